This design comes from an exercise in tuning for small area, a short achievable clock period and few clock cycles per item on the open sky130 flow, not from production work.
Function was checked by simulation only, so behaviour that the tests miss may differ from the original.
Order is by start time. A run may have started before the one above it ended, and the first run may already hold edits.
Some runs may be left out. An edit can pass the tests and still lose a function that they never use.

$ cat config.mk
export PLATFORM = sky130hd
export DESIGN_NAME = dot_engine_top
export DESIGN_NICKNAME = dot_engine_top
export VERILOG_FILES = /design/flow/design.v
export SDC_FILE = /design/flow/constraint.sdc
export NUM_CORES = 4
export LEC_CHECK = 0
export CAP_MARGIN = 20
export CORE_MARGIN = 2
export CORE_UTILIZATION = 40
export SLEW_MARGIN = 20
$ cat constraint.sdc
create_clock -name core_clock -period 5.0 [get_ports {clk}]
set_input_delay 1.0000 -clock core_clock [delete_from_list [all_inputs] [get_ports {clk}]]
set_output_delay 1.0000 -clock core_clock [all_outputs]
set_load 0.01 [all_outputs]
$ cat design.v
`default_nettype none
package dot_pkg;
  localparam int N_LANES = 4;
  localparam int LANE_W = 8;
  localparam int WORD_W = N_LANES * LANE_W;
  localparam int PROD_W = 2 * LANE_W;
  localparam int ACC_W = 32;
  localparam int VEC_DEPTH = 16;
  localparam int ADDR_W = 4;
  localparam int DP_LATENCY = 4;
  localparam logic [1:0] ST_IDLE = 2'd0;
  localparam logic [1:0] ST_STREAM = 2'd1;
  localparam logic [1:0] ST_DRAIN = 2'd2;
  typedef union packed {
    logic [WORD_W-1:0] raw;
    logic [N_LANES-1:0][LANE_W-1:0] lanes;
  } operand_word_t;
endpackage
`default_nettype wire
`default_nettype none
module dp_unit (
  input wire logic clk,
  input wire logic reset,
  input wire logic enable,
  input wire logic [dot_pkg::WORD_W-1:0] in_a,
  input wire logic [dot_pkg::WORD_W-1:0] in_b,
  input wire logic [1:0] in_valid,
  output logic signed [dot_pkg::ACC_W-1:0] out
);
  logic signed [dot_pkg::LANE_W-1:0] op_a_q [dot_pkg::N_LANES];
  logic signed [dot_pkg::LANE_W-1:0] op_b_q [dot_pkg::N_LANES];
  logic signed [dot_pkg::PROD_W-1:0] prod_q [dot_pkg::N_LANES];
  logic signed [dot_pkg::ACC_W-1:0] pair_q [dot_pkg::N_LANES/2];
  logic signed [dot_pkg::ACC_W-1:0] tree_q;
  logic signed [dot_pkg::ACC_W-1:0] out_q;
  assign out = out_q;
  always_ff @(posedge clk) begin
    if (reset) begin
      for (int i = 0; i < dot_pkg::N_LANES; i++) begin
        op_a_q[i] <= '0;
        op_b_q[i] <= '0;
      end
    end else if (enable) begin
      if (in_valid[1]) begin
        for (int i = 0; i < dot_pkg::N_LANES; i++) begin
          op_a_q[i] <= $signed(in_a[i*dot_pkg::LANE_W +: dot_pkg::LANE_W]);
        end
      end
      if (in_valid[0]) begin
        for (int i = 0; i < dot_pkg::N_LANES; i++) begin
          op_b_q[i] <= $signed(in_b[i*dot_pkg::LANE_W +: dot_pkg::LANE_W]);
        end
      end
    end
  end
  always_ff @(posedge clk) begin
    if (reset) begin
      for (int i = 0; i < dot_pkg::N_LANES; i++) begin
        prod_q[i] <= '0;
      end
      for (int i = 0; i < dot_pkg::N_LANES / 2; i++) begin
        pair_q[i] <= '0;
      end
      tree_q <= '0;
      out_q <= '0;
    end else if (enable) begin
      for (int i = 0; i < dot_pkg::N_LANES; i++) begin
        prod_q[i] <= op_a_q[i] * op_b_q[i];
      end
      for (int i = 0; i < dot_pkg::N_LANES / 2; i++) begin
        pair_q[i] <= dot_pkg::ACC_W'(prod_q[2*i]) + dot_pkg::ACC_W'(prod_q[2*i+1]);
      end
      tree_q <= pair_q[0] + pair_q[1];
      out_q <= tree_q;
    end
  end
endmodule
`default_nettype wire
`default_nettype none
module weight_buffer (
  input wire logic clk,
  input wire logic reset,
  input wire logic wr_en,
  input wire logic [dot_pkg::ADDR_W-1:0] wr_addr,
  input wire logic [dot_pkg::WORD_W-1:0] wr_data,
  input wire logic rd_en,
  input wire logic [dot_pkg::ADDR_W-1:0] rd_addr,
  output logic [dot_pkg::WORD_W-1:0] rd_data
);
  logic [dot_pkg::WORD_W-1:0] mem [dot_pkg::VEC_DEPTH];
  logic [dot_pkg::WORD_W-1:0] rd_data_q;
  assign rd_data = rd_data_q;
  always_ff @(posedge clk) begin
    if (wr_en) begin
      mem[wr_addr] <= wr_data;
    end
  end
  always_ff @(posedge clk) begin
    if (reset) begin
      rd_data_q <= '0;
    end else if (rd_en) begin
      rd_data_q <= mem[rd_addr];
    end
  end
endmodule
`default_nettype wire
`default_nettype none
module dot_accumulator (
  input wire logic clk,
  input wire logic reset,
  input wire logic clear,
  input wire logic add,
  input wire logic signed [dot_pkg::ACC_W-1:0] sum_in,
  output logic signed [dot_pkg::ACC_W-1:0] acc
);
  logic signed [dot_pkg::ACC_W-1:0] acc_q;
  logic signed [dot_pkg::ACC_W-1:0] acc_next;
  assign acc = acc_q;
  always_comb begin
    acc_next = acc_q;
    if (clear) begin
      acc_next = '0;
    end else if (add) begin
      acc_next = acc_q + sum_in;
    end
  end
  always_ff @(posedge clk) begin
    if (reset) begin
      acc_q <= '0;
    end else begin
      acc_q <= acc_next;
    end
  end
endmodule
`default_nettype wire
`default_nettype none
module dot_ctrl (
  input wire logic clk,
  input wire logic reset,
  input wire logic start,
  input wire logic [dot_pkg::ADDR_W-1:0] vec_last,
  input wire logic act_valid,
  input wire logic [dot_pkg::WORD_W-1:0] act_data,
  input wire logic w_wr,
  output logic busy,
  output logic done,
  output logic buf_wr_en,
  output logic rd_en,
  output logic [dot_pkg::ADDR_W-1:0] rd_addr,
  output logic [dot_pkg::WORD_W-1:0] op_a,
  output logic lat_a,
  output logic lat_b,
  output logic dp_enable,
  output logic acc_clear,
  output logic acc_add
);
  logic [1:0] state_q;
  logic [dot_pkg::ADDR_W-1:0] cnt_q;
  logic [dot_pkg::ADDR_W-1:0] last_q;
  logic lat_q;
  logic [dot_pkg::DP_LATENCY-1:0] pipe_q;
  logic add_q;
  logic done_q;
  logic [dot_pkg::WORD_W-1:0] op_a_q;
  logic is_idle;
  logic accept;
  logic finish;
  assign is_idle = (state_q == dot_pkg::ST_IDLE);
  assign accept = act_valid && (state_q == dot_pkg::ST_STREAM);
  assign finish = (state_q == dot_pkg::ST_DRAIN) && add_q && !lat_q && (pipe_q == '0);
  assign busy = !is_idle;
  assign done = done_q;
  assign buf_wr_en = w_wr && is_idle;
  assign rd_en = accept;
  assign rd_addr = cnt_q;
  assign op_a = op_a_q;
  assign lat_a = lat_q;
  assign lat_b = lat_q;
  assign dp_enable = busy;
  assign acc_clear = start && is_idle;
  assign acc_add = add_q;
  always_ff @(posedge clk) begin
    if (reset) begin
      state_q <= dot_pkg::ST_IDLE;
      cnt_q <= '0;
      last_q <= '0;
      done_q <= 1'b0;
    end else begin
      done_q <= finish;
      case (state_q)
        dot_pkg::ST_IDLE: begin
          if (start) begin
            state_q <= dot_pkg::ST_STREAM;
            cnt_q <= '0;
            last_q <= vec_last;
          end
        end
        dot_pkg::ST_STREAM: begin
          if (accept) begin
            cnt_q <= cnt_q + 1'b1;
            if (cnt_q == last_q) begin
              state_q <= dot_pkg::ST_DRAIN;
            end
          end
        end
        dot_pkg::ST_DRAIN: begin
          if (finish) begin
            state_q <= dot_pkg::ST_IDLE;
          end
        end
        default: state_q <= dot_pkg::ST_IDLE;
      endcase
    end
  end
  always_ff @(posedge clk) begin
    if (accept) begin
      op_a_q <= act_data;
    end
  end
  always_ff @(posedge clk) begin
    if (reset) begin
      lat_q <= 1'b0;
      pipe_q <= '0;
      add_q <= 1'b0;
    end else begin
      lat_q <= accept;
      pipe_q <= {pipe_q[dot_pkg::DP_LATENCY-2:0], lat_q};
      add_q <= pipe_q[dot_pkg::DP_LATENCY-1];
    end
  end
endmodule
`default_nettype wire
`default_nettype none
module dot_engine_top (
  input wire logic clk,
  input wire logic reset,
  input wire logic w_wr,
  input wire logic [dot_pkg::ADDR_W-1:0] w_addr,
  input wire logic [dot_pkg::WORD_W-1:0] w_data,
  input wire logic start,
  input wire logic [dot_pkg::ADDR_W-1:0] vec_last,
  input wire logic act_valid,
  input wire logic [dot_pkg::WORD_W-1:0] act_data,
  output logic busy,
  output logic done,
  output logic signed [dot_pkg::ACC_W-1:0] result
);
  logic buf_wr_en;
  logic rd_en;
  logic [dot_pkg::ADDR_W-1:0] rd_addr;
  logic [dot_pkg::WORD_W-1:0] rd_data;
  logic [dot_pkg::WORD_W-1:0] op_a;
  logic [dot_pkg::WORD_W-1:0] wr_word;
  logic lat_a;
  logic lat_b;
  logic dp_enable;
  logic acc_clear;
  logic acc_add;
  logic signed [dot_pkg::ACC_W-1:0] dp_out;
  assign wr_word = w_data;
  dot_ctrl dot_ctrl_i (
    .clk, .reset, .start, .vec_last, .act_valid, .act_data, .w_wr,
    .busy, .done, .buf_wr_en, .rd_en, .rd_addr, .op_a,
    .lat_a, .lat_b, .dp_enable, .acc_clear, .acc_add
  );
  weight_buffer weight_buffer_i (
    .clk, .reset, .wr_en(buf_wr_en), .wr_addr(w_addr), .wr_data(wr_word),
    .rd_en, .rd_addr, .rd_data
  );
  dp_unit dp_unit_i (
    .clk, .reset, .enable(dp_enable), .in_a(op_a), .in_b(rd_data),
    .in_valid({lat_a, lat_b}), .out(dp_out)
  );
  dot_accumulator dot_accumulator_i (
    .clk, .reset, .clear(acc_clear), .add(acc_add), .sum_in(dp_out), .acc(result)
  );
endmodule
`default_nettype wire
$ cat run.sh
#!/bin/bash
# synth_recipe.tcl (not shown) runs the flow's synth.tcl, then flattens the netlist and writes it again
# the make line also repeats each setting of config.mk as NAME=value (left out here)
make -C /OpenROAD-flow-scripts/flow DESIGN_CONFIG=/design/flow/config.mk WORK_HOME=/design/flow/orfs CLKGATE_MAP_FILE= SYNTH_SCRIPT=/design/flow/synth_recipe.tcl finish
==> impl_metrics.json, run 1 <==
{
  "status": "finished clean",
  "clkLatencyLatePin_ns": 0.69,
  "area_growth_pct": 13.3,
  "cts_hold_buf": 0,
  "grt-ovfl-total": 0,
  "die_w_um": 336,
  "maxSlewHeadroom_pct": 42.1,
  "wl_per_cell_um": 18.8,
  "layout_commonest_cell": "edfxtp_1",
  "final_cell_mix": "edfxtp_1, nand2_1, inv_1, dfxtp_1, a21oi_1",
  "top_register": "weight_buffer_i.mem",
  "postRouteAntennaNets": 0,
  "cts_buffers": 90,
  "avgSynthCellArea_um2": 12.1,
  "grt_pass1_wl_mm": 156,
  "yosysTopAreaCell": "edfxtp_1",
  "synth_edf_count": 544,
  "rows": 121,
  "yosysTopAreaCellShare_pct": 36.9,
  "grt_max_degree": 182,
  "numClockSinks": 851,
  "largest_register_ffs": 512,
  "top_regs": "weight_buffer_i.mem: 512 flops, dp_unit_i.prod_q: 64 flops, dp_unit_i.pair_q: 34 flops",
  "setup-violations-final": 0,
  "core_area_um2": 109000,
  "arrival_ns": 5.11,
  "yosysSeqAreaShare_pct": 50.8,
  "slowest_delay_ns": 0.66,
  "ctsRootBufferMaster": "clkbuf_16",
  "avgViaCountPerCell": 5.11,
  "hpwl_mm": 65.8,
  "fin_nets": 4249,
  "max_freq_ghz": 0.220,
  "path_common_cell": "fa_1",
  "yosys_warnings": 8,
  "multiInputGateArea_um2": 20000,
  "fin_hold_ws_ns": 0.453,
  "finalCritPeriodShare_pct": 90.9,
  "end_kind": "register",
  "post_cts_buffers": 0,
  "start_util_pct": 40.5,
  "syn_inst": 3657,
  "clk_pin_slew_ns": 0.06,
  "cap_viol_max_count": 0,
  "async_flop_share_pct": 0,
  "fin_crit_ns": 4.55,
  "cp_num_buf_inv": 3,
  "clock-skew-final_ns": 0.0430,
  "ys_ff_latch": 851,
  "crit_chain": "nand2_1 -> fa_1 -> fa_1 -> inv_1 -> fa_1 -> inv_1 -> fa_1 -> inv_1 -> ha_1 -> and2_1 -> o21ai_0 -> o21ai_0 -> o41ai_1 -> xnor2_1 -> a211oi_1",
  "grt_antenna_before_repair": 8,
  "ys_top_cells_by_area": "edfxtp_1, dfxtp_1, fa_1",
  "tightest_slew_ns": 0.868,
  "dr.pass1.iters": 7,
  "clock_path_buffers": 3,
  "drt_iter0_drc": 1859,
  "cts_tree": "done",
  "fillers": 10080,
  "drcViolationCount": 0,
  "layoutNonFillerInstCount": 5302,
  "globalplace.congestion": 0.841,
  "start_kind": "register",
  "path_class": "reg2reg",
  "setup-tns-final_ns": 0,
  "path_max_fanout": 9,
  "critical-path-top-delay-family": "adder cells",
  "synth_fp_nets": 4155,
  "synthDistinctLibCells": 67,
  "rsz0062_at_grt": "no",
  "num_antenna_cells": 0,
  "ys_dominant_reg_cell": "edfxtp_1",
  "h-tree-depth": 3,
  "synthesis.area_um2": 44200,
  "crit_path_top_delay_cell": "fa_1",
  "ios": 111,
  "hold_violations": 0,
  "drv_slew": 0,
  "wirelength_mm": 99.5,
  "cts_resized": 0,
  "port_buffers": 110,
  "grt_usage_pct": 17.8,
  "die_area_um2": 113000,
  "seqCellArea_um2": 22500,
  "final_layout_size_suffix_gt1_share_pct": 10.2,
  "grt_pass1_vias": 27723,
  "vias": 27084,
  "crit_required_ns": 5.57,
  "hold_path.class": "reg2reg",
  "fp.dieH_um": 336,
  "place_inst": 5135
}
[logic make-up after synthesis]
logic type / share of synthesized area, %
simple gates: 11.0
flops: 50.8
fa+ha+maj: 15.7
buf+inv: 4.30
xor+xnor: 2.26
mux: 8.91
compound gates: 6.99
[worst register-to-register path, delay by kind of cell, from the launching register on]
family,cells,cell delay [ns]
adder cells (fa/ha/maj),5,2.46
AO/OA/AOI/OAI,4,0.84
flip-flops,1,0.51
AND/OR/NAND/NOR,2,0.35
buffers and inverters,3,0.14
XOR/XNOR,1,0.13
[through the flow]
step	setup WS, ns	utilization (%)	cell area [um^2]
2_1_floorplan	0.764	-	44200
3_3_place_gp	0.537	43.1	47100
3_5_place_dp	0.501	43.1	47100
4_1_cts	0.437	45.8	50100
5_1_grt	0.125	45.9	50100
6_report	0.454	45.9	50100
[metal layers]
metal  GRT usage [%]  up-vias  part of all wire [%]
met5               0        -                 0.071
met3            2.75      146                   5.0
met2            30.1      533                    49
li1                -    12898                     -
met1            23.6    13495                    43
met4            5.38       12                   2.6
[cell type report]
class / count / share of cell area, %
inverter: 354 / 2.66
timing repair buffer: 151 / 3.00
clock buffer: 116 / 4.92
clock inverter: 51 / 1.04
multi-input combinational: 2303 / 39.8
sequential: 851 / 44.9
tap: 1476 / 3.68
[path summary, 6_finish.rpt]
kind | to | slack, ns | start | depth (start not counted)
worst max register to register | dp_unit_i.prod_q[0][15]$_SDFFE_PP0N_ | 0.45 | dp_unit_i.op_b_q[0][2]$_SDFFE_PP0P_ | 15
worst min-delay path | dp_unit_i.out_q[5]$_SDFFE_PP0N_ | 0.45 | dp_unit_i.out_q[5]$_SDFFE_PP0N_ | 2
worst min register to register | dp_unit_i.out_q[5]$_SDFFE_PP0N_ | 0.45 | dp_unit_i.out_q[5]$_SDFFE_PP0N_ | 2
worst max-delay path | dp_unit_i.prod_q[0][15]$_SDFFE_PP0N_ | 0.45 | dp_unit_i.op_b_q[0][2]$_SDFFE_PP0P_ | 15
[synthesized netlist by cell type (5+ instances only)]
cell	count
nand3b_1	7
edfxtp_1	544
nand2_1	516
mux4_2	160
a21o_1	39
a21oi_1	300
nand3_1	42
or3_1	11
ha_1	197
nor2_1	152
clkbuf_1	117
o21a_1	13
and2_1	171
nand2b_1	21
and3_1	12
fa_1	224
buf_1	22
o21ai_0	62
nor4b_1	11
xnor2_1	80
mux2i_1	29
dfxtp_1	307
a211oi_1	27
xor2_1	34
buf_2	10
nor3b_1	6
o211ai_1	5
o21bai_1	11
nor3_1	35
inv_1	352
nor2b_1	55
nand4_1	5
a31oi_1	14
Testbench counts, summed over its fixed seeds: cycles 19,979, items 1,280.
Power of run 1 is not shown: the default activity estimate is doubtful for this run.
==> inputs of run 2 (changes only) <==
==> design.v (replaced) <==
`default_nettype none
package dot_pkg;
  localparam int N_LANES = 4;
  localparam int LANE_W = 8;
  localparam int WORD_W = N_LANES * LANE_W;
  localparam int RES_W = 32;
  localparam int ACC_W = 22;
  localparam int VEC_DEPTH = 16;
  localparam int ADDR_W = 4;
endpackage
`default_nettype wire
`default_nettype none
module dp_unit (
  input wire logic clk,
  input wire logic [31:0] act_data,
  input wire logic [31:0] w_word,
  output logic [21:0] x_out,
  output logic [21:0] y_out
);
  logic [31:0] act_q;
  logic [3:0][3:0] one_q;
  logic [3:0][3:0] two_q;
  logic [3:0][3:0] neg_q;
  logic [8:0] nrow_q;
  logic [3:0][3:0] one_d;
  logic [3:0][3:0] two_d;
  logic [3:0][3:0] neg_d;
  logic [8:0] nrow_d;
  for (genvar i = 0; i < 4; i++) begin : g_enc_lane
    for (genvar k = 0; k < 4; k++) begin : g_enc_digit
      logic b2, b1, b0;
      assign b2 = w_word[i*8 + 2*k + 1];
      assign b1 = w_word[i*8 + 2*k];
      if (k == 0) begin : g_lsb
        assign b0 = 1'b0;
      end else begin : g_mid
        assign b0 = w_word[i*8 + 2*k - 1];
      end
      assign one_d[i][k] = b1 ^ b0;
      assign two_d[i][k] = (b2 & ~b1 & ~b0) | (~b2 & b1 & b0);
      assign neg_d[i][k] = b2;
    end
  end
  logic [3:0][8:0] nlane;
  for (genvar i = 0; i < 4; i++) begin : g_nrow
    assign nlane[i] = {2'b00, neg_d[i][3], 1'b0, neg_d[i][2], 1'b0, neg_d[i][1], 1'b0, neg_d[i][0]};
  end
  assign nrow_d = nlane[0] + nlane[1] + nlane[2] + nlane[3];
  always_ff @(posedge clk) begin
    act_q <= act_data;
    one_q <= one_d;
    two_q <= two_d;
    neg_q <= neg_d;
    nrow_q <= nrow_d;
  end
  logic [3:0][3:0][8:0] pp;
  for (genvar i = 0; i < 4; i++) begin : g_pp_lane
    logic [8:0] a1, a2;
    assign a1 = {act_q[i*8 + 7], act_q[i*8 +: 8]};
    assign a2 = {act_q[i*8 +: 8], 1'b0};
    for (genvar k = 0; k < 4; k++) begin : g_pp_digit
      assign pp[i][k] = ({9{one_q[i][k]}} & a1 | {9{two_q[i][k]}} & a2) ^ {9{neg_q[i][k]}};
    end
  end
  logic sb0_1;
  logic cb0_2;
  logic sb0_3;
  logic cb0_4;
  logic sb0_5;
  logic cb0_6;
  logic sb0_7;
  logic cb0_8;
  logic sb0_9;
  logic cb0_10;
  logic sb0_11;
  logic cb0_12;
  logic sb0_13;
  logic cb0_14;
  logic sb0_15;
  logic cb0_16;
  logic sb0_17;
  logic cb0_18;
  logic sb0_19;
  logic cb0_20;
  logic sb0_21;
  logic cb0_22;
  logic sb0_23;
  logic cb0_24;
  logic sb1_25;
  logic cb1_26;
  logic sb1_27;
  logic cb1_28;
  logic sb1_29;
  logic cb1_30;
  logic sb1_31;
  logic cb1_32;
  logic sb1_33;
  logic cb1_34;
  logic sb1_35;
  logic cb1_36;
  logic sb1_37;
  logic cb1_38;
  logic sb1_39;
  logic cb1_40;
  logic sb1_41;
  logic cb1_42;
  logic sb1_43;
  logic cb1_44;
  logic sb1_45;
  logic cb1_46;
  logic sb1_47;
  logic cb1_48;
  logic sb1_49;
  logic cb1_50;
  logic sb1_51;
  logic cb1_52;
  logic sb1_53;
  logic cb1_54;
  logic sb1_55;
  logic cb1_56;
  logic sb1_57;
  logic cb1_58;
  logic sb1_59;
  logic cb1_60;
  logic sb1_61;
  logic cb1_62;
  logic sb1_63;
  logic cb1_64;
  logic sb1_65;
  logic cb1_66;
  logic sb1_67;
  logic cb1_68;
  logic sb1_69;
  logic cb1_70;
  logic sb1_71;
  logic cb1_72;
  logic sb1_73;
  logic cb1_74;
  logic sb1_75;
  logic cb1_76;
  logic sb1_77;
  logic cb1_78;
  logic sb1_79;
  logic cb1_80;
  logic sb1_81;
  logic cb1_82;
  logic sb2_83;
  logic cb2_84;
  logic sb2_85;
  logic cb2_86;
  logic sb2_87;
  logic cb2_88;
  logic sb2_89;
  logic cb2_90;
  logic sb2_91;
  logic cb2_92;
  logic sb2_93;
  logic cb2_94;
  logic sb2_95;
  logic cb2_96;
  logic sb2_97;
  logic cb2_98;
  logic sb2_99;
  logic cb2_100;
  logic sb2_101;
  logic cb2_102;
  logic sb2_103;
  logic cb2_104;
  logic sb2_105;
  logic cb2_106;
  logic sb2_107;
  logic cb2_108;
  logic sb2_109;
  logic cb2_110;
  logic sb2_111;
  logic cb2_112;
  logic sb2_113;
  logic cb2_114;
  logic sb2_115;
  logic cb2_116;
  logic sb2_117;
  logic cb2_118;
  logic sb2_119;
  logic cb2_120;
  logic sb2_121;
  logic cb2_122;
  logic sb2_123;
  logic cb2_124;
  logic sb2_125;
  logic cb2_126;
  logic sb2_127;
  logic cb2_128;
  logic sb2_129;
  logic cb2_130;
  logic sb2_131;
  logic cb2_132;
  logic sb2_133;
  logic cb2_134;
  logic sb2_135;
  logic cb2_136;
  logic sb2_137;
  logic cb2_138;
  logic sb2_139;
  logic cb2_140;
  logic sb2_141;
  logic cb2_142;
  logic sb2_143;
  logic cb2_144;
  logic sb2_145;
  logic cb2_146;
  logic sb2_147;
  logic cb2_148;
  logic sb2_149;
  logic cb2_150;
  logic sc0_151;
  logic cc0_152;
  logic sc0_153;
  logic cc0_154;
  logic sc0_155;
  logic cc0_156;
  logic sc0_157;
  logic cc0_158;
  logic sc0_159;
  logic cc0_160;
  logic sc0_161;
  logic cc0_162;
  logic sc0_163;
  logic cc0_164;
  logic sc0_165;
  logic cc0_166;
  logic sc0_167;
  logic cc0_168;
  logic sc0_169;
  logic cc0_170;
  logic sc0_171;
  logic cc0_172;
  logic sc0_173;
  logic cc0_174;
  logic sc0_175;
  logic cc0_176;
  logic sc0_177;
  logic cc0_178;
  logic sc0_179;
  logic cc0_180;
  logic sc0_181;
  logic cc0_182;
  logic sc0_183;
  logic cc0_184;
  logic sc0_185;
  logic cc0_186;
  logic sc0_187;
  logic cc0_188;
  logic sc0_189;
  logic cc0_190;
  logic sc0_191;
  logic cc0_192;
  logic sc0_193;
  logic cc0_194;
  logic sc0_195;
  logic cc0_196;
  logic sc0_197;
  logic cc0_198;
  logic sc0_199;
  logic cc0_200;
  logic sc0_201;
  logic cc0_202;
  logic sc0_203;
  logic cc0_204;
  logic sc0_205;
  logic cc0_206;
  logic sc1_207;
  logic cc1_208;
  logic sc1_209;
  logic cc1_210;
  logic sc1_211;
  logic cc1_212;
  logic sc1_213;
  logic cc1_214;
  logic sc1_215;
  logic cc1_216;
  logic sc1_217;
  logic cc1_218;
  logic sc1_219;
  logic cc1_220;
  logic sc1_221;
  logic cc1_222;
  logic sc1_223;
  logic cc1_224;
  logic sc1_225;
  logic cc1_226;
  logic sc1_227;
  logic cc1_228;
  logic sc1_229;
  logic cc1_230;
  logic sc1_231;
  logic cc1_232;
  logic sc1_233;
  logic cc1_234;
  logic sc1_235;
  logic cc1_236;
  logic sc1_237;
  logic cc1_238;
  logic sc2_239;
  logic cc2_240;
  logic sc2_241;
  logic cc2_242;
  logic sc2_243;
  logic cc2_244;
  logic sc2_245;
  logic cc2_246;
  logic sc2_247;
  logic cc2_248;
  logic sc2_249;
  logic cc2_250;
  logic sc2_251;
  logic cc2_252;
  logic sc2_253;
  logic cc2_254;
  logic sc2_255;
  logic cc2_256;
  logic sc2_257;
  logic cc2_258;
  logic sc2_259;
  logic cc2_260;
  logic sc2_261;
  logic cc2_262;
  logic sc2_263;
  logic cc2_264;
  logic sc2_265;
  logic cc2_266;
  logic sc2_267;
  logic cc2_268;
  logic sc2_269;
  logic cc2_270;
  assign sb0_1 = pp[0][0][6] ^ pp[0][1][4] ^ pp[0][2][2];
  assign cb0_2 = (pp[0][0][6] & pp[0][1][4]) | (pp[0][0][6] & pp[0][2][2]) | (pp[0][1][4] & pp[0][2][2]);
  assign sb0_3 = pp[0][3][0] ^ pp[1][0][6] ^ pp[1][1][4];
  assign cb0_4 = (pp[0][3][0] & pp[1][0][6]) | (pp[0][3][0] & pp[1][1][4]) | (pp[1][0][6] & pp[1][1][4]);
  assign sb0_5 = pp[0][0][7] ^ pp[0][1][5] ^ pp[0][2][3];
  assign cb0_6 = (pp[0][0][7] & pp[0][1][5]) | (pp[0][0][7] & pp[0][2][3]) | (pp[0][1][5] & pp[0][2][3]);
  assign sb0_7 = pp[0][3][1] ^ pp[1][0][7] ^ pp[1][1][5];
  assign cb0_8 = (pp[0][3][1] & pp[1][0][7]) | (pp[0][3][1] & pp[1][1][5]) | (pp[1][0][7] & pp[1][1][5]);
  assign sb0_9 = pp[1][2][3] ^ pp[1][3][1] ^ pp[2][0][7];
  assign cb0_10 = (pp[1][2][3] & pp[1][3][1]) | (pp[1][2][3] & pp[2][0][7]) | (pp[1][3][1] & pp[2][0][7]);
  assign sb0_11 = ~pp[0][0][8] ^ pp[0][1][6] ^ pp[0][2][4];
  assign cb0_12 = (~pp[0][0][8] & pp[0][1][6]) | (~pp[0][0][8] & pp[0][2][4]) | (pp[0][1][6] & pp[0][2][4]);
  assign sb0_13 = pp[0][3][2] ^ ~pp[1][0][8] ^ pp[1][1][6];
  assign cb0_14 = (pp[0][3][2] & ~pp[1][0][8]) | (pp[0][3][2] & pp[1][1][6]) | (~pp[1][0][8] & pp[1][1][6]);
  assign sb0_15 = pp[1][2][4] ^ pp[1][3][2] ^ ~pp[2][0][8];
  assign cb0_16 = (pp[1][2][4] & pp[1][3][2]) | (pp[1][2][4] & ~pp[2][0][8]) | (pp[1][3][2] & ~pp[2][0][8]);
  assign sb0_17 = pp[2][1][6] ^ pp[2][2][4];
  assign cb0_18 = pp[2][1][6] & pp[2][2][4];
  assign sb0_19 = pp[0][1][7] ^ pp[0][2][5] ^ pp[0][3][3];
  assign cb0_20 = (pp[0][1][7] & pp[0][2][5]) | (pp[0][1][7] & pp[0][3][3]) | (pp[0][2][5] & pp[0][3][3]);
  assign sb0_21 = pp[1][1][7] ^ pp[1][2][5];
  assign cb0_22 = pp[1][1][7] & pp[1][2][5];
  assign sb0_23 = ~pp[0][1][8] ^ pp[0][2][6] ^ pp[0][3][4];
  assign cb0_24 = (~pp[0][1][8] & pp[0][2][6]) | (~pp[0][1][8] & pp[0][3][4]) | (pp[0][2][6] & pp[0][3][4]);
  assign sb1_25 = pp[0][0][4] ^ pp[0][1][2] ^ pp[0][2][0];
  assign cb1_26 = (pp[0][0][4] & pp[0][1][2]) | (pp[0][0][4] & pp[0][2][0]) | (pp[0][1][2] & pp[0][2][0]);
  assign sb1_27 = pp[1][0][4] ^ pp[1][1][2] ^ pp[1][2][0];
  assign cb1_28 = (pp[1][0][4] & pp[1][1][2]) | (pp[1][0][4] & pp[1][2][0]) | (pp[1][1][2] & pp[1][2][0]);
  assign sb1_29 = pp[0][0][5] ^ pp[0][1][3] ^ pp[0][2][1];
  assign cb1_30 = (pp[0][0][5] & pp[0][1][3]) | (pp[0][0][5] & pp[0][2][1]) | (pp[0][1][3] & pp[0][2][1]);
  assign sb1_31 = pp[1][0][5] ^ pp[1][1][3] ^ pp[1][2][1];
  assign cb1_32 = (pp[1][0][5] & pp[1][1][3]) | (pp[1][0][5] & pp[1][2][1]) | (pp[1][1][3] & pp[1][2][1]);
  assign sb1_33 = pp[2][0][5] ^ pp[2][1][3] ^ pp[2][2][1];
  assign cb1_34 = (pp[2][0][5] & pp[2][1][3]) | (pp[2][0][5] & pp[2][2][1]) | (pp[2][1][3] & pp[2][2][1]);
  assign sb1_35 = pp[1][2][2] ^ pp[1][3][0] ^ pp[2][0][6];
  assign cb1_36 = (pp[1][2][2] & pp[1][3][0]) | (pp[1][2][2] & pp[2][0][6]) | (pp[1][3][0] & pp[2][0][6]);
  assign sb1_37 = pp[2][1][4] ^ pp[2][2][2] ^ pp[2][3][0];
  assign cb1_38 = (pp[2][1][4] & pp[2][2][2]) | (pp[2][1][4] & pp[2][3][0]) | (pp[2][2][2] & pp[2][3][0]);
  assign sb1_39 = pp[3][0][6] ^ pp[3][1][4] ^ pp[3][2][2];
  assign cb1_40 = (pp[3][0][6] & pp[3][1][4]) | (pp[3][0][6] & pp[3][2][2]) | (pp[3][1][4] & pp[3][2][2]);
  assign sb1_41 = pp[3][3][0] ^ nrow_q[6];
  assign cb1_42 = pp[3][3][0] & nrow_q[6];
  assign sb1_43 = pp[2][1][5] ^ pp[2][2][3] ^ pp[2][3][1];
  assign cb1_44 = (pp[2][1][5] & pp[2][2][3]) | (pp[2][1][5] & pp[2][3][1]) | (pp[2][2][3] & pp[2][3][1]);
  assign sb1_45 = pp[3][0][7] ^ pp[3][1][5] ^ pp[3][2][3];
  assign cb1_46 = (pp[3][0][7] & pp[3][1][5]) | (pp[3][0][7] & pp[3][2][3]) | (pp[3][1][5] & pp[3][2][3]);
  assign sb1_47 = pp[3][3][1] ^ nrow_q[7] ^ cb0_2;
  assign cb1_48 = (pp[3][3][1] & nrow_q[7]) | (pp[3][3][1] & cb0_2) | (nrow_q[7] & cb0_2);
  assign sb1_49 = cb0_4 ^ sb0_5 ^ sb0_7;
  assign cb1_50 = (cb0_4 & sb0_5) | (cb0_4 & sb0_7) | (sb0_5 & sb0_7);
  assign sb1_51 = pp[2][3][2] ^ ~pp[3][0][8] ^ pp[3][1][6];
  assign cb1_52 = (pp[2][3][2] & ~pp[3][0][8]) | (pp[2][3][2] & pp[3][1][6]) | (~pp[3][0][8] & pp[3][1][6]);
  assign sb1_53 = pp[3][2][4] ^ pp[3][3][2] ^ nrow_q[8];
  assign cb1_54 = (pp[3][2][4] & pp[3][3][2]) | (pp[3][2][4] & nrow_q[8]) | (pp[3][3][2] & nrow_q[8]);
  assign sb1_55 = cb0_6 ^ cb0_8 ^ cb0_10;
  assign cb1_56 = (cb0_6 & cb0_8) | (cb0_6 & cb0_10) | (cb0_8 & cb0_10);
  assign sb1_57 = sb0_11 ^ sb0_13 ^ sb0_15;
  assign cb1_58 = (sb0_11 & sb0_13) | (sb0_11 & sb0_15) | (sb0_13 & sb0_15);
  assign sb1_59 = pp[1][3][3] ^ pp[2][1][7] ^ pp[2][2][5];
  assign cb1_60 = (pp[1][3][3] & pp[2][1][7]) | (pp[1][3][3] & pp[2][2][5]) | (pp[2][1][7] & pp[2][2][5]);
  assign sb1_61 = pp[2][3][3] ^ pp[3][1][7] ^ pp[3][2][5];
  assign cb1_62 = (pp[2][3][3] & pp[3][1][7]) | (pp[2][3][3] & pp[3][2][5]) | (pp[3][1][7] & pp[3][2][5]);
  assign sb1_63 = pp[3][3][3] ^ cb0_12 ^ cb0_14;
  assign cb1_64 = (pp[3][3][3] & cb0_12) | (pp[3][3][3] & cb0_14) | (cb0_12 & cb0_14);
  assign sb1_65 = cb0_16 ^ cb0_18 ^ sb0_19;
  assign cb1_66 = (cb0_16 & cb0_18) | (cb0_16 & sb0_19) | (cb0_18 & sb0_19);
  assign sb1_67 = ~pp[1][1][8] ^ pp[1][2][6] ^ pp[1][3][4];
  assign cb1_68 = (~pp[1][1][8] & pp[1][2][6]) | (~pp[1][1][8] & pp[1][3][4]) | (pp[1][2][6] & pp[1][3][4]);
  assign sb1_69 = ~pp[2][1][8] ^ pp[2][2][6] ^ pp[2][3][4];
  assign cb1_70 = (~pp[2][1][8] & pp[2][2][6]) | (~pp[2][1][8] & pp[2][3][4]) | (pp[2][2][6] & pp[2][3][4]);
  assign sb1_71 = ~pp[3][1][8] ^ pp[3][2][6] ^ pp[3][3][4];
  assign cb1_72 = (~pp[3][1][8] & pp[3][2][6]) | (~pp[3][1][8] & pp[3][3][4]) | (pp[3][2][6] & pp[3][3][4]);
  assign sb1_73 = 1'b1 ^ cb0_20 ^ cb0_22;
  assign cb1_74 = (1'b1 & cb0_20) | (1'b1 & cb0_22) | (cb0_20 & cb0_22);
  assign sb1_75 = pp[0][2][7] ^ pp[0][3][5] ^ pp[1][2][7];
  assign cb1_76 = (pp[0][2][7] & pp[0][3][5]) | (pp[0][2][7] & pp[1][2][7]) | (pp[0][3][5] & pp[1][2][7]);
  assign sb1_77 = pp[1][3][5] ^ pp[2][2][7] ^ pp[2][3][5];
  assign cb1_78 = (pp[1][3][5] & pp[2][2][7]) | (pp[1][3][5] & pp[2][3][5]) | (pp[2][2][7] & pp[2][3][5]);
  assign sb1_79 = pp[3][2][7] ^ pp[3][3][5];
  assign cb1_80 = pp[3][2][7] & pp[3][3][5];
  assign sb1_81 = ~pp[0][2][8] ^ pp[0][3][6] ^ ~pp[1][2][8];
  assign cb1_82 = (~pp[0][2][8] & pp[0][3][6]) | (~pp[0][2][8] & ~pp[1][2][8]) | (pp[0][3][6] & ~pp[1][2][8]);
  assign sb2_83 = pp[0][0][2] ^ pp[0][1][0] ^ pp[1][0][2];
  assign cb2_84 = (pp[0][0][2] & pp[0][1][0]) | (pp[0][0][2] & pp[1][0][2]) | (pp[0][1][0] & pp[1][0][2]);
  assign sb2_85 = pp[1][1][0] ^ pp[2][0][2];
  assign cb2_86 = pp[1][1][0] & pp[2][0][2];
  assign sb2_87 = pp[0][0][3] ^ pp[0][1][1] ^ pp[1][0][3];
  assign cb2_88 = (pp[0][0][3] & pp[0][1][1]) | (pp[0][0][3] & pp[1][0][3]) | (pp[0][1][1] & pp[1][0][3]);
  assign sb2_89 = pp[1][1][1] ^ pp[2][0][3] ^ pp[2][1][1];
  assign cb2_90 = (pp[1][1][1] & pp[2][0][3]) | (pp[1][1][1] & pp[2][1][1]) | (pp[2][0][3] & pp[2][1][1]);
  assign sb2_91 = pp[3][0][3] ^ pp[3][1][1];
  assign cb2_92 = pp[3][0][3] & pp[3][1][1];
  assign sb2_93 = pp[2][0][4] ^ pp[2][1][2] ^ pp[2][2][0];
  assign cb2_94 = (pp[2][0][4] & pp[2][1][2]) | (pp[2][0][4] & pp[2][2][0]) | (pp[2][1][2] & pp[2][2][0]);
  assign sb2_95 = pp[3][0][4] ^ pp[3][1][2] ^ pp[3][2][0];
  assign cb2_96 = (pp[3][0][4] & pp[3][1][2]) | (pp[3][0][4] & pp[3][2][0]) | (pp[3][1][2] & pp[3][2][0]);
  assign sb2_97 = nrow_q[4] ^ sb1_25 ^ sb1_27;
  assign cb2_98 = (nrow_q[4] & sb1_25) | (nrow_q[4] & sb1_27) | (sb1_25 & sb1_27);
  assign sb2_99 = pp[3][0][5] ^ pp[3][1][3] ^ pp[3][2][1];
  assign cb2_100 = (pp[3][0][5] & pp[3][1][3]) | (pp[3][0][5] & pp[3][2][1]) | (pp[3][1][3] & pp[3][2][1]);
  assign sb2_101 = nrow_q[5] ^ cb1_26 ^ cb1_28;
  assign cb2_102 = (nrow_q[5] & cb1_26) | (nrow_q[5] & cb1_28) | (cb1_26 & cb1_28);
  assign sb2_103 = sb1_29 ^ sb1_31 ^ sb1_33;
  assign cb2_104 = (sb1_29 & sb1_31) | (sb1_29 & sb1_33) | (sb1_31 & sb1_33);
  assign sb2_105 = sb0_1 ^ sb0_3 ^ cb1_30;
  assign cb2_106 = (sb0_1 & sb0_3) | (sb0_1 & cb1_30) | (sb0_3 & cb1_30);
  assign sb2_107 = cb1_32 ^ cb1_34 ^ sb1_35;
  assign cb2_108 = (cb1_32 & cb1_34) | (cb1_32 & sb1_35) | (cb1_34 & sb1_35);
  assign sb2_109 = sb1_37 ^ sb1_39 ^ sb1_41;
  assign cb2_110 = (sb1_37 & sb1_39) | (sb1_37 & sb1_41) | (sb1_39 & sb1_41);
  assign sb2_111 = sb0_9 ^ cb1_36 ^ cb1_38;
  assign cb2_112 = (sb0_9 & cb1_36) | (sb0_9 & cb1_38) | (cb1_36 & cb1_38);
  assign sb2_113 = cb1_40 ^ cb1_42 ^ sb1_43;
  assign cb2_114 = (cb1_40 & cb1_42) | (cb1_40 & sb1_43) | (cb1_42 & sb1_43);
  assign sb2_115 = sb1_45 ^ sb1_47 ^ sb1_49;
  assign cb2_116 = (sb1_45 & sb1_47) | (sb1_45 & sb1_49) | (sb1_47 & sb1_49);
  assign sb2_117 = sb0_17 ^ cb1_44 ^ cb1_46;
  assign cb2_118 = (sb0_17 & cb1_44) | (sb0_17 & cb1_46) | (cb1_44 & cb1_46);
  assign sb2_119 = cb1_48 ^ cb1_50 ^ sb1_51;
  assign cb2_120 = (cb1_48 & cb1_50) | (cb1_48 & sb1_51) | (cb1_50 & sb1_51);
  assign sb2_121 = sb1_53 ^ sb1_55 ^ sb1_57;
  assign cb2_122 = (sb1_53 & sb1_55) | (sb1_53 & sb1_57) | (sb1_55 & sb1_57);
  assign sb2_123 = sb0_21 ^ cb1_52 ^ cb1_54;
  assign cb2_124 = (sb0_21 & cb1_52) | (sb0_21 & cb1_54) | (cb1_52 & cb1_54);
  assign sb2_125 = cb1_56 ^ cb1_58 ^ sb1_59;
  assign cb2_126 = (cb1_56 & cb1_58) | (cb1_56 & sb1_59) | (cb1_58 & sb1_59);
  assign sb2_127 = sb1_61 ^ sb1_63 ^ sb1_65;
  assign cb2_128 = (sb1_61 & sb1_63) | (sb1_61 & sb1_65) | (sb1_63 & sb1_65);
  assign sb2_129 = sb0_23 ^ cb1_60 ^ cb1_62;
  assign cb2_130 = (sb0_23 & cb1_60) | (sb0_23 & cb1_62) | (cb1_60 & cb1_62);
  assign sb2_131 = cb1_64 ^ cb1_66 ^ sb1_67;
  assign cb2_132 = (cb1_64 & cb1_66) | (cb1_64 & sb1_67) | (cb1_66 & sb1_67);
  assign sb2_133 = sb1_69 ^ sb1_71 ^ sb1_73;
  assign cb2_134 = (sb1_69 & sb1_71) | (sb1_69 & sb1_73) | (sb1_71 & sb1_73);
  assign sb2_135 = 1'b1 ^ cb0_24 ^ cb1_68;
  assign cb2_136 = (1'b1 & cb0_24) | (1'b1 & cb1_68) | (cb0_24 & cb1_68);
  assign sb2_137 = cb1_70 ^ cb1_72 ^ cb1_74;
  assign cb2_138 = (cb1_70 & cb1_72) | (cb1_70 & cb1_74) | (cb1_72 & cb1_74);
  assign sb2_139 = sb1_75 ^ sb1_77 ^ sb1_79;
  assign cb2_140 = (sb1_75 & sb1_77) | (sb1_75 & sb1_79) | (sb1_77 & sb1_79);
  assign sb2_141 = pp[1][3][6] ^ ~pp[2][2][8] ^ pp[2][3][6];
  assign cb2_142 = (pp[1][3][6] & ~pp[2][2][8]) | (pp[1][3][6] & pp[2][3][6]) | (~pp[2][2][8] & pp[2][3][6]);
  assign sb2_143 = ~pp[3][2][8] ^ pp[3][3][6] ^ cb1_76;
  assign cb2_144 = (~pp[3][2][8] & pp[3][3][6]) | (~pp[3][2][8] & cb1_76) | (pp[3][3][6] & cb1_76);
  assign sb2_145 = cb1_78 ^ cb1_80 ^ sb1_81;
  assign cb2_146 = (cb1_78 & cb1_80) | (cb1_78 & sb1_81) | (cb1_80 & sb1_81);
  assign sb2_147 = pp[0][3][7] ^ pp[1][3][7] ^ pp[2][3][7];
  assign cb2_148 = (pp[0][3][7] & pp[1][3][7]) | (pp[0][3][7] & pp[2][3][7]) | (pp[1][3][7] & pp[2][3][7]);
  assign sb2_149 = pp[3][3][7] ^ 1'b1;
  assign cb2_150 = pp[3][3][7] & 1'b1;
  assign sc0_151 = cut_q[0] ^ cut_q[1];
  assign cc0_152 = cut_q[0] & cut_q[1];
  assign sc0_153 = cut_q[5] ^ cut_q[6] ^ cut_q[7];
  assign cc0_154 = (cut_q[5] & cut_q[6]) | (cut_q[5] & cut_q[7]) | (cut_q[6] & cut_q[7]);
  assign sc0_155 = cut_q[10] ^ cut_q[11] ^ cut_q[12];
  assign cc0_156 = (cut_q[10] & cut_q[11]) | (cut_q[10] & cut_q[12]) | (cut_q[11] & cut_q[12]);
  assign sc0_157 = cut_q[13] ^ cut_q[14];
  assign cc0_158 = cut_q[13] & cut_q[14];
  assign sc0_159 = cut_q[16] ^ cut_q[17] ^ cut_q[18];
  assign cc0_160 = (cut_q[16] & cut_q[17]) | (cut_q[16] & cut_q[18]) | (cut_q[17] & cut_q[18]);
  assign sc0_161 = cut_q[19] ^ cut_q[20] ^ cut_q[21];
  assign cc0_162 = (cut_q[19] & cut_q[20]) | (cut_q[19] & cut_q[21]) | (cut_q[20] & cut_q[21]);
  assign sc0_163 = cut_q[22] ^ cut_q[23] ^ cut_q[24];
  assign cc0_164 = (cut_q[22] & cut_q[23]) | (cut_q[22] & cut_q[24]) | (cut_q[23] & cut_q[24]);
  assign sc0_165 = cut_q[25] ^ cut_q[26] ^ cut_q[27];
  assign cc0_166 = (cut_q[25] & cut_q[26]) | (cut_q[25] & cut_q[27]) | (cut_q[26] & cut_q[27]);
  assign sc0_167 = cut_q[28] ^ cut_q[29] ^ cut_q[30];
  assign cc0_168 = (cut_q[28] & cut_q[29]) | (cut_q[28] & cut_q[30]) | (cut_q[29] & cut_q[30]);
  assign sc0_169 = cut_q[31] ^ cut_q[32] ^ cut_q[33];
  assign cc0_170 = (cut_q[31] & cut_q[32]) | (cut_q[31] & cut_q[33]) | (cut_q[32] & cut_q[33]);
  assign sc0_171 = cut_q[34] ^ cut_q[35] ^ cut_q[36];
  assign cc0_172 = (cut_q[34] & cut_q[35]) | (cut_q[34] & cut_q[36]) | (cut_q[35] & cut_q[36]);
  assign sc0_173 = cut_q[37] ^ cut_q[38] ^ cut_q[39];
  assign cc0_174 = (cut_q[37] & cut_q[38]) | (cut_q[37] & cut_q[39]) | (cut_q[38] & cut_q[39]);
  assign sc0_175 = cut_q[40] ^ cut_q[41] ^ cut_q[42];
  assign cc0_176 = (cut_q[40] & cut_q[41]) | (cut_q[40] & cut_q[42]) | (cut_q[41] & cut_q[42]);
  assign sc0_177 = cut_q[43] ^ cut_q[44] ^ cut_q[45];
  assign cc0_178 = (cut_q[43] & cut_q[44]) | (cut_q[43] & cut_q[45]) | (cut_q[44] & cut_q[45]);
  assign sc0_179 = cut_q[46] ^ cut_q[47] ^ cut_q[48];
  assign cc0_180 = (cut_q[46] & cut_q[47]) | (cut_q[46] & cut_q[48]) | (cut_q[47] & cut_q[48]);
  assign sc0_181 = cut_q[49] ^ cut_q[50] ^ cut_q[51];
  assign cc0_182 = (cut_q[49] & cut_q[50]) | (cut_q[49] & cut_q[51]) | (cut_q[50] & cut_q[51]);
  assign sc0_183 = cut_q[52] ^ cut_q[53] ^ cut_q[54];
  assign cc0_184 = (cut_q[52] & cut_q[53]) | (cut_q[52] & cut_q[54]) | (cut_q[53] & cut_q[54]);
  assign sc0_185 = cut_q[55] ^ cut_q[56] ^ cut_q[57];
  assign cc0_186 = (cut_q[55] & cut_q[56]) | (cut_q[55] & cut_q[57]) | (cut_q[56] & cut_q[57]);
  assign sc0_187 = cut_q[58] ^ cut_q[59] ^ cut_q[60];
  assign cc0_188 = (cut_q[58] & cut_q[59]) | (cut_q[58] & cut_q[60]) | (cut_q[59] & cut_q[60]);
  assign sc0_189 = cut_q[61] ^ cut_q[62] ^ cut_q[63];
  assign cc0_190 = (cut_q[61] & cut_q[62]) | (cut_q[61] & cut_q[63]) | (cut_q[62] & cut_q[63]);
  assign sc0_191 = cut_q[64] ^ cut_q[65] ^ cut_q[66];
  assign cc0_192 = (cut_q[64] & cut_q[65]) | (cut_q[64] & cut_q[66]) | (cut_q[65] & cut_q[66]);
  assign sc0_193 = cut_q[67] ^ cut_q[68] ^ cut_q[69];
  assign cc0_194 = (cut_q[67] & cut_q[68]) | (cut_q[67] & cut_q[69]) | (cut_q[68] & cut_q[69]);
  assign sc0_195 = cut_q[70] ^ cut_q[71] ^ cut_q[72];
  assign cc0_196 = (cut_q[70] & cut_q[71]) | (cut_q[70] & cut_q[72]) | (cut_q[71] & cut_q[72]);
  assign sc0_197 = cut_q[73] ^ cut_q[74] ^ cut_q[75];
  assign cc0_198 = (cut_q[73] & cut_q[74]) | (cut_q[73] & cut_q[75]) | (cut_q[74] & cut_q[75]);
  assign sc0_199 = cut_q[76] ^ cut_q[77] ^ cut_q[78];
  assign cc0_200 = (cut_q[76] & cut_q[77]) | (cut_q[76] & cut_q[78]) | (cut_q[77] & cut_q[78]);
  assign sc0_201 = cut_q[79] ^ cut_q[80] ^ cut_q[81];
  assign cc0_202 = (cut_q[79] & cut_q[80]) | (cut_q[79] & cut_q[81]) | (cut_q[80] & cut_q[81]);
  assign sc0_203 = cut_q[82] ^ cut_q[83] ^ cut_q[84];
  assign cc0_204 = (cut_q[82] & cut_q[83]) | (cut_q[82] & cut_q[84]) | (cut_q[83] & cut_q[84]);
  assign sc0_205 = cut_q[85] ^ cut_q[86] ^ cut_q[87];
  assign cc0_206 = (cut_q[85] & cut_q[86]) | (cut_q[85] & cut_q[87]) | (cut_q[86] & cut_q[87]);
  assign sc1_207 = cut_q[2] ^ cut_q[3];
  assign cc1_208 = cut_q[2] & cut_q[3];
  assign sc1_209 = cut_q[8] ^ cut_q[9] ^ cc0_152;
  assign cc1_210 = (cut_q[8] & cut_q[9]) | (cut_q[8] & cc0_152) | (cut_q[9] & cc0_152);
  assign sc1_211 = cut_q[15] ^ cc0_154 ^ sc0_155;
  assign cc1_212 = (cut_q[15] & cc0_154) | (cut_q[15] & sc0_155) | (cc0_154 & sc0_155);
  assign sc1_213 = cc0_156 ^ cc0_158 ^ sc0_159;
  assign cc1_214 = (cc0_156 & cc0_158) | (cc0_156 & sc0_159) | (cc0_158 & sc0_159);
  assign sc1_215 = cc0_160 ^ cc0_162 ^ sc0_163;
  assign cc1_216 = (cc0_160 & cc0_162) | (cc0_160 & sc0_163) | (cc0_162 & sc0_163);
  assign sc1_217 = cc0_164 ^ cc0_166 ^ sc0_167;
  assign cc1_218 = (cc0_164 & cc0_166) | (cc0_164 & sc0_167) | (cc0_166 & sc0_167);
  assign sc1_219 = cc0_168 ^ cc0_170 ^ sc0_171;
  assign cc1_220 = (cc0_168 & cc0_170) | (cc0_168 & sc0_171) | (cc0_170 & sc0_171);
  assign sc1_221 = cc0_172 ^ cc0_174 ^ sc0_175;
  assign cc1_222 = (cc0_172 & cc0_174) | (cc0_172 & sc0_175) | (cc0_174 & sc0_175);
  assign sc1_223 = cc0_176 ^ cc0_178 ^ sc0_179;
  assign cc1_224 = (cc0_176 & cc0_178) | (cc0_176 & sc0_179) | (cc0_178 & sc0_179);
  assign sc1_225 = cc0_180 ^ cc0_182 ^ sc0_183;
  assign cc1_226 = (cc0_180 & cc0_182) | (cc0_180 & sc0_183) | (cc0_182 & sc0_183);
  assign sc1_227 = cc0_184 ^ cc0_186 ^ sc0_187;
  assign cc1_228 = (cc0_184 & cc0_186) | (cc0_184 & sc0_187) | (cc0_186 & sc0_187);
  assign sc1_229 = cc0_188 ^ cc0_190 ^ sc0_191;
  assign cc1_230 = (cc0_188 & cc0_190) | (cc0_188 & sc0_191) | (cc0_190 & sc0_191);
  assign sc1_231 = cc0_192 ^ cc0_194 ^ sc0_195;
  assign cc1_232 = (cc0_192 & cc0_194) | (cc0_192 & sc0_195) | (cc0_194 & sc0_195);
  assign sc1_233 = cc0_196 ^ cc0_198 ^ sc0_199;
  assign cc1_234 = (cc0_196 & cc0_198) | (cc0_196 & sc0_199) | (cc0_198 & sc0_199);
  assign sc1_235 = cc0_200 ^ cc0_202 ^ sc0_203;
  assign cc1_236 = (cc0_200 & cc0_202) | (cc0_200 & sc0_203) | (cc0_202 & sc0_203);
  assign sc1_237 = 1'b1 ^ cc0_204;
  assign cc1_238 = 1'b1 & cc0_204;
  assign sc2_239 = cut_q[4] ^ sc0_151;
  assign cc2_240 = cut_q[4] & sc0_151;
  assign sc2_241 = sc0_153 ^ cc1_208 ^ sc1_209;
  assign cc2_242 = (sc0_153 & cc1_208) | (sc0_153 & sc1_209) | (cc1_208 & sc1_209);
  assign sc2_243 = sc0_157 ^ cc1_210 ^ sc1_211;
  assign cc2_244 = (sc0_157 & cc1_210) | (sc0_157 & sc1_211) | (cc1_210 & sc1_211);
  assign sc2_245 = sc0_161 ^ cc1_212 ^ sc1_213;
  assign cc2_246 = (sc0_161 & cc1_212) | (sc0_161 & sc1_213) | (cc1_212 & sc1_213);
  assign sc2_247 = sc0_165 ^ cc1_214 ^ sc1_215;
  assign cc2_248 = (sc0_165 & cc1_214) | (sc0_165 & sc1_215) | (cc1_214 & sc1_215);
  assign sc2_249 = sc0_169 ^ cc1_216 ^ sc1_217;
  assign cc2_250 = (sc0_169 & cc1_216) | (sc0_169 & sc1_217) | (cc1_216 & sc1_217);
  assign sc2_251 = sc0_173 ^ cc1_218 ^ sc1_219;
  assign cc2_252 = (sc0_173 & cc1_218) | (sc0_173 & sc1_219) | (cc1_218 & sc1_219);
  assign sc2_253 = sc0_177 ^ cc1_220 ^ sc1_221;
  assign cc2_254 = (sc0_177 & cc1_220) | (sc0_177 & sc1_221) | (cc1_220 & sc1_221);
  assign sc2_255 = sc0_181 ^ cc1_222 ^ sc1_223;
  assign cc2_256 = (sc0_181 & cc1_222) | (sc0_181 & sc1_223) | (cc1_222 & sc1_223);
  assign sc2_257 = sc0_185 ^ cc1_224 ^ sc1_225;
  assign cc2_258 = (sc0_185 & cc1_224) | (sc0_185 & sc1_225) | (cc1_224 & sc1_225);
  assign sc2_259 = sc0_189 ^ cc1_226 ^ sc1_227;
  assign cc2_260 = (sc0_189 & cc1_226) | (sc0_189 & sc1_227) | (cc1_226 & sc1_227);
  assign sc2_261 = sc0_193 ^ cc1_228 ^ sc1_229;
  assign cc2_262 = (sc0_193 & cc1_228) | (sc0_193 & sc1_229) | (cc1_228 & sc1_229);
  assign sc2_263 = sc0_197 ^ cc1_230 ^ sc1_231;
  assign cc2_264 = (sc0_197 & cc1_230) | (sc0_197 & sc1_231) | (cc1_230 & sc1_231);
  assign sc2_265 = sc0_201 ^ cc1_232 ^ sc1_233;
  assign cc2_266 = (sc0_201 & cc1_232) | (sc0_201 & sc1_233) | (cc1_232 & sc1_233);
  assign sc2_267 = sc0_205 ^ cc1_234 ^ sc1_235;
  assign cc2_268 = (sc0_205 & cc1_234) | (sc0_205 & sc1_235) | (cc1_234 & sc1_235);
  assign sc2_269 = cc0_206 ^ cc1_236 ^ sc1_237;
  assign cc2_270 = (cc0_206 & cc1_236) | (cc0_206 & sc1_237) | (cc1_236 & sc1_237);
  logic [87:0] cut_q;
  logic [21:0] x_q;
  logic [21:0] y_q;
  always_ff @(posedge clk) begin
      cut_q[0] <= pp[0][0][0];
      cut_q[1] <= pp[1][0][0];
      cut_q[2] <= pp[2][0][0];
      cut_q[3] <= pp[3][0][0];
      cut_q[4] <= nrow_q[0];
      cut_q[5] <= pp[0][0][1];
      cut_q[6] <= pp[1][0][1];
      cut_q[7] <= pp[2][0][1];
      cut_q[8] <= pp[3][0][1];
      cut_q[9] <= nrow_q[1];
      cut_q[10] <= pp[2][1][0];
      cut_q[11] <= pp[3][0][2];
      cut_q[12] <= pp[3][1][0];
      cut_q[13] <= nrow_q[2];
      cut_q[14] <= sb2_83;
      cut_q[15] <= sb2_85;
      cut_q[16] <= nrow_q[3];
      cut_q[17] <= cb2_84;
      cut_q[18] <= cb2_86;
      cut_q[19] <= sb2_87;
      cut_q[20] <= sb2_89;
      cut_q[21] <= sb2_91;
      cut_q[22] <= cb2_88;
      cut_q[23] <= cb2_90;
      cut_q[24] <= cb2_92;
      cut_q[25] <= sb2_93;
      cut_q[26] <= sb2_95;
      cut_q[27] <= sb2_97;
      cut_q[28] <= cb2_94;
      cut_q[29] <= cb2_96;
      cut_q[30] <= cb2_98;
      cut_q[31] <= sb2_99;
      cut_q[32] <= sb2_101;
      cut_q[33] <= sb2_103;
      cut_q[34] <= cb2_100;
      cut_q[35] <= cb2_102;
      cut_q[36] <= cb2_104;
      cut_q[37] <= sb2_105;
      cut_q[38] <= sb2_107;
      cut_q[39] <= sb2_109;
      cut_q[40] <= cb2_106;
      cut_q[41] <= cb2_108;
      cut_q[42] <= cb2_110;
      cut_q[43] <= sb2_111;
      cut_q[44] <= sb2_113;
      cut_q[45] <= sb2_115;
      cut_q[46] <= cb2_112;
      cut_q[47] <= cb2_114;
      cut_q[48] <= cb2_116;
      cut_q[49] <= sb2_117;
      cut_q[50] <= sb2_119;
      cut_q[51] <= sb2_121;
      cut_q[52] <= cb2_118;
      cut_q[53] <= cb2_120;
      cut_q[54] <= cb2_122;
      cut_q[55] <= sb2_123;
      cut_q[56] <= sb2_125;
      cut_q[57] <= sb2_127;
      cut_q[58] <= cb2_124;
      cut_q[59] <= cb2_126;
      cut_q[60] <= cb2_128;
      cut_q[61] <= sb2_129;
      cut_q[62] <= sb2_131;
      cut_q[63] <= sb2_133;
      cut_q[64] <= cb2_130;
      cut_q[65] <= cb2_132;
      cut_q[66] <= cb2_134;
      cut_q[67] <= sb2_135;
      cut_q[68] <= sb2_137;
      cut_q[69] <= sb2_139;
      cut_q[70] <= cb2_136;
      cut_q[71] <= cb2_138;
      cut_q[72] <= cb2_140;
      cut_q[73] <= sb2_141;
      cut_q[74] <= sb2_143;
      cut_q[75] <= sb2_145;
      cut_q[76] <= cb1_82;
      cut_q[77] <= cb2_142;
      cut_q[78] <= cb2_144;
      cut_q[79] <= cb2_146;
      cut_q[80] <= sb2_147;
      cut_q[81] <= sb2_149;
      cut_q[82] <= ~pp[0][3][8];
      cut_q[83] <= ~pp[1][3][8];
      cut_q[84] <= ~pp[2][3][8];
      cut_q[85] <= ~pp[3][3][8];
      cut_q[86] <= cb2_148;
      cut_q[87] <= cb2_150;
  end
  always_ff @(posedge clk) begin
      x_q[0] <= sc1_207;
      x_q[1] <= cc2_240;
      x_q[2] <= cc2_242;
      x_q[3] <= cc2_244;
      x_q[4] <= cc2_246;
      x_q[5] <= cc2_248;
      x_q[6] <= cc2_250;
      x_q[7] <= cc2_252;
      x_q[8] <= cc2_254;
      x_q[9] <= cc2_256;
      x_q[10] <= cc2_258;
      x_q[11] <= cc2_260;
      x_q[12] <= cc2_262;
      x_q[13] <= cc2_264;
      x_q[14] <= cc2_266;
      x_q[15] <= cc2_268;
      x_q[16] <= cc1_238;
      x_q[17] <= 1'b1;
      x_q[18] <= 1'b1;
      x_q[19] <= 1'b1;
      x_q[20] <= 1'b1;
      x_q[21] <= 1'b1;
      y_q[0] <= sc2_239;
      y_q[1] <= sc2_241;
      y_q[2] <= sc2_243;
      y_q[3] <= sc2_245;
      y_q[4] <= sc2_247;
      y_q[5] <= sc2_249;
      y_q[6] <= sc2_251;
      y_q[7] <= sc2_253;
      y_q[8] <= sc2_255;
      y_q[9] <= sc2_257;
      y_q[10] <= sc2_259;
      y_q[11] <= sc2_261;
      y_q[12] <= sc2_263;
      y_q[13] <= sc2_265;
      y_q[14] <= sc2_267;
      y_q[15] <= sc2_269;
      y_q[16] <= cc2_270;
      y_q[17] <= 1'b0;
      y_q[18] <= 1'b0;
      y_q[19] <= 1'b0;
      y_q[20] <= 1'b0;
      y_q[21] <= 1'b0;
  end
  assign x_out = x_q;
  assign y_out = y_q;
endmodule
`default_nettype wire
`default_nettype none
module weight_buffer (
  input wire logic clk,
  input wire logic wr_en,
  input wire logic [dot_pkg::ADDR_W-1:0] wr_addr,
  input wire logic [dot_pkg::WORD_W-1:0] wr_data,
  input wire logic [dot_pkg::ADDR_W-1:0] rd_addr,
  output logic [dot_pkg::WORD_W-1:0] rd_data
);
  logic [dot_pkg::WORD_W-1:0] mem [dot_pkg::VEC_DEPTH];
  always_ff @(posedge clk) begin
    if (wr_en) begin
      mem[wr_addr] <= wr_data;
    end
  end
  assign rd_data = mem[rd_addr];
endmodule
`default_nettype wire
`default_nettype none
module dot_accumulator (
  input wire logic clk,
  input wire logic clear,
  input wire logic add,
  input wire logic [dot_pkg::ACC_W-1:0] x_in,
  input wire logic [dot_pkg::ACC_W-1:0] y_in,
  output logic signed [dot_pkg::RES_W-1:0] acc
);
  logic [dot_pkg::ACC_W-1:0] acc_q;
  assign acc = dot_pkg::RES_W'($signed(acc_q));
  always_ff @(posedge clk) begin
    if (clear) begin
      acc_q <= '0;
    end else if (add) begin
      acc_q <= acc_q + x_in + y_in;
    end
  end
endmodule
`default_nettype wire
`default_nettype none
module dot_ctrl (
  input wire logic clk,
  input wire logic reset,
  input wire logic start,
  input wire logic [dot_pkg::ADDR_W-1:0] vec_last,
  input wire logic act_valid,
  input wire logic w_wr,
  output logic busy,
  output logic done,
  output logic buf_wr_en,
  output logic [dot_pkg::ADDR_W-1:0] rd_addr,
  output logic acc_clear,
  output logic acc_add
);
  logic busy_q;
  logic strm_q;
  logic [dot_pkg::ADDR_W-1:0] cnt_q;
  logic [dot_pkg::ADDR_W-1:0] last_q;
  logic done_q;
  logic [2:0] vld_q;
  logic [2:0] fin_q;
  logic is_idle;
  logic accept;
  logic finish;
  assign is_idle = !busy_q;
  assign accept = act_valid && strm_q;
  assign finish = vld_q[2] && fin_q[2];
  assign busy = busy_q;
  assign done = done_q;
  assign buf_wr_en = w_wr && is_idle;
  assign rd_addr = cnt_q;
  assign acc_clear = start && is_idle;
  assign acc_add = vld_q[2];
  always_ff @(posedge clk) begin
    if (reset) begin
      busy_q <= 1'b0;
      strm_q <= 1'b0;
      cnt_q <= '0;
      last_q <= '0;
      done_q <= 1'b0;
      vld_q <= '0;
      fin_q <= '0;
    end else begin
      done_q <= finish;
      vld_q <= {vld_q[1:0], accept};
      fin_q <= {fin_q[1:0], accept && (cnt_q == last_q)};
      if (is_idle) begin
        if (start) begin
          busy_q <= 1'b1;
          strm_q <= 1'b1;
          cnt_q <= '0;
          last_q <= vec_last;
        end
      end else begin
        if (accept) begin
          cnt_q <= cnt_q + 1'b1;
          if (cnt_q == last_q) begin
            strm_q <= 1'b0;
          end
        end
        if (finish) begin
          busy_q <= 1'b0;
        end
      end
    end
  end
endmodule
`default_nettype wire
`default_nettype none
module dot_engine_top (
  input wire logic clk,
  input wire logic reset,
  input wire logic w_wr,
  input wire logic [dot_pkg::ADDR_W-1:0] w_addr,
  input wire logic [dot_pkg::WORD_W-1:0] w_data,
  input wire logic start,
  input wire logic [dot_pkg::ADDR_W-1:0] vec_last,
  input wire logic act_valid,
  input wire logic [dot_pkg::WORD_W-1:0] act_data,
  output logic busy,
  output logic done,
  output logic signed [dot_pkg::RES_W-1:0] result
);
  logic buf_wr_en;
  logic [dot_pkg::ADDR_W-1:0] rd_addr;
  logic [dot_pkg::WORD_W-1:0] rd_data;
  logic acc_clear;
  logic acc_add;
  logic [dot_pkg::ACC_W-1:0] x_sum;
  logic [dot_pkg::ACC_W-1:0] y_sum;
  dot_ctrl dot_ctrl_i (
    .clk, .reset, .start, .vec_last, .act_valid, .w_wr,
    .busy, .done, .buf_wr_en, .rd_addr, .acc_clear, .acc_add
  );
  weight_buffer weight_buffer_i (
    .clk, .wr_en(buf_wr_en), .wr_addr(w_addr), .wr_data(w_data),
    .rd_addr, .rd_data
  );
  dp_unit dp_unit_i (
    .clk, .act_data, .w_word(rd_data), .x_out(x_sum), .y_out(y_sum)
  );
  dot_accumulator dot_accumulator_i (
    .clk, .clear(acc_clear), .add(acc_add), .x_in(x_sum), .y_in(y_sum), .acc(result)
  );
endmodule
`default_nettype wire
==> run 2 against run 1 <==
Effect of this change: cell count fell by 39%; via count decreased by 37%; register-to-register slack better by 0.75 ns; largest cell class unchanged.
==> impl_metrics.json, run 2 <==
{
  "path_max_fanout": 20,
  "yosys.area_share.simple_pct": 2.96,
  "start_kind": "register",
  "clk_pin_slew_ns": 0.06,
  "synth_xor_area_share_pct": 4.69,
  "core_area_um2": 81700,
  "grt_pass1_wl_mm": 115,
  "ys_ff_latch": 766,
  "numClockSinks": 766,
  "yosysTopAreaCellShare_pct": 46.8,
  "area_growth_pct": 14.9,
  "synth_fp_nets": 2294,
  "crit_chain": "buf_4 -> mux4_2 -> mux4_2 -> ha_1 -> inv_1 -> fa_1 -> inv_1 -> ha_1 -> a31oi_1 -> o21bai_1",
  "avgViaCountPerCell": 5.28,
  "drv_slew": 0,
  "hold_path_depth": 0,
  "yosysSeqAreaShare_pct": 62.3,
  "setup-violations-final": 0,
  "yosysMostFrequentCell": "edfxtp_1",
  "async_flop_share_pct": 0,
  "fp.dieH_um": 291,
  "cts_hold_buf": 0,
  "syn_inst": 2032,
  "maxSlewHeadroom_pct": 33.5,
  "crit_path_top_delay_cell": "dfxtp_4",
  "hpwl_mm": 51.0,
  "clock-skew-final_ns": 0.0542,
  "drcViolationCount": 0,
  "vias": 17188,
  "finalCritPeriodShare_pct": 76.0,
  "final_cell_mix": "edfxtp_1, dfxtp_1, inv_1, mux4_2, fa_1",
  "cap_viol_max_count": 0,
  "dr.pass1.iters": 5,
  "cts_tree": "done",
  "max_freq_ghz": 0.263,
  "path_class": "reg2reg",
  "fin_nets": 2381,
  "grt_antenna_before_repair": 8,
  "grt_usage_pct": 18.3,
  "synthTopCellsByCount": "edfxtp_1, dfxtp_1, inv_1",
  "synthMuxAreaShare_pct": 11.3,
  "ios": 111,
  "ys_dominant_reg_cell": "edfxtp_1",
  "rsz0062_at_grt": "no",
  "wl_per_cell_um": 23.6,
  "layout_commonest_cell": "edfxtp_1",
  "clock_path_buffers": 3,
  "status": "finished clean",
  "cts_buffers": 81,
  "fillers": 7017,
  "arrival_ns": 4.30,
  "yosys.area_share.adder_pct": 10.3,
  "top_regs": "weight_buffer_i.mem: 512 flops, dp_unit_i.cut_q: 88 flops, dp_unit_i.act_q: 32 flops",
  "avgSynthCellArea_um2": 16.2,
  "clkLatencyLatePin_ns": 0.64,
  "yosys_warnings": 4,
  "h-tree-depth": 3,
  "post_cts_buffers": 0,
  "port_buffers": 110,
  "wirelength_mm": 76.8,
  "setup-tns-final_ns": 0,
  "synth_edf_count": 512,
  "synthDistinctLibCells": 58,
  "rr_worst_depth": 10,
  "synth_compound_area_share_pct": 4.58,
  "synth_comb_area_leader": "multiplexers",
  "ctsRootBufferMaster": "clkbuf_16",
  "crit_required_ns": 5.50,
  "hold_path.class": "reg2reg",
  "start_util_pct": 40.2,
  "die_area_um2": 84500,
  "end_kind": "register",
  "slowest_delay_ns": 0.60,
  "postRouteAntennaNets": 0,
  "top_register": "weight_buffer_i.mem",
  "synthesis.area_um2": 32900,
  "ys_top_cells_by_area": "edfxtp_1, dfxtp_1, mux4_2",
  "grt-ovfl-total": 0,
  "fin_crit_ns": 3.80,
  "tightest_slew_ns": 0.997,
  "globalplace.congestion": 0.830,
  "rows": 105,
  "final_layout_size_suffix_gt1_share_pct": 15.2,
  "grt_max_degree": 47,
  "die_w_um": 291,
  "yosysTopAreaCell": "edfxtp_1",
  "cts_resized": 0,
  "drt_iter0_drc": 1423,
  "grt_pass1_vias": 17937,
  "hold_violations": 0,
  "largest_register_ffs": 512
}
run 2: cell types whose count changed in the layout (fill, tap and decap cells not counted), moves of 32 or more:
cell,previous run,this run
a22oi_1,0,112
nor2b_1,55,6
and2_1,170,3
edfxtp_1,544,512
a21oi_1,300,29
dfxtp_1,302,250
fa_1,224,143
a21o_1,39,7
xor2_1,34,79
ha_1,197,42
o21ai_0,62,30
inv_1,351,170
nor2_1,139,29
nand2_1,515,61
run 2: area by class of cell:
type	instances	area [um^2]	area share, %
flip-flops and latches	766	20500	54.2
multi-input cells	959	11200	29.8
clock buffers	111	2260	6.00
repair buffers	140	1350	3.58
well taps	1070	1340	3.55
inverters	171	642	1.70
clock inverters	38	434	1.15
diodes	3	7.51	0.0199
run 2: through the flow:
stage | area (um^2) | hold WS (ns) | setup slack [ns] | std cells | utilization, %
4_1_cts | 37700 | 0.331 | 1.15 | 3255 | 46.2
3_3_place_gp | 35000 | 0.319 | 1.16 | 3106 | 42.9
3_5_place_dp | 35000 | 0.318 | 1.16 | 3106 | 42.9
2_1_floorplan | 32900 | 0.310 | 0.782 | 2032 | -
5_1_grt | 37700 | 0.339 | 0.866 | 3258 | 46.2
6_report | 37700 | 0.329 | 1.20 | 3258 | 46.2
run 2: cells by family after synthesis:
logic type,after synthesis
AOI/OAI and AO/OA,222
xor gates and xnor gates,176
muxes,173
adders and majority gates,185
and+or+nand+nor,203
DFF,766
buffers and inverters,307
run 2: per-layer routing:
layer | up-vias | global-route usage, % | part of all wire [%]
li1 | 7602 | - | -
met5 | - | 0 | 0.034
met2 | 535 | 31.1 | 51
met1 | 8921 | 23.9 | 41
met3 | 126 | 2.89 | 5.1
met4 | 4 | 6.31 | 3.0
run 2: worst max-delay path: cells and delay by family, from the launching register on:
family          cells  cell delay, ns
buf+inv             3            0.54
fa+ha+maj           3            0.97
compound gates      2            0.41
flops               1            0.60
mux                 2            1.15
run 2: worst paths after layout:
| check | from | end | slack, ns |
|---|---|---|---|
| worst max-delay path | register | dp_unit_i.nrow_q[8]$_DFF_P_ | 1.20 |
| worst min-delay path | dp_unit_i.nrow_q[0]$_DFF_P_ | dp_unit_i.cut_q[4]$_DFF_P_ | 0.33 |
| worst max register to register | register | dp_unit_i.nrow_q[8]$_DFF_P_ | 1.20 |
| worst min register to register | dp_unit_i.nrow_q[0]$_DFF_P_ | dp_unit_i.cut_q[4]$_DFF_P_ | 0.33 |
Testbench counts for the RTL of run 2, summed over its fixed seeds: cycles 16,139, items 1,280.
Power of run 2 is not shown: the default activity estimate is doubtful for this run.
==> inputs of run 3 (changes only) <==
==> design.v (replaced) <==
`default_nettype none
package dot_pkg;
  localparam int N_LANES = 4;
  localparam int LANE_W = 8;
  localparam int WORD_W = N_LANES * LANE_W;
  localparam int RES_W = 32;
  localparam int ACC_W = 22;
  localparam int VEC_DEPTH = 16;
  localparam int ADDR_W = 4;
endpackage
`default_nettype wire
`default_nettype none
module dp_unit (
  input wire logic clk,
  input wire logic [31:0] act_data,
  input wire logic [31:0] w_word,
  input wire logic cut_vld,
  output logic [21:0] x_out,
  output logic [21:0] y_out
);
  logic [31:0] act_q;
  logic [3:0][3:0] one_q;
  logic [3:0][3:0] two_q;
  logic [3:0][3:0] neg_q;
  logic [3:0][2:0] ncnt_q;
  logic [3:0][3:0] one_d;
  logic [3:0][3:0] two_d;
  logic [3:0][3:0] neg_d;
  logic [3:0][2:0] ncnt_d;
  for (genvar i = 0; i < 4; i++) begin : g_enc_lane
    for (genvar k = 0; k < 4; k++) begin : g_enc_digit
      logic b2, b1, b0;
      assign b2 = w_word[i*8 + 2*k + 1];
      assign b1 = w_word[i*8 + 2*k];
      if (k == 0) begin : g_lsb
        assign b0 = 1'b0;
      end else begin : g_mid
        assign b0 = w_word[i*8 + 2*k - 1];
      end
      assign one_d[i][k] = b1 ^ b0;
      assign two_d[i][k] = (b2 & ~b1 & ~b0) | (~b2 & b1 & b0);
      assign neg_d[i][k] = b2;
    end
  end
  for (genvar k = 0; k < 4; k++) begin : g_ncnt
    assign ncnt_d[k] = 3'(neg_d[0][k]) + 3'(neg_d[1][k]) + 3'(neg_d[2][k]) + 3'(neg_d[3][k]);
  end
  always_ff @(posedge clk) begin
    act_q <= act_data;
    one_q <= one_d;
    two_q <= two_d;
    neg_q <= neg_d;
    ncnt_q <= ncnt_d;
  end
  logic [3:0][3:0][8:0] pp;
  for (genvar i = 0; i < 4; i++) begin : g_pp_lane
    logic [8:0] a1, a2;
    assign a1 = {act_q[i*8 + 7], act_q[i*8 +: 8]};
    assign a2 = {act_q[i*8 +: 8], 1'b0};
    for (genvar k = 0; k < 4; k++) begin : g_pp_digit
      assign pp[i][k] = ({9{one_q[i][k]}} & a1 | {9{two_q[i][k]}} & a2) ^ {9{neg_q[i][k]}};
    end
  end
  logic sb0_1;
  logic cb0_2;
  logic sb0_3;
  logic cb0_4;
  logic sb0_5;
  logic cb0_6;
  logic sb0_7;
  logic cb0_8;
  logic sb0_9;
  logic cb0_10;
  logic sb0_11;
  logic cb0_12;
  logic sb0_13;
  logic cb0_14;
  logic sb0_15;
  logic cb0_16;
  logic sb0_17;
  logic cb0_18;
  logic sb0_19;
  logic cb0_20;
  logic sb0_21;
  logic cb0_22;
  logic sb0_23;
  logic cb0_24;
  logic sb0_25;
  logic cb0_26;
  logic sb0_27;
  logic cb0_28;
  logic sb0_29;
  logic cb0_30;
  logic sb0_31;
  logic cb0_32;
  logic sb1_33;
  logic cb1_34;
  logic sb1_35;
  logic cb1_36;
  logic sb1_37;
  logic cb1_38;
  logic sb1_39;
  logic cb1_40;
  logic sb1_41;
  logic cb1_42;
  logic sb1_43;
  logic cb1_44;
  logic sb1_45;
  logic cb1_46;
  logic sb1_47;
  logic cb1_48;
  logic sb1_49;
  logic cb1_50;
  logic sb1_51;
  logic cb1_52;
  logic sb1_53;
  logic cb1_54;
  logic sb1_55;
  logic cb1_56;
  logic sb1_57;
  logic cb1_58;
  logic sb1_59;
  logic cb1_60;
  logic sb1_61;
  logic cb1_62;
  logic sb1_63;
  logic cb1_64;
  logic sb1_65;
  logic cb1_66;
  logic sb1_67;
  logic cb1_68;
  logic sb1_69;
  logic cb1_70;
  logic sb1_71;
  logic cb1_72;
  logic sb1_73;
  logic cb1_74;
  logic sb1_75;
  logic cb1_76;
  logic sb1_77;
  logic cb1_78;
  logic sb1_79;
  logic cb1_80;
  logic sb1_81;
  logic cb1_82;
  logic sb1_83;
  logic cb1_84;
  logic sb1_85;
  logic cb1_86;
  logic sb1_87;
  logic cb1_88;
  logic sb1_89;
  logic cb1_90;
  logic sb1_91;
  logic cb1_92;
  logic sb1_93;
  logic cb1_94;
  logic sb1_95;
  logic cb1_96;
  logic sb1_97;
  logic cb1_98;
  logic sb2_99;
  logic cb2_100;
  logic sb2_101;
  logic cb2_102;
  logic sb2_103;
  logic cb2_104;
  logic sb2_105;
  logic cb2_106;
  logic sb2_107;
  logic cb2_108;
  logic sb2_109;
  logic cb2_110;
  logic sb2_111;
  logic cb2_112;
  logic sb2_113;
  logic cb2_114;
  logic sb2_115;
  logic cb2_116;
  logic sb2_117;
  logic cb2_118;
  logic sb2_119;
  logic cb2_120;
  logic sb2_121;
  logic cb2_122;
  logic sb2_123;
  logic cb2_124;
  logic sb2_125;
  logic cb2_126;
  logic sb2_127;
  logic cb2_128;
  logic sb2_129;
  logic cb2_130;
  logic sb2_131;
  logic cb2_132;
  logic sb2_133;
  logic cb2_134;
  logic sb2_135;
  logic cb2_136;
  logic sb2_137;
  logic cb2_138;
  logic sb2_139;
  logic cb2_140;
  logic sb2_141;
  logic cb2_142;
  logic sb2_143;
  logic cb2_144;
  logic sb2_145;
  logic cb2_146;
  logic sb2_147;
  logic cb2_148;
  logic sb2_149;
  logic cb2_150;
  logic sb2_151;
  logic cb2_152;
  logic sb2_153;
  logic cb2_154;
  logic sb2_155;
  logic cb2_156;
  logic sb2_157;
  logic cb2_158;
  logic sb2_159;
  logic cb2_160;
  logic sb2_161;
  logic cb2_162;
  logic sb2_163;
  logic cb2_164;
  logic sb2_165;
  logic cb2_166;
  logic sc0_167;
  logic cc0_168;
  logic sc0_169;
  logic cc0_170;
  logic sc0_171;
  logic cc0_172;
  logic sc0_173;
  logic cc0_174;
  logic sc0_175;
  logic cc0_176;
  logic sc0_177;
  logic cc0_178;
  logic sc0_179;
  logic cc0_180;
  logic sc0_181;
  logic cc0_182;
  logic sc0_183;
  logic cc0_184;
  logic sc0_185;
  logic cc0_186;
  logic sc0_187;
  logic cc0_188;
  logic sc0_189;
  logic cc0_190;
  logic sc0_191;
  logic cc0_192;
  logic sc0_193;
  logic cc0_194;
  logic sc0_195;
  logic cc0_196;
  logic sc0_197;
  logic cc0_198;
  logic sc0_199;
  logic cc0_200;
  logic sc0_201;
  logic cc0_202;
  logic sc0_203;
  logic cc0_204;
  logic sc0_205;
  logic cc0_206;
  logic sc0_207;
  logic cc0_208;
  logic sc0_209;
  logic cc0_210;
  logic sc0_211;
  logic cc0_212;
  logic sc0_213;
  logic cc0_214;
  logic sc0_215;
  logic cc0_216;
  logic sc0_217;
  logic cc0_218;
  logic sc0_219;
  logic cc0_220;
  logic sc0_221;
  logic cc0_222;
  logic sc1_223;
  logic cc1_224;
  logic sc1_225;
  logic cc1_226;
  logic sc1_227;
  logic cc1_228;
  logic sc1_229;
  logic cc1_230;
  logic sc1_231;
  logic cc1_232;
  logic sc1_233;
  logic cc1_234;
  logic sc1_235;
  logic cc1_236;
  logic sc1_237;
  logic cc1_238;
  logic sc1_239;
  logic cc1_240;
  logic sc1_241;
  logic cc1_242;
  logic sc1_243;
  logic cc1_244;
  logic sc1_245;
  logic cc1_246;
  logic sc1_247;
  logic cc1_248;
  logic sc1_249;
  logic cc1_250;
  logic sc1_251;
  logic cc1_252;
  logic sc1_253;
  logic cc1_254;
  logic sc2_255;
  logic cc2_256;
  logic sc2_257;
  logic cc2_258;
  logic sc2_259;
  logic cc2_260;
  logic sc2_261;
  logic cc2_262;
  logic sc2_263;
  logic cc2_264;
  logic sc2_265;
  logic cc2_266;
  logic sc2_267;
  logic cc2_268;
  logic sc2_269;
  logic cc2_270;
  logic sc2_271;
  logic cc2_272;
  logic sc2_273;
  logic cc2_274;
  logic sc2_275;
  logic cc2_276;
  logic sc2_277;
  logic cc2_278;
  logic sc2_279;
  logic cc2_280;
  logic sc2_281;
  logic cc2_282;
  logic sc2_283;
  logic cc2_284;
  logic sc2_285;
  logic cc2_286;
  assign sb0_1 = pp[0][0][4] ^ pp[0][1][2];
  assign cb0_2 = pp[0][0][4] & pp[0][1][2];
  assign sb0_3 = pp[0][0][5] ^ pp[0][1][3];
  assign cb0_4 = pp[0][0][5] & pp[0][1][3];
  assign sb0_5 = pp[0][0][6] ^ pp[0][1][4] ^ pp[0][2][2];
  assign cb0_6 = (pp[0][0][6] & pp[0][1][4]) | (pp[0][0][6] & pp[0][2][2]) | (pp[0][1][4] & pp[0][2][2]);
  assign sb0_7 = pp[0][3][0] ^ pp[1][0][6] ^ pp[1][1][4];
  assign cb0_8 = (pp[0][3][0] & pp[1][0][6]) | (pp[0][3][0] & pp[1][1][4]) | (pp[1][0][6] & pp[1][1][4]);
  assign sb0_9 = pp[1][2][2] ^ pp[1][3][0] ^ pp[2][0][6];
  assign cb0_10 = (pp[1][2][2] & pp[1][3][0]) | (pp[1][2][2] & pp[2][0][6]) | (pp[1][3][0] & pp[2][0][6]);
  assign sb0_11 = pp[0][0][7] ^ pp[0][1][5] ^ pp[0][2][3];
  assign cb0_12 = (pp[0][0][7] & pp[0][1][5]) | (pp[0][0][7] & pp[0][2][3]) | (pp[0][1][5] & pp[0][2][3]);
  assign sb0_13 = pp[0][3][1] ^ pp[1][0][7] ^ pp[1][1][5];
  assign cb0_14 = (pp[0][3][1] & pp[1][0][7]) | (pp[0][3][1] & pp[1][1][5]) | (pp[1][0][7] & pp[1][1][5]);
  assign sb0_15 = pp[1][2][3] ^ pp[1][3][1] ^ pp[2][0][7];
  assign cb0_16 = (pp[1][2][3] & pp[1][3][1]) | (pp[1][2][3] & pp[2][0][7]) | (pp[1][3][1] & pp[2][0][7]);
  assign sb0_17 = pp[2][1][5] ^ pp[2][2][3];
  assign cb0_18 = pp[2][1][5] & pp[2][2][3];
  assign sb0_19 = ~pp[0][0][8] ^ pp[0][1][6] ^ pp[0][2][4];
  assign cb0_20 = (~pp[0][0][8] & pp[0][1][6]) | (~pp[0][0][8] & pp[0][2][4]) | (pp[0][1][6] & pp[0][2][4]);
  assign sb0_21 = pp[0][3][2] ^ ~pp[1][0][8] ^ pp[1][1][6];
  assign cb0_22 = (pp[0][3][2] & ~pp[1][0][8]) | (pp[0][3][2] & pp[1][1][6]) | (~pp[1][0][8] & pp[1][1][6]);
  assign sb0_23 = pp[1][2][4] ^ pp[1][3][2] ^ ~pp[2][0][8];
  assign cb0_24 = (pp[1][2][4] & pp[1][3][2]) | (pp[1][2][4] & ~pp[2][0][8]) | (pp[1][3][2] & ~pp[2][0][8]);
  assign sb0_25 = pp[2][1][6] ^ pp[2][2][4] ^ pp[2][3][2];
  assign cb0_26 = (pp[2][1][6] & pp[2][2][4]) | (pp[2][1][6] & pp[2][3][2]) | (pp[2][2][4] & pp[2][3][2]);
  assign sb0_27 = pp[0][1][7] ^ pp[0][2][5] ^ pp[0][3][3];
  assign cb0_28 = (pp[0][1][7] & pp[0][2][5]) | (pp[0][1][7] & pp[0][3][3]) | (pp[0][2][5] & pp[0][3][3]);
  assign sb0_29 = pp[1][1][7] ^ pp[1][2][5];
  assign cb0_30 = pp[1][1][7] & pp[1][2][5];
  assign sb0_31 = ~pp[0][1][8] ^ pp[0][2][6] ^ pp[0][3][4];
  assign cb0_32 = (~pp[0][1][8] & pp[0][2][6]) | (~pp[0][1][8] & pp[0][3][4]) | (pp[0][2][6] & pp[0][3][4]);
  assign sb1_33 = pp[0][0][2] ^ pp[0][1][0];
  assign cb1_34 = pp[0][0][2] & pp[0][1][0];
  assign sb1_35 = pp[0][0][3] ^ pp[0][1][1];
  assign cb1_36 = pp[0][0][3] & pp[0][1][1];
  assign sb1_37 = pp[0][2][0] ^ pp[1][0][4] ^ pp[1][1][2];
  assign cb1_38 = (pp[0][2][0] & pp[1][0][4]) | (pp[0][2][0] & pp[1][1][2]) | (pp[1][0][4] & pp[1][1][2]);
  assign sb1_39 = pp[1][2][0] ^ pp[2][0][4] ^ pp[2][1][2];
  assign cb1_40 = (pp[1][2][0] & pp[2][0][4]) | (pp[1][2][0] & pp[2][1][2]) | (pp[2][0][4] & pp[2][1][2]);
  assign sb1_41 = pp[2][2][0] ^ pp[3][0][4];
  assign cb1_42 = pp[2][2][0] & pp[3][0][4];
  assign sb1_43 = pp[0][2][1] ^ pp[1][0][5] ^ pp[1][1][3];
  assign cb1_44 = (pp[0][2][1] & pp[1][0][5]) | (pp[0][2][1] & pp[1][1][3]) | (pp[1][0][5] & pp[1][1][3]);
  assign sb1_45 = pp[1][2][1] ^ pp[2][0][5] ^ pp[2][1][3];
  assign cb1_46 = (pp[1][2][1] & pp[2][0][5]) | (pp[1][2][1] & pp[2][1][3]) | (pp[2][0][5] & pp[2][1][3]);
  assign sb1_47 = pp[2][2][1] ^ pp[3][0][5] ^ pp[3][1][3];
  assign cb1_48 = (pp[2][2][1] & pp[3][0][5]) | (pp[2][2][1] & pp[3][1][3]) | (pp[3][0][5] & pp[3][1][3]);
  assign sb1_49 = pp[3][2][1] ^ ncnt_q[2][1];
  assign cb1_50 = pp[3][2][1] & ncnt_q[2][1];
  assign sb1_51 = pp[2][1][4] ^ pp[2][2][2] ^ pp[2][3][0];
  assign cb1_52 = (pp[2][1][4] & pp[2][2][2]) | (pp[2][1][4] & pp[2][3][0]) | (pp[2][2][2] & pp[2][3][0]);
  assign sb1_53 = pp[3][0][6] ^ pp[3][1][4] ^ pp[3][2][2];
  assign cb1_54 = (pp[3][0][6] & pp[3][1][4]) | (pp[3][0][6] & pp[3][2][2]) | (pp[3][1][4] & pp[3][2][2]);
  assign sb1_55 = pp[3][3][0] ^ ncnt_q[2][2] ^ ncnt_q[3][0];
  assign cb1_56 = (pp[3][3][0] & ncnt_q[2][2]) | (pp[3][3][0] & ncnt_q[3][0]) | (ncnt_q[2][2] & ncnt_q[3][0]);
  assign sb1_57 = cb0_4 ^ sb0_5 ^ sb0_7;
  assign cb1_58 = (cb0_4 & sb0_5) | (cb0_4 & sb0_7) | (sb0_5 & sb0_7);
  assign sb1_59 = pp[2][3][1] ^ pp[3][0][7] ^ pp[3][1][5];
  assign cb1_60 = (pp[2][3][1] & pp[3][0][7]) | (pp[2][3][1] & pp[3][1][5]) | (pp[3][0][7] & pp[3][1][5]);
  assign sb1_61 = pp[3][2][3] ^ pp[3][3][1] ^ ncnt_q[3][1];
  assign cb1_62 = (pp[3][2][3] & pp[3][3][1]) | (pp[3][2][3] & ncnt_q[3][1]) | (pp[3][3][1] & ncnt_q[3][1]);
  assign sb1_63 = cb0_6 ^ cb0_8 ^ cb0_10;
  assign cb1_64 = (cb0_6 & cb0_8) | (cb0_6 & cb0_10) | (cb0_8 & cb0_10);
  assign sb1_65 = sb0_11 ^ sb0_13 ^ sb0_15;
  assign cb1_66 = (sb0_11 & sb0_13) | (sb0_11 & sb0_15) | (sb0_13 & sb0_15);
  assign sb1_67 = ~pp[3][0][8] ^ pp[3][1][6] ^ pp[3][2][4];
  assign cb1_68 = (~pp[3][0][8] & pp[3][1][6]) | (~pp[3][0][8] & pp[3][2][4]) | (pp[3][1][6] & pp[3][2][4]);
  assign sb1_69 = pp[3][3][2] ^ ncnt_q[3][2] ^ cb0_12;
  assign cb1_70 = (pp[3][3][2] & ncnt_q[3][2]) | (pp[3][3][2] & cb0_12) | (ncnt_q[3][2] & cb0_12);
  assign sb1_71 = cb0_14 ^ cb0_16 ^ cb0_18;
  assign cb1_72 = (cb0_14 & cb0_16) | (cb0_14 & cb0_18) | (cb0_16 & cb0_18);
  assign sb1_73 = sb0_19 ^ sb0_21 ^ sb0_23;
  assign cb1_74 = (sb0_19 & sb0_21) | (sb0_19 & sb0_23) | (sb0_21 & sb0_23);
  assign sb1_75 = pp[1][3][3] ^ pp[2][1][7] ^ pp[2][2][5];
  assign cb1_76 = (pp[1][3][3] & pp[2][1][7]) | (pp[1][3][3] & pp[2][2][5]) | (pp[2][1][7] & pp[2][2][5]);
  assign sb1_77 = pp[2][3][3] ^ pp[3][1][7] ^ pp[3][2][5];
  assign cb1_78 = (pp[2][3][3] & pp[3][1][7]) | (pp[2][3][3] & pp[3][2][5]) | (pp[3][1][7] & pp[3][2][5]);
  assign sb1_79 = pp[3][3][3] ^ cb0_20 ^ cb0_22;
  assign cb1_80 = (pp[3][3][3] & cb0_20) | (pp[3][3][3] & cb0_22) | (cb0_20 & cb0_22);
  assign sb1_81 = cb0_24 ^ cb0_26 ^ sb0_27;
  assign cb1_82 = (cb0_24 & cb0_26) | (cb0_24 & sb0_27) | (cb0_26 & sb0_27);
  assign sb1_83 = ~pp[1][1][8] ^ pp[1][2][6] ^ pp[1][3][4];
  assign cb1_84 = (~pp[1][1][8] & pp[1][2][6]) | (~pp[1][1][8] & pp[1][3][4]) | (pp[1][2][6] & pp[1][3][4]);
  assign sb1_85 = ~pp[2][1][8] ^ pp[2][2][6] ^ pp[2][3][4];
  assign cb1_86 = (~pp[2][1][8] & pp[2][2][6]) | (~pp[2][1][8] & pp[2][3][4]) | (pp[2][2][6] & pp[2][3][4]);
  assign sb1_87 = ~pp[3][1][8] ^ pp[3][2][6] ^ pp[3][3][4];
  assign cb1_88 = (~pp[3][1][8] & pp[3][2][6]) | (~pp[3][1][8] & pp[3][3][4]) | (pp[3][2][6] & pp[3][3][4]);
  assign sb1_89 = 1'b1 ^ cb0_28 ^ cb0_30;
  assign cb1_90 = (1'b1 & cb0_28) | (1'b1 & cb0_30) | (cb0_28 & cb0_30);
  assign sb1_91 = pp[0][2][7] ^ pp[0][3][5] ^ pp[1][2][7];
  assign cb1_92 = (pp[0][2][7] & pp[0][3][5]) | (pp[0][2][7] & pp[1][2][7]) | (pp[0][3][5] & pp[1][2][7]);
  assign sb1_93 = pp[1][3][5] ^ pp[2][2][7] ^ pp[2][3][5];
  assign cb1_94 = (pp[1][3][5] & pp[2][2][7]) | (pp[1][3][5] & pp[2][3][5]) | (pp[2][2][7] & pp[2][3][5]);
  assign sb1_95 = pp[3][2][7] ^ pp[3][3][5];
  assign cb1_96 = pp[3][2][7] & pp[3][3][5];
  assign sb1_97 = ~pp[0][2][8] ^ pp[0][3][6] ^ ~pp[1][2][8];
  assign cb1_98 = (~pp[0][2][8] & pp[0][3][6]) | (~pp[0][2][8] & ~pp[1][2][8]) | (pp[0][3][6] & ~pp[1][2][8]);
  assign sb2_99 = pp[1][0][2] ^ pp[1][1][0] ^ pp[2][0][2];
  assign cb2_100 = (pp[1][0][2] & pp[1][1][0]) | (pp[1][0][2] & pp[2][0][2]) | (pp[1][1][0] & pp[2][0][2]);
  assign sb2_101 = pp[2][1][0] ^ pp[3][0][2];
  assign cb2_102 = pp[2][1][0] & pp[3][0][2];
  assign sb2_103 = pp[1][0][3] ^ pp[1][1][1] ^ pp[2][0][3];
  assign cb2_104 = (pp[1][0][3] & pp[1][1][1]) | (pp[1][0][3] & pp[2][0][3]) | (pp[1][1][1] & pp[2][0][3]);
  assign sb2_105 = pp[2][1][1] ^ pp[3][0][3] ^ pp[3][1][1];
  assign cb2_106 = (pp[2][1][1] & pp[3][0][3]) | (pp[2][1][1] & pp[3][1][1]) | (pp[3][0][3] & pp[3][1][1]);
  assign sb2_107 = ncnt_q[1][1] ^ cb1_34;
  assign cb2_108 = ncnt_q[1][1] & cb1_34;
  assign sb2_109 = pp[3][1][2] ^ pp[3][2][0] ^ ncnt_q[1][2];
  assign cb2_110 = (pp[3][1][2] & pp[3][2][0]) | (pp[3][1][2] & ncnt_q[1][2]) | (pp[3][2][0] & ncnt_q[1][2]);
  assign sb2_111 = ncnt_q[2][0] ^ sb0_1 ^ cb1_36;
  assign cb2_112 = (ncnt_q[2][0] & sb0_1) | (ncnt_q[2][0] & cb1_36) | (sb0_1 & cb1_36);
  assign sb2_113 = sb1_37 ^ sb1_39 ^ sb1_41;
  assign cb2_114 = (sb1_37 & sb1_39) | (sb1_37 & sb1_41) | (sb1_39 & sb1_41);
  assign sb2_115 = cb0_2 ^ sb0_3 ^ cb1_38;
  assign cb2_116 = (cb0_2 & sb0_3) | (cb0_2 & cb1_38) | (sb0_3 & cb1_38);
  assign sb2_117 = cb1_40 ^ cb1_42 ^ sb1_43;
  assign cb2_118 = (cb1_40 & cb1_42) | (cb1_40 & sb1_43) | (cb1_42 & sb1_43);
  assign sb2_119 = sb1_45 ^ sb1_47 ^ sb1_49;
  assign cb2_120 = (sb1_45 & sb1_47) | (sb1_45 & sb1_49) | (sb1_47 & sb1_49);
  assign sb2_121 = sb0_9 ^ cb1_44 ^ cb1_46;
  assign cb2_122 = (sb0_9 & cb1_44) | (sb0_9 & cb1_46) | (cb1_44 & cb1_46);
  assign sb2_123 = cb1_48 ^ cb1_50 ^ sb1_51;
  assign cb2_124 = (cb1_48 & cb1_50) | (cb1_48 & sb1_51) | (cb1_50 & sb1_51);
  assign sb2_125 = sb1_53 ^ sb1_55 ^ sb1_57;
  assign cb2_126 = (sb1_53 & sb1_55) | (sb1_53 & sb1_57) | (sb1_55 & sb1_57);
  assign sb2_127 = sb0_17 ^ cb1_52 ^ cb1_54;
  assign cb2_128 = (sb0_17 & cb1_52) | (sb0_17 & cb1_54) | (cb1_52 & cb1_54);
  assign sb2_129 = cb1_56 ^ cb1_58 ^ sb1_59;
  assign cb2_130 = (cb1_56 & cb1_58) | (cb1_56 & sb1_59) | (cb1_58 & sb1_59);
  assign sb2_131 = sb1_61 ^ sb1_63 ^ sb1_65;
  assign cb2_132 = (sb1_61 & sb1_63) | (sb1_61 & sb1_65) | (sb1_63 & sb1_65);
  assign sb2_133 = sb0_25 ^ cb1_60 ^ cb1_62;
  assign cb2_134 = (sb0_25 & cb1_60) | (sb0_25 & cb1_62) | (cb1_60 & cb1_62);
  assign sb2_135 = cb1_64 ^ cb1_66 ^ sb1_67;
  assign cb2_136 = (cb1_64 & cb1_66) | (cb1_64 & sb1_67) | (cb1_66 & sb1_67);
  assign sb2_137 = sb1_69 ^ sb1_71 ^ sb1_73;
  assign cb2_138 = (sb1_69 & sb1_71) | (sb1_69 & sb1_73) | (sb1_71 & sb1_73);
  assign sb2_139 = sb0_29 ^ cb1_68 ^ cb1_70;
  assign cb2_140 = (sb0_29 & cb1_68) | (sb0_29 & cb1_70) | (cb1_68 & cb1_70);
  assign sb2_141 = cb1_72 ^ cb1_74 ^ sb1_75;
  assign cb2_142 = (cb1_72 & cb1_74) | (cb1_72 & sb1_75) | (cb1_74 & sb1_75);
  assign sb2_143 = sb1_77 ^ sb1_79 ^ sb1_81;
  assign cb2_144 = (sb1_77 & sb1_79) | (sb1_77 & sb1_81) | (sb1_79 & sb1_81);
  assign sb2_145 = sb0_31 ^ cb1_76 ^ cb1_78;
  assign cb2_146 = (sb0_31 & cb1_76) | (sb0_31 & cb1_78) | (cb1_76 & cb1_78);
  assign sb2_147 = cb1_80 ^ cb1_82 ^ sb1_83;
  assign cb2_148 = (cb1_80 & cb1_82) | (cb1_80 & sb1_83) | (cb1_82 & sb1_83);
  assign sb2_149 = sb1_85 ^ sb1_87 ^ sb1_89;
  assign cb2_150 = (sb1_85 & sb1_87) | (sb1_85 & sb1_89) | (sb1_87 & sb1_89);
  assign sb2_151 = 1'b1 ^ cb0_32 ^ cb1_84;
  assign cb2_152 = (1'b1 & cb0_32) | (1'b1 & cb1_84) | (cb0_32 & cb1_84);
  assign sb2_153 = cb1_86 ^ cb1_88 ^ cb1_90;
  assign cb2_154 = (cb1_86 & cb1_88) | (cb1_86 & cb1_90) | (cb1_88 & cb1_90);
  assign sb2_155 = sb1_91 ^ sb1_93 ^ sb1_95;
  assign cb2_156 = (sb1_91 & sb1_93) | (sb1_91 & sb1_95) | (sb1_93 & sb1_95);
  assign sb2_157 = pp[1][3][6] ^ ~pp[2][2][8] ^ pp[2][3][6];
  assign cb2_158 = (pp[1][3][6] & ~pp[2][2][8]) | (pp[1][3][6] & pp[2][3][6]) | (~pp[2][2][8] & pp[2][3][6]);
  assign sb2_159 = ~pp[3][2][8] ^ pp[3][3][6] ^ cb1_92;
  assign cb2_160 = (~pp[3][2][8] & pp[3][3][6]) | (~pp[3][2][8] & cb1_92) | (pp[3][3][6] & cb1_92);
  assign sb2_161 = cb1_94 ^ cb1_96 ^ sb1_97;
  assign cb2_162 = (cb1_94 & cb1_96) | (cb1_94 & sb1_97) | (cb1_96 & sb1_97);
  assign sb2_163 = pp[0][3][7] ^ pp[1][3][7] ^ pp[2][3][7];
  assign cb2_164 = (pp[0][3][7] & pp[1][3][7]) | (pp[0][3][7] & pp[2][3][7]) | (pp[1][3][7] & pp[2][3][7]);
  assign sb2_165 = pp[3][3][7] ^ 1'b1;
  assign cb2_166 = pp[3][3][7] & 1'b1;
  assign sc0_167 = cut_q[0] ^ cut_q[1];
  assign cc0_168 = cut_q[0] & cut_q[1];
  assign sc0_169 = cut_q[5] ^ cut_q[6] ^ cut_q[7];
  assign cc0_170 = (cut_q[5] & cut_q[6]) | (cut_q[5] & cut_q[7]) | (cut_q[6] & cut_q[7]);
  assign sc0_171 = cut_q[10] ^ cut_q[11] ^ cut_q[12];
  assign cc0_172 = (cut_q[10] & cut_q[11]) | (cut_q[10] & cut_q[12]) | (cut_q[11] & cut_q[12]);
  assign sc0_173 = cut_q[13] ^ cut_q[14];
  assign cc0_174 = cut_q[13] & cut_q[14];
  assign sc0_175 = cut_q[16] ^ cut_q[17] ^ cut_q[18];
  assign cc0_176 = (cut_q[16] & cut_q[17]) | (cut_q[16] & cut_q[18]) | (cut_q[17] & cut_q[18]);
  assign sc0_177 = cut_q[19] ^ cut_q[20] ^ cut_q[21];
  assign cc0_178 = (cut_q[19] & cut_q[20]) | (cut_q[19] & cut_q[21]) | (cut_q[20] & cut_q[21]);
  assign sc0_179 = cut_q[22] ^ cut_q[23] ^ cut_q[24];
  assign cc0_180 = (cut_q[22] & cut_q[23]) | (cut_q[22] & cut_q[24]) | (cut_q[23] & cut_q[24]);
  assign sc0_181 = cut_q[25] ^ cut_q[26] ^ cut_q[27];
  assign cc0_182 = (cut_q[25] & cut_q[26]) | (cut_q[25] & cut_q[27]) | (cut_q[26] & cut_q[27]);
  assign sc0_183 = cut_q[28] ^ cut_q[29] ^ cut_q[30];
  assign cc0_184 = (cut_q[28] & cut_q[29]) | (cut_q[28] & cut_q[30]) | (cut_q[29] & cut_q[30]);
  assign sc0_185 = cut_q[31] ^ cut_q[32] ^ cut_q[33];
  assign cc0_186 = (cut_q[31] & cut_q[32]) | (cut_q[31] & cut_q[33]) | (cut_q[32] & cut_q[33]);
  assign sc0_187 = cut_q[34] ^ cut_q[35] ^ cut_q[36];
  assign cc0_188 = (cut_q[34] & cut_q[35]) | (cut_q[34] & cut_q[36]) | (cut_q[35] & cut_q[36]);
  assign sc0_189 = cut_q[37] ^ cut_q[38] ^ cut_q[39];
  assign cc0_190 = (cut_q[37] & cut_q[38]) | (cut_q[37] & cut_q[39]) | (cut_q[38] & cut_q[39]);
  assign sc0_191 = cut_q[40] ^ cut_q[41] ^ cut_q[42];
  assign cc0_192 = (cut_q[40] & cut_q[41]) | (cut_q[40] & cut_q[42]) | (cut_q[41] & cut_q[42]);
  assign sc0_193 = cut_q[43] ^ cut_q[44] ^ cut_q[45];
  assign cc0_194 = (cut_q[43] & cut_q[44]) | (cut_q[43] & cut_q[45]) | (cut_q[44] & cut_q[45]);
  assign sc0_195 = cut_q[46] ^ cut_q[47] ^ cut_q[48];
  assign cc0_196 = (cut_q[46] & cut_q[47]) | (cut_q[46] & cut_q[48]) | (cut_q[47] & cut_q[48]);
  assign sc0_197 = cut_q[49] ^ cut_q[50] ^ cut_q[51];
  assign cc0_198 = (cut_q[49] & cut_q[50]) | (cut_q[49] & cut_q[51]) | (cut_q[50] & cut_q[51]);
  assign sc0_199 = cut_q[52] ^ cut_q[53] ^ cut_q[54];
  assign cc0_200 = (cut_q[52] & cut_q[53]) | (cut_q[52] & cut_q[54]) | (cut_q[53] & cut_q[54]);
  assign sc0_201 = cut_q[55] ^ cut_q[56] ^ cut_q[57];
  assign cc0_202 = (cut_q[55] & cut_q[56]) | (cut_q[55] & cut_q[57]) | (cut_q[56] & cut_q[57]);
  assign sc0_203 = cut_q[58] ^ cut_q[59] ^ cut_q[60];
  assign cc0_204 = (cut_q[58] & cut_q[59]) | (cut_q[58] & cut_q[60]) | (cut_q[59] & cut_q[60]);
  assign sc0_205 = cut_q[61] ^ cut_q[62] ^ cut_q[63];
  assign cc0_206 = (cut_q[61] & cut_q[62]) | (cut_q[61] & cut_q[63]) | (cut_q[62] & cut_q[63]);
  assign sc0_207 = cut_q[64] ^ cut_q[65] ^ cut_q[66];
  assign cc0_208 = (cut_q[64] & cut_q[65]) | (cut_q[64] & cut_q[66]) | (cut_q[65] & cut_q[66]);
  assign sc0_209 = cut_q[67] ^ cut_q[68] ^ cut_q[69];
  assign cc0_210 = (cut_q[67] & cut_q[68]) | (cut_q[67] & cut_q[69]) | (cut_q[68] & cut_q[69]);
  assign sc0_211 = cut_q[70] ^ cut_q[71] ^ cut_q[72];
  assign cc0_212 = (cut_q[70] & cut_q[71]) | (cut_q[70] & cut_q[72]) | (cut_q[71] & cut_q[72]);
  assign sc0_213 = cut_q[73] ^ cut_q[74] ^ cut_q[75];
  assign cc0_214 = (cut_q[73] & cut_q[74]) | (cut_q[73] & cut_q[75]) | (cut_q[74] & cut_q[75]);
  assign sc0_215 = cut_q[76] ^ cut_q[77] ^ cut_q[78];
  assign cc0_216 = (cut_q[76] & cut_q[77]) | (cut_q[76] & cut_q[78]) | (cut_q[77] & cut_q[78]);
  assign sc0_217 = cut_q[79] ^ cut_q[80] ^ cut_q[81];
  assign cc0_218 = (cut_q[79] & cut_q[80]) | (cut_q[79] & cut_q[81]) | (cut_q[80] & cut_q[81]);
  assign sc0_219 = cut_q[82] ^ cut_q[83] ^ cut_q[84];
  assign cc0_220 = (cut_q[82] & cut_q[83]) | (cut_q[82] & cut_q[84]) | (cut_q[83] & cut_q[84]);
  assign sc0_221 = cut_q[85] ^ cut_q[86] ^ cut_q[87];
  assign cc0_222 = (cut_q[85] & cut_q[86]) | (cut_q[85] & cut_q[87]) | (cut_q[86] & cut_q[87]);
  assign sc1_223 = cut_q[2] ^ cut_q[3];
  assign cc1_224 = cut_q[2] & cut_q[3];
  assign sc1_225 = cut_q[8] ^ cut_q[9] ^ cc0_168;
  assign cc1_226 = (cut_q[8] & cut_q[9]) | (cut_q[8] & cc0_168) | (cut_q[9] & cc0_168);
  assign sc1_227 = cut_q[15] ^ cc0_170 ^ sc0_171;
  assign cc1_228 = (cut_q[15] & cc0_170) | (cut_q[15] & sc0_171) | (cc0_170 & sc0_171);
  assign sc1_229 = cc0_172 ^ cc0_174 ^ sc0_175;
  assign cc1_230 = (cc0_172 & cc0_174) | (cc0_172 & sc0_175) | (cc0_174 & sc0_175);
  assign sc1_231 = cc0_176 ^ cc0_178 ^ sc0_179;
  assign cc1_232 = (cc0_176 & cc0_178) | (cc0_176 & sc0_179) | (cc0_178 & sc0_179);
  assign sc1_233 = cc0_180 ^ cc0_182 ^ sc0_183;
  assign cc1_234 = (cc0_180 & cc0_182) | (cc0_180 & sc0_183) | (cc0_182 & sc0_183);
  assign sc1_235 = cc0_184 ^ cc0_186 ^ sc0_187;
  assign cc1_236 = (cc0_184 & cc0_186) | (cc0_184 & sc0_187) | (cc0_186 & sc0_187);
  assign sc1_237 = cc0_188 ^ cc0_190 ^ sc0_191;
  assign cc1_238 = (cc0_188 & cc0_190) | (cc0_188 & sc0_191) | (cc0_190 & sc0_191);
  assign sc1_239 = cc0_192 ^ cc0_194 ^ sc0_195;
  assign cc1_240 = (cc0_192 & cc0_194) | (cc0_192 & sc0_195) | (cc0_194 & sc0_195);
  assign sc1_241 = cc0_196 ^ cc0_198 ^ sc0_199;
  assign cc1_242 = (cc0_196 & cc0_198) | (cc0_196 & sc0_199) | (cc0_198 & sc0_199);
  assign sc1_243 = cc0_200 ^ cc0_202 ^ sc0_203;
  assign cc1_244 = (cc0_200 & cc0_202) | (cc0_200 & sc0_203) | (cc0_202 & sc0_203);
  assign sc1_245 = cc0_204 ^ cc0_206 ^ sc0_207;
  assign cc1_246 = (cc0_204 & cc0_206) | (cc0_204 & sc0_207) | (cc0_206 & sc0_207);
  assign sc1_247 = cc0_208 ^ cc0_210 ^ sc0_211;
  assign cc1_248 = (cc0_208 & cc0_210) | (cc0_208 & sc0_211) | (cc0_210 & sc0_211);
  assign sc1_249 = cc0_212 ^ cc0_214 ^ sc0_215;
  assign cc1_250 = (cc0_212 & cc0_214) | (cc0_212 & sc0_215) | (cc0_214 & sc0_215);
  assign sc1_251 = cc0_216 ^ cc0_218 ^ sc0_219;
  assign cc1_252 = (cc0_216 & cc0_218) | (cc0_216 & sc0_219) | (cc0_218 & sc0_219);
  assign sc1_253 = 1'b1 ^ cc0_220;
  assign cc1_254 = 1'b1 & cc0_220;
  assign sc2_255 = cut_q[4] ^ sc0_167;
  assign cc2_256 = cut_q[4] & sc0_167;
  assign sc2_257 = sc0_169 ^ cc1_224 ^ sc1_225;
  assign cc2_258 = (sc0_169 & cc1_224) | (sc0_169 & sc1_225) | (cc1_224 & sc1_225);
  assign sc2_259 = sc0_173 ^ cc1_226 ^ sc1_227;
  assign cc2_260 = (sc0_173 & cc1_226) | (sc0_173 & sc1_227) | (cc1_226 & sc1_227);
  assign sc2_261 = sc0_177 ^ cc1_228 ^ sc1_229;
  assign cc2_262 = (sc0_177 & cc1_228) | (sc0_177 & sc1_229) | (cc1_228 & sc1_229);
  assign sc2_263 = sc0_181 ^ cc1_230 ^ sc1_231;
  assign cc2_264 = (sc0_181 & cc1_230) | (sc0_181 & sc1_231) | (cc1_230 & sc1_231);
  assign sc2_265 = sc0_185 ^ cc1_232 ^ sc1_233;
  assign cc2_266 = (sc0_185 & cc1_232) | (sc0_185 & sc1_233) | (cc1_232 & sc1_233);
  assign sc2_267 = sc0_189 ^ cc1_234 ^ sc1_235;
  assign cc2_268 = (sc0_189 & cc1_234) | (sc0_189 & sc1_235) | (cc1_234 & sc1_235);
  assign sc2_269 = sc0_193 ^ cc1_236 ^ sc1_237;
  assign cc2_270 = (sc0_193 & cc1_236) | (sc0_193 & sc1_237) | (cc1_236 & sc1_237);
  assign sc2_271 = sc0_197 ^ cc1_238 ^ sc1_239;
  assign cc2_272 = (sc0_197 & cc1_238) | (sc0_197 & sc1_239) | (cc1_238 & sc1_239);
  assign sc2_273 = sc0_201 ^ cc1_240 ^ sc1_241;
  assign cc2_274 = (sc0_201 & cc1_240) | (sc0_201 & sc1_241) | (cc1_240 & sc1_241);
  assign sc2_275 = sc0_205 ^ cc1_242 ^ sc1_243;
  assign cc2_276 = (sc0_205 & cc1_242) | (sc0_205 & sc1_243) | (cc1_242 & sc1_243);
  assign sc2_277 = sc0_209 ^ cc1_244 ^ sc1_245;
  assign cc2_278 = (sc0_209 & cc1_244) | (sc0_209 & sc1_245) | (cc1_244 & sc1_245);
  assign sc2_279 = sc0_213 ^ cc1_246 ^ sc1_247;
  assign cc2_280 = (sc0_213 & cc1_246) | (sc0_213 & sc1_247) | (cc1_246 & sc1_247);
  assign sc2_281 = sc0_217 ^ cc1_248 ^ sc1_249;
  assign cc2_282 = (sc0_217 & cc1_248) | (sc0_217 & sc1_249) | (cc1_248 & sc1_249);
  assign sc2_283 = sc0_221 ^ cc1_250 ^ sc1_251;
  assign cc2_284 = (sc0_221 & cc1_250) | (sc0_221 & sc1_251) | (cc1_250 & sc1_251);
  assign sc2_285 = cc0_222 ^ cc1_252 ^ sc1_253;
  assign cc2_286 = (cc0_222 & cc1_252) | (cc0_222 & sc1_253) | (cc1_252 & sc1_253);
  logic [87:0] cut_q;
  logic [21:0] x_q;
  logic [21:0] y_q;
  always_ff @(posedge clk) begin
      cut_q[0] <= pp[0][0][0];
      cut_q[1] <= pp[1][0][0];
      cut_q[2] <= pp[2][0][0];
      cut_q[3] <= pp[3][0][0];
      cut_q[4] <= ncnt_q[0][0];
      cut_q[5] <= pp[0][0][1];
      cut_q[6] <= pp[1][0][1];
      cut_q[7] <= pp[2][0][1];
      cut_q[8] <= pp[3][0][1];
      cut_q[9] <= ncnt_q[0][1];
      cut_q[10] <= pp[3][1][0];
      cut_q[11] <= ncnt_q[0][2];
      cut_q[12] <= ncnt_q[1][0];
      cut_q[13] <= sb1_33;
      cut_q[14] <= sb2_99;
      cut_q[15] <= sb2_101;
      cut_q[16] <= sb1_35;
      cut_q[17] <= cb2_100;
      cut_q[18] <= cb2_102;
      cut_q[19] <= sb2_103;
      cut_q[20] <= sb2_105;
      cut_q[21] <= sb2_107;
      cut_q[22] <= cb2_104;
      cut_q[23] <= cb2_106;
      cut_q[24] <= cb2_108;
      cut_q[25] <= sb2_109;
      cut_q[26] <= sb2_111;
      cut_q[27] <= sb2_113;
      cut_q[28] <= cb2_110;
      cut_q[29] <= cb2_112;
      cut_q[30] <= cb2_114;
      cut_q[31] <= sb2_115;
      cut_q[32] <= sb2_117;
      cut_q[33] <= sb2_119;
      cut_q[34] <= cb2_116;
      cut_q[35] <= cb2_118;
      cut_q[36] <= cb2_120;
      cut_q[37] <= sb2_121;
      cut_q[38] <= sb2_123;
      cut_q[39] <= sb2_125;
      cut_q[40] <= cb2_122;
      cut_q[41] <= cb2_124;
      cut_q[42] <= cb2_126;
      cut_q[43] <= sb2_127;
      cut_q[44] <= sb2_129;
      cut_q[45] <= sb2_131;
      cut_q[46] <= cb2_128;
      cut_q[47] <= cb2_130;
      cut_q[48] <= cb2_132;
      cut_q[49] <= sb2_133;
      cut_q[50] <= sb2_135;
      cut_q[51] <= sb2_137;
      cut_q[52] <= cb2_134;
      cut_q[53] <= cb2_136;
      cut_q[54] <= cb2_138;
      cut_q[55] <= sb2_139;
      cut_q[56] <= sb2_141;
      cut_q[57] <= sb2_143;
      cut_q[58] <= cb2_140;
      cut_q[59] <= cb2_142;
      cut_q[60] <= cb2_144;
      cut_q[61] <= sb2_145;
      cut_q[62] <= sb2_147;
      cut_q[63] <= sb2_149;
      cut_q[64] <= cb2_146;
      cut_q[65] <= cb2_148;
      cut_q[66] <= cb2_150;
      cut_q[67] <= sb2_151;
      cut_q[68] <= sb2_153;
      cut_q[69] <= sb2_155;
      cut_q[70] <= cb2_152;
      cut_q[71] <= cb2_154;
      cut_q[72] <= cb2_156;
      cut_q[73] <= sb2_157;
      cut_q[74] <= sb2_159;
      cut_q[75] <= sb2_161;
      cut_q[76] <= cb1_98;
      cut_q[77] <= cb2_158;
      cut_q[78] <= cb2_160;
      cut_q[79] <= cb2_162;
      cut_q[80] <= sb2_163;
      cut_q[81] <= sb2_165;
      cut_q[82] <= ~pp[0][3][8];
      cut_q[83] <= ~pp[1][3][8];
      cut_q[84] <= ~pp[2][3][8];
      cut_q[85] <= ~pp[3][3][8];
      cut_q[86] <= cb2_164;
      cut_q[87] <= cb2_166;
  end
  always_ff @(posedge clk) begin
      x_q[0] <= cut_vld & sc1_223;
      x_q[1] <= cut_vld & cc2_256;
      x_q[2] <= cut_vld & cc2_258;
      x_q[3] <= cut_vld & cc2_260;
      x_q[4] <= cut_vld & cc2_262;
      x_q[5] <= cut_vld & cc2_264;
      x_q[6] <= cut_vld & cc2_266;
      x_q[7] <= cut_vld & cc2_268;
      x_q[8] <= cut_vld & cc2_270;
      x_q[9] <= cut_vld & cc2_272;
      x_q[10] <= cut_vld & cc2_274;
      x_q[11] <= cut_vld & cc2_276;
      x_q[12] <= cut_vld & cc2_278;
      x_q[13] <= cut_vld & cc2_280;
      x_q[14] <= cut_vld & cc2_282;
      x_q[15] <= cut_vld & cc2_284;
      x_q[16] <= cut_vld & cc1_254;
      x_q[17] <= cut_vld & 1'b1;
      x_q[18] <= cut_vld & 1'b1;
      x_q[19] <= cut_vld & 1'b1;
      x_q[20] <= cut_vld & 1'b1;
      x_q[21] <= cut_vld & 1'b1;
      y_q[0] <= cut_vld & sc2_255;
      y_q[1] <= cut_vld & sc2_257;
      y_q[2] <= cut_vld & sc2_259;
      y_q[3] <= cut_vld & sc2_261;
      y_q[4] <= cut_vld & sc2_263;
      y_q[5] <= cut_vld & sc2_265;
      y_q[6] <= cut_vld & sc2_267;
      y_q[7] <= cut_vld & sc2_269;
      y_q[8] <= cut_vld & sc2_271;
      y_q[9] <= cut_vld & sc2_273;
      y_q[10] <= cut_vld & sc2_275;
      y_q[11] <= cut_vld & sc2_277;
      y_q[12] <= cut_vld & sc2_279;
      y_q[13] <= cut_vld & sc2_281;
      y_q[14] <= cut_vld & sc2_283;
      y_q[15] <= cut_vld & sc2_285;
      y_q[16] <= cut_vld & cc2_286;
      y_q[17] <= cut_vld & 1'b0;
      y_q[18] <= cut_vld & 1'b0;
      y_q[19] <= cut_vld & 1'b0;
      y_q[20] <= cut_vld & 1'b0;
      y_q[21] <= cut_vld & 1'b0;
  end
  assign x_out = x_q;
  assign y_out = y_q;
endmodule
`default_nettype wire
`default_nettype none
module weight_buffer (
  input wire logic clk,
  input wire logic wr_en,
  input wire logic [dot_pkg::ADDR_W-1:0] wr_addr,
  input wire logic [dot_pkg::WORD_W-1:0] wr_data,
  input wire logic [dot_pkg::VEC_DEPTH-1:0] rd_sel,
  output logic [dot_pkg::WORD_W-1:0] rd_data
);
  logic [dot_pkg::WORD_W-1:0] mem [dot_pkg::VEC_DEPTH];
  always_ff @(posedge clk) begin
    if (wr_en) begin
      mem[wr_addr] <= wr_data;
    end
  end
  always_comb begin
    rd_data = '0;
    for (int k = 0; k < dot_pkg::VEC_DEPTH; k++) begin
      rd_data = rd_data | (mem[k] & {dot_pkg::WORD_W{rd_sel[k]}});
    end
  end
endmodule
`default_nettype wire
`default_nettype none
module dot_accumulator (
  input wire logic clk,
  input wire logic clear,
  input wire logic [dot_pkg::ACC_W-1:0] x_in,
  input wire logic [dot_pkg::ACC_W-1:0] y_in,
  output logic signed [dot_pkg::RES_W-1:0] acc
);
  logic [dot_pkg::ACC_W-1:0] acc_q;
  logic [dot_pkg::ACC_W-1:0] s3;
  logic [dot_pkg::ACC_W-1:0] c3;
  assign acc = dot_pkg::RES_W'($signed(acc_q));
  assign s3 = acc_q ^ x_in ^ y_in;
  assign c3 = (acc_q & x_in) | (acc_q & y_in) | (x_in & y_in);
  always_ff @(posedge clk) begin
    if (clear) begin
      acc_q <= '0;
    end else begin
      acc_q <= s3 + {c3[dot_pkg::ACC_W-2:0], 1'b0};
    end
  end
endmodule
`default_nettype wire
`default_nettype none
module dot_ctrl (
  input wire logic clk,
  input wire logic reset,
  input wire logic start,
  input wire logic [dot_pkg::ADDR_W-1:0] vec_last,
  input wire logic act_valid,
  input wire logic w_wr,
  output logic busy,
  output logic done,
  output logic buf_wr_en,
  output logic [dot_pkg::VEC_DEPTH-1:0] rd_sel,
  output logic acc_clear,
  output logic cut_vld
);
  logic busy_q;
  logic strm_q;
  logic [dot_pkg::VEC_DEPTH-1:0] ptr_q;
  logic [dot_pkg::VEC_DEPTH-1:0] last_q;
  logic done_q;
  logic [2:0] vld_q;
  logic [2:0] fin_q;
  logic is_idle;
  logic accept;
  logic finish;
  logic is_last;
  assign is_idle = !busy_q;
  assign accept = act_valid && strm_q;
  assign finish = vld_q[2] && fin_q[2];
  assign busy = busy_q;
  assign done = done_q;
  assign buf_wr_en = w_wr && is_idle;
  assign rd_sel = ptr_q;
  assign is_last = |(ptr_q & last_q);
  assign acc_clear = start && is_idle;
  assign cut_vld = vld_q[1];
  always_ff @(posedge clk) begin
    if (reset) begin
      busy_q <= 1'b0;
      strm_q <= 1'b0;
      ptr_q <= '0;
      last_q <= '0;
      done_q <= 1'b0;
      vld_q <= '0;
      fin_q <= '0;
    end else begin
      done_q <= finish;
      vld_q <= {vld_q[1:0], accept};
      fin_q <= {fin_q[1:0], accept && is_last};
      if (is_idle) begin
        if (start) begin
          busy_q <= 1'b1;
          strm_q <= 1'b1;
          ptr_q <= dot_pkg::VEC_DEPTH'(1);
          last_q <= dot_pkg::VEC_DEPTH'(1) << vec_last;
        end
      end else begin
        if (accept) begin
          ptr_q <= ptr_q << 1;
          if (is_last) begin
            strm_q <= 1'b0;
          end
        end
        if (finish) begin
          busy_q <= 1'b0;
        end
      end
    end
  end
endmodule
`default_nettype wire
`default_nettype none
module dot_engine_top (
  input wire logic clk,
  input wire logic reset,
  input wire logic w_wr,
  input wire logic [dot_pkg::ADDR_W-1:0] w_addr,
  input wire logic [dot_pkg::WORD_W-1:0] w_data,
  input wire logic start,
  input wire logic [dot_pkg::ADDR_W-1:0] vec_last,
  input wire logic act_valid,
  input wire logic [dot_pkg::WORD_W-1:0] act_data,
  output logic busy,
  output logic done,
  output logic signed [dot_pkg::RES_W-1:0] result
);
  logic buf_wr_en;
  logic [dot_pkg::VEC_DEPTH-1:0] rd_sel;
  logic [dot_pkg::WORD_W-1:0] rd_data;
  logic acc_clear;
  logic cut_vld;
  logic [dot_pkg::ACC_W-1:0] x_sum;
  logic [dot_pkg::ACC_W-1:0] y_sum;
  dot_ctrl dot_ctrl_i (
    .clk, .reset, .start, .vec_last, .act_valid, .w_wr,
    .busy, .done, .buf_wr_en, .rd_sel, .acc_clear, .cut_vld
  );
  weight_buffer weight_buffer_i (
    .clk, .wr_en(buf_wr_en), .wr_addr(w_addr), .wr_data(w_data),
    .rd_sel, .rd_data
  );
  dp_unit dp_unit_i (
    .clk, .act_data, .w_word(rd_data), .cut_vld, .x_out(x_sum), .y_out(y_sum)
  );
  dot_accumulator dot_accumulator_i (
    .clk, .clear(acc_clear), .x_in(x_sum), .y_in(y_sum), .acc(result)
  );
endmodule
`default_nettype wire
--- a/config.mk
+++ b/config.mk
@@ -9,3 +9,4 @@
 export CORE_MARGIN = 2
-export CORE_UTILIZATION = 40
+export CORE_UTILIZATION = 50
+export SETUP_SLACK_MARGIN = 2.6
 export SLEW_MARGIN = 20
==> run 3 against run 2 <==
Effect of this change: sequential share of layout area fell by 0.59 points; hold slack improved by 0.0023 ns; wire length grew 21%; critical path depth up 1; core utilization is 15 points higher; cell count grew 4.8%; worst setup slack improved by 1.1 ns; global-route usage increased by 9.2 points; count of clock-buffer cells in the layout decreased by 1; synthesized cell count increased by 13%; still clean; first-iteration DRC count increased by 38%; highest routed layer is now met4.
==> impl_metrics.json, run 3 <==
{
  "postRouteAntennaNets": 0,
  "place_inst": 3151,
  "maxSlewHeadroom_pct": 37.7,
  "synth_fp_nets": 2577,
  "end_kind": "register",
  "hpwl_mm": 58.2,
  "rr_worst_depth": 11,
  "ys_dominant_reg_cell": "edfxtp_1",
  "start_kind": "register",
  "layout_commonest_cell": "edfxtp_1",
  "rsz0062_at_grt": "yes",
  "cts_buffers": 82,
  "critical-path-top-delay-family": "adder cells",
  "crit_required_ns": 5.54,
  "ys_top_cells_by_area": "edfxtp_1, dfxtp_1, fa_1",
  "slowest_delay_ns": 0.53,
  "final_cell_mix": "edfxtp_1, a22oi_1, dfxtp_1, inv_1, fa_1",
  "grt_antenna_before_repair": 3,
  "crit_chain": "fa_1 -> ha_2 -> inv_2 -> fa_2 -> nand2b_4 -> a21oi_4 -> o211ai_1 -> o211ai_1 -> a311oi_1 -> o21bai_1 -> mux2i_1",
  "path_max_fanout": 4,
  "area_growth_pct": 21.0,
  "status": "finished clean",
  "ys_ff_latch": 790,
  "dr.pass1.iters": 8,
  "hold_path_depth": 0,
  "yosys_warnings": 4,
  "synth_edf_count": 512,
  "yosysTopAreaCellShare_pct": 47.2,
  "yosysSeqAreaShare_pct": 64.2,
  "fin_crit_ns": 2.68,
  "top_register": "weight_buffer_i.mem",
  "die_w_um": 259,
  "cp_num_buf_inv": 1,
  "grt_usage_pct": 27.5,
  "final_layout_size_suffix_gt1_share_pct": 20.9,
  "globalplace.congestion": 0.868,
  "numClockSinks": 790,
  "drv_slew": 0,
  "drcViolationCount": 0,
  "clkLatencyLatePin_ns": 0.65,
  "yosysMostFrequentCell": "edfxtp_1",
  "clock-skew-final_ns": 0.0314,
  "synthesis.area_um2": 32600,
  "post-route-util_pct": 61.2,
  "top_regs": "weight_buffer_i.mem: 512 flops, dp_unit_i.cut_q: 88 flops, dp_unit_i.act_q: 32 flops",
  "fin_nets": 2768,
  "setup-violations-final": 0,
  "synthDistinctLibCells": 54,
  "grt_max_degree": 42,
  "ctsRootBufferMaster": "clkbuf_16",
  "setup-tns-final_ns": 0,
  "rows": 93,
  "start_util_pct": 50.6,
  "wl_per_cell_um": 27.2,
  "finalCritPeriodShare_pct": 53.7,
  "die_area_um2": 67300,
  "path_common_cell": "o211ai_1",
  "yosysTopAreaCell": "edfxtp_1",
  "ios": 111,
  "grt_pass1_wl_mm": 134,
  "hold_path.class": "reg2reg",
  "avgViaCountPerCell": 5.86,
  "port_buffers": 110,
  "path_class": "reg2reg",
  "layoutNonFillerInstCount": 3416,
  "wirelength_mm": 93.0,
  "max_freq_ghz": 0.373,
  "tightest_slew_ns": 0.931,
  "arrival_ns": 3.22,
  "grt_pass1_vias": 20204,
  "drt_iter0_drc": 1966,
  "fp.dieH_um": 259,
  "grt-ovfl-total": 0,
  "cap_viol_max_count": 0,
  "synthTopCellsByCount": "edfxtp_1, dfxtp_1, a22oi_1",
  "h-tree-depth": 3,
  "vias": 20003,
  "largest_register_ffs": 512,
  "avgSynthCellArea_um2": 14.1,
  "worst-path-stages": 11,
  "syn_inst": 2305,
  "hold_violations": 0,
  "clk_pin_slew_ns": 0.06,
  "async_flop_share_pct": 0,
  "core_area_um2": 64500,
  "crit_path_top_delay_cell": "fa_1",
  "clock_path_buffers": 3,
  "cts_tree": "done"
}
run 3: cell types whose count changed in the layout (fill, tap and decap cells not counted), moves of 61 or more:
cell,previous run,this run
a22o_1,1,76
a22oi_1,112,209
buf_4,28,118
dfxtp_1,250,189
a221oi_1,2,63
mux4_2,158,0
run 3: worst reg2reg max path: cells and delay by family, from the launching register on:
kind / cells / cell delay (ns)
adders and majority gates: 3 / 1.05
muxes: 1 / 0.19
buffers and inverters: 1 / 0.04
AOI/OAI and AO/OA: 5 / 0.84
and+or+nand+nor: 1 / 0.17
DFF: 1 / 0.32
run 3: final timing paths:
check / from / end / slack, ns
worst max register to register: dp_unit_i.x_q[1]$_DFF_P_ / dot_accumulator_i.acc_q[21]$_SDFF_PP0_ / 2.32
worst min-delay path: dp_unit_i.ncnt_q[2]$_DFF_P_ / dp_unit_i.cut_q[11]$_DFF_P_ / 0.33
worst min register to register: dp_unit_i.ncnt_q[2]$_DFF_P_ / dp_unit_i.cut_q[11]$_DFF_P_ / 0.33
worst max-delay path: dp_unit_i.x_q[1]$_DFF_P_ / dot_accumulator_i.acc_q[21]$_SDFF_PP0_ / 2.32
run 3: layer usage:
| metal | global-route usage [%] | vias to the layer above | wire length (um) |
|---|---|---|---|
| li1 | - | 8748 | - |
| met1 | 33.9 | 10168 | 35300 |
| met2 | 48.0 | 873 | 47100 |
| met3 | 4.33 | 214 | 6210 |
| met4 | 11.9 | 0 | 4430 |
| met5 | 0 | - | 0 |
run 3: repair_timing:
action | in CTS | in global routing
endpoints found under the setup margin | 553 | 138
hold buffers | 0 | 0
resized for setup | 231 | 82
setup buffers | 82 | 29
gates cloned | 3 | 2
pin swaps | 58 | 55
run 3: logic make-up after synthesis:
| kind of cell | share of synthesized area [%] |
|---|---|
| buffers and inverters | 4.29 |
| DFF | 64.2 |
| xor gates and xnor gates | 4.62 |
| and+or+nand+nor | 4.48 |
| adders and majority gates | 10.8 |
| AOI/OAI and AO/OA | 11.5 |
| muxes | 0.0307 |
run 3: stage by stage:
stage | setup slack (ns) | area, um^2 | hold WS (ns)
detailed placement | 1.37 | 34700 | 0.318
floorplan | 2.24 | 32900 | 0.310
finish | 2.32 | 39500 | 0.331
global route | 2.15 | 39500 | 0.341
global placement | 1.44 | 34700 | 0.314
CTS | 2.29 | 38800 | 0.331
run 3: cell type report:
type / instances / area, um^2
Fill cell: 4938 / 25000
Timing Repair Buffer: 273 / 2710
Inverter: 183 / 692
Antenna cell: 2 / 5.00
Clock buffer: 110 / 2300
Clock inverter: 37 / 454
Tap cell: 855 / 1070
Multi-Input combinational cell: 1166 / 11100
Sequential cell: 790 / 21200
Testbench counts for the RTL of run 3, summed over its fixed seeds: cycles 16,139, items 1,280.
Power of run 3 is not shown: the default activity estimate is doubtful for this run.
==> inputs of run 4 (changes only) <==
==> design.v (replaced) <==
`default_nettype none
package dot_pkg;
  localparam int N_LANES = 4;
  localparam int LANE_W = 8;
  localparam int WORD_W = N_LANES * LANE_W;
  localparam int RES_W = 32;
  localparam int ACC_W = 22;
  localparam int VEC_DEPTH = 16;
  localparam int ADDR_W = 4;
endpackage
`default_nettype wire
`default_nettype none
module dp_unit (
  input wire logic clk,
  input wire logic [31:0] act_data,
  input wire logic [31:0] w_word,
  input wire logic enc_load,
  input wire logic cut_vld,
  output logic [21:0] x_out,
  output logic [21:0] y_out
);
  logic [3:0][3:0] one_q;
  logic [3:0][3:0] two_q;
  logic [3:0][3:0] neg_q;
  logic [3:0][2:0] ncnt_q;
  logic [3:0][3:0] one_d;
  logic [3:0][3:0] two_d;
  logic [3:0][3:0] neg_d;
  logic [3:0][2:0] ncnt_d;
  for (genvar i = 0; i < 4; i++) begin : g_enc_lane
    for (genvar k = 0; k < 4; k++) begin : g_enc_digit
      logic b2, b1, b0;
      assign b2 = w_word[i*8 + 2*k + 1];
      assign b1 = w_word[i*8 + 2*k];
      if (k == 0) begin : g_lsb
        assign b0 = 1'b0;
      end else begin : g_mid
        assign b0 = w_word[i*8 + 2*k - 1];
      end
      assign one_d[i][k] = b1 ^ b0;
      assign two_d[i][k] = (b2 & ~b1 & ~b0) | (~b2 & b1 & b0);
      assign neg_d[i][k] = b2;
    end
  end
  for (genvar k = 0; k < 4; k++) begin : g_ncnt
    assign ncnt_d[k] = 3'(neg_d[0][k]) + 3'(neg_d[1][k]) + 3'(neg_d[2][k]) + 3'(neg_d[3][k]);
  end
  always_ff @(posedge clk) begin
    if (enc_load) begin
      one_q <= one_d;
      two_q <= two_d;
      neg_q <= neg_d;
      ncnt_q <= ncnt_d;
    end
  end
  logic [3:0][3:0][8:0] pp;
  for (genvar i = 0; i < 4; i++) begin : g_pp_lane
    logic [8:0] a1, a2;
    assign a1 = {act_data[i*8 + 7], act_data[i*8 +: 8]};
    assign a2 = {act_data[i*8 +: 8], 1'b0};
    for (genvar k = 0; k < 4; k++) begin : g_pp_digit
      assign pp[i][k] = ({9{one_q[i][k]}} & a1 | {9{two_q[i][k]}} & a2) ^ {9{neg_q[i][k]}};
    end
  end
  logic sb0_1;
  logic cb0_2;
  logic sb0_3;
  logic cb0_4;
  logic sb0_5;
  logic cb0_6;
  logic sb0_7;
  logic cb0_8;
  logic sb0_9;
  logic cb0_10;
  logic sb0_11;
  logic cb0_12;
  logic sb0_13;
  logic cb0_14;
  logic sb0_15;
  logic cb0_16;
  logic sb0_17;
  logic cb0_18;
  logic sb0_19;
  logic cb0_20;
  logic sb0_21;
  logic cb0_22;
  logic sb0_23;
  logic cb0_24;
  logic sb0_25;
  logic cb0_26;
  logic sb0_27;
  logic cb0_28;
  logic sb0_29;
  logic cb0_30;
  logic sb0_31;
  logic cb0_32;
  logic sb1_33;
  logic cb1_34;
  logic sb1_35;
  logic cb1_36;
  logic sb1_37;
  logic cb1_38;
  logic sb1_39;
  logic cb1_40;
  logic sb1_41;
  logic cb1_42;
  logic sb1_43;
  logic cb1_44;
  logic sb1_45;
  logic cb1_46;
  logic sb1_47;
  logic cb1_48;
  logic sb1_49;
  logic cb1_50;
  logic sb1_51;
  logic cb1_52;
  logic sb1_53;
  logic cb1_54;
  logic sb1_55;
  logic cb1_56;
  logic sb1_57;
  logic cb1_58;
  logic sb1_59;
  logic cb1_60;
  logic sb1_61;
  logic cb1_62;
  logic sb1_63;
  logic cb1_64;
  logic sb1_65;
  logic cb1_66;
  logic sb1_67;
  logic cb1_68;
  logic sb1_69;
  logic cb1_70;
  logic sb1_71;
  logic cb1_72;
  logic sb1_73;
  logic cb1_74;
  logic sb1_75;
  logic cb1_76;
  logic sb1_77;
  logic cb1_78;
  logic sb1_79;
  logic cb1_80;
  logic sb1_81;
  logic cb1_82;
  logic sb1_83;
  logic cb1_84;
  logic sb1_85;
  logic cb1_86;
  logic sb1_87;
  logic cb1_88;
  logic sb1_89;
  logic cb1_90;
  logic sb1_91;
  logic cb1_92;
  logic sb1_93;
  logic cb1_94;
  logic sb1_95;
  logic cb1_96;
  logic sb1_97;
  logic cb1_98;
  logic sc0_99;
  logic cc0_100;
  logic sc0_101;
  logic cc0_102;
  logic sc0_103;
  logic cc0_104;
  logic sc0_105;
  logic cc0_106;
  logic sc0_107;
  logic cc0_108;
  logic sc0_109;
  logic cc0_110;
  logic sc0_111;
  logic cc0_112;
  logic sc0_113;
  logic cc0_114;
  logic sc0_115;
  logic cc0_116;
  logic sc0_117;
  logic cc0_118;
  logic sc0_119;
  logic cc0_120;
  logic sc0_121;
  logic cc0_122;
  logic sc0_123;
  logic cc0_124;
  logic sc0_125;
  logic cc0_126;
  logic sc0_127;
  logic cc0_128;
  logic sc0_129;
  logic cc0_130;
  logic sc0_131;
  logic cc0_132;
  logic sc0_133;
  logic cc0_134;
  logic sc0_135;
  logic cc0_136;
  logic sc0_137;
  logic cc0_138;
  logic sc0_139;
  logic cc0_140;
  logic sc0_141;
  logic cc0_142;
  logic sc0_143;
  logic cc0_144;
  logic sc0_145;
  logic cc0_146;
  logic sc0_147;
  logic cc0_148;
  logic sc0_149;
  logic cc0_150;
  logic sc0_151;
  logic cc0_152;
  logic sc0_153;
  logic cc0_154;
  logic sc0_155;
  logic cc0_156;
  logic sc0_157;
  logic cc0_158;
  logic sc0_159;
  logic cc0_160;
  logic sc0_161;
  logic cc0_162;
  logic sc0_163;
  logic cc0_164;
  logic sc0_165;
  logic cc0_166;
  logic sc1_167;
  logic cc1_168;
  logic sc1_169;
  logic cc1_170;
  logic sc1_171;
  logic cc1_172;
  logic sc1_173;
  logic cc1_174;
  logic sc1_175;
  logic cc1_176;
  logic sc1_177;
  logic cc1_178;
  logic sc1_179;
  logic cc1_180;
  logic sc1_181;
  logic cc1_182;
  logic sc1_183;
  logic cc1_184;
  logic sc1_185;
  logic cc1_186;
  logic sc1_187;
  logic cc1_188;
  logic sc1_189;
  logic cc1_190;
  logic sc1_191;
  logic cc1_192;
  logic sc1_193;
  logic cc1_194;
  logic sc1_195;
  logic cc1_196;
  logic sc1_197;
  logic cc1_198;
  logic sc1_199;
  logic cc1_200;
  logic sc1_201;
  logic cc1_202;
  logic sc1_203;
  logic cc1_204;
  logic sc1_205;
  logic cc1_206;
  logic sc1_207;
  logic cc1_208;
  logic sc1_209;
  logic cc1_210;
  logic sc1_211;
  logic cc1_212;
  logic sc1_213;
  logic cc1_214;
  logic sc1_215;
  logic cc1_216;
  logic sc1_217;
  logic cc1_218;
  logic sc1_219;
  logic cc1_220;
  logic sc1_221;
  logic cc1_222;
  logic sc2_223;
  logic cc2_224;
  logic sc2_225;
  logic cc2_226;
  logic sc2_227;
  logic cc2_228;
  logic sc2_229;
  logic cc2_230;
  logic sc2_231;
  logic cc2_232;
  logic sc2_233;
  logic cc2_234;
  logic sc2_235;
  logic cc2_236;
  logic sc2_237;
  logic cc2_238;
  logic sc2_239;
  logic cc2_240;
  logic sc2_241;
  logic cc2_242;
  logic sc2_243;
  logic cc2_244;
  logic sc2_245;
  logic cc2_246;
  logic sc2_247;
  logic cc2_248;
  logic sc2_249;
  logic cc2_250;
  logic sc2_251;
  logic cc2_252;
  logic sc2_253;
  logic cc2_254;
  logic sc3_255;
  logic cc3_256;
  logic sc3_257;
  logic cc3_258;
  logic sc3_259;
  logic cc3_260;
  logic sc3_261;
  logic cc3_262;
  logic sc3_263;
  logic cc3_264;
  logic sc3_265;
  logic cc3_266;
  logic sc3_267;
  logic cc3_268;
  logic sc3_269;
  logic cc3_270;
  logic sc3_271;
  logic cc3_272;
  logic sc3_273;
  logic cc3_274;
  logic sc3_275;
  logic cc3_276;
  logic sc3_277;
  logic cc3_278;
  logic sc3_279;
  logic cc3_280;
  logic sc3_281;
  logic cc3_282;
  logic sc3_283;
  logic cc3_284;
  logic sc3_285;
  logic cc3_286;
  assign sb0_1 = pp[0][0][4] ^ pp[0][1][2];
  assign cb0_2 = pp[0][0][4] & pp[0][1][2];
  assign sb0_3 = pp[0][0][5] ^ pp[0][1][3];
  assign cb0_4 = pp[0][0][5] & pp[0][1][3];
  assign sb0_5 = pp[0][0][6] ^ pp[0][1][4] ^ pp[0][2][2];
  assign cb0_6 = (pp[0][0][6] & pp[0][1][4]) | (pp[0][0][6] & pp[0][2][2]) | (pp[0][1][4] & pp[0][2][2]);
  assign sb0_7 = pp[0][3][0] ^ pp[1][0][6] ^ pp[1][1][4];
  assign cb0_8 = (pp[0][3][0] & pp[1][0][6]) | (pp[0][3][0] & pp[1][1][4]) | (pp[1][0][6] & pp[1][1][4]);
  assign sb0_9 = pp[1][2][2] ^ pp[1][3][0] ^ pp[2][0][6];
  assign cb0_10 = (pp[1][2][2] & pp[1][3][0]) | (pp[1][2][2] & pp[2][0][6]) | (pp[1][3][0] & pp[2][0][6]);
  assign sb0_11 = pp[0][0][7] ^ pp[0][1][5] ^ pp[0][2][3];
  assign cb0_12 = (pp[0][0][7] & pp[0][1][5]) | (pp[0][0][7] & pp[0][2][3]) | (pp[0][1][5] & pp[0][2][3]);
  assign sb0_13 = pp[0][3][1] ^ pp[1][0][7] ^ pp[1][1][5];
  assign cb0_14 = (pp[0][3][1] & pp[1][0][7]) | (pp[0][3][1] & pp[1][1][5]) | (pp[1][0][7] & pp[1][1][5]);
  assign sb0_15 = pp[1][2][3] ^ pp[1][3][1] ^ pp[2][0][7];
  assign cb0_16 = (pp[1][2][3] & pp[1][3][1]) | (pp[1][2][3] & pp[2][0][7]) | (pp[1][3][1] & pp[2][0][7]);
  assign sb0_17 = pp[2][1][5] ^ pp[2][2][3];
  assign cb0_18 = pp[2][1][5] & pp[2][2][3];
  assign sb0_19 = ~pp[0][0][8] ^ pp[0][1][6] ^ pp[0][2][4];
  assign cb0_20 = (~pp[0][0][8] & pp[0][1][6]) | (~pp[0][0][8] & pp[0][2][4]) | (pp[0][1][6] & pp[0][2][4]);
  assign sb0_21 = pp[0][3][2] ^ ~pp[1][0][8] ^ pp[1][1][6];
  assign cb0_22 = (pp[0][3][2] & ~pp[1][0][8]) | (pp[0][3][2] & pp[1][1][6]) | (~pp[1][0][8] & pp[1][1][6]);
  assign sb0_23 = pp[1][2][4] ^ pp[1][3][2] ^ ~pp[2][0][8];
  assign cb0_24 = (pp[1][2][4] & pp[1][3][2]) | (pp[1][2][4] & ~pp[2][0][8]) | (pp[1][3][2] & ~pp[2][0][8]);
  assign sb0_25 = pp[2][1][6] ^ pp[2][2][4] ^ pp[2][3][2];
  assign cb0_26 = (pp[2][1][6] & pp[2][2][4]) | (pp[2][1][6] & pp[2][3][2]) | (pp[2][2][4] & pp[2][3][2]);
  assign sb0_27 = pp[0][1][7] ^ pp[0][2][5] ^ pp[0][3][3];
  assign cb0_28 = (pp[0][1][7] & pp[0][2][5]) | (pp[0][1][7] & pp[0][3][3]) | (pp[0][2][5] & pp[0][3][3]);
  assign sb0_29 = pp[1][1][7] ^ pp[1][2][5];
  assign cb0_30 = pp[1][1][7] & pp[1][2][5];
  assign sb0_31 = ~pp[0][1][8] ^ pp[0][2][6] ^ pp[0][3][4];
  assign cb0_32 = (~pp[0][1][8] & pp[0][2][6]) | (~pp[0][1][8] & pp[0][3][4]) | (pp[0][2][6] & pp[0][3][4]);
  assign sb1_33 = pp[0][0][2] ^ pp[0][1][0];
  assign cb1_34 = pp[0][0][2] & pp[0][1][0];
  assign sb1_35 = pp[0][0][3] ^ pp[0][1][1];
  assign cb1_36 = pp[0][0][3] & pp[0][1][1];
  assign sb1_37 = pp[0][2][0] ^ pp[1][0][4] ^ pp[1][1][2];
  assign cb1_38 = (pp[0][2][0] & pp[1][0][4]) | (pp[0][2][0] & pp[1][1][2]) | (pp[1][0][4] & pp[1][1][2]);
  assign sb1_39 = pp[1][2][0] ^ pp[2][0][4] ^ pp[2][1][2];
  assign cb1_40 = (pp[1][2][0] & pp[2][0][4]) | (pp[1][2][0] & pp[2][1][2]) | (pp[2][0][4] & pp[2][1][2]);
  assign sb1_41 = pp[2][2][0] ^ pp[3][0][4];
  assign cb1_42 = pp[2][2][0] & pp[3][0][4];
  assign sb1_43 = pp[0][2][1] ^ pp[1][0][5] ^ pp[1][1][3];
  assign cb1_44 = (pp[0][2][1] & pp[1][0][5]) | (pp[0][2][1] & pp[1][1][3]) | (pp[1][0][5] & pp[1][1][3]);
  assign sb1_45 = pp[1][2][1] ^ pp[2][0][5] ^ pp[2][1][3];
  assign cb1_46 = (pp[1][2][1] & pp[2][0][5]) | (pp[1][2][1] & pp[2][1][3]) | (pp[2][0][5] & pp[2][1][3]);
  assign sb1_47 = pp[2][2][1] ^ pp[3][0][5] ^ pp[3][1][3];
  assign cb1_48 = (pp[2][2][1] & pp[3][0][5]) | (pp[2][2][1] & pp[3][1][3]) | (pp[3][0][5] & pp[3][1][3]);
  assign sb1_49 = pp[3][2][1] ^ ncnt_q[2][1];
  assign cb1_50 = pp[3][2][1] & ncnt_q[2][1];
  assign sb1_51 = pp[2][1][4] ^ pp[2][2][2] ^ pp[2][3][0];
  assign cb1_52 = (pp[2][1][4] & pp[2][2][2]) | (pp[2][1][4] & pp[2][3][0]) | (pp[2][2][2] & pp[2][3][0]);
  assign sb1_53 = pp[3][0][6] ^ pp[3][1][4] ^ pp[3][2][2];
  assign cb1_54 = (pp[3][0][6] & pp[3][1][4]) | (pp[3][0][6] & pp[3][2][2]) | (pp[3][1][4] & pp[3][2][2]);
  assign sb1_55 = pp[3][3][0] ^ ncnt_q[2][2] ^ ncnt_q[3][0];
  assign cb1_56 = (pp[3][3][0] & ncnt_q[2][2]) | (pp[3][3][0] & ncnt_q[3][0]) | (ncnt_q[2][2] & ncnt_q[3][0]);
  assign sb1_57 = cb0_4 ^ sb0_5 ^ sb0_7;
  assign cb1_58 = (cb0_4 & sb0_5) | (cb0_4 & sb0_7) | (sb0_5 & sb0_7);
  assign sb1_59 = pp[2][3][1] ^ pp[3][0][7] ^ pp[3][1][5];
  assign cb1_60 = (pp[2][3][1] & pp[3][0][7]) | (pp[2][3][1] & pp[3][1][5]) | (pp[3][0][7] & pp[3][1][5]);
  assign sb1_61 = pp[3][2][3] ^ pp[3][3][1] ^ ncnt_q[3][1];
  assign cb1_62 = (pp[3][2][3] & pp[3][3][1]) | (pp[3][2][3] & ncnt_q[3][1]) | (pp[3][3][1] & ncnt_q[3][1]);
  assign sb1_63 = cb0_6 ^ cb0_8 ^ cb0_10;
  assign cb1_64 = (cb0_6 & cb0_8) | (cb0_6 & cb0_10) | (cb0_8 & cb0_10);
  assign sb1_65 = sb0_11 ^ sb0_13 ^ sb0_15;
  assign cb1_66 = (sb0_11 & sb0_13) | (sb0_11 & sb0_15) | (sb0_13 & sb0_15);
  assign sb1_67 = ~pp[3][0][8] ^ pp[3][1][6] ^ pp[3][2][4];
  assign cb1_68 = (~pp[3][0][8] & pp[3][1][6]) | (~pp[3][0][8] & pp[3][2][4]) | (pp[3][1][6] & pp[3][2][4]);
  assign sb1_69 = pp[3][3][2] ^ ncnt_q[3][2] ^ cb0_12;
  assign cb1_70 = (pp[3][3][2] & ncnt_q[3][2]) | (pp[3][3][2] & cb0_12) | (ncnt_q[3][2] & cb0_12);
  assign sb1_71 = cb0_14 ^ cb0_16 ^ cb0_18;
  assign cb1_72 = (cb0_14 & cb0_16) | (cb0_14 & cb0_18) | (cb0_16 & cb0_18);
  assign sb1_73 = sb0_19 ^ sb0_21 ^ sb0_23;
  assign cb1_74 = (sb0_19 & sb0_21) | (sb0_19 & sb0_23) | (sb0_21 & sb0_23);
  assign sb1_75 = pp[1][3][3] ^ pp[2][1][7] ^ pp[2][2][5];
  assign cb1_76 = (pp[1][3][3] & pp[2][1][7]) | (pp[1][3][3] & pp[2][2][5]) | (pp[2][1][7] & pp[2][2][5]);
  assign sb1_77 = pp[2][3][3] ^ pp[3][1][7] ^ pp[3][2][5];
  assign cb1_78 = (pp[2][3][3] & pp[3][1][7]) | (pp[2][3][3] & pp[3][2][5]) | (pp[3][1][7] & pp[3][2][5]);
  assign sb1_79 = pp[3][3][3] ^ cb0_20 ^ cb0_22;
  assign cb1_80 = (pp[3][3][3] & cb0_20) | (pp[3][3][3] & cb0_22) | (cb0_20 & cb0_22);
  assign sb1_81 = cb0_24 ^ cb0_26 ^ sb0_27;
  assign cb1_82 = (cb0_24 & cb0_26) | (cb0_24 & sb0_27) | (cb0_26 & sb0_27);
  assign sb1_83 = ~pp[1][1][8] ^ pp[1][2][6] ^ pp[1][3][4];
  assign cb1_84 = (~pp[1][1][8] & pp[1][2][6]) | (~pp[1][1][8] & pp[1][3][4]) | (pp[1][2][6] & pp[1][3][4]);
  assign sb1_85 = ~pp[2][1][8] ^ pp[2][2][6] ^ pp[2][3][4];
  assign cb1_86 = (~pp[2][1][8] & pp[2][2][6]) | (~pp[2][1][8] & pp[2][3][4]) | (pp[2][2][6] & pp[2][3][4]);
  assign sb1_87 = ~pp[3][1][8] ^ pp[3][2][6] ^ pp[3][3][4];
  assign cb1_88 = (~pp[3][1][8] & pp[3][2][6]) | (~pp[3][1][8] & pp[3][3][4]) | (pp[3][2][6] & pp[3][3][4]);
  assign sb1_89 = 1'b1 ^ cb0_28 ^ cb0_30;
  assign cb1_90 = (1'b1 & cb0_28) | (1'b1 & cb0_30) | (cb0_28 & cb0_30);
  assign sb1_91 = pp[0][2][7] ^ pp[0][3][5] ^ pp[1][2][7];
  assign cb1_92 = (pp[0][2][7] & pp[0][3][5]) | (pp[0][2][7] & pp[1][2][7]) | (pp[0][3][5] & pp[1][2][7]);
  assign sb1_93 = pp[1][3][5] ^ pp[2][2][7] ^ pp[2][3][5];
  assign cb1_94 = (pp[1][3][5] & pp[2][2][7]) | (pp[1][3][5] & pp[2][3][5]) | (pp[2][2][7] & pp[2][3][5]);
  assign sb1_95 = pp[3][2][7] ^ pp[3][3][5];
  assign cb1_96 = pp[3][2][7] & pp[3][3][5];
  assign sb1_97 = ~pp[0][2][8] ^ pp[0][3][6] ^ ~pp[1][2][8];
  assign cb1_98 = (~pp[0][2][8] & pp[0][3][6]) | (~pp[0][2][8] & ~pp[1][2][8]) | (pp[0][3][6] & ~pp[1][2][8]);
  assign sc0_99 = cut_q[10] ^ cut_q[11] ^ cut_q[12];
  assign cc0_100 = (cut_q[10] & cut_q[11]) | (cut_q[10] & cut_q[12]) | (cut_q[11] & cut_q[12]);
  assign sc0_101 = cut_q[13] ^ cut_q[14];
  assign cc0_102 = cut_q[13] & cut_q[14];
  assign sc0_103 = cut_q[19] ^ cut_q[20] ^ cut_q[21];
  assign cc0_104 = (cut_q[19] & cut_q[20]) | (cut_q[19] & cut_q[21]) | (cut_q[20] & cut_q[21]);
  assign sc0_105 = cut_q[22] ^ cut_q[23] ^ cut_q[24];
  assign cc0_106 = (cut_q[22] & cut_q[23]) | (cut_q[22] & cut_q[24]) | (cut_q[23] & cut_q[24]);
  assign sc0_107 = cut_q[25] ^ cut_q[26];
  assign cc0_108 = cut_q[25] & cut_q[26];
  assign sc0_109 = cut_q[28] ^ cut_q[29] ^ cut_q[30];
  assign cc0_110 = (cut_q[28] & cut_q[29]) | (cut_q[28] & cut_q[30]) | (cut_q[29] & cut_q[30]);
  assign sc0_111 = cut_q[31] ^ cut_q[32] ^ cut_q[33];
  assign cc0_112 = (cut_q[31] & cut_q[32]) | (cut_q[31] & cut_q[33]) | (cut_q[32] & cut_q[33]);
  assign sc0_113 = cut_q[34] ^ cut_q[35] ^ cut_q[36];
  assign cc0_114 = (cut_q[34] & cut_q[35]) | (cut_q[34] & cut_q[36]) | (cut_q[35] & cut_q[36]);
  assign sc0_115 = cut_q[37] ^ cut_q[38] ^ cut_q[39];
  assign cc0_116 = (cut_q[37] & cut_q[38]) | (cut_q[37] & cut_q[39]) | (cut_q[38] & cut_q[39]);
  assign sc0_117 = cut_q[40] ^ cut_q[41] ^ cut_q[42];
  assign cc0_118 = (cut_q[40] & cut_q[41]) | (cut_q[40] & cut_q[42]) | (cut_q[41] & cut_q[42]);
  assign sc0_119 = cut_q[43] ^ cut_q[44] ^ cut_q[45];
  assign cc0_120 = (cut_q[43] & cut_q[44]) | (cut_q[43] & cut_q[45]) | (cut_q[44] & cut_q[45]);
  assign sc0_121 = cut_q[46] ^ cut_q[47] ^ cut_q[48];
  assign cc0_122 = (cut_q[46] & cut_q[47]) | (cut_q[46] & cut_q[48]) | (cut_q[47] & cut_q[48]);
  assign sc0_123 = cut_q[49] ^ cut_q[50] ^ cut_q[51];
  assign cc0_124 = (cut_q[49] & cut_q[50]) | (cut_q[49] & cut_q[51]) | (cut_q[50] & cut_q[51]);
  assign sc0_125 = cut_q[52] ^ cut_q[53] ^ cut_q[54];
  assign cc0_126 = (cut_q[52] & cut_q[53]) | (cut_q[52] & cut_q[54]) | (cut_q[53] & cut_q[54]);
  assign sc0_127 = cut_q[55] ^ cut_q[56] ^ cut_q[57];
  assign cc0_128 = (cut_q[55] & cut_q[56]) | (cut_q[55] & cut_q[57]) | (cut_q[56] & cut_q[57]);
  assign sc0_129 = cut_q[58] ^ cut_q[59] ^ cut_q[60];
  assign cc0_130 = (cut_q[58] & cut_q[59]) | (cut_q[58] & cut_q[60]) | (cut_q[59] & cut_q[60]);
  assign sc0_131 = cut_q[61] ^ cut_q[62] ^ cut_q[63];
  assign cc0_132 = (cut_q[61] & cut_q[62]) | (cut_q[61] & cut_q[63]) | (cut_q[62] & cut_q[63]);
  assign sc0_133 = cut_q[64] ^ cut_q[65] ^ cut_q[66];
  assign cc0_134 = (cut_q[64] & cut_q[65]) | (cut_q[64] & cut_q[66]) | (cut_q[65] & cut_q[66]);
  assign sc0_135 = cut_q[67] ^ cut_q[68] ^ cut_q[69];
  assign cc0_136 = (cut_q[67] & cut_q[68]) | (cut_q[67] & cut_q[69]) | (cut_q[68] & cut_q[69]);
  assign sc0_137 = cut_q[70] ^ cut_q[71] ^ cut_q[72];
  assign cc0_138 = (cut_q[70] & cut_q[71]) | (cut_q[70] & cut_q[72]) | (cut_q[71] & cut_q[72]);
  assign sc0_139 = cut_q[73] ^ cut_q[74] ^ cut_q[75];
  assign cc0_140 = (cut_q[73] & cut_q[74]) | (cut_q[73] & cut_q[75]) | (cut_q[74] & cut_q[75]);
  assign sc0_141 = cut_q[76] ^ cut_q[77] ^ cut_q[78];
  assign cc0_142 = (cut_q[76] & cut_q[77]) | (cut_q[76] & cut_q[78]) | (cut_q[77] & cut_q[78]);
  assign sc0_143 = cut_q[79] ^ cut_q[80] ^ cut_q[81];
  assign cc0_144 = (cut_q[79] & cut_q[80]) | (cut_q[79] & cut_q[81]) | (cut_q[80] & cut_q[81]);
  assign sc0_145 = cut_q[82] ^ cut_q[83] ^ cut_q[84];
  assign cc0_146 = (cut_q[82] & cut_q[83]) | (cut_q[82] & cut_q[84]) | (cut_q[83] & cut_q[84]);
  assign sc0_147 = cut_q[85] ^ cut_q[86] ^ cut_q[87];
  assign cc0_148 = (cut_q[85] & cut_q[86]) | (cut_q[85] & cut_q[87]) | (cut_q[86] & cut_q[87]);
  assign sc0_149 = cut_q[88] ^ cut_q[89] ^ cut_q[90];
  assign cc0_150 = (cut_q[88] & cut_q[89]) | (cut_q[88] & cut_q[90]) | (cut_q[89] & cut_q[90]);
  assign sc0_151 = 1'b1 ^ cut_q[91] ^ cut_q[92];
  assign cc0_152 = (1'b1 & cut_q[91]) | (1'b1 & cut_q[92]) | (cut_q[91] & cut_q[92]);
  assign sc0_153 = cut_q[93] ^ cut_q[94] ^ cut_q[95];
  assign cc0_154 = (cut_q[93] & cut_q[94]) | (cut_q[93] & cut_q[95]) | (cut_q[94] & cut_q[95]);
  assign sc0_155 = cut_q[96] ^ cut_q[97] ^ cut_q[98];
  assign cc0_156 = (cut_q[96] & cut_q[97]) | (cut_q[96] & cut_q[98]) | (cut_q[97] & cut_q[98]);
  assign sc0_157 = cut_q[99] ^ cut_q[100] ^ cut_q[101];
  assign cc0_158 = (cut_q[99] & cut_q[100]) | (cut_q[99] & cut_q[101]) | (cut_q[100] & cut_q[101]);
  assign sc0_159 = cut_q[102] ^ cut_q[103] ^ cut_q[104];
  assign cc0_160 = (cut_q[102] & cut_q[103]) | (cut_q[102] & cut_q[104]) | (cut_q[103] & cut_q[104]);
  assign sc0_161 = cut_q[105] ^ cut_q[106] ^ cut_q[107];
  assign cc0_162 = (cut_q[105] & cut_q[106]) | (cut_q[105] & cut_q[107]) | (cut_q[106] & cut_q[107]);
  assign sc0_163 = cut_q[108] ^ cut_q[109] ^ cut_q[110];
  assign cc0_164 = (cut_q[108] & cut_q[109]) | (cut_q[108] & cut_q[110]) | (cut_q[109] & cut_q[110]);
  assign sc0_165 = cut_q[111] ^ 1'b1;
  assign cc0_166 = cut_q[111] & 1'b1;
  assign sc1_167 = cut_q[0] ^ cut_q[1];
  assign cc1_168 = cut_q[0] & cut_q[1];
  assign sc1_169 = cut_q[5] ^ cut_q[6] ^ cut_q[7];
  assign cc1_170 = (cut_q[5] & cut_q[6]) | (cut_q[5] & cut_q[7]) | (cut_q[6] & cut_q[7]);
  assign sc1_171 = cut_q[15] ^ cut_q[16] ^ cut_q[17];
  assign cc1_172 = (cut_q[15] & cut_q[16]) | (cut_q[15] & cut_q[17]) | (cut_q[16] & cut_q[17]);
  assign sc1_173 = cut_q[18] ^ sc0_99;
  assign cc1_174 = cut_q[18] & sc0_99;
  assign sc1_175 = cut_q[27] ^ cc0_100 ^ cc0_102;
  assign cc1_176 = (cut_q[27] & cc0_100) | (cut_q[27] & cc0_102) | (cc0_100 & cc0_102);
  assign sc1_177 = sc0_103 ^ sc0_105 ^ sc0_107;
  assign cc1_178 = (sc0_103 & sc0_105) | (sc0_103 & sc0_107) | (sc0_105 & sc0_107);
  assign sc1_179 = cc0_104 ^ cc0_106 ^ cc0_108;
  assign cc1_180 = (cc0_104 & cc0_106) | (cc0_104 & cc0_108) | (cc0_106 & cc0_108);
  assign sc1_181 = sc0_109 ^ sc0_111 ^ sc0_113;
  assign cc1_182 = (sc0_109 & sc0_111) | (sc0_109 & sc0_113) | (sc0_111 & sc0_113);
  assign sc1_183 = cc0_110 ^ cc0_112 ^ cc0_114;
  assign cc1_184 = (cc0_110 & cc0_112) | (cc0_110 & cc0_114) | (cc0_112 & cc0_114);
  assign sc1_185 = sc0_115 ^ sc0_117 ^ sc0_119;
  assign cc1_186 = (sc0_115 & sc0_117) | (sc0_115 & sc0_119) | (sc0_117 & sc0_119);
  assign sc1_187 = cc0_116 ^ cc0_118 ^ cc0_120;
  assign cc1_188 = (cc0_116 & cc0_118) | (cc0_116 & cc0_120) | (cc0_118 & cc0_120);
  assign sc1_189 = sc0_121 ^ sc0_123 ^ sc0_125;
  assign cc1_190 = (sc0_121 & sc0_123) | (sc0_121 & sc0_125) | (sc0_123 & sc0_125);
  assign sc1_191 = cc0_122 ^ cc0_124 ^ cc0_126;
  assign cc1_192 = (cc0_122 & cc0_124) | (cc0_122 & cc0_126) | (cc0_124 & cc0_126);
  assign sc1_193 = sc0_127 ^ sc0_129 ^ sc0_131;
  assign cc1_194 = (sc0_127 & sc0_129) | (sc0_127 & sc0_131) | (sc0_129 & sc0_131);
  assign sc1_195 = cc0_128 ^ cc0_130 ^ cc0_132;
  assign cc1_196 = (cc0_128 & cc0_130) | (cc0_128 & cc0_132) | (cc0_130 & cc0_132);
  assign sc1_197 = sc0_133 ^ sc0_135 ^ sc0_137;
  assign cc1_198 = (sc0_133 & sc0_135) | (sc0_133 & sc0_137) | (sc0_135 & sc0_137);
  assign sc1_199 = cc0_134 ^ cc0_136 ^ cc0_138;
  assign cc1_200 = (cc0_134 & cc0_136) | (cc0_134 & cc0_138) | (cc0_136 & cc0_138);
  assign sc1_201 = sc0_139 ^ sc0_141 ^ sc0_143;
  assign cc1_202 = (sc0_139 & sc0_141) | (sc0_139 & sc0_143) | (sc0_141 & sc0_143);
  assign sc1_203 = cc0_140 ^ cc0_142 ^ cc0_144;
  assign cc1_204 = (cc0_140 & cc0_142) | (cc0_140 & cc0_144) | (cc0_142 & cc0_144);
  assign sc1_205 = sc0_145 ^ sc0_147 ^ sc0_149;
  assign cc1_206 = (sc0_145 & sc0_147) | (sc0_145 & sc0_149) | (sc0_147 & sc0_149);
  assign sc1_207 = cc0_146 ^ cc0_148 ^ cc0_150;
  assign cc1_208 = (cc0_146 & cc0_148) | (cc0_146 & cc0_150) | (cc0_148 & cc0_150);
  assign sc1_209 = sc0_151 ^ sc0_153 ^ sc0_155;
  assign cc1_210 = (sc0_151 & sc0_153) | (sc0_151 & sc0_155) | (sc0_153 & sc0_155);
  assign sc1_211 = cc0_152 ^ cc0_154 ^ cc0_156;
  assign cc1_212 = (cc0_152 & cc0_154) | (cc0_152 & cc0_156) | (cc0_154 & cc0_156);
  assign sc1_213 = sc0_157 ^ sc0_159 ^ sc0_161;
  assign cc1_214 = (sc0_157 & sc0_159) | (sc0_157 & sc0_161) | (sc0_159 & sc0_161);
  assign sc1_215 = cut_q[112] ^ cc0_158 ^ cc0_160;
  assign cc1_216 = (cut_q[112] & cc0_158) | (cut_q[112] & cc0_160) | (cc0_158 & cc0_160);
  assign sc1_217 = cc0_162 ^ sc0_163 ^ sc0_165;
  assign cc1_218 = (cc0_162 & sc0_163) | (cc0_162 & sc0_165) | (sc0_163 & sc0_165);
  assign sc1_219 = cut_q[113] ^ cut_q[114] ^ cut_q[115];
  assign cc1_220 = (cut_q[113] & cut_q[114]) | (cut_q[113] & cut_q[115]) | (cut_q[114] & cut_q[115]);
  assign sc1_221 = cut_q[116] ^ cc0_164 ^ cc0_166;
  assign cc1_222 = (cut_q[116] & cc0_164) | (cut_q[116] & cc0_166) | (cc0_164 & cc0_166);
  assign sc2_223 = cut_q[2] ^ cut_q[3];
  assign cc2_224 = cut_q[2] & cut_q[3];
  assign sc2_225 = cut_q[8] ^ cut_q[9] ^ cc1_168;
  assign cc2_226 = (cut_q[8] & cut_q[9]) | (cut_q[8] & cc1_168) | (cut_q[9] & cc1_168);
  assign sc2_227 = sc0_101 ^ cc1_170 ^ sc1_171;
  assign cc2_228 = (sc0_101 & cc1_170) | (sc0_101 & sc1_171) | (cc1_170 & sc1_171);
  assign sc2_229 = cc1_172 ^ cc1_174 ^ sc1_175;
  assign cc2_230 = (cc1_172 & cc1_174) | (cc1_172 & sc1_175) | (cc1_174 & sc1_175);
  assign sc2_231 = cc1_176 ^ cc1_178 ^ sc1_179;
  assign cc2_232 = (cc1_176 & cc1_178) | (cc1_176 & sc1_179) | (cc1_178 & sc1_179);
  assign sc2_233 = cc1_180 ^ cc1_182 ^ sc1_183;
  assign cc2_234 = (cc1_180 & cc1_182) | (cc1_180 & sc1_183) | (cc1_182 & sc1_183);
  assign sc2_235 = cc1_184 ^ cc1_186 ^ sc1_187;
  assign cc2_236 = (cc1_184 & cc1_186) | (cc1_184 & sc1_187) | (cc1_186 & sc1_187);
  assign sc2_237 = cc1_188 ^ cc1_190 ^ sc1_191;
  assign cc2_238 = (cc1_188 & cc1_190) | (cc1_188 & sc1_191) | (cc1_190 & sc1_191);
  assign sc2_239 = cc1_192 ^ cc1_194 ^ sc1_195;
  assign cc2_240 = (cc1_192 & cc1_194) | (cc1_192 & sc1_195) | (cc1_194 & sc1_195);
  assign sc2_241 = cc1_196 ^ cc1_198 ^ sc1_199;
  assign cc2_242 = (cc1_196 & cc1_198) | (cc1_196 & sc1_199) | (cc1_198 & sc1_199);
  assign sc2_243 = cc1_200 ^ cc1_202 ^ sc1_203;
  assign cc2_244 = (cc1_200 & cc1_202) | (cc1_200 & sc1_203) | (cc1_202 & sc1_203);
  assign sc2_245 = cc1_204 ^ cc1_206 ^ sc1_207;
  assign cc2_246 = (cc1_204 & cc1_206) | (cc1_204 & sc1_207) | (cc1_206 & sc1_207);
  assign sc2_247 = cc1_208 ^ cc1_210 ^ sc1_211;
  assign cc2_248 = (cc1_208 & cc1_210) | (cc1_208 & sc1_211) | (cc1_210 & sc1_211);
  assign sc2_249 = cc1_212 ^ cc1_214 ^ sc1_215;
  assign cc2_250 = (cc1_212 & cc1_214) | (cc1_212 & sc1_215) | (cc1_214 & sc1_215);
  assign sc2_251 = cc1_216 ^ cc1_218 ^ sc1_219;
  assign cc2_252 = (cc1_216 & cc1_218) | (cc1_216 & sc1_219) | (cc1_218 & sc1_219);
  assign sc2_253 = 1'b1 ^ cc1_220;
  assign cc2_254 = 1'b1 & cc1_220;
  assign sc3_255 = cut_q[4] ^ sc1_167;
  assign cc3_256 = cut_q[4] & sc1_167;
  assign sc3_257 = sc1_169 ^ cc2_224 ^ sc2_225;
  assign cc3_258 = (sc1_169 & cc2_224) | (sc1_169 & sc2_225) | (cc2_224 & sc2_225);
  assign sc3_259 = sc1_173 ^ cc2_226 ^ sc2_227;
  assign cc3_260 = (sc1_173 & cc2_226) | (sc1_173 & sc2_227) | (cc2_226 & sc2_227);
  assign sc3_261 = sc1_177 ^ cc2_228 ^ sc2_229;
  assign cc3_262 = (sc1_177 & cc2_228) | (sc1_177 & sc2_229) | (cc2_228 & sc2_229);
  assign sc3_263 = sc1_181 ^ cc2_230 ^ sc2_231;
  assign cc3_264 = (sc1_181 & cc2_230) | (sc1_181 & sc2_231) | (cc2_230 & sc2_231);
  assign sc3_265 = sc1_185 ^ cc2_232 ^ sc2_233;
  assign cc3_266 = (sc1_185 & cc2_232) | (sc1_185 & sc2_233) | (cc2_232 & sc2_233);
  assign sc3_267 = sc1_189 ^ cc2_234 ^ sc2_235;
  assign cc3_268 = (sc1_189 & cc2_234) | (sc1_189 & sc2_235) | (cc2_234 & sc2_235);
  assign sc3_269 = sc1_193 ^ cc2_236 ^ sc2_237;
  assign cc3_270 = (sc1_193 & cc2_236) | (sc1_193 & sc2_237) | (cc2_236 & sc2_237);
  assign sc3_271 = sc1_197 ^ cc2_238 ^ sc2_239;
  assign cc3_272 = (sc1_197 & cc2_238) | (sc1_197 & sc2_239) | (cc2_238 & sc2_239);
  assign sc3_273 = sc1_201 ^ cc2_240 ^ sc2_241;
  assign cc3_274 = (sc1_201 & cc2_240) | (sc1_201 & sc2_241) | (cc2_240 & sc2_241);
  assign sc3_275 = sc1_205 ^ cc2_242 ^ sc2_243;
  assign cc3_276 = (sc1_205 & cc2_242) | (sc1_205 & sc2_243) | (cc2_242 & sc2_243);
  assign sc3_277 = sc1_209 ^ cc2_244 ^ sc2_245;
  assign cc3_278 = (sc1_209 & cc2_244) | (sc1_209 & sc2_245) | (cc2_244 & sc2_245);
  assign sc3_279 = sc1_213 ^ cc2_246 ^ sc2_247;
  assign cc3_280 = (sc1_213 & cc2_246) | (sc1_213 & sc2_247) | (cc2_246 & sc2_247);
  assign sc3_281 = sc1_217 ^ cc2_248 ^ sc2_249;
  assign cc3_282 = (sc1_217 & cc2_248) | (sc1_217 & sc2_249) | (cc2_248 & sc2_249);
  assign sc3_283 = sc1_221 ^ cc2_250 ^ sc2_251;
  assign cc3_284 = (sc1_221 & cc2_250) | (sc1_221 & sc2_251) | (cc2_250 & sc2_251);
  assign sc3_285 = cc1_222 ^ cc2_252 ^ sc2_253;
  assign cc3_286 = (cc1_222 & cc2_252) | (cc1_222 & sc2_253) | (cc2_252 & sc2_253);
  logic [116:0] cut_q;
  logic [21:0] x_q;
  logic [21:0] y_q;
  always_ff @(posedge clk) begin
      cut_q[0] <= pp[0][0][0];
      cut_q[1] <= pp[1][0][0];
      cut_q[2] <= pp[2][0][0];
      cut_q[3] <= pp[3][0][0];
      cut_q[4] <= ncnt_q[0][0];
      cut_q[5] <= pp[0][0][1];
      cut_q[6] <= pp[1][0][1];
      cut_q[7] <= pp[2][0][1];
      cut_q[8] <= pp[3][0][1];
      cut_q[9] <= ncnt_q[0][1];
      cut_q[10] <= pp[1][0][2];
      cut_q[11] <= pp[1][1][0];
      cut_q[12] <= pp[2][0][2];
      cut_q[13] <= pp[2][1][0];
      cut_q[14] <= pp[3][0][2];
      cut_q[15] <= pp[3][1][0];
      cut_q[16] <= ncnt_q[0][2];
      cut_q[17] <= ncnt_q[1][0];
      cut_q[18] <= sb1_33;
      cut_q[19] <= pp[1][0][3];
      cut_q[20] <= pp[1][1][1];
      cut_q[21] <= pp[2][0][3];
      cut_q[22] <= pp[2][1][1];
      cut_q[23] <= pp[3][0][3];
      cut_q[24] <= pp[3][1][1];
      cut_q[25] <= ncnt_q[1][1];
      cut_q[26] <= cb1_34;
      cut_q[27] <= sb1_35;
      cut_q[28] <= pp[3][1][2];
      cut_q[29] <= pp[3][2][0];
      cut_q[30] <= ncnt_q[1][2];
      cut_q[31] <= ncnt_q[2][0];
      cut_q[32] <= sb0_1;
      cut_q[33] <= cb1_36;
      cut_q[34] <= sb1_37;
      cut_q[35] <= sb1_39;
      cut_q[36] <= sb1_41;
      cut_q[37] <= cb0_2;
      cut_q[38] <= sb0_3;
      cut_q[39] <= cb1_38;
      cut_q[40] <= cb1_40;
      cut_q[41] <= cb1_42;
      cut_q[42] <= sb1_43;
      cut_q[43] <= sb1_45;
      cut_q[44] <= sb1_47;
      cut_q[45] <= sb1_49;
      cut_q[46] <= sb0_9;
      cut_q[47] <= cb1_44;
      cut_q[48] <= cb1_46;
      cut_q[49] <= cb1_48;
      cut_q[50] <= cb1_50;
      cut_q[51] <= sb1_51;
      cut_q[52] <= sb1_53;
      cut_q[53] <= sb1_55;
      cut_q[54] <= sb1_57;
      cut_q[55] <= sb0_17;
      cut_q[56] <= cb1_52;
      cut_q[57] <= cb1_54;
      cut_q[58] <= cb1_56;
      cut_q[59] <= cb1_58;
      cut_q[60] <= sb1_59;
      cut_q[61] <= sb1_61;
      cut_q[62] <= sb1_63;
      cut_q[63] <= sb1_65;
      cut_q[64] <= sb0_25;
      cut_q[65] <= cb1_60;
      cut_q[66] <= cb1_62;
      cut_q[67] <= cb1_64;
      cut_q[68] <= cb1_66;
      cut_q[69] <= sb1_67;
      cut_q[70] <= sb1_69;
      cut_q[71] <= sb1_71;
      cut_q[72] <= sb1_73;
      cut_q[73] <= sb0_29;
      cut_q[74] <= cb1_68;
      cut_q[75] <= cb1_70;
      cut_q[76] <= cb1_72;
      cut_q[77] <= cb1_74;
      cut_q[78] <= sb1_75;
      cut_q[79] <= sb1_77;
      cut_q[80] <= sb1_79;
      cut_q[81] <= sb1_81;
      cut_q[82] <= sb0_31;
      cut_q[83] <= cb1_76;
      cut_q[84] <= cb1_78;
      cut_q[85] <= cb1_80;
      cut_q[86] <= cb1_82;
      cut_q[87] <= sb1_83;
      cut_q[88] <= sb1_85;
      cut_q[89] <= sb1_87;
      cut_q[90] <= sb1_89;
      cut_q[91] <= cb0_32;
      cut_q[92] <= cb1_84;
      cut_q[93] <= cb1_86;
      cut_q[94] <= cb1_88;
      cut_q[95] <= cb1_90;
      cut_q[96] <= sb1_91;
      cut_q[97] <= sb1_93;
      cut_q[98] <= sb1_95;
      cut_q[99] <= pp[1][3][6];
      cut_q[100] <= ~pp[2][2][8];
      cut_q[101] <= pp[2][3][6];
      cut_q[102] <= ~pp[3][2][8];
      cut_q[103] <= pp[3][3][6];
      cut_q[104] <= cb1_92;
      cut_q[105] <= cb1_94;
      cut_q[106] <= cb1_96;
      cut_q[107] <= sb1_97;
      cut_q[108] <= pp[0][3][7];
      cut_q[109] <= pp[1][3][7];
      cut_q[110] <= pp[2][3][7];
      cut_q[111] <= pp[3][3][7];
      cut_q[112] <= cb1_98;
      cut_q[113] <= ~pp[0][3][8];
      cut_q[114] <= ~pp[1][3][8];
      cut_q[115] <= ~pp[2][3][8];
      cut_q[116] <= ~pp[3][3][8];
  end
  always_ff @(posedge clk) begin
      x_q[0] <= cut_vld & sc2_223;
      x_q[1] <= cut_vld & cc3_256;
      x_q[2] <= cut_vld & cc3_258;
      x_q[3] <= cut_vld & cc3_260;
      x_q[4] <= cut_vld & cc3_262;
      x_q[5] <= cut_vld & cc3_264;
      x_q[6] <= cut_vld & cc3_266;
      x_q[7] <= cut_vld & cc3_268;
      x_q[8] <= cut_vld & cc3_270;
      x_q[9] <= cut_vld & cc3_272;
      x_q[10] <= cut_vld & cc3_274;
      x_q[11] <= cut_vld & cc3_276;
      x_q[12] <= cut_vld & cc3_278;
      x_q[13] <= cut_vld & cc3_280;
      x_q[14] <= cut_vld & cc3_282;
      x_q[15] <= cut_vld & cc3_284;
      x_q[16] <= cut_vld & cc2_254;
      x_q[17] <= cut_vld & 1'b1;
      x_q[18] <= cut_vld & 1'b1;
      x_q[19] <= cut_vld & 1'b1;
      x_q[20] <= cut_vld & 1'b1;
      x_q[21] <= cut_vld & 1'b1;
      y_q[0] <= cut_vld & sc3_255;
      y_q[1] <= cut_vld & sc3_257;
      y_q[2] <= cut_vld & sc3_259;
      y_q[3] <= cut_vld & sc3_261;
      y_q[4] <= cut_vld & sc3_263;
      y_q[5] <= cut_vld & sc3_265;
      y_q[6] <= cut_vld & sc3_267;
      y_q[7] <= cut_vld & sc3_269;
      y_q[8] <= cut_vld & sc3_271;
      y_q[9] <= cut_vld & sc3_273;
      y_q[10] <= cut_vld & sc3_275;
      y_q[11] <= cut_vld & sc3_277;
      y_q[12] <= cut_vld & sc3_279;
      y_q[13] <= cut_vld & sc3_281;
      y_q[14] <= cut_vld & sc3_283;
      y_q[15] <= cut_vld & sc3_285;
      y_q[16] <= cut_vld & cc3_286;
      y_q[17] <= cut_vld & 1'b0;
      y_q[18] <= cut_vld & 1'b0;
      y_q[19] <= cut_vld & 1'b0;
      y_q[20] <= cut_vld & 1'b0;
      y_q[21] <= cut_vld & 1'b0;
  end
  assign x_out = x_q;
  assign y_out = y_q;
endmodule
`default_nettype wire
`default_nettype none
module weight_buffer (
  input wire logic clk,
  input wire logic wr_en,
  input wire logic [dot_pkg::ADDR_W-1:0] wr_addr,
  input wire logic [dot_pkg::WORD_W-1:0] wr_data,
  input wire logic [dot_pkg::VEC_DEPTH-1:0] rd_sel,
  output logic [dot_pkg::WORD_W-1:0] rd_data
);
  logic [dot_pkg::WORD_W-1:0] mem [dot_pkg::VEC_DEPTH];
  always_ff @(posedge clk) begin
    if (wr_en) begin
      mem[wr_addr] <= wr_data;
    end
  end
  always_comb begin
    rd_data = '0;
    for (int k = 0; k < dot_pkg::VEC_DEPTH; k++) begin
      rd_data = rd_data | (mem[k] & {dot_pkg::WORD_W{rd_sel[k]}});
    end
  end
endmodule
`default_nettype wire
`default_nettype none
module dot_accumulator (
  input wire logic clk,
  input wire logic clear,
  input wire logic [dot_pkg::ACC_W-1:0] x_in,
  input wire logic [dot_pkg::ACC_W-1:0] y_in,
  output logic signed [dot_pkg::RES_W-1:0] acc
);
  logic [dot_pkg::ACC_W-1:0] acc_q;
  logic [dot_pkg::ACC_W-1:0] s3;
  logic [dot_pkg::ACC_W-1:0] c3;
  assign acc = dot_pkg::RES_W'($signed(acc_q));
  assign s3 = acc_q ^ x_in ^ y_in;
  assign c3 = (acc_q & x_in) | (acc_q & y_in) | (x_in & y_in);
  always_ff @(posedge clk) begin
    if (clear) begin
      acc_q <= '0;
    end else begin
      acc_q <= s3 + {c3[dot_pkg::ACC_W-2:0], 1'b0};
    end
  end
endmodule
`default_nettype wire
`default_nettype none
module dot_ctrl (
  input wire logic clk,
  input wire logic reset,
  input wire logic start,
  input wire logic [dot_pkg::ADDR_W-1:0] vec_last,
  input wire logic act_valid,
  input wire logic w_wr,
  input wire logic [dot_pkg::ADDR_W-1:0] w_addr,
  output logic busy,
  output logic done,
  output logic buf_wr_en,
  output logic [dot_pkg::VEC_DEPTH-1:0] rd_sel,
  output logic enc_load,
  output logic w0_bypass,
  output logic acc_clear,
  output logic cut_vld
);
  logic busy_q;
  logic strm_q;
  logic [dot_pkg::VEC_DEPTH-1:0] ptr_q;
  logic [dot_pkg::VEC_DEPTH-1:0] last_q;
  logic done_q;
  logic [1:0] vld_q;
  logic [1:0] fin_q;
  logic is_idle;
  logic accept;
  logic finish;
  logic is_last;
  assign is_idle = !busy_q;
  assign accept = act_valid && strm_q;
  assign finish = vld_q[1] && fin_q[1];
  assign busy = busy_q;
  assign done = done_q;
  assign buf_wr_en = w_wr && is_idle;
  assign rd_sel = is_idle ? dot_pkg::VEC_DEPTH'(1) : (ptr_q << 1);
  assign enc_load = is_idle || accept;
  assign w0_bypass = is_idle && w_wr && (w_addr == '0);
  assign is_last = |(ptr_q & last_q);
  assign acc_clear = start && is_idle;
  assign cut_vld = vld_q[0];
  always_ff @(posedge clk) begin
    if (reset) begin
      busy_q <= 1'b0;
      strm_q <= 1'b0;
      ptr_q <= '0;
      last_q <= '0;
      done_q <= 1'b0;
      vld_q <= '0;
      fin_q <= '0;
    end else begin
      done_q <= finish;
      vld_q <= {vld_q[0], accept};
      fin_q <= {fin_q[0], accept && is_last};
      if (is_idle) begin
        if (start) begin
          busy_q <= 1'b1;
          strm_q <= 1'b1;
          ptr_q <= dot_pkg::VEC_DEPTH'(1);
          last_q <= dot_pkg::VEC_DEPTH'(1) << vec_last;
        end
      end else begin
        if (accept) begin
          ptr_q <= ptr_q << 1;
          if (is_last) begin
            strm_q <= 1'b0;
          end
        end
        if (finish) begin
          busy_q <= 1'b0;
        end
      end
    end
  end
endmodule
`default_nettype wire
`default_nettype none
module dot_engine_top (
  input wire logic clk,
  input wire logic reset,
  input wire logic w_wr,
  input wire logic [dot_pkg::ADDR_W-1:0] w_addr,
  input wire logic [dot_pkg::WORD_W-1:0] w_data,
  input wire logic start,
  input wire logic [dot_pkg::ADDR_W-1:0] vec_last,
  input wire logic act_valid,
  input wire logic [dot_pkg::WORD_W-1:0] act_data,
  output logic busy,
  output logic done,
  output logic signed [dot_pkg::RES_W-1:0] result
);
  logic buf_wr_en;
  logic [dot_pkg::VEC_DEPTH-1:0] rd_sel;
  logic [dot_pkg::WORD_W-1:0] rd_data;
  logic acc_clear;
  logic cut_vld;
  logic enc_load;
  logic w0_bypass;
  logic [dot_pkg::WORD_W-1:0] w_next;
  logic [dot_pkg::ACC_W-1:0] x_sum;
  logic [dot_pkg::ACC_W-1:0] y_sum;
  dot_ctrl dot_ctrl_i (
    .clk, .reset, .start, .vec_last, .act_valid, .w_wr, .w_addr,
    .busy, .done, .buf_wr_en, .rd_sel, .enc_load, .w0_bypass, .acc_clear, .cut_vld
  );
  weight_buffer weight_buffer_i (
    .clk, .wr_en(buf_wr_en), .wr_addr(w_addr), .wr_data(w_data),
    .rd_sel, .rd_data
  );
  assign w_next = w0_bypass ? w_data : rd_data;
  dp_unit dp_unit_i (
    .clk, .act_data, .w_word(w_next), .enc_load, .cut_vld, .x_out(x_sum), .y_out(y_sum)
  );
  dot_accumulator dot_accumulator_i (
    .clk, .clear(acc_clear), .x_in(x_sum), .y_in(y_sum), .acc(result)
  );
endmodule
`default_nettype wire
==> run 4 against run 3 <==
Effect of this change: sequential share of layout area fell by 0.62 points; global-route usage barely moved; maximum frequency fell by 6.3%; hold slack improved by 0.020 ns; non-clock buffer count fell by 8; critical path type is now in2reg; largest cell class unchanged; worst setup slack got worse by 0.18 ns; first-iteration DRC count rose by 24%; clock skew rose by 0.0040 ns; die area rose by 3.2%.
==> impl_metrics.json, run 4 <==
{
  "status": "finished clean",
  "h-tree-depth": 3,
  "clk_pin_slew_ns": 0.06,
  "clock-skew-final_ns": 0.0354,
  "fin_hold_ws_ns": 0.351,
  "crit_required_ns": 5.39,
  "cts_buffers": 83,
  "rows": 95,
  "drv_slew": 0,
  "yosys_warnings": 4,
  "path_max_fanout": 8,
  "synthesis.area_um2": 33700,
  "dr.pass1.iters": 6,
  "async_flop_share_pct": 0,
  "min-delay-start": "dp_unit_i.ncnt_q[2]$_DFFE_PN_",
  "num_antenna_cells": 0,
  "hpwl_mm": 60.1,
  "maxSlewHeadroom_pct": 42.6,
  "ys_ff_latch": 785,
  "fp.dieH_um": 263,
  "yosysTopAreaCellShare_pct": 51.0,
  "syn_inst": 2409,
  "avgSynthCellArea_um2": 14.0,
  "globalplace.congestion": 0.886,
  "largest_register_ffs": 512,
  "ys_dominant_reg_cell": "edfxtp_1",
  "top_register": "weight_buffer_i.mem",
  "grt_antenna_before_repair": 2,
  "worst_slack_ns": 2.14,
  "yosysSeqAreaShare_pct": 63.7,
  "synth_edf_count": 572,
  "final_cell_mix": "edfxtp_1, a22oi_1, dfxtp_1, nand2_1, xnor2_1",
  "fillers": 5087,
  "area_growth_pct": 20.8,
  "die_w_um": 263,
  "top_regs": "weight_buffer_i.mem: 512 flops, dp_unit_i.cut_q: 117 flops, dot_accumulator_i.acc_q: 22 flops",
  "setup-violations-final": 0,
  "cap_viol_max_count": 0,
  "start_util_pct": 50.3,
  "max_freq_ghz": 0.349,
  "vias": 21097,
  "yosysTopAreaCell": "edfxtp_1",
  "tightest_slew_ns": 0.860,
  "hold_violations": 0,
  "clock_path_buffers": 3,
  "synthDistinctLibCells": 58,
  "postRouteAntennaNets": 0,
  "critPathLaunch": "w_addr[2]",
  "timing.rr.start": "dot_ctrl_i.busy_q$_SDFF_PP0_",
  "finalCritPeriodShare_pct": 57.3,
  "grt_pass1_wl_mm": 140,
  "numClockSinks": 785,
  "setup-tns-final_ns": 0,
  "grt-ovfl-total": 0,
  "layout_commonest_cell": "edfxtp_1",
  "avgViaCountPerCell": 5.99,
  "core_area_um2": 66900,
  "ios": 111,
  "fin_nets": 2850,
  "port_buffers": 110,
  "drt_iter0_drc": 2439,
  "synthTopCellsByCount": "edfxtp_1, a22oi_1, dfxtp_1",
  "final_layout_size_suffix_gt1_share_pct": 23.1,
  "hold_path.class": "reg2reg",
  "ys_top_cells_by_area": "edfxtp_1, dfxtp_1, fa_1",
  "ctsRootBufferMaster": "clkbuf_16",
  "arrival_ns": 3.25,
  "grt_pass1_vias": 21210,
  "wl_per_cell_um": 27.1,
  "die_area_um2": 69400,
  "path_class": "in2reg",
  "grt_max_degree": 42,
  "wirelength_mm": 95.3,
  "drcViolationCount": 0,
  "r2r_slack_ns": 2.20,
  "fin_crit_ns": 2.86,
  "pre_cts_slack_ns": 0.585,
  "cts_tree": "done",
  "start_kind": "input pin",
  "grt_usage_pct": 27.5,
  "yosysMostFrequentCell": "edfxtp_1",
  "end_kind": "register",
  "clkLatencyLatePin_ns": 0.63,
  "cts_hold_buf": 0,
  "rsz0062_at_grt": "yes",
  "synth_fp_nets": 2681
}
==> run 4: cell type report <==
class	count	area, um^2	area share (%)
inverters	133	499	1.23
well taps	873	1090	2.69
repair buffers	265	2660	6.54
multi-input cells	1310	12100	29.8
clock inverters	53	504	1.24
flip-flops and latches	785	21600	53.0
clock buffers	102	2210	5.44
==> run 4: through the flow <==
| step | cells | cell area, um^2 | utilization, % |
|---|---|---|---|
| floorplan | 2409 | 34300 | - |
| global placement | 3275 | 36100 | 53.9 |
| detailed placement | 3275 | 36100 | 54.0 |
| CTS | 3496 | 40200 | 60.1 |
| global route | 3521 | 40700 | 60.8 |
| finish | 3521 | 40700 | 60.8 |
==> run 4: cell families after synthesis <==
group,count (synthesis),synth area share [%]
AOI/OAI and AO/OA,504,11.2
xor gates and xnor gates,167,4.34
adders and majority gates,195,10.5
buffers and inverters,314,3.79
DFF,785,63.7
muxes,12,0.357
and+or+nand+nor,432,6.14
==> run 4: final timing paths <==
path / endpoint / depth (start not counted)
hold / removal: dp_unit_i.cut_q[16]$_DFF_P_ / 0
setup reg to reg: dp_unit_i.ncnt_q[4]$_DFFE_PN_ / 10
hold reg to reg: dp_unit_i.cut_q[16]$_DFF_P_ / 0
setup / recovery: dp_unit_i.ncnt_q[4]$_DFFE_PN_ / 11
==> run 4: worst max-delay path: stages <==
cell and delay (ns):
buf_8 0.09, or4b_4 0.58, nor3_4 0.17, buf_12 0.18, buf_16 0.17, o31ai_4 0.09
ha_1 0.32, inv_2 0.04, fa_2 0.32, inv_2 0.07, ha_4 0.19
==> run 4: metal layers <==
metal	global-route usage [%]	part of all wire, %
met1	36.4	39
met2	45.2	49
met3	4.77	7.9
met4	11.0	4.3
met5	0	0.030
==> run 4: timing repair <==
| action | in CTS | in global routing |
|---|---|---|
| pin swaps | 87 | 56 |
| setup buffers | 61 | 25 |
| gates cloned | 5 | 0 |
| endpoints found under the setup margin | 611 | 171 |
| gates resized for setup | 286 | 101 |
Testbench counts for the RTL of run 4, summed over its fixed seeds: cycles 14,859, items 1,280.
Power of run 4 is not shown: the default activity estimate is doubtful for this run.
==> inputs of run 5 (changes only) <==
--- a/design.v
+++ b/design.v
@@ -24,3 +24,2 @@
   logic [3:0][3:0] neg_q;
-  logic [3:0][2:0] ncnt_q;
   logic [3:0][3:0] one_d;
@@ -28,3 +27,2 @@
   logic [3:0][3:0] neg_d;
-  logic [3:0][2:0] ncnt_d;
   for (genvar i = 0; i < 4; i++) begin : g_enc_lane
@@ -44,5 +42,2 @@
   end
-  for (genvar k = 0; k < 4; k++) begin : g_ncnt
-    assign ncnt_d[k] = 3'(neg_d[0][k]) + 3'(neg_d[1][k]) + 3'(neg_d[2][k]) + 3'(neg_d[3][k]);
-  end
   always_ff @(posedge clk) begin
@@ -52,5 +47,8 @@
       neg_q <= neg_d;
-      ncnt_q <= ncnt_d;
     end
   end
+  logic [3:0][2:0] ncnt;
+  for (genvar k = 0; k < 4; k++) begin : g_ncnt
+    assign ncnt[k] = 3'(neg_q[0][k]) + 3'(neg_q[1][k]) + 3'(neg_q[2][k]) + 3'(neg_q[3][k]);
+  end
   logic [3:0][3:0][8:0] pp;
@@ -398,4 +396,4 @@
   assign cb1_48 = (pp[2][2][1] & pp[3][0][5]) | (pp[2][2][1] & pp[3][1][3]) | (pp[3][0][5] & pp[3][1][3]);
-  assign sb1_49 = pp[3][2][1] ^ ncnt_q[2][1];
-  assign cb1_50 = pp[3][2][1] & ncnt_q[2][1];
+  assign sb1_49 = pp[3][2][1] ^ ncnt[2][1];
+  assign cb1_50 = pp[3][2][1] & ncnt[2][1];
   assign sb1_51 = pp[2][1][4] ^ pp[2][2][2] ^ pp[2][3][0];
@@ -404,4 +402,4 @@
   assign cb1_54 = (pp[3][0][6] & pp[3][1][4]) | (pp[3][0][6] & pp[3][2][2]) | (pp[3][1][4] & pp[3][2][2]);
-  assign sb1_55 = pp[3][3][0] ^ ncnt_q[2][2] ^ ncnt_q[3][0];
-  assign cb1_56 = (pp[3][3][0] & ncnt_q[2][2]) | (pp[3][3][0] & ncnt_q[3][0]) | (ncnt_q[2][2] & ncnt_q[3][0]);
+  assign sb1_55 = pp[3][3][0] ^ ncnt[2][2] ^ ncnt[3][0];
+  assign cb1_56 = (pp[3][3][0] & ncnt[2][2]) | (pp[3][3][0] & ncnt[3][0]) | (ncnt[2][2] & ncnt[3][0]);
   assign sb1_57 = cb0_4 ^ sb0_5 ^ sb0_7;
@@ -410,4 +408,4 @@
   assign cb1_60 = (pp[2][3][1] & pp[3][0][7]) | (pp[2][3][1] & pp[3][1][5]) | (pp[3][0][7] & pp[3][1][5]);
-  assign sb1_61 = pp[3][2][3] ^ pp[3][3][1] ^ ncnt_q[3][1];
-  assign cb1_62 = (pp[3][2][3] & pp[3][3][1]) | (pp[3][2][3] & ncnt_q[3][1]) | (pp[3][3][1] & ncnt_q[3][1]);
+  assign sb1_61 = pp[3][2][3] ^ pp[3][3][1] ^ ncnt[3][1];
+  assign cb1_62 = (pp[3][2][3] & pp[3][3][1]) | (pp[3][2][3] & ncnt[3][1]) | (pp[3][3][1] & ncnt[3][1]);
   assign sb1_63 = cb0_6 ^ cb0_8 ^ cb0_10;
@@ -418,4 +416,4 @@
   assign cb1_68 = (~pp[3][0][8] & pp[3][1][6]) | (~pp[3][0][8] & pp[3][2][4]) | (pp[3][1][6] & pp[3][2][4]);
-  assign sb1_69 = pp[3][3][2] ^ ncnt_q[3][2] ^ cb0_12;
-  assign cb1_70 = (pp[3][3][2] & ncnt_q[3][2]) | (pp[3][3][2] & cb0_12) | (ncnt_q[3][2] & cb0_12);
+  assign sb1_69 = pp[3][3][2] ^ ncnt[3][2] ^ cb0_12;
+  assign cb1_70 = (pp[3][3][2] & ncnt[3][2]) | (pp[3][3][2] & cb0_12) | (ncnt[3][2] & cb0_12);
   assign sb1_71 = cb0_14 ^ cb0_16 ^ cb0_18;
@@ -644,3 +642,3 @@
       cut_q[3] <= pp[3][0][0];
-      cut_q[4] <= ncnt_q[0][0];
+      cut_q[4] <= ncnt[0][0];
       cut_q[5] <= pp[0][0][1];
@@ -649,3 +647,3 @@
       cut_q[8] <= pp[3][0][1];
-      cut_q[9] <= ncnt_q[0][1];
+      cut_q[9] <= ncnt[0][1];
       cut_q[10] <= pp[1][0][2];
@@ -656,4 +654,4 @@
       cut_q[15] <= pp[3][1][0];
-      cut_q[16] <= ncnt_q[0][2];
-      cut_q[17] <= ncnt_q[1][0];
+      cut_q[16] <= ncnt[0][2];
+      cut_q[17] <= ncnt[1][0];
       cut_q[18] <= sb1_33;
@@ -665,3 +663,3 @@
       cut_q[24] <= pp[3][1][1];
-      cut_q[25] <= ncnt_q[1][1];
+      cut_q[25] <= ncnt[1][1];
       cut_q[26] <= cb1_34;
@@ -670,4 +668,4 @@
       cut_q[29] <= pp[3][2][0];
-      cut_q[30] <= ncnt_q[1][2];
-      cut_q[31] <= ncnt_q[2][0];
+      cut_q[30] <= ncnt[1][2];
+      cut_q[31] <= ncnt[2][0];
       cut_q[32] <= sb0_1;
@@ -876,2 +874,5 @@
   logic [dot_pkg::VEC_DEPTH-1:0] last_q;
+  logic [dot_pkg::VEC_DEPTH-1:0] rsel_q;
+  logic [dot_pkg::VEC_DEPTH-1:0] ptr_d;
+  logic busy_d;
   logic done_q;
@@ -889,3 +890,3 @@
   assign buf_wr_en = w_wr && is_idle;
-  assign rd_sel = is_idle ? dot_pkg::VEC_DEPTH'(1) : (ptr_q << 1);
+  assign rd_sel = rsel_q;
   assign enc_load = is_idle || accept;
@@ -895,2 +896,19 @@
   assign cut_vld = vld_q[0];
+  always_comb begin
+    busy_d = busy_q;
+    ptr_d = ptr_q;
+    if (is_idle) begin
+      if (start) begin
+        busy_d = 1'b1;
+        ptr_d = dot_pkg::VEC_DEPTH'(1);
+      end
+    end else begin
+      if (accept) begin
+        ptr_d = ptr_q << 1;
+      end
+      if (finish) begin
+        busy_d = 1'b0;
+      end
+    end
+  end
   always_ff @(posedge clk) begin
@@ -900,2 +918,3 @@
       ptr_q <= '0;
+      rsel_q <= dot_pkg::VEC_DEPTH'(1);
       last_q <= '0;
@@ -908,19 +927,12 @@
       fin_q <= {fin_q[0], accept && is_last};
+      busy_q <= busy_d;
+      ptr_q <= ptr_d;
+      rsel_q <= busy_d ? (ptr_d << 1) : dot_pkg::VEC_DEPTH'(1);
       if (is_idle) begin
         if (start) begin
-          busy_q <= 1'b1;
           strm_q <= 1'b1;
-          ptr_q <= dot_pkg::VEC_DEPTH'(1);
           last_q <= dot_pkg::VEC_DEPTH'(1) << vec_last;
         end
-      end else begin
-        if (accept) begin
-          ptr_q <= ptr_q << 1;
-          if (is_last) begin
-            strm_q <= 1'b0;
-          end
-        end
-        if (finish) begin
-          busy_q <= 1'b0;
-        end
+      end else if (accept && is_last) begin
+        strm_q <= 1'b0;
       end
==> run 5 against run 4 <==
Effect of this change: area after synthesis fell by 0.79%; design area decreased by 2.3%; largest cell class unchanged; cell count fell by 5.2%; global-route usage decreased by 0.15 points; die area down 0.78%; register-to-register slack improved by 0.14 ns; first-iteration DRC count shrank 17%; clock skew fell by 0.0045 ns; hold slack improved by 0.086 ns; count of clock-buffer cells in the layout is 5 higher; core utilization down 0.53 points; synthesized cell count is 5.8% lower.
==> impl_metrics.json, run 5 <==
{
  "yosysSeqAreaShare_pct": 64.1,
  "maxSlewHeadroom_pct": 38.8,
  "yosysTopAreaCellShare_pct": 50.4,
  "area_growth_pct": 19.0,
  "clock-skew-final_ns": 0.0309,
  "path_max_fanout": 4,
  "grt_max_degree": 49,
  "top_register": "weight_buffer_i.mem",
  "wirelength_mm": 93.9,
  "top_regs": "weight_buffer_i.mem: 512 flops, dp_unit_i.cut_q: 117 flops, dot_accumulator_i.acc_q: 22 flops",
  "hold_path.class": "reg2reg",
  "cts_hold_buf": 0,
  "final_layout_size_suffix_gt1_share_pct": 20.6,
  "fp.dieH_um": 262,
  "setup-tns-final_ns": 0,
  "yosysTopAreaCell": "edfxtp_1",
  "rr_worst_depth": 10,
  "clock_path_buffers": 3,
  "grt_pass1_vias": 20565,
  "synth_edf_count": 560,
  "syn_inst": 2270,
  "clkLatencyLatePin_ns": 0.65,
  "synthDistinctLibCells": 57,
  "drt_iter0_drc": 2023,
  "cts_tree": "done",
  "yosys_warnings": 4,
  "postRouteAntennaNets": 0,
  "largest_register_ffs": 512,
  "post-route-util_pct": 60.2,
  "finalCritPeriodShare_pct": 53.2,
  "async_flop_share_pct": 0,
  "end_kind": "register",
  "drv_slew": 0,
  "max_freq_ghz": 0.376,
  "ys_dominant_reg_cell": "edfxtp_1",
  "port_buffers": 110,
  "status": "finished clean",
  "vias": 20337,
  "grt_antenna_before_repair": 5,
  "fin_nets": 2673,
  "die_area_um2": 68900,
  "start_util_pct": 50.6,
  "arrival_ns": 3.23,
  "avgSynthCellArea_um2": 14.7,
  "wl_per_cell_um": 28.1,
  "rsz0062_at_grt": "yes",
  "yosysMostFrequentCell": "edfxtp_1",
  "synthesis.area_um2": 33400,
  "ios": 111,
  "hold_violations": 0,
  "cap_viol_max_count": 0,
  "dr.pass1.iters": 5,
  "core_area_um2": 66000,
  "drcViolationCount": 0,
  "cts_buffers": 85,
  "layout_commonest_cell": "edfxtp_1",
  "grt_usage_pct": 27.3,
  "path_class": "reg2reg",
  "globalplace.congestion": 0.837,
  "start_kind": "register",
  "ys_top_cells_by_area": "edfxtp_1, dfxtp_1, fa_1",
  "hold_path_depth": 2,
  "avgViaCountPerCell": 6.09,
  "fin_crit_ns": 2.66,
  "crit_required_ns": 5.57,
  "ctsRootBufferMaster": "clkbuf_16",
  "ys_ff_latch": 789,
  "die_w_um": 262,
  "numClockSinks": 789,
  "hpwl_mm": 57.5,
  "rows": 94,
  "synthTopCellsByCount": "edfxtp_1, dfxtp_1, a22oi_1",
  "clk_pin_slew_ns": 0.06,
  "grt-ovfl-total": 0,
  "final_cell_mix": "edfxtp_1, a22oi_1, dfxtp_1, xnor2_1, a22o_1",
  "h-tree-depth": 3,
  "synth_fp_nets": 2542,
  "tightest_slew_ns": 0.917,
  "grt_pass1_wl_mm": 138,
  "setup-violations-final": 0
}
## run 5: cells by family (layout without fill, tap and decap cells)
group,after synthesis,after routing,share of synthesized area [%]
flops,789,789,64.1
compound gates,501,501,11.7
simple gates,313,315,4.90
buf+inv,274,474,3.29
fa+ha+maj,195,195,10.6
xor+xnor,166,166,4.35
mux,32,32,1.08
other cells,0,1,0
## run 5: cell type report
cell class	instances	area [um^2]
fillers	5077	26200
flip-flops and latches	789	21500
multi-input cells	1209	11700
clock buffers	107	2310
repair buffers	204	2010
well taps	864	1080
clock inverters	51	687
inverters	112	424
diodes	1	2.50
## run 5: metal layers
layer | vias up | share of wire (%) | global-route usage [%]
met4 | 4 | 4.9 | 12.8
li1 | 8762 | - | -
met1 | 10427 | 38 | 34.6
met2 | 918 | 50 | 46.7
met5 | - | 0.031 | 0
met3 | 226 | 7.1 | 3.87
## run 5: worst paths after layout
kind / to / start / slack (ns)
min reg2reg: dot_ctrl_i.done_q$_SDFF_PP0_ / dot_ctrl_i.fin_q[1]$_SDFF_PP0_ / 0.44
max reg2reg: dot_accumulator_i.acc_q[21]$_SDFF_PP0_ / dp_unit_i.x_q[1]$_DFF_P_ / 2.34
max: dot_accumulator_i.acc_q[21]$_SDFF_PP0_ / dp_unit_i.x_q[1]$_DFF_P_ / 2.34
min: dot_ctrl_i.done_q$_SDFF_PP0_ / dot_ctrl_i.fin_q[1]$_SDFF_PP0_ / 0.44
## run 5: repair_timing
action | CTS | global route
gates cloned | 5 | 0
pin swaps | 70 | 48
gates resized for setup | 219 | 74
endpoints found under the setup margin | 537 | 68
setup buffers | 25 | 14
## run 5: metrics by stage
step	area (um^2)	hold slack, ns	worst slack (ns)	std cells
2_1_floorplan	33900	0.398	2.15	2270
3_3_place_gp	35700	0.418	1.08	3134
3_5_place_dp	35700	0.432	1.03	3134
4_1_cts	39400	0.440	2.37	3322
5_1_grt	39800	0.459	2.18	3337
6_report	39800	0.437	2.34	3337
## run 5: worst max-delay path, stage by stage, from the launching register on
cell      delay [ns]
dfxtp_2         0.34
fa_1            0.55
ha_2            0.19
inv_2           0.04
fa_2            0.34
nor2b_2         0.14
o31a_1          0.27
o311ai_2        0.13
a211o_1         0.30
a211o_1         0.26
nand2_1         0.05
Testbench counts for the RTL of run 5, summed over its fixed seeds: cycles 14,859, items 1,280.
Power of run 5 is not shown: the default activity estimate is doubtful for this run.
==> inputs of run 6 (changes only) <==
--- a/config.mk
+++ b/config.mk
@@ -10,2 +10,4 @@
 export CORE_UTILIZATION = 50
+export CTS_CLUSTER_DIAMETER = 80
+export CTS_CLUSTER_SIZE = 30
 export SETUP_SLACK_MARGIN = 2.6
==> run 6 against run 5 <==
Effect of this change: non-clock buffer count up 7; sequential share of layout area increased by 2.2 points; register-to-register slack worse by 0.05 ns; design area down 3.8%; count of clock-buffer cells in the layout is 66 lower; area after synthesis unchanged; hold slack gained 0.0061 ns; critical endpoint is now dot_accumulator_i.acc_q[19]$_SDFF_PP0_; highest routed layer unchanged; die area did not move; global-route usage is 0.42 points lower; maximum frequency decreased by 1.8%.
==> impl_metrics.json, run 6 <==
{
  "yosysSeqAreaShare_pct": 64.1,
  "worst_slack_ns": 2.29,
  "wirelength_mm": 93.2,
  "synthesis.area_um2": 33400,
  "grt_usage_pct": 26.9,
  "setup-tns-final_ns": 0,
  "cts_buffers": 38,
  "arrival_ns": 3.24,
  "tightest_slew_ns": 0.920,
  "largest_register_ffs": 512,
  "end_kind": "register",
  "top_regs": "weight_buffer_i.mem: 512 flops, dp_unit_i.cut_q: 117 flops, dot_accumulator_i.acc_q: 22 flops",
  "dr.pass1.iters": 7,
  "final_cell_mix": "edfxtp_1, a22oi_1, dfxtp_1, xnor2_1, a22o_1",
  "ctsRootBufferMaster": "clkbuf_16",
  "status": "finished clean",
  "fin_nets": 2633,
  "path_max_fanout": 4,
  "clk_pin_slew_ns": 0.10,
  "globalplace.congestion": 0.837,
  "crit_chain": "fa_1 -> ha_2 -> inv_2 -> fa_2 -> nor2b_2 -> o31a_1 -> o311ai_4 -> and2_4 -> or3b_4 -> nand3_2",
  "die_area_um2": 68900,
  "max_freq_ghz": 0.369,
  "path_class": "reg2reg",
  "fin_hold_ws_ns": 0.443,
  "avgViaCountPerCell": 6.20,
  "start_util_pct": 50.6,
  "top_register": "weight_buffer_i.mem",
  "drcViolationCount": 0,
  "maxSlewHeadroom_pct": 38.6,
  "ys_ff_latch": 789,
  "clkLatencyLatePin_ns": 0.63,
  "yosysTopAreaCellShare_pct": 50.4,
  "final_area_um2": 38200,
  "yosysTopAreaCell": "edfxtp_1",
  "postRouteAntennaNets": 0,
  "ys_dominant_reg_cell": "edfxtp_1",
  "grt_antenna_before_repair": 3,
  "hold_violations": 0,
  "rsz0062_at_grt": "yes",
  "yosys_warnings": 4,
  "fillers": 5241,
  "yosysMostFrequentCell": "edfxtp_1",
  "hold_path_depth": 2,
  "hpwl_mm": 57.5,
  "hold_path.class": "reg2reg",
  "synthTopCellsByCount": "edfxtp_1, dfxtp_1, a22oi_1",
  "drt_iter0_drc": 2078,
  "setup-violations-final": 0,
  "finalCritPeriodShare_pct": 54.2,
  "grt-ovfl-total": 0,
  "synth_edf_count": 560,
  "slowest_delay_ns": 0.55,
  "port_buffers": 110,
  "async_flop_share_pct": 0,
  "final_layout_size_suffix_gt1_share_pct": 19.4,
  "area_growth_pct": 14.5,
  "synthDistinctLibCells": 57,
  "cts_hold_buf": 0,
  "fin_crit_ns": 2.71,
  "numClockSinks": 789,
  "grt_pass1_wl_mm": 136,
  "rr_worst_depth": 10,
  "syn_inst": 2270,
  "ys_top_cells_by_area": "edfxtp_1, dfxtp_1, fa_1",
  "wl_per_cell_um": 28.7,
  "h-tree-depth": 2,
  "grt_pass1_vias": 20141,
  "avgSynthCellArea_um2": 14.7,
  "rows": 94,
  "ios": 111,
  "vias": 20136,
  "core_area_um2": 66000,
  "die_w_um": 262,
  "start_kind": "register",
  "grt_max_degree": 49,
  "clock-skew-final_ns": 0.0402,
  "pre_cts_slack_ns": 1.03,
  "synth_fp_nets": 2542,
  "cap_viol_max_count": 0,
  "placed_cell_area_um2": 35700,
  "crit_required_ns": 5.53,
  "clock_path_buffers": 3,
  "crit_path_top_delay_cell": "fa_1",
  "cts_tree": "done",
  "layout_commonest_cell": "edfxtp_1",
  "drv_slew": 0,
  "fp.dieH_um": 262
}
## run 6: cell types whose count changed in the layout (fill, tap and decap cells not counted), sizes merged
cell,before,now
clkinv,32,8
clkinvlp,3,1
bufinv,13,0
diode,1,2
dlygate4sd2,53,46
clkdlybuf4s15,2,3
inv,115,122
clkdlybuf4s50,48,49
clkbuf,110,47
dlymetal6s2s,2,3
buf,94,102
## run 6: cells by family after synthesis
group | after synthesis | synth area share (%)
flip-flops | 789 | 64.1
adder cells (fa/ha/maj) | 195 | 10.6
multiplexers | 32 | 1.08
XOR/XNOR | 166 | 4.35
buffers and inverters | 274 | 3.29
AND/OR/NAND/NOR | 313 | 4.90
AO/OA/AOI/OAI | 501 | 11.7
## run 6: final cells by class
| cell class | count | area [um^2] | share of cell area (%) |
|---|---|---|---|
| Antenna cell | 2 | 5.00 | 0.0131 |
| Clock buffer | 41 | 993 | 2.60 |
| Clock inverter | 19 | 280 | 0.733 |
| Inverter | 112 | 424 | 1.11 |
| Multi-Input combinational cell | 1209 | 11800 | 30.8 |
| Sequential cell | 789 | 21500 | 56.3 |
| Tap cell | 864 | 1080 | 2.83 |
| Timing Repair Buffer | 211 | 2130 | 5.57 |
## run 6: what timing repair did
item / CTS / global route
resized for setup: 234 / 87
pin swaps: 63 / 44
setup buffers: 27 / 17
setup endpoints to repair: 549 / 92
cloned: 7 / 0
endpoints found under the hold margin: 0 / 0
## run 6: per-layer routing
metal  vias to the layer above  global-route usage (%)  part of all wire (%)
met1                     10499                    34.3                    38
met5                         -                       0                 0.031
met3                       198                    3.27                   6.3
li1                       8618                       -                     -
met4                         4                    11.4                   4.8
met2                       817                    46.7                    51
## run 6: path summary, 6_finish.rpt
check	startpoint	end	slack, ns
min reg2reg	dot_ctrl_i.fin_q[1]$_SDFF_PP0_	dot_ctrl_i.done_q$_SDFF_PP0_	0.44
max reg2reg	dp_unit_i.x_q[1]$_DFF_P_	dot_accumulator_i.acc_q[19]$_SDFF_PP0_	2.29
min	dot_ctrl_i.fin_q[1]$_SDFF_PP0_	dot_ctrl_i.done_q$_SDFF_PP0_	0.44
max	dp_unit_i.x_q[1]$_DFF_P_	dot_accumulator_i.acc_q[19]$_SDFF_PP0_	2.29
## run 6: critical path, delay by kind of cell, from the launching register on
kind,cells,cell delay (ns)
buf+inv,1,0.04
compound gates,2,0.43
flops,1,0.35
simple gates,4,0.76
fa+ha+maj,3,1.08
## run 6: per-stage QoR
| stage | cells | util [%] |
|---|---|---|
| 5_1_grt | 3246 | 57.9 |
| 4_1_cts | 3228 | 57.4 |
| 2_1_floorplan | 2270 | - |
| 3_5_place_dp | 3134 | 54.2 |
| 6_report | 3247 | 57.9 |
| 3_3_place_gp | 3134 | 54.2 |
Power of run 6 is not shown: the default activity estimate is doubtful for this run.
==> inputs of run 7 (changes only) <==
--- a/design.v
+++ b/design.v
@@ -843,2 +843,25 @@
   assign c3 = (acc_q & x_in) | (acc_q & y_in) | (x_in & y_in);
+  logic [dot_pkg::ACC_W-1:0] pa;
+  logic [dot_pkg::ACC_W-1:0] pb;
+  logic [dot_pkg::ACC_W-1:0] sum;
+  logic [dot_pkg::ACC_W-1:0] gen [6];
+  logic [dot_pkg::ACC_W-1:0] prp [6];
+  assign pa = s3;
+  assign pb = {c3[dot_pkg::ACC_W-2:0], 1'b0};
+  always_comb begin
+    gen[0] = pa & pb;
+    prp[0] = pa ^ pb;
+    for (int l = 0; l < 5; l++) begin
+      for (int i = 0; i < dot_pkg::ACC_W; i++) begin
+        if (i >= (1 << l)) begin
+          gen[l+1][i] = gen[l][i] | (prp[l][i] & gen[l][i - (1 << l)]);
+          prp[l+1][i] = prp[l][i] & prp[l][i - (1 << l)];
+        end else begin
+          gen[l+1][i] = gen[l][i];
+          prp[l+1][i] = prp[l][i];
+        end
+      end
+    end
+    sum = prp[0] ^ {gen[5][dot_pkg::ACC_W-2:0], 1'b0};
+  end
   always_ff @(posedge clk) begin
@@ -847,3 +870,3 @@
     end else begin
-      acc_q <= s3 + {c3[dot_pkg::ACC_W-2:0], 1'b0};
+      acc_q <= sum;
     end
@@ -872,7 +895,6 @@
   logic strm_q;
-  logic [dot_pkg::VEC_DEPTH-1:0] ptr_q;
-  logic [dot_pkg::VEC_DEPTH-1:0] last_q;
+  logic [dot_pkg::ADDR_W-1:0] cnt_q;
+  logic [dot_pkg::ADDR_W-1:0] last_q;
   logic [dot_pkg::VEC_DEPTH-1:0] rsel_q;
-  logic [dot_pkg::VEC_DEPTH-1:0] ptr_d;
-  logic busy_d;
+  logic [dot_pkg::VEC_DEPTH-1:0] rsel_d;
   logic done_q;
@@ -893,3 +915,3 @@
   assign w0_bypass = is_idle && w_wr && (w_addr == '0);
-  assign is_last = |(ptr_q & last_q);
+  assign is_last = (cnt_q == last_q);
   assign acc_clear = start && is_idle;
@@ -897,16 +919,9 @@
   always_comb begin
-    busy_d = busy_q;
-    ptr_d = ptr_q;
+    rsel_d = rsel_q;
     if (is_idle) begin
-      if (start) begin
-        busy_d = 1'b1;
-        ptr_d = dot_pkg::VEC_DEPTH'(1);
-      end
-    end else begin
-      if (accept) begin
-        ptr_d = ptr_q << 1;
-      end
-      if (finish) begin
-        busy_d = 1'b0;
-      end
+      rsel_d = start ? dot_pkg::VEC_DEPTH'(2) : dot_pkg::VEC_DEPTH'(1);
+    end else if (finish) begin
+      rsel_d = dot_pkg::VEC_DEPTH'(1);
+    end else if (accept) begin
+      rsel_d = rsel_q << 1;
     end
@@ -917,3 +932,3 @@
       strm_q <= 1'b0;
-      ptr_q <= '0;
+      cnt_q <= '0;
       rsel_q <= dot_pkg::VEC_DEPTH'(1);
@@ -927,12 +942,20 @@
       fin_q <= {fin_q[0], accept && is_last};
-      busy_q <= busy_d;
-      ptr_q <= ptr_d;
-      rsel_q <= busy_d ? (ptr_d << 1) : dot_pkg::VEC_DEPTH'(1);
+      rsel_q <= rsel_d;
       if (is_idle) begin
         if (start) begin
+          busy_q <= 1'b1;
           strm_q <= 1'b1;
-          last_q <= dot_pkg::VEC_DEPTH'(1) << vec_last;
+          cnt_q <= '0;
+          last_q <= vec_last;
+        end
+      end else begin
+        if (accept) begin
+          cnt_q <= cnt_q + 1'b1;
+          if (is_last) begin
+            strm_q <= 1'b0;
+          end
+        end
+        if (finish) begin
+          busy_q <= 1'b0;
         end
-      end else if (accept && is_last) begin
-        strm_q <= 1'b0;
       end
--- a/config.mk
+++ b/config.mk
@@ -10,4 +10,2 @@
 export CORE_UTILIZATION = 50
-export CTS_CLUSTER_DIAMETER = 80
-export CTS_CLUSTER_SIZE = 30
 export SETUP_SLACK_MARGIN = 2.6
==> run 7 against run 6 <==
Effect of this change: maximum frequency is 1.2% higher; non-clock buffer count stayed put; hold slack better by 0.016 ns; global-route usage is 0.72 points higher; wire length is 0.71% lower; clock skew is 0.0044 ns lower; area after synthesis is 2.1% lower; critical path depth is 1 higher; die area is 2.1% lower.
==> impl_metrics.json, run 7 <==
{
  "path_max_fanout": 3,
  "grt-ovfl-total": 0,
  "grt_pass1_vias": 20091,
  "ys_dominant_reg_cell": "edfxtp_1",
  "grt_antenna_before_repair": 7,
  "finalCritPeriodShare_pct": 53.6,
  "ios": 111,
  "hold_violations": 0,
  "max_freq_ghz": 0.373,
  "fillers": 5005,
  "ys_top_cells_by_area": "edfxtp_1, dfxtp_1, fa_1",
  "hpwl_mm": 57.3,
  "ys_ff_latch": 765,
  "fin_nets": 2625,
  "status": "finished clean",
  "end_kind": "register",
  "area_growth_pct": 18.1,
  "grt_pass1_wl_mm": 134,
  "cap_viol_max_count": 0,
  "cts_buffers": 79,
  "setup-tns-final_ns": 0,
  "arrival_ns": 3.17,
  "fp.dieH_um": 260,
  "synth_fp_nets": 2503,
  "start_kind": "register",
  "num_antenna_cells": 0,
  "maxSlewHeadroom_pct": 33.0,
  "yosysMostFrequentCell": "edfxtp_1",
  "grt_usage_pct": 27.6,
  "slowest_delay_ns": 0.54,
  "path_class": "reg2reg",
  "yosysTopAreaCell": "edfxtp_1",
  "seqCellArea_um2": 21000,
  "top_usage_layer": "met2",
  "fin_crit_ns": 2.68,
  "syn_inst": 2230,
  "wl_per_cell_um": 28.3,
  "rsz0062_at_grt": "yes",
  "cts_tree": "done",
  "rr_worst_depth": 11,
  "h-tree-depth": 3,
  "drv_slew": 0,
  "yosys_warnings": 6,
  "grt_max_degree": 49,
  "yosysTopAreaCellShare_pct": 51.4,
  "hold_path.class": "reg2reg",
  "drcViolationCount": 0,
  "use_met2_pct": 46.9,
  "drt_iter0_drc": 1986,
  "synthTopCellsByCount": "edfxtp_1, dfxtp_1, a22oi_1",
  "wirelength_mm": 92.6,
  "synth_edf_count": 560,
  "grt_use_met1_pct": 35.3,
  "layout_commonest_cell": "edfxtp_1",
  "avgViaCountPerCell": 6.06,
  "crit_chain": "fa_1 -> ha_2 -> inv_2 -> fa_2 -> nand2b_4 -> a211oi_4 -> o2111ai_2 -> a31oi_2 -> buf_4 -> o21a_1 -> nor3_1",
  "final_layout_size_suffix_gt1_share_pct": 20.2,
  "largest_register_ffs": 512,
  "crit_required_ns": 5.49,
  "worst-path-stages": 11,
  "ctsRootBufferMaster": "clkbuf_16",
  "crit_path_top_delay_cell": "fa_1",
  "yosysSeqAreaShare_pct": 64.0,
  "setup-violations-final": 0,
  "synthDistinctLibCells": 55,
  "grtUsageMet3_pct": 4.49,
  "clock_path_buffers": 3,
  "clock-skew-final_ns": 0.0358,
  "die_area_um2": 67400,
  "multiInputGateArea_um2": 11400,
  "numClockSinks": 765,
  "async_flop_share_pct": 0,
  "synthesis.area_um2": 32700,
  "dr.pass1.iters": 7,
  "hold_path_depth": 1,
  "top_regs": "weight_buffer_i.mem: 512 flops, dp_unit_i.cut_q: 117 flops, dot_accumulator_i.acc_q: 22 flops",
  "avgSynthCellArea_um2": 14.7,
  "tightest_slew_ns": 1.00,
  "vias": 19817,
  "core_area_um2": 64600,
  "globalplace.congestion": 0.837,
  "final_cell_mix": "edfxtp_1, a22oi_1, dfxtp_1, xnor2_1, a22o_1",
  "rows": 93,
  "top_register": "weight_buffer_i.mem",
  "port_buffers": 110,
  "clk_pin_slew_ns": 0.06,
  "start_util_pct": 50.6,
  "postRouteAntennaNets": 0,
  "cts_hold_buf": 0,
  "die_w_um": 260,
  "clkLatencyLatePin_ns": 0.64,
  "cp_num_buf_inv": 2,
  "critical-path-top-delay-family": "adder cells"
}
-- run 7: layout make-up --
cell class                      instances  share of cell area (%)
Tap cell                              855                    2.77
Multi-Input combinational cell       1180                    29.6
Clock buffer                          103                    5.54
Clock inverter                         41                    1.23
Timing Repair Buffer                  211                    5.23
Sequential cell                       765                    54.5
Inverter                              115                    1.13
-- run 7: stage by stage --
step / util (%) / hold WS, ns / worst slack [ns] / instance area [um^2] / instances
2_1_floorplan: - / 0.398 / 2.17 / 33200 / 2230
3_3_place_gp: 54.0 / 0.435 / 1.01 / 34900 / 3067
3_5_place_dp: 54.0 / 0.458 / 0.975 / 34900 / 3067
4_1_cts: 59.1 / 0.465 / 2.33 / 38200 / 3249
5_1_grt: 59.7 / 0.466 / 2.20 / 38600 / 3270
6_report: 59.7 / 0.458 / 2.32 / 38600 / 3270
-- run 7: final timing paths --
check	start	endpoint	slack (ns)
setup / recovery	dp_unit_i.x_q[1]$_DFF_P_	dot_accumulator_i.acc_q[19]$_SDFF_PP0_	2.32
hold reg to reg	dot_ctrl_i.fin_q[0]$_SDFF_PP0_	dot_ctrl_i.fin_q[1]$_SDFF_PP0_	0.46
hold / removal	dot_ctrl_i.fin_q[0]$_SDFF_PP0_	dot_ctrl_i.fin_q[1]$_SDFF_PP0_	0.46
setup reg to reg	dp_unit_i.x_q[1]$_DFF_P_	dot_accumulator_i.acc_q[19]$_SDFF_PP0_	2.32
-- run 7: cell families after synthesis --
family	share of synthesized area, %
fa+ha+maj	10.9
compound gates	11.5
mux	1.10
buf+inv	3.51
flops	64.0
xor+xnor	4.56
simple gates	4.45
-- run 7: metal layers --
layer  wire, um  up-vias
met5         26        -
met4       4250        4
met3       6810      207
met2      45700      887
met1      35800    10174
li1           -     8545
-- run 7: timing repair --
action	CTS	global route
gates cloned	8	2
setup endpoints to repair	558	232
setup buffers	30	19
gates resized for setup	241	85
endpoints found under the hold margin	0	0
pin swaps	72	63
Testbench counts for the RTL of run 7, summed over its fixed seeds: cycles 14,859, items 1,280.
Power of run 7 is not shown: the default activity estimate is doubtful for this run.
==> inputs of run 8 (changes only) <==
==> flow/run.sh (new file) <==
#!/bin/bash
# The standard layout (standard.sh), except that the buffers that
# buffer_ports puts on every input and output port are buf_1 cells; the
# resizer sizes them up where timing needs it.
set -euo pipefail
bash standard.sh "BUFFER_PORTS_ARGS=-buffer_cell sky130_fd_sc_hd__buf_1" finish > flow_standard.log 2>&1
==> standard.sh (new file) <==
#!/bin/bash
# synth_recipe.tcl (not shown) runs the flow's synth.tcl, then flattens the netlist and writes it again
# the make line also repeats each setting of config.mk as NAME=value (left out here)
make -C /OpenROAD-flow-scripts/flow DESIGN_CONFIG=/design/flow/config.mk WORK_HOME=/design/flow/orfs CLKGATE_MAP_FILE= SYNTH_SCRIPT=/design/flow/synth_recipe.tcl "${@:-finish}"
removed: run.sh
==> run 8 against run 7 <==
Effect of this change: die area unchanged; clock skew fell by 0.0086 ns; sequential cell count stayed put; maximum frequency grew 0.84%; wire length grew 1.9%; worst setup slack gained 0.022 ns; first-iteration DRC count up 7.9%; via count increased by 1.0%; hold slack worse by 0.018 ns; count of clock-buffer cells in the layout shrank 3; sequential share of layout area is 0.54 points higher; critical path type unchanged.
==> impl_metrics.json, run 8 <==
{
  "status": "finished clean",
  "rr_worst_depth": 10,
  "grt_usage_pct": 27.3,
  "grt_max_degree": 50,
  "tightest_slew_ns": 1.02,
  "die_area_um2": 67400,
  "yosysTopAreaCellShare_pct": 51.4,
  "cts_buffers": 81,
  "top_register": "weight_buffer_i.mem",
  "fin_nets": 2644,
  "rsz0062_at_grt": "yes",
  "yosysMostFrequentCell": "edfxtp_1",
  "ios": 111,
  "port_buffers": 110,
  "layoutNonFillerInstCount": 3294,
  "core_area_um2": 64600,
  "cts_tree": "done",
  "wirelength_mm": 94.3,
  "vias": 20016,
  "clkLatencyLatePin_ns": 0.65,
  "hold_path.class": "reg2reg",
  "synthesis.area_um2": 32700,
  "hpwl_mm": 58.6,
  "start_kind": "register",
  "ys_dominant_reg_cell": "edfxtp_1",
  "h-tree-depth": 3,
  "clk_pin_slew_ns": 0.06,
  "hold_violations": 0,
  "max_freq_ghz": 0.376,
  "clock-skew-final_ns": 0.0272,
  "start_util_pct": 50.6,
  "fillers": 4986,
  "ys_top_cells_by_area": "edfxtp_1, dfxtp_1, fa_1",
  "setup-tns-final_ns": 0,
  "synth_fp_nets": 2503,
  "end_kind": "register",
  "numClockSinks": 765,
  "final_layout_size_suffix_gt1_share_pct": 20.6,
  "clock_path_buffers": 3,
  "finalCritPeriodShare_pct": 53.1,
  "fin_crit_ns": 2.66,
  "final_cell_mix": "edfxtp_1, a22oi_1, dfxtp_1, xnor2_1, buf_1",
  "cap_viol_max_count": 0,
  "yosys_warnings": 6,
  "layout_commonest_cell": "edfxtp_1",
  "avgSynthCellArea_um2": 14.7,
  "cts_hold_buf": 0,
  "largest_register_ffs": 512,
  "setup-violations-final": 0,
  "syn_inst": 2230,
  "async_flop_share_pct": 0,
  "arrival_ns": 3.16,
  "ctsRootBufferMaster": "clkbuf_16",
  "place_inst": 3071,
  "critPathLaunch": "dp_unit_i.x_q[1]$_DFF_P_",
  "dr.pass1.iters": 5,
  "wl_per_cell_um": 28.6,
  "synthTopCellsByCount": "edfxtp_1, dfxtp_1, a22oi_1",
  "grt_antenna_before_repair": 7,
  "synth_edf_count": 560,
  "maxSlewHeadroom_pct": 31.7,
  "crit_path_end": "dot_accumulator_i.acc_q[21]$_SDFF_PP0_",
  "synthDistinctLibCells": 55,
  "postRouteAntennaNets": 0,
  "top_regs": "weight_buffer_i.mem: 512 flops, dp_unit_i.cut_q: 117 flops, dot_accumulator_i.acc_q: 22 flops",
  "timing.rr.start": "dp_unit_i.x_q[1]$_DFF_P_",
  "crit_required_ns": 5.50,
  "drcViolationCount": 0,
  "grt_pass1_vias": 20178,
  "drt_iter0_drc": 2142,
  "yosysSeqAreaShare_pct": 64.0,
  "r2r_slack_ns": 2.34,
  "drv_slew": 0,
  "yosysTopAreaCell": "edfxtp_1",
  "path_max_fanout": 3,
  "path_class": "reg2reg",
  "ys_ff_latch": 765,
  "area_growth_pct": 17.0,
  "rr_endpoint": "dot_accumulator_i.acc_q[21]$_SDFF_PP0_",
  "fp.dieH_um": 260,
  "die_w_um": 260,
  "rows": 93,
  "grt-ovfl-total": 0,
  "avgViaCountPerCell": 6.08,
  "grt_pass1_wl_mm": 134,
  "globalplace.congestion": 0.865
}
-- run 8: cell types whose count changed in the layout (fill, tap and decap cells not counted), moves of 6 or more --
cell             delta
dlygate4sd2_1      -50
clkdlybuf4s50_1    -48
buf_1             +109
buf_4              +21
clkinv_2            +6
-- run 8: worst min-delay path by stage --
stage / start / endpoint / depth (start not counted)
floorplan: dot_ctrl_i.vld_q[0]$_SDFF_PP0_ / dp_unit_i.x_q[17]$_DFF_P_ / 0
global placement: dot_ctrl_i.fin_q[0]$_SDFF_PP0_ / dot_ctrl_i.fin_q[1]$_SDFF_PP0_ / 1
detailed placement: dot_ctrl_i.fin_q[0]$_SDFF_PP0_ / dot_ctrl_i.fin_q[1]$_SDFF_PP0_ / 1
CTS: dot_ctrl_i.fin_q[0]$_SDFF_PP0_ / dot_ctrl_i.fin_q[1]$_SDFF_PP0_ / 1
global route: dot_ctrl_i.fin_q[0]$_SDFF_PP0_ / dot_ctrl_i.fin_q[1]$_SDFF_PP0_ / 1
finish: dot_ctrl_i.fin_q[0]$_SDFF_PP0_ / dot_ctrl_i.fin_q[1]$_SDFF_PP0_ / 1
-- run 8: cell families after synthesis --
group / after synthesis / share of synthesized area [%]
flops: 765 / 64.0
compound gates: 489 / 11.5
buf+inv: 292 / 3.51
simple gates: 287 / 4.45
fa+ha+maj: 196 / 10.9
xor+xnor: 170 / 4.56
mux: 31 / 1.10
-- run 8: timing repair --
action,4_1_cts,5_1_grt
pin swaps,57,72
setup endpoints to repair,337,175
gates cloned,0,7
resized for setup,131,85
setup buffers,23,42
-- run 8: metrics by stage --
step	worst slack [ns]	utilization (%)	instance area [um^2]	hold slack [ns]
after floorplan	2.17	-	33200	0.398
after global placement	1.65	53.0	34300	0.421
after detailed placement	1.60	53.0	34300	0.429
after CTS	2.35	58.1	37500	0.442
after global routing	2.19	59.2	38200	0.458
final	2.34	59.2	38200	0.440
-- run 8: cell type report --
cell class | instances | area [um^2] | area share, %
flip-flops and latches | 765 | 21000 | 55.0
well taps | 855 | 1070 | 2.80
multi-input cells | 1175 | 11400 | 29.8
diodes | 1 | 2.50 | 0.00655
clock inverters | 50 | 584 | 1.53
repair buffers | 233 | 1570 | 4.12
clock buffers | 100 | 2140 | 5.60
inverters | 115 | 435 | 1.14
-- run 8: critical path, stage by stage, from the launching register on --
cell and delay (ns):
dfxtp_2 0.32, fa_1 0.55, ha_2 0.19, inv_2 0.04, fa_2 0.34, nand2b_4 0.16
a211oi_4 0.29, o2111ai_2 0.16, a31oi_4 0.27, o41ai_4 0.09, mux2i_1 0.13
-- run 8: metal layers --
layer  part of all wire (%)  track usage (%)  routed length, um  vias up
met4                    3.9             9.61               3710        4
met3                    7.7             4.69               7260      188
met1                     39             36.2              36300    10343
met2                     50             45.7              47000      910
li1                       -                -                  -     8571
met5                  0.032                0                 30        -
Power of run 8 is not shown: the default activity estimate is doubtful for this run.
==> run 9: too many edits to list; what changed since run 8 <==
design.v: 1007 -> 1004 lines; modules unchanged: 2
  dp_unit: edited, 793 -> 774 lines, shown in part
  dot_accumulator: edited, 44 -> 58 lines
  dot_engine_top: edited, 40 -> 40 lines
  code outside the modules changed too, not shown
==> module dp_unit, changes in run 9, first 70 of 610 lines <==
@@ -6,4 +6,4 @@
   input wire logic cut_vld,
-  output logic [21:0] x_out,
-  output logic [21:0] y_out
+  output logic [17:0] x_out,
+  output logic [17:0] y_out
 );
@@ -146,4 +146,4 @@
   logic cb1_96;
-  logic sb1_97;
-  logic cb1_98;
+  logic sc0_97;
+  logic cc0_98;
   logic sc0_99;
@@ -212,6 +212,6 @@
   logic cc0_162;
-  logic sc0_163;
-  logic cc0_164;
-  logic sc0_165;
-  logic cc0_166;
+  logic sc1_163;
+  logic cc1_164;
+  logic sc1_165;
+  logic cc1_166;
   logic sc1_167;
@@ -268,6 +268,6 @@
   logic cc1_218;
-  logic sc1_219;
-  logic cc1_220;
-  logic sc1_221;
-  logic cc1_222;
+  logic sc2_219;
+  logic cc2_220;
+  logic sc2_221;
+  logic cc2_222;
   logic sc2_223;
@@ -298,8 +298,8 @@
   logic cc2_248;
-  logic sc2_249;
-  logic cc2_250;
-  logic sc2_251;
-  logic cc2_252;
-  logic sc2_253;
-  logic cc2_254;
+  logic sc3_249;
+  logic cc3_250;
+  logic sc3_251;
+  logic cc3_252;
+  logic sc3_253;
+  logic cc3_254;
   logic sc3_255;
@@ -330,8 +330,2 @@
   logic cc3_280;
-  logic sc3_281;
-  logic cc3_282;
-  logic sc3_283;
-  logic cc3_284;
-  logic sc3_285;
-  logic cc3_286;
   assign sb0_1 = pp[0][0][4] ^ pp[0][1][2];
@@ -366,4 +360,4 @@
   assign cb0_30 = pp[1][1][7] & pp[1][2][5];
-  assign sb0_31 = ~pp[0][1][8] ^ pp[0][2][6] ^ pp[0][3][4];
-  assign cb0_32 = (~pp[0][1][8] & pp[0][2][6]) | (~pp[0][1][8] & pp[0][3][4]) | (pp[0][2][6] & pp[0][3][4]);
+  assign sb0_31 = ~pp[0][1][8] ^ pp[0][2][6];
+  assign cb0_32 = ~pp[0][1][8] & pp[0][2][6];
   assign sb1_33 = pp[0][0][2] ^ pp[0][1][0];
@@ -418,10 +412,10 @@
   assign cb1_82 = (cb0_24 & cb0_26) | (cb0_24 & sb0_27) | (cb0_26 & sb0_27);
-  assign sb1_83 = ~pp[1][1][8] ^ pp[1][2][6] ^ pp[1][3][4];
==> module dot_accumulator, changes in run 9 <==
@@ -3,4 +3,5 @@
   input wire logic clear,
-  input wire logic [dot_pkg::ACC_W-1:0] x_in,
-  input wire logic [dot_pkg::ACC_W-1:0] y_in,
+  input wire logic [dot_pkg::ADDR_W-1:0] vec_last,
+  input wire logic [dot_pkg::SUM_W-1:0] x_in,
+  input wire logic [dot_pkg::SUM_W-1:0] y_in,
   output logic signed [dot_pkg::RES_W-1:0] acc
@@ -8,2 +9,5 @@
   logic [dot_pkg::ACC_W-1:0] acc_q;
+  logic [dot_pkg::ACC_W-1:0] acc_init;
+  logic [dot_pkg::ACC_W-1:0] x_ext;
+  logic [dot_pkg::ACC_W-1:0] y_ext;
   logic [dot_pkg::ACC_W-1:0] s3;
@@ -11,4 +15,14 @@
   assign acc = dot_pkg::RES_W'($signed(acc_q));
-  assign s3 = acc_q ^ x_in ^ y_in;
-  assign c3 = (acc_q & x_in) | (acc_q & y_in) | (x_in & y_in);
+  always_comb begin
+    acc_init = '0;
+    for (int n = 0; n < dot_pkg::VEC_DEPTH; n++) begin
+      if (vec_last == dot_pkg::ADDR_W'(n)) begin
+        acc_init = dot_pkg::ACC_W'((n + 1) * dot_pkg::WORD_OFFSET);
+      end
+    end
+  end
+  assign x_ext = dot_pkg::ACC_W'(x_in);
+  assign y_ext = dot_pkg::ACC_W'(y_in);
+  assign s3 = acc_q ^ x_ext ^ y_ext;
+  assign c3 = (acc_q & x_ext) | (acc_q & y_ext) | (x_ext & y_ext);
   logic [dot_pkg::ACC_W-1:0] pa;
@@ -38,3 +52,3 @@
     if (clear) begin
-      acc_q <= '0;
+      acc_q <= acc_init;
     end else begin
==> module dot_engine_top, changes in run 9 <==
@@ -22,4 +22,4 @@
   logic [dot_pkg::WORD_W-1:0] w_next;
-  logic [dot_pkg::ACC_W-1:0] x_sum;
-  logic [dot_pkg::ACC_W-1:0] y_sum;
+  logic [dot_pkg::SUM_W-1:0] x_sum;
+  logic [dot_pkg::SUM_W-1:0] y_sum;
   dot_ctrl dot_ctrl_i (
@@ -37,3 +37,3 @@
   dot_accumulator dot_accumulator_i (
-    .clk, .clear(acc_clear), .x_in(x_sum), .y_in(y_sum), .acc(result)
+    .clk, .clear(acc_clear), .vec_last, .x_in(x_sum), .y_in(y_sum), .acc(result)
   );
--- a/config.mk
+++ b/config.mk
@@ -10,2 +10,4 @@
 export CORE_UTILIZATION = 50
+export CTS_CLUSTER_DIAMETER = 80
+export CTS_CLUSTER_SIZE = 30
 export SETUP_SLACK_MARGIN = 2.6
==> run 9 against run 8 <==
Effect of this change: first-iteration DRC count increased by 9.3%; maximum frequency is 4.5% lower; sequential cell count shrank 1; still clean on timing, DRC and antenna; synthesized cell count down 0.85%; critical path type unchanged; count of clock-buffer cells in the layout is 57 lower; die area shrank 0.36%; design area is 4.4% lower; via count shrank 1.9%; non-clock buffer count up 1.
==> impl_metrics.json, run 9 <==
{
  "clock-skew-final_ns": 0.0377,
  "r2r_slack_ns": 2.22,
  "port_buffers": 110,
  "end_kind": "register",
  "ys_top_cells_by_area": "edfxtp_1, dfxtp_1, fa_1",
  "fin_nets": 2573,
  "h-tree-depth": 2,
  "critPathLaunch": "dp_unit_i.x_q[2]$_DFF_P_",
  "multiInputGateArea_um2": 11300,
  "die_area_um2": 67200,
  "finalCritPeriodShare_pct": 55.7,
  "ctsRootBufferMaster": "clkbuf_16",
  "final_layout_size_suffix_gt1_share_pct": 19.3,
  "ys_dominant_reg_cell": "edfxtp_1",
  "grt_pass1_wl_mm": 131,
  "start_util_pct": 50.5,
  "grt_usage_pct": 27.1,
  "grt_pass1_vias": 19250,
  "maxSlewHeadroom_pct": 28.4,
  "rsz0062_at_grt": "yes",
  "largest_register_ffs": 512,
  "clock_path_buffers": 3,
  "synthesis.area_um2": 32600,
  "drt_iter0_drc": 2342,
  "wl_per_cell_um": 28.9,
  "rr_endpoint": "dot_accumulator_i.acc_q[18]$_DFF_P_",
  "hpwl_mm": 59.0,
  "fin_hold_ws_ns": 0.451,
  "die_w_um": 259,
  "syn_inst": 2211,
  "cap_viol_max_count": 0,
  "start_kind": "register",
  "max_freq_ghz": 0.359,
  "crit_required_ns": 5.48,
  "ios": 111,
  "fin_crit_ns": 2.78,
  "avgSynthCellArea_um2": 14.7,
  "arrival_ns": 3.26,
  "path_max_fanout": 3,
  "async_flop_share_pct": 0,
  "grt-ovfl-total": 0,
  "synth_fp_nets": 2476,
  "synthTopCellsByCount": "edfxtp_1, dfxtp_1, a22oi_1",
  "area_growth_pct": 12.2,
  "numClockSinks": 764,
  "seqCellArea_um2": 21000,
  "hold_path.class": "reg2reg",
  "clk_pin_slew_ns": 0.11,
  "clkLatencyLatePin_ns": 0.60,
  "top_register": "weight_buffer_i.mem",
  "setup-violations-final": 0,
  "fillers": 5160,
  "postRouteAntennaNets": 0,
  "core_area_um2": 64500,
  "layout_commonest_cell": "edfxtp_1",
  "wirelength_mm": 92.2,
  "final_cell_mix": "edfxtp_1, a22oi_1, dfxtp_1, xnor2_1, buf_4",
  "vias": 19632,
  "yosysSeqAreaShare_pct": 64.2,
  "yosys_warnings": 6,
  "ys_ff_latch": 764,
  "setup-tns-final_ns": 0,
  "cts_hold_buf": 0,
  "hold_violations": 0,
  "path_class": "reg2reg",
  "crit_chain": "fa_1 -> ha_1 -> a21o_1 -> a221oi_4 -> o211ai_1 -> a311oi_2 -> buf_4 -> xor2_1 -> o21ai_1",
  "yosysTopAreaCellShare_pct": 51.6,
  "drv_slew": 0,
  "avgViaCountPerCell": 6.15,
  "dr.pass1.iters": 5,
  "drcViolationCount": 0,
  "fp.dieH_um": 259,
  "tightest_slew_ns": 1.07,
  "globalplace.congestion": 0.869,
  "synth_edf_count": 560,
  "crit_path_end": "dot_accumulator_i.acc_q[18]$_DFF_P_",
  "synthDistinctLibCells": 54,
  "hold_path_depth": 1,
  "yosysTopAreaCell": "edfxtp_1",
  "cts_buffers": 38,
  "top_regs": "weight_buffer_i.mem: 512 flops, dp_unit_i.cut_q: 118 flops, dot_accumulator_i.acc_q: 22 flops",
  "slowest_delay_ns": 0.57,
  "yosysMostFrequentCell": "edfxtp_1",
  "cts_tree": "done",
  "rr_worst_depth": 9,
  "grt_max_degree": 49,
  "grt_antenna_before_repair": 9,
  "status": "finished clean",
  "rows": 93,
  "timing.rr.start": "dp_unit_i.x_q[2]$_DFF_P_",
  "crit_path_top_delay_cell": "fa_1"
}
-- run 9: changes by cell type after synthesis, sizes merged, moves of 5 or more --
cell    previous run  this run
o21a               8         2
buf               31        37
nor3              17         9
xor2              37        48
ha                50        44
o211ai             2         7
a21oi             39        33
xnor2            133       127
inv              115       105
-- run 9: repair_timing --
item,4_1_cts,5_1_grt
cloned,2,3
endpoints found under the setup margin,348,126
pin swaps,55,52
gates resized for setup,140,77
setup buffers,30,33
-- run 9: area by class of cell --
cell class	count	area share (%)
Sequential cell	764	57.5
Multi-Input combinational cell	1165	30.8
Timing Repair Buffer	234	4.02
Tap cell	855	2.93
Clock buffer	43	2.71
Inverter	105	1.09
Clock inverter	22	0.876
Antenna cell	4	0.0274
-- run 9: worst max-delay path: cells and delay by family, from the launching register on --
kind	cells	cell delay [ns]
compound gates	5	1.21
xor+xnor	1	0.15
fa+ha+maj	2	0.81
buf+inv	1	0.16
flops	1	0.34
-- run 9: worst min path at each step --
stage,start,end,slack [ns]
global route,dot_ctrl_i.fin_q[0]$_SDFF_PP0_,dot_ctrl_i.fin_q[1]$_SDFF_PP0_,0.47
detailed placement,dot_ctrl_i.fin_q[0]$_SDFF_PP0_,dot_ctrl_i.fin_q[1]$_SDFF_PP0_,0.43
floorplan,dot_ctrl_i.fin_q[0]$_SDFF_PP0_,dot_ctrl_i.fin_q[1]$_SDFF_PP0_,0.41
global placement,dot_ctrl_i.fin_q[0]$_SDFF_PP0_,dot_ctrl_i.fin_q[1]$_SDFF_PP0_,0.43
CTS,dot_ctrl_i.fin_q[0]$_SDFF_PP0_,dot_ctrl_i.fin_q[1]$_SDFF_PP0_,0.46
finish,dot_ctrl_i.fin_q[0]$_SDFF_PP0_,dot_ctrl_i.fin_q[1]$_SDFF_PP0_,0.45
-- run 9: cells by family after synthesis --
| logic type | count (synthesis) | share of synthesized area [%] |
|---|---|---|
| adder cells (fa/ha/maj) | 188 | 10.5 |
| buffers and inverters | 287 | 3.53 |
| multiplexers | 32 | 1.10 |
| AO/OA/AOI/OAI | 492 | 11.7 |
| XOR/XNOR | 175 | 4.71 |
| AND/OR/NAND/NOR | 273 | 4.28 |
| flip-flops | 764 | 64.2 |
-- run 9: per-layer routing --
metal  wire, um  vias up  GRT usage, %  part of all wire, %
met2      47400      905          47.4                   51
met5         13        -             0                0.014
met1      34800    10179          34.8                   38
met3       6640      150          3.57                  7.2
met4       3420        2          9.66                  3.7
li1           -     8396             -                    -
-- run 9: metrics by stage --
step | cells | area, um^2 | util, % | setup slack, ns
2_1_floorplan | 2211 | 33100 | - | 2.18
3_3_place_gp | 3055 | 34100 | 52.9 | 1.38
3_5_place_dp | 3055 | 34100 | 52.9 | 1.33
4_1_cts | 3152 | 36000 | 55.9 | 2.22
5_1_grt | 3191 | 36500 | 56.7 | 2.11
6_report | 3192 | 36600 | 56.7 | 2.22
Testbench counts for the RTL of run 9, summed over its fixed seeds: cycles 14,859, items 1,280.
Power of run 9 is not shown: the default activity estimate is doubtful for this run.
==> inputs of run 10 (changes only) <==
--- a/config.mk
+++ b/config.mk
@@ -9,3 +9,3 @@
 export CORE_MARGIN = 2
-export CORE_UTILIZATION = 50
+export CORE_UTILIZATION = 65
 export CTS_CLUSTER_DIAMETER = 80
==> run 10 against run 9 <==
Effect of this change: sequential share of layout area barely moved; register-to-register slack improved by 0.05 ns; count of clock-buffer cells in the layout rose by 2; area after synthesis did not move; critical path depth did not move; design area barely moved; wire length fell by 2.1%; cell count fell by 5.5%; worst setup slack improved by 0.054 ns; critical endpoint unchanged; highest routed layer unchanged.
==> impl_metrics.json, run 10 <==
{
  "rr_endpoint": "dot_accumulator_i.acc_q[18]$_DFF_P_",
  "ios": 111,
  "seqCellArea_um2": 21000,
  "max_freq_ghz": 0.366,
  "rsz0062_at_grt": "yes",
  "clock_path_buffers": 3,
  "yosysTopAreaCell": "edfxtp_1",
  "dr.pass1.iters": 5,
  "start_util_pct": 65.4,
  "fin_nets": 2588,
  "clk_pin_slew_ns": 0.11,
  "timing.rr.start": "dot_accumulator_i.acc_q[2]$_SDFF_PP0_",
  "fin_crit_ns": 2.73,
  "clock-skew-final_ns": 0.0416,
  "avgSynthCellArea_um2": 14.7,
  "grt_max_degree": 49,
  "grt_usage_pct": 34.9,
  "rows": 82,
  "start_kind": "register",
  "synth_edf_count": 560,
  "drt_iter0_drc": 2388,
  "clkLatencyLatePin_ns": 0.61,
  "synthDistinctLibCells": 54,
  "post-route-util_pct": 73.4,
  "maxSlewHeadroom_pct": 30.9,
  "h-tree-depth": 2,
  "yosysMostFrequentCell": "edfxtp_1",
  "port_buffers": 110,
  "grt-ovfl-total": 0,
  "yosysSeqAreaShare_pct": 64.2,
  "grt_antenna_before_repair": 4,
  "numClockSinks": 764,
  "cts_buffers": 35,
  "setup-tns-final_ns": 0,
  "r2r_slack_ns": 2.27,
  "globalplace.congestion": 0.896,
  "largest_register_ffs": 512,
  "drv_slew": 0,
  "drcViolationCount": 0,
  "fp.dieH_um": 228,
  "crit_required_ns": 5.46,
  "wirelength_mm": 90.3,
  "hold_violations": 0,
  "finalCritPeriodShare_pct": 54.6,
  "end_kind": "register",
  "path_max_fanout": 4,
  "fillers": 3222,
  "crit_path_end": "dot_accumulator_i.acc_q[18]$_DFF_P_",
  "avgViaCountPerCell": 6.60,
  "cts_hold_buf": 0,
  "cap_viol_max_count": 0,
  "hold_path.class": "reg2reg",
  "tightest_slew_ns": 1.04,
  "synthesis.area_um2": 32600,
  "multiInputGateArea_um2": 11300,
  "die_area_um2": 51900,
  "arrival_ns": 3.19,
  "synth_fp_nets": 2476,
  "vias": 19920,
  "grt_pass1_wl_mm": 130,
  "grt_pass1_vias": 19696,
  "status": "finished clean",
  "ctsRootBufferMaster": "clkbuf_16",
  "yosysTopAreaCellShare_pct": 51.6,
  "top_regs": "weight_buffer_i.mem: 512 flops, dp_unit_i.cut_q: 118 flops, dot_accumulator_i.acc_q: 22 flops",
  "final_cell_mix": "edfxtp_1, a22oi_1, dfxtp_1, xnor2_1, buf_4",
  "syn_inst": 2211,
  "layout_commonest_cell": "edfxtp_1",
  "ys_ff_latch": 764,
  "ys_top_cells_by_area": "edfxtp_1, dfxtp_1, fa_1",
  "async_flop_share_pct": 0,
  "critPathLaunch": "dot_accumulator_i.acc_q[2]$_SDFF_PP0_",
  "area_growth_pct": 12.2,
  "setup-violations-final": 0,
  "top_register": "weight_buffer_i.mem",
  "rr_worst_depth": 9,
  "hpwl_mm": 56.9,
  "core_area_um2": 49800,
  "synthTopCellsByCount": "edfxtp_1, dfxtp_1, a22oi_1",
  "path_class": "reg2reg",
  "cts_tree": "done",
  "yosys_warnings": 6,
  "ys_dominant_reg_cell": "edfxtp_1",
  "wl_per_cell_um": 29.9,
  "die_w_um": 228,
  "final_layout_size_suffix_gt1_share_pct": 20.4,
  "postRouteAntennaNets": 0
}
-- run 10: cell counts after synthesis --
No cell type changed its count.
-- run 10: worst min-delay path by stage --
stage / end / start / slack, ns / cells after the start
after floorplan: dot_ctrl_i.fin_q[1]$_SDFF_PP0_ / dot_ctrl_i.fin_q[0]$_SDFF_PP0_ / 0.41 / 1
after global placement: dot_ctrl_i.fin_q[1]$_SDFF_PP0_ / dot_ctrl_i.fin_q[0]$_SDFF_PP0_ / 0.43 / 1
after detailed placement: dot_ctrl_i.fin_q[1]$_SDFF_PP0_ / dot_ctrl_i.fin_q[0]$_SDFF_PP0_ / 0.44 / 1
after CTS: dot_ctrl_i.fin_q[1]$_SDFF_PP0_ / dot_ctrl_i.fin_q[0]$_SDFF_PP0_ / 0.46 / 1
after global routing: dot_ctrl_i.fin_q[1]$_SDFF_PP0_ / dot_ctrl_i.fin_q[0]$_SDFF_PP0_ / 0.47 / 1
final: dot_ctrl_i.fin_q[1]$_SDFF_PP0_ / dot_ctrl_i.fin_q[0]$_SDFF_PP0_ / 0.45 / 1
-- run 10: final cells by class --
cell class,count,share of cell area [%]
well taps,672,2.30
clock inverters,13,0.545
clock buffers,45,2.62
inverters,105,1.09
multi-input cells,1163,31.0
diodes,2,0.0137
flip-flops and latches,764,57.6
repair buffers,254,4.87
-- run 10: through the flow --
stage	hold slack (ns)	instance area (um^2)	std cells	setup slack, ns
final	0.454	36500	3018	2.27
after detailed placement	0.435	33800	2864	1.24
after CTS	0.458	35900	2975	2.31
after global placement	0.427	33800	2864	1.28
after global routing	0.469	36500	3017	2.16
after floorplan	0.414	33100	2211	2.18
-- run 10: cell families (layout without fill, tap and decap cells) --
kind of cell / count (synthesis) / in the layout / share of synthesized area (%)
compound gates: 492 / 492 / 11.7
flops: 764 / 764 / 64.2
xor+xnor: 175 / 175 / 4.71
fa+ha+maj: 188 / 188 / 10.5
simple gates: 273 / 276 / 4.28
mux: 32 / 32 / 1.10
other cells: 0 / 2 / 0
buf+inv: 287 / 417 / 3.53
-- run 10: timing repair --
item                                    CTS  global route
cloned                                    4             1
gates resized for setup                 171            90
pin swaps                                74            52
endpoints found under the setup margin  305           286
setup buffers                            49            40
-- run 10: critical path: stages, from the launching register on --
cell and delay [ns]:
dfxtp_2 0.35, fa_1 0.58, ha_1 0.24, a21o_1 0.21, a221oi_4 0.32, o211ai_1 0.22, a311oi_2 0.31, buf_4 0.17
xor2_1 0.13, o21ai_1 0.07
-- run 10: metal layers --
layer	wire (um)	GRT usage, %	part of all wire [%]	vias up
met2	46000	59.7	51	1159
met3	8170	5.30	9.1	224
li1	-	-	-	8417
met4	5020	18.4	5.6	2
met1	31100	43.3	34	10118
met5	10	0	0.011	-
Power of run 10 is not shown: the default activity estimate is doubtful for this run.
==> inputs of run 11 (changes only) <==
==> design.v (replaced) <==
`default_nettype none
package dot_pkg;
  localparam int N_LANES = 4;
  localparam int LANE_W = 8;
  localparam int WORD_W = N_LANES * LANE_W;
  localparam int RES_W = 32;
  localparam int ACC_W = 22;
  localparam int SUM_W = 18;
  localparam int WORD_OFFSET = -87040;
  localparam int VEC_DEPTH = 16;
  localparam int ADDR_W = 4;
endpackage
`default_nettype wire
`default_nettype none
module dp_unit (
  input wire logic clk,
  input wire logic [31:0] act_data,
  input wire logic [31:0] w_word,
  input wire logic enc_load,
  input wire logic cut_vld,
  output logic [17:0] x_out,
  output logic [17:0] y_out
);
  logic [3:0][3:0] one_q;
  logic [3:0][3:0] two_q;
  logic [3:0][3:0] neg_q;
  logic [3:0][3:0] one_d;
  logic [3:0][3:0] two_d;
  logic [3:0][3:0] neg_d;
  for (genvar i = 0; i < 4; i++) begin : g_enc_lane
    for (genvar k = 0; k < 4; k++) begin : g_enc_digit
      logic b2, b1, b0;
      assign b2 = w_word[i*8 + 2*k + 1];
      assign b1 = w_word[i*8 + 2*k];
      if (k == 0) begin : g_lsb
        assign b0 = 1'b0;
      end else begin : g_mid
        assign b0 = w_word[i*8 + 2*k - 1];
      end
      assign one_d[i][k] = b1 ^ b0;
      assign two_d[i][k] = (b2 & ~b1 & ~b0) | (~b2 & b1 & b0);
      assign neg_d[i][k] = b2;
    end
  end
  always_ff @(posedge clk) begin
    if (enc_load) begin
      one_q <= one_d;
      two_q <= two_d;
      neg_q <= neg_d;
    end
  end
  logic [3:0][2:0] ncnt;
  for (genvar k = 0; k < 4; k++) begin : g_ncnt
    assign ncnt[k] = 3'(neg_q[0][k]) + 3'(neg_q[1][k]) + 3'(neg_q[2][k]) + 3'(neg_q[3][k]);
  end
  logic [3:0][3:0][8:0] pp;
  for (genvar i = 0; i < 4; i++) begin : g_pp_lane
    logic [8:0] a1, a2;
    assign a1 = {act_data[i*8 + 7], act_data[i*8 +: 8]};
    assign a2 = {act_data[i*8 +: 8], 1'b0};
    for (genvar k = 0; k < 4; k++) begin : g_pp_digit
      assign pp[i][k] = ({9{one_q[i][k]}} & a1 | {9{two_q[i][k]}} & a2) ^ {9{neg_q[i][k]}};
    end
  end
  logic sb0_1;
  logic cb0_2;
  logic sb0_3;
  logic cb0_4;
  logic sb0_5;
  logic cb0_6;
  logic sb0_7;
  logic cb0_8;
  logic sb0_9;
  logic cb0_10;
  logic sb0_11;
  logic cb0_12;
  logic sb0_13;
  logic cb0_14;
  logic sb0_15;
  logic cb0_16;
  logic sb0_17;
  logic cb0_18;
  logic sb0_19;
  logic cb0_20;
  logic sb0_21;
  logic cb0_22;
  logic sb0_23;
  logic cb0_24;
  logic sb0_25;
  logic cb0_26;
  logic sb0_27;
  logic cb0_28;
  logic sb0_29;
  logic cb0_30;
  logic sb0_31;
  logic cb0_32;
  logic sb0_33;
  logic cb0_34;
  logic sb0_35;
  logic cb0_36;
  logic sb0_37;
  logic cb0_38;
  logic sb0_39;
  logic cb0_40;
  logic sb0_41;
  logic cb0_42;
  logic sb0_43;
  logic cb0_44;
  logic sb0_45;
  logic cb0_46;
  logic sb0_47;
  logic cb0_48;
  logic sb0_49;
  logic cb0_50;
  logic sb0_51;
  logic cb0_52;
  logic sb0_53;
  logic cb0_54;
  logic sb0_55;
  logic cb0_56;
  logic sb0_57;
  logic cb0_58;
  logic sb0_59;
  logic cb0_60;
  logic sb0_61;
  logic cb0_62;
  logic sb0_63;
  logic cb0_64;
  logic sb0_65;
  logic cb0_66;
  logic sb0_67;
  logic cb0_68;
  logic sb0_69;
  logic cb0_70;
  logic sb0_71;
  logic cb0_72;
  logic sb0_73;
  logic cb0_74;
  logic sb0_75;
  logic cb0_76;
  logic sb0_77;
  logic cb0_78;
  logic sb0_79;
  logic cb0_80;
  logic sb0_81;
  logic cb0_82;
  logic sb0_83;
  logic cb0_84;
  logic sb0_85;
  logic cb0_86;
  logic sb0_87;
  logic cb0_88;
  logic sb0_89;
  logic cb0_90;
  logic sb0_91;
  logic cb0_92;
  logic sb1_93;
  logic cb1_94;
  logic sb1_95;
  logic cb1_96;
  logic sb1_97;
  logic cb1_98;
  logic sb1_99;
  logic cb1_100;
  logic sb1_101;
  logic cb1_102;
  logic sb1_103;
  logic cb1_104;
  logic sb1_105;
  logic cb1_106;
  logic sb1_107;
  logic cb1_108;
  logic sb1_109;
  logic cb1_110;
  logic sb1_111;
  logic cb1_112;
  logic sb1_113;
  logic cb1_114;
  logic sb1_115;
  logic cb1_116;
  logic sb1_117;
  logic cb1_118;
  logic sb1_119;
  logic cb1_120;
  logic sb1_121;
  logic cb1_122;
  logic sb1_123;
  logic cb1_124;
  logic sb1_125;
  logic cb1_126;
  logic sb1_127;
  logic cb1_128;
  logic sb1_129;
  logic cb1_130;
  logic sb1_131;
  logic cb1_132;
  logic sb1_133;
  logic cb1_134;
  logic sb1_135;
  logic cb1_136;
  logic sb1_137;
  logic cb1_138;
  logic sb1_139;
  logic cb1_140;
  logic sb1_141;
  logic cb1_142;
  logic sb1_143;
  logic cb1_144;
  logic sb1_145;
  logic cb1_146;
  logic sb1_147;
  logic cb1_148;
  logic sb1_149;
  logic cb1_150;
  logic sb1_151;
  logic cb1_152;
  logic sb1_153;
  logic cb1_154;
  logic sb1_155;
  logic cb1_156;
  logic sb1_157;
  logic cb1_158;
  logic sc0_159;
  logic cc0_160;
  logic sc0_161;
  logic cc0_162;
  logic sc0_163;
  logic cc0_164;
  logic sc0_165;
  logic cc0_166;
  logic sc0_167;
  logic cc0_168;
  logic sc0_169;
  logic cc0_170;
  logic sc0_171;
  logic cc0_172;
  logic sc0_173;
  logic cc0_174;
  logic sc0_175;
  logic cc0_176;
  logic sc0_177;
  logic cc0_178;
  logic sc1_179;
  logic cc1_180;
  logic sc1_181;
  logic cc1_182;
  logic sc1_183;
  logic cc1_184;
  logic sc1_185;
  logic cc1_186;
  logic sc1_187;
  logic cc1_188;
  logic sc1_189;
  logic cc1_190;
  logic sc1_191;
  logic cc1_192;
  logic sc1_193;
  logic cc1_194;
  logic sc1_195;
  logic cc1_196;
  logic sc1_197;
  logic cc1_198;
  logic sc1_199;
  logic cc1_200;
  logic sc1_201;
  logic cc1_202;
  logic sc1_203;
  logic cc1_204;
  logic sc1_205;
  logic cc1_206;
  logic sc1_207;
  logic cc1_208;
  logic sc1_209;
  logic cc1_210;
  logic sc1_211;
  logic cc1_212;
  logic sc1_213;
  logic cc1_214;
  logic sc2_215;
  logic cc2_216;
  logic sc2_217;
  logic cc2_218;
  logic sc2_219;
  logic cc2_220;
  logic sc2_221;
  logic cc2_222;
  logic sc2_223;
  logic cc2_224;
  logic sc2_225;
  logic cc2_226;
  logic sc2_227;
  logic cc2_228;
  logic sc2_229;
  logic cc2_230;
  logic sc2_231;
  logic cc2_232;
  logic sc2_233;
  logic cc2_234;
  logic sc2_235;
  logic cc2_236;
  logic sc2_237;
  logic cc2_238;
  logic sc2_239;
  logic cc2_240;
  logic sc3_241;
  logic cc3_242;
  logic sc3_243;
  logic cc3_244;
  logic sc3_245;
  logic cc3_246;
  logic sc3_247;
  logic cc3_248;
  logic sc3_249;
  logic cc3_250;
  logic sc3_251;
  logic cc3_252;
  logic sc3_253;
  logic cc3_254;
  logic sc3_255;
  logic cc3_256;
  logic sc3_257;
  logic cc3_258;
  logic sc3_259;
  logic cc3_260;
  logic sc3_261;
  logic cc3_262;
  logic sc3_263;
  logic cc3_264;
  logic sc3_265;
  logic cc3_266;
  logic sc3_267;
  logic cc3_268;
  logic sc3_269;
  logic cc3_270;
  assign sb0_1 = pp[0][0][0] ^ pp[1][0][0] ^ pp[2][0][0];
  assign cb0_2 = (pp[0][0][0] & pp[1][0][0]) | (pp[0][0][0] & pp[2][0][0]) | (pp[1][0][0] & pp[2][0][0]);
  assign sb0_3 = pp[0][0][1] ^ pp[1][0][1] ^ pp[2][0][1];
  assign cb0_4 = (pp[0][0][1] & pp[1][0][1]) | (pp[0][0][1] & pp[2][0][1]) | (pp[1][0][1] & pp[2][0][1]);
  assign sb0_5 = pp[0][0][2] ^ pp[0][1][0] ^ pp[1][0][2];
  assign cb0_6 = (pp[0][0][2] & pp[0][1][0]) | (pp[0][0][2] & pp[1][0][2]) | (pp[0][1][0] & pp[1][0][2]);
  assign sb0_7 = pp[1][1][0] ^ pp[2][0][2] ^ pp[2][1][0];
  assign cb0_8 = (pp[1][1][0] & pp[2][0][2]) | (pp[1][1][0] & pp[2][1][0]) | (pp[2][0][2] & pp[2][1][0]);
  assign sb0_9 = pp[3][0][2] ^ pp[3][1][0] ^ ncnt[0][2];
  assign cb0_10 = (pp[3][0][2] & pp[3][1][0]) | (pp[3][0][2] & ncnt[0][2]) | (pp[3][1][0] & ncnt[0][2]);
  assign sb0_11 = pp[0][0][3] ^ pp[0][1][1] ^ pp[1][0][3];
  assign cb0_12 = (pp[0][0][3] & pp[0][1][1]) | (pp[0][0][3] & pp[1][0][3]) | (pp[0][1][1] & pp[1][0][3]);
  assign sb0_13 = pp[1][1][1] ^ pp[2][0][3] ^ pp[2][1][1];
  assign cb0_14 = (pp[1][1][1] & pp[2][0][3]) | (pp[1][1][1] & pp[2][1][1]) | (pp[2][0][3] & pp[2][1][1]);
  assign sb0_15 = pp[3][0][3] ^ pp[3][1][1] ^ ncnt[1][1];
  assign cb0_16 = (pp[3][0][3] & pp[3][1][1]) | (pp[3][0][3] & ncnt[1][1]) | (pp[3][1][1] & ncnt[1][1]);
  assign sb0_17 = pp[0][0][4] ^ pp[0][1][2] ^ pp[0][2][0];
  assign cb0_18 = (pp[0][0][4] & pp[0][1][2]) | (pp[0][0][4] & pp[0][2][0]) | (pp[0][1][2] & pp[0][2][0]);
  assign sb0_19 = pp[1][0][4] ^ pp[1][1][2] ^ pp[1][2][0];
  assign cb0_20 = (pp[1][0][4] & pp[1][1][2]) | (pp[1][0][4] & pp[1][2][0]) | (pp[1][1][2] & pp[1][2][0]);
  assign sb0_21 = pp[2][0][4] ^ pp[2][1][2] ^ pp[2][2][0];
  assign cb0_22 = (pp[2][0][4] & pp[2][1][2]) | (pp[2][0][4] & pp[2][2][0]) | (pp[2][1][2] & pp[2][2][0]);
  assign sb0_23 = pp[3][0][4] ^ pp[3][1][2] ^ pp[3][2][0];
  assign cb0_24 = (pp[3][0][4] & pp[3][1][2]) | (pp[3][0][4] & pp[3][2][0]) | (pp[3][1][2] & pp[3][2][0]);
  assign sb0_25 = pp[0][0][5] ^ pp[0][1][3] ^ pp[0][2][1];
  assign cb0_26 = (pp[0][0][5] & pp[0][1][3]) | (pp[0][0][5] & pp[0][2][1]) | (pp[0][1][3] & pp[0][2][1]);
  assign sb0_27 = pp[1][0][5] ^ pp[1][1][3] ^ pp[1][2][1];
  assign cb0_28 = (pp[1][0][5] & pp[1][1][3]) | (pp[1][0][5] & pp[1][2][1]) | (pp[1][1][3] & pp[1][2][1]);
  assign sb0_29 = pp[2][0][5] ^ pp[2][1][3] ^ pp[2][2][1];
  assign cb0_30 = (pp[2][0][5] & pp[2][1][3]) | (pp[2][0][5] & pp[2][2][1]) | (pp[2][1][3] & pp[2][2][1]);
  assign sb0_31 = pp[3][0][5] ^ pp[3][1][3] ^ pp[3][2][1];
  assign cb0_32 = (pp[3][0][5] & pp[3][1][3]) | (pp[3][0][5] & pp[3][2][1]) | (pp[3][1][3] & pp[3][2][1]);
  assign sb0_33 = pp[0][0][6] ^ pp[0][1][4] ^ pp[0][2][2];
  assign cb0_34 = (pp[0][0][6] & pp[0][1][4]) | (pp[0][0][6] & pp[0][2][2]) | (pp[0][1][4] & pp[0][2][2]);
  assign sb0_35 = pp[0][3][0] ^ pp[1][0][6] ^ pp[1][1][4];
  assign cb0_36 = (pp[0][3][0] & pp[1][0][6]) | (pp[0][3][0] & pp[1][1][4]) | (pp[1][0][6] & pp[1][1][4]);
  assign sb0_37 = pp[1][2][2] ^ pp[1][3][0] ^ pp[2][0][6];
  assign cb0_38 = (pp[1][2][2] & pp[1][3][0]) | (pp[1][2][2] & pp[2][0][6]) | (pp[1][3][0] & pp[2][0][6]);
  assign sb0_39 = pp[2][1][4] ^ pp[2][2][2] ^ pp[2][3][0];
  assign cb0_40 = (pp[2][1][4] & pp[2][2][2]) | (pp[2][1][4] & pp[2][3][0]) | (pp[2][2][2] & pp[2][3][0]);
  assign sb0_41 = pp[3][0][6] ^ pp[3][1][4] ^ pp[3][2][2];
  assign cb0_42 = (pp[3][0][6] & pp[3][1][4]) | (pp[3][0][6] & pp[3][2][2]) | (pp[3][1][4] & pp[3][2][2]);
  assign sb0_43 = pp[3][3][0] ^ ncnt[2][2] ^ ncnt[3][0];
  assign cb0_44 = (pp[3][3][0] & ncnt[2][2]) | (pp[3][3][0] & ncnt[3][0]) | (ncnt[2][2] & ncnt[3][0]);
  assign sb0_45 = pp[0][0][7] ^ pp[0][1][5] ^ pp[0][2][3];
  assign cb0_46 = (pp[0][0][7] & pp[0][1][5]) | (pp[0][0][7] & pp[0][2][3]) | (pp[0][1][5] & pp[0][2][3]);
  assign sb0_47 = pp[0][3][1] ^ pp[1][0][7] ^ pp[1][1][5];
  assign cb0_48 = (pp[0][3][1] & pp[1][0][7]) | (pp[0][3][1] & pp[1][1][5]) | (pp[1][0][7] & pp[1][1][5]);
  assign sb0_49 = pp[1][2][3] ^ pp[1][3][1] ^ pp[2][0][7];
  assign cb0_50 = (pp[1][2][3] & pp[1][3][1]) | (pp[1][2][3] & pp[2][0][7]) | (pp[1][3][1] & pp[2][0][7]);
  assign sb0_51 = pp[2][1][5] ^ pp[2][2][3] ^ pp[2][3][1];
  assign cb0_52 = (pp[2][1][5] & pp[2][2][3]) | (pp[2][1][5] & pp[2][3][1]) | (pp[2][2][3] & pp[2][3][1]);
  assign sb0_53 = pp[3][0][7] ^ pp[3][1][5] ^ pp[3][2][3];
  assign cb0_54 = (pp[3][0][7] & pp[3][1][5]) | (pp[3][0][7] & pp[3][2][3]) | (pp[3][1][5] & pp[3][2][3]);
  assign sb0_55 = ~pp[0][0][8] ^ pp[0][1][6] ^ pp[0][2][4];
  assign cb0_56 = (~pp[0][0][8] & pp[0][1][6]) | (~pp[0][0][8] & pp[0][2][4]) | (pp[0][1][6] & pp[0][2][4]);
  assign sb0_57 = pp[0][3][2] ^ ~pp[1][0][8] ^ pp[1][1][6];
  assign cb0_58 = (pp[0][3][2] & ~pp[1][0][8]) | (pp[0][3][2] & pp[1][1][6]) | (~pp[1][0][8] & pp[1][1][6]);
  assign sb0_59 = pp[1][2][4] ^ pp[1][3][2] ^ ~pp[2][0][8];
  assign cb0_60 = (pp[1][2][4] & pp[1][3][2]) | (pp[1][2][4] & ~pp[2][0][8]) | (pp[1][3][2] & ~pp[2][0][8]);
  assign sb0_61 = pp[2][1][6] ^ pp[2][2][4] ^ pp[2][3][2];
  assign cb0_62 = (pp[2][1][6] & pp[2][2][4]) | (pp[2][1][6] & pp[2][3][2]) | (pp[2][2][4] & pp[2][3][2]);
  assign sb0_63 = ~pp[3][0][8] ^ pp[3][1][6] ^ pp[3][2][4];
  assign cb0_64 = (~pp[3][0][8] & pp[3][1][6]) | (~pp[3][0][8] & pp[3][2][4]) | (pp[3][1][6] & pp[3][2][4]);
  assign sb0_65 = pp[0][1][7] ^ pp[0][2][5] ^ pp[0][3][3];
  assign cb0_66 = (pp[0][1][7] & pp[0][2][5]) | (pp[0][1][7] & pp[0][3][3]) | (pp[0][2][5] & pp[0][3][3]);
  assign sb0_67 = pp[1][1][7] ^ pp[1][2][5] ^ pp[1][3][3];
  assign cb0_68 = (pp[1][1][7] & pp[1][2][5]) | (pp[1][1][7] & pp[1][3][3]) | (pp[1][2][5] & pp[1][3][3]);
  assign sb0_69 = pp[2][1][7] ^ pp[2][2][5] ^ pp[2][3][3];
  assign cb0_70 = (pp[2][1][7] & pp[2][2][5]) | (pp[2][1][7] & pp[2][3][3]) | (pp[2][2][5] & pp[2][3][3]);
  assign sb0_71 = pp[3][1][7] ^ pp[3][2][5] ^ pp[3][3][3];
  assign cb0_72 = (pp[3][1][7] & pp[3][2][5]) | (pp[3][1][7] & pp[3][3][3]) | (pp[3][2][5] & pp[3][3][3]);
  assign sb0_73 = ~pp[0][1][8] ^ pp[0][2][6] ^ pp[0][3][4];
  assign cb0_74 = (~pp[0][1][8] & pp[0][2][6]) | (~pp[0][1][8] & pp[0][3][4]) | (pp[0][2][6] & pp[0][3][4]);
  assign sb0_75 = ~pp[1][1][8] ^ pp[1][2][6] ^ pp[1][3][4];
  assign cb0_76 = (~pp[1][1][8] & pp[1][2][6]) | (~pp[1][1][8] & pp[1][3][4]) | (pp[1][2][6] & pp[1][3][4]);
  assign sb0_77 = ~pp[2][1][8] ^ pp[2][2][6] ^ pp[2][3][4];
  assign cb0_78 = (~pp[2][1][8] & pp[2][2][6]) | (~pp[2][1][8] & pp[2][3][4]) | (pp[2][2][6] & pp[2][3][4]);
  assign sb0_79 = ~pp[3][1][8] ^ pp[3][2][6] ^ pp[3][3][4];
  assign cb0_80 = (~pp[3][1][8] & pp[3][2][6]) | (~pp[3][1][8] & pp[3][3][4]) | (pp[3][2][6] & pp[3][3][4]);
  assign sb0_81 = pp[0][2][7] ^ pp[0][3][5] ^ pp[1][2][7];
  assign cb0_82 = (pp[0][2][7] & pp[0][3][5]) | (pp[0][2][7] & pp[1][2][7]) | (pp[0][3][5] & pp[1][2][7]);
  assign sb0_83 = pp[1][3][5] ^ pp[2][2][7] ^ pp[2][3][5];
  assign cb0_84 = (pp[1][3][5] & pp[2][2][7]) | (pp[1][3][5] & pp[2][3][5]) | (pp[2][2][7] & pp[2][3][5]);
  assign sb0_85 = ~pp[0][2][8] ^ pp[0][3][6] ^ ~pp[1][2][8];
  assign cb0_86 = (~pp[0][2][8] & pp[0][3][6]) | (~pp[0][2][8] & ~pp[1][2][8]) | (pp[0][3][6] & ~pp[1][2][8]);
  assign sb0_87 = pp[1][3][6] ^ ~pp[2][2][8] ^ pp[2][3][6];
  assign cb0_88 = (pp[1][3][6] & ~pp[2][2][8]) | (pp[1][3][6] & pp[2][3][6]) | (~pp[2][2][8] & pp[2][3][6]);
  assign sb0_89 = pp[0][3][7] ^ pp[1][3][7] ^ pp[2][3][7];
  assign cb0_90 = (pp[0][3][7] & pp[1][3][7]) | (pp[0][3][7] & pp[2][3][7]) | (pp[1][3][7] & pp[2][3][7]);
  assign sb0_91 = ~pp[0][3][8] ^ ~pp[1][3][8] ^ ~pp[2][3][8];
  assign cb0_92 = (~pp[0][3][8] & ~pp[1][3][8]) | (~pp[0][3][8] & ~pp[2][3][8]) | (~pp[1][3][8] & ~pp[2][3][8]);
  assign sb1_93 = pp[3][0][0] ^ ncnt[0][0] ^ sb0_1;
  assign cb1_94 = (pp[3][0][0] & ncnt[0][0]) | (pp[3][0][0] & sb0_1) | (ncnt[0][0] & sb0_1);
  assign sb1_95 = pp[3][0][1] ^ ncnt[0][1] ^ cb0_2;
  assign cb1_96 = (pp[3][0][1] & ncnt[0][1]) | (pp[3][0][1] & cb0_2) | (ncnt[0][1] & cb0_2);
  assign sb1_97 = ncnt[1][0] ^ cb0_4 ^ sb0_5;
  assign cb1_98 = (ncnt[1][0] & cb0_4) | (ncnt[1][0] & sb0_5) | (cb0_4 & sb0_5);
  assign sb1_99 = cb0_6 ^ cb0_8 ^ cb0_10;
  assign cb1_100 = (cb0_6 & cb0_8) | (cb0_6 & cb0_10) | (cb0_8 & cb0_10);
  assign sb1_101 = sb0_11 ^ sb0_13 ^ sb0_15;
  assign cb1_102 = (sb0_11 & sb0_13) | (sb0_11 & sb0_15) | (sb0_13 & sb0_15);
  assign sb1_103 = ncnt[1][2] ^ ncnt[2][0] ^ cb0_12;
  assign cb1_104 = (ncnt[1][2] & ncnt[2][0]) | (ncnt[1][2] & cb0_12) | (ncnt[2][0] & cb0_12);
  assign sb1_105 = cb0_14 ^ cb0_16 ^ sb0_17;
  assign cb1_106 = (cb0_14 & cb0_16) | (cb0_14 & sb0_17) | (cb0_16 & sb0_17);
  assign sb1_107 = sb0_19 ^ sb0_21 ^ sb0_23;
  assign cb1_108 = (sb0_19 & sb0_21) | (sb0_19 & sb0_23) | (sb0_21 & sb0_23);
  assign sb1_109 = ncnt[2][1] ^ cb0_18 ^ cb0_20;
  assign cb1_110 = (ncnt[2][1] & cb0_18) | (ncnt[2][1] & cb0_20) | (cb0_18 & cb0_20);
  assign sb1_111 = cb0_22 ^ cb0_24 ^ sb0_25;
  assign cb1_112 = (cb0_22 & cb0_24) | (cb0_22 & sb0_25) | (cb0_24 & sb0_25);
  assign sb1_113 = sb0_27 ^ sb0_29 ^ sb0_31;
  assign cb1_114 = (sb0_27 & sb0_29) | (sb0_27 & sb0_31) | (sb0_29 & sb0_31);
  assign sb1_115 = cb0_26 ^ cb0_28 ^ cb0_30;
  assign cb1_116 = (cb0_26 & cb0_28) | (cb0_26 & cb0_30) | (cb0_28 & cb0_30);
  assign sb1_117 = cb0_32 ^ sb0_33 ^ sb0_35;
  assign cb1_118 = (cb0_32 & sb0_33) | (cb0_32 & sb0_35) | (sb0_33 & sb0_35);
  assign sb1_119 = sb0_37 ^ sb0_39 ^ sb0_41;
  assign cb1_120 = (sb0_37 & sb0_39) | (sb0_37 & sb0_41) | (sb0_39 & sb0_41);
  assign sb1_121 = pp[3][3][1] ^ ncnt[3][1] ^ cb0_34;
  assign cb1_122 = (pp[3][3][1] & ncnt[3][1]) | (pp[3][3][1] & cb0_34) | (ncnt[3][1] & cb0_34);
  assign sb1_123 = cb0_36 ^ cb0_38 ^ cb0_40;
  assign cb1_124 = (cb0_36 & cb0_38) | (cb0_36 & cb0_40) | (cb0_38 & cb0_40);
  assign sb1_125 = cb0_42 ^ cb0_44 ^ sb0_45;
  assign cb1_126 = (cb0_42 & cb0_44) | (cb0_42 & sb0_45) | (cb0_44 & sb0_45);
  assign sb1_127 = sb0_47 ^ sb0_49 ^ sb0_51;
  assign cb1_128 = (sb0_47 & sb0_49) | (sb0_47 & sb0_51) | (sb0_49 & sb0_51);
  assign sb1_129 = pp[3][3][2] ^ ncnt[3][2] ^ cb0_46;
  assign cb1_130 = (pp[3][3][2] & ncnt[3][2]) | (pp[3][3][2] & cb0_46) | (ncnt[3][2] & cb0_46);
  assign sb1_131 = cb0_48 ^ cb0_50 ^ cb0_52;
  assign cb1_132 = (cb0_48 & cb0_50) | (cb0_48 & cb0_52) | (cb0_50 & cb0_52);
  assign sb1_133 = cb0_54 ^ sb0_55 ^ sb0_57;
  assign cb1_134 = (cb0_54 & sb0_55) | (cb0_54 & sb0_57) | (sb0_55 & sb0_57);
  assign sb1_135 = sb0_59 ^ sb0_61 ^ sb0_63;
  assign cb1_136 = (sb0_59 & sb0_61) | (sb0_59 & sb0_63) | (sb0_61 & sb0_63);
  assign sb1_137 = cb0_56 ^ cb0_58 ^ cb0_60;
  assign cb1_138 = (cb0_56 & cb0_58) | (cb0_56 & cb0_60) | (cb0_58 & cb0_60);
  assign sb1_139 = cb0_62 ^ cb0_64 ^ sb0_65;
  assign cb1_140 = (cb0_62 & cb0_64) | (cb0_62 & sb0_65) | (cb0_64 & sb0_65);
  assign sb1_141 = sb0_67 ^ sb0_69 ^ sb0_71;
  assign cb1_142 = (sb0_67 & sb0_69) | (sb0_67 & sb0_71) | (sb0_69 & sb0_71);
  assign sb1_143 = cb0_66 ^ cb0_68 ^ cb0_70;
  assign cb1_144 = (cb0_66 & cb0_68) | (cb0_66 & cb0_70) | (cb0_68 & cb0_70);
  assign sb1_145 = cb0_72 ^ sb0_73 ^ sb0_75;
  assign cb1_146 = (cb0_72 & sb0_73) | (cb0_72 & sb0_75) | (sb0_73 & sb0_75);
  assign sb1_147 = pp[3][2][7] ^ pp[3][3][5] ^ cb0_74;
  assign cb1_148 = (pp[3][2][7] & pp[3][3][5]) | (pp[3][2][7] & cb0_74) | (pp[3][3][5] & cb0_74);
  assign sb1_149 = cb0_76 ^ cb0_78 ^ cb0_80;
  assign cb1_150 = (cb0_76 & cb0_78) | (cb0_76 & cb0_80) | (cb0_78 & cb0_80);
  assign sb1_151 = ~pp[3][2][8] ^ pp[3][3][6] ^ cb0_82;
  assign cb1_152 = (~pp[3][2][8] & pp[3][3][6]) | (~pp[3][2][8] & cb0_82) | (pp[3][3][6] & cb0_82);
  assign sb1_153 = cb0_84 ^ sb0_85 ^ sb0_87;
  assign cb1_154 = (cb0_84 & sb0_85) | (cb0_84 & sb0_87) | (sb0_85 & sb0_87);
  assign sb1_155 = pp[3][3][7] ^ cb0_86 ^ cb0_88;
  assign cb1_156 = (pp[3][3][7] & cb0_86) | (pp[3][3][7] & cb0_88) | (cb0_86 & cb0_88);
  assign sb1_157 = ~pp[3][3][8] ^ cb0_90 ^ sb0_91;
  assign cb1_158 = (~pp[3][3][8] & cb0_90) | (~pp[3][3][8] & sb0_91) | (cb0_90 & sb0_91);
  assign sc0_159 = cut_q[22] ^ cut_q[23];
  assign cc0_160 = cut_q[22] & cut_q[23];
  assign sc0_161 = cut_q[29] ^ cut_q[30] ^ cut_q[31];
  assign cc0_162 = (cut_q[29] & cut_q[30]) | (cut_q[29] & cut_q[31]) | (cut_q[30] & cut_q[31]);
  assign sc0_163 = cut_q[32] ^ cut_q[33];
  assign cc0_164 = cut_q[32] & cut_q[33];
  assign sc0_165 = cut_q[37] ^ cut_q[38] ^ cut_q[39];
  assign cc0_166 = (cut_q[37] & cut_q[38]) | (cut_q[37] & cut_q[39]) | (cut_q[38] & cut_q[39]);
  assign sc0_167 = cut_q[40] ^ cut_q[41] ^ cut_q[42];
  assign cc0_168 = (cut_q[40] & cut_q[41]) | (cut_q[40] & cut_q[42]) | (cut_q[41] & cut_q[42]);
  assign sc0_169 = cut_q[45] ^ cut_q[46] ^ cut_q[47];
  assign cc0_170 = (cut_q[45] & cut_q[46]) | (cut_q[45] & cut_q[47]) | (cut_q[46] & cut_q[47]);
  assign sc0_171 = cut_q[48] ^ cut_q[49];
  assign cc0_172 = cut_q[48] & cut_q[49];
  assign sc0_173 = cut_q[52] ^ cut_q[53] ^ cut_q[54];
  assign cc0_174 = (cut_q[52] & cut_q[53]) | (cut_q[52] & cut_q[54]) | (cut_q[53] & cut_q[54]);
  assign sc0_175 = cut_q[55] ^ cut_q[56];
  assign cc0_176 = cut_q[55] & cut_q[56];
  assign sc0_177 = cut_q[59] ^ cut_q[60] ^ cut_q[61];
  assign cc0_178 = (cut_q[59] & cut_q[60]) | (cut_q[59] & cut_q[61]) | (cut_q[60] & cut_q[61]);
  assign sc1_179 = cut_q[11] ^ cut_q[12];
  assign cc1_180 = cut_q[11] & cut_q[12];
  assign sc1_181 = cut_q[16] ^ cut_q[17] ^ cut_q[18];
  assign cc1_182 = (cut_q[16] & cut_q[17]) | (cut_q[16] & cut_q[18]) | (cut_q[17] & cut_q[18]);
  assign sc1_183 = cut_q[19] ^ cut_q[20];
  assign cc1_184 = cut_q[19] & cut_q[20];
  assign sc1_185 = cut_q[24] ^ cut_q[25] ^ cut_q[26];
  assign cc1_186 = (cut_q[24] & cut_q[25]) | (cut_q[24] & cut_q[26]) | (cut_q[25] & cut_q[26]);
  assign sc1_187 = cut_q[27] ^ cut_q[28] ^ sc0_159;
  assign cc1_188 = (cut_q[27] & cut_q[28]) | (cut_q[27] & sc0_159) | (cut_q[28] & sc0_159);
  assign sc1_189 = cut_q[34] ^ cut_q[35] ^ cut_q[36];
  assign cc1_190 = (cut_q[34] & cut_q[35]) | (cut_q[34] & cut_q[36]) | (cut_q[35] & cut_q[36]);
  assign sc1_191 = cc0_160 ^ sc0_161 ^ sc0_163;
  assign cc1_192 = (cc0_160 & sc0_161) | (cc0_160 & sc0_163) | (sc0_161 & sc0_163);
  assign sc1_193 = cut_q[43] ^ cut_q[44] ^ cc0_162;
  assign cc1_194 = (cut_q[43] & cut_q[44]) | (cut_q[43] & cc0_162) | (cut_q[44] & cc0_162);
  assign sc1_195 = cc0_164 ^ sc0_165 ^ sc0_167;
  assign cc1_196 = (cc0_164 & sc0_165) | (cc0_164 & sc0_167) | (sc0_165 & sc0_167);
  assign sc1_197 = cut_q[50] ^ cut_q[51] ^ cc0_166;
  assign cc1_198 = (cut_q[50] & cut_q[51]) | (cut_q[50] & cc0_166) | (cut_q[51] & cc0_166);
  assign sc1_199 = cc0_168 ^ sc0_169 ^ sc0_171;
  assign cc1_200 = (cc0_168 & sc0_169) | (cc0_168 & sc0_171) | (sc0_169 & sc0_171);
  assign sc1_201 = cut_q[57] ^ cut_q[58] ^ cc0_170;
  assign cc1_202 = (cut_q[57] & cut_q[58]) | (cut_q[57] & cc0_170) | (cut_q[58] & cc0_170);
  assign sc1_203 = cc0_172 ^ sc0_173 ^ sc0_175;
  assign cc1_204 = (cc0_172 & sc0_173) | (cc0_172 & sc0_175) | (sc0_173 & sc0_175);
  assign sc1_205 = cut_q[62] ^ cut_q[63] ^ cut_q[64];
  assign cc1_206 = (cut_q[62] & cut_q[63]) | (cut_q[62] & cut_q[64]) | (cut_q[63] & cut_q[64]);
  assign sc1_207 = cc0_174 ^ cc0_176 ^ sc0_177;
  assign cc1_208 = (cc0_174 & cc0_176) | (cc0_174 & sc0_177) | (cc0_176 & sc0_177);
  assign sc1_209 = cut_q[65] ^ cut_q[66] ^ cut_q[67];
  assign cc1_210 = (cut_q[65] & cut_q[66]) | (cut_q[65] & cut_q[67]) | (cut_q[66] & cut_q[67]);
  assign sc1_211 = cut_q[68] ^ cc0_178;
  assign cc1_212 = cut_q[68] & cc0_178;
  assign sc1_213 = cut_q[69] ^ cut_q[70] ^ cut_q[71];
  assign cc1_214 = (cut_q[69] & cut_q[70]) | (cut_q[69] & cut_q[71]) | (cut_q[70] & cut_q[71]);
  assign sc2_215 = cut_q[4] ^ cut_q[5];
  assign cc2_216 = cut_q[4] & cut_q[5];
  assign sc2_217 = cut_q[8] ^ cut_q[9];
  assign cc2_218 = cut_q[8] & cut_q[9];
  assign sc2_219 = cut_q[13] ^ cut_q[14] ^ cut_q[15];
  assign cc2_220 = (cut_q[13] & cut_q[14]) | (cut_q[13] & cut_q[15]) | (cut_q[14] & cut_q[15]);
  assign sc2_221 = cut_q[21] ^ cc1_180 ^ sc1_181;
  assign cc2_222 = (cut_q[21] & cc1_180) | (cut_q[21] & sc1_181) | (cc1_180 & sc1_181);
  assign sc2_223 = cc1_182 ^ cc1_184 ^ sc1_185;
  assign cc2_224 = (cc1_182 & cc1_184) | (cc1_182 & sc1_185) | (cc1_184 & sc1_185);
  assign sc2_225 = cc1_186 ^ cc1_188 ^ sc1_189;
  assign cc2_226 = (cc1_186 & cc1_188) | (cc1_186 & sc1_189) | (cc1_188 & sc1_189);
  assign sc2_227 = cc1_190 ^ cc1_192 ^ sc1_193;
  assign cc2_228 = (cc1_190 & cc1_192) | (cc1_190 & sc1_193) | (cc1_192 & sc1_193);
  assign sc2_229 = cc1_194 ^ cc1_196 ^ sc1_197;
  assign cc2_230 = (cc1_194 & cc1_196) | (cc1_194 & sc1_197) | (cc1_196 & sc1_197);
  assign sc2_231 = cc1_198 ^ cc1_200 ^ sc1_201;
  assign cc2_232 = (cc1_198 & cc1_200) | (cc1_198 & sc1_201) | (cc1_200 & sc1_201);
  assign sc2_233 = cc1_202 ^ cc1_204 ^ sc1_205;
  assign cc2_234 = (cc1_202 & cc1_204) | (cc1_202 & sc1_205) | (cc1_204 & sc1_205);
  assign sc2_235 = cc1_206 ^ cc1_208 ^ sc1_209;
  assign cc2_236 = (cc1_206 & cc1_208) | (cc1_206 & sc1_209) | (cc1_208 & sc1_209);
  assign sc2_237 = cut_q[72] ^ cc1_210 ^ cc1_212;
  assign cc2_238 = (cut_q[72] & cc1_210) | (cut_q[72] & cc1_212) | (cc1_210 & cc1_212);
  assign sc2_239 = cut_q[73] ^ cut_q[74];
  assign cc2_240 = cut_q[73] & cut_q[74];
  assign sc3_241 = cut_q[1] ^ cut_q[2];
  assign cc3_242 = cut_q[1] & cut_q[2];
  assign sc3_243 = cut_q[6] ^ cut_q[7] ^ sc2_215;
  assign cc3_244 = (cut_q[6] & cut_q[7]) | (cut_q[6] & sc2_215) | (cut_q[7] & sc2_215);
  assign sc3_245 = cut_q[10] ^ cc2_216 ^ sc2_217;
  assign cc3_246 = (cut_q[10] & cc2_216) | (cut_q[10] & sc2_217) | (cc2_216 & sc2_217);
  assign sc3_247 = sc1_179 ^ cc2_218 ^ sc2_219;
  assign cc3_248 = (sc1_179 & cc2_218) | (sc1_179 & sc2_219) | (cc2_218 & sc2_219);
  assign sc3_249 = sc1_183 ^ cc2_220 ^ sc2_221;
  assign cc3_250 = (sc1_183 & cc2_220) | (sc1_183 & sc2_221) | (cc2_220 & sc2_221);
  assign sc3_251 = sc1_187 ^ cc2_222 ^ sc2_223;
  assign cc3_252 = (sc1_187 & cc2_222) | (sc1_187 & sc2_223) | (cc2_222 & sc2_223);
  assign sc3_253 = sc1_191 ^ cc2_224 ^ sc2_225;
  assign cc3_254 = (sc1_191 & cc2_224) | (sc1_191 & sc2_225) | (cc2_224 & sc2_225);
  assign sc3_255 = sc1_195 ^ cc2_226 ^ sc2_227;
  assign cc3_256 = (sc1_195 & cc2_226) | (sc1_195 & sc2_227) | (cc2_226 & sc2_227);
  assign sc3_257 = sc1_199 ^ cc2_228 ^ sc2_229;
  assign cc3_258 = (sc1_199 & cc2_228) | (sc1_199 & sc2_229) | (cc2_228 & sc2_229);
  assign sc3_259 = sc1_203 ^ cc2_230 ^ sc2_231;
  assign cc3_260 = (sc1_203 & cc2_230) | (sc1_203 & sc2_231) | (cc2_230 & sc2_231);
  assign sc3_261 = sc1_207 ^ cc2_232 ^ sc2_233;
  assign cc3_262 = (sc1_207 & cc2_232) | (sc1_207 & sc2_233) | (cc2_232 & sc2_233);
  assign sc3_263 = sc1_211 ^ cc2_234 ^ sc2_235;
  assign cc3_264 = (sc1_211 & cc2_234) | (sc1_211 & sc2_235) | (cc2_234 & sc2_235);
  assign sc3_265 = sc1_213 ^ cc2_236 ^ sc2_237;
  assign cc3_266 = (sc1_213 & cc2_236) | (sc1_213 & sc2_237) | (cc2_236 & sc2_237);
  assign sc3_267 = cc1_214 ^ cc2_238 ^ sc2_239;
  assign cc3_268 = (cc1_214 & cc2_238) | (cc1_214 & sc2_239) | (cc2_238 & sc2_239);
  assign sc3_269 = cut_q[75] ^ cut_q[76] ^ cc2_240;
  assign cc3_270 = (cut_q[75] & cut_q[76]) | (cut_q[75] & cc2_240) | (cut_q[76] & cc2_240);
  logic [76:0] cut_q;
  logic [17:0] x_q;
  logic [17:0] y_q;
  always_ff @(posedge clk) begin
      cut_q[0] <= sb1_93;
      cut_q[1] <= sb0_3;
      cut_q[2] <= cb1_94;
      cut_q[3] <= sb1_95;
      cut_q[4] <= sb0_7;
      cut_q[5] <= sb0_9;
      cut_q[6] <= cb1_96;
      cut_q[7] <= sb1_97;
      cut_q[8] <= cb1_98;
      cut_q[9] <= sb1_99;
      cut_q[10] <= sb1_101;
      cut_q[11] <= cb1_100;
      cut_q[12] <= cb1_102;
      cut_q[13] <= sb1_103;
      cut_q[14] <= sb1_105;
      cut_q[15] <= sb1_107;
      cut_q[16] <= cb1_104;
      cut_q[17] <= cb1_106;
      cut_q[18] <= cb1_108;
      cut_q[19] <= sb1_109;
      cut_q[20] <= sb1_111;
      cut_q[21] <= sb1_113;
      cut_q[22] <= sb0_43;
      cut_q[23] <= cb1_110;
      cut_q[24] <= cb1_112;
      cut_q[25] <= cb1_114;
      cut_q[26] <= sb1_115;
      cut_q[27] <= sb1_117;
      cut_q[28] <= sb1_119;
      cut_q[29] <= sb0_53;
      cut_q[30] <= cb1_116;
      cut_q[31] <= cb1_118;
      cut_q[32] <= cb1_120;
      cut_q[33] <= sb1_121;
      cut_q[34] <= sb1_123;
      cut_q[35] <= sb1_125;
      cut_q[36] <= sb1_127;
      cut_q[37] <= cb1_122;
      cut_q[38] <= cb1_124;
      cut_q[39] <= cb1_126;
      cut_q[40] <= cb1_128;
      cut_q[41] <= sb1_129;
      cut_q[42] <= sb1_131;
      cut_q[43] <= sb1_133;
      cut_q[44] <= sb1_135;
      cut_q[45] <= cb1_130;
      cut_q[46] <= cb1_132;
      cut_q[47] <= cb1_134;
      cut_q[48] <= cb1_136;
      cut_q[49] <= sb1_137;
      cut_q[50] <= sb1_139;
      cut_q[51] <= sb1_141;
      cut_q[52] <= sb0_77;
      cut_q[53] <= sb0_79;
      cut_q[54] <= cb1_138;
      cut_q[55] <= cb1_140;
      cut_q[56] <= cb1_142;
      cut_q[57] <= sb1_143;
      cut_q[58] <= sb1_145;
      cut_q[59] <= sb0_81;
      cut_q[60] <= sb0_83;
      cut_q[61] <= cb1_144;
      cut_q[62] <= cb1_146;
      cut_q[63] <= sb1_147;
      cut_q[64] <= sb1_149;
      cut_q[65] <= cb1_148;
      cut_q[66] <= cb1_150;
      cut_q[67] <= sb1_151;
      cut_q[68] <= sb1_153;
      cut_q[69] <= sb0_89;
      cut_q[70] <= cb1_152;
      cut_q[71] <= cb1_154;
      cut_q[72] <= sb1_155;
      cut_q[73] <= cb1_156;
      cut_q[74] <= sb1_157;
      cut_q[75] <= cb0_92;
      cut_q[76] <= cb1_158;
  end
  always_ff @(posedge clk) begin
      x_q[0] <= cut_vld & cut_q[0];
      x_q[1] <= cut_vld & cut_q[3];
      x_q[2] <= cut_vld & cc3_242;
      x_q[3] <= cut_vld & cc3_244;
      x_q[4] <= cut_vld & cc3_246;
      x_q[5] <= cut_vld & cc3_248;
      x_q[6] <= cut_vld & cc3_250;
      x_q[7] <= cut_vld & cc3_252;
      x_q[8] <= cut_vld & cc3_254;
      x_q[9] <= cut_vld & cc3_256;
      x_q[10] <= cut_vld & cc3_258;
      x_q[11] <= cut_vld & cc3_260;
      x_q[12] <= cut_vld & cc3_262;
      x_q[13] <= cut_vld & cc3_264;
      x_q[14] <= cut_vld & cc3_266;
      x_q[15] <= cut_vld & cc3_268;
      x_q[16] <= cut_vld & cc3_270;
      x_q[17] <= cut_vld & 1'b0;
      y_q[0] <= cut_vld & 1'b0;
      y_q[1] <= cut_vld & sc3_241;
      y_q[2] <= cut_vld & sc3_243;
      y_q[3] <= cut_vld & sc3_245;
      y_q[4] <= cut_vld & sc3_247;
      y_q[5] <= cut_vld & sc3_249;
      y_q[6] <= cut_vld & sc3_251;
      y_q[7] <= cut_vld & sc3_253;
      y_q[8] <= cut_vld & sc3_255;
      y_q[9] <= cut_vld & sc3_257;
      y_q[10] <= cut_vld & sc3_259;
      y_q[11] <= cut_vld & sc3_261;
      y_q[12] <= cut_vld & sc3_263;
      y_q[13] <= cut_vld & sc3_265;
      y_q[14] <= cut_vld & sc3_267;
      y_q[15] <= cut_vld & sc3_269;
      y_q[16] <= cut_vld & 1'b0;
      y_q[17] <= cut_vld & 1'b0;
  end
  assign x_out = x_q;
  assign y_out = y_q;
endmodule
`default_nettype wire
`default_nettype none
module weight_buffer (
  input wire logic clk,
  input wire logic wr_en,
  input wire logic [dot_pkg::ADDR_W-1:0] wr_addr,
  input wire logic [dot_pkg::WORD_W-1:0] wr_data,
  input wire logic [dot_pkg::VEC_DEPTH-1:0] rd_sel,
  output logic [dot_pkg::WORD_W-1:0] rd_data
);
  logic [dot_pkg::WORD_W-1:0] mem [dot_pkg::VEC_DEPTH];
  always_ff @(posedge clk) begin
    if (wr_en) begin
      mem[wr_addr] <= wr_data;
    end
  end
  always_comb begin
    rd_data = '0;
    for (int k = 0; k < dot_pkg::VEC_DEPTH; k++) begin
      rd_data = rd_data | (mem[k] & {dot_pkg::WORD_W{rd_sel[k]}});
    end
  end
endmodule
`default_nettype wire
`default_nettype none
module dot_accumulator (
  input wire logic clk,
  input wire logic clear,
  input wire logic [dot_pkg::ADDR_W-1:0] vec_last,
  input wire logic [dot_pkg::SUM_W-1:0] x_in,
  input wire logic [dot_pkg::SUM_W-1:0] y_in,
  output logic signed [dot_pkg::RES_W-1:0] acc
);
  logic [dot_pkg::ACC_W-1:0] acc_q;
  logic [dot_pkg::ACC_W-1:0] acc_init;
  logic [dot_pkg::ACC_W-1:0] x_ext;
  logic [dot_pkg::ACC_W-1:0] y_ext;
  logic [dot_pkg::ACC_W-1:0] s3;
  logic [dot_pkg::ACC_W-1:0] c3;
  assign acc = dot_pkg::RES_W'($signed(acc_q));
  always_comb begin
    acc_init = '0;
    for (int n = 0; n < dot_pkg::VEC_DEPTH; n++) begin
      if (vec_last == dot_pkg::ADDR_W'(n)) begin
        acc_init = dot_pkg::ACC_W'((n + 1) * dot_pkg::WORD_OFFSET);
      end
    end
  end
  assign x_ext = dot_pkg::ACC_W'(x_in);
  assign y_ext = dot_pkg::ACC_W'(y_in);
  assign s3 = acc_q ^ x_ext ^ y_ext;
  assign c3 = (acc_q & x_ext) | (acc_q & y_ext) | (x_ext & y_ext);
  logic [dot_pkg::ACC_W-1:0] pa;
  logic [dot_pkg::ACC_W-1:0] pb;
  logic [dot_pkg::ACC_W-1:0] sum;
  logic [dot_pkg::ACC_W-1:0] gen [6];
  logic [dot_pkg::ACC_W-1:0] prp [6];
  assign pa = s3;
  assign pb = {c3[dot_pkg::ACC_W-2:0], 1'b0};
  always_comb begin
    gen[0] = pa & pb;
    prp[0] = pa ^ pb;
    for (int l = 0; l < 5; l++) begin
      for (int i = 0; i < dot_pkg::ACC_W; i++) begin
        if (i >= (1 << l)) begin
          gen[l+1][i] = gen[l][i] | (prp[l][i] & gen[l][i - (1 << l)]);
          prp[l+1][i] = prp[l][i] & prp[l][i - (1 << l)];
        end else begin
          gen[l+1][i] = gen[l][i];
          prp[l+1][i] = prp[l][i];
        end
      end
    end
    sum = prp[0] ^ {gen[5][dot_pkg::ACC_W-2:0], 1'b0};
  end
  always_ff @(posedge clk) begin
    if (clear) begin
      acc_q <= acc_init;
    end else begin
      acc_q <= sum;
    end
  end
endmodule
`default_nettype wire
`default_nettype none
module dot_ctrl (
  input wire logic clk,
  input wire logic reset,
  input wire logic start,
  input wire logic [dot_pkg::ADDR_W-1:0] vec_last,
  input wire logic act_valid,
  input wire logic w_wr,
  input wire logic [dot_pkg::ADDR_W-1:0] w_addr,
  output logic busy,
  output logic done,
  output logic buf_wr_en,
  output logic [dot_pkg::VEC_DEPTH-1:0] rd_sel,
  output logic enc_load,
  output logic w0_bypass,
  output logic acc_clear,
  output logic cut_vld
);
  logic busy_q;
  logic strm_q;
  logic [dot_pkg::ADDR_W-1:0] cnt_q;
  logic [dot_pkg::ADDR_W-1:0] last_q;
  logic [dot_pkg::VEC_DEPTH-1:0] rsel_q;
  logic [dot_pkg::VEC_DEPTH-1:0] rsel_d;
  logic done_q;
  logic [1:0] vld_q;
  logic [1:0] fin_q;
  logic is_idle;
  logic accept;
  logic finish;
  logic is_last;
  assign is_idle = !busy_q;
  assign accept = act_valid && strm_q;
  assign finish = vld_q[1] && fin_q[1];
  assign busy = busy_q;
  assign done = done_q;
  assign buf_wr_en = w_wr && is_idle;
  assign rd_sel = rsel_q;
  assign enc_load = is_idle || accept;
  assign w0_bypass = is_idle && w_wr && (w_addr == '0);
  assign is_last = (cnt_q == last_q);
  assign acc_clear = start && is_idle;
  assign cut_vld = vld_q[0];
  always_comb begin
    rsel_d = rsel_q;
    if (is_idle) begin
      rsel_d = start ? dot_pkg::VEC_DEPTH'(2) : dot_pkg::VEC_DEPTH'(1);
    end else if (finish) begin
      rsel_d = dot_pkg::VEC_DEPTH'(1);
    end else if (accept) begin
      rsel_d = rsel_q << 1;
    end
  end
  always_ff @(posedge clk) begin
    if (reset) begin
      busy_q <= 1'b0;
      strm_q <= 1'b0;
      cnt_q <= '0;
      rsel_q <= dot_pkg::VEC_DEPTH'(1);
      last_q <= '0;
      done_q <= 1'b0;
      vld_q <= '0;
      fin_q <= '0;
    end else begin
      done_q <= finish;
      vld_q <= {vld_q[0], accept};
      fin_q <= {fin_q[0], accept && is_last};
      rsel_q <= rsel_d;
      if (is_idle) begin
        if (start) begin
          busy_q <= 1'b1;
          strm_q <= 1'b1;
          cnt_q <= '0;
          last_q <= vec_last;
        end
      end else begin
        if (accept) begin
          cnt_q <= cnt_q + 1'b1;
          if (is_last) begin
            strm_q <= 1'b0;
          end
        end
        if (finish) begin
          busy_q <= 1'b0;
        end
      end
    end
  end
endmodule
`default_nettype wire
`default_nettype none
module dot_engine_top (
  input wire logic clk,
  input wire logic reset,
  input wire logic w_wr,
  input wire logic [dot_pkg::ADDR_W-1:0] w_addr,
  input wire logic [dot_pkg::WORD_W-1:0] w_data,
  input wire logic start,
  input wire logic [dot_pkg::ADDR_W-1:0] vec_last,
  input wire logic act_valid,
  input wire logic [dot_pkg::WORD_W-1:0] act_data,
  output logic busy,
  output logic done,
  output logic signed [dot_pkg::RES_W-1:0] result
);
  logic buf_wr_en;
  logic [dot_pkg::VEC_DEPTH-1:0] rd_sel;
  logic [dot_pkg::WORD_W-1:0] rd_data;
  logic acc_clear;
  logic cut_vld;
  logic enc_load;
  logic w0_bypass;
  logic [dot_pkg::WORD_W-1:0] w_next;
  logic [dot_pkg::SUM_W-1:0] x_sum;
  logic [dot_pkg::SUM_W-1:0] y_sum;
  dot_ctrl dot_ctrl_i (
    .clk, .reset, .start, .vec_last, .act_valid, .w_wr, .w_addr,
    .busy, .done, .buf_wr_en, .rd_sel, .enc_load, .w0_bypass, .acc_clear, .cut_vld
  );
  weight_buffer weight_buffer_i (
    .clk, .wr_en(buf_wr_en), .wr_addr(w_addr), .wr_data(w_data),
    .rd_sel, .rd_data
  );
  assign w_next = w0_bypass ? w_data : rd_data;
  dp_unit dp_unit_i (
    .clk, .act_data, .w_word(w_next), .enc_load, .cut_vld, .x_out(x_sum), .y_out(y_sum)
  );
  dot_accumulator dot_accumulator_i (
    .clk, .clear(acc_clear), .vec_last, .x_in(x_sum), .y_in(y_sum), .acc(result)
  );
endmodule
`default_nettype wire
==> run 11 against run 10 <==
Effect of this change: wire length decreased by 1.1%; critical endpoint is now dot_accumulator_i.acc_q[19]$_DFF_P_; cell count decreased by 1.4%; synthesized cell count increased by 0.45%; worst setup slack got worse by 0.042 ns; design area decreased by 2.2%; clock skew increased by 0.0052 ns; maximum frequency decreased by 1.5%; still clean on timing, DRC and antenna; global-route usage increased by 0.47 points; register-to-register slack got worse by 0.04 ns; sequential cell count decreased by 42; highest routed layer is now met4.
==> impl_metrics.json, run 11 <==
{
  "top_register": "weight_buffer_i.mem",
  "ys_dominant_reg_cell": "edfxtp_1",
  "clk_pin_slew_ns": 0.10,
  "fin_nets": 2600,
  "numClockSinks": 722,
  "start_util_pct": 65.3,
  "clock_path_buffers": 3,
  "clkLatencyLatePin_ns": 0.68,
  "avgViaCountPerCell": 6.73,
  "h-tree-depth": 1,
  "rows": 81,
  "synthesis.area_um2": 31800,
  "synth_compound_area_share_pct": 12.6,
  "synthMuxAreaShare_pct": 0.0669,
  "hold_violations": 0,
  "die_w_um": 225,
  "port_buffers": 110,
  "async_flop_share_pct": 0,
  "grt_usage_pct": 35.4,
  "fp.dieH_um": 225,
  "tightest_slew_ns": 0.904,
  "path_class": "reg2reg",
  "setup-violations-final": 0,
  "syn_inst": 2221,
  "yosysTopAreaCellShare_pct": 52.9,
  "fin_crit_ns": 2.77,
  "synth_fp_nets": 2481,
  "status": "finished clean",
  "synth_edf_count": 560,
  "end_kind": "register",
  "top_regs": "weight_buffer_i.mem: 512 flops, dp_unit_i.cut_q: 77 flops, dot_accumulator_i.acc_q: 22 flops",
  "maxSlewHeadroom_pct": 39.6,
  "crit_required_ns": 5.60,
  "synthDistinctLibCells": 65,
  "arrival_ns": 3.37,
  "placed_cell_area_um2": 33300,
  "hpwl_mm": 54.6,
  "yosysMostFrequentCell": "edfxtp_1",
  "hold_path.class": "reg2reg",
  "grt_antenna_before_repair": 2,
  "ys_ff_latch": 722,
  "grt_pass1_vias": 19522,
  "cts_buffers": 31,
  "fillers": 3112,
  "drv_slew": 0,
  "path_max_fanout": 3,
  "start_kind": "register",
  "drt_iter0_drc": 2630,
  "max_freq_ghz": 0.361,
  "area_growth_pct": 12.4,
  "post-route-util_pct": 73.5,
  "drcViolationCount": 0,
  "cts_tree": "done",
  "yosys_warnings": 6,
  "final_layout_size_suffix_gt1_share_pct": 20.1,
  "synthTopCellsByCount": "edfxtp_1, a22oi_1, dfxtp_1",
  "ios": 111,
  "grt_max_degree": 49,
  "yosys.area_share.simple_pct": 4.88,
  "clock-skew-final_ns": 0.0468,
  "yosysSeqAreaShare_pct": 63.1,
  "pre_cts_slack_ns": 1.33,
  "yosys.area_share.adder_pct": 10.6,
  "postRouteAntennaNets": 0,
  "ys_top_cells_by_area": "edfxtp_1, dfxtp_1, fa_1",
  "final_cell_mix": "edfxtp_1, a22oi_1, dfxtp_1, xnor2_1, buf_4",
  "largest_register_ffs": 512,
  "grt_pass1_wl_mm": 128,
  "die_area_um2": 50700,
  "dr.pass1.iters": 5,
  "ctsRootBufferMaster": "clkbuf_16",
  "synth_comb_area_leader": "compound AO/OA/AOI/OAI gates",
  "layout_commonest_cell": "edfxtp_1",
  "vias": 20028,
  "core_area_um2": 48600,
  "avgSynthCellArea_um2": 14.3,
  "worst_slack_ns": 2.23,
  "wl_per_cell_um": 30.0,
  "grt-ovfl-total": 0,
  "setup-tns-final_ns": 0,
  "globalplace.congestion": 0.896,
  "finalCritPeriodShare_pct": 55.4,
  "cap_viol_max_count": 0,
  "rsz0062_at_grt": "yes",
  "synth_xor_area_share_pct": 4.82,
  "wirelength_mm": 89.3,
  "final_area_um2": 35700,
  "cts_hold_buf": 0,
  "yosysTopAreaCell": "edfxtp_1"
}
run 11: kinds of logic (layout without fill, tap and decap cells):
group / after synthesis / in the layout
adders and majority gates: 183 / 183
and+or+nand+nor: 303 / 310
AOI/OAI and AO/OA: 527 / 527
other: 0 / 1
DFF: 722 / 722
xor gates and xnor gates: 175 / 175
buffers and inverters: 309 / 435
muxes: 2 / 2
run 11: routing by layer:
metal  global-route usage, %  vias up  wire length (um)
met2                    58.5     1218             43500
met4                    16.0        0              4870
met5                       0        -                 0
met3                    5.33      249              8830
met1                    46.8    10102             32000
li1                        -     8459                 -
run 11: critical path, stage by stage (launching register included):
cell and delay (ns):
dfxtp_2 0.33, fa_1 0.54, ha_2 0.19, inv_2 0.04, fa_2 0.38, nor2b_4 0.14, o31a_1 0.16, o211ai_1 0.13
a211o_1 0.31, or4_1 0.41, nand3_1 0.09
run 11: stage by stage:
stage	instances	hold slack (ns)
after floorplan	2221	0.406
after global placement	2821	0.422
after CTS	2925	0.444
after global routing	2977	0.473
after detailed placement	2821	0.422
final	2977	0.442
run 11: area by class of cell:
type	count	area, um^2	share of cell area [%]
diodes	1	2.50	0.00700
flip-flops and latches	722	20100	56.3
repair inverters	1	7.51	0.0210
clock inverters	12	178	0.497
clock buffers	35	812	2.27
inverters	128	485	1.36
multi-input cells	1197	11400	32.0
repair buffers	259	1920	5.38
well taps	622	778	2.18
run 11: path summary, 6_finish.rpt:
check | from | end | slack (ns) | depth (start not counted)
min | dp_unit_i.cut_q[0]$_DFF_P_ | dp_unit_i.x_q[0]$_DFF_P_ | 0.44 | 1
max reg2reg | dp_unit_i.x_q[1]$_DFF_P_ | dot_accumulator_i.acc_q[19]$_DFF_P_ | 2.23 | 10
max | dp_unit_i.x_q[1]$_DFF_P_ | dot_accumulator_i.acc_q[19]$_DFF_P_ | 2.23 | 10
min reg2reg | dp_unit_i.cut_q[0]$_DFF_P_ | dp_unit_i.x_q[0]$_DFF_P_ | 0.44 | 1
run 11: repair_timing:
item                                    in CTS  in global routing
endpoints found under the setup margin     430                129
gates cloned                                10                  1
gates resized for setup                     95                 41
setup buffers                               47                 50
pin swaps                                   52                 31
Testbench counts for the RTL of run 11, summed over its fixed seeds: cycles 14,859, items 1,280.
Power of run 11 is not shown: the default activity estimate is doubtful for this run.
==> inputs of run 12 (changes only) <==
--- a/config.mk
+++ b/config.mk
@@ -12,3 +12,3 @@
 export CTS_CLUSTER_SIZE = 30
-export SETUP_SLACK_MARGIN = 2.6
+export SETUP_SLACK_MARGIN = 2.35
 export SLEW_MARGIN = 20
==> run 12 against run 11 <==
Effect of this change: synthesized cell count unchanged; largest cell class unchanged; critical endpoint is now weight_buffer_i.mem[2][23]$_DFFE_PP_; worst setup slack got worse by 0.034 ns; area after synthesis unchanged; sequential share of layout area up 2.2 points; design area is 3.9% lower.
==> impl_metrics.json, run 12 <==
{
  "status": "finished clean",
  "clk_pin_slew_ns": 0.11,
  "wl_per_cell_um": 29.5,
  "avgSynthCellArea_um2": 14.3,
  "postRouteAntennaNets": 0,
  "final_area_um2": 34300,
  "grt_pass1_vias": 19000,
  "avgViaCountPerCell": 6.70,
  "crit_required_ns": 5.34,
  "vias": 19585,
  "hold_violations": 0,
  "fin_crit_ns": 2.80,
  "globalplace.congestion": 0.915,
  "synth_edf_count": 560,
  "clock-skew-final_ns": 0.0291,
  "yosysTopAreaCell": "edfxtp_1",
  "cts_hold_buf": 0,
  "ys_top_cells_by_area": "edfxtp_1, dfxtp_1, fa_1",
  "setup-violations-final": 0,
  "cap_viol_max_count": 0,
  "setup-tns-final_ns": 0,
  "ys_ff_latch": 722,
  "ys_dominant_reg_cell": "edfxtp_1",
  "rows": 81,
  "yosys_warnings": 6,
  "port_buffers": 110,
  "dr.pass1.iters": 5,
  "die_area_um2": 50700,
  "num_antenna_cells": 0,
  "fin_nets": 2547,
  "clkLatencyLatePin_ns": 0.66,
  "numClockSinks": 722,
  "ctsRootBufferMaster": "clkbuf_16",
  "start_kind": "input pin",
  "hold_path.class": "reg2reg",
  "grt_max_degree": 49,
  "layout_commonest_cell": "edfxtp_1",
  "cts_tree": "done",
  "core_area_um2": 48600,
  "wirelength_mm": 86.3,
  "end_kind": "register",
  "final_layout_size_suffix_gt1_share_pct": 10.0,
  "synthesis.area_um2": 31800,
  "final_cell_mix": "edfxtp_1, a22oi_1, dfxtp_1, fa_1, xnor2_1",
  "max_freq_ghz": 0.357,
  "path_class": "in2reg",
  "fp.dieH_um": 225,
  "largest_register_ffs": 512,
  "synthDistinctLibCells": 65,
  "clock_path_buffers": 3,
  "maxSlewHeadroom_pct": 29.0,
  "drt_iter0_drc": 2673,
  "top_register": "weight_buffer_i.mem",
  "yosysMostFrequentCell": "edfxtp_1",
  "path_max_fanout": 20,
  "syn_inst": 2221,
  "drv_slew": 0,
  "top_regs": "weight_buffer_i.mem: 512 flops, dp_unit_i.cut_q: 77 flops, dot_accumulator_i.acc_q: 22 flops",
  "placed_cell_area_um2": 32800,
  "start_util_pct": 65.3,
  "arrival_ns": 3.15,
  "grt-ovfl-total": 0,
  "ios": 111,
  "grt_antenna_before_repair": 0,
  "synth_fp_nets": 2481,
  "tightest_slew_ns": 1.06,
  "rsz0062_at_grt": "yes",
  "grt_pass1_wl_mm": 125,
  "die_w_um": 225,
  "finalCritPeriodShare_pct": 56.1,
  "grt_usage_pct": 34.2,
  "h-tree-depth": 1,
  "hpwl_mm": 54.6,
  "yosysSeqAreaShare_pct": 63.1,
  "async_flop_share_pct": 0,
  "area_growth_pct": 8.01,
  "synthTopCellsByCount": "edfxtp_1, a22oi_1, dfxtp_1",
  "drcViolationCount": 0,
  "cts_buffers": 31,
  "yosysTopAreaCellShare_pct": 52.9
}
-- run 12: changes by cell type in the layout (fill, tap and decap cells not counted), moves of 6 or more --
cell      before  now
buf_12        20    3
dfxtp_1      135  143
fa_2          53    8
a22oi_2       82    0
buf_4        119   93
buf_1         88  108
o22a_2         6    0
fa_1          91  136
clkbuf_2      17    0
a22oi_1      160  242
inv_2         22    5
inv_1        104  122
o22a_1        20   26
-- run 12: path summary, 6_finish.rpt --
path	slack, ns	end	from	depth (start not counted)
max	2.20	weight_buffer_i.mem[2][23]$_DFFE_PP_	w_addr[0]	4
min	0.44	dp_unit_i.x_q[0]$_DFF_P_	dp_unit_i.cut_q[0]$_DFF_P_	1
max reg2reg	2.21	dot_accumulator_i.acc_q[19]$_DFF_P_	dp_unit_i.x_q[1]$_DFF_P_	10
min reg2reg	0.44	dp_unit_i.x_q[0]$_DFF_P_	dp_unit_i.cut_q[0]$_DFF_P_	1
-- run 12: cell type report --
cell class                      count  area, um^2
Multi-Input combinational cell   1193       10800
Tap cell                          622         778
Timing Repair inverter              1        7.51
Timing Repair Buffer              210        1230
Fill cell                        3315       14300
Inverter                          128         484
Clock inverter                     14         161
Clock buffer                       32         779
Sequential cell                   722       20100
-- run 12: timing repair --
item	in CTS	in global routing
cloned	3	1
setup endpoints to repair	108	160
setup buffers	18	33
gates resized for setup	22	24
pin swaps	17	24
-- run 12: through the flow --
stage | instances | hold slack [ns] | utilization, % | setup WS [ns]
floorplan | 2221 | 0.406 | - | 1.97
global placement | 2821 | 0.419 | 67.3 | 1.52
detailed placement | 2821 | 0.422 | 67.3 | 1.45
CTS | 2888 | 0.451 | 69.8 | 2.21
global route | 2922 | 0.483 | 70.6 | 2.11
finish | 2922 | 0.444 | 70.6 | 2.20
-- run 12: metal layers --
metal,share of wire (%),routed length [um],vias up,GRT usage (%)
met5,0,0,-,0
met4,4.9,4200,0,14.5
met3,9.2,7900,179,5.59
met2,49,42600,1100,57.0
met1,37,31600,9971,45.1
li1,-,-,8335,-
-- run 12: critical path, stage by stage --
cell	delay, ns
clkdlybuf4s15_2	0.39
nand2b_1	0.53
nor2_4	0.80
buf_4	0.40
-- run 12: kinds of logic (layout without fill, tap and decap cells) --
group	count (synthesis)	count (layout)	synth area share (%)
AOI/OAI and AO/OA	527	527	12.6
xor gates and xnor gates	175	175	4.82
adders and majority gates	183	183	10.6
buffers and inverters	309	385	3.95
DFF	722	722	63.1
muxes	2	2	0.0669
and+or+nand+nor	303	306	4.88
Power of run 12 is not shown: the default activity estimate is doubtful for this run.
==> inputs of run 13 (changes only) <==
--- a/design.v
+++ b/design.v
@@ -20,4 +20,4 @@
   input wire logic cut_vld,
-  output logic [17:0] x_out,
-  output logic [17:0] y_out
+  output logic [17:0] p_out,
+  output logic [17:0] g_out
 );
@@ -605,4 +605,4 @@
   logic [76:0] cut_q;
-  logic [17:0] x_q;
-  logic [17:0] y_q;
+  logic [17:0] p_q;
+  logic [17:0] g_q;
   always_ff @(posedge clk) begin
@@ -687,41 +687,41 @@
   always_ff @(posedge clk) begin
-      x_q[0] <= cut_vld & cut_q[0];
-      x_q[1] <= cut_vld & cut_q[3];
-      x_q[2] <= cut_vld & cc3_242;
-      x_q[3] <= cut_vld & cc3_244;
-      x_q[4] <= cut_vld & cc3_246;
-      x_q[5] <= cut_vld & cc3_248;
-      x_q[6] <= cut_vld & cc3_250;
-      x_q[7] <= cut_vld & cc3_252;
-      x_q[8] <= cut_vld & cc3_254;
-      x_q[9] <= cut_vld & cc3_256;
-      x_q[10] <= cut_vld & cc3_258;
-      x_q[11] <= cut_vld & cc3_260;
-      x_q[12] <= cut_vld & cc3_262;
-      x_q[13] <= cut_vld & cc3_264;
-      x_q[14] <= cut_vld & cc3_266;
-      x_q[15] <= cut_vld & cc3_268;
-      x_q[16] <= cut_vld & cc3_270;
-      x_q[17] <= cut_vld & 1'b0;
-      y_q[0] <= cut_vld & 1'b0;
-      y_q[1] <= cut_vld & sc3_241;
-      y_q[2] <= cut_vld & sc3_243;
-      y_q[3] <= cut_vld & sc3_245;
-      y_q[4] <= cut_vld & sc3_247;
-      y_q[5] <= cut_vld & sc3_249;
-      y_q[6] <= cut_vld & sc3_251;
-      y_q[7] <= cut_vld & sc3_253;
-      y_q[8] <= cut_vld & sc3_255;
-      y_q[9] <= cut_vld & sc3_257;
-      y_q[10] <= cut_vld & sc3_259;
-      y_q[11] <= cut_vld & sc3_261;
-      y_q[12] <= cut_vld & sc3_263;
-      y_q[13] <= cut_vld & sc3_265;
-      y_q[14] <= cut_vld & sc3_267;
-      y_q[15] <= cut_vld & sc3_269;
-      y_q[16] <= cut_vld & 1'b0;
-      y_q[17] <= cut_vld & 1'b0;
+      p_q[0] <= cut_vld & (cut_q[0] ^ 1'b0);
+      p_q[1] <= cut_vld & (cut_q[3] ^ sc3_241);
+      p_q[2] <= cut_vld & (cc3_242 ^ sc3_243);
+      p_q[3] <= cut_vld & (cc3_244 ^ sc3_245);
+      p_q[4] <= cut_vld & (cc3_246 ^ sc3_247);
+      p_q[5] <= cut_vld & (cc3_248 ^ sc3_249);
+      p_q[6] <= cut_vld & (cc3_250 ^ sc3_251);
+      p_q[7] <= cut_vld & (cc3_252 ^ sc3_253);
+      p_q[8] <= cut_vld & (cc3_254 ^ sc3_255);
+      p_q[9] <= cut_vld & (cc3_256 ^ sc3_257);
+      p_q[10] <= cut_vld & (cc3_258 ^ sc3_259);
+      p_q[11] <= cut_vld & (cc3_260 ^ sc3_261);
+      p_q[12] <= cut_vld & (cc3_262 ^ sc3_263);
+      p_q[13] <= cut_vld & (cc3_264 ^ sc3_265);
+      p_q[14] <= cut_vld & (cc3_266 ^ sc3_267);
+      p_q[15] <= cut_vld & (cc3_268 ^ sc3_269);
+      p_q[16] <= cut_vld & (cc3_270 ^ 1'b0);
+      p_q[17] <= cut_vld & (1'b0 ^ 1'b0);
+      g_q[0] <= cut_vld & cut_q[0] & 1'b0;
+      g_q[1] <= cut_vld & cut_q[3] & sc3_241;
+      g_q[2] <= cut_vld & cc3_242 & sc3_243;
+      g_q[3] <= cut_vld & cc3_244 & sc3_245;
+      g_q[4] <= cut_vld & cc3_246 & sc3_247;
+      g_q[5] <= cut_vld & cc3_248 & sc3_249;
+      g_q[6] <= cut_vld & cc3_250 & sc3_251;
+      g_q[7] <= cut_vld & cc3_252 & sc3_253;
+      g_q[8] <= cut_vld & cc3_254 & sc3_255;
+      g_q[9] <= cut_vld & cc3_256 & sc3_257;
+      g_q[10] <= cut_vld & cc3_258 & sc3_259;
+      g_q[11] <= cut_vld & cc3_260 & sc3_261;
+      g_q[12] <= cut_vld & cc3_262 & sc3_263;
+      g_q[13] <= cut_vld & cc3_264 & sc3_265;
+      g_q[14] <= cut_vld & cc3_266 & sc3_267;
+      g_q[15] <= cut_vld & cc3_268 & sc3_269;
+      g_q[16] <= cut_vld & cc3_270 & 1'b0;
+      g_q[17] <= cut_vld & 1'b0 & 1'b0;
   end
-  assign x_out = x_q;
-  assign y_out = y_q;
+  assign p_out = p_q;
+  assign g_out = g_q;
 endmodule
@@ -756,4 +756,4 @@
   input wire logic [dot_pkg::ADDR_W-1:0] vec_last,
-  input wire logic [dot_pkg::SUM_W-1:0] x_in,
-  input wire logic [dot_pkg::SUM_W-1:0] y_in,
+  input wire logic [dot_pkg::SUM_W-1:0] p_in,
+  input wire logic [dot_pkg::SUM_W-1:0] g_in,
   output logic signed [dot_pkg::RES_W-1:0] acc
@@ -762,4 +762,4 @@
   logic [dot_pkg::ACC_W-1:0] acc_init;
-  logic [dot_pkg::ACC_W-1:0] x_ext;
-  logic [dot_pkg::ACC_W-1:0] y_ext;
+  logic [dot_pkg::ACC_W-1:0] p_ext;
+  logic [dot_pkg::ACC_W-1:0] g_ext;
   logic [dot_pkg::ACC_W-1:0] s3;
@@ -775,6 +775,6 @@
   end
-  assign x_ext = dot_pkg::ACC_W'(x_in);
-  assign y_ext = dot_pkg::ACC_W'(y_in);
-  assign s3 = acc_q ^ x_ext ^ y_ext;
-  assign c3 = (acc_q & x_ext) | (acc_q & y_ext) | (x_ext & y_ext);
+  assign p_ext = dot_pkg::ACC_W'(p_in);
+  assign g_ext = dot_pkg::ACC_W'(g_in);
+  assign s3 = acc_q ^ p_ext;
+  assign c3 = g_ext | (acc_q & p_ext);
   logic [dot_pkg::ACC_W-1:0] pa;
@@ -924,4 +924,4 @@
   logic [dot_pkg::WORD_W-1:0] w_next;
-  logic [dot_pkg::SUM_W-1:0] x_sum;
-  logic [dot_pkg::SUM_W-1:0] y_sum;
+  logic [dot_pkg::SUM_W-1:0] p_sum;
+  logic [dot_pkg::SUM_W-1:0] g_sum;
   dot_ctrl dot_ctrl_i (
@@ -936,6 +936,6 @@
   dp_unit dp_unit_i (
-    .clk, .act_data, .w_word(w_next), .enc_load, .cut_vld, .x_out(x_sum), .y_out(y_sum)
+    .clk, .act_data, .w_word(w_next), .enc_load, .cut_vld, .p_out(p_sum), .g_out(g_sum)
   );
   dot_accumulator dot_accumulator_i (
-    .clk, .clear(acc_clear), .vec_last, .x_in(x_sum), .y_in(y_sum), .acc(result)
+    .clk, .clear(acc_clear), .vec_last, .p_in(p_sum), .g_in(g_sum), .acc(result)
   );
--- a/config.mk
+++ b/config.mk
@@ -12,3 +12,3 @@
 export CTS_CLUSTER_SIZE = 30
-export SETUP_SLACK_MARGIN = 2.35
+export SETUP_SLACK_MARGIN = 2.6
 export SLEW_MARGIN = 20
==> run 13 against run 12 <==
Effect of this change: still clean on timing, DRC and antenna; first-iteration DRC count decreased by 7.5%; sequential share of layout area shrank 3.0 points; cell count is 3.3% higher; wire length increased by 3.2%; hold slack gained 0.0052 ns; global-route usage rose by 0.92 points; design area grew 5.5%; die area barely moved; non-clock buffer count increased by 69; area after synthesis about the same; worst setup slack gained 0.055 ns.
==> impl_metrics.json, run 13 <==
{
  "status": "finished clean",
  "synthesis.area_um2": 31800,
  "grt_usage_pct": 35.1,
  "synth_fp_nets": 2488,
  "cts_buffers": 30,
  "largest_register_ffs": 512,
  "grt-ovfl-total": 0,
  "top_register": "weight_buffer_i.mem",
  "grt_max_degree": 49,
  "globalplace.congestion": 0.873,
  "slowest_delay_ns": 0.60,
  "numClockSinks": 722,
  "avgSynthCellArea_um2": 14.3,
  "ys_ff_latch": 722,
  "path_max_fanout": 2,
  "drt_iter0_drc": 2473,
  "clock-skew-final_ns": 0.0498,
  "hold_violations": 0,
  "finalCritPeriodShare_pct": 55.0,
  "grt_pass1_vias": 19291,
  "final_layout_size_suffix_gt1_share_pct": 23.6,
  "ys_top_cells_by_area": "edfxtp_1, dfxtp_1, fa_1",
  "end_kind": "register",
  "rows": 81,
  "ios": 111,
  "area_growth_pct": 13.9,
  "wirelength_mm": 89.1,
  "wl_per_cell_um": 29.5,
  "cts_hold_buf": 0,
  "ys_dominant_reg_cell": "edfxtp_1",
  "grt_pass1_wl_mm": 127,
  "die_w_um": 225,
  "path_common_cell": "fa_2",
  "synthTopCellsByCount": "edfxtp_1, a22oi_1, dfxtp_1",
  "synth_edf_count": 560,
  "start_kind": "register",
  "arrival_ns": 3.28,
  "fin_nets": 2628,
  "post-route-util_pct": 74.4,
  "setup-tns-final_ns": 0,
  "yosysTopAreaCell": "edfxtp_1",
  "start_util_pct": 65.3,
  "die_area_um2": 50700,
  "drcViolationCount": 0,
  "clock_path_buffers": 3,
  "final_cell_mix": "edfxtp_1, a22oi_1, buf_4, xnor2_1, dfxtp_1",
  "yosysSeqAreaShare_pct": 63.1,
  "max_freq_ghz": 0.364,
  "postRouteAntennaNets": 0,
  "crit_required_ns": 5.53,
  "path_class": "reg2reg",
  "synthDistinctLibCells": 61,
  "syn_inst": 2228,
  "hpwl_mm": 54.1,
  "rsz0062_at_grt": "yes",
  "core_area_um2": 48600,
  "maxSlewHeadroom_pct": 27.4,
  "ctsRootBufferMaster": "clkbuf_16",
  "port_buffers": 110,
  "avgViaCountPerCell": 6.59,
  "fp.dieH_um": 225,
  "h-tree-depth": 1,
  "layout_commonest_cell": "edfxtp_1",
  "top_regs": "weight_buffer_i.mem: 512 flops, dp_unit_i.cut_q: 77 flops, dot_accumulator_i.acc_q: 22 flops",
  "vias": 19869,
  "grt_antenna_before_repair": 4,
  "drv_slew": 0,
  "yosys_warnings": 6,
  "clkLatencyLatePin_ns": 0.67,
  "crit_path_top_delay_cell": "fa_2",
  "crit_chain": "fa_2 -> inv_1 -> fa_2 -> fa_1 -> inv_1 -> fa_2 -> xor2_1 -> and2_1",
  "yosysTopAreaCellShare_pct": 52.9,
  "cts_tree": "done",
  "dr.pass1.iters": 6,
  "yosysMostFrequentCell": "edfxtp_1",
  "fin_hold_ws_ns": 0.450,
  "hold_path.class": "reg2reg",
  "clk_pin_slew_ns": 0.10,
  "tightest_slew_ns": 1.09,
  "setup-violations-final": 0,
  "cap_viol_max_count": 0,
  "fin_crit_ns": 2.75,
  "async_flop_share_pct": 0
}
-- run 13: repair_timing --
item                       4_1_cts  5_1_grt
pin swaps                       84       33
setup endpoints to repair      307      173
gates resized for setup        122       63
gates cloned                     9        2
setup buffers                   78       35
-- run 13: layout make-up --
type	instances	area [um^2]
Multi-Input combinational cell	1207	11900
Tap cell	622	778
Antenna cell	3	7.51
Timing Repair inverter	1	7.51
Inverter	127	485
Fill cell	3064	12400
Clock buffer	45	828
Clock inverter	11	138
Timing Repair Buffer	279	2000
Sequential cell	722	20100
-- run 13: worst paths after layout --
path,slack (ns),depth (start not counted),start,endpoint
worst min register to register,0.45,1,dot_ctrl_i.fin_q[0]$_SDFF_PP0_,dot_ctrl_i.fin_q[1]$_SDFF_PP0_
worst max register to register,2.25,8,dp_unit_i.cut_q[45]$_DFF_P_,dp_unit_i.p_q[10]$_DFF_P_
worst min-delay path,0.45,1,dot_ctrl_i.fin_q[0]$_SDFF_PP0_,dot_ctrl_i.fin_q[1]$_SDFF_PP0_
worst max-delay path,2.25,8,dp_unit_i.cut_q[45]$_DFF_P_,dp_unit_i.p_q[10]$_DFF_P_
-- run 13: kinds of logic (layout without fill, tap and decap cells) --
group | count (synthesis) | in the layout | share of synthesized area, %
AOI/OAI and AO/OA | 509 | 509 | 12.2
xor gates and xnor gates | 195 | 195 | 5.37
adders and majority gates | 183 | 183 | 10.3
buffers and inverters | 306 | 463 | 3.93
DFF | 722 | 722 | 63.1
muxes | 4 | 4 | 0.130
other | 0 | 3 | 0
and+or+nand+nor | 309 | 316 | 5.00
-- run 13: through the flow --
stage,cell area [um^2],cells,setup WS [ns]
6_report,36200,3017,2.25
5_1_grt,36200,3016,2.17
4_1_cts,35700,2977,2.24
3_5_place_dp,33600,2834,1.40
3_3_place_gp,33600,2834,1.47
2_1_floorplan,33100,2228,2.01
-- run 13: worst max-delay path: cells and delay by family, from the launching register on --
kind | cells | cell delay [ns]
adders and majority gates | 4 | 1.97
DFF | 1 | 0.34
and+or+nand+nor | 1 | 0.15
buffers and inverters | 2 | 0.10
xor gates and xnor gates | 1 | 0.08
-- run 13: per-layer routing --
metal | track usage [%] | vias to the layer above | share of wire (%)
met2 | 59.6 | 1103 | 50
met1 | 46.1 | 10035 | 36
li1 | - | 8519 | -
met3 | 4.49 | 210 | 8.5
met4 | 15.2 | 2 | 5.1
met5 | 0 | - | 0.015
Testbench counts for the RTL of run 13, summed over its fixed seeds: cycles 14,859, items 1,280.
Power of run 13 is not shown: the default activity estimate is doubtful for this run.
==> inputs of run 14 (changes only) <==
==> design.v: back to that of run 11 <==
--- a/config.mk
+++ b/config.mk
@@ -12,3 +12,3 @@
 export CTS_CLUSTER_SIZE = 30
-export SETUP_SLACK_MARGIN = 2.6
+export SETUP_SLACK_MARGIN = 2.1
 export SLEW_MARGIN = 20
==> run 14 against run 13 <==
Effect of this change: die area hardly changed; sequential share of layout area is 3.6 points higher; maximum frequency is 4.8% lower; critical path type is now in2reg.
==> impl_metrics.json, run 14 <==
{
  "status": "finished clean",
  "clock-skew-final_ns": 0.0407,
  "setup-tns-final_ns": 0,
  "path_max_fanout": 39,
  "tightest_slew_ns": 1.08,
  "fin_nets": 2506,
  "async_flop_share_pct": 0,
  "grt-ovfl-total": 0,
  "yosysTopAreaCell": "edfxtp_1",
  "clk_pin_slew_ns": 0.11,
  "largest_register_ffs": 512,
  "multiInputGateArea_um2": 10600,
  "setup-violations-final": 0,
  "cts_tree": "done",
  "synthTopCellsByCount": "edfxtp_1, a22oi_1, dfxtp_1",
  "grt_pass1_wl_mm": 124,
  "fp.dieH_um": 225,
  "wirelength_mm": 85.0,
  "clkLatencyLatePin_ns": 0.60,
  "rows": 81,
  "arrival_ns": 3.25,
  "numClockSinks": 722,
  "drv_slew": 0,
  "avgViaCountPerCell": 6.73,
  "ys_dominant_reg_cell": "edfxtp_1",
  "port_buffers": 110,
  "syn_inst": 2221,
  "area_growth_pct": 6.81,
  "cts_buffers": 35,
  "core_area_um2": 48600,
  "start_kind": "input pin",
  "grt_usage_pct": 34.0,
  "clock_path_buffers": 3,
  "ys_ff_latch": 722,
  "grt_pass1_vias": 19134,
  "yosys_warnings": 6,
  "final_layout_size_suffix_gt1_share_pct": 6.81,
  "finalCritPeriodShare_pct": 57.7,
  "end_kind": "register",
  "top_register": "weight_buffer_i.mem",
  "synthesis.area_um2": 31800,
  "hold_violations": 0,
  "ys_top_cells_by_area": "edfxtp_1, dfxtp_1, fa_1",
  "layout_commonest_cell": "edfxtp_1",
  "top_regs": "weight_buffer_i.mem: 512 flops, dp_unit_i.cut_q: 77 flops, dot_accumulator_i.acc_q: 22 flops",
  "fillers": 3365,
  "rsz0062_at_grt": "yes",
  "crit_required_ns": 5.36,
  "fin_crit_ns": 2.89,
  "synth_edf_count": 560,
  "drt_iter0_drc": 2560,
  "drcViolationCount": 0,
  "final_cell_mix": "edfxtp_1, a22oi_1, dfxtp_1, fa_1, inv_1",
  "globalplace.congestion": 0.930,
  "ctsRootBufferMaster": "clkbuf_16",
  "postRouteAntennaNets": 0,
  "die_w_um": 225,
  "synth_fp_nets": 2481,
  "synthDistinctLibCells": 65,
  "dr.pass1.iters": 6,
  "hpwl_mm": 54.6,
  "cts_hold_buf": 0,
  "hold_path.class": "reg2reg",
  "seqCellArea_um2": 20100,
  "die_area_um2": 50700,
  "start_util_pct": 65.3,
  "h-tree-depth": 2,
  "avgSynthCellArea_um2": 14.3,
  "vias": 19403,
  "grt_antenna_before_repair": 1,
  "yosysMostFrequentCell": "edfxtp_1",
  "maxSlewHeadroom_pct": 27.9,
  "grt_max_degree": 49,
  "max_freq_ghz": 0.346,
  "path_class": "in2reg",
  "ios": 111,
  "yosysTopAreaCellShare_pct": 52.9,
  "wl_per_cell_um": 29.5,
  "cap_viol_max_count": 0,
  "yosysSeqAreaShare_pct": 63.1
}
[run 14: cell count changes after synthesis, sizes merged, moves of 13 or more]
cell,change
or2,-15
ha,-15
a221oi,+13
a22oi,-23
fa,+15
nor2b,+23
[run 14: worst max-delay path: stages]
cell,delay [ns]
buf_1,0.11
or4b_4,0.62
or3_4,0.56
buf_6,0.27
nand4_1,0.11
o22a_1,0.27
nor3_1,0.10
a31o_1,0.19
[run 14: per-stage QoR]
stage / std cells / setup WS (ns) / hold WS (ns) / area [um^2] / utilization, %
finish: 2885 / 2.11 / 0.446 / 34000 / 69.8
CTS: 2882 / 2.03 / 0.448 / 33900 / 69.7
floorplan: 2221 / 1.62 / 0.406 / 31800 / -
detailed placement: 2823 / 1.44 / 0.415 / 32700 / 67.3
global placement: 2823 / 1.51 / 0.416 / 32700 / 67.3
global route: 2883 / 2.03 / 0.468 / 33900 / 69.8
[run 14: path summary, 6_finish.rpt]
path                                              start                                  end  slack (ns)  depth (start not counted)
hold / removal               dp_unit_i.cut_q[0]$_DFF_P_             dp_unit_i.x_q[0]$_DFF_P_        0.45                          1
setup / recovery                              w_addr[2]         dp_unit_i.two_q[6]$_DFFE_PN_        2.11                          8
setup reg to reg  dot_accumulator_i.acc_q[1]$_SDFF_PP0_  dot_accumulator_i.acc_q[19]$_DFF_P_        2.17                         10
hold reg to reg              dp_unit_i.cut_q[0]$_DFF_P_             dp_unit_i.x_q[0]$_DFF_P_        0.45                          1
[run 14: logic make-up (layout without fill, tap and decap cells)]
logic type / after synthesis / in the layout / synth area share, %
and+or+nand+nor: 303 / 304 / 4.88
DFF: 722 / 722 / 63.1
AOI/OAI and AO/OA: 527 / 527 / 12.6
xor gates and xnor gates: 175 / 175 / 4.82
other: 0 / 2 / 0
buffers and inverters: 309 / 348 / 3.95
adders and majority gates: 183 / 183 / 10.6
muxes: 2 / 2 / 0.0669
[run 14: what timing repair did]
| item | in CTS | in global routing |
|---|---|---|
| setup buffers | 6 | 1 |
| cloned | 1 | 0 |
| setup endpoints to repair | 41 | 54 |
| pin swaps | 3 | 4 |
| gates resized for setup | 2 | 6 |
[run 14: layer usage]
layer,track usage [%],part of all wire [%],vias to the layer above
li1,-,-,8267
met1,44.5,37,9849
met2,58.0,50,1098
met3,5.16,8.7,189
met4,13.4,4.0,0
met5,0,0,-
[run 14: cell type report]
| cell class | instances | share of cell area [%] |
|---|---|---|
| diodes | 2 | 0.0147 |
| clock buffers | 40 | 2.86 |
| clock inverters | 12 | 0.509 |
| inverters | 128 | 1.43 |
| multi-input cells | 1191 | 31.3 |
| flip-flops and latches | 722 | 59.1 |
| well taps | 622 | 2.29 |
| repair buffers | 168 | 2.51 |
Testbench counts for the RTL of run 14, summed over its fixed seeds: cycles 14,859, items 1,280.
Power of run 14 is not shown: the default activity estimate is doubtful for this run.
==> inputs of run 15 (changes only) <==
--- a/config.mk
+++ b/config.mk
@@ -7,2 +7,3 @@
 export LEC_CHECK = 0
+export ABC_AREA = 1
 export CAP_MARGIN = 20
@@ -12,3 +13,3 @@
 export CTS_CLUSTER_SIZE = 30
-export SETUP_SLACK_MARGIN = 2.1
+export SETUP_SLACK_MARGIN = 2.35
 export SLEW_MARGIN = 20
==> run 15 against run 14 <==
Effect of this change: maximum frequency rose by 9.6%; wire length rose by 5.1%; critical path type unchanged; via count rose by 14%; sequential share of layout area fell by 2.7 points; design area rose by 4.9%; still clean on timing, DRC and antenna; first-iteration DRC count fell by 2.4%; largest cell class unchanged; count of clock-buffer cells in the layout fell by 1; cell count rose by 31%; worst setup slack improved by 0.25 ns; critical path depth did not move.
==> impl_metrics.json, run 15 <==
{
  "grt-ovfl-total": 0,
  "cts_tree": "done",
  "layout_commonest_cell": "nand2_1",
  "die_w_um": 230,
  "hold_violations": 0,
  "yosysTopAreaCellShare_pct": 50.5,
  "worst_slack_ns": 2.36,
  "area_growth_pct": 7.07,
  "grt_antenna_before_repair": 3,
  "arrival_ns": 2.96,
  "avgSynthCellArea_um2": 11.1,
  "layoutNonFillerInstCount": 3780,
  "final_cell_mix": "nand2_1, edfxtp_1, inv_1, nor2_1, xor2_1",
  "wirelength_mm": 89.3,
  "final_layout_size_suffix_gt1_share_pct": 6.05,
  "hold_path.class": "reg2reg",
  "yosysMostFrequentCell": "nand2_1",
  "crit_path_end": "dp_unit_i.two_q[12]$_DFFE_PN_",
  "fin_nets": 3352,
  "rsz0062_at_grt": "yes",
  "avgViaCountPerCell": 5.86,
  "port_buffers": 110,
  "wl_met3_mm": 8.69,
  "ctsRootBufferMaster": "clkbuf_16",
  "synth_xor_area_share_pct": 4.24,
  "synthesis.area_um2": 33300,
  "yosys_warnings": 6,
  "largest_register_ffs": 512,
  "postRouteAntennaNets": 0,
  "crit_path_top_delay_cell": "inv_2",
  "critPathLaunch": "w_addr[1]",
  "syn_inst": 2997,
  "r2r_slack_ns": 2.41,
  "top_register": "weight_buffer_i.mem",
  "path_class": "in2reg",
  "tightest_slew_ns": 1.06,
  "crit_chain": "buf_1 -> nor2_1 -> nand3_4 -> inv_2 -> buf_4 -> nand2_1 -> nand2_1 -> nor2_1",
  "maxSlewHeadroom_pct": 29.4,
  "place_inst": 3713,
  "dr.pass1.iters": 6,
  "rows": 82,
  "synthMuxAreaShare_pct": 0,
  "pre_cts_slack_ns": 1.82,
  "die_area_um2": 53000,
  "fin_crit_ns": 2.64,
  "path_max_fanout": 21,
  "async_flop_share_pct": 0,
  "ios": 111,
  "h-tree-depth": 2,
  "synth_comb_area_leader": "simple AND/OR/NAND/NOR gates",
  "clkLatencyLatePin_ns": 0.60,
  "start_kind": "input pin",
  "clock_path_buffers": 3,
  "synth_edf_count": 560,
  "grt_pass1_wl_mm": 133,
  "met2RoutedLength_mm": 42.8,
  "grt_pass1_vias": 21802,
  "drt-met1-wl_mm": 33.3,
  "wl_per_cell_um": 23.6,
  "finalCritPeriodShare_pct": 52.7,
  "rr_endpoint": "dp_unit_i.y_q[8]$_DFF_P_",
  "numClockSinks": 722,
  "post-route-util_pct": 70.7,
  "setup-tns-final_ns": 0,
  "synthTopCellsByCount": "nand2_1, edfxtp_1, inv_1",
  "drt_iter0_drc": 2499,
  "vias": 22141,
  "top_regs": "weight_buffer_i.mem: 512 flops, dp_unit_i.cut_q: 77 flops, dot_accumulator_i.acc_q: 22 flops",
  "hpwl_mm": 62.0,
  "start_util_pct": 66.0,
  "globalplace.congestion": 0.956,
  "grt_usage_pct": 34.1,
  "setup-violations-final": 0,
  "fp.dieH_um": 230,
  "core_area_um2": 50400,
  "clock-skew-final_ns": 0.0307,
  "synth_compound_area_share_pct": 4.38,
  "status": "finished clean",
  "slowest_delay_ns": 0.61,
  "crit_required_ns": 5.33,
  "ys_ff_latch": 722,
  "cts_buffers": 34,
  "drv_slew": 0,
  "synth_fp_nets": 3257,
  "top_layer_used": "met5",
  "ys_dominant_reg_cell": "edfxtp_1",
  "yosys.area_share.simple_pct": 15.4,
  "end_kind": "register",
  "yosysSeqAreaShare_pct": 60.3,
  "clk_pin_slew_ns": 0.11,
  "max_freq_ghz": 0.380,
  "grt_max_degree": 64,
  "yosysTopAreaCell": "edfxtp_1",
  "cts_hold_buf": 0,
  "ys_top_cells_by_area": "edfxtp_1, nand2_1, dfxtp_1",
  "cap_viol_max_count": 0,
  "timing.rr.start": "dp_unit_i.cut_q[29]$_DFF_P_",
  "drcViolationCount": 0,
  "rr_worst_depth": 6,
  "yosys.area_share.adder_pct": 10.1,
  "synthDistinctLibCells": 44
}
## run 15: cell types whose count changed in the layout (fill, tap and decap cells not counted), sizes merged, moves of 43 or more
cell,previous run,this run
a22o,64,16
a221oi,65,0
a22oi,242,0
nand3,38,81
inv,130,326
xor2,51,154
o22ai,6,115
nor2,41,188
nand2,84,884
xnor2,124,7
## run 15: stage by stage
stage / hold WS, ns / area [um^2]
CTS: 0.421 / 35500
floorplan: 0.386 / 33300
finish: 0.414 / 35600
global placement: 0.399 / 34400
global route: 0.445 / 35600
detailed placement: 0.400 / 34400
## run 15: worst min-delay path by stage
| stage | start | endpoint | slack, ns | cells after the start |
|---|---|---|---|---|
| floorplan | dp_unit_i.cut_q[0]$_DFF_P_ | dp_unit_i.x_q[0]$_DFF_P_ | 0.39 | 2 |
| global placement | dot_ctrl_i.fin_q[0]$_SDFF_PP0_ | dot_ctrl_i.fin_q[1]$_SDFF_PP0_ | 0.40 | 2 |
| detailed placement | dot_ctrl_i.fin_q[0]$_SDFF_PP0_ | dot_ctrl_i.fin_q[1]$_SDFF_PP0_ | 0.40 | 2 |
| CTS | dot_ctrl_i.fin_q[0]$_SDFF_PP0_ | dot_ctrl_i.fin_q[1]$_SDFF_PP0_ | 0.42 | 2 |
| global route | dp_unit_i.cut_q[0]$_DFF_P_ | dp_unit_i.x_q[0]$_DFF_P_ | 0.45 | 2 |
| finish | dot_ctrl_i.fin_q[0]$_SDFF_PP0_ | dot_ctrl_i.fin_q[1]$_SDFF_PP0_ | 0.41 | 2 |
## run 15: timing repair
| action | CTS | global route |
|---|---|---|
| setup endpoints to repair | 7 | 24 |
| resized for setup | 7 | 12 |
| endpoints found under the hold margin | 0 | 0 |
| pin swaps | 5 | 6 |
| setup buffers | 4 | 11 |
## run 15: final cells by class
type	count	area (um^2)
Multi-Input combinational cell	1839	11500
Clock inverter	12	185
Timing Repair Buffer	173	891
Fill cell	3734	14800
Tap cell	672	841
Antenna cell	1	2.50
Sequential cell	722	20100
Clock buffer	39	891
Inverter	322	1210
## run 15: routing by layer
metal	vias to the layer above	global-route usage (%)
li1	10024	-
met1	10586	45.2
met2	1304	55.4
met3	225	5.89
met4	2	16.2
met5	-	0
## run 15: cells by family after synthesis
logic type | count (synthesis)
AOI/OAI and AO/OA | 241
adders and majority gates | 183
buffers and inverters | 436
xor gates and xnor gates | 161
and+or+nand+nor | 1254
DFF | 722
## run 15: worst max-delay path: cells and delay by family
family | cells | cell delay, ns
buffers and inverters | 3 | 1.11
and+or+nand+nor | 5 | 0.80
Power of run 15 is not shown: the default activity estimate is doubtful for this run.
==> inputs of run 16 (changes only) <==
--- a/config.mk
+++ b/config.mk
@@ -7,6 +7,5 @@
 export LEC_CHECK = 0
-export ABC_AREA = 1
 export CAP_MARGIN = 20
 export CORE_MARGIN = 2
-export CORE_UTILIZATION = 65
+export CORE_UTILIZATION = 72
 export CTS_CLUSTER_DIAMETER = 80
==> run 16 against run 15 <==
Effect of this change: still clean on timing, DRC and antenna; worst setup slack got worse by 0.18 ns; global-route usage increased by 1.5 points; design area fell by 3.5%; register-to-register slack got worse by 0.23 ns; first-iteration DRC count is 20% higher; sequential cell count unchanged; critical endpoint is now dot_accumulator_i.acc_q[19]$_DFF_P_.
==> impl_metrics.json, run 16 <==
{
  "yosysMostFrequentCell": "edfxtp_1",
  "final_cell_mix": "edfxtp_1, a22oi_1, dfxtp_1, fa_1, xnor2_1",
  "top_regs": "weight_buffer_i.mem: 512 flops, dp_unit_i.cut_q: 77 flops, dot_accumulator_i.acc_q: 22 flops",
  "hold_path_depth": 1,
  "synth_edf_count": 560,
  "clock_path_buffers": 3,
  "rows": 76,
  "die_w_um": 214,
  "largest_register_ffs": 512,
  "yosys_warnings": 6,
  "path_max_fanout": 3,
  "synth_fp_nets": 2481,
  "ys_dominant_reg_cell": "edfxtp_1",
  "fin_crit_ns": 2.82,
  "slowest_delay_ns": 0.55,
  "avgViaCountPerCell": 6.86,
  "synthTopCellsByCount": "edfxtp_1, a22oi_1, dfxtp_1",
  "path_class": "reg2reg",
  "fp.dieH_um": 214,
  "yosysTopAreaCell": "edfxtp_1",
  "clock-skew-final_ns": 0.0225,
  "cts_buffers": 31,
  "arrival_ns": 3.39,
  "crit_path_end": "dot_accumulator_i.acc_q[19]$_DFF_P_",
  "wl_per_cell_um": 28.9,
  "area_growth_pct": 8.19,
  "globalplace.congestion": 0.934,
  "status": "finished clean",
  "grt-ovfl-total": 0,
  "crit_path_top_delay_cell": "fa_1",
  "start_kind": "register",
  "final_layout_size_suffix_gt1_share_pct": 9.27,
  "core_area_um2": 43400,
  "drv_slew": 0,
  "tightest_slew_ns": 1.11,
  "grt_max_degree": 56,
  "crit_chain": "fa_1 -> ha_2 -> inv_2 -> fa_2 -> nor2b_4 -> o31a_1 -> o211ai_1 -> a211o_1 -> or4_1 -> nand3_1",
  "dr.pass1.iters": 7,
  "r2r_slack_ns": 2.18,
  "die_area_um2": 45800,
  "final_area_um2": 34400,
  "yosysSeqAreaShare_pct": 63.1,
  "crit_required_ns": 5.58,
  "ys_ff_latch": 722,
  "top_register": "weight_buffer_i.mem",
  "wirelength_mm": 83.6,
  "setup-violations-final": 0,
  "clk_pin_slew_ns": 0.10,
  "critPathLaunch": "dp_unit_i.x_q[1]$_DFF_P_",
  "vias": 19849,
  "async_flop_share_pct": 0,
  "grt_usage_pct": 35.6,
  "h-tree-depth": 1,
  "hold_violations": 0,
  "drcViolationCount": 0,
  "layout_commonest_cell": "edfxtp_1",
  "fin_nets": 2551,
  "finalCritPeriodShare_pct": 56.3,
  "numClockSinks": 722,
  "grt_pass1_wl_mm": 121,
  "ios": 111,
  "max_freq_ghz": 0.355,
  "postRouteAntennaNets": 0,
  "hold_path.class": "reg2reg",
  "avgSynthCellArea_um2": 14.3,
  "timing.rr.start": "dp_unit_i.x_q[1]$_DFF_P_",
  "port_buffers": 110,
  "cts_tree": "done",
  "rr_worst_depth": 10,
  "syn_inst": 2221,
  "clkLatencyLatePin_ns": 0.64,
  "rr_endpoint": "dot_accumulator_i.acc_q[19]$_DFF_P_",
  "yosysTopAreaCellShare_pct": 52.9,
  "setup-tns-final_ns": 0,
  "drt_iter0_drc": 2990,
  "cap_viol_max_count": 0,
  "ys_top_cells_by_area": "edfxtp_1, dfxtp_1, fa_1",
  "hpwl_mm": 53.1,
  "maxSlewHeadroom_pct": 25.7,
  "synthesis.area_um2": 31800,
  "start_util_pct": 73.3,
  "grt_antenna_before_repair": 1,
  "end_kind": "register",
  "synthDistinctLibCells": 65,
  "ctsRootBufferMaster": "clkbuf_16",
  "rsz0062_at_grt": "yes",
  "placed_cell_area_um2": 32700,
  "grt_pass1_vias": 19285
}
## run 16: cell type report
cell class                 count  area [um^2]
antenna                        1         2.50
clock buffer                  40          831
clock inverter                10          149
fill                        2526         8970
inverter                     128          484
multi-input combinational   1192        10800
sequential                   722        20100
tap                          585          732
timing repair buffer         215         1350
timing repair inverter         1         5.00
## run 16: metrics by stage
| stage | hold WS (ns) | util [%] | worst slack (ns) | std cells |
|---|---|---|---|---|
| after floorplan | 0.406 | - | 1.97 | 2221 |
| after global placement | 0.414 | 75.4 | 1.42 | 2783 |
| after detailed placement | 0.420 | 75.4 | 1.36 | 2784 |
| after CTS | 0.435 | 78.1 | 2.22 | 2849 |
| after global routing | 0.473 | 79.3 | 2.13 | 2894 |
| final | 0.433 | 79.3 | 2.18 | 2894 |
## run 16: worst min-delay path by stage
stage / end / startpoint
2_1_floorplan: dp_unit_i.x_q[0]$_DFF_P_ / dp_unit_i.cut_q[0]$_DFF_P_
3_3_place_gp: dp_unit_i.x_q[0]$_DFF_P_ / dp_unit_i.cut_q[0]$_DFF_P_
3_5_place_dp: dp_unit_i.x_q[0]$_DFF_P_ / dp_unit_i.cut_q[0]$_DFF_P_
4_1_cts: dp_unit_i.x_q[0]$_DFF_P_ / dp_unit_i.cut_q[0]$_DFF_P_
5_1_grt: dp_unit_i.x_q[0]$_DFF_P_ / dp_unit_i.cut_q[0]$_DFF_P_
6_report: dp_unit_i.x_q[0]$_DFF_P_ / dp_unit_i.cut_q[0]$_DFF_P_
## run 16: kinds of logic (layout without fill, tap and decap cells)
family / Yosys count / in the layout / synth area share, %
AO/OA/AOI/OAI: 527 / 527 / 12.6
XOR/XNOR: 175 / 175 / 4.82
adder cells (fa/ha/maj): 183 / 183 / 10.6
buffers and inverters: 309 / 394 / 3.95
flip-flops: 722 / 722 / 63.1
multiplexers: 2 / 2 / 0.0669
other: 0 / 1 / 0
AND/OR/NAND/NOR: 303 / 305 / 4.88
## run 16: metal layers
metal  vias up  share of wire (%)  GRT usage, %
li1       8345                  -             -
met4         0                4.6          14.8
met5         -                  0             0
met1      9803                 35          47.3
met2      1462                 50          60.1
met3       239                 11          4.96
## run 16: critical path: cells and delay by family, from the launching register on
kind | cells | cell delay (ns)
adder cells (fa/ha/maj) | 3 | 1.13
flip-flops | 1 | 0.33
AO/OA/AOI/OAI | 3 | 0.64
AND/OR/NAND/NOR | 3 | 0.62
buffers and inverters | 1 | 0.05
## run 16: timing repair
action	CTS	global route
gates cloned	1	6
setup buffers	14	38
endpoints found under the setup margin	117	92
hold buffers	0	0
pin swaps	16	13
resized for setup	20	22
endpoints found under the hold margin	0	0
Power of run 16 is not shown: the default activity estimate is doubtful for this run.
==> inputs of run 17 (changes only) <==
==> design.v: back to that of run 13 <==
--- a/config.mk
+++ b/config.mk
@@ -7,5 +7,6 @@
 export LEC_CHECK = 0
+export ABC_AREA = 1
 export CAP_MARGIN = 20
 export CORE_MARGIN = 2
-export CORE_UTILIZATION = 72
+export CORE_UTILIZATION = 65
 export CTS_CLUSTER_DIAMETER = 80
==> run 17 against run 16 <==
Effect of this change: design area is 5.2% higher; first-iteration DRC count is 8.7% lower; critical path type unchanged; sequential cell count stayed put; die area is 16% higher; core utilization is 8.5 points lower; largest cell class unchanged; wire length is 6.8% higher; hold slack worse by 0.019 ns; area after synthesis is 5.4% higher; via count is 13% higher; clock skew is 0.019 ns higher; non-clock buffer count is 40 lower; critical path depth is 2 lower.
==> impl_metrics.json, run 17 <==
{
  "status": "finished clean",
  "wirelength_mm": 89.3,
  "synth_comb_area_leader": "simple AND/OR/NAND/NOR gates",
  "avgViaCountPerCell": 5.75,
  "cp_num_buf_inv": 2,
  "maxSlewHeadroom_pct": 28.6,
  "dr.pass1.iters": 6,
  "worst_slack_ns": 2.27,
  "fin_nets": 3455,
  "grt_max_degree": 50,
  "pre_cts_slack_ns": 1.75,
  "clk_pin_slew_ns": 0.10,
  "layoutNonFillerInstCount": 3897,
  "ys_dominant_reg_cell": "edfxtp_1",
  "avgSynthCellArea_um2": 10.9,
  "setup-tns-final_ns": 0,
  "setup-violations-final": 0,
  "yosysSeqAreaShare_pct": 59.9,
  "crit_required_ns": 5.52,
  "rows": 83,
  "cts_hold_buf": 0,
  "path_class": "reg2reg",
  "vias": 22423,
  "grt-ovfl-total": 0,
  "final_cell_mix": "nand2_1, edfxtp_1, inv_1, nor2_1, xor2_1",
  "path_max_fanout": 3,
  "max_freq_ghz": 0.366,
  "arrival_ns": 3.25,
  "clkLatencyLatePin_ns": 0.62,
  "globalplace.congestion": 0.936,
  "clock-skew-final_ns": 0.0416,
  "finalCritPeriodShare_pct": 54.7,
  "seqCellArea_um2": 20100,
  "start_kind": "register",
  "area_growth_pct": 8.08,
  "hold_violations": 0,
  "synthesis.area_um2": 33500,
  "drt_iter0_drc": 2730,
  "die_area_um2": 53400,
  "multiInputGateArea_um2": 11800,
  "hpwl_mm": 61.0,
  "final_layout_size_suffix_gt1_share_pct": 7.65,
  "port_buffers": 110,
  "ys_top_cells_by_area": "edfxtp_1, nand2_1, dfxtp_1",
  "postRouteAntennaNets": 0,
  "rsz0062_at_grt": "yes",
  "yosysTopAreaCell": "edfxtp_1",
  "yosys.area_share.adder_pct": 9.73,
  "top_register": "weight_buffer_i.mem",
  "crit_chain": "inv_2 -> fa_1 -> fa_2 -> fa_1 -> inv_2 -> fa_2 -> o21ai_2 -> a21oi_2",
  "wl_per_cell_um": 22.9,
  "top_regs": "weight_buffer_i.mem: 512 flops, dp_unit_i.cut_q: 77 flops, dot_accumulator_i.acc_q: 22 flops",
  "yosysMostFrequentCell": "nand2_1",
  "yosys_warnings": 6,
  "ios": 111,
  "h-tree-depth": 2,
  "cts_tree": "done",
  "yosysTopAreaCellShare_pct": 50.2,
  "grt_antenna_before_repair": 2,
  "die_w_um": 231,
  "largest_register_ffs": 512,
  "end_kind": "register",
  "grt_pass1_vias": 21914,
  "grt_usage_pct": 33.8,
  "clock_path_buffers": 3,
  "synth_compound_area_share_pct": 4.65,
  "ctsRootBufferMaster": "clkbuf_16",
  "synthTopCellsByCount": "nand2_1, edfxtp_1, inv_1",
  "yosys.area_share.simple_pct": 16.2,
  "cts_buffers": 37,
  "synth_fp_nets": 3343,
  "ys_ff_latch": 722,
  "fp.dieH_um": 231,
  "core_area_um2": 51100,
  "layout_commonest_cell": "nand2_1",
  "async_flop_share_pct": 0,
  "hold_path.class": "reg2reg",
  "synthDistinctLibCells": 47,
  "crit_path_top_delay_cell": "fa_2",
  "start_util_pct": 65.5,
  "slowest_delay_ns": 0.58,
  "grt_pass1_wl_mm": 132,
  "drv_slew": 0,
  "drcViolationCount": 0,
  "synth_xor_area_share_pct": 4.13,
  "fillers": 3720,
  "critical-path-top-delay-family": "adder cells",
  "place_inst": 3814,
  "synthMuxAreaShare_pct": 0,
  "numClockSinks": 722,
  "fin_crit_ns": 2.73,
  "synth_edf_count": 560,
  "cap_viol_max_count": 0,
  "syn_inst": 3083,
  "tightest_slew_ns": 1.07
}
==> run 17: cell types whose count changed after synthesis, moves of 99 or more <==
cell	change
nand2_1	+871
a22oi_1	-241
inv_1	+189
nor2_1	+160
clkbuf_1	-127
o22ai_1	+120
xnor2_1	-116
xor2_1	+99
==> run 17: per-layer routing <==
layer  routed length, um  track usage, %  up-vias  share of wire (%)
li1                    -               -    10351                  -
met1               33900            45.4    10698                 38
met2               43100            54.9     1139                 48
met3                7600            3.93      235                8.5
met4                4760            17.5        0                5.3
met5                   0               0        -                  0
==> run 17: cell type report <==
cell class | count | area share, %
Multi-Input combinational cell | 1938 | 32.7
Tap cell | 680 | 2.35
Sequential cell | 722 | 55.5
Inverter | 321 | 3.36
Clock buffer | 42 | 2.79
Timing Repair Buffer | 175 | 2.59
Antenna cell | 1 | 0.00691
Clock inverter | 18 | 0.733
==> run 17: what timing repair did <==
item	in CTS	in global routing
pin swaps	15	18
gates cloned	0	2
setup endpoints to repair	14	55
resized for setup	27	27
setup buffers	6	14
==> run 17: worst paths after layout <==
kind	startpoint	end	slack (ns)	cells past startpoint
worst max-delay path	dp_unit_i.cut_q[52]$_DFF_P_	dp_unit_i.p_q[11]$_DFF_P_	2.27	8
worst min-delay path	dot_ctrl_i.fin_q[0]$_SDFF_PP0_	dot_ctrl_i.fin_q[1]$_SDFF_PP0_	0.41	2
worst max register to register	dp_unit_i.cut_q[52]$_DFF_P_	dp_unit_i.p_q[11]$_DFF_P_	2.27	8
worst min register to register	dot_ctrl_i.fin_q[0]$_SDFF_PP0_	dot_ctrl_i.fin_q[1]$_SDFF_PP0_	0.41	2
==> run 17: logic make-up (layout without fill, tap and decap cells) <==
family	Yosys count	in the layout
AND/OR/NAND/NOR	1335	1337
AO/OA/AOI/OAI	260	260
XOR/XNOR	158	158
buffers and inverters	425	556
other	0	1
adder cells (fa/ha/maj)	183	183
flip-flops	722	722
==> run 17: worst register-to-register path, delay by kind of cell (launching register included) <==
family	cells	cell delay [ns]
adders and majority gates	4	1.98
buffers and inverters	2	0.10
DFF	1	0.33
AOI/OAI and AO/OA	2	0.26
==> run 17: through the flow <==
step	instance area [um^2]	hold slack (ns)	util, %
2_1_floorplan	33500	0.386	-
3_3_place_gp	34600	0.398	67.7
3_5_place_dp	34600	0.406	67.8
4_1_cts	36000	0.420	70.5
5_1_grt	36200	0.449	70.8
6_report	36200	0.414	70.8
Testbench counts for the RTL of run 17, summed over its fixed seeds: cycles 14,859, items 1,280.
Power of run 17 is not shown: the default activity estimate is doubtful for this run.
==> inputs of run 18 (changes only) <==
==> design.v: back to that of run 11 <==
--- a/config.mk
+++ b/config.mk
@@ -13,3 +13,3 @@
 export CTS_CLUSTER_SIZE = 30
-export SETUP_SLACK_MARGIN = 2.35
+export SETUP_SLACK_MARGIN = 2.5
 export SLEW_MARGIN = 20
==> run 18 against run 17 <==
Effect of this change: still clean; maximum frequency increased by 3.5%; sequential cell count unchanged; global-route usage decreased by 0.34 points; hold slack got worse by 0.0022 ns; synthesized cell count decreased by 2.8%; count of clock-buffer cells in the layout decreased by 6; cell count decreased by 2.8%; register-to-register slack improved by 0.09 ns; critical path depth decreased by 4; first-iteration DRC count decreased by 4.9%; worst setup slack improved by 0.091 ns; wire length decreased by 1.0%; critical endpoint is now weight_buffer_i.mem[6][3]$_DFFE_PP_.
==> impl_metrics.json, run 18 <==
{
  "synthTopCellsByCount": "nand2_1, edfxtp_1, inv_1",
  "async_flop_share_pct": 0,
  "drcViolationCount": 0,
  "ys_dominant_reg_cell": "edfxtp_1",
  "hold_violations": 0,
  "avgSynthCellArea_um2": 11.1,
  "rows": 82,
  "grtUsageMet3_pct": 3.73,
  "ctsRootBufferMaster": "clkbuf_16",
  "drv_slew": 0,
  "grt_pass1_vias": 21578,
  "crit_required_ns": 5.36,
  "clock-skew-final_ns": 0.0491,
  "top_regs": "weight_buffer_i.mem: 512 flops, dp_unit_i.cut_q: 77 flops, dot_accumulator_i.acc_q: 22 flops",
  "port_buffers": 110,
  "top_usage_layer": "met2",
  "seqCellArea_um2": 20100,
  "ys_top_cells_by_area": "edfxtp_1, nand2_1, dfxtp_1",
  "ios": 111,
  "use_met2_pct": 56.2,
  "synthDistinctLibCells": 44,
  "layout_commonest_cell": "nand2_1",
  "clock_path_buffers": 3,
  "wl_per_cell_um": 23.3,
  "post-route-util_pct": 71.6,
  "yosysMostFrequentCell": "nand2_1",
  "layoutNonFillerInstCount": 3789,
  "final_layout_size_suffix_gt1_share_pct": 9.21,
  "tightest_slew_ns": 1.13,
  "numClockSinks": 722,
  "finalCritPeriodShare_pct": 52.9,
  "yosysSeqAreaShare_pct": 60.3,
  "yosys_warnings": 6,
  "fin_nets": 3363,
  "arrival_ns": 3.00,
  "h-tree-depth": 1,
  "cts_hold_buf": 0,
  "multiInputGateArea_um2": 11900,
  "setup-tns-final_ns": 0,
  "cts_buffers": 31,
  "avgViaCountPerCell": 5.85,
  "hpwl_mm": 58.3,
  "cap_viol_max_count": 0,
  "yosysTopAreaCellShare_pct": 50.5,
  "clkLatencyLatePin_ns": 0.67,
  "grt-ovfl-total": 0,
  "num_antenna_cells": 0,
  "clk_pin_slew_ns": 0.11,
  "postRouteAntennaNets": 0,
  "grt_max_degree": 49,
  "largest_register_ffs": 512,
  "end_kind": "register",
  "rsz0062_at_grt": "yes",
  "core_area_um2": 50400,
  "grt_usage_pct": 33.4,
  "status": "finished clean",
  "maxSlewHeadroom_pct": 24.6,
  "cts_tree": "done",
  "setup-violations-final": 0,
  "die_w_um": 230,
  "fp.dieH_um": 230,
  "grt_antenna_before_repair": 1,
  "yosysTopAreaCell": "edfxtp_1",
  "dr.pass1.iters": 5,
  "hold_path.class": "reg2reg",
  "final_cell_mix": "nand2_1, edfxtp_1, inv_1, nor2_1, xor2_1",
  "die_area_um2": 53000,
  "vias": 22160,
  "top_register": "weight_buffer_i.mem",
  "start_util_pct": 66.0,
  "grt_pass1_wl_mm": 131,
  "synth_edf_count": 560,
  "wirelength_mm": 88.4,
  "ys_ff_latch": 722,
  "fillers": 3646,
  "start_kind": "register",
  "place_inst": 3701,
  "synthesis.area_um2": 33300,
  "path_class": "reg2reg",
  "grt_use_met1_pct": 44.6,
  "area_growth_pct": 8.44,
  "globalplace.congestion": 0.963,
  "path_max_fanout": 20,
  "worst_slack_ns": 2.36,
  "fin_crit_ns": 2.64,
  "synth_fp_nets": 3257,
  "drt_iter0_drc": 2596,
  "pre_cts_slack_ns": 1.74,
  "max_freq_ghz": 0.378,
  "syn_inst": 2997
}
run 18: layout make-up:
class,instances,area share (%)
timing repair buffer,185,2.78
sequential,722,55.7
tap,672,2.33
multi-input combinational,1841,32.9
inverter,322,3.62
clock inverter,11,0.499
clock buffer,36,2.20
run 18: logic make-up (layout without fill, tap and decap cells):
| logic type | Yosys count | in the layout | synth area share, % |
|---|---|---|---|
| simple gates | 1254 | 1256 | 15.4 |
| flops | 722 | 722 | 60.3 |
| buf+inv | 436 | 554 | 5.56 |
| compound gates | 241 | 241 | 4.38 |
| fa+ha+maj | 183 | 183 | 10.1 |
| xor+xnor | 161 | 161 | 4.24 |
run 18: worst max-delay path, cell delays in order, from the launching register on:
cell and delay [ns]:
dfxtp_1 0.45, nor2_4 0.22, nand3_1 0.34, nor2_4 0.92, buf_4 0.39
run 18: final timing paths:
kind / from / endpoint / slack, ns / depth (start not counted)
hold / removal: dot_ctrl_i.fin_q[0]$_SDFF_PP0_ / dot_ctrl_i.fin_q[1]$_SDFF_PP0_ / 0.41 / 2
setup / recovery: dot_ctrl_i.busy_q$_SDFF_PP0_ / weight_buffer_i.mem[6][3]$_DFFE_PP_ / 2.36 / 4
hold reg to reg: dot_ctrl_i.fin_q[0]$_SDFF_PP0_ / dot_ctrl_i.fin_q[1]$_SDFF_PP0_ / 0.41 / 2
setup reg to reg: dot_ctrl_i.busy_q$_SDFF_PP0_ / weight_buffer_i.mem[6][3]$_DFFE_PP_ / 2.36 / 4
run 18: repair_timing:
item	4_1_cts	5_1_grt
setup buffers	13	26
gates resized for setup	27	36
pin swaps	23	23
setup endpoints to repair	96	152
gates cloned	1	1
run 18: metrics by stage:
stage / hold WS [ns] / area (um^2)
2_1_floorplan: 0.386 / 33600
3_3_place_gp: 0.398 / 34600
3_5_place_dp: 0.395 / 34600
4_1_cts: 0.412 / 35700
5_1_grt: 0.417 / 36100
6_report: 0.412 / 36100
run 18: routing by layer:
layer	vias to the layer above	wire length (um)
met5	-	13
met4	2	4170
met3	215	7360
met2	1064	43300
met1	10817	33600
li1	10062	-
Testbench counts for the RTL of run 18, summed over its fixed seeds: cycles 14,859, items 1,280.
Power of run 18 is not shown: the default activity estimate is doubtful for this run.
==> inputs of run 19 (changes only) <==
--- a/design.v
+++ b/design.v
@@ -23,2 +23,8 @@
 );
+  logic [31:0] w_q;
+  always_ff @(posedge clk) begin
+    if (enc_load) begin
+      w_q <= w_word;
+    end
+  end
   logic [3:0][3:0] one_q;
@@ -26,5 +32,2 @@
   logic [3:0][3:0] neg_q;
-  logic [3:0][3:0] one_d;
-  logic [3:0][3:0] two_d;
-  logic [3:0][3:0] neg_d;
   for (genvar i = 0; i < 4; i++) begin : g_enc_lane
@@ -32,4 +35,4 @@
       logic b2, b1, b0;
-      assign b2 = w_word[i*8 + 2*k + 1];
-      assign b1 = w_word[i*8 + 2*k];
+      assign b2 = w_q[i*8 + 2*k + 1];
+      assign b1 = w_q[i*8 + 2*k];
       if (k == 0) begin : g_lsb
@@ -37,14 +40,7 @@
       end else begin : g_mid
-        assign b0 = w_word[i*8 + 2*k - 1];
+        assign b0 = w_q[i*8 + 2*k - 1];
       end
-      assign one_d[i][k] = b1 ^ b0;
-      assign two_d[i][k] = (b2 & ~b1 & ~b0) | (~b2 & b1 & b0);
-      assign neg_d[i][k] = b2;
-    end
-  end
-  always_ff @(posedge clk) begin
-    if (enc_load) begin
-      one_q <= one_d;
-      two_q <= two_d;
-      neg_q <= neg_d;
+      assign one_q[i][k] = b1 ^ b0;
+      assign two_q[i][k] = (b2 & ~b1 & ~b0) | (~b2 & b1 & b0);
+      assign neg_q[i][k] = b2;
     end
--- a/config.mk
+++ b/config.mk
@@ -13,3 +13,3 @@
 export CTS_CLUSTER_SIZE = 30
-export SETUP_SLACK_MARGIN = 2.5
+export SETUP_SLACK_MARGIN = 2.35
 export SLEW_MARGIN = 20
==> run 19 against run 18 <==
Effect of this change: first-iteration DRC count decreased by 1.9%; worst setup slack got worse by 0.0045 ns; wire length decreased by 2.6%; design area decreased by 3.5%; count of clock-buffer cells in the layout unchanged; global-route usage increased by 1.0 points; core utilization decreased by 0.17 points; cell count decreased by 6.5%; via count decreased by 3.7%; sequential share of layout area increased by 0.57 points; sequential cell count decreased by 16; hold slack improved by 0.0085 ns; critical endpoint is now dp_unit_i.cut_q[10]$_DFF_P_.
==> impl_metrics.json, run 19 <==
{
  "clk_pin_slew_ns": 0.10,
  "r2r_slack_ns": 2.35,
  "port_buffers": 110,
  "syn_inst": 2753,
  "yosysSeqAreaShare_pct": 61.3,
  "hold_path.class": "reg2reg",
  "yosys_warnings": 6,
  "grt_usage_pct": 34.5,
  "yosysTopAreaCellShare_pct": 51.1,
  "top_regs": "weight_buffer_i.mem: 512 flops, dp_unit_i.cut_q: 77 flops, dp_unit_i.w_q: 32 flops",
  "timing.rr.start": "dp_unit_i.w_q[3]$_DFFE_PN_",
  "wirelength_mm": 86.2,
  "setup-tns-final_ns": 0,
  "crit_required_ns": 5.45,
  "dr.pass1.iters": 5,
  "final_layout_size_suffix_gt1_share_pct": 8.79,
  "avgSynthCellArea_um2": 11.6,
  "multiInputGateArea_um2": 11100,
  "largest_register_ffs": 512,
  "synth_edf_count": 544,
  "seqCellArea_um2": 19600,
  "die_area_um2": 51000,
  "cap_viol_max_count": 0,
  "clock-skew-final_ns": 0.0288,
  "fillers": 3426,
  "fin_crit_ns": 2.65,
  "die_w_um": 226,
  "path_max_fanout": 2,
  "wl_per_cell_um": 24.3,
  "place_inst": 3451,
  "synth_fp_nets": 3013,
  "globalplace.congestion": 0.995,
  "tightest_slew_ns": 1.05,
  "status": "finished clean",
  "hold_violations": 0,
  "hpwl_mm": 57.9,
  "rsz0062_at_grt": "yes",
  "async_flop_share_pct": 0,
  "core_area_um2": 48700,
  "finalCritPeriodShare_pct": 52.9,
  "rr_endpoint": "dp_unit_i.cut_q[10]$_DFF_P_",
  "ios": 111,
  "min-delay-start": "dot_ctrl_i.fin_q[0]$_SDFF_PP0_",
  "vias": 21337,
  "arrival_ns": 3.10,
  "start_util_pct": 65.6,
  "grt_max_degree": 35,
  "grt-ovfl-total": 0,
  "avgViaCountPerCell": 6.02,
  "layoutNonFillerInstCount": 3544,
  "crit_path_end": "dp_unit_i.cut_q[10]$_DFF_P_",
  "grt_pass1_wl_mm": 127,
  "drt_iter0_drc": 2547,
  "critPathLaunch": "dp_unit_i.w_q[3]$_DFFE_PN_",
  "grt_pass1_vias": 20857,
  "clkLatencyLatePin_ns": 0.59,
  "yosysTopAreaCell": "edfxtp_1",
  "setup-violations-final": 0,
  "ys_dominant_reg_cell": "edfxtp_1",
  "top_register": "weight_buffer_i.mem",
  "postRouteAntennaNets": 0,
  "grt_antenna_before_repair": 0,
  "layout_commonest_cell": "nand2_1",
  "cts_tree": "done",
  "area_growth_pct": 8.97,
  "ctsRootBufferMaster": "clkbuf_16",
  "yosysMostFrequentCell": "nand2_1",
  "h-tree-depth": 2,
  "start_kind": "register",
  "final_cell_mix": "nand2_1, edfxtp_1, inv_1, dfxtp_1, fa_1",
  "rr_worst_depth": 8,
  "maxSlewHeadroom_pct": 29.9,
  "max_freq_ghz": 0.378,
  "fin_nets": 3124,
  "synthTopCellsByCount": "nand2_1, edfxtp_1, inv_1",
  "synthDistinctLibCells": 47,
  "cts_buffers": 35,
  "clock_path_buffers": 3,
  "ys_ff_latch": 706,
  "fp.dieH_um": 226,
  "end_kind": "register",
  "drv_slew": 0,
  "drcViolationCount": 0,
  "numClockSinks": 706,
  "synthesis.area_um2": 32000,
  "rows": 81,
  "ys_top_cells_by_area": "edfxtp_1, dfxtp_1, fa_1",
  "path_class": "reg2reg"
}
[run 19: layer usage]
layer | GRT usage [%] | vias to the layer above | routed length (um)
met5 | 0 | - | 0
met4 | 15.6 | 0 | 4280
met1 | 44.5 | 10443 | 31900
li1 | - | 9531 | -
met3 | 4.44 | 213 | 6840
met2 | 58.8 | 1150 | 43100
[run 19: logic make-up after synthesis]
kind of cell / share of synthesized area [%]
simple gates: 13.7
flops: 61.3
fa+ha+maj: 10.5
buf+inv: 5.25
compound gates: 6.06
xor+xnor: 3.15
[run 19: critical path: stages (launching register included)]
cell and delay [ns]:
edfxtp_1 0.44, buf_6 0.15, ha_4 0.23, fa_2 0.39, ha_4 0.28, inv_2 0.04, fa_1 0.54, inv_2 0.05
fa_1 0.42
[run 19: metrics by stage]
| stage | setup WS [ns] | utilization, % | instance area, um^2 | hold WS (ns) |
|---|---|---|---|---|
| 2_1_floorplan | 1.87 | - | 32000 | 0.386 |
| 4_1_cts | 2.29 | 70.8 | 34500 | 0.431 |
| 3_3_place_gp | 1.27 | 67.6 | 33000 | 0.392 |
| 3_5_place_dp | 1.37 | 67.8 | 33000 | 0.404 |
| 6_report | 2.35 | 71.5 | 34800 | 0.420 |
| 5_1_grt | 2.27 | 71.4 | 34800 | 0.434 |
[run 19: final cells by class]
class	count	area share [%]
antenna	1	0.00718
clock buffer	36	2.53
clock inverter	16	0.891
inverter	274	2.96
multi-input combinational	1657	31.8
sequential	706	56.3
tap	664	2.39
timing repair buffer	190	3.15
[run 19: worst min-delay path by stage]
| stage | to | cells after the start |
|---|---|---|
| global placement | dot_ctrl_i.fin_q[1]$_SDFF_PP0_ | 2 |
| detailed placement | dot_ctrl_i.fin_q[1]$_SDFF_PP0_ | 2 |
| global route | dot_ctrl_i.fin_q[1]$_SDFF_PP0_ | 2 |
| CTS | dot_ctrl_i.fin_q[1]$_SDFF_PP0_ | 2 |
| finish | dot_ctrl_i.fin_q[1]$_SDFF_PP0_ | 2 |
| floorplan | dp_unit_i.x_q[0]$_DFF_P_ | 2 |
[run 19: what timing repair did]
action | 4_1_cts | 5_1_grt
setup buffers | 28 | 10
resized for setup | 19 | 57
hold endpoints to repair | 0 | 0
pin swaps | 8 | 20
setup endpoints to repair | 58 | 54
hold buffers | 0 | 0
gates cloned | 1 | 0
Testbench counts for the RTL of run 19, summed over its fixed seeds: cycles 14,859, items 1,280.
Power of run 19 is not shown: the default activity estimate is doubtful for this run.
==> inputs of run 20 (changes only) <==
==> design.v (replaced) <==
`default_nettype none
package dot_pkg;
  localparam int N_LANES = 4;
  localparam int LANE_W = 8;
  localparam int WORD_W = N_LANES * LANE_W;
  localparam int RES_W = 32;
  localparam int ACC_W = 22;
  localparam int SUM_W = 18;
  localparam int WORD_OFFSET = -87040;
  localparam int VEC_DEPTH = 16;
  localparam int ADDR_W = 4;
endpackage
`default_nettype wire
`default_nettype none
module dp_unit (
  input wire logic clk,
  input wire logic [31:0] act_data,
  input wire logic [31:0] w_word,
  input wire logic enc_load,
  input wire logic cut_vld,
  output logic [17:0] x_out,
  output logic [17:0] y_out
);
  logic [31:0] w_q;
  always_ff @(posedge clk) begin
    if (enc_load) begin
      w_q <= w_word;
    end
  end
  logic [3:0][3:0] one_q;
  logic [3:0][3:0] two_q;
  logic [3:0][3:0] neg_q;
  for (genvar i = 0; i < 4; i++) begin : g_enc_lane
    for (genvar k = 0; k < 4; k++) begin : g_enc_digit
      logic b2, b1, b0;
      assign b2 = w_q[i*8 + 2*k + 1];
      assign b1 = w_q[i*8 + 2*k];
      if (k == 0) begin : g_lsb
        assign b0 = 1'b0;
      end else begin : g_mid
        assign b0 = w_q[i*8 + 2*k - 1];
      end
      assign one_q[i][k] = b1 ^ b0;
      assign two_q[i][k] = (b2 & ~b1 & ~b0) | (~b2 & b1 & b0);
      assign neg_q[i][k] = b2;
    end
  end
  logic [3:0][2:0] ncnt;
  for (genvar k = 0; k < 4; k++) begin : g_ncnt
    assign ncnt[k] = 3'(neg_q[0][k]) + 3'(neg_q[1][k]) + 3'(neg_q[2][k]) + 3'(neg_q[3][k]);
  end
  logic [3:0][3:0][8:0] pp;
  for (genvar i = 0; i < 4; i++) begin : g_pp_lane
    logic [8:0] a1, a2;
    assign a1 = {act_data[i*8 + 7], act_data[i*8 +: 8]};
    assign a2 = {act_data[i*8 +: 8], 1'b0};
    for (genvar k = 0; k < 4; k++) begin : g_pp_digit
      assign pp[i][k] = ({9{one_q[i][k]}} & a1 | {9{two_q[i][k]}} & a2) ^ {9{neg_q[i][k]}};
    end
  end
  logic sb0_1;
  logic cb0_2;
  logic sb0_3;
  logic cb0_4;
  logic sb0_5;
  logic cb0_6;
  logic sb0_7;
  logic cb0_8;
  logic sb0_9;
  logic cb0_10;
  logic sb0_11;
  logic cb0_12;
  logic sb0_13;
  logic cb0_14;
  logic sb0_15;
  logic cb0_16;
  logic sb0_17;
  logic cb0_18;
  logic sb0_19;
  logic cb0_20;
  logic sb0_21;
  logic cb0_22;
  logic sb0_23;
  logic cb0_24;
  logic sb0_25;
  logic cb0_26;
  logic sb0_27;
  logic cb0_28;
  logic sb0_29;
  logic cb0_30;
  logic sb0_31;
  logic cb0_32;
  logic sb0_33;
  logic cb0_34;
  logic sb0_35;
  logic cb0_36;
  logic sb0_37;
  logic cb0_38;
  logic sb0_39;
  logic cb0_40;
  logic sb0_41;
  logic cb0_42;
  logic sb0_43;
  logic cb0_44;
  logic sb0_45;
  logic cb0_46;
  logic sb0_47;
  logic cb0_48;
  logic sb0_49;
  logic cb0_50;
  logic sb0_51;
  logic cb0_52;
  logic sb0_53;
  logic cb0_54;
  logic sb0_55;
  logic cb0_56;
  logic sb0_57;
  logic cb0_58;
  logic sb0_59;
  logic cb0_60;
  logic sb0_61;
  logic cb0_62;
  logic sb0_63;
  logic cb0_64;
  logic sb0_65;
  logic cb0_66;
  logic sb0_67;
  logic cb0_68;
  logic sb0_69;
  logic cb0_70;
  logic sb0_71;
  logic cb0_72;
  logic sb0_73;
  logic cb0_74;
  logic sb0_75;
  logic cb0_76;
  logic sb0_77;
  logic cb0_78;
  logic sb0_79;
  logic cb0_80;
  logic sb0_81;
  logic cb0_82;
  logic sb0_83;
  logic cb0_84;
  logic sb0_85;
  logic cb0_86;
  logic sb1_87;
  logic cb1_88;
  logic sb1_89;
  logic cb1_90;
  logic sb1_91;
  logic cb1_92;
  logic sb1_93;
  logic cb1_94;
  logic sb1_95;
  logic cb1_96;
  logic sb1_97;
  logic cb1_98;
  logic sb1_99;
  logic cb1_100;
  logic sb1_101;
  logic cb1_102;
  logic sb1_103;
  logic cb1_104;
  logic sb1_105;
  logic cb1_106;
  logic sb1_107;
  logic cb1_108;
  logic sb1_109;
  logic cb1_110;
  logic sb1_111;
  logic cb1_112;
  logic sb1_113;
  logic cb1_114;
  logic sb1_115;
  logic cb1_116;
  logic sb1_117;
  logic cb1_118;
  logic sb1_119;
  logic cb1_120;
  logic sb1_121;
  logic cb1_122;
  logic sb1_123;
  logic cb1_124;
  logic sb1_125;
  logic cb1_126;
  logic sb1_127;
  logic cb1_128;
  logic sb1_129;
  logic cb1_130;
  logic sb1_131;
  logic cb1_132;
  logic sb1_133;
  logic cb1_134;
  logic sb1_135;
  logic cb1_136;
  logic sb1_137;
  logic cb1_138;
  logic sb1_139;
  logic cb1_140;
  logic sb1_141;
  logic cb1_142;
  logic sb1_143;
  logic cb1_144;
  logic sb1_145;
  logic cb1_146;
  logic sb1_147;
  logic cb1_148;
  logic sb1_149;
  logic cb1_150;
  logic sb1_151;
  logic cb1_152;
  logic sb1_153;
  logic cb1_154;
  logic sc0_155;
  logic cc0_156;
  logic sc0_157;
  logic cc0_158;
  logic sc0_159;
  logic cc0_160;
  logic sc0_161;
  logic cc0_162;
  logic sc0_163;
  logic cc0_164;
  logic sc0_165;
  logic cc0_166;
  logic sc0_167;
  logic cc0_168;
  logic sc0_169;
  logic cc0_170;
  logic sc0_171;
  logic cc0_172;
  logic sc0_173;
  logic cc0_174;
  logic sc1_175;
  logic cc1_176;
  logic sc1_177;
  logic cc1_178;
  logic sc1_179;
  logic cc1_180;
  logic sc1_181;
  logic cc1_182;
  logic sc1_183;
  logic cc1_184;
  logic sc1_185;
  logic cc1_186;
  logic sc1_187;
  logic cc1_188;
  logic sc1_189;
  logic cc1_190;
  logic sc1_191;
  logic cc1_192;
  logic sc1_193;
  logic cc1_194;
  logic sc1_195;
  logic cc1_196;
  logic sc1_197;
  logic cc1_198;
  logic sc1_199;
  logic cc1_200;
  logic sc1_201;
  logic cc1_202;
  logic sc1_203;
  logic cc1_204;
  logic sc1_205;
  logic cc1_206;
  logic sc1_207;
  logic cc1_208;
  logic sc1_209;
  logic cc1_210;
  logic sc1_211;
  logic cc1_212;
  logic sc1_213;
  logic cc1_214;
  logic sc2_215;
  logic cc2_216;
  logic sc2_217;
  logic cc2_218;
  logic sc2_219;
  logic cc2_220;
  logic sc2_221;
  logic cc2_222;
  logic sc2_223;
  logic cc2_224;
  logic sc2_225;
  logic cc2_226;
  logic sc2_227;
  logic cc2_228;
  logic sc2_229;
  logic cc2_230;
  logic sc2_231;
  logic cc2_232;
  logic sc2_233;
  logic cc2_234;
  logic sc2_235;
  logic cc2_236;
  logic sc2_237;
  logic cc2_238;
  logic sc2_239;
  logic cc2_240;
  logic sc3_241;
  logic cc3_242;
  logic sc3_243;
  logic cc3_244;
  logic sc3_245;
  logic cc3_246;
  logic sc3_247;
  logic cc3_248;
  logic sc3_249;
  logic cc3_250;
  logic sc3_251;
  logic cc3_252;
  logic sc3_253;
  logic cc3_254;
  logic sc3_255;
  logic cc3_256;
  logic sc3_257;
  logic cc3_258;
  logic sc3_259;
  logic cc3_260;
  logic sc3_261;
  logic cc3_262;
  logic sc3_263;
  logic cc3_264;
  logic sc3_265;
  logic cc3_266;
  logic sc3_267;
  logic cc3_268;
  logic sc3_269;
  logic cc3_270;
  assign sb0_1 = pp[0][0][0] ^ pp[1][0][0] ^ pp[2][0][0];
  assign cb0_2 = (pp[0][0][0] & pp[1][0][0]) | (pp[0][0][0] & pp[2][0][0]) | (pp[1][0][0] & pp[2][0][0]);
  assign sb0_3 = pp[0][0][1] ^ pp[1][0][1] ^ pp[2][0][1];
  assign cb0_4 = (pp[0][0][1] & pp[1][0][1]) | (pp[0][0][1] & pp[2][0][1]) | (pp[1][0][1] & pp[2][0][1]);
  assign sb0_5 = pp[0][0][2] ^ pp[0][1][0] ^ pp[1][0][2];
  assign cb0_6 = (pp[0][0][2] & pp[0][1][0]) | (pp[0][0][2] & pp[1][0][2]) | (pp[0][1][0] & pp[1][0][2]);
  assign sb0_7 = pp[1][1][0] ^ pp[2][0][2] ^ pp[2][1][0];
  assign cb0_8 = (pp[1][1][0] & pp[2][0][2]) | (pp[1][1][0] & pp[2][1][0]) | (pp[2][0][2] & pp[2][1][0]);
  assign sb0_9 = pp[0][0][3] ^ pp[0][1][1] ^ pp[1][0][3];
  assign cb0_10 = (pp[0][0][3] & pp[0][1][1]) | (pp[0][0][3] & pp[1][0][3]) | (pp[0][1][1] & pp[1][0][3]);
  assign sb0_11 = pp[1][1][1] ^ pp[2][0][3] ^ pp[2][1][1];
  assign cb0_12 = (pp[1][1][1] & pp[2][0][3]) | (pp[1][1][1] & pp[2][1][1]) | (pp[2][0][3] & pp[2][1][1]);
  assign sb0_13 = pp[0][0][4] ^ pp[0][1][2] ^ pp[0][2][0];
  assign cb0_14 = (pp[0][0][4] & pp[0][1][2]) | (pp[0][0][4] & pp[0][2][0]) | (pp[0][1][2] & pp[0][2][0]);
  assign sb0_15 = pp[1][0][4] ^ pp[1][1][2] ^ pp[1][2][0];
  assign cb0_16 = (pp[1][0][4] & pp[1][1][2]) | (pp[1][0][4] & pp[1][2][0]) | (pp[1][1][2] & pp[1][2][0]);
  assign sb0_17 = pp[2][0][4] ^ pp[2][1][2] ^ pp[2][2][0];
  assign cb0_18 = (pp[2][0][4] & pp[2][1][2]) | (pp[2][0][4] & pp[2][2][0]) | (pp[2][1][2] & pp[2][2][0]);
  assign sb0_19 = pp[3][0][4] ^ pp[3][1][2] ^ pp[3][2][0];
  assign cb0_20 = (pp[3][0][4] & pp[3][1][2]) | (pp[3][0][4] & pp[3][2][0]) | (pp[3][1][2] & pp[3][2][0]);
  assign sb0_21 = pp[0][0][5] ^ pp[0][1][3] ^ pp[0][2][1];
  assign cb0_22 = (pp[0][0][5] & pp[0][1][3]) | (pp[0][0][5] & pp[0][2][1]) | (pp[0][1][3] & pp[0][2][1]);
  assign sb0_23 = pp[1][0][5] ^ pp[1][1][3] ^ pp[1][2][1];
  assign cb0_24 = (pp[1][0][5] & pp[1][1][3]) | (pp[1][0][5] & pp[1][2][1]) | (pp[1][1][3] & pp[1][2][1]);
  assign sb0_25 = pp[2][0][5] ^ pp[2][1][3] ^ pp[2][2][1];
  assign cb0_26 = (pp[2][0][5] & pp[2][1][3]) | (pp[2][0][5] & pp[2][2][1]) | (pp[2][1][3] & pp[2][2][1]);
  assign sb0_27 = pp[3][0][5] ^ pp[3][1][3] ^ pp[3][2][1];
  assign cb0_28 = (pp[3][0][5] & pp[3][1][3]) | (pp[3][0][5] & pp[3][2][1]) | (pp[3][1][3] & pp[3][2][1]);
  assign sb0_29 = pp[0][0][6] ^ pp[0][1][4] ^ pp[0][2][2];
  assign cb0_30 = (pp[0][0][6] & pp[0][1][4]) | (pp[0][0][6] & pp[0][2][2]) | (pp[0][1][4] & pp[0][2][2]);
  assign sb0_31 = pp[0][3][0] ^ pp[1][0][6] ^ pp[1][1][4];
  assign cb0_32 = (pp[0][3][0] & pp[1][0][6]) | (pp[0][3][0] & pp[1][1][4]) | (pp[1][0][6] & pp[1][1][4]);
  assign sb0_33 = pp[1][2][2] ^ pp[1][3][0] ^ pp[2][0][6];
  assign cb0_34 = (pp[1][2][2] & pp[1][3][0]) | (pp[1][2][2] & pp[2][0][6]) | (pp[1][3][0] & pp[2][0][6]);
  assign sb0_35 = pp[2][1][4] ^ pp[2][2][2] ^ pp[2][3][0];
  assign cb0_36 = (pp[2][1][4] & pp[2][2][2]) | (pp[2][1][4] & pp[2][3][0]) | (pp[2][2][2] & pp[2][3][0]);
  assign sb0_37 = pp[3][0][6] ^ pp[3][1][4] ^ pp[3][2][2];
  assign cb0_38 = (pp[3][0][6] & pp[3][1][4]) | (pp[3][0][6] & pp[3][2][2]) | (pp[3][1][4] & pp[3][2][2]);
  assign sb0_39 = pp[0][0][7] ^ pp[0][1][5] ^ pp[0][2][3];
  assign cb0_40 = (pp[0][0][7] & pp[0][1][5]) | (pp[0][0][7] & pp[0][2][3]) | (pp[0][1][5] & pp[0][2][3]);
  assign sb0_41 = pp[0][3][1] ^ pp[1][0][7] ^ pp[1][1][5];
  assign cb0_42 = (pp[0][3][1] & pp[1][0][7]) | (pp[0][3][1] & pp[1][1][5]) | (pp[1][0][7] & pp[1][1][5]);
  assign sb0_43 = pp[1][2][3] ^ pp[1][3][1] ^ pp[2][0][7];
  assign cb0_44 = (pp[1][2][3] & pp[1][3][1]) | (pp[1][2][3] & pp[2][0][7]) | (pp[1][3][1] & pp[2][0][7]);
  assign sb0_45 = pp[2][1][5] ^ pp[2][2][3] ^ pp[2][3][1];
  assign cb0_46 = (pp[2][1][5] & pp[2][2][3]) | (pp[2][1][5] & pp[2][3][1]) | (pp[2][2][3] & pp[2][3][1]);
  assign sb0_47 = pp[3][0][7] ^ pp[3][1][5] ^ pp[3][2][3];
  assign cb0_48 = (pp[3][0][7] & pp[3][1][5]) | (pp[3][0][7] & pp[3][2][3]) | (pp[3][1][5] & pp[3][2][3]);
  assign sb0_49 = ~pp[0][0][8] ^ pp[0][1][6] ^ pp[0][2][4];
  assign cb0_50 = (~pp[0][0][8] & pp[0][1][6]) | (~pp[0][0][8] & pp[0][2][4]) | (pp[0][1][6] & pp[0][2][4]);
  assign sb0_51 = pp[0][3][2] ^ ~pp[1][0][8] ^ pp[1][1][6];
  assign cb0_52 = (pp[0][3][2] & ~pp[1][0][8]) | (pp[0][3][2] & pp[1][1][6]) | (~pp[1][0][8] & pp[1][1][6]);
  assign sb0_53 = pp[1][2][4] ^ pp[1][3][2] ^ ~pp[2][0][8];
  assign cb0_54 = (pp[1][2][4] & pp[1][3][2]) | (pp[1][2][4] & ~pp[2][0][8]) | (pp[1][3][2] & ~pp[2][0][8]);
  assign sb0_55 = pp[2][1][6] ^ pp[2][2][4] ^ pp[2][3][2];
  assign cb0_56 = (pp[2][1][6] & pp[2][2][4]) | (pp[2][1][6] & pp[2][3][2]) | (pp[2][2][4] & pp[2][3][2]);
  assign sb0_57 = ~pp[3][0][8] ^ pp[3][1][6] ^ pp[3][2][4];
  assign cb0_58 = (~pp[3][0][8] & pp[3][1][6]) | (~pp[3][0][8] & pp[3][2][4]) | (pp[3][1][6] & pp[3][2][4]);
  assign sb0_59 = pp[0][1][7] ^ pp[0][2][5] ^ pp[0][3][3];
  assign cb0_60 = (pp[0][1][7] & pp[0][2][5]) | (pp[0][1][7] & pp[0][3][3]) | (pp[0][2][5] & pp[0][3][3]);
  assign sb0_61 = pp[1][1][7] ^ pp[1][2][5] ^ pp[1][3][3];
  assign cb0_62 = (pp[1][1][7] & pp[1][2][5]) | (pp[1][1][7] & pp[1][3][3]) | (pp[1][2][5] & pp[1][3][3]);
  assign sb0_63 = pp[2][1][7] ^ pp[2][2][5] ^ pp[2][3][3];
  assign cb0_64 = (pp[2][1][7] & pp[2][2][5]) | (pp[2][1][7] & pp[2][3][3]) | (pp[2][2][5] & pp[2][3][3]);
  assign sb0_65 = pp[3][1][7] ^ pp[3][2][5] ^ pp[3][3][3];
  assign cb0_66 = (pp[3][1][7] & pp[3][2][5]) | (pp[3][1][7] & pp[3][3][3]) | (pp[3][2][5] & pp[3][3][3]);
  assign sb0_67 = ~pp[0][1][8] ^ pp[0][2][6] ^ pp[0][3][4];
  assign cb0_68 = (~pp[0][1][8] & pp[0][2][6]) | (~pp[0][1][8] & pp[0][3][4]) | (pp[0][2][6] & pp[0][3][4]);
  assign sb0_69 = ~pp[1][1][8] ^ pp[1][2][6] ^ pp[1][3][4];
  assign cb0_70 = (~pp[1][1][8] & pp[1][2][6]) | (~pp[1][1][8] & pp[1][3][4]) | (pp[1][2][6] & pp[1][3][4]);
  assign sb0_71 = ~pp[2][1][8] ^ pp[2][2][6] ^ pp[2][3][4];
  assign cb0_72 = (~pp[2][1][8] & pp[2][2][6]) | (~pp[2][1][8] & pp[2][3][4]) | (pp[2][2][6] & pp[2][3][4]);
  assign sb0_73 = ~pp[3][1][8] ^ pp[3][2][6] ^ pp[3][3][4];
  assign cb0_74 = (~pp[3][1][8] & pp[3][2][6]) | (~pp[3][1][8] & pp[3][3][4]) | (pp[3][2][6] & pp[3][3][4]);
  assign sb0_75 = pp[0][2][7] ^ pp[0][3][5] ^ pp[1][2][7];
  assign cb0_76 = (pp[0][2][7] & pp[0][3][5]) | (pp[0][2][7] & pp[1][2][7]) | (pp[0][3][5] & pp[1][2][7]);
  assign sb0_77 = pp[1][3][5] ^ pp[2][2][7] ^ pp[2][3][5];
  assign cb0_78 = (pp[1][3][5] & pp[2][2][7]) | (pp[1][3][5] & pp[2][3][5]) | (pp[2][2][7] & pp[2][3][5]);
  assign sb0_79 = ~pp[0][2][8] ^ pp[0][3][6] ^ ~pp[1][2][8];
  assign cb0_80 = (~pp[0][2][8] & pp[0][3][6]) | (~pp[0][2][8] & ~pp[1][2][8]) | (pp[0][3][6] & ~pp[1][2][8]);
  assign sb0_81 = pp[1][3][6] ^ ~pp[2][2][8] ^ pp[2][3][6];
  assign cb0_82 = (pp[1][3][6] & ~pp[2][2][8]) | (pp[1][3][6] & pp[2][3][6]) | (~pp[2][2][8] & pp[2][3][6]);
  assign sb0_83 = pp[0][3][7] ^ pp[1][3][7] ^ pp[2][3][7];
  assign cb0_84 = (pp[0][3][7] & pp[1][3][7]) | (pp[0][3][7] & pp[2][3][7]) | (pp[1][3][7] & pp[2][3][7]);
  assign sb0_85 = ~pp[0][3][8] ^ ~pp[1][3][8] ^ ~pp[2][3][8];
  assign cb0_86 = (~pp[0][3][8] & ~pp[1][3][8]) | (~pp[0][3][8] & ~pp[2][3][8]) | (~pp[1][3][8] & ~pp[2][3][8]);
  assign sb1_87 = pp[3][0][0] ^ sb0_1 ^ ncnt[0][0];
  assign cb1_88 = (pp[3][0][0] & sb0_1) | (pp[3][0][0] & ncnt[0][0]) | (sb0_1 & ncnt[0][0]);
  assign sb1_89 = pp[3][0][1] ^ cb0_2 ^ sb0_3;
  assign cb1_90 = (pp[3][0][1] & cb0_2) | (pp[3][0][1] & sb0_3) | (cb0_2 & sb0_3);
  assign sb1_91 = pp[3][0][2] ^ pp[3][1][0] ^ cb0_4;
  assign cb1_92 = (pp[3][0][2] & pp[3][1][0]) | (pp[3][0][2] & cb0_4) | (pp[3][1][0] & cb0_4);
  assign sb1_93 = sb0_5 ^ sb0_7 ^ ncnt[0][2];
  assign cb1_94 = (sb0_5 & sb0_7) | (sb0_5 & ncnt[0][2]) | (sb0_7 & ncnt[0][2]);
  assign sb1_95 = pp[3][0][3] ^ pp[3][1][1] ^ cb0_6;
  assign cb1_96 = (pp[3][0][3] & pp[3][1][1]) | (pp[3][0][3] & cb0_6) | (pp[3][1][1] & cb0_6);
  assign sb1_97 = cb0_8 ^ sb0_9 ^ sb0_11;
  assign cb1_98 = (cb0_8 & sb0_9) | (cb0_8 & sb0_11) | (sb0_9 & sb0_11);
  assign sb1_99 = cb0_10 ^ cb0_12 ^ sb0_13;
  assign cb1_100 = (cb0_10 & cb0_12) | (cb0_10 & sb0_13) | (cb0_12 & sb0_13);
  assign sb1_101 = sb0_15 ^ sb0_17 ^ sb0_19;
  assign cb1_102 = (sb0_15 & sb0_17) | (sb0_15 & sb0_19) | (sb0_17 & sb0_19);
  assign sb1_103 = cb0_14 ^ cb0_16 ^ cb0_18;
  assign cb1_104 = (cb0_14 & cb0_16) | (cb0_14 & cb0_18) | (cb0_16 & cb0_18);
  assign sb1_105 = cb0_20 ^ sb0_21 ^ sb0_23;
  assign cb1_106 = (cb0_20 & sb0_21) | (cb0_20 & sb0_23) | (sb0_21 & sb0_23);
  assign sb1_107 = sb0_25 ^ sb0_27 ^ ncnt[2][1];
  assign cb1_108 = (sb0_25 & sb0_27) | (sb0_25 & ncnt[2][1]) | (sb0_27 & ncnt[2][1]);
  assign sb1_109 = pp[3][3][0] ^ cb0_22 ^ cb0_24;
  assign cb1_110 = (pp[3][3][0] & cb0_22) | (pp[3][3][0] & cb0_24) | (cb0_22 & cb0_24);
  assign sb1_111 = cb0_26 ^ cb0_28 ^ sb0_29;
  assign cb1_112 = (cb0_26 & cb0_28) | (cb0_26 & sb0_29) | (cb0_28 & sb0_29);
  assign sb1_113 = sb0_31 ^ sb0_33 ^ sb0_35;
  assign cb1_114 = (sb0_31 & sb0_33) | (sb0_31 & sb0_35) | (sb0_33 & sb0_35);
  assign sb1_115 = sb0_37 ^ ncnt[2][2] ^ ncnt[3][0];
  assign cb1_116 = (sb0_37 & ncnt[2][2]) | (sb0_37 & ncnt[3][0]) | (ncnt[2][2] & ncnt[3][0]);
  assign sb1_117 = pp[3][3][1] ^ cb0_30 ^ cb0_32;
  assign cb1_118 = (pp[3][3][1] & cb0_30) | (pp[3][3][1] & cb0_32) | (cb0_30 & cb0_32);
  assign sb1_119 = cb0_34 ^ cb0_36 ^ cb0_38;
  assign cb1_120 = (cb0_34 & cb0_36) | (cb0_34 & cb0_38) | (cb0_36 & cb0_38);
  assign sb1_121 = sb0_39 ^ sb0_41 ^ sb0_43;
  assign cb1_122 = (sb0_39 & sb0_41) | (sb0_39 & sb0_43) | (sb0_41 & sb0_43);
  assign sb1_123 = sb0_45 ^ sb0_47 ^ ncnt[3][1];
  assign cb1_124 = (sb0_45 & sb0_47) | (sb0_45 & ncnt[3][1]) | (sb0_47 & ncnt[3][1]);
  assign sb1_125 = pp[3][3][2] ^ cb0_40 ^ cb0_42;
  assign cb1_126 = (pp[3][3][2] & cb0_40) | (pp[3][3][2] & cb0_42) | (cb0_40 & cb0_42);
  assign sb1_127 = cb0_44 ^ cb0_46 ^ cb0_48;
  assign cb1_128 = (cb0_44 & cb0_46) | (cb0_44 & cb0_48) | (cb0_46 & cb0_48);
  assign sb1_129 = sb0_49 ^ sb0_51 ^ sb0_53;
  assign cb1_130 = (sb0_49 & sb0_51) | (sb0_49 & sb0_53) | (sb0_51 & sb0_53);
  assign sb1_131 = sb0_55 ^ sb0_57 ^ ncnt[3][2];
  assign cb1_132 = (sb0_55 & sb0_57) | (sb0_55 & ncnt[3][2]) | (sb0_57 & ncnt[3][2]);
  assign sb1_133 = cb0_50 ^ cb0_52 ^ cb0_54;
  assign cb1_134 = (cb0_50 & cb0_52) | (cb0_50 & cb0_54) | (cb0_52 & cb0_54);
  assign sb1_135 = cb0_56 ^ cb0_58 ^ sb0_59;
  assign cb1_136 = (cb0_56 & cb0_58) | (cb0_56 & sb0_59) | (cb0_58 & sb0_59);
  assign sb1_137 = sb0_61 ^ sb0_63 ^ sb0_65;
  assign cb1_138 = (sb0_61 & sb0_63) | (sb0_61 & sb0_65) | (sb0_63 & sb0_65);
  assign sb1_139 = cb0_60 ^ cb0_62 ^ cb0_64;
  assign cb1_140 = (cb0_60 & cb0_62) | (cb0_60 & cb0_64) | (cb0_62 & cb0_64);
  assign sb1_141 = cb0_66 ^ sb0_67 ^ sb0_69;
  assign cb1_142 = (cb0_66 & sb0_67) | (cb0_66 & sb0_69) | (sb0_67 & sb0_69);
  assign sb1_143 = pp[3][2][7] ^ pp[3][3][5] ^ cb0_68;
  assign cb1_144 = (pp[3][2][7] & pp[3][3][5]) | (pp[3][2][7] & cb0_68) | (pp[3][3][5] & cb0_68);
  assign sb1_145 = cb0_70 ^ cb0_72 ^ cb0_74;
  assign cb1_146 = (cb0_70 & cb0_72) | (cb0_70 & cb0_74) | (cb0_72 & cb0_74);
  assign sb1_147 = ~pp[3][2][8] ^ pp[3][3][6] ^ cb0_76;
  assign cb1_148 = (~pp[3][2][8] & pp[3][3][6]) | (~pp[3][2][8] & cb0_76) | (pp[3][3][6] & cb0_76);
  assign sb1_149 = cb0_78 ^ sb0_79 ^ sb0_81;
  assign cb1_150 = (cb0_78 & sb0_79) | (cb0_78 & sb0_81) | (sb0_79 & sb0_81);
  assign sb1_151 = pp[3][3][7] ^ cb0_80 ^ cb0_82;
  assign cb1_152 = (pp[3][3][7] & cb0_80) | (pp[3][3][7] & cb0_82) | (cb0_80 & cb0_82);
  assign sb1_153 = ~pp[3][3][8] ^ cb0_84 ^ sb0_85;
  assign cb1_154 = (~pp[3][3][8] & cb0_84) | (~pp[3][3][8] & sb0_85) | (cb0_84 & sb0_85);
  assign sc0_155 = cut_q[24] ^ cut_q[25];
  assign cc0_156 = cut_q[24] & cut_q[25];
  assign sc0_157 = cut_q[31] ^ cut_q[32] ^ cut_q[33];
  assign cc0_158 = (cut_q[31] & cut_q[32]) | (cut_q[31] & cut_q[33]) | (cut_q[32] & cut_q[33]);
  assign sc0_159 = cut_q[34] ^ cut_q[35];
  assign cc0_160 = cut_q[34] & cut_q[35];
  assign sc0_161 = cut_q[39] ^ cut_q[40] ^ cut_q[41];
  assign cc0_162 = (cut_q[39] & cut_q[40]) | (cut_q[39] & cut_q[41]) | (cut_q[40] & cut_q[41]);
  assign sc0_163 = cut_q[42] ^ cut_q[43] ^ cut_q[44];
  assign cc0_164 = (cut_q[42] & cut_q[43]) | (cut_q[42] & cut_q[44]) | (cut_q[43] & cut_q[44]);
  assign sc0_165 = cut_q[47] ^ cut_q[48] ^ cut_q[49];
  assign cc0_166 = (cut_q[47] & cut_q[48]) | (cut_q[47] & cut_q[49]) | (cut_q[48] & cut_q[49]);
  assign sc0_167 = cut_q[50] ^ cut_q[51];
  assign cc0_168 = cut_q[50] & cut_q[51];
  assign sc0_169 = cut_q[54] ^ cut_q[55] ^ cut_q[56];
  assign cc0_170 = (cut_q[54] & cut_q[55]) | (cut_q[54] & cut_q[56]) | (cut_q[55] & cut_q[56]);
  assign sc0_171 = cut_q[57] ^ cut_q[58];
  assign cc0_172 = cut_q[57] & cut_q[58];
  assign sc0_173 = cut_q[61] ^ cut_q[62] ^ cut_q[63];
  assign cc0_174 = (cut_q[61] & cut_q[62]) | (cut_q[61] & cut_q[63]) | (cut_q[62] & cut_q[63]);
  assign sc1_175 = cut_q[8] ^ cut_q[9];
  assign cc1_176 = cut_q[8] & cut_q[9];
  assign sc1_177 = cut_q[13] ^ cut_q[14] ^ cut_q[15];
  assign cc1_178 = (cut_q[13] & cut_q[14]) | (cut_q[13] & cut_q[15]) | (cut_q[14] & cut_q[15]);
  assign sc1_179 = cut_q[16] ^ cut_q[17];
  assign cc1_180 = cut_q[16] & cut_q[17];
  assign sc1_181 = cut_q[19] ^ cut_q[20] ^ cut_q[21];
  assign cc1_182 = (cut_q[19] & cut_q[20]) | (cut_q[19] & cut_q[21]) | (cut_q[20] & cut_q[21]);
  assign sc1_183 = cut_q[22] ^ cut_q[23];
  assign cc1_184 = cut_q[22] & cut_q[23];
  assign sc1_185 = cut_q[26] ^ cut_q[27] ^ cut_q[28];
  assign cc1_186 = (cut_q[26] & cut_q[27]) | (cut_q[26] & cut_q[28]) | (cut_q[27] & cut_q[28]);
  assign sc1_187 = cut_q[29] ^ cut_q[30] ^ sc0_155;
  assign cc1_188 = (cut_q[29] & cut_q[30]) | (cut_q[29] & sc0_155) | (cut_q[30] & sc0_155);
  assign sc1_189 = cut_q[36] ^ cut_q[37] ^ cut_q[38];
  assign cc1_190 = (cut_q[36] & cut_q[37]) | (cut_q[36] & cut_q[38]) | (cut_q[37] & cut_q[38]);
  assign sc1_191 = cc0_156 ^ sc0_157 ^ sc0_159;
  assign cc1_192 = (cc0_156 & sc0_157) | (cc0_156 & sc0_159) | (sc0_157 & sc0_159);
  assign sc1_193 = cut_q[45] ^ cut_q[46] ^ cc0_158;
  assign cc1_194 = (cut_q[45] & cut_q[46]) | (cut_q[45] & cc0_158) | (cut_q[46] & cc0_158);
  assign sc1_195 = cc0_160 ^ sc0_161 ^ sc0_163;
  assign cc1_196 = (cc0_160 & sc0_161) | (cc0_160 & sc0_163) | (sc0_161 & sc0_163);
  assign sc1_197 = cut_q[52] ^ cut_q[53] ^ cc0_162;
  assign cc1_198 = (cut_q[52] & cut_q[53]) | (cut_q[52] & cc0_162) | (cut_q[53] & cc0_162);
  assign sc1_199 = cc0_164 ^ sc0_165 ^ sc0_167;
  assign cc1_200 = (cc0_164 & sc0_165) | (cc0_164 & sc0_167) | (sc0_165 & sc0_167);
  assign sc1_201 = cut_q[59] ^ cut_q[60] ^ cc0_166;
  assign cc1_202 = (cut_q[59] & cut_q[60]) | (cut_q[59] & cc0_166) | (cut_q[60] & cc0_166);
  assign sc1_203 = cc0_168 ^ sc0_169 ^ sc0_171;
  assign cc1_204 = (cc0_168 & sc0_169) | (cc0_168 & sc0_171) | (sc0_169 & sc0_171);
  assign sc1_205 = cut_q[64] ^ cut_q[65] ^ cut_q[66];
  assign cc1_206 = (cut_q[64] & cut_q[65]) | (cut_q[64] & cut_q[66]) | (cut_q[65] & cut_q[66]);
  assign sc1_207 = cc0_170 ^ cc0_172 ^ sc0_173;
  assign cc1_208 = (cc0_170 & cc0_172) | (cc0_170 & sc0_173) | (cc0_172 & sc0_173);
  assign sc1_209 = cut_q[67] ^ cut_q[68] ^ cut_q[69];
  assign cc1_210 = (cut_q[67] & cut_q[68]) | (cut_q[67] & cut_q[69]) | (cut_q[68] & cut_q[69]);
  assign sc1_211 = cut_q[70] ^ cc0_174;
  assign cc1_212 = cut_q[70] & cc0_174;
  assign sc1_213 = cut_q[71] ^ cut_q[72] ^ cut_q[73];
  assign cc1_214 = (cut_q[71] & cut_q[72]) | (cut_q[71] & cut_q[73]) | (cut_q[72] & cut_q[73]);
  assign sc2_215 = cut_q[4] ^ cut_q[5];
  assign cc2_216 = cut_q[4] & cut_q[5];
  assign sc2_217 = cut_q[10] ^ cut_q[11] ^ cut_q[12];
  assign cc2_218 = (cut_q[10] & cut_q[11]) | (cut_q[10] & cut_q[12]) | (cut_q[11] & cut_q[12]);
  assign sc2_219 = cut_q[18] ^ cc1_176 ^ sc1_177;
  assign cc2_220 = (cut_q[18] & cc1_176) | (cut_q[18] & sc1_177) | (cc1_176 & sc1_177);
  assign sc2_221 = cc1_178 ^ cc1_180 ^ sc1_181;
  assign cc2_222 = (cc1_178 & cc1_180) | (cc1_178 & sc1_181) | (cc1_180 & sc1_181);
  assign sc2_223 = cc1_182 ^ cc1_184 ^ sc1_185;
  assign cc2_224 = (cc1_182 & cc1_184) | (cc1_182 & sc1_185) | (cc1_184 & sc1_185);
  assign sc2_225 = cc1_186 ^ cc1_188 ^ sc1_189;
  assign cc2_226 = (cc1_186 & cc1_188) | (cc1_186 & sc1_189) | (cc1_188 & sc1_189);
  assign sc2_227 = cc1_190 ^ cc1_192 ^ sc1_193;
  assign cc2_228 = (cc1_190 & cc1_192) | (cc1_190 & sc1_193) | (cc1_192 & sc1_193);
  assign sc2_229 = cc1_194 ^ cc1_196 ^ sc1_197;
  assign cc2_230 = (cc1_194 & cc1_196) | (cc1_194 & sc1_197) | (cc1_196 & sc1_197);
  assign sc2_231 = cc1_198 ^ cc1_200 ^ sc1_201;
  assign cc2_232 = (cc1_198 & cc1_200) | (cc1_198 & sc1_201) | (cc1_200 & sc1_201);
  assign sc2_233 = cc1_202 ^ cc1_204 ^ sc1_205;
  assign cc2_234 = (cc1_202 & cc1_204) | (cc1_202 & sc1_205) | (cc1_204 & sc1_205);
  assign sc2_235 = cc1_206 ^ cc1_208 ^ sc1_209;
  assign cc2_236 = (cc1_206 & cc1_208) | (cc1_206 & sc1_209) | (cc1_208 & sc1_209);
  assign sc2_237 = cut_q[74] ^ cc1_210 ^ cc1_212;
  assign cc2_238 = (cut_q[74] & cc1_210) | (cut_q[74] & cc1_212) | (cc1_210 & cc1_212);
  assign sc2_239 = cut_q[75] ^ cut_q[76];
  assign cc2_240 = cut_q[75] & cut_q[76];
  assign sc3_241 = cut_q[1] ^ cut_q[2];
  assign cc3_242 = cut_q[1] & cut_q[2];
  assign sc3_243 = cut_q[6] ^ cut_q[7] ^ sc2_215;
  assign cc3_244 = (cut_q[6] & cut_q[7]) | (cut_q[6] & sc2_215) | (cut_q[7] & sc2_215);
  assign sc3_245 = sc1_175 ^ cc2_216 ^ sc2_217;
  assign cc3_246 = (sc1_175 & cc2_216) | (sc1_175 & sc2_217) | (cc2_216 & sc2_217);
  assign sc3_247 = sc1_179 ^ cc2_218 ^ sc2_219;
  assign cc3_248 = (sc1_179 & cc2_218) | (sc1_179 & sc2_219) | (cc2_218 & sc2_219);
  assign sc3_249 = sc1_183 ^ cc2_220 ^ sc2_221;
  assign cc3_250 = (sc1_183 & cc2_220) | (sc1_183 & sc2_221) | (cc2_220 & sc2_221);
  assign sc3_251 = sc1_187 ^ cc2_222 ^ sc2_223;
  assign cc3_252 = (sc1_187 & cc2_222) | (sc1_187 & sc2_223) | (cc2_222 & sc2_223);
  assign sc3_253 = sc1_191 ^ cc2_224 ^ sc2_225;
  assign cc3_254 = (sc1_191 & cc2_224) | (sc1_191 & sc2_225) | (cc2_224 & sc2_225);
  assign sc3_255 = sc1_195 ^ cc2_226 ^ sc2_227;
  assign cc3_256 = (sc1_195 & cc2_226) | (sc1_195 & sc2_227) | (cc2_226 & sc2_227);
  assign sc3_257 = sc1_199 ^ cc2_228 ^ sc2_229;
  assign cc3_258 = (sc1_199 & cc2_228) | (sc1_199 & sc2_229) | (cc2_228 & sc2_229);
  assign sc3_259 = sc1_203 ^ cc2_230 ^ sc2_231;
  assign cc3_260 = (sc1_203 & cc2_230) | (sc1_203 & sc2_231) | (cc2_230 & sc2_231);
  assign sc3_261 = sc1_207 ^ cc2_232 ^ sc2_233;
  assign cc3_262 = (sc1_207 & cc2_232) | (sc1_207 & sc2_233) | (cc2_232 & sc2_233);
  assign sc3_263 = sc1_211 ^ cc2_234 ^ sc2_235;
  assign cc3_264 = (sc1_211 & cc2_234) | (sc1_211 & sc2_235) | (cc2_234 & sc2_235);
  assign sc3_265 = sc1_213 ^ cc2_236 ^ sc2_237;
  assign cc3_266 = (sc1_213 & cc2_236) | (sc1_213 & sc2_237) | (cc2_236 & sc2_237);
  assign sc3_267 = cc1_214 ^ cc2_238 ^ sc2_239;
  assign cc3_268 = (cc1_214 & cc2_238) | (cc1_214 & sc2_239) | (cc2_238 & sc2_239);
  assign sc3_269 = cut_q[77] ^ cut_q[78] ^ cc2_240;
  assign cc3_270 = (cut_q[77] & cut_q[78]) | (cut_q[77] & cc2_240) | (cut_q[78] & cc2_240);
  logic [78:0] cut_q;
  logic [17:0] x_q;
  logic [17:0] y_q;
  always_ff @(posedge clk) begin
      cut_q[0] <= sb1_87;
      cut_q[1] <= ncnt[0][1];
      cut_q[2] <= cb1_88;
      cut_q[3] <= sb1_89;
      cut_q[4] <= ncnt[1][0];
      cut_q[5] <= cb1_90;
      cut_q[6] <= sb1_91;
      cut_q[7] <= sb1_93;
      cut_q[8] <= ncnt[1][1];
      cut_q[9] <= cb1_92;
      cut_q[10] <= cb1_94;
      cut_q[11] <= sb1_95;
      cut_q[12] <= sb1_97;
      cut_q[13] <= ncnt[1][2];
      cut_q[14] <= ncnt[2][0];
      cut_q[15] <= cb1_96;
      cut_q[16] <= cb1_98;
      cut_q[17] <= sb1_99;
      cut_q[18] <= sb1_101;
      cut_q[19] <= cb1_100;
      cut_q[20] <= cb1_102;
      cut_q[21] <= sb1_103;
      cut_q[22] <= sb1_105;
      cut_q[23] <= sb1_107;
      cut_q[24] <= cb1_104;
      cut_q[25] <= cb1_106;
      cut_q[26] <= cb1_108;
      cut_q[27] <= sb1_109;
      cut_q[28] <= sb1_111;
      cut_q[29] <= sb1_113;
      cut_q[30] <= sb1_115;
      cut_q[31] <= cb1_110;
      cut_q[32] <= cb1_112;
      cut_q[33] <= cb1_114;
      cut_q[34] <= cb1_116;
      cut_q[35] <= sb1_117;
      cut_q[36] <= sb1_119;
      cut_q[37] <= sb1_121;
      cut_q[38] <= sb1_123;
      cut_q[39] <= cb1_118;
      cut_q[40] <= cb1_120;
      cut_q[41] <= cb1_122;
      cut_q[42] <= cb1_124;
      cut_q[43] <= sb1_125;
      cut_q[44] <= sb1_127;
      cut_q[45] <= sb1_129;
      cut_q[46] <= sb1_131;
      cut_q[47] <= cb1_126;
      cut_q[48] <= cb1_128;
      cut_q[49] <= cb1_130;
      cut_q[50] <= cb1_132;
      cut_q[51] <= sb1_133;
      cut_q[52] <= sb1_135;
      cut_q[53] <= sb1_137;
      cut_q[54] <= sb0_71;
      cut_q[55] <= sb0_73;
      cut_q[56] <= cb1_134;
      cut_q[57] <= cb1_136;
      cut_q[58] <= cb1_138;
      cut_q[59] <= sb1_139;
      cut_q[60] <= sb1_141;
      cut_q[61] <= sb0_75;
      cut_q[62] <= sb0_77;
      cut_q[63] <= cb1_140;
      cut_q[64] <= cb1_142;
      cut_q[65] <= sb1_143;
      cut_q[66] <= sb1_145;
      cut_q[67] <= cb1_144;
      cut_q[68] <= cb1_146;
      cut_q[69] <= sb1_147;
      cut_q[70] <= sb1_149;
      cut_q[71] <= sb0_83;
      cut_q[72] <= cb1_148;
      cut_q[73] <= cb1_150;
      cut_q[74] <= sb1_151;
      cut_q[75] <= cb1_152;
      cut_q[76] <= sb1_153;
      cut_q[77] <= cb0_86;
      cut_q[78] <= cb1_154;
  end
  always_ff @(posedge clk) begin
      x_q[0] <= cut_vld & cut_q[0];
      x_q[1] <= cut_vld & cut_q[3];
      x_q[2] <= cut_vld & cc3_242;
      x_q[3] <= cut_vld & cc3_244;
      x_q[4] <= cut_vld & cc3_246;
      x_q[5] <= cut_vld & cc3_248;
      x_q[6] <= cut_vld & cc3_250;
      x_q[7] <= cut_vld & cc3_252;
      x_q[8] <= cut_vld & cc3_254;
      x_q[9] <= cut_vld & cc3_256;
      x_q[10] <= cut_vld & cc3_258;
      x_q[11] <= cut_vld & cc3_260;
      x_q[12] <= cut_vld & cc3_262;
      x_q[13] <= cut_vld & cc3_264;
      x_q[14] <= cut_vld & cc3_266;
      x_q[15] <= cut_vld & cc3_268;
      x_q[16] <= cut_vld & cc3_270;
      x_q[17] <= cut_vld & 1'b0;
      y_q[0] <= cut_vld & 1'b0;
      y_q[1] <= cut_vld & sc3_241;
      y_q[2] <= cut_vld & sc3_243;
      y_q[3] <= cut_vld & sc3_245;
      y_q[4] <= cut_vld & sc3_247;
      y_q[5] <= cut_vld & sc3_249;
      y_q[6] <= cut_vld & sc3_251;
      y_q[7] <= cut_vld & sc3_253;
      y_q[8] <= cut_vld & sc3_255;
      y_q[9] <= cut_vld & sc3_257;
      y_q[10] <= cut_vld & sc3_259;
      y_q[11] <= cut_vld & sc3_261;
      y_q[12] <= cut_vld & sc3_263;
      y_q[13] <= cut_vld & sc3_265;
      y_q[14] <= cut_vld & sc3_267;
      y_q[15] <= cut_vld & sc3_269;
      y_q[16] <= cut_vld & 1'b0;
      y_q[17] <= cut_vld & 1'b0;
  end
  assign x_out = x_q;
  assign y_out = y_q;
endmodule
`default_nettype wire
`default_nettype none
module weight_buffer (
  input wire logic clk,
  input wire logic wr_en,
  input wire logic [dot_pkg::ADDR_W-1:0] wr_addr,
  input wire logic [dot_pkg::WORD_W-1:0] wr_data,
  input wire logic [dot_pkg::VEC_DEPTH-1:0] rd_sel,
  output logic [dot_pkg::WORD_W-1:0] rd_data
);
  logic [dot_pkg::WORD_W-1:0] mem [dot_pkg::VEC_DEPTH];
  always_ff @(posedge clk) begin
    if (wr_en) begin
      mem[wr_addr] <= wr_data;
    end
  end
  always_comb begin
    rd_data = '0;
    for (int k = 0; k < dot_pkg::VEC_DEPTH; k++) begin
      rd_data = rd_data | (mem[k] & {dot_pkg::WORD_W{rd_sel[k]}});
    end
  end
endmodule
`default_nettype wire
`default_nettype none
module dot_accumulator (
  input wire logic clk,
  input wire logic clear,
  input wire logic [dot_pkg::ADDR_W-1:0] vec_last,
  input wire logic [dot_pkg::SUM_W-1:0] x_in,
  input wire logic [dot_pkg::SUM_W-1:0] y_in,
  output logic signed [dot_pkg::RES_W-1:0] acc
);
  logic [dot_pkg::ACC_W-1:0] acc_q;
  logic [dot_pkg::ACC_W-1:0] acc_init;
  logic [dot_pkg::ACC_W-1:0] x_ext;
  logic [dot_pkg::ACC_W-1:0] y_ext;
  logic [dot_pkg::ACC_W-1:0] s3;
  logic [dot_pkg::ACC_W-1:0] c3;
  assign acc = dot_pkg::RES_W'($signed(acc_q));
  always_comb begin
    acc_init = '0;
    for (int n = 0; n < dot_pkg::VEC_DEPTH; n++) begin
      if (vec_last == dot_pkg::ADDR_W'(n)) begin
        acc_init = dot_pkg::ACC_W'((n + 1) * dot_pkg::WORD_OFFSET);
      end
    end
  end
  assign x_ext = dot_pkg::ACC_W'(x_in);
  assign y_ext = dot_pkg::ACC_W'(y_in);
  assign s3 = acc_q ^ x_ext ^ y_ext;
  assign c3 = (acc_q & x_ext) | (acc_q & y_ext) | (x_ext & y_ext);
  logic [dot_pkg::ACC_W-1:0] pa;
  logic [dot_pkg::ACC_W-1:0] pb;
  logic [dot_pkg::ACC_W-1:0] sum;
  logic [dot_pkg::ACC_W-1:0] gen [6];
  logic [dot_pkg::ACC_W-1:0] prp [6];
  assign pa = s3;
  assign pb = {c3[dot_pkg::ACC_W-2:0], 1'b0};
  always_comb begin
    gen[0] = pa & pb;
    prp[0] = pa ^ pb;
    for (int l = 0; l < 5; l++) begin
      for (int i = 0; i < dot_pkg::ACC_W; i++) begin
        if (i >= (1 << l)) begin
          gen[l+1][i] = gen[l][i] | (prp[l][i] & gen[l][i - (1 << l)]);
          prp[l+1][i] = prp[l][i] & prp[l][i - (1 << l)];
        end else begin
          gen[l+1][i] = gen[l][i];
          prp[l+1][i] = prp[l][i];
        end
      end
    end
    sum = prp[0] ^ {gen[5][dot_pkg::ACC_W-2:0], 1'b0};
  end
  always_ff @(posedge clk) begin
    if (clear) begin
      acc_q <= acc_init;
    end else begin
      acc_q <= sum;
    end
  end
endmodule
`default_nettype wire
`default_nettype none
module dot_ctrl (
  input wire logic clk,
  input wire logic reset,
  input wire logic start,
  input wire logic [dot_pkg::ADDR_W-1:0] vec_last,
  input wire logic act_valid,
  input wire logic w_wr,
  input wire logic [dot_pkg::ADDR_W-1:0] w_addr,
  output logic busy,
  output logic done,
  output logic buf_wr_en,
  output logic [dot_pkg::VEC_DEPTH-1:0] rd_sel,
  output logic enc_load,
  output logic w0_bypass,
  output logic acc_clear,
  output logic cut_vld
);
  logic busy_q;
  logic strm_q;
  logic [dot_pkg::ADDR_W-1:0] cnt_q;
  logic [dot_pkg::ADDR_W-1:0] last_q;
  logic [dot_pkg::VEC_DEPTH-1:0] rsel_q;
  logic [dot_pkg::VEC_DEPTH-1:0] rsel_d;
  logic done_q;
  logic [1:0] vld_q;
  logic [1:0] fin_q;
  logic is_idle;
  logic accept;
  logic finish;
  logic is_last;
  assign is_idle = !busy_q;
  assign accept = act_valid && strm_q;
  assign finish = vld_q[1] && fin_q[1];
  assign busy = busy_q;
  assign done = done_q;
  assign buf_wr_en = w_wr && is_idle;
  assign rd_sel = rsel_q;
  assign enc_load = is_idle || accept;
  assign w0_bypass = is_idle && w_wr && (w_addr == '0);
  assign is_last = (cnt_q == last_q);
  assign acc_clear = start && is_idle;
  assign cut_vld = vld_q[0];
  always_comb begin
    rsel_d = rsel_q;
    if (is_idle) begin
      rsel_d = start ? dot_pkg::VEC_DEPTH'(2) : dot_pkg::VEC_DEPTH'(1);
    end else if (finish) begin
      rsel_d = dot_pkg::VEC_DEPTH'(1);
    end else if (accept) begin
      rsel_d = rsel_q << 1;
    end
  end
  always_ff @(posedge clk) begin
    if (reset) begin
      busy_q <= 1'b0;
      strm_q <= 1'b0;
      cnt_q <= '0;
      rsel_q <= dot_pkg::VEC_DEPTH'(1);
      last_q <= '0;
      done_q <= 1'b0;
      vld_q <= '0;
      fin_q <= '0;
    end else begin
      done_q <= finish;
      vld_q <= {vld_q[0], accept};
      fin_q <= {fin_q[0], accept && is_last};
      rsel_q <= rsel_d;
      if (is_idle) begin
        if (start) begin
          busy_q <= 1'b1;
          strm_q <= 1'b1;
          cnt_q <= '0;
          last_q <= vec_last;
        end
      end else begin
        if (accept) begin
          cnt_q <= cnt_q + 1'b1;
          if (is_last) begin
            strm_q <= 1'b0;
          end
        end
        if (finish) begin
          busy_q <= 1'b0;
        end
      end
    end
  end
endmodule
`default_nettype wire
`default_nettype none
module dot_engine_top (
  input wire logic clk,
  input wire logic reset,
  input wire logic w_wr,
  input wire logic [dot_pkg::ADDR_W-1:0] w_addr,
  input wire logic [dot_pkg::WORD_W-1:0] w_data,
  input wire logic start,
  input wire logic [dot_pkg::ADDR_W-1:0] vec_last,
  input wire logic act_valid,
  input wire logic [dot_pkg::WORD_W-1:0] act_data,
  output logic busy,
  output logic done,
  output logic signed [dot_pkg::RES_W-1:0] result
);
  logic buf_wr_en;
  logic [dot_pkg::VEC_DEPTH-1:0] rd_sel;
  logic [dot_pkg::WORD_W-1:0] rd_data;
  logic acc_clear;
  logic cut_vld;
  logic enc_load;
  logic w0_bypass;
  logic [dot_pkg::WORD_W-1:0] w_next;
  logic [dot_pkg::SUM_W-1:0] x_sum;
  logic [dot_pkg::SUM_W-1:0] y_sum;
  dot_ctrl dot_ctrl_i (
    .clk, .reset, .start, .vec_last, .act_valid, .w_wr, .w_addr,
    .busy, .done, .buf_wr_en, .rd_sel, .enc_load, .w0_bypass, .acc_clear, .cut_vld
  );
  weight_buffer weight_buffer_i (
    .clk, .wr_en(buf_wr_en), .wr_addr(w_addr), .wr_data(w_data),
    .rd_sel, .rd_data
  );
  assign w_next = w0_bypass ? w_data : rd_data;
  dp_unit dp_unit_i (
    .clk, .act_data, .w_word(w_next), .enc_load, .cut_vld, .x_out(x_sum), .y_out(y_sum)
  );
  dot_accumulator dot_accumulator_i (
    .clk, .clear(acc_clear), .vec_last, .x_in(x_sum), .y_in(y_sum), .acc(result)
  );
endmodule
`default_nettype wire
==> run 20 against run 19 <==
Effect of this change: synthesized cell count is 0.98% lower; sequential share of layout area rose by 0.69 points; wire length shrank 1.1%; count of clock-buffer cells in the layout grew 5; clock skew rose by 0.013 ns; register-to-register slack gained 0.03 ns; critical path depth unchanged; largest cell class unchanged; highest routed layer is now met5.
==> impl_metrics.json, run 20 <==
{
  "use_met2_pct": 56.9,
  "die_area_um2": 50900,
  "place_inst": 3405,
  "grt_pass1_vias": 20586,
  "arrival_ns": 3.09,
  "yosysSeqAreaShare_pct": 61.4,
  "port_buffers": 110,
  "largest_register_ffs": 512,
  "ios": 111,
  "placed_cell_area_um2": 32900,
  "yosysTopAreaCellShare_pct": 51.1,
  "clock-skew-final_ns": 0.0414,
  "r2r_slack_ns": 2.38,
  "worst_slack_ns": 2.38,
  "end_kind": "register",
  "top_register": "weight_buffer_i.mem",
  "synthDistinctLibCells": 48,
  "top_usage_layer": "met2",
  "synth_fp_nets": 2986,
  "drv_slew": 0,
  "synth_edf_count": 544,
  "clock_path_buffers": 3,
  "top_regs": "weight_buffer_i.mem: 512 flops, dp_unit_i.cut_q: 79 flops, dp_unit_i.w_q: 32 flops",
  "cts_buffers": 35,
  "setup-violations-final": 0,
  "ys_dominant_reg_cell": "edfxtp_1",
  "grt_max_degree": 73,
  "fin_crit_ns": 2.62,
  "tightest_slew_ns": 1.15,
  "status": "finished clean",
  "final_cell_mix": "nand2_1, edfxtp_1, inv_1, dfxtp_1, fa_1",
  "wirelength_mm": 85.2,
  "numClockSinks": 708,
  "fp.dieH_um": 226,
  "crit_chain": "buf_6 -> inv_1 -> or2_2 -> o21ai_1 -> xor2_1 -> fa_1 -> inv_1 -> fa_1",
  "synthTopCellsByCount": "nand2_1, edfxtp_1, inv_1",
  "postRouteAntennaNets": 0,
  "fillers": 3431,
  "async_flop_share_pct": 0,
  "drcViolationCount": 0,
  "dr.pass1.iters": 6,
  "cts_tree": "done",
  "cap_viol_max_count": 0,
  "clk_pin_slew_ns": 0.10,
  "yosysTopAreaCell": "edfxtp_1",
  "crit_required_ns": 5.47,
  "multiInputGateArea_um2": 10900,
  "rows": 81,
  "rsz0062_at_grt": "yes",
  "vias": 21050,
  "start_util_pct": 65.5,
  "area_growth_pct": 7.96,
  "core_area_um2": 48700,
  "ctsRootBufferMaster": "clkbuf_16",
  "fin_nets": 3080,
  "finalCritPeriodShare_pct": 52.4,
  "grtUsageMet3_pct": 5.76,
  "grt_antenna_before_repair": 5,
  "h-tree-depth": 2,
  "grt-ovfl-total": 0,
  "grt_use_met1_pct": 44.1,
  "layoutNonFillerInstCount": 3509,
  "hold_path.class": "reg2reg",
  "slowest_delay_ns": 0.47,
  "clkLatencyLatePin_ns": 0.60,
  "pre_cts_slack_ns": 1.56,
  "ys_top_cells_by_area": "edfxtp_1, dfxtp_1, fa_1",
  "grt_usage_pct": 33.9,
  "yosysMostFrequentCell": "nand2_1",
  "yosys_warnings": 6,
  "wl_per_cell_um": 24.3,
  "syn_inst": 2726,
  "max_freq_ghz": 0.382,
  "start_kind": "register",
  "path_class": "reg2reg",
  "final_layout_size_suffix_gt1_share_pct": 7.71,
  "setup-tns-final_ns": 0,
  "maxSlewHeadroom_pct": 23.4,
  "seqCellArea_um2": 19600,
  "cts_hold_buf": 0,
  "avgViaCountPerCell": 6.00,
  "ys_ff_latch": 708,
  "path_max_fanout": 12,
  "die_w_um": 226,
  "globalplace.congestion": 0.964,
  "drt_iter0_drc": 2577,
  "hold_violations": 0,
  "crit_path_top_delay_cell": "fa_1",
  "avgSynthCellArea_um2": 11.7,
  "hpwl_mm": 55.6,
  "final_area_um2": 34500,
  "synthesis.area_um2": 32000,
  "layout_commonest_cell": "nand2_1",
  "grt_pass1_wl_mm": 126
}
run 20: cell count changes in the layout (fill, tap and decap cells not counted), moves of 9 or more:
cell      previous run  this run
a221oi_1            52        66
buf_4               72        58
inv_1              250       240
nand2_1            752       742
nand4_1             92        78
o21ai_0             62        52
o22ai_1             85        94
xor2_1             108       119
run 20: critical path, delay by kind of cell, from the launching register on:
kind,cells,cell delay (ns)
AND/OR/NAND/NOR,1,0.32
AO/OA/AOI/OAI,1,0.15
flip-flops,1,0.36
XOR/XNOR,1,0.39
buffers and inverters,3,0.41
adder cells (fa/ha/maj),2,0.87
run 20: logic make-up after synthesis:
logic type	after synthesis	share of synthesized area, %
AOI/OAI and AO/OA	306	6.23
xor gates and xnor gates	124	3.40
adders and majority gates	183	10.5
buffers and inverters	378	5.06
DFF	708	61.4
and+or+nand+nor	1027	13.3
run 20: final timing paths:
check | start | to | cells past startpoint
setup / recovery | dp_unit_i.w_q[1]$_DFFE_PN_ | dp_unit_i.cut_q[3]$_DFF_P_ | 8
hold / removal | dot_ctrl_i.fin_q[0]$_SDFF_PP0_ | dot_ctrl_i.fin_q[1]$_SDFF_PP0_ | 2
setup reg to reg | dp_unit_i.w_q[1]$_DFFE_PN_ | dp_unit_i.cut_q[3]$_DFF_P_ | 8
hold reg to reg | dot_ctrl_i.fin_q[0]$_SDFF_PP0_ | dot_ctrl_i.fin_q[1]$_SDFF_PP0_ | 2
run 20: layout make-up:
class / instances / share of cell area, %
repair buffers: 172 / 2.65
well taps: 664 / 2.41
clock buffers: 41 / 2.60
multi-input cells: 1640 / 31.7
flip-flops and latches: 708 / 57.0
diodes: 5 / 0.0363
inverters: 263 / 2.86
clock inverters: 16 / 0.823
run 20: per-stage QoR:
stage | hold slack [ns] | util (%)
5_1_grt | 0.429 | 70.8
4_1_cts | 0.415 | 70.3
2_1_floorplan | 0.386 | -
3_5_place_dp | 0.398 | 67.4
3_3_place_gp | 0.394 | 67.4
6_report | 0.412 | 70.8
run 20: layer usage:
layer  part of all wire [%]  vias to the layer above  routed length, um
li1                       -                     9455                  -
met1                     38                    10342              32200
met2                     50                     1086              42600
met3                    8.3                      165               7060
met4                    3.9                        2               3290
met5                  0.019                        -                 16
run 20: what timing repair did:
action,4_1_cts,5_1_grt
pin swaps,2,14
gates resized for setup,12,35
setup endpoints to repair,66,91
setup buffers,26,16
Testbench counts for the RTL of run 20, summed over its fixed seeds: cycles 14,859, items 1,280.
Power of run 20 is not shown: the default activity estimate is doubtful for this run.
==> inputs of run 21 (changes only) <==
--- a/design.v
+++ b/design.v
@@ -733,2 +733,3 @@
   input wire logic [dot_pkg::VEC_DEPTH-1:0] rd_sel,
+  input wire logic rd_bypass0,
   output logic [dot_pkg::WORD_W-1:0] rd_data
@@ -741,5 +742,7 @@
   end
+  logic [dot_pkg::WORD_W-1:0] word0;
+  assign word0 = rd_bypass0 ? wr_data : mem[0];
   always_comb begin
-    rd_data = '0;
-    for (int k = 0; k < dot_pkg::VEC_DEPTH; k++) begin
+    rd_data = word0 & {dot_pkg::WORD_W{rd_sel[0]}};
+    for (int k = 1; k < dot_pkg::VEC_DEPTH; k++) begin
       rd_data = rd_data | (mem[k] & {dot_pkg::WORD_W{rd_sel[k]}});
@@ -921,3 +924,2 @@
   logic w0_bypass;
-  logic [dot_pkg::WORD_W-1:0] w_next;
   logic [dot_pkg::SUM_W-1:0] x_sum;
@@ -930,7 +932,6 @@
     .clk, .wr_en(buf_wr_en), .wr_addr(w_addr), .wr_data(w_data),
-    .rd_sel, .rd_data
+    .rd_sel, .rd_bypass0(w0_bypass), .rd_data
   );
-  assign w_next = w0_bypass ? w_data : rd_data;
   dp_unit dp_unit_i (
-    .clk, .act_data, .w_word(w_next), .enc_load, .cut_vld, .x_out(x_sum), .y_out(y_sum)
+    .clk, .act_data, .w_word(rd_data), .enc_load, .cut_vld, .x_out(x_sum), .y_out(y_sum)
   );
==> run 21 against run 20 <==
Effect of this change: clock skew down 0.0074 ns; via count down 1.5%; wire length down 5.4%; sequential cell count unchanged; sequential share of layout area down 0.079 points; count of clock-buffer cells in the layout down 3; worst setup slack better by 0.041 ns; register-to-register slack better by 0.04 ns; global-route usage down 1.7 points; largest cell class unchanged.
==> impl_metrics.json, run 21 <==
{
  "status": "finished clean",
  "top_register": "weight_buffer_i.mem",
  "syn_inst": 2685,
  "area_growth_pct": 8.44,
  "grt_max_degree": 65,
  "yosysTopAreaCellShare_pct": 51.3,
  "hold_path.class": "reg2reg",
  "rr_worst_depth": 8,
  "end_kind": "register",
  "grt_pass1_vias": 20111,
  "synthDistinctLibCells": 43,
  "clk_pin_slew_ns": 0.11,
  "arrival_ns": 3.03,
  "setup-violations-final": 0,
  "clkLatencyLatePin_ns": 0.59,
  "die_area_um2": 50800,
  "path_max_fanout": 5,
  "rsz0062_at_grt": "yes",
  "grt_antenna_before_repair": 0,
  "max_freq_ghz": 0.388,
  "synth_fp_nets": 2945,
  "numClockSinks": 708,
  "ys_dominant_reg_cell": "edfxtp_1",
  "ctsRootBufferMaster": "clkbuf_16",
  "layout_commonest_cell": "nand2_1",
  "grt_pass1_wl_mm": 120,
  "fin_crit_ns": 2.58,
  "tightest_slew_ns": 0.952,
  "num_antenna_cells": 0,
  "fin_nets": 3044,
  "final_cell_mix": "nand2_1, edfxtp_1, inv_1, dfxtp_1, fa_1",
  "cts_buffers": 36,
  "hold_path_depth": 2,
  "finalCritPeriodShare_pct": 51.6,
  "start_kind": "input pin",
  "wirelength_mm": 80.6,
  "path_class": "in2reg",
  "top_regs": "weight_buffer_i.mem: 512 flops, dp_unit_i.cut_q: 79 flops, dp_unit_i.w_q: 32 flops",
  "port_buffers": 110,
  "drcViolationCount": 0,
  "die_w_um": 225,
  "hpwl_mm": 54.7,
  "maxSlewHeadroom_pct": 36.6,
  "start_util_pct": 65.4,
  "yosysSeqAreaShare_pct": 61.6,
  "globalplace.congestion": 0.936,
  "clock_path_buffers": 3,
  "final_layout_size_suffix_gt1_share_pct": 7.18,
  "ys_top_cells_by_area": "edfxtp_1, dfxtp_1, fa_1",
  "rows": 81,
  "clock-skew-final_ns": 0.0340,
  "hold_violations": 0,
  "postRouteAntennaNets": 0,
  "synthesis.area_um2": 31800,
  "vias": 20727,
  "largest_register_ffs": 512,
  "synthTopCellsByCount": "nand2_1, edfxtp_1, inv_1",
  "grt-ovfl-total": 0,
  "avgSynthCellArea_um2": 11.9,
  "wl_per_cell_um": 23.5,
  "cts_tree": "done",
  "avgViaCountPerCell": 6.06,
  "cap_viol_max_count": 0,
  "async_flop_share_pct": 0,
  "h-tree-depth": 2,
  "setup-tns-final_ns": 0,
  "synth_edf_count": 544,
  "grt_usage_pct": 32.3,
  "cts_hold_buf": 0,
  "yosys_warnings": 6,
  "ios": 111,
  "ys_ff_latch": 708,
  "drt_iter0_drc": 1976,
  "yosysTopAreaCell": "edfxtp_1",
  "yosysMostFrequentCell": "nand2_1",
  "dr.pass1.iters": 6,
  "drv_slew": 0,
  "crit_required_ns": 5.45,
  "fp.dieH_um": 225,
  "core_area_um2": 48600
}
## run 21: cell types whose count changed after synthesis, moves of 7 or more
cell	previous run	this run
buf_2	50	8
inv_1	248	240
o21a_1	2	24
a22o_1	4	21
nand2_1	748	631
nand3_1	37	79
nor2_1	120	127
a211oi_1	8	23
a21oi_1	48	56
a221oi_1	66	31
clkbuf_1	31	70
o21ai_1	7	39
nand4_1	78	69
## run 21: what timing repair did
item / 4_1_cts / 5_1_grt
gates resized for setup: 11 / 32
hold endpoints to repair: 0 / 0
setup endpoints to repair: 62 / 53
pin swaps: 0 / 10
setup buffers: 22 / 11
## run 21: cell type report
| class | instances | area, um^2 |
|---|---|---|
| clock buffer | 38 | 930 |
| clock inverter | 16 | 280 |
| fill | 3410 | 14100 |
| inverter | 254 | 957 |
| multi-input combinational | 1608 | 10900 |
| sequential | 708 | 19600 |
| tap | 622 | 778 |
| timing repair buffer | 176 | 1050 |
## run 21: per-stage QoR
step                area [um^2]  worst slack [ns]  hold slack, ns  instances  util, %
floorplan                 31800              1.87           0.386       2685        -
global placement          32700              1.63           0.397       3327     67.3
detailed placement        32900              1.58           0.395       3335     67.7
CTS                       34300              2.35           0.413       3411     70.6
global route              34500              2.31           0.425       3422     71.0
finish                    34500              2.42           0.412       3422     71.0
## run 21: cell families after synthesis
| family | after synthesis | synth area share, % |
|---|---|---|
| xor gates and xnor gates | 124 | 3.41 |
| buffers and inverters | 369 | 4.84 |
| DFF | 708 | 61.6 |
| and+or+nand+nor | 939 | 12.3 |
| adders and majority gates | 183 | 10.6 |
| AOI/OAI and AO/OA | 362 | 7.22 |
## run 21: worst max-delay path, stage by stage
cell and delay (ns):
buf_1 0.25, inv_1 0.23, o21ai_0 0.25, xor2_1 0.32, fa_1 0.49, inv_1 0.08, fa_1 0.39
## run 21: path summary, 6_finish.rpt
check,endpoint,start,slack [ns]
worst max-delay path,dp_unit_i.cut_q[3]$_DFF_P_,act_data[0],2.42
worst min-delay path,dot_ctrl_i.fin_q[1]$_SDFF_PP0_,dot_ctrl_i.fin_q[0]$_SDFF_PP0_,0.41
worst min register to register,dot_ctrl_i.fin_q[1]$_SDFF_PP0_,dot_ctrl_i.fin_q[0]$_SDFF_PP0_,0.41
worst max register to register,dp_unit_i.y_q[11]$_DFF_P_,dp_unit_i.cut_q[56]$_DFF_P_,2.42
## run 21: layer usage
layer / wire length [um] / vias to the layer above / global-route usage [%] / share of wire (%)
met2: 39400 / 947 / 53.6 / 49
met5: 0 / - / 0 / 0
met3: 5750 / 227 / 3.53 / 7.1
met1: 30600 / 10175 / 42.3 / 38
li1: - / 9378 / - / -
met4: 4800 / 0 / 17.3 / 6.0
Testbench counts for the RTL of run 21, summed over its fixed seeds: cycles 14,859, items 1,280.
Power of run 21 is not shown: the default activity estimate is doubtful for this run.
==> inputs of run 22 (changes only) <==
--- a/config.mk
+++ b/config.mk
@@ -13,2 +13,3 @@
 export CTS_CLUSTER_SIZE = 30
+export PLACE_DENSITY = 0.75
 export SETUP_SLACK_MARGIN = 2.35
==> run 22 against run 21 <==
Effect of this change: synthesized cell count did not move; global-route usage fell by 0.72 points; worst setup slack got worse by 0.023 ns; register-to-register slack worse by 0.02 ns; die area unchanged; clock skew shrank 0.011 ns; core utilization shrank 0.47 points; non-clock buffer count is 5 lower; first-iteration DRC count rose by 8.7%; wire length shrank 1.2%; via count decreased by 0.48%; critical endpoint is now dp_unit_i.cut_q[60]$_DFF_P_; highest routed layer unchanged.
==> impl_metrics.json, run 22 <==
{
  "fin_crit_ns": 2.60,
  "fp.dieH_um": 225,
  "clk_pin_slew_ns": 0.11,
  "dr.pass1.iters": 6,
  "hpwl_mm": 53.8,
  "maxSlewHeadroom_pct": 25.9,
  "grt_antenna_before_repair": 0,
  "hold_path.class": "reg2reg",
  "synthesis.area_um2": 31800,
  "port_buffers": 110,
  "crit_required_ns": 5.51,
  "hold_violations": 0,
  "numClockSinks": 708,
  "top_register": "weight_buffer_i.mem",
  "ys_dominant_reg_cell": "edfxtp_1",
  "avgSynthCellArea_um2": 11.9,
  "fin_nets": 3034,
  "cts_hold_buf": 0,
  "slowest_delay_ns": 0.53,
  "post-route-util_pct": 70.5,
  "wirelength_mm": 79.6,
  "yosys_warnings": 6,
  "top_regs": "weight_buffer_i.mem: 512 flops, dp_unit_i.cut_q: 79 flops, dp_unit_i.w_q: 32 flops",
  "drt_iter0_drc": 2147,
  "final_layout_size_suffix_gt1_share_pct": 6.52,
  "ys_ff_latch": 708,
  "worst_slack_ns": 2.40,
  "yosysMostFrequentCell": "nand2_1",
  "final_area_um2": 34300,
  "path_class": "reg2reg",
  "yosysTopAreaCellShare_pct": 51.3,
  "h-tree-depth": 1,
  "crit_chain": "nand2_1 -> inv_1 -> nor2_1 -> inv_2 -> o22ai_1 -> xor2_1 -> fa_1 -> fa_1",
  "status": "finished clean",
  "grt_usage_pct": 31.6,
  "die_area_um2": 50800,
  "yosysTopAreaCell": "edfxtp_1",
  "end_kind": "register",
  "setup-tns-final_ns": 0,
  "ctsRootBufferMaster": "clkbuf_16",
  "synth_edf_count": 544,
  "arrival_ns": 3.11,
  "clock_path_buffers": 3,
  "pre_cts_slack_ns": 1.73,
  "syn_inst": 2685,
  "rsz0062_at_grt": "no",
  "clkLatencyLatePin_ns": 0.63,
  "synth_fp_nets": 2945,
  "finalCritPeriodShare_pct": 52.0,
  "drcViolationCount": 0,
  "async_flop_share_pct": 0,
  "ys_top_cells_by_area": "edfxtp_1, dfxtp_1, fa_1",
  "grt_max_degree": 65,
  "globalplace.congestion": 0.921,
  "synthTopCellsByCount": "nand2_1, edfxtp_1, inv_1",
  "avgViaCountPerCell": 6.04,
  "core_area_um2": 48600,
  "drv_slew": 0,
  "ios": 111,
  "num_antenna_cells": 0,
  "yosysSeqAreaShare_pct": 61.6,
  "grt_pass1_vias": 20084,
  "clock-skew-final_ns": 0.0229,
  "wl_per_cell_um": 23.3,
  "start_util_pct": 65.4,
  "path_max_fanout": 7,
  "largest_register_ffs": 512,
  "final_cell_mix": "nand2_1, edfxtp_1, inv_1, dfxtp_1, fa_1",
  "synthDistinctLibCells": 43,
  "layout_commonest_cell": "nand2_1",
  "tightest_slew_ns": 1.11,
  "max_freq_ghz": 0.384,
  "grt_pass1_wl_mm": 119,
  "cap_viol_max_count": 0,
  "path_common_cell": "fa_1",
  "cts_buffers": 31,
  "start_kind": "register",
  "grt-ovfl-total": 0,
  "area_growth_pct": 7.72,
  "rows": 81,
  "crit_path_top_delay_cell": "fa_1",
  "postRouteAntennaNets": 0,
  "cts_tree": "done",
  "setup-violations-final": 0,
  "placed_cell_area_um2": 32800,
  "die_w_um": 225,
  "vias": 20628
}
[run 22: kinds of logic after synthesis]
group,Yosys count,share of synthesized area [%]
buffers and inverters,369,4.84
XOR/XNOR,124,3.41
flip-flops,708,61.6
adder cells (fa/ha/maj),183,10.6
AND/OR/NAND/NOR,939,12.3
AO/OA/AOI/OAI,362,7.22
[run 22: metal layers]
| metal | up-vias | routed length (um) | track usage, % |
|---|---|---|---|
| met3 | 170 | 6230 | 3.51 |
| met1 | 10107 | 29900 | 41.6 |
| met5 | - | 0 | 0 |
| li1 | 9355 | - | - |
| met4 | 0 | 3880 | 14.0 |
| met2 | 996 | 39500 | 53.5 |
[run 22: through the flow]
step,std cells,hold slack (ns)
2_1_floorplan,2685,0.386
3_3_place_gp,3331,0.397
3_5_place_dp,3333,0.397
4_1_cts,3404,0.413
5_1_grt,3414,0.437
6_report,3414,0.411
[run 22: final timing paths]
path / start / to / slack, ns / depth (start not counted)
max: dp_unit_i.w_q[4]$_DFFE_PN_ / dp_unit_i.cut_q[60]$_DFF_P_ / 2.40 / 8
min: dot_ctrl_i.fin_q[0]$_SDFF_PP0_ / dot_ctrl_i.fin_q[1]$_SDFF_PP0_ / 0.41 / 2
max reg2reg: dp_unit_i.w_q[4]$_DFFE_PN_ / dp_unit_i.cut_q[60]$_DFF_P_ / 2.40 / 8
min reg2reg: dot_ctrl_i.fin_q[0]$_SDFF_PP0_ / dot_ctrl_i.fin_q[1]$_SDFF_PP0_ / 0.41 / 2
[run 22: what timing repair did]
| action | CTS | global route |
|---|---|---|
| setup buffers | 20 | 6 |
| gates cloned | 0 | 0 |
| gates resized for setup | 14 | 34 |
| endpoints found under the hold margin | 0 | 0 |
| setup endpoints to repair | 59 | 49 |
| pin swaps | 0 | 5 |
[run 22: worst max-delay path, delay by kind of cell, from the launching register on]
family | cells | cell delay [ns]
XOR/XNOR | 1 | 0.22
buffers and inverters | 2 | 0.18
flip-flops | 1 | 0.52
AND/OR/NAND/NOR | 2 | 0.33
AO/OA/AOI/OAI | 1 | 0.21
adder cells (fa/ha/maj) | 2 | 1.02
[run 22: final cells by class]
| cell class | instances | area (um^2) |
|---|---|---|
| Multi-Input combinational cell | 1608 | 10900 |
| Sequential cell | 708 | 19600 |
| Tap cell | 622 | 778 |
| Fill cell | 3437 | 14400 |
| Clock inverter | 11 | 215 |
| Timing Repair Buffer | 171 | 976 |
| Inverter | 254 | 962 |
| Clock buffer | 40 | 820 |
Power of run 22 is not shown: the default activity estimate is doubtful for this run.
==> inputs of run 23 (changes only) <==
--- a/config.mk
+++ b/config.mk
@@ -13,4 +13,3 @@
 export CTS_CLUSTER_SIZE = 30
-export PLACE_DENSITY = 0.75
-export SETUP_SLACK_MARGIN = 2.35
+export SETUP_SLACK_MARGIN = 2.45
 export SLEW_MARGIN = 20
==> run 23 against run 22 <==
Effect of this change: die area unchanged; cell count increased by 0.32%; via count is 0.27% higher; area after synthesis unchanged; register-to-register slack improved by 0.07 ns; critical path depth is the same; still clean; clock skew grew 0.0060 ns; hold slack got worse by 0.016 ns; design area up 1.4%; non-clock buffer count rose by 12; sequential share of layout area decreased by 0.72 points.
==> impl_metrics.json, run 23 <==
{
  "finalCritPeriodShare_pct": 50.7,
  "yosys_warnings": 6,
  "ys_dominant_reg_cell": "edfxtp_1",
  "yosysMostFrequentCell": "nand2_1",
  "use_met2_pct": 54.9,
  "h-tree-depth": 2,
  "placed_cell_area_um2": 32800,
  "rows": 81,
  "fin_crit_ns": 2.53,
  "numClockSinks": 708,
  "yosysTopAreaCell": "edfxtp_1",
  "fillers": 3434,
  "hold_violations": 0,
  "final_area_um2": 34800,
  "cap_viol_max_count": 0,
  "synthDistinctLibCells": 43,
  "num_antenna_cells": 0,
  "syn_inst": 2685,
  "fin_nets": 3049,
  "top_regs": "weight_buffer_i.mem: 512 flops, dp_unit_i.cut_q: 79 flops, dp_unit_i.w_q: 32 flops",
  "hpwl_mm": 54.5,
  "synth_edf_count": 544,
  "rsz0062_at_grt": "yes",
  "vias": 20683,
  "ios": 111,
  "grt_pass1_wl_mm": 121,
  "synth_fp_nets": 2945,
  "area_growth_pct": 9.22,
  "die_w_um": 225,
  "hold_path.class": "reg2reg",
  "top_register": "weight_buffer_i.mem",
  "drt_iter0_drc": 2356,
  "port_buffers": 110,
  "status": "finished clean",
  "dr.pass1.iters": 6,
  "setup-tns-final_ns": 0,
  "largest_register_ffs": 512,
  "ys_ff_latch": 708,
  "final_layout_size_suffix_gt1_share_pct": 9.88,
  "start_util_pct": 65.4,
  "postRouteAntennaNets": 0,
  "die_area_um2": 50800,
  "start_kind": "register",
  "cts_tree": "done",
  "grt_usage_pct": 32.7,
  "maxSlewHeadroom_pct": 18.5,
  "final_cell_mix": "nand2_1, edfxtp_1, inv_1, dfxtp_1, fa_1",
  "core_area_um2": 48600,
  "drcViolationCount": 0,
  "ctsRootBufferMaster": "clkbuf_16",
  "avgSynthCellArea_um2": 11.9,
  "top_usage_layer": "met2",
  "cts_buffers": 34,
  "clock-skew-final_ns": 0.0290,
  "seqCellArea_um2": 19600,
  "grt_pass1_vias": 20001,
  "path_class": "reg2reg",
  "setup-violations-final": 0,
  "grt_antenna_before_repair": 2,
  "crit_required_ns": 5.44,
  "yosysSeqAreaShare_pct": 61.6,
  "globalplace.congestion": 0.961,
  "synthesis.area_um2": 31800,
  "avgViaCountPerCell": 6.04,
  "max_freq_ghz": 0.395,
  "fp.dieH_um": 225,
  "multiInputGateArea_um2": 11200,
  "wl_per_cell_um": 23.9,
  "grt_max_degree": 65,
  "grtUsageMet3_pct": 5.02,
  "wirelength_mm": 81.9,
  "grt_use_met1_pct": 42.8,
  "end_kind": "register",
  "clkLatencyLatePin_ns": 0.60,
  "drv_slew": 0,
  "clock_path_buffers": 3,
  "arrival_ns": 2.98,
  "ys_top_cells_by_area": "edfxtp_1, dfxtp_1, fa_1",
  "layout_commonest_cell": "nand2_1",
  "clk_pin_slew_ns": 0.10,
  "grt-ovfl-total": 0,
  "async_flop_share_pct": 0,
  "synthTopCellsByCount": "nand2_1, edfxtp_1, inv_1",
  "tightest_slew_ns": 1.22,
  "post-route-util_pct": 71.5,
  "path_max_fanout": 1,
  "yosysTopAreaCellShare_pct": 51.3
}
## run 23: cell counts after synthesis
Identical to the previous run, type by type.
## run 23: worst paths after layout
check	to	start	slack, ns	cells after the start
max	dp_unit_i.y_q[11]$_DFF_P_	dp_unit_i.cut_q[56]$_DFF_P_	2.47	8
min	dp_unit_i.x_q[0]$_DFF_P_	dp_unit_i.cut_q[0]$_DFF_P_	0.40	2
max reg2reg	dp_unit_i.y_q[11]$_DFF_P_	dp_unit_i.cut_q[56]$_DFF_P_	2.47	8
min reg2reg	dp_unit_i.x_q[0]$_DFF_P_	dp_unit_i.cut_q[0]$_DFF_P_	0.40	2
## run 23: what timing repair did
action / CTS / global route
gates resized for setup: 44 / 90
pin swaps: 13 / 42
setup buffers: 32 / 12
endpoints found under the setup margin: 78 / 66
hold buffers: 0 / 0
gates cloned: 0 / 0
## run 23: cell type report
type                       instances  area share, %
tap                              622           2.24
multi-input combinational       1608           32.2
clock inverter                    11          0.525
clock buffer                      39           2.62
timing repair buffer             183           3.02
inverter                         254           2.85
sequential                       708           56.5
## run 23: kinds of logic after synthesis
group / count (synthesis) / synth area share (%)
buffers and inverters: 369 / 4.84
XOR/XNOR: 124 / 3.41
AO/OA/AOI/OAI: 362 / 7.22
AND/OR/NAND/NOR: 939 / 12.3
adder cells (fa/ha/maj): 183 / 10.6
flip-flops: 708 / 61.6
## run 23: stage by stage
step           setup WS (ns)  instances  hold WS, ns
3_3_place_gp            1.43       3327        0.401
2_1_floorplan           2.35       2685        0.386
5_1_grt                 2.38       3425        0.420
6_report                2.47       3425        0.396
3_5_place_dp            1.44       3331        0.399
4_1_cts                 2.41       3413        0.400
## run 23: worst max-delay path, cell delays in order, from the launching register on
cell and delay [ns]:
dfxtp_2 0.38, inv_1 0.06, fa_1 0.47, inv_1 0.05, fa_2 0.36, fa_1 0.51
inv_1 0.05, fa_1 0.47, nor2_1 0.04
## run 23: layer usage
layer / wire [um] / vias to the layer above
met3: 6060 / 205
met4: 3760 / 4
met1: 31100 / 10210
met5: 26 / -
li1: - / 9363
met2: 41000 / 901
Power of run 23 is not shown: the default activity estimate is doubtful for this run.
==> inputs of run 24 (changes only) <==
--- a/config.mk
+++ b/config.mk
@@ -13,3 +13,3 @@
 export CTS_CLUSTER_SIZE = 30
-export SETUP_SLACK_MARGIN = 2.45
+export SETUP_SLACK_MARGIN = 2.55
 export SLEW_MARGIN = 20
==> run 24 against run 23 <==
Effect of this change: sequential cell count did not move; critical path depth up 1; cell count is 3.1% higher; count of clock-buffer cells in the layout decreased by 1; first-iteration DRC count increased by 3.1%; wire length grew 6.3%; design area up 6.5%; worst setup slack lost 0.091 ns; maximum frequency decreased by 3.5%; global-route usage increased by 1.2 points; core utilization up 4.7 points.
==> impl_metrics.json, run 24 <==
{
  "vias": 21633,
  "critical-path-top-delay-family": "adder cells",
  "grt_pass1_wl_mm": 126,
  "final_cell_mix": "nand2_1, edfxtp_1, inv_1, dfxtp_1, buf_4",
  "cts_tree": "done",
  "ys_top_cells_by_area": "edfxtp_1, dfxtp_1, fa_1",
  "cp_num_buf_inv": 2,
  "synth_fp_nets": 2945,
  "largest_register_ffs": 512,
  "top_regs": "weight_buffer_i.mem: 512 flops, dp_unit_i.cut_q: 79 flops, dp_unit_i.w_q: 32 flops",
  "timing.rr.start": "dp_unit_i.w_q[18]$_DFFE_PN_",
  "hold_path.class": "reg2reg",
  "clock_path_buffers": 3,
  "yosys_warnings": 6,
  "ios": 111,
  "critPathLaunch": "dp_unit_i.w_q[18]$_DFFE_PN_",
  "port_buffers": 110,
  "rows": 81,
  "drcViolationCount": 0,
  "grt_antenna_before_repair": 4,
  "area_growth_pct": 16.4,
  "arrival_ns": 3.15,
  "synth_edf_count": 544,
  "path_max_fanout": 7,
  "hpwl_mm": 56.3,
  "layout_commonest_cell": "nand2_1",
  "start_util_pct": 65.4,
  "h-tree-depth": 2,
  "maxSlewHeadroom_pct": 23.0,
  "yosysMostFrequentCell": "nand2_1",
  "end_kind": "register",
  "cap_viol_max_count": 0,
  "yosysTopAreaCellShare_pct": 51.3,
  "ctsRootBufferMaster": "clkbuf_16",
  "finalCritPeriodShare_pct": 52.5,
  "grt_max_degree": 65,
  "setup-tns-final_ns": 0,
  "crit_required_ns": 5.53,
  "yosysSeqAreaShare_pct": 61.6,
  "fin_crit_ns": 2.62,
  "avgSynthCellArea_um2": 11.9,
  "synthDistinctLibCells": 43,
  "die_area_um2": 50800,
  "drt_iter0_drc": 2430,
  "ys_dominant_reg_cell": "edfxtp_1",
  "status": "finished clean",
  "grt_usage_pct": 33.9,
  "clkLatencyLatePin_ns": 0.61,
  "path_class": "reg2reg",
  "clk_pin_slew_ns": 0.10,
  "yosysTopAreaCell": "edfxtp_1",
  "core_area_um2": 48600,
  "tightest_slew_ns": 1.15,
  "syn_inst": 2685,
  "clock-skew-final_ns": 0.0412,
  "setup-violations-final": 0,
  "grt_pass1_vias": 20797,
  "wirelength_mm": 87.0,
  "hold_violations": 0,
  "top_register": "weight_buffer_i.mem",
  "fillers": 3081,
  "synthTopCellsByCount": "nand2_1, edfxtp_1, inv_1",
  "globalplace.congestion": 0.920,
  "crit_chain": "buf_6 -> nand2_8 -> nand2_4 -> o21ai_4 -> o22ai_2 -> xor2_2 -> fa_1 -> inv_2 -> fa_2",
  "wl_per_cell_um": 24.6,
  "crit_path_top_delay_cell": "fa_1",
  "cts_buffers": 36,
  "synthesis.area_um2": 31800,
  "final_layout_size_suffix_gt1_share_pct": 20.1,
  "slowest_delay_ns": 0.61,
  "dr.pass1.iters": 6,
  "min-delay-start": "dot_ctrl_i.fin_q[0]$_SDFF_PP0_",
  "fp.dieH_um": 225,
  "avgViaCountPerCell": 6.12,
  "fin_nets": 3151,
  "grt-ovfl-total": 0,
  "die_w_um": 225,
  "rsz0062_at_grt": "yes",
  "drv_slew": 0,
  "start_kind": "register",
  "postRouteAntennaNets": 0,
  "ys_ff_latch": 708,
  "async_flop_share_pct": 0,
  "numClockSinks": 708,
  "max_freq_ghz": 0.381
}
run 24: final timing paths:
check	to	slack [ns]	depth (start not counted)
max	dp_unit_i.cut_q[12]$_DFF_P_	2.38	9
max reg2reg	dp_unit_i.cut_q[12]$_DFF_P_	2.38	9
min	dot_ctrl_i.fin_q[1]$_SDFF_PP0_	0.41	2
min reg2reg	dot_ctrl_i.fin_q[1]$_SDFF_PP0_	0.41	2
run 24: kinds of logic after synthesis:
family / Yosys count / synth area share [%]
DFF: 708 / 61.6
adders and majority gates: 183 / 10.6
AOI/OAI and AO/OA: 362 / 7.22
xor gates and xnor gates: 124 / 3.41
and+or+nand+nor: 939 / 12.3
buffers and inverters: 369 / 4.84
run 24: worst reg2reg max path: stages, from the launching register on:
cell,delay (ns)
edfxtp_1,0.53
buf_6,0.19
nand2_8,0.08
nand2_4,0.05
o21ai_4,0.15
o22ai_2,0.15
xor2_2,0.21
fa_1,0.61
inv_2,0.05
fa_2,0.52
run 24: layout make-up:
class	instances	area (um^2)	share of cell area, %
flip-flops and latches	708	19600	53.0
diodes	1	2.50	0.00676
clock inverters	18	259	0.699
repair buffers	281	2090	5.65
clock buffers	38	930	2.51
multi-input cells	1610	12200	33.0
well taps	622	778	2.10
inverters	254	1110	3.01
run 24: timing repair:
| action | 4_1_cts | 5_1_grt |
|---|---|---|
| gates cloned | 1 | 1 |
| setup endpoints to repair | 94 | 154 |
| resized for setup | 181 | 168 |
| pin swaps | 70 | 108 |
| hold buffers | 0 | 0 |
| setup buffers | 65 | 73 |
run 24: through the flow:
step	cells	hold slack (ns)	util, %	area [um^2]	worst slack [ns]
after floorplan	2685	0.386	-	32300	2.35
after global placement	3326	0.398	68.2	33200	1.71
after detailed placement	3334	0.398	68.5	33300	1.74
after CTS	3456	0.414	73.4	35700	2.38
after global routing	3532	0.446	76.1	37000	2.34
final	3532	0.411	76.1	37000	2.38
run 24: layer usage:
metal  up-vias  track usage [%]  share of wire [%]
met2      1161             55.8                 49
met3       228             4.30                8.1
met5         -                0              0.018
met4         2             15.6                5.0
li1       9570                -                  -
met1     10672             45.7                 38
Power of run 24 is not shown: the default activity estimate is doubtful for this run.
==> inputs of run 25 (changes only) <==
--- a/config.mk
+++ b/config.mk
@@ -13,3 +13,3 @@
 export CTS_CLUSTER_SIZE = 30
-export SETUP_SLACK_MARGIN = 2.55
+export SETUP_SLACK_MARGIN = 2.7
 export SLEW_MARGIN = 20
==> run 25 against run 24 <==
Effect of this change: synthesized cell count unchanged; core utilization increased by 1.6 points; non-clock buffer count is 12 higher; register-to-register slack improved by 0.02 ns; sequential share of layout area fell by 1.0 points; global-route usage increased by 0.60 points.
==> impl_metrics.json, run 25 <==
{
  "numClockSinks": 708,
  "setup-tns-final_ns": 0,
  "grt_pass1_wl_mm": 127,
  "async_flop_share_pct": 0,
  "drcViolationCount": 0,
  "max_freq_ghz": 0.384,
  "synth_compound_area_share_pct": 7.22,
  "layoutNonFillerInstCount": 3543,
  "path_max_fanout": 6,
  "maxSlewHeadroom_pct": 24.8,
  "rsz0062_at_grt": "yes",
  "end_kind": "register",
  "final_cell_mix": "nand2_1, edfxtp_1, inv_1, dfxtp_1, buf_4",
  "core_area_um2": 48600,
  "yosys.area_share.simple_pct": 12.3,
  "clkLatencyLatePin_ns": 0.61,
  "top_regs": "weight_buffer_i.mem: 512 flops, dp_unit_i.cut_q: 79 flops, dp_unit_i.w_q: 32 flops",
  "cts_tree": "done",
  "avgViaCountPerCell": 6.08,
  "yosysTopAreaCellShare_pct": 51.3,
  "grt_max_degree": 35,
  "path_class": "reg2reg",
  "status": "finished clean",
  "yosysSeqAreaShare_pct": 61.6,
  "crit_path_top_delay_cell": "fa_2",
  "synthTopCellsByCount": "nand2_1, edfxtp_1, inv_1",
  "setup-violations-final": 0,
  "hold_violations": 0,
  "cp_num_buf_inv": 2,
  "crit_chain": "nor2_2 -> buf_4 -> o21ai_4 -> o22ai_2 -> xor2_2 -> fa_2 -> inv_2 -> fa_2",
  "path_common_cell": "fa_2",
  "hold_path.class": "reg2reg",
  "layout_commonest_cell": "nand2_1",
  "rows": 81,
  "start_util_pct": 65.4,
  "arrival_ns": 3.06,
  "crit_required_ns": 5.46,
  "yosysTopAreaCell": "edfxtp_1",
  "critical-path-top-delay-family": "adder cells",
  "port_buffers": 110,
  "top_register": "weight_buffer_i.mem",
  "synthMuxAreaShare_pct": 0,
  "grt_usage_pct": 34.5,
  "h-tree-depth": 2,
  "fillers": 2972,
  "yosys_warnings": 6,
  "die_w_um": 225,
  "fin_crit_ns": 2.61,
  "ys_ff_latch": 708,
  "synth_comb_area_leader": "simple AND/OR/NAND/NOR gates",
  "synth_edf_count": 544,
  "cap_viol_max_count": 0,
  "synthDistinctLibCells": 43,
  "finalCritPeriodShare_pct": 52.1,
  "clk_pin_slew_ns": 0.10,
  "yosysMostFrequentCell": "nand2_1",
  "hpwl_mm": 54.4,
  "tightest_slew_ns": 1.13,
  "ios": 111,
  "final_layout_size_suffix_gt1_share_pct": 24.8,
  "critPathLaunch": "dp_unit_i.w_q[18]$_DFFE_PN_",
  "min-delay-start": "dot_ctrl_i.fin_q[0]$_SDFF_PP0_",
  "place_inst": 3333,
  "grt-ovfl-total": 0,
  "wl_per_cell_um": 24.4,
  "ys_dominant_reg_cell": "edfxtp_1",
  "avgSynthCellArea_um2": 11.9,
  "synth_fp_nets": 2945,
  "yosys.area_share.adder_pct": 10.6,
  "largest_register_ffs": 512,
  "ys_top_cells_by_area": "edfxtp_1, dfxtp_1, fa_1",
  "area_growth_pct": 18.8,
  "grt_antenna_before_repair": 3,
  "wirelength_mm": 86.6,
  "ctsRootBufferMaster": "clkbuf_16",
  "fin_nets": 3164,
  "timing.rr.start": "dp_unit_i.w_q[18]$_DFFE_PN_",
  "fp.dieH_um": 225,
  "globalplace.congestion": 0.899,
  "dr.pass1.iters": 5,
  "cts_buffers": 35,
  "vias": 21544,
  "synth_xor_area_share_pct": 3.41,
  "drv_slew": 0,
  "clock_path_buffers": 3,
  "syn_inst": 2685,
  "grt_pass1_vias": 21116,
  "seqCellArea_um2": 19700,
  "postRouteAntennaNets": 0,
  "synthesis.area_um2": 31800,
  "drt_iter0_drc": 2131,
  "cts_hold_buf": 0,
  "slowest_delay_ns": 0.52,
  "die_area_um2": 50800,
  "clock-skew-final_ns": 0.0469,
  "start_kind": "register",
  "multiInputGateArea_um2": 12900
}
-- run 25: cell counts after synthesis --
No cell type changed its count.
-- run 25: logic make-up (layout without fill, tap and decap cells) --
kind of cell / count (synthesis) / after routing
simple gates: 939 / 943
flops: 708 / 708
buf+inv: 369 / 600
compound gates: 362 / 362
fa+ha+maj: 183 / 183
xor+xnor: 124 / 124
other cells: 0 / 1
-- run 25: per-stage QoR --
stage                     cell area, um^2  util [%]  setup slack, ns  hold slack [ns]
after floorplan                     32600         -             2.38            0.386
after global placement              33500      68.8             1.48            0.396
after detailed placement            33600      69.0             1.39            0.407
after CTS                           37000      76.0             2.42            0.422
after global routing                37800      77.7             2.35            0.427
final                               37800      77.7             2.39            0.418
-- run 25: worst register-to-register path: stages, from the launching register on --
cell and delay (ns):
edfxtp_1 0.50, nor2_2 0.09, buf_4 0.15, o21ai_4 0.26, o22ai_2 0.12, xor2_2 0.31
fa_2 0.52, inv_2 0.07, fa_2 0.42
-- run 25: timing repair --
item / in CTS / in global routing
setup buffers: 121 / 30
pin swaps: 157 / 84
setup endpoints to repair: 273 / 161
gates cloned: 4 / 1
resized for setup: 314 / 130
-- run 25: layout make-up --
cell class,count,area share [%]
Clock inverter,16,0.599
Sequential cell,708,52.0
Clock buffer,37,2.36
Inverter,254,3.04
Multi-Input combinational cell,1612,34.0
Timing Repair Buffer,293,5.91
Tap cell,622,2.06
Antenna cell,1,0.00662
-- run 25: worst paths after layout --
| path | endpoint | slack, ns | cells past startpoint |
|---|---|---|---|
| worst max-delay path | dp_unit_i.cut_q[12]$_DFF_P_ | 2.39 | 8 |
| worst min-delay path | dot_ctrl_i.fin_q[1]$_SDFF_PP0_ | 0.42 | 2 |
| worst max register to register | dp_unit_i.cut_q[12]$_DFF_P_ | 2.39 | 8 |
| worst min register to register | dot_ctrl_i.fin_q[1]$_SDFF_PP0_ | 0.42 | 2 |
-- run 25: metal layers --
metal / up-vias / routed length (um) / GRT usage, %
met2: 1039 / 42900 / 58.1
met4: 4 / 4800 / 16.2
li1: 9596 / - / -
met1: 10643 / 32100 / 44.1
met5: - / 26 / 0
met3: 262 / 6840 / 5.96
Power of run 25 is not shown: the default activity estimate is doubtful for this run.
==> inputs of run 26 (changes only) <==
--- a/config.mk
+++ b/config.mk
@@ -13,3 +13,3 @@
 export CTS_CLUSTER_SIZE = 30
-export SETUP_SLACK_MARGIN = 2.7
+export SETUP_SLACK_MARGIN = 2.4
 export SLEW_MARGIN = 20
==> run 26 against run 25 <==
Effect of this change: still clean on timing, DRC and antenna; sequential cell count is the same; clock skew shrank 0.024 ns; register-to-register slack gained 0.03 ns; sequential share of layout area grew 4.9 points; wire length shrank 5.6%; design area shrank 8.7%; global-route usage shrank 2.1 points; cell count shrank 3.5%; core utilization shrank 6.8 points; hold slack lost 0.0017 ns; largest cell class unchanged.
==> impl_metrics.json, run 26 <==
{
  "status": "finished clean",
  "postRouteAntennaNets": 0,
  "cap_viol_max_count": 0,
  "fillers": 3472,
  "synthesis.area_um2": 31800,
  "final_layout_size_suffix_gt1_share_pct": 8.33,
  "slowest_delay_ns": 0.45,
  "wl_per_cell_um": 23.9,
  "critPathLaunch": "dp_unit_i.w_q[1]$_DFFE_PN_",
  "fin_crit_ns": 2.57,
  "path_common_cell": "fa_1",
  "min-delay-start": "dot_ctrl_i.fin_q[0]$_SDFF_PP0_",
  "clock_path_buffers": 3,
  "grt-ovfl-total": 0,
  "setup-tns-final_ns": 0,
  "rr_worst_depth": 8,
  "rows": 81,
  "synthDistinctLibCells": 43,
  "h-tree-depth": 1,
  "arrival_ns": 3.09,
  "worst-path-stages": 8,
  "yosysTopAreaCell": "edfxtp_1",
  "clkLatencyLatePin_ns": 0.64,
  "cts_hold_buf": 0,
  "die_area_um2": 50800,
  "cts_buffers": 31,
  "die_w_um": 225,
  "critical-path-top-delay-family": "adder cells",
  "hpwl_mm": 55.4,
  "syn_inst": 2685,
  "area_growth_pct": 8.40,
  "yosys_warnings": 6,
  "cp_num_buf_inv": 3,
  "grt_usage_pct": 32.4,
  "drcViolationCount": 0,
  "fin_hold_ws_ns": 0.416,
  "synthTopCellsByCount": "nand2_1, edfxtp_1, inv_1",
  "port_buffers": 110,
  "hold_violations": 0,
  "globalplace.congestion": 0.932,
  "wirelength_mm": 81.7,
  "top_regs": "weight_buffer_i.mem: 512 flops, dp_unit_i.cut_q: 79 flops, dp_unit_i.w_q: 32 flops",
  "ys_top_cells_by_area": "edfxtp_1, dfxtp_1, fa_1",
  "dr.pass1.iters": 5,
  "grt_antenna_before_repair": 1,
  "crit_chain": "buf_4 -> clkinvlp_4 -> or2_2 -> o21ai_0 -> xor2_1 -> fa_1 -> inv_1 -> fa_1",
  "layout_commonest_cell": "nand2_1",
  "timing.rr.start": "dp_unit_i.w_q[1]$_DFFE_PN_",
  "largest_register_ffs": 512,
  "drt_iter0_drc": 2234,
  "ios": 111,
  "start_kind": "register",
  "final_cell_mix": "nand2_1, edfxtp_1, inv_1, dfxtp_1, fa_1",
  "synth_edf_count": 544,
  "layoutNonFillerInstCount": 3420,
  "max_freq_ghz": 0.388,
  "grt_pass1_wl_mm": 121,
  "hold_path_depth": 2,
  "ys_ff_latch": 708,
  "hold_path.class": "reg2reg",
  "clk_pin_slew_ns": 0.11,
  "fin_nets": 3045,
  "start_util_pct": 65.4,
  "avgSynthCellArea_um2": 11.9,
  "path_class": "reg2reg",
  "crit_path_top_delay_cell": "fa_1",
  "grt_max_degree": 65,
  "clock-skew-final_ns": 0.0233,
  "drv_slew": 0,
  "num_antenna_cells": 0,
  "cts_tree": "done",
  "vias": 20683,
  "setup-violations-final": 0,
  "ctsRootBufferMaster": "clkbuf_16",
  "ys_dominant_reg_cell": "edfxtp_1",
  "final_area_um2": 34500,
  "yosysMostFrequentCell": "nand2_1",
  "path_max_fanout": 5,
  "end_kind": "register",
  "async_flop_share_pct": 0,
  "numClockSinks": 708,
  "rsz0062_at_grt": "yes",
  "tightest_slew_ns": 1.17,
  "synth_fp_nets": 2945,
  "top_register": "weight_buffer_i.mem",
  "finalCritPeriodShare_pct": 51.5,
  "fp.dieH_um": 225,
  "crit_required_ns": 5.52,
  "yosysTopAreaCellShare_pct": 51.3,
  "grt_pass1_vias": 19915,
  "yosysSeqAreaShare_pct": 61.6,
  "core_area_um2": 48600,
  "avgViaCountPerCell": 6.05,
  "maxSlewHeadroom_pct": 21.7,
  "place_inst": 3329,
  "placed_cell_area_um2": 32900
}
## run 26: cell count changes in the layout (fill, tap and decap cells not counted), moves of 25 or more
cell,delta
inv_1,+72
xor2_2,-44
fa_2,-72
buf_4,-60
nand2_1,+33
o22ai_2,-43
fa_1,+72
o22ai_1,+69
o22ai_4,-26
buf_6,-32
clkinvlp_4,-25
inv_2,-31
xor2_1,+44
## run 26: worst min-delay path, delay by kind of cell (launching register included)
kind / cells / cell delay, ns
and+or+nand+nor: 1 / 0.03
buffers and inverters: 1 / 0.04
DFF: 1 / 0.32
## run 26: what timing repair did
| item | in CTS | in global routing |
|---|---|---|
| cloned | 0 | 0 |
| endpoints found under the setup margin | 67 | 51 |
| pin swaps | 1 | 25 |
| setup buffers | 30 | 15 |
| resized for setup | 18 | 68 |
## run 26: cell type report
type	instances	area [um^2]	share of cell area (%)
sequential	708	19600	56.9
multi-input combinational	1608	11000	32.0
timing repair buffer	182	1070	3.09
inverter	254	980	2.84
clock buffer	34	787	2.28
tap	622	778	2.26
clock inverter	12	230	0.667
## run 26: logic make-up after synthesis
group | share of synthesized area, %
fa+ha+maj | 10.6
buf+inv | 4.84
xor+xnor | 3.41
compound gates | 7.22
simple gates | 12.3
flops | 61.6
## run 26: worst paths after layout
path	slack, ns	end
worst max-delay path	2.43	dp_unit_i.cut_q[3]$_DFF_P_
worst min-delay path	0.42	dot_ctrl_i.fin_q[1]$_SDFF_PP0_
worst max register to register	2.43	dp_unit_i.cut_q[3]$_DFF_P_
worst min register to register	0.42	dot_ctrl_i.fin_q[1]$_SDFF_PP0_
## run 26: layer usage
layer	GRT usage, %	vias to the layer above	part of all wire (%)	routed length, um
met2	54.9	917	50	40900
met1	42.5	10211	38	31200
met3	3.68	187	6.9	5670
met5	0	-	0	0
met4	14.7	0	4.9	3990
li1	-	9368	-	-
## run 26: per-stage QoR
step | utilization (%) | setup slack (ns)
final | 70.9 | 2.43
after global routing | 70.9 | 2.36
after CTS | 70.2 | 2.40
after detailed placement | 67.6 | 1.66
after global placement | 67.3 | 1.72
after floorplan | - | 1.89
Power of run 26 is not shown: the default activity estimate is doubtful for this run.

## what the ideal ports hide
The flow's constraints put no driver on any port. The routed layouts listed below were extracted and timed again, unchanged, in two steps.
Step 1 assumes that a clkbuf_16 drives the clock port and a buf_2 every other input.
Step 2, shift: input delay + t, output delay - t, t = (earliest + latest rising clock arrival at the registers) / 2. This alone moves slack from input paths to output paths.
Three values: ideal, step 1, step 2; two values: the first two.
| run | t (ns) | slack for setup (ns) | worst setup path at the end | latest minus earliest clock arrival (ns) | worst register clock-pin slew, ns |
|---|---|---|---|---|---|
| run 1 | 0.732 | 0.454 / 0.454 / 0.454 | register to register | 0.043 / 0.043 | 0.07 / 0.07 |
| run 2 | 0.676 | 1.200 / 1.200 / 1.200 | register to register | 0.057 / 0.057 | 0.06 / 0.06 |
| run 3 | 0.689 | 2.316 / 2.314 / 1.990 | input to register | 0.037 / 0.037 | 0.06 / 0.06 |
| run 4 | 0.683 | 2.136 / 2.159 / 1.476 | input to register | 0.046 / 0.046 | 0.06 / 0.06 |
| run 5 | 0.700 | 2.338 / 2.338 / 1.952 | input to register | 0.035 / 0.035 | 0.06 / 0.06 |
| run 6 | 0.668 | 2.288 / 2.288 / 1.878 | input to register | 0.047 / 0.046 | 0.11 / 0.11 |
| run 7 | 0.690 | 2.321 / 2.321 / 1.876 | input to register | 0.040 / 0.040 | 0.07 / 0.07 |
| run 8 | 0.693 | 2.343 / 2.343 / 1.817 | input to register | 0.036 / 0.036 | 0.07 / 0.07 |
| run 9 | 0.653 | 2.217 / 2.217 / 1.883 | input to register | 0.042 / 0.041 | 0.12 / 0.12 |
| run 10 | 0.655 | 2.271 / 2.271 / 1.900 | input to register | 0.043 / 0.043 | 0.12 / 0.12 |
| run 11 | 0.714 | 2.229 / 2.229 / 1.856 | input to register | 0.050 / 0.050 | 0.12 / 0.12 |
| run 12 | 0.704 | 2.195 / 2.206 / 1.521 | input to register | 0.035 / 0.035 | 0.11 / 0.11 |
| run 13 | 0.708 | 2.250 / 2.250 / 1.835 | input to register | 0.052 / 0.053 | 0.12 / 0.12 |
| run 14 | 0.639 | 2.113 / 2.152 / 1.514 | input to register | 0.041 / 0.041 | 0.11 / 0.11 |
| run 15 | 0.641 | 2.365 / 2.408 / 1.766 | input to register | 0.046 / 0.045 | 0.12 / 0.12 |
| run 16 | 0.682 | 2.185 / 2.185 / 1.539 | input to register | 0.027 / 0.027 | 0.11 / 0.11 |
| run 17 | 0.666 | 2.266 / 2.266 / 1.674 | input to register | 0.048 / 0.048 | 0.11 / 0.11 |
| run 18 | 0.698 | 2.357 / 2.357 / 1.741 | input to register | 0.068 / 0.068 | 0.12 / 0.12 |
| run 19 | 0.639 | 2.353 / 2.353 / 1.804 | input to register | 0.032 / 0.032 | 0.11 / 0.11 |
| run 20 | 0.645 | 2.380 / 2.380 / 1.838 | input to register | 0.050 / 0.049 | 0.11 / 0.11 |
| run 21 | 0.633 | 2.421 / 2.422 / 1.827 | input to register | 0.036 / 0.036 | 0.11 / 0.11 |
| run 22 | 0.680 | 2.398 / 2.398 / 1.866 | input to register | 0.023 / 0.023 | 0.11 / 0.11 |
| run 23 | 0.642 | 2.467 / 2.467 / 1.879 | input to register | 0.030 / 0.030 | 0.11 / 0.11 |
| run 24 | 0.647 | 2.376 / 2.376 / 1.871 | input to register | 0.046 / 0.045 | 0.11 / 0.11 |
| run 25 | 0.648 | 2.395 / 2.395 / 1.817 | input to register | 0.052 / 0.052 | 0.11 / 0.11 |
| run 26 | 0.694 | 2.426 / 2.412 / 1.778 | input to register | 0.025 / 0.025 | 0.11 / 0.11 |
After both steps setup and hold are still met in every run listed. The setup slack of run 12, which loses most, moves by +0.011 ns with the drivers and by -0.674 ns with both steps.
